Background: an optimization exercise with open tools, aiming at small area. Do not read the settings as production practice.
At most, simulation tests tie the RTL to the original design; equivalence was not proved.
Order is by start time. A run may have started before the one above it ended, and the first run may already hold edits.
The series may have gaps, and a smaller design here may also do less where the tests do not look.
Only the layout flow was run in runs 2, 6, 8 to 10, 13 and 14; the RTL was not checked for function there.
Power and IR drop assume default switching activity.

<file path="flow/config.mk">
export PLATFORM = sky130hd
export DESIGN_NAME = fir_sym_filter
export DESIGN_NICKNAME = fir_sym_filter
export VERILOG_FILES = /design/flow/design.v
export SDC_FILE = /design/flow/constraint.sdc
export NUM_CORES = 4
export LEC_CHECK = 0
export CAP_MARGIN = 20
export CORE_MARGIN = 2
export CORE_UTILIZATION = 40
export SLEW_MARGIN = 20
</file>
<file path="flow/constraint.sdc">
create_clock -name core_clock -period 6.5 [get_ports {clk}]
set_input_delay 1.3000 -clock core_clock [delete_from_list [all_inputs] [get_ports {clk}]]
set_output_delay 1.3000 -clock core_clock [all_outputs]
set_load 0.01 [all_outputs]
</file>
<file path="flow/design.v">
`timescale 1ns/1ps
`default_nettype none
module fir_sym_tap #(
    parameter int SAMPLE_W = 16,
    parameter int COEFF_W  = 16,
    parameter int ACC_W    = 32
) (
    input  logic                       clk,
    input  logic                       rst,
    input  logic                       step,
    input  logic signed [COEFF_W-1:0]  coeff,
    input  logic signed [SAMPLE_W-1:0] sample_in,
    input  logic signed [SAMPLE_W-1:0] mirror_in,
    input  logic signed [ACC_W-1:0]    casc_in,
    output logic signed [SAMPLE_W-1:0] sample_out,
    output logic signed [ACC_W-1:0]    casc_out
);
    localparam int PREADD_W = SAMPLE_W + 1;     
    logic signed [SAMPLE_W-1:0] din_d1;
    logic signed [SAMPLE_W-1:0] din_d2;
    logic signed [SAMPLE_W-1:0] mirror_q;
    logic signed [PREADD_W-1:0] preadd_q;
    logic signed [ACC_W-1:0]    mult_q;
    logic signed [ACC_W-1:0]    casc_q;
    logic signed [PREADD_W-1:0] din_x;
    logic signed [PREADD_W-1:0] mirror_x;
    logic signed [ACC_W-1:0]    preadd_x;
    logic signed [ACC_W-1:0]    coeff_x;
    assign din_x    = PREADD_W'(din_d2);
    assign mirror_x = PREADD_W'(mirror_q);
    assign preadd_x = ACC_W'(preadd_q);
    assign coeff_x  = ACC_W'(coeff);
    always_ff @(posedge clk) begin
        if (rst) begin
            din_d1   <= '0;
            din_d2   <= '0;
            mirror_q <= '0;
            preadd_q <= '0;
            mult_q   <= '0;
            casc_q   <= '0;
        end else if (step) begin
            din_d1   <= sample_in;
            din_d2   <= din_d1;
            mirror_q <= mirror_in;
            preadd_q <= din_x + mirror_x;
            mult_q   <= preadd_x * coeff_x;
            casc_q   <= mult_q + casc_in;
        end
    end
    assign sample_out = din_d2;
    assign casc_out   = casc_q;      
endmodule
`default_nettype wire
`timescale 1ns/1ps
`default_nettype none
module fir_tap_chain #(
    parameter int                         TAP_COUNT = 5,
    parameter logic [TAP_COUNT*16-1:0]    COEFFS    = {16'd0, 16'd0, 16'd0, 16'd0, 16'd0}
) (
    input  logic               clk,
    input  logic               rst,
    input  logic               step,
    input  logic signed [15:0] feed_sample,
    input  logic signed [15:0] fold_sample,
    output logic signed [31:0] sum
);
    logic signed [15:0] delay_link [TAP_COUNT];     
    logic signed [31:0] casc_link  [TAP_COUNT];     
    for (genvar k = 0; k < TAP_COUNT; k++) begin : g_tap
        logic signed [15:0] tap_sample;
        logic signed [15:0] tap_mirror;
        logic signed [31:0] tap_casc;
        if (k == 0) begin : g_first
            assign tap_sample = feed_sample;
            assign tap_casc   = '0;
        end else begin : g_next
            assign tap_sample = delay_link[k-1];
            assign tap_casc   = casc_link[k-1];
        end
        if (k == TAP_COUNT - 1) begin : g_centre
            assign tap_mirror = '0;
        end else begin : g_outer
            assign tap_mirror = fold_sample;
        end
        fir_sym_tap u_tap (
            .clk        (clk),
            .rst        (rst),
            .step       (step),
            .coeff      (COEFFS[k*16 +: 16]),
            .sample_in  (tap_sample),
            .mirror_in  (tap_mirror),
            .casc_in    (tap_casc),
            .sample_out (delay_link[k]),
            .casc_out   (casc_link[k])
        );
    end
    assign sum = casc_link[TAP_COUNT-1];
endmodule
`default_nettype wire
`timescale 1ns/1ps
`default_nettype none
module fir_fold_line #(
    parameter int TAP_COUNT = 5
) (
    input  logic               clk,
    input  logic               rst,
    input  logic               in_valid,
    input  logic signed [15:0] in_sample,
    input  logic               step,
    input  logic               flushing,
    output logic signed [15:0] feed_sample,
    output logic signed [15:0] fold_sample
);
    localparam int LINE_LEN = 2 * TAP_COUNT - 1;
    logic signed [15:0] line_q [LINE_LEN];
    logic signed [15:0] head;
    assign head = (in_valid && !flushing) ? in_sample : '0;
    assign feed_sample = head;
    always_ff @(posedge clk) begin
        if (rst) begin
            for (int i = 0; i < LINE_LEN; i++) begin
                line_q[i] <= '0;
            end
        end else if (step) begin
            line_q[0] <= head;       
            for (int i = 1; i < LINE_LEN; i++) begin
                line_q[i] <= line_q[i-1];
            end
        end
    end
    assign fold_sample = line_q[LINE_LEN-1];
endmodule
`default_nettype wire
`timescale 1ns/1ps
`default_nettype none
module fir_flush_ctrl #(
    parameter int TAP_COUNT = 5
) (
    input  logic clk,
    input  logic rst,
    input  logic in_valid,
    input  logic in_last,
    output logic step,
    output logic flushing,
    output logic out_valid,
    output logic out_last
);
    localparam int LATENCY   = TAP_COUNT + 4;        
    localparam int FLUSH_LEN = 3 * TAP_COUNT + 1;    
    localparam int CNT_W     = $clog2(FLUSH_LEN + 1);
    localparam logic ST_STREAM = 1'b0;
    localparam logic ST_FLUSH  = 1'b1;
    logic               state;
    logic [CNT_W-1:0]   flush_cnt;
    logic [LATENCY-1:0] valid_pipe;      
    logic               flushing_q;
    assign flushing = (state == ST_FLUSH);
    assign step     = in_valid | flushing;    
    always_ff @(posedge clk) begin
        if (rst) begin
            state     <= ST_STREAM;
            flush_cnt <= '0;
        end else begin
            case (state)
                ST_STREAM: begin
                    flush_cnt <= '0;
                    if (in_valid && in_last) begin    
                        state <= ST_FLUSH;
                    end
                end
                default: begin
                    if (flush_cnt == CNT_W'(FLUSH_LEN - 1)) begin
                        state     <= ST_STREAM;
                        flush_cnt <= '0;
                    end else begin
                        flush_cnt <= flush_cnt + 1'b1;
                    end
                end
            endcase
        end
    end
    always_ff @(posedge clk) begin
        if (rst) begin
            valid_pipe <= '0;
        end else if (step) begin
            valid_pipe <= {valid_pipe[LATENCY-2:0], 1'b1};   
        end
    end
    assign out_valid = valid_pipe[LATENCY-1] & step;
    always_ff @(posedge clk) begin
        if (rst) begin
            flushing_q <= 1'b0;
            out_last   <= 1'b0;
        end else begin
            flushing_q <= flushing;
            out_last   <= flushing_q & ~flushing;    
        end
    end
endmodule
`default_nettype wire
`timescale 1ns/1ps
`default_nettype none
module fir_sym_filter #(
    parameter int                      TAP_COUNT = 5,
    parameter logic [TAP_COUNT*16-1:0] COEFFS    = {16'sd1600, 16'sd1146, 16'sd427, 16'sd0, -16'sd42}
) (
    input  logic               clk,
    input  logic               rst,
    input  logic               in_valid,
    input  logic               in_last,
    input  logic signed [15:0] in_sample,
    output logic               out_valid,
    output logic               out_last,
    output logic signed [31:0] out_sample
);
    logic               step;            
    logic               flushing;        
    logic signed [15:0] feed_sample;     
    logic signed [15:0] fold_sample;     
    fir_flush_ctrl #(
        .TAP_COUNT (TAP_COUNT)
    ) u_ctrl (
        .clk       (clk),
        .rst       (rst),
        .in_valid  (in_valid),
        .in_last   (in_last),
        .step      (step),
        .flushing  (flushing),
        .out_valid (out_valid),
        .out_last  (out_last)
    );
    fir_fold_line #(
        .TAP_COUNT (TAP_COUNT)
    ) u_fold_line (
        .clk         (clk),
        .rst         (rst),
        .in_valid    (in_valid),
        .in_sample   (in_sample),
        .step        (step),
        .flushing    (flushing),
        .feed_sample (feed_sample),
        .fold_sample (fold_sample)
    );
    fir_tap_chain #(
        .TAP_COUNT (TAP_COUNT),
        .COEFFS    (COEFFS)
    ) u_tap_chain (
        .clk         (clk),
        .rst         (rst),
        .step        (step),
        .feed_sample (feed_sample),
        .fold_sample (fold_sample),
        .sum         (out_sample)        
    );
endmodule
`default_nettype wire
</file>
<file path="flow/run.sh">
#!/bin/bash
# synth_recipe.tcl (not shown) runs the flow's synth.tcl, then flattens the netlist and writes it again
# the make line also repeats each setting of config.mk as NAME=value (left out here)
make -C /OpenROAD-flow-scripts/flow DESIGN_CONFIG=/design/flow/config.mk WORK_HOME=/design/flow/orfs CLKGATE_MAP_FILE= SYNTH_SCRIPT=/design/flow/synth_recipe.tcl finish
</file>
==> impl_results.md, run 1 <==
- Async set-reset flop share out of synthesis: 0%
- FF-to-FF path depth: 16
- Post-layout nets: 4666
- Flops & latches, synth: ~490
- Syn avg cell area: ~8.3 µm²
- CTS Sinks: 486
- Static Leakage: 17.2 nW
- Layout Utilization: 44.4%
- CTS Hold Bufs: 0
- Power per cell area: 196 nW/µm²
- Die Y: ~290 µm
- FF-to-FF setup slack: 910 ps
- PostCTS Resize Cnt: 0
- Gate power share: 11.3%
- Most used cell, CP: fa_1
- Final Non-Filler Cells: 5154
- Area Overhead vs Synth: 10.1%
- Core area: 83600 µm²
- Initial Utilization: 40.3%
- Worst path slowest cell: fa_1
- Largest net degree at the start of global routing: between 150 and 200
- Crit path max-delay family: adder cells
- Max-slew violations: 0
- Crit-path cells: ha_1, fa_1, fa_1, fa_1, inv_1, fa_1, inv_1, ha_1, nand4_1, o22ai_1, a221o_1, o311a_1, a221oi_2, a21oi_2, or4b_1, a31oi_1
- Setup violations, final: 0
- First-pass GRT wire length: 135000 µm
- Placer Congestion: 0.881
- Post-route ant nets: 0
- Final WL: 83400 µm
- Fmax: between 150 and 200 MHz
- CTS tree: built
- Commonest non-fill, non-tap cell in the layout: nand2_1
- Site row count: 106
- Critical Path Start: u_tap_chain.g_tap[2].u_tap.preadd_q[4]$_SDFFE_PP0N_
- Most frequent cells in the layout: nand2_1 (774), dfxtp_1 (486), a21oi_1 (483), ha_1 (443), inv_1 (424)
- H-tree Lvls: 2
- Sequential fraction of the synthesis area: 28.9%
- Cell Int Power: 5.33 mW
- Synth unique cells: 80
- Post-synth top flop: dfxtp_1
- Total CTS buffers: 56
- Status: finished clean
- Post-Syn Area: 33700 µm²
- # fillers: 8429
- Min Tclk post-route: 5590 ps
- Worst-path clk slew: 60 ps
- Hold Vio Cnt, Final: 0
- Buf/Inv on CP: 2
- Die area: 86600 µm²
- Sequential Power Share: 43.3%
- Switching share of total power: about a quarter
- Initial antenna violation count: 0
- Power, Total: 7.27 mW
- Area contributors post-synth: dfxtp_1 (29%), ha_1 (16%), fa_1 (10%)
- Drt drc: 0
- Number of port buffers: between 50 and 60
- CP Data Required Time: 7010 ps
- Setup TNS: 0 ps
- Net Switching: between 1.5 and 2 mW
- Setup Buffers After CTS: 0
- Maximum fanout along the worst path: 7
- Final clock skew: about 57 ps
- Hold Crit Class: reg2reg
- Clk buf depth: 3
- Critical Path Stages: 16
- GRT Util Overall: 19.2%
- Worst-skew pair later-pin latency: 640 ps
- Worst r2r src: u_tap_chain.g_tap[2].u_tap.preadd_q[4]$_SDFFE_PP0N_
- CP Launch Type: flip-flop
- DRT iter0 DRCs: 1399
- Yosys top cell area share: 28.9%
- Period utilization: ~86%
- Number of flops mapped to enable cells by yosys: 0
- Hold Slack: 405 ps
- DR WL/cell: 16.2 µm
- Max_slew headroom: 33.0%
- Worst vdd ir: 0.180 mV
- I/O pin total: 54
- Max incr delay on CP: 540 ps
- Remaining Overflow, GRT: 0
- Via count: 26500
- End of the worst register-to-register path: u_tap_chain.g_tap[2].u_tap.mult_q[23]$_SDFFE_PP0N_
- Hpwl dp: 62600 µm
- First drt pass iteration count: 5
- Placed Cells: between 5000 and 6000
- Slew @ Worst Pin: 1000 ps
- Type of the worst setup path: reg2reg
- Crit path DAT: between 6000 and 7000 ps
- Clock share of power: between 40% and 50%
- Via-to-Cell Ratio: 5.13
- RSZ-0062 raised after global routing: false
- Area leader, netlist: dfxtp_1
- Chip Width: 294 µm
- Clk Tree Root Cell: clkbuf_16
- Number of global-route vias before repair: between 20000 and 30000
- Fraction of layout cells with a size suffix above 1: ~3.8%
- Crit path to: u_tap_chain.g_tap[2].u_tap.mult_q[23]$_SDFFE_PP0N_
- MaxCap Viol Count: 0
- Synth Warn #: 7
- Worst Setup End Kind: flip-flop
- Post-synthesis cell count: around 4000
routing by layer:
metal	global-route usage (%)	up-vias	part of all wire (%)
met5	0	-	0
met4	5.62	0	2.7
met3	2.12	106	3.2
met2	31.2	323	45
met1	26.9	12500	49
li1	-	13600	-
cell type report:
class | instances | area (µm²) | share of cell area [%]
multi-input cells | 2987 | 21800 | 58.6
flip-flops and latches | 486 | 9730 | 26.2
clock buffers | 73 | 1610 | 4.32
inverters | 424 | 1590 | 4.29
well taps | 1080 | 1350 | 3.64
repair buffers | 73 | 736 | 1.98
clock inverters | 30 | 357 | 0.961
diodes | 1 | 2.50 | 0.00674
cells by family after synthesis:
| logic type | after synthesis | synth area share (%) |
|---|---|---|
| mux | 25 | 0.746 |
| compound gates | 978 | 17.4 |
| simple gates | 1194 | 15.0 |
| flops | 486 | 28.9 |
| xor+xnor | 172 | 4.47 |
| buf+inv | 591 | 6.70 |
| fa+ha+maj | 618 | 26.8 |
how the worst min path moves through the flow:
stage | slack [ps] | depth (start not counted) | start | to
final | 400 | 2 | u_tap_chain.g_tap[4].u_tap.din_d1[14]$_SDFFE_PP0N_ | u_tap_chain.g_tap[2].u_tap.mirror_q[14]$_SDFFE_PP0N_
after global routing | 430 | 2 | u_ctrl.flushing_q$_SDFF_PP0_ | u_ctrl.out_last$_SDFF_PP0_
after CTS | 400 | 2 | u_tap_chain.g_tap[4].u_tap.din_d1[14]$_SDFFE_PP0N_ | u_tap_chain.g_tap[2].u_tap.mirror_q[14]$_SDFFE_PP0N_
after detailed placement | 410 | 2 | u_ctrl.flushing_q$_SDFF_PP0_ | u_ctrl.out_last$_SDFF_PP0_
after global placement | 410 | 2 | u_ctrl.flushing_q$_SDFF_PP0_ | u_ctrl.out_last$_SDFF_PP0_
after floorplan | 390 | 2 | u_ctrl.flushing_q$_SDFF_PP0_ | u_ctrl.out_last$_SDFF_PP0_
power groups by stage:
stage	Clock, mW	Combinational, mW	Sequential [mW]
floorplan	0	0.622	3.19
global placement	0	0.825	3.21
detailed placement	0	0.831	3.21
CTS	3.38	0.834	3.15
global route	3.51	0.934	3.16
finish	3.30	0.825	3.15
metrics by stage:
step                area [µm²]  worst slack (ps)
finish                   37100               909
global route             37100               649
CTS                      37100               930
detailed placement       35200               980
global placement         35200              1080
floorplan                33700              1340
state kept, by name (all words and copies together) (netlist names):
signal,count
u_ctrl.state,1
u_tap_chain.g_tap.u_tap.din_d2,64
u_tap_chain.g_tap.u_tap.din_d1,80
u_tap_chain.g_tap.u_tap.mult_q,100
u_tap_chain.g_tap.u_tap.casc_q,142
u_ctrl.valid_pipe,9
u_ctrl.flushing_q,1
u_ctrl.out_last,1
u_tap_chain.g_tap.u_tap.mirror_q,16
u_tap_chain.g_tap.u_tap.preadd_q,67
u_ctrl.flush_cnt,5
worst min-delay path, delay by kind of cell (launching register included):
| kind | cells | cell delay [ps] |
|---|---|---|
| AOI/OAI and AO/OA | 1 | 50 |
| DFF | 1 | 310 |
| and+or+nand+nor | 1 | 50 |
cells in the mapped netlist, drive strengths merged, types with 4 or more instances:
library cell and count:
a2111oi 10, a211o 9, a211oi 49, a21boi 9, a21o 99, a21oi 484
a221o 8, a221oi 6, a22o 6, a31o 7, a31oi 15, and2 11
and3 17, and4 4, buf 16, clkbuf 150, dfxtp 486, fa 175
ha 443, inv 424, mux2i 24, nand2 774, nand2b 22, nand3 40
nand3b 6, nand4 19, nand4b 4, nor2 183, nor2b 28, nor3 36
nor4 7, o211ai 12, o21a 23, o21ai 161, o21bai 18, o221ai 4
o22ai 6, o311ai 5, o31a 9, o31ai 12, or2 10, or3 19
xnor2 110, xor2 62
==> run 2: changes to the inputs <==
==> flow/design.v (replaced) <==
`timescale 1ns/1ps
`default_nettype none
module fir_fa (
    input  logic a,
    input  logic b,
    input  logic c,
    output logic s,
    output logic co
);
    assign s  = a ^ b ^ c;
    assign co = (a & b) | (a & c) | (b & c);
endmodule
`default_nettype wire
`timescale 1ns/1ps
`default_nettype none
module fir_ha (
    input  logic a,
    input  logic b,
    output logic s,
    output logic co
);
    assign s  = a ^ b;
    assign co = a & b;
endmodule
`default_nettype wire
`timescale 1ns/1ps
`default_nettype none
module fir_tap_chain (
    input  logic signed [15:0] x0, x2, x3, x4, x5, x6, x8,
    output logic signed [28:0] y
);
    logic signed [16:0] a, b, c;
    logic signed [15:0] d;
    logic [28:0] r0, r1;
    assign a = x0 + x8;
    assign b = x2 + x6;
    assign c = x3 + x5;
    assign d = x4;
    logic fs0, fc0;
    fir_fa u_fa0 (.a(d[0]), .b(d[1]), .c(d[4]), .s(fs0), .co(fc0));
    logic fs1, fc1;
    fir_fa u_fa1 (.a(d[1]), .b(d[2]), .c(d[5]), .s(fs1), .co(fc1));
    logic hs0, hc0;
    fir_ha u_ha0 (.a((~a[6])), .b((~a[8])), .s(hs0), .co(hc0));
    logic fs2, fc2;
    fir_fa u_fa2 (.a(d[2]), .b(d[3]), .c(d[6]), .s(fs2), .co(fc2));
    logic fs3, fc3;
    fir_fa u_fa3 (.a(a[7]), .b(a[9]), .c(a[11]), .s(fs3), .co(fc3));
    logic fs4, fc4;
    fir_fa u_fa4 (.a(d[3]), .b(d[4]), .c(d[7]), .s(fs4), .co(fc4));
    logic fs5, fc5;
    fir_fa u_fa5 (.a(a[8]), .b(a[10]), .c(a[12]), .s(fs5), .co(fc5));
    logic fs6, fc6;
    fir_fa u_fa6 (.a(d[4]), .b(d[5]), .c(d[8]), .s(fs6), .co(fc6));
    logic fs7, fc7;
    fir_fa u_fa7 (.a(a[9]), .b(a[11]), .c(a[13]), .s(fs7), .co(fc7));
    logic fs8, fc8;
    fir_fa u_fa8 (.a(d[5]), .b(d[6]), .c(d[9]), .s(fs8), .co(fc8));
    logic fs9, fc9;
    fir_fa u_fa9 (.a(a[10]), .b(a[12]), .c(a[14]), .s(fs9), .co(fc9));
    logic fs10, fc10;
    fir_fa u_fa10 (.a(d[6]), .b(d[7]), .c(d[10]), .s(fs10), .co(fc10));
    logic fs11, fc11;
    fir_fa u_fa11 (.a(a[11]), .b(a[13]), .c(a[15]), .s(fs11), .co(fc11));
    logic fs12, fc12;
    fir_fa u_fa12 (.a(d[7]), .b(d[8]), .c(d[11]), .s(fs12), .co(fc12));
    logic fs13, fc13;
    fir_fa u_fa13 (.a(1'b1), .b(a[16]), .c(b[8]), .s(fs13), .co(fc13));
    logic hs1, hc1;
    fir_ha u_ha1 (.a((~a[12])), .b((~a[14])), .s(hs1), .co(hc1));
    logic fs14, fc14;
    fir_fa u_fa14 (.a(d[8]), .b(d[9]), .c(d[12]), .s(fs14), .co(fc14));
    logic hs2, hc2;
    fir_ha u_ha2 (.a(d[0]), .b((~a[1])), .s(hs2), .co(hc2));
    logic fs15, fc15;
    fir_fa u_fa15 (.a(a[2]), .b(a[4]), .c(a[6]), .s(fs15), .co(fc15));
    logic fs16, fc16;
    fir_fa u_fa16 (.a(b[1]), .b(b[3]), .c(b[5]), .s(fs16), .co(fc16));
    logic fs17, fc17;
    fir_fa u_fa17 (.a(a[3]), .b(a[5]), .c(a[7]), .s(fs17), .co(fc17));
    logic fs18, fc18;
    fir_fa u_fa18 (.a(b[2]), .b(b[4]), .c(b[6]), .s(fs18), .co(fc18));
    logic fs19, fc19;
    fir_fa u_fa19 (.a(a[4]), .b(a[6]), .c(a[8]), .s(fs19), .co(fc19));
    logic fs20, fc20;
    fir_fa u_fa20 (.a(d[0]), .b(d[3]), .c(b[0]), .s(fs20), .co(fc20));
    logic fs21, fc21;
    fir_fa u_fa21 (.a(b[3]), .b(b[5]), .c(b[7]), .s(fs21), .co(fc21));
    logic fs22, fc22;
    fir_fa u_fa22 (.a(a[5]), .b(a[7]), .c(a[9]), .s(fs22), .co(fc22));
    logic fs23, fc23;
    fir_fa u_fa23 (.a(b[4]), .b(b[6]), .c(b[8]), .s(fs23), .co(fc23));
    logic fs24, fc24;
    fir_fa u_fa24 (.a(fs0), .b(b[1]), .c(c[0]), .s(fs24), .co(fc24));
    logic hs3, hc3;
    fir_ha u_ha3 (.a((~b[10])), .b(c[3]), .s(hs3), .co(hc3));
    logic fs25, fc25;
    fir_fa u_fa25 (.a(fc0), .b(fs1), .c(b[2]), .s(fs25), .co(fc25));
    logic fs26, fc26;
    fir_fa u_fa26 (.a(a[10]), .b(b[5]), .c(b[7]), .s(fs26), .co(fc26));
    logic fs27, fc27;
    fir_fa u_fa27 (.a(b[9]), .b(b[11]), .c(c[8]), .s(fs27), .co(fc27));
    logic fs28, fc28;
    fir_fa u_fa28 (.a(c[1]), .b(c[4]), .c(c[10]), .s(fs28), .co(fc28));
    logic fs29, fc29;
    fir_fa u_fa29 (.a(fc1), .b(fs2), .c(b[3]), .s(fs29), .co(fc29));
    logic fs30, fc30;
    fir_fa u_fa30 (.a(b[6]), .b(b[8]), .c(b[10]), .s(fs30), .co(fc30));
    logic fs31, fc31;
    fir_fa u_fa31 (.a(c[2]), .b(c[5]), .c(c[11]), .s(fs31), .co(fc31));
    logic fs32, fc32;
    fir_fa u_fa32 (.a(b[12]), .b(c[9]), .c((~hc0)), .s(fs32), .co(fc32));
    logic fs33, fc33;
    fir_fa u_fa33 (.a(fc2), .b(fs4), .c(b[4]), .s(fs33), .co(fc33));
    logic fs34, fc34;
    fir_fa u_fa34 (.a(b[7]), .b(b[9]), .c(b[11]), .s(fs34), .co(fc34));
    logic fs35, fc35;
    fir_fa u_fa35 (.a(c[3]), .b(c[6]), .c(c[12]), .s(fs35), .co(fc35));
    logic fs36, fc36;
    fir_fa u_fa36 (.a(b[13]), .b(c[10]), .c(fc3), .s(fs36), .co(fc36));
    logic fs37, fc37;
    fir_fa u_fa37 (.a(fc4), .b(fs6), .c(b[5]), .s(fs37), .co(fc37));
    logic fs38, fc38;
    fir_fa u_fa38 (.a(b[8]), .b(b[10]), .c(b[12]), .s(fs38), .co(fc38));
    logic fs39, fc39;
    fir_fa u_fa39 (.a(c[4]), .b(c[7]), .c(c[13]), .s(fs39), .co(fc39));
    logic fs40, fc40;
    fir_fa u_fa40 (.a(b[14]), .b(c[11]), .c(fc5), .s(fs40), .co(fc40));
    logic fs41, fc41;
    fir_fa u_fa41 (.a(fc6), .b(fs8), .c(b[6]), .s(fs41), .co(fc41));
    logic fs42, fc42;
    fir_fa u_fa42 (.a(b[9]), .b(b[11]), .c(b[13]), .s(fs42), .co(fc42));
    logic fs43, fc43;
    fir_fa u_fa43 (.a(c[5]), .b(c[8]), .c(c[14]), .s(fs43), .co(fc43));
    logic fs44, fc44;
    fir_fa u_fa44 (.a(b[15]), .b(c[12]), .c(fc7), .s(fs44), .co(fc44));
    logic fs45, fc45;
    fir_fa u_fa45 (.a(b[10]), .b(b[12]), .c(b[14]), .s(fs45), .co(fc45));
    logic fs46, fc46;
    fir_fa u_fa46 (.a(fc8), .b(fs10), .c(b[16]), .s(fs46), .co(fc46));
    logic fs47, fc47;
    fir_fa u_fa47 (.a(c[6]), .b(c[9]), .c(c[15]), .s(fs47), .co(fc47));
    logic fs48, fc48;
    fir_fa u_fa48 (.a(c[13]), .b(b[7]), .c(fc9), .s(fs48), .co(fc48));
    logic fs49, fc49;
    fir_fa u_fa49 (.a(b[11]), .b(b[13]), .c(b[15]), .s(fs49), .co(fc49));
    logic fs50, fc50;
    fir_fa u_fa50 (.a(fc10), .b(fs12), .c(c[7]), .s(fs50), .co(fc50));
    logic fs51, fc51;
    fir_fa u_fa51 (.a((~c[10])), .b(c[14]), .c(c[16]), .s(fs51), .co(fc51));
    logic fs52, fc52;
    fir_fa u_fa52 (.a(b[7]), .b((~fc11)), .c(hs1), .s(fs52), .co(fc52));
    logic fs53, fc53;
    fir_fa u_fa53 (.a(fc12), .b(fs14), .c(b[9]), .s(fs53), .co(fc53));
    logic fs54, fc54;
    fir_fa u_fa54 (.a(a[15]), .b(b[12]), .c(b[14]), .s(fs54), .co(fc54));
    logic fs55, fc55;
    fir_fa u_fa55 (.a(b[16]), .b(c[8]), .c(c[11]), .s(fs55), .co(fc55));
    logic fs56, fc56;
    fir_fa u_fa56 (.a(a[13]), .b(hc1), .c(fc13), .s(fs56), .co(fc56));
    logic fs57, fc57;
    fir_fa u_fa57 (.a(d[9]), .b(d[10]), .c(d[13]), .s(fs57), .co(fc57));
    logic fs58, fc58;
    fir_fa u_fa58 (.a(fc14), .b(a[16]), .c(b[10]), .s(fs58), .co(fc58));
    logic fs59, fc59;
    fir_fa u_fa59 (.a(a[14]), .b(b[13]), .c(b[15]), .s(fs59), .co(fc59));
    logic fs60, fc60;
    fir_fa u_fa60 (.a(c[9]), .b(c[12]), .c(c[16]), .s(fs60), .co(fc60));
    logic fs61, fc61;
    fir_fa u_fa61 (.a(d[10]), .b(d[11]), .c(d[14]), .s(fs61), .co(fc61));
    logic fs62, fc62;
    fir_fa u_fa62 (.a(1'b1), .b(b[11]), .c(b[16]), .s(fs62), .co(fc62));
    logic hs4, hc4;
    fir_ha u_ha4 (.a((~a[15])), .b((~b[14])), .s(hs4), .co(hc4));
    logic fs63, fc63;
    fir_fa u_fa63 (.a(d[11]), .b(d[12]), .c((~d[15])), .s(fs63), .co(fc63));
    logic hs5, hc5;
    fir_ha u_ha5 (.a((~a[1])), .b((~a[3])), .s(hs5), .co(hc5));
    logic fs64, fc64;
    fir_fa u_fa64 (.a(a[0]), .b(a[2]), .c(a[4]), .s(fs64), .co(fc64));
    logic hs6, hc6;
    fir_ha u_ha6 (.a((~b[1])), .b((~b[3])), .s(hs6), .co(hc6));
    logic fs65, fc65;
    fir_fa u_fa65 (.a(a[3]), .b(a[5]), .c(b[0]), .s(fs65), .co(fc65));
    logic fs66, fc66;
    fir_fa u_fa66 (.a(b[2]), .b(b[4]), .c(b[6]), .s(fs66), .co(fc66));
    logic hs7, hc7;
    fir_ha u_ha7 (.a((~c[3])), .b(c[5]), .s(hs7), .co(hc7));
    logic fs67, fc67;
    fir_fa u_fa67 (.a(d[1]), .b(1'b1), .c(c[0]), .s(fs67), .co(fc67));
    logic fs68, fc68;
    fir_fa u_fa68 (.a(b[7]), .b(c[4]), .c((~c[6])), .s(fs68), .co(fc68));
    logic fs69, fc69;
    fir_fa u_fa69 (.a((~hc2)), .b(fs15), .c(fs16), .s(fs69), .co(fc69));
    logic fs70, fc70;
    fir_fa u_fa70 (.a(d[2]), .b(c[1]), .c(c[7]), .s(fs70), .co(fc70));
    logic fs71, fc71;
    fir_fa u_fa71 (.a(b[8]), .b(c[5]), .c(fc15), .s(fs71), .co(fc71));
    logic fs72, fc72;
    fir_fa u_fa72 (.a(fc16), .b(fs17), .c(fs18), .s(fs72), .co(fc72));
    logic fs73, fc73;
    fir_fa u_fa73 (.a(b[9]), .b((~c[2])), .c(c[6]), .s(fs73), .co(fc73));
    logic fs74, fc74;
    fir_fa u_fa74 (.a((~c[8])), .b(fc17), .c(fc18), .s(fs74), .co(fc74));
    logic fs75, fc75;
    fir_fa u_fa75 (.a(fs19), .b((~fs20)), .c(fs21), .s(fs75), .co(fc75));
    logic fs76, fc76;
    fir_fa u_fa76 (.a(c[7]), .b(fc19), .c(fc21), .s(fs76), .co(fc76));
    logic fs77, fc77;
    fir_fa u_fa77 (.a(c[9]), .b(fc20), .c(hs3), .s(fs77), .co(fc77));
    logic fs78, fc78;
    fir_fa u_fa78 (.a(fs22), .b(fs23), .c((~fs24)), .s(fs78), .co(fc78));
    logic fs79, fc79;
    fir_fa u_fa79 (.a(hc3), .b(fc24), .c(hs0), .s(fs79), .co(fc79));
    logic fs80, fc80;
    fir_fa u_fa80 (.a(fc22), .b(fc23), .c(fs26), .s(fs80), .co(fc80));
    logic fs81, fc81;
    fir_fa u_fa81 (.a(fs25), .b((~fs27)), .c(fs28), .s(fs81), .co(fc81));
    logic fs82, fc82;
    fir_fa u_fa82 (.a((~fc25)), .b(fc26), .c(fc27), .s(fs82), .co(fc82));
    logic fs83, fc83;
    fir_fa u_fa83 (.a(fc28), .b(fs29), .c(fs31), .s(fs83), .co(fc83));
    logic fs84, fc84;
    fir_fa u_fa84 (.a(fs3), .b(fs30), .c(fs32), .s(fs84), .co(fc84));
    logic fs85, fc85;
    fir_fa u_fa85 (.a(fc29), .b((~fc30)), .c(fc31), .s(fs85), .co(fc85));
    logic fs86, fc86;
    fir_fa u_fa86 (.a(fs5), .b((~fs33)), .c(fs34), .s(fs86), .co(fc86));
    logic fs87, fc87;
    fir_fa u_fa87 (.a((~fs35)), .b(fc32), .c(fs36), .s(fs87), .co(fc87));
    logic fs88, fc88;
    fir_fa u_fa88 (.a(fc33), .b((~fc34)), .c(fc35), .s(fs88), .co(fc88));
    logic fs89, fc89;
    fir_fa u_fa89 (.a(fs7), .b((~fs37)), .c(fs38), .s(fs89), .co(fc89));
    logic fs90, fc90;
    fir_fa u_fa90 (.a((~fs39)), .b(fc36), .c(fs40), .s(fs90), .co(fc90));
    logic fs91, fc91;
    fir_fa u_fa91 (.a(fc37), .b((~fc38)), .c(fc39), .s(fs91), .co(fc91));
    logic fs92, fc92;
    fir_fa u_fa92 (.a(fs9), .b((~fs41)), .c(fs42), .s(fs92), .co(fc92));
    logic fs93, fc93;
    fir_fa u_fa93 (.a((~fs43)), .b(fc40), .c(fs44), .s(fs93), .co(fc93));
    logic fs94, fc94;
    fir_fa u_fa94 (.a(fc41), .b((~fc42)), .c(fc43), .s(fs94), .co(fc94));
    logic fs95, fc95;
    fir_fa u_fa95 (.a(fs11), .b(fs45), .c((~fs46)), .s(fs95), .co(fc95));
    logic fs96, fc96;
    fir_fa u_fa96 (.a((~fs47)), .b(fc44), .c(fs48), .s(fs96), .co(fc96));
    logic fs97, fc97;
    fir_fa u_fa97 (.a((~fc45)), .b(fc46), .c(fc47), .s(fs97), .co(fc97));
    logic fs98, fc98;
    fir_fa u_fa98 (.a(fs13), .b((~fs49)), .c(fs50), .s(fs98), .co(fc98));
    logic fs99, fc99;
    fir_fa u_fa99 (.a(fs51), .b(fc48), .c((~fs52)), .s(fs99), .co(fc99));
    logic fs100, fc100;
    fir_fa u_fa100 (.a(c[15]), .b(fc49), .c((~fc50)), .s(fs100), .co(fc100));
    logic fs101, fc101;
    fir_fa u_fa101 (.a(fc51), .b((~fs53)), .c(fs54), .s(fs101), .co(fc101));
    logic fs102, fc102;
    fir_fa u_fa102 (.a(fs55), .b(fc52), .c(fs56), .s(fs102), .co(fc102));
    logic fs103, fc103;
    fir_fa u_fa103 (.a(fs57), .b(fc53), .c(fc55), .s(fs103), .co(fc103));
    logic fs104, fc104;
    fir_fa u_fa104 (.a(a[13]), .b(fc54), .c(fs59), .s(fs104), .co(fc104));
    logic fs105, fc105;
    fir_fa u_fa105 (.a(fs58), .b(fs60), .c(fc56), .s(fs105), .co(fc105));
    logic fs106, fc106;
    fir_fa u_fa106 (.a(fc57), .b(fs61), .c(c[10]), .s(fs106), .co(fc106));
    logic fs107, fc107;
    fir_fa u_fa107 (.a(c[13]), .b(fc58), .c(fc60), .s(fs107), .co(fc107));
    logic fs108, fc108;
    fir_fa u_fa108 (.a((~fc59)), .b(hs4), .c(fs62), .s(fs108), .co(fc108));
    logic fs109, fc109;
    fir_fa u_fa109 (.a(fc61), .b(fs63), .c(a[16]), .s(fs109), .co(fc109));
    logic fs110, fc110;
    fir_fa u_fa110 (.a(b[12]), .b(c[11]), .c(c[14]), .s(fs110), .co(fc110));
    logic fs111, fc111;
    fir_fa u_fa111 (.a((~b[15])), .b(hc4), .c(fc62), .s(fs111), .co(fc111));
    logic fs112, fc112;
    fir_fa u_fa112 (.a(d[12]), .b(d[13]), .c(1'b1), .s(fs112), .co(fc112));
    logic fs113, fc113;
    fir_fa u_fa113 (.a(fc63), .b(b[13]), .c(b[16]), .s(fs113), .co(fc113));
    logic hs8, hc8;
    fir_ha u_ha8 (.a(c[12]), .b(c[15]), .s(hs8), .co(hc8));
    logic fs114, fc114;
    fir_fa u_fa114 (.a(d[13]), .b(d[14]), .c(1'b1), .s(fs114), .co(fc114));
    logic hs9, hc9;
    fir_ha u_ha9 (.a(b[14]), .b(c[13]), .s(hs9), .co(hc9));
    logic hs10, hc10;
    fir_ha u_ha10 (.a(d[14]), .b((~d[15])), .s(hs10), .co(hc10));
    logic fs115, fc115;
    fir_fa u_fa115 (.a(a[0]), .b(a[2]), .c(b[1]), .s(fs115), .co(fc115));
    logic hs11, hc11;
    fir_ha u_ha11 (.a((~b[3])), .b((~c[0])), .s(hs11), .co(hc11));
    logic fs116, fc116;
    fir_fa u_fa116 (.a(b[0]), .b(b[2]), .c(b[4]), .s(fs116), .co(fc116));
    logic fs117, fc117;
    fir_fa u_fa117 (.a((~c[1])), .b(c[3]), .c(hs5), .s(fs117), .co(fc117));
    logic fs118, fc118;
    fir_fa u_fa118 (.a(b[5]), .b(c[2]), .c((~c[4])), .s(fs118), .co(fc118));
    logic fs119, fc119;
    fir_fa u_fa119 (.a(hc5), .b(hs6), .c((~fs64)), .s(fs119), .co(fc119));
    logic fs120, fc120;
    fir_fa u_fa120 (.a(hc6), .b(hs2), .c(hs7), .s(fs120), .co(fc120));
    logic fs121, fc121;
    fir_fa u_fa121 (.a(fc64), .b(fs65), .c(fs66), .s(fs121), .co(fc121));
    logic fs122, fc122;
    fir_fa u_fa122 (.a((~hc7)), .b(fc65), .c(fc66), .s(fs122), .co(fc122));
    logic fs123, fc123;
    fir_fa u_fa123 (.a((~fs67)), .b(fs68), .c(fs69), .s(fs123), .co(fc123));
    logic fs124, fc124;
    fir_fa u_fa124 (.a(fc67), .b((~fc68)), .c(fs70), .s(fs124), .co(fc124));
    logic fs125, fc125;
    fir_fa u_fa125 (.a(fs71), .b(fc69), .c(fs72), .s(fs125), .co(fc125));
    logic fs126, fc126;
    fir_fa u_fa126 (.a((~fc70)), .b(fs73), .c(fc71), .s(fs126), .co(fc126));
    logic fs127, fc127;
    fir_fa u_fa127 (.a(fs74), .b(fc72), .c(fs75), .s(fs127), .co(fc127));
    logic fs128, fc128;
    fir_fa u_fa128 (.a(fc73), .b(fc74), .c(fs76), .s(fs128), .co(fc128));
    logic fs129, fc129;
    fir_fa u_fa129 (.a((~fs77)), .b(fc75), .c(fs78), .s(fs129), .co(fc129));
    logic fs130, fc130;
    fir_fa u_fa130 (.a((~fc76)), .b(fc77), .c(fs79), .s(fs130), .co(fc130));
    logic fs131, fc131;
    fir_fa u_fa131 (.a(fc78), .b(fs80), .c((~fs81)), .s(fs131), .co(fc131));
    logic fs132, fc132;
    fir_fa u_fa132 (.a(fc79), .b(fc81), .c(fs83), .s(fs132), .co(fc132));
    logic fs133, fc133;
    fir_fa u_fa133 (.a(fc80), .b(fs82), .c(fs84), .s(fs133), .co(fc133));
    logic fs134, fc134;
    fir_fa u_fa134 (.a((~fc82)), .b(fc83), .c(fs85), .s(fs134), .co(fc134));
    logic fs135, fc135;
    fir_fa u_fa135 (.a(fs86), .b(fc84), .c(fs87), .s(fs135), .co(fc135));
    logic fs136, fc136;
    fir_fa u_fa136 (.a(fc85), .b(fs88), .c((~fc86)), .s(fs136), .co(fc136));
    logic fs137, fc137;
    fir_fa u_fa137 (.a(fs89), .b(fc87), .c(fs90), .s(fs137), .co(fc137));
    logic fs138, fc138;
    fir_fa u_fa138 (.a(fc88), .b(fs91), .c((~fc89)), .s(fs138), .co(fc138));
    logic fs139, fc139;
    fir_fa u_fa139 (.a(fs92), .b(fc90), .c(fs93), .s(fs139), .co(fc139));
    logic fs140, fc140;
    fir_fa u_fa140 (.a(fc91), .b(fs94), .c((~fc92)), .s(fs140), .co(fc140));
    logic fs141, fc141;
    fir_fa u_fa141 (.a(fs95), .b(fc93), .c(fs96), .s(fs141), .co(fc141));
    logic fs142, fc142;
    fir_fa u_fa142 (.a(fc94), .b(fs97), .c((~fc95)), .s(fs142), .co(fc142));
    logic fs143, fc143;
    fir_fa u_fa143 (.a((~fs98)), .b(fc96), .c(fs99), .s(fs143), .co(fc143));
    logic fs144, fc144;
    fir_fa u_fa144 (.a(fc97), .b((~fs100)), .c(fc98), .s(fs144), .co(fc144));
    logic fs145, fc145;
    fir_fa u_fa145 (.a(fs101), .b((~fs102)), .c(fc99), .s(fs145), .co(fc145));
    logic fs146, fc146;
    fir_fa u_fa146 (.a(fc100), .b(fc101), .c(fs104), .s(fs146), .co(fc146));
    logic fs147, fc147;
    fir_fa u_fa147 (.a(fs103), .b(fs105), .c(fc102), .s(fs147), .co(fc147));
    logic fs148, fc148;
    fir_fa u_fa148 (.a(fs106), .b(fc103), .c(fs107), .s(fs148), .co(fc148));
    logic fs149, fc149;
    fir_fa u_fa149 (.a((~fc104)), .b(fs108), .c(fc105), .s(fs149), .co(fc149));
    logic fs150, fc150;
    fir_fa u_fa150 (.a(fc106), .b(fs109), .c(fs110), .s(fs150), .co(fc150));
    logic fs151, fc151;
    fir_fa u_fa151 (.a(fc107), .b(fs111), .c(fc108), .s(fs151), .co(fc151));
    logic fs152, fc152;
    fir_fa u_fa152 (.a(fs112), .b(hs8), .c(fc109), .s(fs152), .co(fc152));
    logic fs153, fc153;
    fir_fa u_fa153 (.a(fc110), .b(fs113), .c(fc111), .s(fs153), .co(fc153));
    logic fs154, fc154;
    fir_fa u_fa154 (.a(fc112), .b(fs114), .c((~c[16])), .s(fs154), .co(fc154));
    logic fs155, fc155;
    fir_fa u_fa155 (.a(hc8), .b(hs9), .c(fc113), .s(fs155), .co(fc155));
    logic fs156, fc156;
    fir_fa u_fa156 (.a(1'b1), .b(fc114), .c(hs10), .s(fs156), .co(fc156));
    logic fs157, fc157;
    fir_fa u_fa157 (.a(b[15]), .b(c[14]), .c(hc9), .s(fs157), .co(fc157));
    logic fs158, fc158;
    fir_fa u_fa158 (.a(d[15]), .b((~hc10)), .c(b[16]), .s(fs158), .co(fc158));
    logic fs159, fc159;
    fir_fa u_fa159 (.a(b[0]), .b(b[2]), .c((~c[1])), .s(fs159), .co(fc159));
    logic fs160, fc160;
    fir_fa u_fa160 (.a(c[2]), .b((~a[1])), .c(hs11), .s(fs160), .co(fc160));
    logic fs161, fc161;
    fir_fa u_fa161 (.a((~hc11)), .b(fc115), .c(fs116), .s(fs161), .co(fc161));
    logic fs162, fc162;
    fir_fa u_fa162 (.a(fc116), .b(fs118), .c((~fc117)), .s(fs162), .co(fc162));
    logic fs163, fc163;
    fir_fa u_fa163 (.a((~fc118)), .b(fs120), .c(fc119), .s(fs163), .co(fc163));
    logic fs164, fc164;
    fir_fa u_fa164 (.a((~fc120)), .b(fc121), .c(fs122), .s(fs164), .co(fc164));
    logic fs165, fc165;
    fir_fa u_fa165 (.a(fc122), .b((~fs124)), .c(fc123), .s(fs165), .co(fc165));
    logic fs166, fc166;
    fir_fa u_fa166 (.a((~fc124)), .b(fs126), .c(fc125), .s(fs166), .co(fc166));
    logic fs167, fc167;
    fir_fa u_fa167 (.a(fc126), .b(fs128), .c(fc127), .s(fs167), .co(fc167));
    logic fs168, fc168;
    fir_fa u_fa168 (.a(fc128), .b((~fs130)), .c(fc129), .s(fs168), .co(fc168));
    logic fs169, fc169;
    fir_fa u_fa169 (.a(fc130), .b(fs132), .c((~fc131)), .s(fs169), .co(fc169));
    logic fs170, fc170;
    fir_fa u_fa170 (.a(fc132), .b(fs134), .c((~fc133)), .s(fs170), .co(fc170));
    logic fs171, fc171;
    fir_fa u_fa171 (.a(fc134), .b(fs136), .c((~fc135)), .s(fs171), .co(fc171));
    logic fs172, fc172;
    fir_fa u_fa172 (.a(fc136), .b(fs138), .c((~fc137)), .s(fs172), .co(fc172));
    logic fs173, fc173;
    fir_fa u_fa173 (.a(fc138), .b(fs140), .c((~fc139)), .s(fs173), .co(fc173));
    logic fs174, fc174;
    fir_fa u_fa174 (.a(fc140), .b(fs142), .c((~fc141)), .s(fs174), .co(fc174));
    logic fs175, fc175;
    fir_fa u_fa175 (.a(fc142), .b(fs144), .c((~fc143)), .s(fs175), .co(fc175));
    logic fs176, fc176;
    fir_fa u_fa176 (.a(fc144), .b((~fs146)), .c(fs147), .s(fs176), .co(fc176));
    logic fs177, fc177;
    fir_fa u_fa177 (.a(fs148), .b(fs149), .c(fc147), .s(fs177), .co(fc177));
    logic fs178, fc178;
    fir_fa u_fa178 (.a(fs150), .b(fc148), .c(fs151), .s(fs178), .co(fc178));
    logic fs179, fc179;
    fir_fa u_fa179 (.a(fs152), .b(fc150), .c(fs153), .s(fs179), .co(fc179));
    logic fs180, fc180;
    fir_fa u_fa180 (.a(fs154), .b(fc152), .c(fs155), .s(fs180), .co(fc180));
    logic fs181, fc181;
    fir_fa u_fa181 (.a(fs156), .b(fc154), .c(fs157), .s(fs181), .co(fc181));
    logic fs182, fc182;
    fir_fa u_fa182 (.a(fc156), .b(c[15]), .c((~fs158)), .s(fs182), .co(fc182));
    logic hs12, hc12;
    fir_ha u_ha12 (.a((~b[1])), .b(c[0]), .s(hs12), .co(hc12));
    logic fs183, fc183;
    fir_fa u_fa183 (.a((~a[1])), .b(a[0]), .c(fs159), .s(fs183), .co(fc183));
    logic fs184, fc184;
    fir_fa u_fa184 (.a(fc159), .b(fs115), .c((~fs160)), .s(fs184), .co(fc184));
    logic fs185, fc185;
    fir_fa u_fa185 (.a(fc160), .b(fs117), .c((~fs161)), .s(fs185), .co(fc185));
    logic fs186, fc186;
    fir_fa u_fa186 (.a(fc161), .b((~fs119)), .c(fs162), .s(fs186), .co(fc186));
    logic fs187, fc187;
    fir_fa u_fa187 (.a(fs121), .b(fc162), .c((~fs163)), .s(fs187), .co(fc187));
    logic fs188, fc188;
    fir_fa u_fa188 (.a((~fc163)), .b(fs164), .c(fs123), .s(fs188), .co(fc188));
    logic fs189, fc189;
    fir_fa u_fa189 (.a(fc164), .b(fs125), .c(fs165), .s(fs189), .co(fc189));
    logic fs190, fc190;
    fir_fa u_fa190 (.a(fs127), .b(fc165), .c(fs166), .s(fs190), .co(fc190));
    logic fs191, fc191;
    fir_fa u_fa191 (.a(fs129), .b(fc166), .c(fs167), .s(fs191), .co(fc191));
    logic fs192, fc192;
    fir_fa u_fa192 (.a(fs131), .b(fc167), .c(fs168), .s(fs192), .co(fc192));
    logic fs193, fc193;
    fir_fa u_fa193 (.a(fc168), .b(fs133), .c((~fs169)), .s(fs193), .co(fc193));
    logic fs194, fc194;
    fir_fa u_fa194 (.a((~fs135)), .b(fc169), .c(fs170), .s(fs194), .co(fc194));
    logic fs195, fc195;
    fir_fa u_fa195 (.a((~fs137)), .b(fc170), .c(fs171), .s(fs195), .co(fc195));
    logic fs196, fc196;
    fir_fa u_fa196 (.a((~fs139)), .b(fc171), .c(fs172), .s(fs196), .co(fc196));
    logic fs197, fc197;
    fir_fa u_fa197 (.a((~fs141)), .b(fc172), .c(fs173), .s(fs197), .co(fc197));
    logic fs198, fc198;
    fir_fa u_fa198 (.a((~fs143)), .b(fc173), .c(fs174), .s(fs198), .co(fc198));
    logic fs199, fc199;
    fir_fa u_fa199 (.a((~fs145)), .b(fc174), .c(fs175), .s(fs199), .co(fc199));
    logic fs200, fc200;
    fir_fa u_fa200 (.a((~fc145)), .b(fs176), .c(fc175), .s(fs200), .co(fc200));
    logic fs201, fc201;
    fir_fa u_fa201 (.a((~fc146)), .b(fs177), .c(fc176), .s(fs201), .co(fc201));
    logic fs202, fc202;
    fir_fa u_fa202 (.a(fc149), .b(fs178), .c(fc177), .s(fs202), .co(fc202));
    logic fs203, fc203;
    fir_fa u_fa203 (.a(fc151), .b(fs179), .c(fc178), .s(fs203), .co(fc203));
    logic fs204, fc204;
    fir_fa u_fa204 (.a(fc153), .b(fs180), .c(fc179), .s(fs204), .co(fc204));
    logic fs205, fc205;
    fir_fa u_fa205 (.a(fc155), .b(fs181), .c(fc180), .s(fs205), .co(fc205));
    logic fs206, fc206;
    fir_fa u_fa206 (.a(fc157), .b(fs182), .c(fc181), .s(fs206), .co(fc206));
    logic fs207, fc207;
    fir_fa u_fa207 (.a(c[16]), .b((~fc158)), .c(fc182), .s(fs207), .co(fc207));
    assign r0 = {1'b1, ~c[16], fs207, fs206, fs205, fs204, fs203, fs202, fs201, fs200, fs199, fs198, fs197, fs196, fs195, fs194, ~fs193, ~fs192, ~fs191, ~fs190, ~fs189, ~fs188, ~fs187, ~fs186, fs185, ~fs184, ~fs183, a[0], 1'b1};
    assign r1 = {1'b0, fc207, fc206, fc205, fc204, fc203, fc202, fc201, fc200, fc199, fc198, fc197, fc196, fc195, fc194, ~fc193, ~fc192, ~fc191, ~fc190, ~fc189, ~fc188, ~fc187, ~fc186, fc185, ~fc184, ~fc183, hc12, hs12, ~b[0]};
    assign y  = r0 + r1;
endmodule
`default_nettype wire
`timescale 1ns/1ps
`default_nettype none
module fir_fold_line #(
    parameter int LINE_LEN = 16
) (
    input  logic                       clk,
    input  logic                       step,
    input  logic                       warm8,
    input  logic signed [15:0]         head,
    output logic [LINE_LEN*16-1:0]     line
);
    logic signed [15:0] line_q [LINE_LEN];
    always_ff @(posedge clk) begin
        if (step) begin
            line_q[0] <= head;
            for (int i = 1; i < LINE_LEN; i++) begin
                if (i == 8) line_q[i] <= warm8 ? line_q[i-1] : 16'sd0;
                else        line_q[i] <= line_q[i-1];
            end
        end
    end
    for (genvar i = 0; i < LINE_LEN; i++) begin : g_out
        assign line[i*16 +: 16] = line_q[i];
    end
endmodule
`default_nettype wire
`timescale 1ns/1ps
`default_nettype none
module fir_flush_ctrl (
    input  logic clk,
    input  logic rst,
    input  logic in_valid,
    input  logic in_last,
    output logic step,
    output logic flushing,
    output logic warm8,        
    output logic out_valid,
    output logic out_last
);
    logic [3:0] flush_cnt;     
    logic [3:0] warm_cnt;      
    logic       flush_end_q;   
    assign step  = in_valid | flushing;
    assign warm8 = warm_cnt[3];
    always_ff @(posedge clk) begin
        if (rst) begin
            flushing  <= 1'b0;
            flush_cnt <= '0;
        end else if (flushing) begin
            flush_cnt <= flush_cnt + 1'b1;
            if (&flush_cnt) flushing <= 1'b0;
        end else if (in_valid && in_last) begin
            flushing <= 1'b1;
        end
    end
    always_ff @(posedge clk) begin
        if (rst) begin
            warm_cnt <= '0;
        end else if (step && !(warm_cnt[3] && warm_cnt[0])) begin
            warm_cnt <= warm_cnt + 1'b1;
        end
    end
    assign out_valid = step & warm_cnt[3] & warm_cnt[0];
    always_ff @(posedge clk) begin
        if (rst) begin
            flush_end_q <= 1'b0;
            out_last    <= 1'b0;
        end else begin
            flush_end_q <= flushing & (&flush_cnt);
            out_last    <= flush_end_q;
        end
    end
endmodule
`default_nettype wire
`timescale 1ns/1ps
`default_nettype none
module fir_sym_filter (
    input  logic               clk,
    input  logic               rst,
    input  logic               in_valid,
    input  logic               in_last,
    input  logic signed [15:0] in_sample,
    output logic               out_valid,
    output logic               out_last,
    output logic signed [31:0] out_sample
);
    logic               step;
    logic               flushing;
    logic               warm8;
    logic signed [15:0] head;
    logic [255:0]       line;
    logic signed [28:0] y_next;
    logic signed [28:0] y_q;
    fir_flush_ctrl u_ctrl (
        .clk       (clk),
        .rst       (rst),
        .in_valid  (in_valid),
        .in_last   (in_last),
        .step      (step),
        .flushing  (flushing),
        .warm8     (warm8),
        .out_valid (out_valid),
        .out_last  (out_last)
    );
    assign head = (in_valid && !flushing) ? in_sample : '0;
    fir_fold_line #(.LINE_LEN(16)) u_line (
        .clk   (clk),
        .step  (step),
        .warm8 (warm8),
        .head  (head),
        .line  (line)
    );
    fir_tap_chain u_sum (
        .x0 (line[7*16  +: 16]),
        .x2 (line[9*16  +: 16]),
        .x3 (line[10*16 +: 16]),
        .x4 (line[11*16 +: 16]),
        .x5 (line[12*16 +: 16]),
        .x6 (line[13*16 +: 16]),
        .x8 (line[15*16 +: 16]),
        .y  (y_next)
    );
    always_ff @(posedge clk) begin
        if (step) y_q <= y_next;
    end
    assign out_sample = {{3{y_q[28]}}, y_q};
endmodule
`default_nettype wire
--- a/flow/config.mk
+++ b/flow/config.mk
@@ -10,2 +10,4 @@
 export CORE_UTILIZATION = 40
 export SLEW_MARGIN = 20
+export SYNTH_HIERARCHICAL = 1
+export SYNTH_MINIMUM_KEEP_SIZE = 0
==> run 2 against run 1 <==
Now fails the layout checks on negative setup slack. Core utilization up 6.2 points. Sequential cell count down 190. Routed wire length down 58%. Count of clock-buffer cells in the layout down 36. Synthesized cell count down 71%. Worst hold slack better by 5.8 ps. Critical path depth up 10.
==> impl_results.md, run 2 <==
- Post-synthesis compound-gate area fraction: 7.21%
- Total CTS buffers: 34
- MaxCap Viol Count: 0
- Status: failed layout checks
- First drt pass iteration count: 5
- CTS Sinks: 296
- Post-route ant nets: 0
- Commonest non-fill, non-tap cell in the layout: edfxtp_1
- Initial antenna violation count: 0
- End of the worst register-to-register path: y_q[26]$_DFFE_PP_
- # fillers: 3763
- Area leader, netlist: edfxtp_1
- Clk Tree Root Cell: clkbuf_16
- CTS tree: built
- SO Faults: negative setup slack
- FF-to-FF path depth: 26
- Biggest registers after layout: u_line.line_q: 256 flops, y_q: 29 flops
- Worst-path clk slew: 60 ps
- Die Y: 213 µm
- Die area: between 40000 and 50000 µm²
- Final clock skew: 13.4 ps
- Hold Crit Class: reg2reg
- Number of flops mapped to enable cells by yosys: 285
- Setup violations, final: 9
- First-pass GRT wire length: about 56000 µm
- Antenna cells: 0
- Initial Utilization: 40.6%
- Count leader, synth: edfxtp_1
- Area contributors post-synth: edfxtp_1 (49%), fa_1 (24%), ha_1 (6.3%)
- Site row count: 76
- Simple-gate share of the synthesized area: under 10%
- CTS Hold Bufs: 0
- Number of global-route vias before repair: 10500
- Crit path DAT: 7230 ps
- Worst Setup End Kind: flip-flop
- Fmax: roughly 150 MHz
- Fraction of layout cells with a size suffix above 1: 25.3%
- Largest net degree at the start of global routing: 183
- Hold Vio Cnt, Final: 0
- Period utilization: 106%
- Worst-skew pair later-pin latency: approximately 530 ps
- Xor/xnor cell area share of the yosys netlist: 3.30%
- Top cells by instance count after synthesis: edfxtp_1 (285), fa_1 (212), inv_1 (140)
- Placer Congestion: roughly 0.87
- Via-to-Cell Ratio: 4.77
- CP Data Required Time: ~6900 ps
- Hold Path Sink: u_line.line_q[9][1]$_DFFE_PP_
- Synth unique cells: 67
- Post-layout nets: approximately 1800
- H-tree Lvls: 2
- GRT Util Overall: 16.2%
- Worst Setup Slack, final: -372 ps
- Min Tclk post-route: 6870 ps
- Yosys top cell area share: 48.8%
- Syn avg cell area: 15.0 µm²
- Final WL: 35100 µm
- Most frequent cells in the layout: edfxtp_1 (285), fa_1 (193), buf_4 (192), inv_1 (137), ha_1 (77)
- Synth Warn #: 10
- Hold depth: 0
- Top reg by flops: u_line.line_q
- Post-Syn Area: 17500 µm²
- Async set-reset flop share out of synthesis: 0%
- Main combinational cell family by area after synthesis: adder cells
- Post-synthesis cell count: between 1000 and 1500
- Remaining Overflow, GRT: 0
- Hold Slack: approximately 410 ps
- Post-synthesis adder-cell area fraction: 30.5%
- Number of port buffers: 53
- Worst r2r src: u_line.line_q[7][0]$_DFFE_PP_
- Core area: 43200 µm²
- Sequential fraction of the synthesis area: 50.1%
- CP Launch Type: flip-flop
- I/O pin total: 54
- Via count: 9802
- Max FFs per register: around 260
- Drt drc: 0
- Chip Width: 213 µm
- Type of the worst setup path: reg2reg
- Max-slew violations: 0
- DR WL/cell: about 17 µm
- Area Overhead vs Synth: 24.6%
- Max_slew headroom: 36.9%
- RSZ-0062 raised after global routing: true
- DRT iter0 DRCs: 625
- Clk buf depth: 3
- Slew @ Worst Pin: 946 ps
- Flops & latches, synth: 296
- Hpwl dp: about 27000 µm
- Maximum fanout along the worst path: 3
- FF-to-FF setup slack: -370 ps
- Mux contribution to synthesized area: 0.235%
- Post-synth top flop: edfxtp_1
- Worst hold start: u_line.line_q[8][1]$_SDFFCE_PN0P_
run 2: cell types whose count changed in the layout (fill, tap and decap cells not counted), sizes merged, moves of 64 or more:
cell | previous run | this run
nor2 | 183 | 39
inv | 425 | 142
ha | 443 | 89
a21oi | 484 | 60
o21ai | 161 | 27
a21o | 99 | 27
edfxtp | 0 | 285
xnor2 | 110 | 46
buf | 21 | 201
nand2 | 774 | 27
dfxtp | 486 | 11
run 2: cells by family after synthesis:
group,count (synthesis)
compound gates,186
xor+xnor,66
fa+ha+maj,301
buf+inv,157
flops,296
mux,4
other cells,1
simple gates,157
run 2: worst max-delay path: stages, from the launching register on:
cell	delay, ps
edfxtp_1	410
ha_2	210
fa_2	340
a21o_1	180
a21oi_2	170
nor2b_2	70
o31a_1	330
buf_6	140
a31oi_4	140
buf_4	150
xnor2_2	90
fa_2	410
fa_1	540
fa_1	450
fa_2	360
inv_2	60
fa_1	410
fa_1	530
ha_4	230
a21oi_4	140
o21ai_2	90
a2111oi_4	300
o22ai_2	140
o31ai_4	250
a21oi_2	100
a31o_1	250
a31oi_1	190
run 2: layout make-up:
class | instances | area [µm²] | area share [%]
clock inverter | 21 | 155 | 0.710
multi-input combinational | 720 | 8680 | 39.7
tap | 585 | 732 | 3.35
timing repair buffer | 254 | 2120 | 9.69
sequential | 296 | 8780 | 40.2
clock buffer | 37 | 862 | 3.95
inverter | 140 | 526 | 2.41
run 2: worst max path at each step:
stage	from	end	slack (ps)	cells past startpoint
after floorplan	u_line.line_q[7][0]$_DFFE_PP_	y_q[28]$_DFFE_PP_	-60	26
after global placement	u_line.line_q[7][0]$_DFFE_PP_	y_q[28]$_DFFE_PP_	-490	26
after detailed placement	u_line.line_q[7][0]$_DFFE_PP_	y_q[28]$_DFFE_PP_	-600	26
after CTS	u_line.line_q[7][0]$_DFFE_PP_	y_q[28]$_DFFE_PP_	-510	26
after global routing	u_line.line_q[7][0]$_DFFE_PP_	y_q[28]$_DFFE_PP_	-580	27
final	u_line.line_q[7][0]$_DFFE_PP_	y_q[26]$_DFFE_PP_	-370	26
run 2: metal layers:
metal	global-route usage [%]	part of all wire, %
met5	0	0
met2	26.7	48
met4	4.93	2.3
met1	22.3	46
met3	2.69	3.2
run 2: repair_timing:
| action | in CTS | in global routing |
|---|---|---|
| setup endpoints to repair | 12 | 16 |
| pin swaps | 21 | 28 |
| setup buffers | 7 | 7 |
| gates resized for setup | 34 | 63 |
run 2: per-module statistics from Yosys, one instance, submodules excluded, excerpt:
module | cells inside | flip-flops and latches | area [µm²]
fir_ha | 1 | 0 | 12.5
fir_flush_ctrl | 46 | 11 | 459
fir_sym_filter | 50 | 29 | 1060
fir_tap_chain | 578 | 0 | 3870
fir_fa | 1 | 0 | 20.0
run 2: metrics by stage:
step | util, % | setup TNS [ps] | setup slack [ps] | cells | area [µm²]
finish | 50.6 | -2050 | -372 | 2053 | 21800
detailed placement | 46.9 | -4220 | -601 | 1981 | 20300
global route | 50.6 | -4720 | -585 | 2053 | 21800
global placement | 46.9 | -3500 | -491 | 1981 | 20300
floorplan | - | -57.3 | -57.3 | 1173 | 17700
CTS | 49.8 | -3080 | -513 | 2046 | 21500
Power of run 2 is not shown: default switching activity piles up to over one toggle a cycle in this logic, so the estimate is an artifact.
==> run 3: changes to the inputs <==
--- a/flow/design.v
+++ b/flow/design.v
@@ -28,41 +28,41 @@
 module fir_tap_chain (
     input  logic signed [15:0] x0, x2, x3, x4, x5, x6, x8,
-    output logic signed [28:0] y
+    output logic [11:0] y_lo,      
+    output logic [16:0] y_h0, y_h1,   
+    output logic        y_c        
 );
     logic signed [16:0] a, b, c;
-    logic signed [15:0] d;
     logic [28:0] r0, r1;
     assign a = x0 + x8;
     assign b = x2 + x6;
     assign c = x3 + x5;
-    assign d = x4;
     logic fs0, fc0;
-    fir_fa u_fa0 (.a(d[0]), .b(d[1]), .c(d[4]), .s(fs0), .co(fc0));
+    fir_fa u_fa0 (.a(x4[0]), .b(x4[1]), .c(x4[4]), .s(fs0), .co(fc0));
     logic fs1, fc1;
-    fir_fa u_fa1 (.a(d[1]), .b(d[2]), .c(d[5]), .s(fs1), .co(fc1));
+    fir_fa u_fa1 (.a(x4[1]), .b(x4[2]), .c(x4[5]), .s(fs1), .co(fc1));
     logic hs0, hc0;
     fir_ha u_ha0 (.a((~a[6])), .b((~a[8])), .s(hs0), .co(hc0));
     logic fs2, fc2;
-    fir_fa u_fa2 (.a(d[2]), .b(d[3]), .c(d[6]), .s(fs2), .co(fc2));
+    fir_fa u_fa2 (.a(x4[2]), .b(x4[3]), .c(x4[6]), .s(fs2), .co(fc2));
     logic fs3, fc3;
     fir_fa u_fa3 (.a(a[7]), .b(a[9]), .c(a[11]), .s(fs3), .co(fc3));
     logic fs4, fc4;
-    fir_fa u_fa4 (.a(d[3]), .b(d[4]), .c(d[7]), .s(fs4), .co(fc4));
+    fir_fa u_fa4 (.a(x4[3]), .b(x4[4]), .c(x4[7]), .s(fs4), .co(fc4));
     logic fs5, fc5;
     fir_fa u_fa5 (.a(a[8]), .b(a[10]), .c(a[12]), .s(fs5), .co(fc5));
     logic fs6, fc6;
-    fir_fa u_fa6 (.a(d[4]), .b(d[5]), .c(d[8]), .s(fs6), .co(fc6));
+    fir_fa u_fa6 (.a(x4[4]), .b(x4[5]), .c(x4[8]), .s(fs6), .co(fc6));
     logic fs7, fc7;
     fir_fa u_fa7 (.a(a[9]), .b(a[11]), .c(a[13]), .s(fs7), .co(fc7));
     logic fs8, fc8;
-    fir_fa u_fa8 (.a(d[5]), .b(d[6]), .c(d[9]), .s(fs8), .co(fc8));
+    fir_fa u_fa8 (.a(x4[5]), .b(x4[6]), .c(x4[9]), .s(fs8), .co(fc8));
     logic fs9, fc9;
     fir_fa u_fa9 (.a(a[10]), .b(a[12]), .c(a[14]), .s(fs9), .co(fc9));
     logic fs10, fc10;
-    fir_fa u_fa10 (.a(d[6]), .b(d[7]), .c(d[10]), .s(fs10), .co(fc10));
+    fir_fa u_fa10 (.a(x4[6]), .b(x4[7]), .c(x4[10]), .s(fs10), .co(fc10));
     logic fs11, fc11;
     fir_fa u_fa11 (.a(a[11]), .b(a[13]), .c(a[15]), .s(fs11), .co(fc11));
     logic fs12, fc12;
-    fir_fa u_fa12 (.a(d[7]), .b(d[8]), .c(d[11]), .s(fs12), .co(fc12));
+    fir_fa u_fa12 (.a(x4[7]), .b(x4[8]), .c(x4[11]), .s(fs12), .co(fc12));
     logic fs13, fc13;
     fir_fa u_fa13 (.a(1'b1), .b(a[16]), .c(b[8]), .s(fs13), .co(fc13));
@@ -70,7 +70,7 @@
     fir_ha u_ha1 (.a((~a[12])), .b((~a[14])), .s(hs1), .co(hc1));
     logic fs14, fc14;
-    fir_fa u_fa14 (.a(d[8]), .b(d[9]), .c(d[12]), .s(fs14), .co(fc14));
+    fir_fa u_fa14 (.a(x4[8]), .b(x4[9]), .c(x4[12]), .s(fs14), .co(fc14));
     logic hs2, hc2;
-    fir_ha u_ha2 (.a(d[0]), .b((~a[1])), .s(hs2), .co(hc2));
+    fir_ha u_ha2 (.a(x4[0]), .b((~a[1])), .s(hs2), .co(hc2));
     logic fs15, fc15;
     fir_fa u_fa15 (.a(a[2]), .b(a[4]), .c(a[6]), .s(fs15), .co(fc15));
@@ -84,5 +84,5 @@
     fir_fa u_fa19 (.a(a[4]), .b(a[6]), .c(a[8]), .s(fs19), .co(fc19));
     logic fs20, fc20;
-    fir_fa u_fa20 (.a(d[0]), .b(d[3]), .c(b[0]), .s(fs20), .co(fc20));
+    fir_fa u_fa20 (.a(x4[0]), .b(x4[3]), .c(b[0]), .s(fs20), .co(fc20));
     logic fs21, fc21;
     fir_fa u_fa21 (.a(b[3]), .b(b[5]), .c(b[7]), .s(fs21), .co(fc21));
@@ -158,7 +158,7 @@
     fir_fa u_fa55 (.a(b[16]), .b(c[8]), .c(c[11]), .s(fs55), .co(fc55));
     logic fs56, fc56;
-    fir_fa u_fa56 (.a(a[13]), .b(hc1), .c(fc13), .s(fs56), .co(fc56));
+    fir_fa u_fa56 (.a((~c[15])), .b(a[13]), .c(hc1), .s(fs56), .co(fc56));
     logic fs57, fc57;
-    fir_fa u_fa57 (.a(d[9]), .b(d[10]), .c(d[13]), .s(fs57), .co(fc57));
+    fir_fa u_fa57 (.a(x4[9]), .b(x4[10]), .c(x4[13]), .s(fs57), .co(fc57));
     logic fs58, fc58;
     fir_fa u_fa58 (.a(fc14), .b(a[16]), .c(b[10]), .s(fs58), .co(fc58));
@@ -168,5 +168,5 @@
     fir_fa u_fa60 (.a(c[9]), .b(c[12]), .c(c[16]), .s(fs60), .co(fc60));
     logic fs61, fc61;
-    fir_fa u_fa61 (.a(d[10]), .b(d[11]), .c(d[14]), .s(fs61), .co(fc61));
+    fir_fa u_fa61 (.a(x4[10]), .b(x4[11]), .c(x4[14]), .s(fs61), .co(fc61));
     logic fs62, fc62;
     fir_fa u_fa62 (.a(1'b1), .b(b[11]), .c(b[16]), .s(fs62), .co(fc62));
@@ -174,5 +174,5 @@
     fir_ha u_ha4 (.a((~a[15])), .b((~b[14])), .s(hs4), .co(hc4));
     logic fs63, fc63;
-    fir_fa u_fa63 (.a(d[11]), .b(d[12]), .c((~d[15])), .s(fs63), .co(fc63));
+    fir_fa u_fa63 (.a(x4[11]), .b(x4[12]), .c((~x4[15])), .s(fs63), .co(fc63));
     logic hs5, hc5;
     fir_ha u_ha5 (.a((~a[1])), .b((~a[3])), .s(hs5), .co(hc5));
@@ -188,5 +188,5 @@
     fir_ha u_ha7 (.a((~c[3])), .b(c[5]), .s(hs7), .co(hc7));
     logic fs67, fc67;
-    fir_fa u_fa67 (.a(d[1]), .b(1'b1), .c(c[0]), .s(fs67), .co(fc67));
+    fir_fa u_fa67 (.a(x4[1]), .b(1'b1), .c(c[0]), .s(fs67), .co(fc67));
     logic fs68, fc68;
     fir_fa u_fa68 (.a(b[7]), .b(c[4]), .c((~c[6])), .s(fs68), .co(fc68));
@@ -194,5 +194,5 @@
     fir_fa u_fa69 (.a((~hc2)), .b(fs15), .c(fs16), .s(fs69), .co(fc69));
     logic fs70, fc70;
-    fir_fa u_fa70 (.a(d[2]), .b(c[1]), .c(c[7]), .s(fs70), .co(fc70));
+    fir_fa u_fa70 (.a(x4[2]), .b(c[1]), .c(c[7]), .s(fs70), .co(fc70));
     logic fs71, fc71;
     fir_fa u_fa71 (.a(b[8]), .b(c[5]), .c(fc15), .s(fs71), .co(fc71));
@@ -254,9 +254,9 @@
     fir_fa u_fa99 (.a(fs51), .b(fc48), .c((~fs52)), .s(fs99), .co(fc99));
     logic fs100, fc100;
-    fir_fa u_fa100 (.a(c[15]), .b(fc49), .c((~fc50)), .s(fs100), .co(fc100));
+    fir_fa u_fa100 (.a(fc13), .b((~fc49)), .c(fc50), .s(fs100), .co(fc100));
     logic fs101, fc101;
     fir_fa u_fa101 (.a(fc51), .b((~fs53)), .c(fs54), .s(fs101), .co(fc101));
     logic fs102, fc102;
-    fir_fa u_fa102 (.a(fs55), .b(fc52), .c(fs56), .s(fs102), .co(fc102));
+    fir_fa u_fa102 (.a(fs55), .b(fs56), .c(fc52), .s(fs102), .co(fc102));
     logic fs103, fc103;
     fir_fa u_fa103 (.a(fs57), .b(fc53), .c(fc55), .s(fs103), .co(fc103));
@@ -278,5 +278,5 @@
     fir_fa u_fa111 (.a((~b[15])), .b(hc4), .c(fc62), .s(fs111), .co(fc111));
     logic fs112, fc112;
-    fir_fa u_fa112 (.a(d[12]), .b(d[13]), .c(1'b1), .s(fs112), .co(fc112));
+    fir_fa u_fa112 (.a(x4[12]), .b(x4[13]), .c(1'b1), .s(fs112), .co(fc112));
     logic fs113, fc113;
     fir_fa u_fa113 (.a(fc63), .b(b[13]), .c(b[16]), .s(fs113), .co(fc113));
@@ -284,9 +284,9 @@
     fir_ha u_ha8 (.a(c[12]), .b(c[15]), .s(hs8), .co(hc8));
     logic fs114, fc114;
-    fir_fa u_fa114 (.a(d[13]), .b(d[14]), .c(1'b1), .s(fs114), .co(fc114));
+    fir_fa u_fa114 (.a(x4[13]), .b(x4[14]), .c(1'b1), .s(fs114), .co(fc114));
     logic hs9, hc9;
     fir_ha u_ha9 (.a(b[14]), .b(c[13]), .s(hs9), .co(hc9));
     logic hs10, hc10;
-    fir_ha u_ha10 (.a(d[14]), .b((~d[15])), .s(hs10), .co(hc10));
+    fir_ha u_ha10 (.a(x4[14]), .b((~x4[15])), .s(hs10), .co(hc10));
     logic fs115, fc115;
     fir_fa u_fa115 (.a(a[0]), .b(a[2]), .c(b[1]), .s(fs115), .co(fc115));
@@ -350,11 +350,11 @@
     fir_fa u_fa143 (.a((~fs98)), .b(fc96), .c(fs99), .s(fs143), .co(fc143));
     logic fs144, fc144;
-    fir_fa u_fa144 (.a(fc97), .b((~fs100)), .c(fc98), .s(fs144), .co(fc144));
+    fir_fa u_fa144 (.a(fc97), .b(fs100), .c(fc98), .s(fs144), .co(fc144));
     logic fs145, fc145;
     fir_fa u_fa145 (.a(fs101), .b((~fs102)), .c(fc99), .s(fs145), .co(fc145));
     logic fs146, fc146;
-    fir_fa u_fa146 (.a(fc100), .b(fc101), .c(fs104), .s(fs146), .co(fc146));
+    fir_fa u_fa146 (.a(fc100), .b(fs103), .c((~fc101)), .s(fs146), .co(fc146));
     logic fs147, fc147;
-    fir_fa u_fa147 (.a(fs103), .b(fs105), .c(fc102), .s(fs147), .co(fc147));
+    fir_fa u_fa147 (.a((~fs104)), .b(fs105), .c(fc102), .s(fs147), .co(fc147));
     logic fs148, fc148;
     fir_fa u_fa148 (.a(fs106), .b(fc103), .c(fs107), .s(fs148), .co(fc148));
@@ -378,5 +378,5 @@
     fir_fa u_fa157 (.a(b[15]), .b(c[14]), .c(hc9), .s(fs157), .co(fc157));
     logic fs158, fc158;
-    fir_fa u_fa158 (.a(d[15]), .b((~hc10)), .c(b[16]), .s(fs158), .co(fc158));
+    fir_fa u_fa158 (.a(x4[15]), .b((~hc10)), .c(b[16]), .s(fs158), .co(fc158));
     logic fs159, fc159;
     fir_fa u_fa159 (.a(b[0]), .b(b[2]), .c((~c[1])), .s(fs159), .co(fc159));
@@ -412,9 +412,9 @@
     fir_fa u_fa174 (.a(fc140), .b(fs142), .c((~fc141)), .s(fs174), .co(fc174));
     logic fs175, fc175;
-    fir_fa u_fa175 (.a(fc142), .b(fs144), .c((~fc143)), .s(fs175), .co(fc175));
+    fir_fa u_fa175 (.a(fc142), .b(fs144), .c((~fs145)), .s(fs175), .co(fc175));
     logic fs176, fc176;
-    fir_fa u_fa176 (.a(fc144), .b((~fs146)), .c(fs147), .s(fs176), .co(fc176));
+    fir_fa u_fa176 (.a(fc144), .b(fs146), .c(fs147), .s(fs176), .co(fc176));
     logic fs177, fc177;
-    fir_fa u_fa177 (.a(fs148), .b(fs149), .c(fc147), .s(fs177), .co(fc177));
+    fir_fa u_fa177 (.a(fs148), .b(fc146), .c(fs149), .s(fs177), .co(fc177));
     logic fs178, fc178;
     fir_fa u_fa178 (.a(fs150), .b(fc148), .c(fs151), .s(fs178), .co(fc178));
@@ -462,9 +462,9 @@
     fir_fa u_fa198 (.a((~fs143)), .b(fc173), .c(fs174), .s(fs198), .co(fc198));
     logic fs199, fc199;
-    fir_fa u_fa199 (.a((~fs145)), .b(fc174), .c(fs175), .s(fs199), .co(fc199));
+    fir_fa u_fa199 (.a((~fc143)), .b(fc174), .c(fs175), .s(fs199), .co(fc199));
     logic fs200, fc200;
     fir_fa u_fa200 (.a((~fc145)), .b(fs176), .c(fc175), .s(fs200), .co(fc200));
     logic fs201, fc201;
-    fir_fa u_fa201 (.a((~fc146)), .b(fs177), .c(fc176), .s(fs201), .co(fc201));
+    fir_fa u_fa201 (.a(fc147), .b(fs177), .c(fc176), .s(fs201), .co(fc201));
     logic fs202, fc202;
     fir_fa u_fa202 (.a(fc149), .b(fs178), .c(fc177), .s(fs202), .co(fc202));
@@ -481,5 +481,7 @@
     assign r0 = {1'b1, ~c[16], fs207, fs206, fs205, fs204, fs203, fs202, fs201, fs200, fs199, fs198, fs197, fs196, fs195, fs194, ~fs193, ~fs192, ~fs191, ~fs190, ~fs189, ~fs188, ~fs187, ~fs186, fs185, ~fs184, ~fs183, a[0], 1'b1};
     assign r1 = {1'b0, fc207, fc206, fc205, fc204, fc203, fc202, fc201, fc200, fc199, fc198, fc197, fc196, fc195, fc194, ~fc193, ~fc192, ~fc191, ~fc190, ~fc189, ~fc188, ~fc187, ~fc186, fc185, ~fc184, ~fc183, hc12, hs12, ~b[0]};
-    assign y  = r0 + r1;
+    assign {y_c, y_lo} = 13'(r0[11:0]) + 13'(r1[11:0]);
+    assign y_h0 = r0[28:12];
+    assign y_h1 = r1[28:12];
 endmodule
 `default_nettype wire
@@ -575,6 +577,9 @@
     logic signed [15:0] head;
     logic [255:0]       line;
-    logic signed [28:0] y_next;
-    logic signed [28:0] y_q;
+    logic [11:0]      y_lo, y_lo_q;       
+    logic [16:0]      y_h0, y_h1;         
+    logic [16:0]      y_h0_q, y_h1_q;
+    logic               y_c, y_c_q;         
+    logic [28:0]        y_sum;
     fir_flush_ctrl u_ctrl (
         .clk       (clk),
@@ -604,10 +609,19 @@
         .x6 (line[13*16 +: 16]),
         .x8 (line[15*16 +: 16]),
-        .y  (y_next)
+        .y_lo (y_lo),
+        .y_h0 (y_h0),
+        .y_h1 (y_h1),
+        .y_c  (y_c)
     );
     always_ff @(posedge clk) begin
-        if (step) y_q <= y_next;
+        if (step) begin
+            y_lo_q <= y_lo;
+            y_h0_q <= y_h0;
+            y_h1_q <= y_h1;
+            y_c_q  <= y_c;
+        end
     end
-    assign out_sample = {{3{y_q[28]}}, y_q};
+    assign y_sum      = {y_h0_q + y_h1_q + 17'(y_c_q), y_lo_q};
+    assign out_sample = {{3{y_sum[28]}}, y_sum};
 endmodule
 `default_nettype wire
==> run 3 against run 2 <==
Now clean on timing, DRC and antenna. Critical path type unchanged. Critical endpoint is now y_lo_q[10]$_DFFE_PP_. Global-route usage shrank 1.5 points. Setup slack gained 880 ps. Cell count shrank 4.8%. Register-to-register slack gained 880 ps. Worst hold slack lost 6.9 ps. First-iteration DRC count shrank 5.3%. Core utilization shrank 4.7 points.
==> impl_results.md, run 3 <==
- MaxCap Viol Count: 0
- Max-slew violations: 0
- Number of global-route vias before repair: between 10000 and 15000
- Worst-path clk slew: ~60 ps
- I/O pin total: 54
- Max_slew headroom: 36.0%
- CTS tree: built
- Placer Congestion: around 0.86
- Synth unique cells: 84
- Yosys top cell area share: between 40% and 50%
- Initial antenna violation count: 0
- Period utilization: roughly 92%
- Maximum fanout along the worst path: 9
- Setup violations, final: 0
- Area Overhead vs Synth: 12.7%
- Crit path DAT: about 6200 ps
- Top reg by flops: u_line.line_q
- Post-synth top flop: edfxtp_1
- Most frequent cells in the layout: edfxtp_1 (303), fa_1 (214), inv_1 (133), ha_1 (89), nor2_1 (54)
- Final WL: 33900 µm
- Biggest registers after layout: u_line.line_q: 256 flops, y_h0_q: 17 flops, y_h1_q: 17 flops
- Type of the worst setup path: reg2reg
- CTS Sinks: between 300 and 400
- Sequential fraction of the synthesis area: 50.2%
- CP Data Required Time: a little under 7000 ps
- Final clock skew: 27.0 ps
- CTS Hold Bufs: 0
- Max FFs per register: 256
- Fmax: 167 MHz
- Post-Syn Area: 18600 µm²
- PostCTS Resize Cnt: 0
- Via count: ~9700
- Setup TNS: 0 ps
- Flops & latches, synth: 314
- Via-to-Cell Ratio: 4.95
- Hold Crit Class: reg2reg
- H-tree Lvls: 2
- Async set-reset flop share out of synthesis: 0%
- Setup Buffers After CTS: 0
- Largest net degree at the start of global routing: 177
- Hold Path Sink: u_line.line_q[9][3]$_DFFE_PP_
- GRT Util Overall: approximately 15%
- Number of flops mapped to enable cells by yosys: about 300
- End of the worst register-to-register path: y_lo_q[10]$_DFFE_PP_
- Top cells by instance count after synthesis: edfxtp_1 (303), fa_1 (214), inv_1 (133)
- CP Launch Type: flip-flop
- Core area: roughly 46000 µm²
- FF-to-FF setup slack: 500 ps
- Area leader, netlist: edfxtp_1
- Worst-skew pair later-pin latency: between 500 and 600 ps
- Fraction of layout cells with a size suffix above 1: about 8.3%
- Post-layout nets: 1653
- Status: finished clean
- DR WL/cell: 17.3 µm
- Min Tclk post-route: between 5000 and 6000 ps
- First drt pass iteration count: 5
- Hold Vio Cnt, Final: 0
- Commonest non-fill, non-tap cell in the layout: edfxtp_1
- Die Y: 219 µm
- Clk Tree Root Cell: clkbuf_16
- Slew @ Worst Pin: 959 ps
- Count leader, synth: edfxtp_1
- Post-route ant nets: 0
- Die area: ~48000 µm²
- First-pass GRT wire length: about 54000 µm
- FF-to-FF path depth: 19
- Number of port buffers: 53
- Post-synthesis cell count: 1259
- RSZ-0062 raised after global routing: false
- Area contributors post-synth: edfxtp_1 (49%), fa_1 (23%), ha_1 (6.0%)
- Initial Utilization: 40.7%
- Synth Warn #: 10
- Hold depth: 0
- Worst r2r src: u_line.line_q[7][0]$_DFFE_PP_
- Syn avg cell area: 14.7 µm²
- Worst Setup End Kind: flip-flop
- Total CTS buffers: 37
- Site row count: slightly below 80
- Hpwl dp: 25400 µm
- Clk buf depth: 3
- DRT iter0 DRCs: 592
- Drt drc: 0
- Worst hold start: u_line.line_q[8][3]$_SDFFCE_PN0P_
- Chip Width: between 200 and 250 µm
- Antenna cells: 0
- Remaining Overflow, GRT: 0
==> run 3: logic make-up (layout without fill, tap and decap cells) <==
family | Yosys count | in the layout | synth area share (%)
xor gates and xnor gates | 60 | 60 | 2.83
other | 2 | 8 | 0.0405
AOI/OAI and AO/OA | 188 | 188 | 7.32
DFF | 314 | 314 | 50.2
muxes | 5 | 5 | 0.276
adders and majority gates | 303 | 303 | 29.1
and+or+nand+nor | 205 | 205 | 5.72
buffers and inverters | 182 | 272 | 4.50
==> run 3: per-stage QoR <==
stage | setup slack (ps) | hold WS (ps) | instance area (µm²) | util (%) | cells
2_1_floorplan | 918 | 400 | 18600 | - | 1265
3_3_place_gp | 721 | 400 | 19700 | 43.2 | 1891
3_5_place_dp | 560 | 405 | 19700 | 43.2 | 1891
4_1_cts | 540 | 407 | 20900 | 45.9 | 1955
5_1_grt | 256 | 411 | 20900 | 45.9 | 1955
6_report | 504 | 403 | 20900 | 45.9 | 1955
==> run 3: area by class of cell <==
| class | instances | area (µm²) |
|---|---|---|
| fillers | 3995 | 24700 |
| flip-flops and latches | 314 | 9320 |
| multi-input cells | 769 | 8430 |
| clock buffers | 47 | 1010 |
| well taps | 600 | 751 |
| repair buffers | 75 | 708 |
| inverters | 133 | 499 |
| clock inverters | 17 | 206 |
==> run 3: Yosys stat by module, one instance, submodules excluded, excerpt <==
module          cells inside  times used  cell area (µm²)  flip-flops and latches
fir_tap_chain            543           1             3620                       0
fir_sym_filter           176           1             2340                      47
fir_flush_ctrl            46           1              459                      11
fir_fa                     1         208             20.0                       0
fir_ha                     1          13             12.5                       0
==> run 3: worst max-delay path by stage <==
stage                                   from                    to  slack, ps  cells after the start
6_report       u_line.line_q[7][0]$_DFFE_PP_  y_lo_q[10]$_DFFE_PP_        500                     19
3_3_place_gp   u_line.line_q[7][0]$_DFFE_PP_  y_lo_q[10]$_DFFE_PP_        720                     19
5_1_grt        u_line.line_q[7][1]$_DFFE_PP_  y_lo_q[10]$_DFFE_PP_        260                     17
3_5_place_dp   u_line.line_q[7][0]$_DFFE_PP_  y_lo_q[10]$_DFFE_PP_        560                     19
4_1_cts        u_line.line_q[7][0]$_DFFE_PP_  y_lo_q[10]$_DFFE_PP_        540                     19
2_1_floorplan  u_line.line_q[9][0]$_DFFE_PP_  y_lo_q[10]$_DFFE_PP_        920                     20
==> run 3: layer usage <==
metal  routed length (µm)  track usage (%)  vias up
met5                    0                0        -
met1                15300             19.6     4897
li1                     -                -     4532
met2                16200             24.1      203
met3                 1540             2.80       48
met4                  786             5.00        0
==> run 3: critical path, stage by stage, from the launching register on <==
cell and delay (ps):
edfxtp_1 380, ha_1 240, inv_1 80, fa_1 250, nor2b_4 60, o31a_1 280
o21ai_0 160, nand2b_1 100, a21boi_1 260, xnor2_1 290, fa_1 530, fa_1 500
fa_1 390, fa_1 460, fa_1 510, inv_1 50, ha_1 370, nor4b_1 180
a2111oi_0 350, o311ai_0 240
Power of run 3 is left out for the same reason.
==> run 4: changes to the inputs <==
==> flow/design.v (replaced) <==
`timescale 1ns/1ps
`default_nettype none
module fir_fa (
    input  logic a,
    input  logic b,
    input  logic c,
    output logic s,
    output logic co
);
    assign s  = a ^ b ^ c;
    assign co = (a & b) | (a & c) | (b & c);
endmodule
`default_nettype wire
`timescale 1ns/1ps
`default_nettype none
module fir_ha (
    input  logic a,
    input  logic b,
    output logic s,
    output logic co
);
    assign s  = a ^ b;
    assign co = a & b;
endmodule
`default_nettype wire
`timescale 1ns/1ps
`default_nettype none
module fir_tap_chain (
    input  logic signed [15:0] x0, x2, x3, x4, x5, x6, x8,
    output logic [11:0] y_lo,      
    output logic [16:0] y_h0, y_h1,   
    output logic        y_c        
);
    logic signed [16:0] a, b, c;
    logic [28:0] r0, r1;
    logic a_c1;
    fir_ha u_a_ha0 (.a(x0[0]), .b(x8[0]), .s(a[0]), .co(a_c1));
    logic a_c2;
    fir_fa u_a_fa1 (.a(x0[1]), .b(x8[1]), .c(a_c1), .s(a[1]), .co(a_c2));
    logic a_c3;
    fir_fa u_a_fa2 (.a(x0[2]), .b(x8[2]), .c(a_c2), .s(a[2]), .co(a_c3));
    logic a_c4;
    fir_fa u_a_fa3 (.a(x0[3]), .b(x8[3]), .c(a_c3), .s(a[3]), .co(a_c4));
    logic a_c5;
    fir_ha u_a_ha4 (.a(x0[4]), .b(x8[4]), .s(a[4]), .co(a_c5));
    logic a_c6;
    fir_fa u_a_fa5 (.a(x0[5]), .b(x8[5]), .c(a_c5), .s(a[5]), .co(a_c6));
    logic a_c7;
    fir_fa u_a_fa6 (.a(x0[6]), .b(x8[6]), .c(a_c6), .s(a[6]), .co(a_c7));
    logic a_c8;
    fir_fa u_a_fa7 (.a(x0[7]), .b(x8[7]), .c(a_c7), .s(a[7]), .co(a_c8));
    logic a_c9;
    fir_ha u_a_ha8 (.a(x0[8]), .b(x8[8]), .s(a[8]), .co(a_c9));
    logic a_c10;
    fir_fa u_a_fa9 (.a(x0[9]), .b(x8[9]), .c(a_c9), .s(a[9]), .co(a_c10));
    logic a_c11;
    fir_fa u_a_fa10 (.a(x0[10]), .b(x8[10]), .c(a_c10), .s(a[10]), .co(a_c11));
    logic a_c12;
    fir_fa u_a_fa11 (.a(x0[11]), .b(x8[11]), .c(a_c11), .s(a[11]), .co(a_c12));
    logic a_c13;
    fir_ha u_a_ha12 (.a(x0[12]), .b(x8[12]), .s(a[12]), .co(a_c13));
    logic a_c14;
    fir_fa u_a_fa13 (.a(x0[13]), .b(x8[13]), .c(a_c13), .s(a[13]), .co(a_c14));
    logic a_c15;
    fir_fa u_a_fa14 (.a(x0[14]), .b(x8[14]), .c(a_c14), .s(a[14]), .co(a_c15));
    logic a_c16;
    fir_fa u_a_fa15 (.a(x0[15]), .b(x8[15]), .c(a_c15), .s(a[15]), .co(a_c16));
    assign a[16] = x0[15] ^ x8[15] ^ a_c16;
    logic b_c1;
    fir_ha u_b_ha0 (.a(x2[0]), .b(x6[0]), .s(b[0]), .co(b_c1));
    logic b_c2;
    fir_fa u_b_fa1 (.a(x2[1]), .b(x6[1]), .c(b_c1), .s(b[1]), .co(b_c2));
    logic b_c3;
    fir_fa u_b_fa2 (.a(x2[2]), .b(x6[2]), .c(b_c2), .s(b[2]), .co(b_c3));
    logic b_c4;
    fir_fa u_b_fa3 (.a(x2[3]), .b(x6[3]), .c(b_c3), .s(b[3]), .co(b_c4));
    logic b_c5;
    fir_ha u_b_ha4 (.a(x2[4]), .b(x6[4]), .s(b[4]), .co(b_c5));
    logic b_c6;
    fir_fa u_b_fa5 (.a(x2[5]), .b(x6[5]), .c(b_c5), .s(b[5]), .co(b_c6));
    logic b_c7;
    fir_fa u_b_fa6 (.a(x2[6]), .b(x6[6]), .c(b_c6), .s(b[6]), .co(b_c7));
    logic b_c8;
    fir_fa u_b_fa7 (.a(x2[7]), .b(x6[7]), .c(b_c7), .s(b[7]), .co(b_c8));
    logic b_c9;
    fir_ha u_b_ha8 (.a(x2[8]), .b(x6[8]), .s(b[8]), .co(b_c9));
    logic b_c10;
    fir_fa u_b_fa9 (.a(x2[9]), .b(x6[9]), .c(b_c9), .s(b[9]), .co(b_c10));
    logic b_c11;
    fir_fa u_b_fa10 (.a(x2[10]), .b(x6[10]), .c(b_c10), .s(b[10]), .co(b_c11));
    logic b_c12;
    fir_fa u_b_fa11 (.a(x2[11]), .b(x6[11]), .c(b_c11), .s(b[11]), .co(b_c12));
    logic b_c13;
    fir_ha u_b_ha12 (.a(x2[12]), .b(x6[12]), .s(b[12]), .co(b_c13));
    logic b_c14;
    fir_fa u_b_fa13 (.a(x2[13]), .b(x6[13]), .c(b_c13), .s(b[13]), .co(b_c14));
    logic b_c15;
    fir_fa u_b_fa14 (.a(x2[14]), .b(x6[14]), .c(b_c14), .s(b[14]), .co(b_c15));
    logic b_c16;
    fir_fa u_b_fa15 (.a(x2[15]), .b(x6[15]), .c(b_c15), .s(b[15]), .co(b_c16));
    assign b[16] = x2[15] ^ x6[15] ^ b_c16;
    logic c_c1;
    fir_ha u_c_ha0 (.a(x3[0]), .b(x5[0]), .s(c[0]), .co(c_c1));
    logic c_c2;
    fir_fa u_c_fa1 (.a(x3[1]), .b(x5[1]), .c(c_c1), .s(c[1]), .co(c_c2));
    logic c_c3;
    fir_fa u_c_fa2 (.a(x3[2]), .b(x5[2]), .c(c_c2), .s(c[2]), .co(c_c3));
    logic c_c4;
    fir_fa u_c_fa3 (.a(x3[3]), .b(x5[3]), .c(c_c3), .s(c[3]), .co(c_c4));
    logic c_c5;
    fir_ha u_c_ha4 (.a(x3[4]), .b(x5[4]), .s(c[4]), .co(c_c5));
    logic c_c6;
    fir_fa u_c_fa5 (.a(x3[5]), .b(x5[5]), .c(c_c5), .s(c[5]), .co(c_c6));
    logic c_c7;
    fir_fa u_c_fa6 (.a(x3[6]), .b(x5[6]), .c(c_c6), .s(c[6]), .co(c_c7));
    logic c_c8;
    fir_fa u_c_fa7 (.a(x3[7]), .b(x5[7]), .c(c_c7), .s(c[7]), .co(c_c8));
    logic c_c9;
    fir_ha u_c_ha8 (.a(x3[8]), .b(x5[8]), .s(c[8]), .co(c_c9));
    logic c_c10;
    fir_fa u_c_fa9 (.a(x3[9]), .b(x5[9]), .c(c_c9), .s(c[9]), .co(c_c10));
    logic c_c11;
    fir_fa u_c_fa10 (.a(x3[10]), .b(x5[10]), .c(c_c10), .s(c[10]), .co(c_c11));
    logic c_c12;
    fir_fa u_c_fa11 (.a(x3[11]), .b(x5[11]), .c(c_c11), .s(c[11]), .co(c_c12));
    logic c_c13;
    fir_ha u_c_ha12 (.a(x3[12]), .b(x5[12]), .s(c[12]), .co(c_c13));
    logic c_c14;
    fir_fa u_c_fa13 (.a(x3[13]), .b(x5[13]), .c(c_c13), .s(c[13]), .co(c_c14));
    logic c_c15;
    fir_fa u_c_fa14 (.a(x3[14]), .b(x5[14]), .c(c_c14), .s(c[14]), .co(c_c15));
    logic c_c16;
    fir_fa u_c_fa15 (.a(x3[15]), .b(x5[15]), .c(c_c15), .s(c[15]), .co(c_c16));
    assign c[16] = x3[15] ^ x5[15] ^ c_c16;
    logic hs0, hc0;
    fir_ha u_ha0 (.a(x4[2]), .b(b[4]), .s(hs0), .co(hc0));
    logic fs0, fc0;
    fir_fa u_fa0 (.a(x4[0]), .b(x4[3]), .c(1'b1), .s(fs0), .co(fc0));
    logic fs1, fc1;
    fir_fa u_fa1 (.a(a[4]), .b(a[8]), .c(c[8]), .s(fs1), .co(fc1));
    logic hs1, hc1;
    fir_ha u_ha1 (.a((~b[0])), .b(b[5]), .s(hs1), .co(hc1));
    logic fs2, fc2;
    fir_fa u_fa2 (.a(x4[0]), .b(x4[1]), .c(x4[4]), .s(fs2), .co(fc2));
    logic fs3, fc3;
    fir_fa u_fa3 (.a(1'b1), .b(b[4]), .c(b[8]), .s(fs3), .co(fc3));
    logic fs4, fc4;
    fir_fa u_fa4 (.a(c[0]), .b(a[5]), .c(a[9]), .s(fs4), .co(fc4));
    logic fs5, fc5;
    fir_fa u_fa5 (.a(c[9]), .b(b[6]), .c(b[10]), .s(fs5), .co(fc5));
    logic fs6, fc6;
    fir_fa u_fa6 (.a(x4[1]), .b(x4[2]), .c(x4[5]), .s(fs6), .co(fc6));
    logic fs7, fc7;
    fir_fa u_fa7 (.a(a[8]), .b(c[4]), .c((~c[8])), .s(fs7), .co(fc7));
    logic fs8, fc8;
    fir_fa u_fa8 (.a(b[5]), .b(b[9]), .c(c[1]), .s(fs8), .co(fc8));
    logic fs9, fc9;
    fir_fa u_fa9 (.a(a[6]), .b(a[10]), .c(c[10]), .s(fs9), .co(fc9));
    logic hs2, hc2;
    fir_ha u_ha2 (.a((~b[2])), .b(a_c8), .s(hs2), .co(hc2));
    logic fs10, fc10;
    fir_fa u_fa10 (.a(x4[2]), .b(x4[3]), .c(x4[6]), .s(fs10), .co(fc10));
    logic fs11, fc11;
    fir_fa u_fa11 (.a(1'b1), .b(b[8]), .c(b[12]), .s(fs11), .co(fc11));
    logic fs12, fc12;
    fir_fa u_fa12 (.a(a[9]), .b(c[5]), .c((~c[9])), .s(fs12), .co(fc12));
    logic fs13, fc13;
    fir_fa u_fa13 (.a(b[6]), .b(b[10]), .c(c[2]), .s(fs13), .co(fc13));
    logic fs14, fc14;
    fir_fa u_fa14 (.a(b_c8), .b(b_c12), .c(a[7]), .s(fs14), .co(fc14));
    logic fs15, fc15;
    fir_fa u_fa15 (.a(x4[3]), .b(x4[4]), .c(x4[7]), .s(fs15), .co(fc15));
    logic fs16, fc16;
    fir_fa u_fa16 (.a(a[8]), .b(a[12]), .c(c[12]), .s(fs16), .co(fc16));
    logic fs17, fc17;
    fir_fa u_fa17 (.a((~b[4])), .b(b[9]), .c(b[13]), .s(fs17), .co(fc17));
    logic fs18, fc18;
    fir_fa u_fa18 (.a(a[10]), .b(c[6]), .c((~c[10])), .s(fs18), .co(fc18));
    logic fs19, fc19;
    fir_fa u_fa19 (.a(a_c8), .b(a_c12), .c(c_c12), .s(fs19), .co(fc19));
    logic hs3, hc3;
    fir_ha u_ha3 (.a((~b_c4)), .b(b[7]), .s(hs3), .co(hc3));
    logic fs20, fc20;
    fir_fa u_fa20 (.a(x4[4]), .b(x4[5]), .c(x4[8]), .s(fs20), .co(fc20));
    logic fs21, fc21;
    fir_fa u_fa21 (.a(1'b1), .b(b[8]), .c(b[12]), .s(fs21), .co(fc21));
    logic fs22, fc22;
    fir_fa u_fa22 (.a(c[4]), .b(a[9]), .c(a[13]), .s(fs22), .co(fc22));
    logic fs23, fc23;
    fir_fa u_fa23 (.a(c[13]), .b(b[10]), .c(b[14]), .s(fs23), .co(fc23));
    logic fs24, fc24;
    fir_fa u_fa24 (.a(b_c8), .b(b_c12), .c(c_c4), .s(fs24), .co(fc24));
    logic fs25, fc25;
    fir_fa u_fa25 (.a((~b[5])), .b(a[11]), .c(c[7]), .s(fs25), .co(fc25));
    logic fs26, fc26;
    fir_fa u_fa26 (.a(x4[5]), .b(x4[6]), .c(x4[9]), .s(fs26), .co(fc26));
    logic fs27, fc27;
    fir_fa u_fa27 (.a(a[12]), .b(c[8]), .c((~c[12])), .s(fs27), .co(fc27));
    logic fs28, fc28;
    fir_fa u_fa28 (.a(b[9]), .b(b[13]), .c(c[5]), .s(fs28), .co(fc28));
    logic fs29, fc29;
    fir_fa u_fa29 (.a(a[10]), .b(a[14]), .c(c[14]), .s(fs29), .co(fc29));
    logic fs30, fc30;
    fir_fa u_fa30 (.a((~b[6])), .b(a_c12), .c(c_c8), .s(fs30), .co(fc30));
    logic hs4, hc4;
    fir_ha u_ha4 (.a((~c_c12)), .b(b[11]), .s(hs4), .co(hc4));
    logic fs31, fc31;
    fir_fa u_fa31 (.a(x4[6]), .b(x4[7]), .c(x4[10]), .s(fs31), .co(fc31));
    logic fs32, fc32;
    fir_fa u_fa32 (.a(b[12]), .b(a[13]), .c(c[9]), .s(fs32), .co(fc32));
    logic fs33, fc33;
    fir_fa u_fa33 (.a(b[10]), .b(b[14]), .c(c[6]), .s(fs33), .co(fc33));
    logic fs34, fc34;
    fir_fa u_fa34 (.a(b_c12), .b(a[11]), .c(a[15]), .s(fs34), .co(fc34));
    logic hs5, hc5;
    fir_ha u_ha5 (.a((~c[13])), .b((~b[7])), .s(hs5), .co(hc5));
    logic fs35, fc35;
    fir_fa u_fa35 (.a(x4[7]), .b(x4[8]), .c(x4[11]), .s(fs35), .co(fc35));
    logic fs36, fc36;
    fir_fa u_fa36 (.a(a[12]), .b((~b[8])), .c(b[13]), .s(fs36), .co(fc36));
    logic fs37, fc37;
    fir_fa u_fa37 (.a(a[14]), .b(c[10]), .c((~c[14])), .s(fs37), .co(fc37));
    logic fs38, fc38;
    fir_fa u_fa38 (.a(a_c12), .b(b[11]), .c(b[15]), .s(fs38), .co(fc38));
    logic fs39, fc39;
    fir_fa u_fa39 (.a(x4[8]), .b(x4[9]), .c(x4[12]), .s(fs39), .co(fc39));
    logic fs40, fc40;
    fir_fa u_fa40 (.a(1'b1), .b(b[12]), .c(c[8]), .s(fs40), .co(fc40));
    logic fs41, fc41;
    fir_fa u_fa41 (.a(a[13]), .b((~b[9])), .c(b[14]), .s(fs41), .co(fc41));
    logic fs42, fc42;
    fir_fa u_fa42 (.a(x4[9]), .b(x4[10]), .c(x4[13]), .s(fs42), .co(fc42));
    logic hs6, hc6;
    fir_ha u_ha6 (.a(a[0]), .b(a[4]), .s(hs6), .co(hc6));
    logic fs43, fc43;
    fir_fa u_fa43 (.a(x4[0]), .b(b[0]), .c(b[4]), .s(fs43), .co(fc43));
    logic hs7, hc7;
    fir_ha u_ha7 (.a(a[1]), .b(a[5]), .s(hs7), .co(hc7));
    logic fs44, fc44;
    fir_fa u_fa44 (.a((~x4[1])), .b(a[4]), .c(c[0]), .s(fs44), .co(fc44));
    logic fs45, fc45;
    fir_fa u_fa45 (.a((~c[4])), .b(b[1]), .c(b[5]), .s(fs45), .co(fc45));
    logic fs46, fc46;
    fir_fa u_fa46 (.a(a[2]), .b(a[6]), .c(c[6]), .s(fs46), .co(fc46));
    logic fs47, fc47;
    fir_fa u_fa47 (.a(x4[1]), .b(b[8]), .c(hs0), .s(fs47), .co(fc47));
    logic fs48, fc48;
    fir_fa u_fa48 (.a(a[5]), .b(c[1]), .c((~c[5])), .s(fs48), .co(fc48));
    logic fs49, fc49;
    fir_fa u_fa49 (.a(b[2]), .b(b[6]), .c(b_c4), .s(fs49), .co(fc49));
    logic hs8, hc8;
    fir_ha u_ha8 (.a(b_c8), .b(a[3]), .s(hs8), .co(hc8));
    logic fs50, fc50;
    fir_fa u_fa50 (.a(fs0), .b(hc0), .c(b[9]), .s(fs50), .co(fc50));
    logic fs51, fc51;
    fir_fa u_fa51 (.a(fs1), .b(hs1), .c(a[6]), .s(fs51), .co(fc51));
    logic fs52, fc52;
    fir_fa u_fa52 (.a(c[2]), .b(a_c4), .c(a_c8), .s(fs52), .co(fc52));
    logic fs53, fc53;
    fir_fa u_fa53 (.a(c_c8), .b(b[3]), .c(b[7]), .s(fs53), .co(fc53));
    logic fs54, fc54;
    fir_fa u_fa54 (.a(fc0), .b(fs2), .c(fc1), .s(fs54), .co(fc54));
    logic fs55, fc55;
    fir_fa u_fa55 (.a((~b[1])), .b(fs3), .c(hc1), .s(fs55), .co(fc55));
    logic fs56, fc56;
    fir_fa u_fa56 (.a(fs4), .b(b_c4), .c(b_c8), .s(fs56), .co(fc56));
    logic fs57, fc57;
    fir_fa u_fa57 (.a(a[7]), .b(c[3]), .c((~c[7])), .s(fs57), .co(fc57));
    logic fs58, fc58;
    fir_fa u_fa58 (.a(fc2), .b(fs6), .c(fc3), .s(fs58), .co(fc58));
    logic fs59, fc59;
    fir_fa u_fa59 (.a(fs7), .b(fc4), .c(fs8), .s(fs59), .co(fc59));
    logic fs60, fc60;
    fir_fa u_fa60 (.a(c_c4), .b(b[7]), .c(b[11]), .s(fs60), .co(fc60));
    logic fs61, fc61;
    fir_fa u_fa61 (.a(fc5), .b(fs9), .c(hs2), .s(fs61), .co(fc61));
    logic fs62, fc62;
    fir_fa u_fa62 (.a(fc6), .b(fs10), .c(fc7), .s(fs62), .co(fc62));
    logic fs63, fc63;
    fir_fa u_fa63 (.a(fs11), .b(fc8), .c(fs12), .s(fs63), .co(fc63));
    logic fs64, fc64;
    fir_fa u_fa64 (.a(a[11]), .b(c[11]), .c(fc9), .s(fs64), .co(fc64));
    logic fs65, fc65;
    fir_fa u_fa65 (.a((~b[3])), .b(hc2), .c(fs13), .s(fs65), .co(fc65));
    logic fs66, fc66;
    fir_fa u_fa66 (.a(fc10), .b(fs15), .c(fc11), .s(fs66), .co(fc66));
    logic fs67, fc67;
    fir_fa u_fa67 (.a(fs16), .b(fc12), .c(fs17), .s(fs67), .co(fc67));
    logic fs68, fc68;
    fir_fa u_fa68 (.a(b[11]), .b(c[3]), .c(fc13), .s(fs68), .co(fc68));
    logic fs69, fc69;
    fir_fa u_fa69 (.a(fs18), .b(hs3), .c(fs19), .s(fs69), .co(fc69));
    logic fs70, fc70;
    fir_fa u_fa70 (.a(fc15), .b(fs20), .c(fc16), .s(fs70), .co(fc70));
    logic fs71, fc71;
    fir_fa u_fa71 (.a(fs21), .b(fc17), .c(fs22), .s(fs71), .co(fc71));
    logic fs72, fc72;
    fir_fa u_fa72 (.a((~c[11])), .b(fc18), .c(fs23), .s(fs72), .co(fc72));
    logic fs73, fc73;
    fir_fa u_fa73 (.a(hc3), .b(fc19), .c(fs24), .s(fs73), .co(fc73));
    logic fs74, fc74;
    fir_fa u_fa74 (.a(fc20), .b(fs26), .c(fc21), .s(fs74), .co(fc74));
    logic fs75, fc75;
    fir_fa u_fa75 (.a(fs27), .b(fc22), .c(fs28), .s(fs75), .co(fc75));
    logic fs76, fc76;
    fir_fa u_fa76 (.a(b[15]), .b(fc23), .c(fs29), .s(fs76), .co(fc76));
    logic fs77, fc77;
    fir_fa u_fa77 (.a(fc24), .b(hs4), .c(fs30), .s(fs77), .co(fc77));
    logic fs78, fc78;
    fir_fa u_fa78 (.a(fc26), .b(fs31), .c(fc27), .s(fs78), .co(fc78));
    logic fs79, fc79;
    fir_fa u_fa79 (.a(fc28), .b(fs32), .c(c[15]), .s(fs79), .co(fc79));
    logic fs80, fc80;
    fir_fa u_fa80 (.a(fc29), .b(fs33), .c(hc4), .s(fs80), .co(fc80));
    logic fs81, fc81;
    fir_fa u_fa81 (.a(fc30), .b((~b[16])), .c(hs5), .s(fs81), .co(fc81));
    logic fs82, fc82;
    fir_fa u_fa82 (.a(fc31), .b(fs35), .c(fc32), .s(fs82), .co(fc82));
    logic fs83, fc83;
    fir_fa u_fa83 (.a(fs36), .b(c[7]), .c(fc33), .s(fs83), .co(fc83));
    logic fs84, fc84;
    fir_fa u_fa84 (.a(b_c8), .b(a[16]), .c(c[16]), .s(fs84), .co(fc84));
    logic fs85, fc85;
    fir_fa u_fa85 (.a(fs37), .b(hc5), .c(fc34), .s(fs85), .co(fc85));
    logic fs86, fc86;
    fir_fa u_fa86 (.a(fc35), .b(fs39), .c(fs40), .s(fs86), .co(fc86));
    logic fs87, fc87;
    fir_fa u_fa87 (.a(fc36), .b(b_c12), .c(c_c8), .s(fs87), .co(fc87));
    logic fs88, fc88;
    fir_fa u_fa88 (.a(a[15]), .b(c[11]), .c((~c[15])), .s(fs88), .co(fc88));
    logic fs89, fc89;
    fir_fa u_fa89 (.a(fc37), .b(fs41), .c(fc38), .s(fs89), .co(fc89));
    logic fs90, fc90;
    fir_fa u_fa90 (.a(c[12]), .b(fc39), .c(fs42), .s(fs90), .co(fc90));
    logic fs91, fc91;
    fir_fa u_fa91 (.a(fc40), .b(b[13]), .c(c[9]), .s(fs91), .co(fc91));
    logic fs92, fc92;
    fir_fa u_fa92 (.a(a[14]), .b((~b[10])), .c(c_c12), .s(fs92), .co(fc92));
    logic fs93, fc93;
    fir_fa u_fa93 (.a(b[15]), .b(fc41), .c(c[16]), .s(fs93), .co(fc93));
    logic fs94, fc94;
    fir_fa u_fa94 (.a(x4[10]), .b(x4[11]), .c(x4[14]), .s(fs94), .co(fc94));
    logic fs95, fc95;
    fir_fa u_fa95 (.a(1'b1), .b(fc42), .c(c[13]), .s(fs95), .co(fc95));
    logic fs96, fc96;
    fir_fa u_fa96 (.a(b[14]), .b(c[10]), .c(a[15]), .s(fs96), .co(fc96));
    logic fs97, fc97;
    fir_fa u_fa97 (.a(x4[11]), .b(x4[12]), .c(1'b1), .s(fs97), .co(fc97));
    logic fs98, fc98;
    fir_fa u_fa98 (.a(x4[15]), .b(b[12]), .c((~c[14])), .s(fs98), .co(fc98));
    logic fs99, fc99;
    fir_fa u_fa99 (.a(b[0]), .b(b[4]), .c(a[1]), .s(fs99), .co(fc99));
    logic fs100, fc100;
    fir_fa u_fa100 (.a(c[4]), .b(hs6), .c(b[1]), .s(fs100), .co(fc100));
    logic fs101, fc101;
    fir_fa u_fa101 (.a(b[5]), .b(a[2]), .c((~c[2])), .s(fs101), .co(fc101));
    logic fs102, fc102;
    fir_fa u_fa102 (.a(hc6), .b(c[5]), .c(fs43), .s(fs102), .co(fc102));
    logic fs103, fc103;
    fir_fa u_fa103 (.a(hs7), .b(b[2]), .c(b[6]), .s(fs103), .co(fc103));
    logic hs9, hc9;
    fir_ha u_ha9 (.a(b_c4), .b(a[3]), .s(hs9), .co(hc9));
    logic fs104, fc104;
    fir_fa u_fa104 (.a(fc43), .b(fs44), .c(hc7), .s(fs104), .co(fc104));
    logic fs105, fc105;
    fir_fa u_fa105 (.a(fs45), .b(a_c4), .c((~c_c4)), .s(fs105), .co(fc105));
    logic fs106, fc106;
    fir_fa u_fa106 (.a(b[3]), .b(b[7]), .c(fs46), .s(fs106), .co(fc106));
    logic fs107, fc107;
    fir_fa u_fa107 (.a(fc44), .b(fc45), .c(fs47), .s(fs107), .co(fc107));
    logic fs108, fc108;
    fir_fa u_fa108 (.a(fs48), .b(a[7]), .c(c[7]), .s(fs108), .co(fc108));
    logic fs109, fc109;
    fir_fa u_fa109 (.a(fc46), .b(hs8), .c(fs49), .s(fs109), .co(fc109));
    logic fs110, fc110;
    fir_fa u_fa110 (.a(fc47), .b(fc48), .c(fs50), .s(fs110), .co(fc110));
    logic fs111, fc111;
    fir_fa u_fa111 (.a(fs51), .b(hc8), .c(fc49), .s(fs111), .co(fc111));
    logic fs112, fc112;
    fir_fa u_fa112 (.a((~c[6])), .b(fs52), .c(fs53), .s(fs112), .co(fc112));
    logic fs113, fc113;
    fir_fa u_fa113 (.a(fc50), .b(fs54), .c(fs55), .s(fs113), .co(fc113));
    logic fs114, fc114;
    fir_fa u_fa114 (.a(fc51), .b(fs5), .c(fc52), .s(fs114), .co(fc114));
    logic fs115, fc115;
    fir_fa u_fa115 (.a(fs56), .b(fc53), .c(fs57), .s(fs115), .co(fc115));
    logic fs116, fc116;
    fir_fa u_fa116 (.a(fc54), .b(fs58), .c(fc55), .s(fs116), .co(fc116));
    logic fs117, fc117;
    fir_fa u_fa117 (.a((~c_c8)), .b(fc56), .c(fs59), .s(fs117), .co(fc117));
    logic fs118, fc118;
    fir_fa u_fa118 (.a(fc57), .b(fs60), .c(fs61), .s(fs118), .co(fc118));
    logic fs119, fc119;
    fir_fa u_fa119 (.a(fc58), .b(fs62), .c(fc59), .s(fs119), .co(fc119));
    logic fs120, fc120;
    fir_fa u_fa120 (.a(fs63), .b(fc60), .c(fs14), .s(fs120), .co(fc120));
    logic fs121, fc121;
    fir_fa u_fa121 (.a(fs64), .b(fc61), .c(fs65), .s(fs121), .co(fc121));
    logic fs122, fc122;
    fir_fa u_fa122 (.a(fc62), .b(fs66), .c(fc63), .s(fs122), .co(fc122));
    logic fs123, fc123;
    fir_fa u_fa123 (.a(fs67), .b(fc14), .c(fc64), .s(fs123), .co(fc123));
    logic fs124, fc124;
    fir_fa u_fa124 (.a(fs68), .b(fc65), .c(fs69), .s(fs124), .co(fc124));
    logic fs125, fc125;
    fir_fa u_fa125 (.a(fc66), .b(fs70), .c(fc67), .s(fs125), .co(fc125));
    logic fs126, fc126;
    fir_fa u_fa126 (.a(fs71), .b(fc68), .c(fs25), .s(fs126), .co(fc126));
    logic fs127, fc127;
    fir_fa u_fa127 (.a(fs72), .b(fc69), .c(fs73), .s(fs127), .co(fc127));
    logic fs128, fc128;
    fir_fa u_fa128 (.a(fc70), .b(fs74), .c(fc71), .s(fs128), .co(fc128));
    logic fs129, fc129;
    fir_fa u_fa129 (.a(fs75), .b(fc25), .c(fc72), .s(fs129), .co(fc129));
    logic fs130, fc130;
    fir_fa u_fa130 (.a(fs76), .b(fc73), .c(fs77), .s(fs130), .co(fc130));
    logic fs131, fc131;
    fir_fa u_fa131 (.a(fc74), .b(fs78), .c(fc75), .s(fs131), .co(fc131));
    logic fs132, fc132;
    fir_fa u_fa132 (.a(fs34), .b(fs79), .c(fc76), .s(fs132), .co(fc132));
    logic fs133, fc133;
    fir_fa u_fa133 (.a(fs80), .b(fc77), .c(fs81), .s(fs133), .co(fc133));
    logic fs134, fc134;
    fir_fa u_fa134 (.a(fc78), .b(fs82), .c(fc79), .s(fs134), .co(fc134));
    logic fs135, fc135;
    fir_fa u_fa135 (.a(fs38), .b(fs83), .c(fc80), .s(fs135), .co(fc135));
    logic fs136, fc136;
    fir_fa u_fa136 (.a(fc81), .b((~fs84)), .c(fs85), .s(fs136), .co(fc136));
    logic fs137, fc137;
    fir_fa u_fa137 (.a(fs86), .b(fc82), .c(fs87), .s(fs137), .co(fc137));
    logic fs138, fc138;
    fir_fa u_fa138 (.a((~b[16])), .b(fc83), .c(fs88), .s(fs138), .co(fc138));
    logic fs139, fc139;
    fir_fa u_fa139 (.a((~fc84)), .b(fc85), .c(fs89), .s(fs139), .co(fc139));
    logic fs140, fc140;
    fir_fa u_fa140 (.a(fs90), .b(fc86), .c(fs91), .s(fs140), .co(fc140));
    logic fs141, fc141;
    fir_fa u_fa141 (.a(fc87), .b((~a[16])), .c(fs92), .s(fs141), .co(fc141));
    logic fs142, fc142;
    fir_fa u_fa142 (.a(fc88), .b(fc89), .c(fs93), .s(fs142), .co(fc142));
    logic fs143, fc143;
    fir_fa u_fa143 (.a(fs94), .b(fc90), .c(fc91), .s(fs143), .co(fc143));
    logic fs144, fc144;
    fir_fa u_fa144 (.a(fs95), .b((~b[11])), .c(fc92), .s(fs144), .co(fc144));
    logic fs145, fc145;
    fir_fa u_fa145 (.a((~b[16])), .b(fs96), .c(fc93), .s(fs145), .co(fc145));
    logic fs146, fc146;
    fir_fa u_fa146 (.a(fc94), .b(fs97), .c(fc95), .s(fs146), .co(fc146));
    logic fs147, fc147;
    fir_fa u_fa147 (.a((~b_c12)), .b(b[15]), .c(c[11]), .s(fs147), .co(fc147));
    logic fs148, fc148;
    fir_fa u_fa148 (.a(fs98), .b(a[16]), .c((~fc96)), .s(fs148), .co(fc148));
    logic fs149, fc149;
    fir_fa u_fa149 (.a(x4[12]), .b(x4[13]), .c(c[12]), .s(fs149), .co(fc149));
    logic fs150, fc150;
    fir_fa u_fa150 (.a(fc97), .b((~b[13])), .c(c_c12), .s(fs150), .co(fc150));
    logic fs151, fc151;
    fir_fa u_fa151 (.a((~c[15])), .b(fc98), .c(b[16]), .s(fs151), .co(fc151));
    logic fs152, fc152;
    fir_fa u_fa152 (.a(x4[13]), .b(x4[14]), .c(1'b1), .s(fs152), .co(fc152));
    logic hs10, hc10;
    fir_ha u_ha10 (.a(c[13]), .b((~b[14])), .s(hs10), .co(hc10));
    logic hs11, hc11;
    fir_ha u_ha11 (.a(x4[14]), .b((~x4[15])), .s(hs11), .co(hc11));
    logic fs153, fc153;
    fir_fa u_fa153 (.a(a[0]), .b((~c[0])), .c(b[1]), .s(fs153), .co(fc153));
    logic hs12, hc12;
    fir_ha u_ha12 (.a(a[2]), .b(c[2]), .s(hs12), .co(hc12));
    logic fs154, fc154;
    fir_fa u_fa154 (.a((~c[1])), .b(b[2]), .c(fs99), .s(fs154), .co(fc154));
    logic fs155, fc155;
    fir_fa u_fa155 (.a(b_c4), .b(a[3]), .c(c[3]), .s(fs155), .co(fc155));
    logic fs156, fc156;
    fir_fa u_fa156 (.a(fc99), .b(fs100), .c(a_c4), .s(fs156), .co(fc156));
    logic fs157, fc157;
    fir_fa u_fa157 (.a(c_c4), .b(b[3]), .c(fs101), .s(fs157), .co(fc157));
    logic fs158, fc158;
    fir_fa u_fa158 (.a(fc100), .b(fs102), .c((~c[3])), .s(fs158), .co(fc158));
    logic fs159, fc159;
    fir_fa u_fa159 (.a(fc101), .b(fs103), .c(hs9), .s(fs159), .co(fc159));
    logic fs160, fc160;
    fir_fa u_fa160 (.a(fc102), .b(fs104), .c(fc103), .s(fs160), .co(fc160));
    logic fs161, fc161;
    fir_fa u_fa161 (.a(hc9), .b(fs105), .c(fs106), .s(fs161), .co(fc161));
    logic fs162, fc162;
    fir_fa u_fa162 (.a(fc104), .b(fs107), .c(fc105), .s(fs162), .co(fc162));
    logic fs163, fc163;
    fir_fa u_fa163 (.a(fs108), .b(fc106), .c(fs109), .s(fs163), .co(fc163));
    logic fs164, fc164;
    fir_fa u_fa164 (.a(fc107), .b(fs110), .c(fc108), .s(fs164), .co(fc164));
    logic fs165, fc165;
    fir_fa u_fa165 (.a(fs111), .b(fc109), .c(fs112), .s(fs165), .co(fc165));
    logic fs166, fc166;
    fir_fa u_fa166 (.a(fc110), .b(fs113), .c(fc111), .s(fs166), .co(fc166));
    logic fs167, fc167;
    fir_fa u_fa167 (.a(fs114), .b(fc112), .c(fs115), .s(fs167), .co(fc167));
    logic fs168, fc168;
    fir_fa u_fa168 (.a(fs116), .b(fc113), .c(fc114), .s(fs168), .co(fc168));
    logic fs169, fc169;
    fir_fa u_fa169 (.a(fs117), .b(fc115), .c(fs118), .s(fs169), .co(fc169));
    logic fs170, fc170;
    fir_fa u_fa170 (.a(fc116), .b(fs119), .c(fc117), .s(fs170), .co(fc170));
    logic fs171, fc171;
    fir_fa u_fa171 (.a(fs120), .b(fc118), .c(fs121), .s(fs171), .co(fc171));
    logic fs172, fc172;
    fir_fa u_fa172 (.a(fc119), .b(fs122), .c(fs123), .s(fs172), .co(fc172));
    logic fs173, fc173;
    fir_fa u_fa173 (.a(fc120), .b(fc121), .c(fs124), .s(fs173), .co(fc173));
    logic fs174, fc174;
    fir_fa u_fa174 (.a(fc122), .b(fs125), .c(fc123), .s(fs174), .co(fc174));
    logic fs175, fc175;
    fir_fa u_fa175 (.a(fs126), .b(fc124), .c(fs127), .s(fs175), .co(fc175));
    logic fs176, fc176;
    fir_fa u_fa176 (.a(fc125), .b(fs128), .c(fc126), .s(fs176), .co(fc176));
    logic fs177, fc177;
    fir_fa u_fa177 (.a(fs129), .b(fc127), .c(fs130), .s(fs177), .co(fc177));
    logic fs178, fc178;
    fir_fa u_fa178 (.a(fc128), .b(fs131), .c(fc129), .s(fs178), .co(fc178));
    logic fs179, fc179;
    fir_fa u_fa179 (.a(fs132), .b(fc130), .c(fs133), .s(fs179), .co(fc179));
    logic fs180, fc180;
    fir_fa u_fa180 (.a(fc131), .b(fs134), .c(fc132), .s(fs180), .co(fc180));
    logic fs181, fc181;
    fir_fa u_fa181 (.a(fs135), .b(fc133), .c(fs136), .s(fs181), .co(fc181));
    logic fs182, fc182;
    fir_fa u_fa182 (.a(fc134), .b(fs137), .c(fc135), .s(fs182), .co(fc182));
    logic fs183, fc183;
    fir_fa u_fa183 (.a(fs138), .b(fc136), .c(fs139), .s(fs183), .co(fc183));
    logic fs184, fc184;
    fir_fa u_fa184 (.a(fs140), .b(fc137), .c(fs141), .s(fs184), .co(fc184));
    logic fs185, fc185;
    fir_fa u_fa185 (.a(fc138), .b(fc139), .c(fs142), .s(fs185), .co(fc185));
    logic fs186, fc186;
    fir_fa u_fa186 (.a(fs143), .b(fc140), .c(fs144), .s(fs186), .co(fc186));
    logic fs187, fc187;
    fir_fa u_fa187 (.a(fc141), .b(fs145), .c(fc142), .s(fs187), .co(fc187));
    logic fs188, fc188;
    fir_fa u_fa188 (.a(fc143), .b(fs146), .c(fs147), .s(fs188), .co(fc188));
    logic fs189, fc189;
    fir_fa u_fa189 (.a(fc144), .b((~fs148)), .c(fc145), .s(fs189), .co(fc189));
    logic fs190, fc190;
    fir_fa u_fa190 (.a(fs149), .b(fc146), .c(fs150), .s(fs190), .co(fc190));
    logic fs191, fc191;
    fir_fa u_fa191 (.a((~fc147)), .b(fc148), .c(fs151), .s(fs191), .co(fc191));
    logic fs192, fc192;
    fir_fa u_fa192 (.a(fs152), .b(fc149), .c(hs10), .s(fs192), .co(fc192));
    logic fs193, fc193;
    fir_fa u_fa193 (.a((~fc150)), .b(c[16]), .c(fc151), .s(fs193), .co(fc193));
    logic fs194, fc194;
    fir_fa u_fa194 (.a(1'b1), .b(fc152), .c(hs11), .s(fs194), .co(fc194));
    logic fs195, fc195;
    fir_fa u_fa195 (.a(c[14]), .b(hc10), .c((~b[15])), .s(fs195), .co(fc195));
    logic fs196, fc196;
    fir_fa u_fa196 (.a((~x4[15])), .b(hc11), .c(c[15]), .s(fs196), .co(fc196));
    logic fs197, fc197;
    fir_fa u_fa197 (.a((~b[0])), .b(a[1]), .c(c[1]), .s(fs197), .co(fc197));
    logic fs198, fc198;
    fir_fa u_fa198 (.a(b[0]), .b(fs153), .c(hs12), .s(fs198), .co(fc198));
    logic fs199, fc199;
    fir_fa u_fa199 (.a(fc153), .b(hc12), .c(fs154), .s(fs199), .co(fc199));
    logic fs200, fc200;
    fir_fa u_fa200 (.a(fc154), .b(fs156), .c(fc155), .s(fs200), .co(fc200));
    logic fs201, fc201;
    fir_fa u_fa201 (.a(fc156), .b(fs158), .c(fc157), .s(fs201), .co(fc201));
    logic fs202, fc202;
    fir_fa u_fa202 (.a(fc158), .b(fs160), .c(fc159), .s(fs202), .co(fc202));
    logic fs203, fc203;
    fir_fa u_fa203 (.a(fc160), .b(fs162), .c(fc161), .s(fs203), .co(fc203));
    logic fs204, fc204;
    fir_fa u_fa204 (.a(fc162), .b(fs164), .c(fc163), .s(fs204), .co(fc204));
    logic fs205, fc205;
    fir_fa u_fa205 (.a(fc164), .b(fs166), .c(fc165), .s(fs205), .co(fc205));
    logic fs206, fc206;
    fir_fa u_fa206 (.a(fc166), .b(fs168), .c(fc167), .s(fs206), .co(fc206));
    logic fs207, fc207;
    fir_fa u_fa207 (.a(fc168), .b(fs170), .c(fc169), .s(fs207), .co(fc207));
    logic fs208, fc208;
    fir_fa u_fa208 (.a(fc170), .b(fs172), .c(fc171), .s(fs208), .co(fc208));
    logic fs209, fc209;
    fir_fa u_fa209 (.a(fs174), .b(fc172), .c(fc173), .s(fs209), .co(fc209));
    logic fs210, fc210;
    fir_fa u_fa210 (.a(fc174), .b(fs176), .c(fc175), .s(fs210), .co(fc210));
    logic fs211, fc211;
    fir_fa u_fa211 (.a(fc176), .b(fs178), .c(fc177), .s(fs211), .co(fc211));
    logic fs212, fc212;
    fir_fa u_fa212 (.a(fc178), .b(fs180), .c(fc179), .s(fs212), .co(fc212));
    logic fs213, fc213;
    fir_fa u_fa213 (.a(fc180), .b(fs182), .c(fc181), .s(fs213), .co(fc213));
    logic fs214, fc214;
    fir_fa u_fa214 (.a(fc182), .b(fs184), .c(fc183), .s(fs214), .co(fc214));
    logic fs215, fc215;
    fir_fa u_fa215 (.a(fs186), .b(fc184), .c(fs187), .s(fs215), .co(fc215));
    logic fs216, fc216;
    fir_fa u_fa216 (.a(fs188), .b(fc186), .c(fs189), .s(fs216), .co(fc216));
    logic fs217, fc217;
    fir_fa u_fa217 (.a(fs190), .b(fc188), .c((~fs191)), .s(fs217), .co(fc217));
    logic fs218, fc218;
    fir_fa u_fa218 (.a(fs192), .b(fc190), .c((~fs193)), .s(fs218), .co(fc218));
    logic fs219, fc219;
    fir_fa u_fa219 (.a(fs194), .b(fc192), .c(fs195), .s(fs219), .co(fc219));
    logic fs220, fc220;
    fir_fa u_fa220 (.a(fc194), .b(b[16]), .c(fc195), .s(fs220), .co(fc220));
    logic hs13, hc13;
    fir_ha u_ha13 (.a(c[0]), .b((~a[0])), .s(hs13), .co(hc13));
    logic fs221, fc221;
    fir_fa u_fa221 (.a(a[0]), .b(b[2]), .c(fs197), .s(fs221), .co(fc221));
    logic fs222, fc222;
    fir_fa u_fa222 (.a(fc197), .b(b[3]), .c(fs198), .s(fs222), .co(fc222));
    logic fs223, fc223;
    fir_fa u_fa223 (.a(fc198), .b(fs155), .c(fs199), .s(fs223), .co(fc223));
    logic fs224, fc224;
    fir_fa u_fa224 (.a(fc199), .b(fs157), .c(fs200), .s(fs224), .co(fc224));
    logic fs225, fc225;
    fir_fa u_fa225 (.a(fc200), .b(fs159), .c(fs201), .s(fs225), .co(fc225));
    logic fs226, fc226;
    fir_fa u_fa226 (.a(fc201), .b(fs161), .c(fs202), .s(fs226), .co(fc226));
    logic fs227, fc227;
    fir_fa u_fa227 (.a(fc202), .b(fs163), .c(fs203), .s(fs227), .co(fc227));
    logic fs228, fc228;
    fir_fa u_fa228 (.a(fc203), .b(fs165), .c(fs204), .s(fs228), .co(fc228));
    logic fs229, fc229;
    fir_fa u_fa229 (.a(fs167), .b(fc204), .c(fs205), .s(fs229), .co(fc229));
    logic fs230, fc230;
    fir_fa u_fa230 (.a(fs169), .b(fc205), .c(fs206), .s(fs230), .co(fc230));
    logic fs231, fc231;
    fir_fa u_fa231 (.a(fs171), .b(fc206), .c(fs207), .s(fs231), .co(fc231));
    logic fs232, fc232;
    fir_fa u_fa232 (.a(fs173), .b(fc207), .c(fs208), .s(fs232), .co(fc232));
    logic fs233, fc233;
    fir_fa u_fa233 (.a(fs175), .b(fc208), .c(fs209), .s(fs233), .co(fc233));
    logic fs234, fc234;
    fir_fa u_fa234 (.a(fs177), .b(fc209), .c(fs210), .s(fs234), .co(fc234));
    logic fs235, fc235;
    fir_fa u_fa235 (.a(fs179), .b(fc210), .c(fs211), .s(fs235), .co(fc235));
    logic fs236, fc236;
    fir_fa u_fa236 (.a(fs181), .b(fc211), .c(fs212), .s(fs236), .co(fc236));
    logic fs237, fc237;
    fir_fa u_fa237 (.a(fs183), .b(fc212), .c(fs213), .s(fs237), .co(fc237));
    logic fs238, fc238;
    fir_fa u_fa238 (.a(fs185), .b(fc213), .c(fs214), .s(fs238), .co(fc238));
    logic fs239, fc239;
    fir_fa u_fa239 (.a(fc185), .b(fc214), .c(fs215), .s(fs239), .co(fc239));
    logic fs240, fc240;
    fir_fa u_fa240 (.a(fc187), .b(fs216), .c(fc215), .s(fs240), .co(fc240));
    logic fs241, fc241;
    fir_fa u_fa241 (.a(fc189), .b(fs217), .c(fc216), .s(fs241), .co(fc241));
    logic fs242, fc242;
    fir_fa u_fa242 (.a((~fc191)), .b(fs218), .c(fc217), .s(fs242), .co(fc242));
    logic fs243, fc243;
    fir_fa u_fa243 (.a(fs219), .b((~fc193)), .c(fc218), .s(fs243), .co(fc243));
    logic fs244, fc244;
    fir_fa u_fa244 (.a(fs196), .b(fs220), .c(fc219), .s(fs244), .co(fc244));
    logic fs245, fc245;
    fir_fa u_fa245 (.a(fc196), .b(c[16]), .c(fc220), .s(fs245), .co(fc245));
    assign r0 = {1'b1, ~c[16], fs245, fs244, fs243, fs242, fs241, fs240, fs239, fs238, fs237, fs236, fs235, fs234, fs233, fs232, fs231, fs230, fs229, fs228, fs227, fs226, fs225, fs224, fs223, fs222, fs221, b[1], b[0]};
    assign r1 = {1'b0, fc245, fc244, fc243, fc242, fc241, fc240, fc239, fc238, fc237, fc236, fc235, fc234, fc233, fc232, fc231, fc230, fc229, fc228, fc227, fc226, fc225, fc224, fc223, fc222, fc221, hc13, hs13, 1'b0};
    assign {y_c, y_lo} = 13'(r0[11:0]) + 13'(r1[11:0]);
    assign y_h0 = r0[28:12];
    assign y_h1 = r1[28:12];
endmodule
`default_nettype wire
`timescale 1ns/1ps
`default_nettype none
module fir_fold_line #(
    parameter int              LINE_LEN = 16,
    parameter logic [15:0]     INV_MASK = 16'hE3FF
) (
    input  logic                       clk,
    input  logic                       step,
    input  logic                       warm8,
    input  logic signed [15:0]         head,
    output logic [LINE_LEN*16-1:0]     line
);
    logic [15:0] line_q [LINE_LEN];
    always_ff @(posedge clk) begin
        if (step) begin
            line_q[0] <= INV_MASK[0] ? ~head : head;
            for (int i = 1; i < LINE_LEN; i++) begin
                if (i == 8 && !warm8)
                    line_q[i] <= INV_MASK[i] ? 16'hFFFF : 16'h0000;
                else if (INV_MASK[i] != INV_MASK[i-1])
                    line_q[i] <= ~line_q[i-1];
                else
                    line_q[i] <= line_q[i-1];
            end
        end
    end
    for (genvar i = 0; i < LINE_LEN; i++) begin : g_out
        assign line[i*16 +: 16] = line_q[i];
    end
endmodule
`default_nettype wire
`timescale 1ns/1ps
`default_nettype none
module fir_flush_ctrl (
    input  logic clk,
    input  logic rst,
    input  logic in_valid,
    input  logic in_last,
    output logic step,
    output logic flushing,
    output logic warm8,        
    output logic out_valid,
    output logic out_last
);
    logic [3:0] flush_cnt;     
    logic [3:0] warm_cnt;      
    logic       flush_end_q;   
    assign step  = in_valid | flushing;
    assign warm8 = warm_cnt[3];
    always_ff @(posedge clk) begin
        if (rst) begin
            flushing  <= 1'b0;
            flush_cnt <= '0;
        end else if (flushing) begin
            flush_cnt <= flush_cnt + 1'b1;
            if (&flush_cnt) flushing <= 1'b0;
        end else if (in_valid && in_last) begin
            flushing <= 1'b1;
        end
    end
    always_ff @(posedge clk) begin
        if (rst) begin
            warm_cnt <= '0;
        end else if (step && !(warm_cnt[3] && warm_cnt[0])) begin
            warm_cnt <= warm_cnt + 1'b1;
        end
    end
    assign out_valid = step & warm_cnt[3] & warm_cnt[0];
    always_ff @(posedge clk) begin
        if (rst) begin
            flush_end_q <= 1'b0;
            out_last    <= 1'b0;
        end else begin
            flush_end_q <= flushing & (&flush_cnt);
            out_last    <= flush_end_q;
        end
    end
endmodule
`default_nettype wire
`timescale 1ns/1ps
`default_nettype none
module fir_sym_filter (
    input  logic               clk,
    input  logic               rst,
    input  logic               in_valid,
    input  logic               in_last,
    input  logic signed [15:0] in_sample,
    output logic               out_valid,
    output logic               out_last,
    output logic signed [31:0] out_sample
);
    logic               step;
    logic               flushing;
    logic               warm8;
    logic signed [15:0] head;
    logic [255:0]       line;
    logic [11:0]      y_lo, y_lo_q;       
    logic [16:0]      y_h0, y_h1;         
    logic [16:0]      y_h0_q, y_h1_q;
    logic               y_c, y_c_q;         
    logic [28:0]        y_sum;
    fir_flush_ctrl u_ctrl (
        .clk       (clk),
        .rst       (rst),
        .in_valid  (in_valid),
        .in_last   (in_last),
        .step      (step),
        .flushing  (flushing),
        .warm8     (warm8),
        .out_valid (out_valid),
        .out_last  (out_last)
    );
    assign head = (in_valid && !flushing) ? in_sample : '0;
    fir_fold_line #(.LINE_LEN(16)) u_line (
        .clk   (clk),
        .step  (step),
        .warm8 (warm8),
        .head  (head),
        .line  (line)
    );
    fir_tap_chain u_sum (
        .x0 (line[7*16  +: 16]),
        .x2 (line[9*16  +: 16]),
        .x3 (line[10*16 +: 16]),
        .x4 (line[11*16 +: 16]),
        .x5 (line[12*16 +: 16]),
        .x6 (line[13*16 +: 16]),
        .x8 (line[15*16 +: 16]),
        .y_lo (y_lo),
        .y_h0 (y_h0),
        .y_h1 (y_h1),
        .y_c  (y_c)
    );
    always_ff @(posedge clk) begin
        if (step) begin
            y_lo_q <= y_lo;
            y_h0_q <= y_h0;
            y_h1_q <= y_h1;
            y_c_q  <= y_c;
        end
    end
    assign y_sum      = {y_h0_q + y_h1_q + 17'(y_c_q), y_lo_q};
    assign out_sample = {{3{y_sum[28]}}, y_sum};
endmodule
`default_nettype wire
--- a/flow/config.mk
+++ b/flow/config.mk
@@ -9,4 +9,7 @@
 export CORE_MARGIN = 2
 export CORE_UTILIZATION = 40
+export CTS_BUF_LIST = sky130_fd_sc_hd__clkbuf_4 sky130_fd_sc_hd__clkbuf_8
+export CTS_CLUSTER_DIAMETER = 60
+export CTS_CLUSTER_SIZE = 20
 export SLEW_MARGIN = 20
 export SYNTH_HIERARCHICAL = 1
==> run 4 against run 3 <==
Critical path depth shrank 5. Register-to-register slack better by 110 ps. Maximum frequency is 1.9% higher. Via count fell by 19%. Still clean. Cell area is 6.9% lower. Sequential share of layout area up 3.3 points. Critical path type unchanged. Synthesized cell count is 20% lower. Area after synthesis down 4.2%. Largest cell class unchanged.
==> impl_results.md, run 4 <==
- CP Data Required Time: 6910 ps
- CTS Sinks: between 300 and 400
- Number of port buffers: 53
- Cell area after layout: 19500 µm²
- Post-layout nets: 1422
- Async set-reset flop share out of synthesis: 0%
- Initial Utilization: 40.4%
- Period utilization: 90.6%
- Clk buf depth: 3
- Fraction of layout cells with a size suffix above 1: between 5 and 6%
- Number of flops mapped to enable cells by yosys: 303
- Commonest non-fill, non-tap cell in the layout: edfxtp_1
- GRT Util Overall: around 13%
- Layout Utilization: 44.2%
- Setup TNS: 0 ps
- Largest net degree at the start of global routing: between 150 and 200
- Worst r2r src: u_line.line_q[13][4]$_DFFE_PP_
- Top cells by instance count after synthesis: edfxtp_1 (303), fa_1 (285), inv_1 (104)
- Die area: 46100 µm²
- Core area: 44000 µm²
- Via count: between 7000 and 8000
- Hold Crit Class: reg2reg
- DRT iter0 DRCs: between 500 and 600
- MaxCap Viol Count: 0
- Number of global-route vias before repair: about 8800
- # fillers: 3881
- Biggest registers after layout: u_line.line_q: 256 flops, y_h0_q: 17 flops, y_h1_q: 17 flops
- Post-synth top flop: edfxtp_1
- Min Tclk post-route: ~5900 ps
- Slew @ Worst Pin: 1080 ps
- Flops & latches, synth: 314
- Fmax: 170 MHz
- Critical Path Start: u_line.line_q[13][4]$_DFFE_PP_
- Worst hold start: u_line.line_q[8][3]$_SDFFCE_PN1P_
- Area Overhead vs Synth: 9.50%
- Reg area: 9320 µm²
- DR WL/cell: 18.0 µm
- Top reg by flops: u_line.line_q
- PostCTS Resize Cnt: 0
- CP Launch Type: flip-flop
- First drt pass iteration count: 5
- RSZ-0062 raised after global routing: false
- Via-to-Cell Ratio: 4.69
- Type of the worst setup path: reg2reg
- Count leader, synth: edfxtp_1
- Most frequent cells in the layout: edfxtp_1 (303), fa_1 (285), inv_1 (104), ha_1 (54), clkdlybuf4s50_1 (53)
- Final WL: ~30000 µm
- Area leader, netlist: edfxtp_1
- Placer Congestion: between 0.8 and 0.9
- Hpwl dp: 23000 µm
- Max_slew headroom: 28.3%
- Crit path DAT: 6290 ps
- Worst Setup Slack, final: 614 ps
- Remaining Overflow, GRT: 0
- Setup Buffers After CTS: 0
- Drt drc: 0
- Site row count: 77
- Post-Syn Area: between 15000 and 20000 µm²
- Synth unique cells: 53
- Chip Width: around 210 µm
- Synth Warn #: 10
- Antenna cells: 0
- Post-synthesis cell count: 1011
- Max FFs per register: 256
- Footprint of the multi-input gates: between 7000 and 8000 µm²
- Final clock skew: 60.3 ps
- Syn avg cell area: about 18 µm²
- H-tree Lvls: 1
- Die Y: 215 µm
- Worst Setup End Kind: flip-flop
- I/O pin total: 54
- Placed cell areas: 18800 µm²
- Area contributors post-synth: edfxtp_1 (51%), fa_1 (32%), ha_1 (3.8%)
- Yosys top cell area share: 51.2%
- Post-route ant nets: 0
- Worst-skew pair later-pin latency: about 660 ps
- Setup violations, final: 0
- Hold Vio Cnt, Final: 0
- Sequential fraction of the synthesis area: 52.4%
- Total CTS buffers: 27
- Dpl ws: 661 ps
- Initial antenna violation count: 0
- First-pass GRT wire length: between 40000 and 50000 µm
- CTS tree: built
- Max-slew violations: 0
- Clk Tree Root Cell: clkbuf_8
- Maximum fanout along the worst path: 5
- Worst-path clk slew: 110 ps
- Status: finished clean
- CTS Hold Bufs: 0
## run 4: metal layers
layer	share of wire [%]	routed length [µm]	global-route usage [%]
met1	46	13900	18.7
met2	48	14400	22.1
met3	3.7	1110	2.35
met4	2.2	657	3.22
met5	0	0	0
## run 4: worst max-delay path, stage by stage (launching register included)
cell	delay, ps
edfxtp_1	400
ha_1	210
fa_1	420
fa_1	400
fa_1	700
fa_1	500
fa_1	470
fa_1	410
fa_1	510
fa_1	420
ha_1	340
inv_1	150
o21ai_0	160
a211o_1	290
a31o_2	230
## run 4: cell type report
type,instances,share of cell area [%]
repair buffers,59,3.02
well taps,592,3.80
inverters,104,2.01
clock buffers,28,1.95
flip-flops and latches,314,47.9
clock inverters,21,1.38
multi-input cells,557,40.0
## run 4: cell families (layout without fill, tap and decap cells)
group / after synthesis / in the layout / share of synthesized area, %
mux: 3 / 3 / 0.169
compound gates: 78 / 78 / 3.10
fa+ha+maj: 339 / 339 / 35.9
other cells: 2 / 11 / 0.0422
flops: 314 / 314 / 52.4
simple gates: 98 / 98 / 2.98
xor+xnor: 28 / 28 / 1.38
buf+inv: 149 / 212 / 4.02
## run 4: final timing paths
| check | slack, ps | end | cells after the start |
|---|---|---|---|
| worst max-delay path | 610 | y_c_q$_DFFE_PP_ | 14 |
| worst min-delay path | 380 | u_line.line_q[9][3]$_DFFE_PP_ | 0 |
| worst max register to register | 610 | y_c_q$_DFFE_PP_ | 14 |
| worst min register to register | 380 | u_line.line_q[9][3]$_DFFE_PP_ | 0 |
## run 4: per-module statistics from Yosys, one instance, submodules excluded, a selection
module / area [µm²] / flip-flops and latches / cells inside / copies in the design
fir_fa: 20.0 / 0 / 1 / 282
fir_sym_filter: 2340 / 47 / 176 / 1
fir_tap_chain: 1030 / 0 / 160 / 1
fir_flush_ctrl: 459 / 11 / 46 / 1
fir_ha: 12.5 / 0 / 1 / 26
## run 4: through the flow
stage	hold WS, ps	instances
after global routing	393	1675
after detailed placement	405	1626
after global placement	400	1626
final	382	1675
after CTS	396	1675
after floorplan	400	1020
Power of run 4 is left out for the same reason.
==> run 5: changes to the inputs <==
--- a/flow/design.v
+++ b/flow/design.v
@@ -28,6 +28,6 @@
 module fir_tap_chain (
     input  logic signed [15:0] x0, x2, x3, x4, x5, x6, x8,
-    output logic [11:0] y_lo,      
-    output logic [16:0] y_h0, y_h1,   
+    output logic [15:0] y_lo,      
+    output logic [12:0] y_h0, y_h1,   
     output logic        y_c        
 );
@@ -655,7 +655,7 @@
     assign r0 = {1'b1, ~c[16], fs245, fs244, fs243, fs242, fs241, fs240, fs239, fs238, fs237, fs236, fs235, fs234, fs233, fs232, fs231, fs230, fs229, fs228, fs227, fs226, fs225, fs224, fs223, fs222, fs221, b[1], b[0]};
     assign r1 = {1'b0, fc245, fc244, fc243, fc242, fc241, fc240, fc239, fc238, fc237, fc236, fc235, fc234, fc233, fc232, fc231, fc230, fc229, fc228, fc227, fc226, fc225, fc224, fc223, fc222, fc221, hc13, hs13, 1'b0};
-    assign {y_c, y_lo} = 13'(r0[11:0]) + 13'(r1[11:0]);
-    assign y_h0 = r0[28:12];
-    assign y_h1 = r1[28:12];
+    assign {y_c, y_lo} = 17'(r0[15:0]) + 17'(r1[15:0]);
+    assign y_h0 = r0[28:16];
+    assign y_h1 = r1[28:16];
 endmodule
 `default_nettype wire
@@ -756,7 +756,7 @@
     logic signed [15:0] head;
     logic [255:0]       line;
-    logic [11:0]      y_lo, y_lo_q;       
-    logic [16:0]      y_h0, y_h1;         
-    logic [16:0]      y_h0_q, y_h1_q;
+    logic [15:0]      y_lo, y_lo_q;       
+    logic [12:0]      y_h0, y_h1;         
+    logic [12:0]      y_h0_q, y_h1_q;
     logic               y_c, y_c_q;         
     logic [28:0]        y_sum;
@@ -801,5 +801,5 @@
         end
     end
-    assign y_sum      = {y_h0_q + y_h1_q + 17'(y_c_q), y_lo_q};
+    assign y_sum      = {y_h0_q + y_h1_q + 13'(y_c_q), y_lo_q};
     assign out_sample = {{3{y_sum[28]}}, y_sum};
 endmodule
==> run 5 against run 4 <==
Critical path depth up 2. Count of clock-buffer cells in the layout is 2 higher. Area after synthesis shrank 1.6%. Setup slack lost 140 ps. Critical path type unchanged. Critical endpoint is now y_lo_q[15]$_DFFE_PP_. Highest routed layer unchanged.
==> impl_results.md, run 5 <==
- Status: finished clean
- # fillers: 3777
- Min Tclk post-route: 6020 ps
- Synth Warn #: 10
- Hold Vio Cnt, Final: 0
- Clk Tree Root Cell: clkbuf_8
- Post-synthesis cell count: 974
- Slew @ Worst Pin: approximately 950 ps
- Site row count: 76
- Reg area: 9200 µm²
- Main combinational cell family by area after synthesis: adder cells
- Number of global-route vias before repair: 8479
- DR WL/cell: 17.7 µm
- Top reg by flops: u_line.line_q
- Sequential fraction of the synthesis area: 52.6%
- Worst-skew pair later-pin latency: 640 ps
- Chip Width: 213 µm
- Period utilization: 92.7%
- CP Data Required Time: 6880 ps
- Simple-gate share of the synthesized area: 2.88%
- Antenna cells: 0
- Fmax: roughly 170 MHz
- Async set-reset flop share out of synthesis: 0%
- Maximum fanout along the worst path: 4
- First drt pass iteration count: 4
- CTS Sinks: a little over 300
- Area contributors post-synth: edfxtp_1 (51%), fa_1 (33%), ha_1 (3.9%)
- First-pass GRT wire length: 46400 µm
- Mux contribution to synthesized area: 0.114%
- Fraction of layout cells with a size suffix above 1: roughly 7.2%
- FF-to-FF path depth: 16
- Initial Utilization: 40.6%
- Post-synth top flop: edfxtp_1
- Worst-path clk slew: ~110 ps
- Max FFs per register: 256
- H-tree Lvls: 1
- Remaining Overflow, GRT: 0
- Commonest non-fill, non-tap cell in the layout: edfxtp_1
- Hpwl dp: 22200 µm
- Post-synthesis compound-gate area fraction: 2.55%
- Worst Setup End Kind: flip-flop
- Syn avg cell area: 18.0 µm²
- Hold depth: 0
- Max-slew violations: 0
- CTS tree: built
- DRT iter0 DRCs: 411
- Number of flops mapped to enable cells by yosys: 299
- Die Y: 213 µm
- CP Launch Type: flip-flop
- Biggest registers after layout: u_line.line_q: 256 flops, y_lo_q: 16 flops
- Setup TNS: 0 ps
- Initial antenna violation count: 0
- Core area: 43100 µm²
- Post-Syn Area: 17500 µm²
- Final WL: ~30000 µm
- Via-to-Cell Ratio: around 4.6
- Synth unique cells: between 50 and 60
- Setup Buffers After CTS: 0
- Post-route ant nets: 0
- Post-synthesis adder-cell area fraction: 36.5%
- Setup violations, final: 0
- Placer Congestion: 0.824
- Type of the worst setup path: reg2reg
- MaxCap Viol Count: 0
- Clk buf depth: 3
- Via count: 7602
- Area Overhead vs Synth: 10.6%
- RSZ-0062 raised after global routing: false
- Area leader, netlist: edfxtp_1
- Yosys top cell area share: 51.3%
- Final clock skew: 22.6 ps
- Die area: 45400 µm²
- Count leader, synth: edfxtp_1
- Crit path DAT: approximately 6400 ps
- Max_slew headroom: between 30 and 40%
- Flops & latches, synth: 310
- Drt drc: 0
- Footprint of the multi-input gates: 7680 µm²
- CTS Hold Bufs: 0
- Number of port buffers: 53
- Top cells by instance count after synthesis: edfxtp_1 (299), fa_1 (285), inv_1 (107)
- I/O pin total: 54
- PostCTS Resize Cnt: 0
- Total CTS buffers: 29
- Largest net degree at the start of global routing: 89
- Most frequent cells in the layout: edfxtp_1 (299), fa_1 (285), inv_1 (107), ha_1 (54), clkdlybuf4s50_1 (53)
- Hold Crit Class: reg2reg
- Xor/xnor cell area share of the yosys netlist: approximately 1.6%
- GRT Util Overall: 13.6%
- Post-layout nets: 1403
run 5: path summary, 6_finish.rpt:
kind / endpoint / slack, ps / from
setup / recovery: y_lo_q[15]$_DFFE_PP_ / 480 / u_line.line_q[10][4]$_DFFE_PP_
hold / removal: u_line.line_q[5][0]$_DFFE_PP_ / 410 / u_line.line_q[4][0]$_DFFE_PP_
setup reg to reg: y_lo_q[15]$_DFFE_PP_ / 480 / u_line.line_q[10][4]$_DFFE_PP_
hold reg to reg: u_line.line_q[5][0]$_DFFE_PP_ / 410 / u_line.line_q[4][0]$_DFFE_PP_
run 5: worst max-delay path, stage by stage, from the launching register on:
cell and delay [ps]:
edfxtp_1 400, ha_1 220, fa_1 390, fa_1 400, fa_1 570, fa_1 620, fa_1 430, fa_1 400
fa_1 510, fa_1 410, ha_1 330, a21oi_1 150, o21ai_0 110, and2_1 180, a31o_1 220, a221oi_2 290
xnor2_1 100
run 5: Yosys stat by module (local to each module, per instance), excerpt:
| module | cell area, µm² | cells inside | times used |
|---|---|---|---|
| fir_sym_filter | 1980 | 130 | 1 |
| fir_tap_chain | 1100 | 169 | 1 |
| fir_flush_ctrl | 459 | 46 | 1 |
| fir_ha | 12.5 | 1 | 26 |
| fir_fa | 20.0 | 1 | 282 |
run 5: cells by family (layout without fill, tap and decap cells):
| kind of cell | Yosys count | in the layout |
|---|---|---|
| buf+inv | 141 | 224 |
| xor+xnor | 32 | 32 |
| fa+ha+maj | 339 | 339 |
| flops | 310 | 310 |
| compound gates | 60 | 60 |
| other cells | 2 | 11 |
| simple gates | 88 | 88 |
| mux | 2 | 2 |
run 5: final cells by class:
class / instances / area share [%]
clock inverter: 23 / 1.55
clock buffer: 30 / 2.10
tap: 585 / 3.78
sequential: 310 / 47.6
inverter: 107 / 2.08
multi-input combinational: 532 / 39.7
timing repair buffer: 64 / 3.23
run 5: layer usage:
metal	vias to the layer above	track usage, %	wire [µm]
met2	114	22.4	14000
met3	45	2.04	1070
met4	0	4.10	862
met5	-	0	0
li1	3406	-	-
met1	4037	18.8	13300
run 5: through the flow:
| step | instances | hold slack (ps) | setup WS [ps] | util, % | cell area [µm²] |
|---|---|---|---|---|---|
| floorplan | 983 | 400 | 783 | - | 17500 |
| global placement | 1597 | 400 | 604 | 43.2 | 18600 |
| detailed placement | 1597 | 405 | 565 | 43.2 | 18600 |
| CTS | 1650 | 407 | 506 | 44.9 | 19300 |
| global route | 1651 | 404 | 174 | 44.9 | 19300 |
| finish | 1651 | 407 | 478 | 44.9 | 19300 |
Power of run 5 is left out for the same reason.
==> run 6: changes to the inputs <==
--- a/flow/design.v
+++ b/flow/design.v
@@ -28,6 +28,6 @@
 module fir_tap_chain (
     input  logic signed [15:0] x0, x2, x3, x4, x5, x6, x8,
-    output logic [15:0] y_lo,      
-    output logic [12:0] y_h0, y_h1,   
+    output logic [19:0] y_lo,      
+    output logic [8:0] y_h0, y_h1,   
     output logic        y_c        
 );
@@ -655,7 +655,7 @@
     assign r0 = {1'b1, ~c[16], fs245, fs244, fs243, fs242, fs241, fs240, fs239, fs238, fs237, fs236, fs235, fs234, fs233, fs232, fs231, fs230, fs229, fs228, fs227, fs226, fs225, fs224, fs223, fs222, fs221, b[1], b[0]};
     assign r1 = {1'b0, fc245, fc244, fc243, fc242, fc241, fc240, fc239, fc238, fc237, fc236, fc235, fc234, fc233, fc232, fc231, fc230, fc229, fc228, fc227, fc226, fc225, fc224, fc223, fc222, fc221, hc13, hs13, 1'b0};
-    assign {y_c, y_lo} = 17'(r0[15:0]) + 17'(r1[15:0]);
-    assign y_h0 = r0[28:16];
-    assign y_h1 = r1[28:16];
+    assign {y_c, y_lo} = 21'(r0[19:0]) + 21'(r1[19:0]);
+    assign y_h0 = r0[28:20];
+    assign y_h1 = r1[28:20];
 endmodule
 `default_nettype wire
@@ -756,7 +756,7 @@
     logic signed [15:0] head;
     logic [255:0]       line;
-    logic [15:0]      y_lo, y_lo_q;       
-    logic [12:0]      y_h0, y_h1;         
-    logic [12:0]      y_h0_q, y_h1_q;
+    logic [19:0]      y_lo, y_lo_q;       
+    logic [8:0]      y_h0, y_h1;         
+    logic [8:0]      y_h0_q, y_h1_q;
     logic               y_c, y_c_q;         
     logic [28:0]        y_sum;
@@ -801,5 +801,5 @@
         end
     end
-    assign y_sum      = {y_h0_q + y_h1_q + 13'(y_c_q), y_lo_q};
+    assign y_sum      = {y_h0_q + y_h1_q + 9'(y_c_q), y_lo_q};
     assign out_sample = {{3{y_sum[28]}}, y_sum};
 endmodule
==> run 6 against run 5 <==
Count of clock-buffer cells in the layout rose by 1. Routed wire length rose by 4.4%. Sequential cell count fell by 4. Cell area rose by 0.69%.
==> impl_results.md, run 6 <==
- Footprint of the multi-input gates: 7850 µm²
- CP Launch Type: flip-flop
- Hpwl dp: 23700 µm
- Top cells by instance count after synthesis: edfxtp_1 (295), fa_1 (285), inv_1 (108)
- First drt pass iteration count: 5
- Post-route ant nets: 0
- Placer Congestion: 0.847
- Number of global-route vias before repair: slightly below 9000
- Post-synthesis cell count: 987
- Antenna cells: 0
- Hold Crit Class: reg2reg
- Top reg by flops: u_line.line_q
- Yosys top cell area share: 50.8%
- Min Tclk post-route: 6300 ps
- Maximum fanout along the worst path: 6
- Type of the worst setup path: reg2reg
- CTS Hold Bufs: 0
- Biggest registers after layout: u_line.line_q: 256 flops, y_lo_q: 20 flops
- Clk buf depth: 3
- Most frequent cells in the layout: edfxtp_1 (295), fa_1 (275), inv_1 (108), ha_1 (53), clkdlybuf4s50_1 (53)
- Initial antenna violation count: 0
- Hold Vio Cnt, Final: 0
- Fmax: about 160 MHz
- # fillers: 3738
- Final WL: 30400 µm
- Number of flops mapped to enable cells by yosys: ~300
- I/O pin total: 54
- Die area: 45300 µm²
- Flops & latches, synth: 306
- Fraction of layout cells with a size suffix above 1: a little under a tenth
- Largest net degree at the start of global routing: around 190
- Post-layout nets: 1434
- Count leader, synth: edfxtp_1
- MaxCap Viol Count: 0
- Total CTS buffers: 26
- H-tree Lvls: 1
- Area leader, netlist: edfxtp_1
- Chip Width: 213 µm
- Area contributors post-synth: edfxtp_1 (51%), fa_1 (33%), ha_1 (3.9%)
- Core area: 43100 µm²
- Max FFs per register: 256
- First-pass GRT wire length: 48900 µm
- Clk Tree Root Cell: clkbuf_8
- CP Data Required Time: 6890 ps
- Reg area: 9080 µm²
- Number of port buffers: 53
- GRT Util Overall: around 14%
- Via count: 7870
- DR WL/cell: 18.1 µm
- Setup TNS: 0 ps
- Max-slew violations: 0
- Final clock skew: 43.7 ps
- Post-synth top flop: edfxtp_1
- Syn avg cell area: around 18 µm²
- CTS Sinks: 306
- Sequential fraction of the synthesis area: 52.0%
- Async set-reset flop share out of synthesis: 0%
- Via-to-Cell Ratio: 4.69
- Crit path DAT: 6690 ps
- Worst-path clk slew: 110 ps
- Status: finished clean
- Area Overhead vs Synth: 11.6%
- Initial Utilization: 40.5%
- Worst Setup End Kind: flip-flop
- Slew @ Worst Pin: 948 ps
- Synth Warn #: 10
- DRT iter0 DRCs: between 500 and 600
- Post-Syn Area: 17400 µm²
- Commonest non-fill, non-tap cell in the layout: edfxtp_1
- Setup violations, final: 0
- Die Y: 213 µm
- Synth unique cells: 59
- Worst-skew pair later-pin latency: 640 ps
- Period utilization: 97.0%
- Drt drc: 0
- Max_slew headroom: between 30% and 40%
- Remaining Overflow, GRT: 0
- CTS tree: built
- Site row count: 76
run 6: changes by cell type after synthesis, sizes merged, moves of 3 or more:
cell | previous run | this run
nand2 | 8 | 14
nor3 | 4 | 9
edfxtp | 299 | 295
o21a | 2 | 5
buf | 32 | 24
and3 | 5 | 2
run 6: layout make-up:
class	count	share of cell area, %
sequential	306	46.6
timing repair buffer	80	3.89
tap	585	3.76
clock inverter	16	1.32
clock buffer	31	2.03
inverter	108	2.08
multi-input combinational	553	40.3
run 6: critical path, cell delays in order (launching register included):
cell and delay [ps]:
edfxtp_1 410, ha_1 230, fa_1 400, fa_2 400, fa_2 440, fa_1 460, fa_1 580, fa_1 430
fa_1 400, fa_1 510, fa_1 420, ha_1 390, a21o_2 250, a31oi_2 200, o211ai_1 170, o311ai_2 290
nor3_1 70
run 6: layer usage:
layer | routed length [µm] | up-vias | GRT usage, %
met2 | 14800 | 137 | 23.6
met4 | 595 | 0 | 3.42
met5 | 0 | - | 0
met3 | 1150 | 41 | 2.56
met1 | 13900 | 4179 | 19.9
li1 | - | 3513 | -
run 6: Yosys stat by module (local to each module, per instance), a selection:
module          cells inside  flip-flops and latches
fir_ha                     1                       0
fir_tap_chain            211                       0
fir_flush_ctrl            46                      11
fir_sym_filter           101                      39
fir_fa                     1                       0
run 6: final timing paths:
path                                  from  slack [ps]  cells past startpoint                            end
min reg2reg  u_line.line_q[3][3]$_DFFE_PP_         400                      0  u_line.line_q[4][3]$_DFFE_PP_
max reg2reg  u_line.line_q[7][8]$_DFFE_PP_         200                     16           y_lo_q[18]$_DFFE_PP_
max          u_line.line_q[7][8]$_DFFE_PP_         200                     16           y_lo_q[18]$_DFFE_PP_
min          u_line.line_q[3][3]$_DFFE_PP_         400                      0  u_line.line_q[4][3]$_DFFE_PP_
run 6: kinds of logic after synthesis:
kind of cell,Yosys count,share of synthesized area (%)
other cells,2,0.0430
fa+ha+maj,339,36.6
simple gates,96,3.03
buf+inv,137,3.61
compound gates,73,2.96
flops,306,52.0
mux,5,0.294
xor+xnor,29,1.46
run 6: stage by stage:
step                utilization [%]  worst slack, ps  hold WS, ps  cells  cell area, µm²
detailed placement             43.4             40.9          405   1629           18700
global placement               43.4              203          400   1629           18700
finish                         45.2              197          401   1679           19500
CTS                            45.0             15.7          396   1676           19400
floorplan                         -             80.7          400    996           17500
global route                   45.2            -35.7          399   1679           19500
run 6: repair_timing:
item | in CTS | in global routing
endpoints found under the setup margin | 0 | 5
gates resized for setup | 0 | 19
endpoints found under the hold margin | 0 | 0
setup buffers | 0 | 3
Power of run 6 is left out for the same reason.
==> run 7: changes to the inputs <==
--- a/flow/design.v
+++ b/flow/design.v
@@ -28,6 +28,6 @@
 module fir_tap_chain (
     input  logic signed [15:0] x0, x2, x3, x4, x5, x6, x8,
-    output logic [19:0] y_lo,      
-    output logic [8:0] y_h0, y_h1,   
+    output logic [15:0] y_lo,      
+    output logic [12:0] y_h0, y_h1,   
     output logic        y_c        
 );
@@ -655,7 +655,7 @@
     assign r0 = {1'b1, ~c[16], fs245, fs244, fs243, fs242, fs241, fs240, fs239, fs238, fs237, fs236, fs235, fs234, fs233, fs232, fs231, fs230, fs229, fs228, fs227, fs226, fs225, fs224, fs223, fs222, fs221, b[1], b[0]};
     assign r1 = {1'b0, fc245, fc244, fc243, fc242, fc241, fc240, fc239, fc238, fc237, fc236, fc235, fc234, fc233, fc232, fc231, fc230, fc229, fc228, fc227, fc226, fc225, fc224, fc223, fc222, fc221, hc13, hs13, 1'b0};
-    assign {y_c, y_lo} = 21'(r0[19:0]) + 21'(r1[19:0]);
-    assign y_h0 = r0[28:20];
-    assign y_h1 = r1[28:20];
+    assign {y_c, y_lo} = 17'(r0[15:0]) + 17'(r1[15:0]);
+    assign y_h0 = r0[28:16];
+    assign y_h1 = r1[28:16];
 endmodule
 `default_nettype wire
@@ -756,7 +756,7 @@
     logic signed [15:0] head;
     logic [255:0]       line;
-    logic [19:0]      y_lo, y_lo_q;       
-    logic [8:0]      y_h0, y_h1;         
-    logic [8:0]      y_h0_q, y_h1_q;
+    logic [15:0]      y_lo, y_lo_q;       
+    logic [12:0]      y_h0, y_h1;         
+    logic [12:0]      y_h0_q, y_h1_q;
     logic               y_c, y_c_q;         
     logic [28:0]        y_sum;
@@ -801,5 +801,5 @@
         end
     end
-    assign y_sum      = {y_h0_q + y_h1_q + 9'(y_c_q), y_lo_q};
+    assign y_sum      = {y_h0_q + y_h1_q + 13'(y_c_q), y_lo_q};
     assign out_sample = {{3{y_sum[28]}}, y_sum};
 endmodule
==> flow/flow/run.sh (new file) <==
#!/bin/bash
# The standard layout (standard.sh), with two changes made through
# ORFS's own variables:
#  - the port buffers are the smallest buffer, sky130_fd_sc_hd__buf_1
#    (every input and output port still gets one);
#  - clock tree synthesis inserts no dummy loads, and uses clkbuf_4/clkbuf_8
#    with clusters of up to 20 sinks within 60 um.
# Each tool's full output stays in ORFS's log folder; standard.sh's own
# output goes to standard.log.
export BUFFER_PORTS_ARGS="-buffer_cell sky130_fd_sc_hd__buf_1"
export CTS_ARGS="-sink_clustering_enable -repair_clock_nets -dont_use_dummy_load -buf_list {sky130_fd_sc_hd__clkbuf_4 sky130_fd_sc_hd__clkbuf_8} -sink_clustering_size 20 -sink_clustering_max_diameter 60"
bash standard.sh > standard.log 2>&1
status=$?
cp standard.sh standard_sh_copy.log 2>/dev/null
exit $status
==> flow/standard.sh (new file) <==
#!/bin/bash
# synth_recipe.tcl (not shown) runs the flow's synth.tcl, then flattens the netlist and writes it again
# the make line also repeats each setting of config.mk as NAME=value (left out here)
make -C /OpenROAD-flow-scripts/flow DESIGN_CONFIG=/design/flow/config.mk WORK_HOME=/design/flow/orfs CLKGATE_MAP_FILE= SYNTH_SCRIPT=/design/flow/synth_recipe.tcl "${@:-finish}"
removed: flow/run.sh
==> run 7 against run 6 <==
Via count fell by 4.2%. Non-clock buffer count fell by 17. First-iteration DRC count fell by 19%. Critical path type unchanged. Count of clock-buffer cells in the layout fell by 3. Core utilization fell by 1.9 points. Still clean.
==> impl_results.md, run 7 <==
- Most frequent cells in the layout: edfxtp_1 (299), fa_1 (285), inv_1 (107), ha_1 (54), buf_1 (53)
- Hold Crit Class: reg2reg
- Post-synthesis adder-cell area fraction: 36.5%
- Clk buf depth: 3
- Biggest registers after layout: u_line.line_q: 256 flops, y_lo_q: 16 flops
- Main combinational cell family by area after synthesis: adder cells
- Post-synthesis cell count: 974
- Via-to-Cell Ratio: roughly 4.6
- End of the worst register-to-register path: y_lo_q[14]$_DFFE_PP_
- First-pass GRT wire length: 47000 µm
- Hpwl dp: 22100 µm
- Die area: 45400 µm²
- Fmax: 165 MHz
- Top reg by flops: u_line.line_q
- Remaining Overflow, GRT: 0
- Synth Warn #: 10
- Chip Width: 213 µm
- PostCTS Resize Cnt: 0
- Final WL: 29100 µm
- Number of flops mapped to enable cells by yosys: 299
- H-tree Lvls: 1
- Total CTS buffers: 28
- Xor/xnor cell area share of the yosys netlist: 1.60%
- CTS Hold Bufs: 0
- Post-synthesis compound-gate area fraction: 2.55%
- Hold Path Sink: u_line.line_q[7][14]$_DFFE_PP_
- Type of the worst setup path: reg2reg
- Area contributors post-synth: edfxtp_1 (51%), fa_1 (33%), ha_1 (3.9%)
- Final clock skew: 103 ps
- Setup violations, final: 0
- Slew @ Worst Pin: 935 ps
- Number of port buffers: 53
- Hold depth: 0
- Worst r2r src: u_line.line_q[9][4]$_DFFE_PP_
- Max-slew violations: 0
- Initial Utilization: 40.6%
- CTS Sinks: 310
- Crit path DAT: 6360 ps
- FF-to-FF path depth: 16
- Synth unique cells: 51
- Placer Congestion: between 0.8 and 0.9
- DRT iter0 DRCs: 460
- Site row count: 76
- CTS tree: built
- Hold Slack: ~360 ps
- DR WL/cell: 17.9 µm
- Clk Tree Root Cell: clkbuf_8
- FF-to-FF setup slack: around 440 ps
- Simple-gate share of the synthesized area: 2.88%
- Max_slew headroom: between 30% and 40%
- Post-layout nets: 1401
- Hold Vio Cnt, Final: 0
- RSZ-0062 raised after global routing: false
- Async set-reset flop share out of synthesis: 0%
- Post-synth top flop: edfxtp_1
- GRT Util Overall: 13.8%
- Largest net degree at the start of global routing: 76
- Setup Buffers After CTS: 0
- Min Tclk post-route: 6060 ps
- CP Launch Type: flip-flop
- Via count: 7536
- Core area: around 43000 µm²
- Maximum fanout along the worst path: 5
- Commonest non-fill, non-tap cell in the layout: edfxtp_1
- Sequential fraction of the synthesis area: 52.6%
- Worst Setup End Kind: flip-flop
- Flops & latches, synth: 310
- Post-route ant nets: 0
- I/O pin total: 54
- Count leader, synth: edfxtp_1
- Area leader, netlist: edfxtp_1
- Fraction of layout cells with a size suffix above 1: under 10%
- CP Data Required Time: 6800 ps
- Initial antenna violation count: 1
- Worst hold start: u_line.line_q[6][14]$_DFFE_PP_
- Worst-skew pair later-pin latency: 650 ps
- MaxCap Viol Count: 0
- Status: finished clean
- Die Y: 213 µm
- Post-Syn Area: 17500 µm²
- Period utilization: between 90% and 100%
- Area Overhead vs Synth: 6.73%
- Worst-path clk slew: 120 ps
- Yosys top cell area share: 51.3%
- Mux contribution to synthesized area: less than 1%
- Setup TNS: 0 ps
- Drt drc: 0
- Max FFs per register: 256
- Syn avg cell area: 18.0 µm²
- Top cells by instance count after synthesis: edfxtp_1 (299), fa_1 (285), inv_1 (107)
- Number of global-route vias before repair: 8506
- First drt pass iteration count: 4
run 7: changes by cell type in the layout (fill, tap and decap cells not counted), moves of 5 or more:
cell,change
fa_1,+10
clkdlybuf4s50_1,-53
fa_2,-10
nor3_1,-5
buf_1,+53
clkinv_8,-8
clkbuf_4,-5
buf_4,-15
nand2_1,-6
run 7: cell type report:
type	instances	area [µm²]
antenna	1	2.50
multi-input combinational	532	7680
fill	3824	24400
clock buffer	28	385
timing repair buffer	63	274
sequential	310	9200
tap	585	732
inverter	107	402
run 7: stage by stage:
stage / instances / utilization [%] / worst slack (ps) / instance area (µm²)
2_1_floorplan: 983 / - / 783 / 17500
3_3_place_gp: 1597 / 42.4 / 617 / 18300
3_5_place_dp: 1597 / 42.4 / 519 / 18300
4_1_cts: 1625 / 43.3 / 453 / 18700
5_1_grt: 1626 / 43.3 / 173 / 18700
6_report: 1626 / 43.3 / 439 / 18700
run 7: worst max-delay path by stage:
stage                                   startpoint                    to  slack (ps)  cells after the start
finish               u_line.line_q[9][4]$_DFFE_PP_  y_lo_q[14]$_DFFE_PP_         440                     16
global route         u_line.line_q[9][0]$_DFFE_PP_  y_lo_q[14]$_DFFE_PP_         170                     16
CTS                  u_line.line_q[9][0]$_DFFE_PP_  y_lo_q[14]$_DFFE_PP_         450                     16
detailed placement   u_line.line_q[9][0]$_DFFE_PP_  y_lo_q[14]$_DFFE_PP_         520                     16
global placement    u_line.line_q[10][4]$_DFFE_PP_  y_lo_q[15]$_DFFE_PP_         620                     16
floorplan            u_line.line_q[9][0]$_DFFE_PP_  y_lo_q[15]$_DFFE_PP_         780                     16
run 7: worst max-delay path, cell delays in order (launching register included):
cell	delay, ps
edfxtp_1	420
ha_1	230
fa_1	390
fa_1	410
fa_1	640
ha_1	420
fa_1	480
fa_1	400
fa_1	510
fa_1	410
ha_1	390
nand3_1	120
nor2_1	220
nand2_1	80
o221ai_1	330
a31oi_1	170
xnor2_1	140
run 7: modules after synthesis (local to each module, per instance), a selection:
module / cell area, µm² / times used / cells
fir_fa: 20.0 / 282 / 1
fir_ha: 12.5 / 26 / 1
fir_sym_filter: 1980 / 1 / 130
fir_tap_chain: 1100 / 1 / 169
fir_flush_ctrl: 459 / 1 / 46
run 7: cell families (layout without fill, tap and decap cells):
family	Yosys count	after routing
compound gates	60	60
xor+xnor	32	32
fa+ha+maj	339	339
buf+inv	141	198
flops	310	310
mux	2	2
other cells	2	12
simple gates	88	88
run 7: per-layer routing:
layer | part of all wire, % | global-route usage (%) | up-vias
met5 | 0 | 0 | -
met4 | 2.2 | 3.45 | 0
li1 | - | - | 3372
met3 | 4.1 | 2.31 | 39
met1 | 44 | 18.6 | 4009
met2 | 49 | 23.6 | 116
Power of run 7 is left out for the same reason.
==> run 8: changes to the inputs <==
==> flow/design.v (replaced) <==
`timescale 1ns/1ps
`default_nettype none
module fir_fa (
    input  logic a,
    input  logic b,
    input  logic c,
    output logic s,
    output logic co
);
    assign s  = a ^ b ^ c;
    assign co = (a & b) | (a & c) | (b & c);
endmodule
`default_nettype wire
`timescale 1ns/1ps
`default_nettype none
module fir_ha (
    input  logic a,
    input  logic b,
    output logic s,
    output logic co
);
    assign s  = a ^ b;
    assign co = a & b;
endmodule
`default_nettype wire
`timescale 1ns/1ps
`default_nettype none
module fir_fa1 (
    input  logic a,
    input  logic b,
    output logic s,
    output logic co
);
    assign s  = ~(a ^ b);
    assign co = a | b;
endmodule
`default_nettype wire
`timescale 1ns/1ps
`default_nettype none
module fir_tap_chain (
    input  logic signed [15:0] x0, x2, x3, x4, x5, x6, x8,
    output logic [15:0] y_lo,      
    output logic [12:0] y_h0, y_h1,   
    output logic        y_c        
);
    logic signed [16:0] a, b, c;
    logic [28:0] r0, r1;
    logic a_c1;
    fir_ha u_a_ha0 (.a(x0[0]), .b(x8[0]), .s(a[0]), .co(a_c1));
    logic a_c2;
    fir_fa u_a_fa1 (.a(x0[1]), .b(x8[1]), .c(a_c1), .s(a[1]), .co(a_c2));
    logic a_c3;
    fir_fa u_a_fa2 (.a(x0[2]), .b(x8[2]), .c(a_c2), .s(a[2]), .co(a_c3));
    logic a_c4;
    fir_fa u_a_fa3 (.a(x0[3]), .b(x8[3]), .c(a_c3), .s(a[3]), .co(a_c4));
    logic a_c5;
    fir_ha u_a_ha4 (.a(x0[4]), .b(x8[4]), .s(a[4]), .co(a_c5));
    logic a_c6;
    fir_fa u_a_fa5 (.a(x0[5]), .b(x8[5]), .c(a_c5), .s(a[5]), .co(a_c6));
    logic a_c7;
    fir_fa u_a_fa6 (.a(x0[6]), .b(x8[6]), .c(a_c6), .s(a[6]), .co(a_c7));
    logic a_c8;
    fir_fa u_a_fa7 (.a(x0[7]), .b(x8[7]), .c(a_c7), .s(a[7]), .co(a_c8));
    logic a_c9;
    fir_ha u_a_ha8 (.a(x0[8]), .b(x8[8]), .s(a[8]), .co(a_c9));
    logic a_c10;
    fir_fa u_a_fa9 (.a(x0[9]), .b(x8[9]), .c(a_c9), .s(a[9]), .co(a_c10));
    logic a_c11;
    fir_fa u_a_fa10 (.a(x0[10]), .b(x8[10]), .c(a_c10), .s(a[10]), .co(a_c11));
    logic a_c12;
    fir_fa u_a_fa11 (.a(x0[11]), .b(x8[11]), .c(a_c11), .s(a[11]), .co(a_c12));
    logic a_c13;
    fir_ha u_a_ha12 (.a(x0[12]), .b(x8[12]), .s(a[12]), .co(a_c13));
    logic a_c14;
    fir_fa u_a_fa13 (.a(x0[13]), .b(x8[13]), .c(a_c13), .s(a[13]), .co(a_c14));
    logic a_c15;
    fir_fa u_a_fa14 (.a(x0[14]), .b(x8[14]), .c(a_c14), .s(a[14]), .co(a_c15));
    logic a_c16;
    fir_fa u_a_fa15 (.a(x0[15]), .b(x8[15]), .c(a_c15), .s(a[15]), .co(a_c16));
    assign a[16] = x0[15] ^ x8[15] ^ a_c16;
    logic b_c1;
    fir_ha u_b_ha0 (.a(x2[0]), .b(x6[0]), .s(b[0]), .co(b_c1));
    logic b_c2;
    fir_fa u_b_fa1 (.a(x2[1]), .b(x6[1]), .c(b_c1), .s(b[1]), .co(b_c2));
    logic b_c3;
    fir_fa u_b_fa2 (.a(x2[2]), .b(x6[2]), .c(b_c2), .s(b[2]), .co(b_c3));
    logic b_c4;
    fir_fa u_b_fa3 (.a(x2[3]), .b(x6[3]), .c(b_c3), .s(b[3]), .co(b_c4));
    logic b_c5;
    fir_ha u_b_ha4 (.a(x2[4]), .b(x6[4]), .s(b[4]), .co(b_c5));
    logic b_c6;
    fir_fa u_b_fa5 (.a(x2[5]), .b(x6[5]), .c(b_c5), .s(b[5]), .co(b_c6));
    logic b_c7;
    fir_fa u_b_fa6 (.a(x2[6]), .b(x6[6]), .c(b_c6), .s(b[6]), .co(b_c7));
    logic b_c8;
    fir_fa u_b_fa7 (.a(x2[7]), .b(x6[7]), .c(b_c7), .s(b[7]), .co(b_c8));
    logic b_c9;
    fir_ha u_b_ha8 (.a(x2[8]), .b(x6[8]), .s(b[8]), .co(b_c9));
    logic b_c10;
    fir_fa u_b_fa9 (.a(x2[9]), .b(x6[9]), .c(b_c9), .s(b[9]), .co(b_c10));
    logic b_c11;
    fir_fa u_b_fa10 (.a(x2[10]), .b(x6[10]), .c(b_c10), .s(b[10]), .co(b_c11));
    logic b_c12;
    fir_fa u_b_fa11 (.a(x2[11]), .b(x6[11]), .c(b_c11), .s(b[11]), .co(b_c12));
    logic b_c13;
    fir_ha u_b_ha12 (.a(x2[12]), .b(x6[12]), .s(b[12]), .co(b_c13));
    logic b_c14;
    fir_fa u_b_fa13 (.a(x2[13]), .b(x6[13]), .c(b_c13), .s(b[13]), .co(b_c14));
    logic b_c15;
    fir_fa u_b_fa14 (.a(x2[14]), .b(x6[14]), .c(b_c14), .s(b[14]), .co(b_c15));
    logic b_c16;
    fir_fa u_b_fa15 (.a(x2[15]), .b(x6[15]), .c(b_c15), .s(b[15]), .co(b_c16));
    assign b[16] = x2[15] ^ x6[15] ^ b_c16;
    logic c_c1;
    fir_ha u_c_ha0 (.a(x3[0]), .b(x5[0]), .s(c[0]), .co(c_c1));
    logic c_c2;
    fir_fa u_c_fa1 (.a(x3[1]), .b(x5[1]), .c(c_c1), .s(c[1]), .co(c_c2));
    logic c_c3;
    fir_fa u_c_fa2 (.a(x3[2]), .b(x5[2]), .c(c_c2), .s(c[2]), .co(c_c3));
    logic c_c4;
    fir_fa u_c_fa3 (.a(x3[3]), .b(x5[3]), .c(c_c3), .s(c[3]), .co(c_c4));
    logic c_c5;
    fir_ha u_c_ha4 (.a(x3[4]), .b(x5[4]), .s(c[4]), .co(c_c5));
    logic c_c6;
    fir_fa u_c_fa5 (.a(x3[5]), .b(x5[5]), .c(c_c5), .s(c[5]), .co(c_c6));
    logic c_c7;
    fir_fa u_c_fa6 (.a(x3[6]), .b(x5[6]), .c(c_c6), .s(c[6]), .co(c_c7));
    logic c_c8;
    fir_fa u_c_fa7 (.a(x3[7]), .b(x5[7]), .c(c_c7), .s(c[7]), .co(c_c8));
    logic c_c9;
    fir_ha u_c_ha8 (.a(x3[8]), .b(x5[8]), .s(c[8]), .co(c_c9));
    logic c_c10;
    fir_fa u_c_fa9 (.a(x3[9]), .b(x5[9]), .c(c_c9), .s(c[9]), .co(c_c10));
    logic c_c11;
    fir_fa u_c_fa10 (.a(x3[10]), .b(x5[10]), .c(c_c10), .s(c[10]), .co(c_c11));
    logic c_c12;
    fir_fa u_c_fa11 (.a(x3[11]), .b(x5[11]), .c(c_c11), .s(c[11]), .co(c_c12));
    logic c_c13;
    fir_ha u_c_ha12 (.a(x3[12]), .b(x5[12]), .s(c[12]), .co(c_c13));
    logic c_c14;
    fir_fa u_c_fa13 (.a(x3[13]), .b(x5[13]), .c(c_c13), .s(c[13]), .co(c_c14));
    logic c_c15;
    fir_fa u_c_fa14 (.a(x3[14]), .b(x5[14]), .c(c_c14), .s(c[14]), .co(c_c15));
    logic c_c16;
    fir_fa u_c_fa15 (.a(x3[15]), .b(x5[15]), .c(c_c15), .s(c[15]), .co(c_c16));
    assign c[16] = x3[15] ^ x5[15] ^ c_c16;
    logic hs0, hc0;
    fir_ha u_ha0 (.a(x4[2]), .b(b[4]), .s(hs0), .co(hc0));
    logic fs0, fc0;
    fir_fa1 u_fa0 (.a(x4[0]), .b(x4[3]), .s(fs0), .co(fc0));
    logic fs1, fc1;
    fir_fa u_fa1 (.a(a[4]), .b(a[8]), .c(c[8]), .s(fs1), .co(fc1));
    logic hs1, hc1;
    fir_ha u_ha1 (.a((~b[0])), .b(b[5]), .s(hs1), .co(hc1));
    logic fs2, fc2;
    fir_fa u_fa2 (.a(x4[0]), .b(x4[1]), .c(x4[4]), .s(fs2), .co(fc2));
    logic fs3, fc3;
    fir_fa1 u_fa3 (.a(b[4]), .b(b[8]), .s(fs3), .co(fc3));
    logic fs4, fc4;
    fir_fa u_fa4 (.a(c[0]), .b(a[5]), .c(a[9]), .s(fs4), .co(fc4));
    logic fs5, fc5;
    fir_fa u_fa5 (.a(c[9]), .b(b[6]), .c(b[10]), .s(fs5), .co(fc5));
    logic fs6, fc6;
    fir_fa u_fa6 (.a(x4[1]), .b(x4[2]), .c(x4[5]), .s(fs6), .co(fc6));
    logic fs7, fc7;
    fir_fa u_fa7 (.a(a[8]), .b(c[4]), .c((~c[8])), .s(fs7), .co(fc7));
    logic fs8, fc8;
    fir_fa u_fa8 (.a(b[5]), .b(b[9]), .c(c[1]), .s(fs8), .co(fc8));
    logic fs9, fc9;
    fir_fa u_fa9 (.a(a[6]), .b(a[10]), .c(c[10]), .s(fs9), .co(fc9));
    logic hs2, hc2;
    fir_ha u_ha2 (.a((~b[2])), .b(a_c8), .s(hs2), .co(hc2));
    logic fs10, fc10;
    fir_fa u_fa10 (.a(x4[2]), .b(x4[3]), .c(x4[6]), .s(fs10), .co(fc10));
    logic fs11, fc11;
    fir_fa1 u_fa11 (.a(b[8]), .b(b[12]), .s(fs11), .co(fc11));
    logic fs12, fc12;
    fir_fa u_fa12 (.a(a[9]), .b(c[5]), .c((~c[9])), .s(fs12), .co(fc12));
    logic fs13, fc13;
    fir_fa u_fa13 (.a(b[6]), .b(b[10]), .c(c[2]), .s(fs13), .co(fc13));
    logic fs14, fc14;
    fir_fa u_fa14 (.a(b_c8), .b(b_c12), .c(a[7]), .s(fs14), .co(fc14));
    logic fs15, fc15;
    fir_fa u_fa15 (.a(x4[3]), .b(x4[4]), .c(x4[7]), .s(fs15), .co(fc15));
    logic fs16, fc16;
    fir_fa u_fa16 (.a(a[8]), .b(a[12]), .c(c[12]), .s(fs16), .co(fc16));
    logic fs17, fc17;
    fir_fa u_fa17 (.a((~b[4])), .b(b[9]), .c(b[13]), .s(fs17), .co(fc17));
    logic fs18, fc18;
    fir_fa u_fa18 (.a(a[10]), .b(c[6]), .c((~c[10])), .s(fs18), .co(fc18));
    logic fs19, fc19;
    fir_fa u_fa19 (.a(a_c8), .b(a_c12), .c(c_c12), .s(fs19), .co(fc19));
    logic hs3, hc3;
    fir_ha u_ha3 (.a((~b_c4)), .b(b[7]), .s(hs3), .co(hc3));
    logic fs20, fc20;
    fir_fa u_fa20 (.a(x4[4]), .b(x4[5]), .c(x4[8]), .s(fs20), .co(fc20));
    logic fs21, fc21;
    fir_fa u_fa21 (.a(c[4]), .b(a[9]), .c(a[13]), .s(fs21), .co(fc21));
    logic fs22, fc22;
    fir_fa u_fa22 (.a(c[13]), .b(b[10]), .c(b[14]), .s(fs22), .co(fc22));
    logic fs23, fc23;
    fir_fa u_fa23 (.a(b_c8), .b(b_c12), .c(c_c4), .s(fs23), .co(fc23));
    logic fs24, fc24;
    fir_fa u_fa24 (.a((~b[5])), .b(a[11]), .c(c[7]), .s(fs24), .co(fc24));
    logic fs25, fc25;
    fir_fa u_fa25 (.a(x4[5]), .b(x4[6]), .c(x4[9]), .s(fs25), .co(fc25));
    logic fs26, fc26;
    fir_fa u_fa26 (.a(a[12]), .b(c[8]), .c((~c[12])), .s(fs26), .co(fc26));
    logic fs27, fc27;
    fir_fa u_fa27 (.a(b[9]), .b(b[13]), .c(c[5]), .s(fs27), .co(fc27));
    logic fs28, fc28;
    fir_fa u_fa28 (.a(a[10]), .b(a[14]), .c(c[14]), .s(fs28), .co(fc28));
    logic fs29, fc29;
    fir_fa u_fa29 (.a((~b[6])), .b(a_c12), .c(c_c8), .s(fs29), .co(fc29));
    logic hs4, hc4;
    fir_ha u_ha4 (.a((~c_c12)), .b(b[11]), .s(hs4), .co(hc4));
    logic fs30, fc30;
    fir_fa u_fa30 (.a(x4[6]), .b(x4[7]), .c(x4[10]), .s(fs30), .co(fc30));
    logic fs31, fc31;
    fir_fa u_fa31 (.a(b[12]), .b(a[13]), .c(c[9]), .s(fs31), .co(fc31));
    logic fs32, fc32;
    fir_fa u_fa32 (.a(b[10]), .b(b[14]), .c(c[6]), .s(fs32), .co(fc32));
    logic fs33, fc33;
    fir_fa u_fa33 (.a(b_c12), .b(a[11]), .c(a[15]), .s(fs33), .co(fc33));
    logic hs5, hc5;
    fir_ha u_ha5 (.a((~c[13])), .b((~b[7])), .s(hs5), .co(hc5));
    logic fs34, fc34;
    fir_fa u_fa34 (.a(x4[7]), .b(x4[8]), .c(x4[11]), .s(fs34), .co(fc34));
    logic fs35, fc35;
    fir_fa u_fa35 (.a(a[12]), .b((~b[8])), .c(b[13]), .s(fs35), .co(fc35));
    logic fs36, fc36;
    fir_fa u_fa36 (.a(a[14]), .b(c[10]), .c((~c[14])), .s(fs36), .co(fc36));
    logic fs37, fc37;
    fir_fa u_fa37 (.a(a_c12), .b(b[11]), .c(b[15]), .s(fs37), .co(fc37));
    logic fs38, fc38;
    fir_fa u_fa38 (.a(x4[8]), .b(x4[9]), .c(x4[12]), .s(fs38), .co(fc38));
    logic fs39, fc39;
    fir_fa1 u_fa39 (.a(b[12]), .b(c[8]), .s(fs39), .co(fc39));
    logic fs40, fc40;
    fir_fa u_fa40 (.a(a[13]), .b((~b[9])), .c(b[14]), .s(fs40), .co(fc40));
    logic fs41, fc41;
    fir_fa u_fa41 (.a(x4[9]), .b(x4[10]), .c(x4[13]), .s(fs41), .co(fc41));
    logic hs6, hc6;
    fir_ha u_ha6 (.a(a[0]), .b(a[4]), .s(hs6), .co(hc6));
    logic fs42, fc42;
    fir_fa u_fa42 (.a(x4[0]), .b(b[0]), .c(b[4]), .s(fs42), .co(fc42));
    logic hs7, hc7;
    fir_ha u_ha7 (.a(a[1]), .b(a[5]), .s(hs7), .co(hc7));
    logic fs43, fc43;
    fir_fa u_fa43 (.a((~x4[1])), .b(a[4]), .c(c[0]), .s(fs43), .co(fc43));
    logic fs44, fc44;
    fir_fa u_fa44 (.a((~c[4])), .b(b[1]), .c(b[5]), .s(fs44), .co(fc44));
    logic fs45, fc45;
    fir_fa u_fa45 (.a(a[2]), .b(a[6]), .c(c[6]), .s(fs45), .co(fc45));
    logic fs46, fc46;
    fir_fa u_fa46 (.a(x4[1]), .b(b[8]), .c(hs0), .s(fs46), .co(fc46));
    logic fs47, fc47;
    fir_fa u_fa47 (.a(a[5]), .b(c[1]), .c((~c[5])), .s(fs47), .co(fc47));
    logic fs48, fc48;
    fir_fa u_fa48 (.a(b[2]), .b(b[6]), .c(b_c4), .s(fs48), .co(fc48));
    logic hs8, hc8;
    fir_ha u_ha8 (.a(b_c8), .b(a[3]), .s(hs8), .co(hc8));
    logic fs49, fc49;
    fir_fa u_fa49 (.a(fs0), .b(hc0), .c(b[9]), .s(fs49), .co(fc49));
    logic fs50, fc50;
    fir_fa u_fa50 (.a(fs1), .b(hs1), .c(a[6]), .s(fs50), .co(fc50));
    logic fs51, fc51;
    fir_fa u_fa51 (.a(c[2]), .b(a_c4), .c(a_c8), .s(fs51), .co(fc51));
    logic fs52, fc52;
    fir_fa u_fa52 (.a(c_c8), .b(b[3]), .c(b[7]), .s(fs52), .co(fc52));
    logic fs53, fc53;
    fir_fa u_fa53 (.a(fc0), .b(fs2), .c(fc1), .s(fs53), .co(fc53));
    logic fs54, fc54;
    fir_fa u_fa54 (.a((~b[1])), .b(fs3), .c(hc1), .s(fs54), .co(fc54));
    logic fs55, fc55;
    fir_fa u_fa55 (.a(fs4), .b(b_c4), .c(b_c8), .s(fs55), .co(fc55));
    logic fs56, fc56;
    fir_fa u_fa56 (.a(a[7]), .b(c[3]), .c((~c[7])), .s(fs56), .co(fc56));
    logic fs57, fc57;
    fir_fa u_fa57 (.a(fc2), .b(fs6), .c(fc3), .s(fs57), .co(fc57));
    logic fs58, fc58;
    fir_fa u_fa58 (.a(fs7), .b(fc4), .c(fs8), .s(fs58), .co(fc58));
    logic fs59, fc59;
    fir_fa u_fa59 (.a(c_c4), .b(b[7]), .c(b[11]), .s(fs59), .co(fc59));
    logic fs60, fc60;
    fir_fa u_fa60 (.a(fc5), .b(fs9), .c(hs2), .s(fs60), .co(fc60));
    logic fs61, fc61;
    fir_fa u_fa61 (.a(fc6), .b(fs10), .c(fc7), .s(fs61), .co(fc61));
    logic fs62, fc62;
    fir_fa u_fa62 (.a(fs11), .b(fc8), .c(fs12), .s(fs62), .co(fc62));
    logic fs63, fc63;
    fir_fa u_fa63 (.a(a[11]), .b(c[11]), .c(fc9), .s(fs63), .co(fc63));
    logic fs64, fc64;
    fir_fa u_fa64 (.a((~b[3])), .b(hc2), .c(fs13), .s(fs64), .co(fc64));
    logic fs65, fc65;
    fir_fa u_fa65 (.a(fc10), .b(fs15), .c(fc11), .s(fs65), .co(fc65));
    logic fs66, fc66;
    fir_fa u_fa66 (.a(fs16), .b(fc12), .c(fs17), .s(fs66), .co(fc66));
    logic fs67, fc67;
    fir_fa u_fa67 (.a(b[11]), .b(c[3]), .c(fc13), .s(fs67), .co(fc67));
    logic fs68, fc68;
    fir_fa u_fa68 (.a(fs18), .b(hs3), .c(fs19), .s(fs68), .co(fc68));
    logic fs69, fc69;
    fir_fa u_fa69 (.a(fc15), .b(fs20), .c(fc16), .s(fs69), .co(fc69));
    logic fs70, fc70;
    fir_fa u_fa70 (.a(fs11), .b(fc17), .c(fs21), .s(fs70), .co(fc70));
    logic fs71, fc71;
    fir_fa u_fa71 (.a((~c[11])), .b(fc18), .c(fs22), .s(fs71), .co(fc71));
    logic fs72, fc72;
    fir_fa u_fa72 (.a(hc3), .b(fc19), .c(fs23), .s(fs72), .co(fc72));
    logic fs73, fc73;
    fir_fa u_fa73 (.a(fc20), .b(fs25), .c(fc11), .s(fs73), .co(fc73));
    logic fs74, fc74;
    fir_fa u_fa74 (.a(fs26), .b(fc21), .c(fs27), .s(fs74), .co(fc74));
    logic fs75, fc75;
    fir_fa u_fa75 (.a(b[15]), .b(fc22), .c(fs28), .s(fs75), .co(fc75));
    logic fs76, fc76;
    fir_fa u_fa76 (.a(fc23), .b(hs4), .c(fs29), .s(fs76), .co(fc76));
    logic fs77, fc77;
    fir_fa u_fa77 (.a(fc25), .b(fs30), .c(fc26), .s(fs77), .co(fc77));
    logic fs78, fc78;
    fir_fa u_fa78 (.a(fc27), .b(fs31), .c(c[15]), .s(fs78), .co(fc78));
    logic fs79, fc79;
    fir_fa u_fa79 (.a(fc28), .b(fs32), .c(hc4), .s(fs79), .co(fc79));
    logic fs80, fc80;
    fir_fa u_fa80 (.a(fc29), .b((~b[16])), .c(hs5), .s(fs80), .co(fc80));
    logic fs81, fc81;
    fir_fa u_fa81 (.a(fc30), .b(fs34), .c(fc31), .s(fs81), .co(fc81));
    logic fs82, fc82;
    fir_fa u_fa82 (.a(fs35), .b(c[7]), .c(fc32), .s(fs82), .co(fc82));
    logic fs83, fc83;
    fir_fa u_fa83 (.a(b_c8), .b(a[16]), .c(c[16]), .s(fs83), .co(fc83));
    logic fs84, fc84;
    fir_fa u_fa84 (.a(fs36), .b(hc5), .c(fc33), .s(fs84), .co(fc84));
    logic fs85, fc85;
    fir_fa u_fa85 (.a(fc34), .b(fs38), .c(fs39), .s(fs85), .co(fc85));
    logic fs86, fc86;
    fir_fa u_fa86 (.a(fc35), .b(b_c12), .c(c_c8), .s(fs86), .co(fc86));
    logic fs87, fc87;
    fir_fa u_fa87 (.a(a[15]), .b(c[11]), .c((~c[15])), .s(fs87), .co(fc87));
    logic fs88, fc88;
    fir_fa u_fa88 (.a(fc36), .b(fs40), .c(fc37), .s(fs88), .co(fc88));
    logic fs89, fc89;
    fir_fa u_fa89 (.a(c[12]), .b(fc38), .c(fs41), .s(fs89), .co(fc89));
    logic fs90, fc90;
    fir_fa u_fa90 (.a(fc39), .b(b[13]), .c(c[9]), .s(fs90), .co(fc90));
    logic fs91, fc91;
    fir_fa u_fa91 (.a(a[14]), .b((~b[10])), .c(c_c12), .s(fs91), .co(fc91));
    logic fs92, fc92;
    fir_fa u_fa92 (.a(b[15]), .b(fc40), .c(c[16]), .s(fs92), .co(fc92));
    logic fs93, fc93;
    fir_fa u_fa93 (.a(x4[10]), .b(x4[11]), .c(x4[14]), .s(fs93), .co(fc93));
    logic fs94, fc94;
    fir_fa1 u_fa94 (.a(fc41), .b(c[13]), .s(fs94), .co(fc94));
    logic fs95, fc95;
    fir_fa u_fa95 (.a(b[14]), .b(c[10]), .c(a[15]), .s(fs95), .co(fc95));
    logic fs96, fc96;
    fir_fa1 u_fa96 (.a(x4[11]), .b(x4[12]), .s(fs96), .co(fc96));
    logic fs97, fc97;
    fir_fa u_fa97 (.a(x4[15]), .b(b[12]), .c((~c[14])), .s(fs97), .co(fc97));
    logic fs98, fc98;
    fir_fa u_fa98 (.a(b[0]), .b(b[4]), .c(a[1]), .s(fs98), .co(fc98));
    logic fs99, fc99;
    fir_fa u_fa99 (.a(c[4]), .b(hs6), .c(b[1]), .s(fs99), .co(fc99));
    logic fs100, fc100;
    fir_fa u_fa100 (.a(b[5]), .b(a[2]), .c((~c[2])), .s(fs100), .co(fc100));
    logic fs101, fc101;
    fir_fa u_fa101 (.a(hc6), .b(c[5]), .c(fs42), .s(fs101), .co(fc101));
    logic fs102, fc102;
    fir_fa u_fa102 (.a(hs7), .b(b[2]), .c(b[6]), .s(fs102), .co(fc102));
    logic hs9, hc9;
    fir_ha u_ha9 (.a(b_c4), .b(a[3]), .s(hs9), .co(hc9));
    logic fs103, fc103;
    fir_fa u_fa103 (.a(fc42), .b(fs43), .c(hc7), .s(fs103), .co(fc103));
    logic fs104, fc104;
    fir_fa u_fa104 (.a(fs44), .b(a_c4), .c((~c_c4)), .s(fs104), .co(fc104));
    logic fs105, fc105;
    fir_fa u_fa105 (.a(b[3]), .b(b[7]), .c(fs45), .s(fs105), .co(fc105));
    logic fs106, fc106;
    fir_fa u_fa106 (.a(fc43), .b(fc44), .c(fs46), .s(fs106), .co(fc106));
    logic fs107, fc107;
    fir_fa u_fa107 (.a(fs47), .b(a[7]), .c(c[7]), .s(fs107), .co(fc107));
    logic fs108, fc108;
    fir_fa u_fa108 (.a(fc45), .b(hs8), .c(fs48), .s(fs108), .co(fc108));
    logic fs109, fc109;
    fir_fa u_fa109 (.a(fc46), .b(fc47), .c(fs49), .s(fs109), .co(fc109));
    logic fs110, fc110;
    fir_fa u_fa110 (.a(fs50), .b(hc8), .c(fc48), .s(fs110), .co(fc110));
    logic fs111, fc111;
    fir_fa u_fa111 (.a((~c[6])), .b(fs51), .c(fs52), .s(fs111), .co(fc111));
    logic fs112, fc112;
    fir_fa u_fa112 (.a(fc49), .b(fs53), .c(fs54), .s(fs112), .co(fc112));
    logic fs113, fc113;
    fir_fa u_fa113 (.a(fc50), .b(fs5), .c(fc51), .s(fs113), .co(fc113));
    logic fs114, fc114;
    fir_fa u_fa114 (.a(fs55), .b(fc52), .c(fs56), .s(fs114), .co(fc114));
    logic fs115, fc115;
    fir_fa u_fa115 (.a(fc53), .b(fs57), .c(fc54), .s(fs115), .co(fc115));
    logic fs116, fc116;
    fir_fa u_fa116 (.a((~c_c8)), .b(fc55), .c(fs58), .s(fs116), .co(fc116));
    logic fs117, fc117;
    fir_fa u_fa117 (.a(fc56), .b(fs59), .c(fs60), .s(fs117), .co(fc117));
    logic fs118, fc118;
    fir_fa u_fa118 (.a(fc57), .b(fs61), .c(fc58), .s(fs118), .co(fc118));
    logic fs119, fc119;
    fir_fa u_fa119 (.a(fs62), .b(fc59), .c(fs14), .s(fs119), .co(fc119));
    logic fs120, fc120;
    fir_fa u_fa120 (.a(fs63), .b(fc60), .c(fs64), .s(fs120), .co(fc120));
    logic fs121, fc121;
    fir_fa u_fa121 (.a(fc61), .b(fs65), .c(fc62), .s(fs121), .co(fc121));
    logic fs122, fc122;
    fir_fa u_fa122 (.a(fs66), .b(fc14), .c(fc63), .s(fs122), .co(fc122));
    logic fs123, fc123;
    fir_fa u_fa123 (.a(fs67), .b(fc64), .c(fs68), .s(fs123), .co(fc123));
    logic fs124, fc124;
    fir_fa u_fa124 (.a(fc65), .b(fs69), .c(fc66), .s(fs124), .co(fc124));
    logic fs125, fc125;
    fir_fa u_fa125 (.a(fs70), .b(fc67), .c(fs24), .s(fs125), .co(fc125));
    logic fs126, fc126;
    fir_fa u_fa126 (.a(fs71), .b(fc68), .c(fs72), .s(fs126), .co(fc126));
    logic fs127, fc127;
    fir_fa u_fa127 (.a(fc69), .b(fs73), .c(fc70), .s(fs127), .co(fc127));
    logic fs128, fc128;
    fir_fa u_fa128 (.a(fs74), .b(fc24), .c(fc71), .s(fs128), .co(fc128));
    logic fs129, fc129;
    fir_fa u_fa129 (.a(fs75), .b(fc72), .c(fs76), .s(fs129), .co(fc129));
    logic fs130, fc130;
    fir_fa u_fa130 (.a(fc73), .b(fs77), .c(fc74), .s(fs130), .co(fc130));
    logic fs131, fc131;
    fir_fa u_fa131 (.a(fs33), .b(fs78), .c(fc75), .s(fs131), .co(fc131));
    logic fs132, fc132;
    fir_fa u_fa132 (.a(fs79), .b(fc76), .c(fs80), .s(fs132), .co(fc132));
    logic fs133, fc133;
    fir_fa u_fa133 (.a(fc77), .b(fs81), .c(fc78), .s(fs133), .co(fc133));
    logic fs134, fc134;
    fir_fa u_fa134 (.a(fs37), .b(fs82), .c(fc79), .s(fs134), .co(fc134));
    logic fs135, fc135;
    fir_fa u_fa135 (.a(fc80), .b((~fs83)), .c(fs84), .s(fs135), .co(fc135));
    logic fs136, fc136;
    fir_fa u_fa136 (.a(fs85), .b(fc81), .c(fs86), .s(fs136), .co(fc136));
    logic fs137, fc137;
    fir_fa u_fa137 (.a((~b[16])), .b(fc82), .c(fs87), .s(fs137), .co(fc137));
    logic fs138, fc138;
    fir_fa u_fa138 (.a((~fc83)), .b(fc84), .c(fs88), .s(fs138), .co(fc138));
    logic fs139, fc139;
    fir_fa u_fa139 (.a(fs89), .b(fc85), .c(fs90), .s(fs139), .co(fc139));
    logic fs140, fc140;
    fir_fa u_fa140 (.a(fc86), .b((~a[16])), .c(fs91), .s(fs140), .co(fc140));
    logic fs141, fc141;
    fir_fa u_fa141 (.a(fc87), .b(fc88), .c(fs92), .s(fs141), .co(fc141));
    logic fs142, fc142;
    fir_fa u_fa142 (.a(fs93), .b(fc89), .c(fc90), .s(fs142), .co(fc142));
    logic fs143, fc143;
    fir_fa u_fa143 (.a(fs94), .b((~b[11])), .c(fc91), .s(fs143), .co(fc143));
    logic fs144, fc144;
    fir_fa u_fa144 (.a((~b[16])), .b(fs95), .c(fc92), .s(fs144), .co(fc144));
    logic fs145, fc145;
    fir_fa u_fa145 (.a(fc93), .b(fs96), .c(fc94), .s(fs145), .co(fc145));
    logic fs146, fc146;
    fir_fa u_fa146 (.a((~b_c12)), .b(b[15]), .c(c[11]), .s(fs146), .co(fc146));
    logic fs147, fc147;
    fir_fa u_fa147 (.a(fs97), .b(a[16]), .c((~fc95)), .s(fs147), .co(fc147));
    logic fs148, fc148;
    fir_fa u_fa148 (.a(x4[12]), .b(x4[13]), .c(c[12]), .s(fs148), .co(fc148));
    logic fs149, fc149;
    fir_fa u_fa149 (.a(fc96), .b((~b[13])), .c(c_c12), .s(fs149), .co(fc149));
    logic fs150, fc150;
    fir_fa u_fa150 (.a((~c[15])), .b(fc97), .c(b[16]), .s(fs150), .co(fc150));
    logic fs151, fc151;
    fir_fa1 u_fa151 (.a(x4[13]), .b(x4[14]), .s(fs151), .co(fc151));
    logic hs10, hc10;
    fir_ha u_ha10 (.a(c[13]), .b((~b[14])), .s(hs10), .co(hc10));
    logic hs11, hc11;
    fir_ha u_ha11 (.a(x4[14]), .b((~x4[15])), .s(hs11), .co(hc11));
    logic fs152, fc152;
    fir_fa u_fa152 (.a(a[0]), .b((~c[0])), .c(b[1]), .s(fs152), .co(fc152));
    logic hs12, hc12;
    fir_ha u_ha12 (.a(a[2]), .b(c[2]), .s(hs12), .co(hc12));
    logic fs153, fc153;
    fir_fa u_fa153 (.a((~c[1])), .b(b[2]), .c(fs98), .s(fs153), .co(fc153));
    logic fs154, fc154;
    fir_fa u_fa154 (.a(b_c4), .b(a[3]), .c(c[3]), .s(fs154), .co(fc154));
    logic fs155, fc155;
    fir_fa u_fa155 (.a(fc98), .b(fs99), .c(a_c4), .s(fs155), .co(fc155));
    logic fs156, fc156;
    fir_fa u_fa156 (.a(c_c4), .b(b[3]), .c(fs100), .s(fs156), .co(fc156));
    logic fs157, fc157;
    fir_fa u_fa157 (.a(fc99), .b(fs101), .c((~c[3])), .s(fs157), .co(fc157));
    logic fs158, fc158;
    fir_fa u_fa158 (.a(fc100), .b(fs102), .c(hs9), .s(fs158), .co(fc158));
    logic fs159, fc159;
    fir_fa u_fa159 (.a(fc101), .b(fs103), .c(fc102), .s(fs159), .co(fc159));
    logic fs160, fc160;
    fir_fa u_fa160 (.a(hc9), .b(fs104), .c(fs105), .s(fs160), .co(fc160));
    logic fs161, fc161;
    fir_fa u_fa161 (.a(fc103), .b(fs106), .c(fc104), .s(fs161), .co(fc161));
    logic fs162, fc162;
    fir_fa u_fa162 (.a(fs107), .b(fc105), .c(fs108), .s(fs162), .co(fc162));
    logic fs163, fc163;
    fir_fa u_fa163 (.a(fc106), .b(fs109), .c(fc107), .s(fs163), .co(fc163));
    logic fs164, fc164;
    fir_fa u_fa164 (.a(fs110), .b(fc108), .c(fs111), .s(fs164), .co(fc164));
    logic fs165, fc165;
    fir_fa u_fa165 (.a(fc109), .b(fs112), .c(fc110), .s(fs165), .co(fc165));
    logic fs166, fc166;
    fir_fa u_fa166 (.a(fs113), .b(fc111), .c(fs114), .s(fs166), .co(fc166));
    logic fs167, fc167;
    fir_fa u_fa167 (.a(fs115), .b(fc112), .c(fc113), .s(fs167), .co(fc167));
    logic fs168, fc168;
    fir_fa u_fa168 (.a(fs116), .b(fc114), .c(fs117), .s(fs168), .co(fc168));
    logic fs169, fc169;
    fir_fa u_fa169 (.a(fc115), .b(fs118), .c(fc116), .s(fs169), .co(fc169));
    logic fs170, fc170;
    fir_fa u_fa170 (.a(fs119), .b(fc117), .c(fs120), .s(fs170), .co(fc170));
    logic fs171, fc171;
    fir_fa u_fa171 (.a(fc118), .b(fs121), .c(fs122), .s(fs171), .co(fc171));
    logic fs172, fc172;
    fir_fa u_fa172 (.a(fc119), .b(fc120), .c(fs123), .s(fs172), .co(fc172));
    logic fs173, fc173;
    fir_fa u_fa173 (.a(fc121), .b(fs124), .c(fc122), .s(fs173), .co(fc173));
    logic fs174, fc174;
    fir_fa u_fa174 (.a(fs125), .b(fc123), .c(fs126), .s(fs174), .co(fc174));
    logic fs175, fc175;
    fir_fa u_fa175 (.a(fc124), .b(fs127), .c(fc125), .s(fs175), .co(fc175));
    logic fs176, fc176;
    fir_fa u_fa176 (.a(fs128), .b(fc126), .c(fs129), .s(fs176), .co(fc176));
    logic fs177, fc177;
    fir_fa u_fa177 (.a(fc127), .b(fs130), .c(fc128), .s(fs177), .co(fc177));
    logic fs178, fc178;
    fir_fa u_fa178 (.a(fs131), .b(fc129), .c(fs132), .s(fs178), .co(fc178));
    logic fs179, fc179;
    fir_fa u_fa179 (.a(fc130), .b(fs133), .c(fc131), .s(fs179), .co(fc179));
    logic fs180, fc180;
    fir_fa u_fa180 (.a(fs134), .b(fc132), .c(fs135), .s(fs180), .co(fc180));
    logic fs181, fc181;
    fir_fa u_fa181 (.a(fc133), .b(fs136), .c(fc134), .s(fs181), .co(fc181));
    logic fs182, fc182;
    fir_fa u_fa182 (.a(fs137), .b(fc135), .c(fs138), .s(fs182), .co(fc182));
    logic fs183, fc183;
    fir_fa u_fa183 (.a(fs139), .b(fc136), .c(fs140), .s(fs183), .co(fc183));
    logic fs184, fc184;
    fir_fa u_fa184 (.a(fc137), .b(fc138), .c(fs141), .s(fs184), .co(fc184));
    logic fs185, fc185;
    fir_fa u_fa185 (.a(fs142), .b(fc139), .c(fs143), .s(fs185), .co(fc185));
    logic fs186, fc186;
    fir_fa u_fa186 (.a(fc140), .b(fs144), .c(fc141), .s(fs186), .co(fc186));
    logic fs187, fc187;
    fir_fa u_fa187 (.a(fc142), .b(fs145), .c(fs146), .s(fs187), .co(fc187));
    logic fs188, fc188;
    fir_fa u_fa188 (.a(fc143), .b((~fs147)), .c(fc144), .s(fs188), .co(fc188));
    logic fs189, fc189;
    fir_fa u_fa189 (.a(fs148), .b(fc145), .c(fs149), .s(fs189), .co(fc189));
    logic fs190, fc190;
    fir_fa u_fa190 (.a((~fc146)), .b(fc147), .c(fs150), .s(fs190), .co(fc190));
    logic fs191, fc191;
    fir_fa u_fa191 (.a(fs151), .b(fc148), .c(hs10), .s(fs191), .co(fc191));
    logic fs192, fc192;
    fir_fa u_fa192 (.a((~fc149)), .b(c[16]), .c(fc150), .s(fs192), .co(fc192));
    logic fs193, fc193;
    fir_fa1 u_fa193 (.a(fc151), .b(hs11), .s(fs193), .co(fc193));
    logic fs194, fc194;
    fir_fa u_fa194 (.a(c[14]), .b(hc10), .c((~b[15])), .s(fs194), .co(fc194));
    logic fs195, fc195;
    fir_fa u_fa195 (.a((~x4[15])), .b(hc11), .c(c[15]), .s(fs195), .co(fc195));
    logic fs196, fc196;
    fir_fa u_fa196 (.a((~b[0])), .b(a[1]), .c(c[1]), .s(fs196), .co(fc196));
    logic fs197, fc197;
    fir_fa u_fa197 (.a(b[0]), .b(fs152), .c(hs12), .s(fs197), .co(fc197));
    logic fs198, fc198;
    fir_fa u_fa198 (.a(fc152), .b(hc12), .c(fs153), .s(fs198), .co(fc198));
    logic fs199, fc199;
    fir_fa u_fa199 (.a(fc153), .b(fs155), .c(fc154), .s(fs199), .co(fc199));
    logic fs200, fc200;
    fir_fa u_fa200 (.a(fc155), .b(fs157), .c(fc156), .s(fs200), .co(fc200));
    logic fs201, fc201;
    fir_fa u_fa201 (.a(fc157), .b(fs159), .c(fc158), .s(fs201), .co(fc201));
    logic fs202, fc202;
    fir_fa u_fa202 (.a(fc159), .b(fs161), .c(fc160), .s(fs202), .co(fc202));
    logic fs203, fc203;
    fir_fa u_fa203 (.a(fc161), .b(fs163), .c(fc162), .s(fs203), .co(fc203));
    logic fs204, fc204;
    fir_fa u_fa204 (.a(fc163), .b(fs165), .c(fc164), .s(fs204), .co(fc204));
    logic fs205, fc205;
    fir_fa u_fa205 (.a(fc165), .b(fs167), .c(fc166), .s(fs205), .co(fc205));
    logic fs206, fc206;
    fir_fa u_fa206 (.a(fc167), .b(fs169), .c(fc168), .s(fs206), .co(fc206));
    logic fs207, fc207;
    fir_fa u_fa207 (.a(fc169), .b(fs171), .c(fc170), .s(fs207), .co(fc207));
    logic fs208, fc208;
    fir_fa u_fa208 (.a(fs173), .b(fc171), .c(fc172), .s(fs208), .co(fc208));
    logic fs209, fc209;
    fir_fa u_fa209 (.a(fc173), .b(fs175), .c(fc174), .s(fs209), .co(fc209));
    logic fs210, fc210;
    fir_fa u_fa210 (.a(fc175), .b(fs177), .c(fc176), .s(fs210), .co(fc210));
    logic fs211, fc211;
    fir_fa u_fa211 (.a(fc177), .b(fs179), .c(fc178), .s(fs211), .co(fc211));
    logic fs212, fc212;
    fir_fa u_fa212 (.a(fc179), .b(fs181), .c(fc180), .s(fs212), .co(fc212));
    logic fs213, fc213;
    fir_fa u_fa213 (.a(fc181), .b(fs183), .c(fc182), .s(fs213), .co(fc213));
    logic fs214, fc214;
    fir_fa u_fa214 (.a(fs185), .b(fc183), .c(fs186), .s(fs214), .co(fc214));
    logic fs215, fc215;
    fir_fa u_fa215 (.a(fs187), .b(fc185), .c(fs188), .s(fs215), .co(fc215));
    logic fs216, fc216;
    fir_fa u_fa216 (.a(fs189), .b(fc187), .c((~fs190)), .s(fs216), .co(fc216));
    logic fs217, fc217;
    fir_fa u_fa217 (.a(fs191), .b(fc189), .c((~fs192)), .s(fs217), .co(fc217));
    logic fs218, fc218;
    fir_fa u_fa218 (.a(fs193), .b(fc191), .c(fs194), .s(fs218), .co(fc218));
    logic fs219, fc219;
    fir_fa u_fa219 (.a(fc193), .b(b[16]), .c(fc194), .s(fs219), .co(fc219));
    logic hs13, hc13;
    fir_ha u_ha13 (.a(c[0]), .b((~a[0])), .s(hs13), .co(hc13));
    logic fs220, fc220;
    fir_fa u_fa220 (.a(a[0]), .b(b[2]), .c(fs196), .s(fs220), .co(fc220));
    logic fs221, fc221;
    fir_fa u_fa221 (.a(fc196), .b(b[3]), .c(fs197), .s(fs221), .co(fc221));
    logic fs222, fc222;
    fir_fa u_fa222 (.a(fc197), .b(fs154), .c(fs198), .s(fs222), .co(fc222));
    logic fs223, fc223;
    fir_fa u_fa223 (.a(fc198), .b(fs156), .c(fs199), .s(fs223), .co(fc223));
    logic fs224, fc224;
    fir_fa u_fa224 (.a(fc199), .b(fs158), .c(fs200), .s(fs224), .co(fc224));
    logic fs225, fc225;
    fir_fa u_fa225 (.a(fc200), .b(fs160), .c(fs201), .s(fs225), .co(fc225));
    logic fs226, fc226;
    fir_fa u_fa226 (.a(fc201), .b(fs162), .c(fs202), .s(fs226), .co(fc226));
    logic fs227, fc227;
    fir_fa u_fa227 (.a(fc202), .b(fs164), .c(fs203), .s(fs227), .co(fc227));
    logic fs228, fc228;
    fir_fa u_fa228 (.a(fs166), .b(fc203), .c(fs204), .s(fs228), .co(fc228));
    logic fs229, fc229;
    fir_fa u_fa229 (.a(fs168), .b(fc204), .c(fs205), .s(fs229), .co(fc229));
    logic fs230, fc230;
    fir_fa u_fa230 (.a(fs170), .b(fc205), .c(fs206), .s(fs230), .co(fc230));
    logic fs231, fc231;
    fir_fa u_fa231 (.a(fs172), .b(fc206), .c(fs207), .s(fs231), .co(fc231));
    logic fs232, fc232;
    fir_fa u_fa232 (.a(fs174), .b(fc207), .c(fs208), .s(fs232), .co(fc232));
    logic fs233, fc233;
    fir_fa u_fa233 (.a(fs176), .b(fc208), .c(fs209), .s(fs233), .co(fc233));
    logic fs234, fc234;
    fir_fa u_fa234 (.a(fs178), .b(fc209), .c(fs210), .s(fs234), .co(fc234));
    logic fs235, fc235;
    fir_fa u_fa235 (.a(fs180), .b(fc210), .c(fs211), .s(fs235), .co(fc235));
    logic fs236, fc236;
    fir_fa u_fa236 (.a(fs182), .b(fc211), .c(fs212), .s(fs236), .co(fc236));
    logic fs237, fc237;
    fir_fa u_fa237 (.a(fs184), .b(fc212), .c(fs213), .s(fs237), .co(fc237));
    logic fs238, fc238;
    fir_fa u_fa238 (.a(fc184), .b(fc213), .c(fs214), .s(fs238), .co(fc238));
    logic fs239, fc239;
    fir_fa u_fa239 (.a(fc186), .b(fs215), .c(fc214), .s(fs239), .co(fc239));
    logic fs240, fc240;
    fir_fa u_fa240 (.a(fc188), .b(fs216), .c(fc215), .s(fs240), .co(fc240));
    logic fs241, fc241;
    fir_fa u_fa241 (.a((~fc190)), .b(fs217), .c(fc216), .s(fs241), .co(fc241));
    logic fs242, fc242;
    fir_fa u_fa242 (.a(fs218), .b((~fc192)), .c(fc217), .s(fs242), .co(fc242));
    logic fs243, fc243;
    fir_fa u_fa243 (.a(fs195), .b(fs219), .c(fc218), .s(fs243), .co(fc243));
    logic fs244, fc244;
    fir_fa u_fa244 (.a(fc195), .b(c[16]), .c(fc219), .s(fs244), .co(fc244));
    assign r0 = {1'b1, ~c[16], fs244, fs243, fs242, fs241, fs240, fs239, fs238, fs237, fs236, fs235, fs234, fs233, fs232, fs231, fs230, fs229, fs228, fs227, fs226, fs225, fs224, fs223, fs222, fs221, fs220, b[1], b[0]};
    assign r1 = {1'b0, fc244, fc243, fc242, fc241, fc240, fc239, fc238, fc237, fc236, fc235, fc234, fc233, fc232, fc231, fc230, fc229, fc228, fc227, fc226, fc225, fc224, fc223, fc222, fc221, fc220, hc13, hs13, 1'b0};
    assign {y_c, y_lo} = 17'(r0[15:0]) + 17'(r1[15:0]);
    assign y_h0 = r0[28:16];
    assign y_h1 = r1[28:16];
endmodule
`default_nettype wire
`timescale 1ns/1ps
`default_nettype none
module fir_fold_line #(
    parameter int              LINE_LEN = 16,
    parameter logic [15:0]     INV_MASK = 16'hE3FF
) (
    input  logic                       clk,
    input  logic                       step,
    input  logic                       warm8,
    input  logic signed [15:0]         head,
    output logic [LINE_LEN*16-1:0]     line
);
    logic [15:0] line_q [LINE_LEN];
    always_ff @(posedge clk) begin
        if (step) begin
            line_q[0] <= INV_MASK[0] ? ~head : head;
            for (int i = 1; i < LINE_LEN; i++) begin
                if (i == 8 && !warm8)
                    line_q[i] <= INV_MASK[i] ? 16'hFFFF : 16'h0000;
                else if (INV_MASK[i] != INV_MASK[i-1])
                    line_q[i] <= ~line_q[i-1];
                else
                    line_q[i] <= line_q[i-1];
            end
        end
    end
    for (genvar i = 0; i < LINE_LEN; i++) begin : g_out
        assign line[i*16 +: 16] = line_q[i];
    end
endmodule
`default_nettype wire
`timescale 1ns/1ps
`default_nettype none
module fir_flush_ctrl (
    input  logic clk,
    input  logic rst,
    input  logic in_valid,
    input  logic in_last,
    output logic step,
    output logic flushing,
    output logic warm8,        
    output logic out_valid,
    output logic out_last
);
    logic [3:0] flush_cnt;     
    logic [3:0] warm_cnt;      
    logic       flush_end_q;   
    assign step  = in_valid | flushing;
    assign warm8 = warm_cnt[3];
    always_ff @(posedge clk) begin
        if (rst) begin
            flushing  <= 1'b0;
            flush_cnt <= '0;
        end else if (flushing) begin
            flush_cnt <= flush_cnt + 1'b1;
            if (&flush_cnt) flushing <= 1'b0;
        end else if (in_valid && in_last) begin
            flushing <= 1'b1;
        end
    end
    always_ff @(posedge clk) begin
        if (rst) begin
            warm_cnt <= '0;
        end else if (step && !(warm_cnt[3] && warm_cnt[0])) begin
            warm_cnt <= warm_cnt + 1'b1;
        end
    end
    assign out_valid = step & warm_cnt[3] & warm_cnt[0];
    always_ff @(posedge clk) begin
        if (rst) begin
            flush_end_q <= 1'b0;
            out_last    <= 1'b0;
        end else begin
            flush_end_q <= flushing & (&flush_cnt);
            out_last    <= flush_end_q;
        end
    end
endmodule
`default_nettype wire
`timescale 1ns/1ps
`default_nettype none
module fir_sym_filter (
    input  logic               clk,
    input  logic               rst,
    input  logic               in_valid,
    input  logic               in_last,
    input  logic signed [15:0] in_sample,
    output logic               out_valid,
    output logic               out_last,
    output logic signed [31:0] out_sample
);
    logic               step;
    logic               flushing;
    logic               warm8;
    logic signed [15:0] head;
    logic [255:0]       line;
    logic [15:0]      y_lo, y_lo_q;       
    logic [12:0]      y_h0, y_h1;         
    logic [12:0]      y_h0_q, y_h1_q;
    logic               y_c, y_c_q;         
    logic [28:0]        y_sum;
    fir_flush_ctrl u_ctrl (
        .clk       (clk),
        .rst       (rst),
        .in_valid  (in_valid),
        .in_last   (in_last),
        .step      (step),
        .flushing  (flushing),
        .warm8     (warm8),
        .out_valid (out_valid),
        .out_last  (out_last)
    );
    assign head = (in_valid && !flushing) ? in_sample : '0;
    fir_fold_line #(.LINE_LEN(16)) u_line (
        .clk   (clk),
        .step  (step),
        .warm8 (warm8),
        .head  (head),
        .line  (line)
    );
    fir_tap_chain u_sum (
        .x0 (line[7*16  +: 16]),
        .x2 (line[9*16  +: 16]),
        .x3 (line[10*16 +: 16]),
        .x4 (line[11*16 +: 16]),
        .x5 (line[12*16 +: 16]),
        .x6 (line[13*16 +: 16]),
        .x8 (line[15*16 +: 16]),
        .y_lo (y_lo),
        .y_h0 (y_h0),
        .y_h1 (y_h1),
        .y_c  (y_c)
    );
    always_ff @(posedge clk) begin
        if (step) begin
            y_lo_q <= y_lo;
            y_h0_q <= y_h0;
            y_h1_q <= y_h1;
            y_c_q  <= y_c;
        end
    end
    assign y_sum      = {y_h0_q + y_h1_q + 13'(y_c_q), y_lo_q};
    assign out_sample = {{3{y_sum[28]}}, y_sum};
endmodule
`default_nettype wire
==> run 8 against run 7 <==
Sequential share of layout area hardly changed. Still clean on timing, DRC and antenna. First-iteration DRC count shrank 13%. Critical endpoint is now y_lo_q[15]$_DFFE_PP_. Cell area is essentially flat. Via count grew 0.86%. Register-to-register slack worse by 30 ps. Count of clock-buffer cells in the layout unchanged.
==> impl_results.md, run 8 <==
- Worst-skew pair later-pin latency: 640 ps
- Setup Buffers After CTS: 0
- Synth unique cells: ~50
- Area contributors post-synth: edfxtp_1 (51%), fa_1 (32%), ha_1 (4.4%)
- Min Tclk post-route: 6090 ps
- Post-synthesis compound-gate area fraction: under 10%
- # fillers: between 3000 and 4000
- RSZ-0062 raised after global routing: false
- Total CTS buffers: 28
- Top reg by flops: u_line.line_q
- Worst Setup Slack, final: between 400 and 500 ps
- Initial antenna violation count: 0
- Sequential fraction of the synthesis area: 52.5%
- DR WL/cell: 17.5 µm
- Final WL: 28700 µm
- Area leader, netlist: edfxtp_1
- First-pass GRT wire length: 45700 µm
- Chip Width: roughly 210 µm
- DRT iter0 DRCs: 400
- Yosys top cell area share: 51.2%
- Slew @ Worst Pin: 1050 ps
- Clk buf depth: 3
- Most frequent cells in the layout: edfxtp_1 (299), fa_1 (276), inv_1 (139), ha_1 (62), buf_1 (53)
- Worst hold start: u_line.line_q[4][14]$_DFFE_PP_
- CTS Hold Bufs: 0
- Number of flops mapped to enable cells by yosys: 299
- Flops & latches, synth: 310
- Post-synthesis cell count: 1005
- Worst-path clk slew: 120 ps
- Remaining Overflow, GRT: 0
- Via-to-Cell Ratio: roughly 4.6
- Layout Utilization: 43.2%
- Mux contribution to synthesized area: 0.114%
- Final clock skew: about 83 ps
- Die area: 45500 µm²
- Area Overhead vs Synth: 6.42%
- Max-slew violations: 0
- Hold Crit Class: reg2reg
- Max FFs per register: ~260
- Post-Syn Area: 17500 µm²
- Die Y: roughly 210 µm
- Top cells by instance count after synthesis: edfxtp_1 (299), fa_1 (276), inv_1 (139)
- Post-synthesis adder-cell area fraction: 35.9%
- Via count: 7601
- Critical Path Start: u_line.line_q[9][4]$_DFFE_PP_
- Max_slew headroom: 29.8%
- Main combinational cell family by area after synthesis: adder cells
- Hold Vio Cnt, Final: 0
- Xor/xnor cell area share of the yosys netlist: 1.60%
- Initial Utilization: roughly two fifths
- Simple-gate share of the synthesized area: around 2.9%
- Status: finished clean
- Type of the worst setup path: reg2reg
- Setup TNS: 0 ps
- Fraction of layout cells with a size suffix above 1: 4.81%
- Core area: 43200 µm²
- CP Data Required Time: just under 7000 ps
- Site row count: 76
- CTS Sinks: 310
- GRT Util Overall: between 10% and 20%
- Count leader, synth: edfxtp_1
- Placer Congestion: 0.825
- Async set-reset flop share out of synthesis: 0%
- Dpl ws: 506 ps
- Commonest non-fill, non-tap cell in the layout: edfxtp_1
- PostCTS Resize Cnt: 0
- H-tree Lvls: 1
- First drt pass iteration count: 4
- Drt drc: 0
- Clk Tree Root Cell: clkbuf_8
- Hpwl dp: 22100 µm
- Post-layout nets: roughly 1400
- I/O pin total: 54
- Biggest registers after layout: u_line.line_q: 256 flops, y_lo_q: 16 flops
- Number of global-route vias before repair: 8461
- Crit path DAT: 6400 ps
- Setup violations, final: 0
- Maximum fanout along the worst path: 5
- Fmax: 164 MHz
- Number of port buffers: 53
- Synth Warn #: 10
- Hold Slack: 363 ps
- CTS tree: built
- Post-synth top flop: edfxtp_1
- Syn avg cell area: 17.4 µm²
- Antenna cells: 0
- Post-route ant nets: 0
- Period utilization: 93.8%
- MaxCap Viol Count: 0
- Worst r2r src: u_line.line_q[9][4]$_DFFE_PP_
- FF-to-FF setup slack: 410 ps
- Worst Setup End Kind: flip-flop
- CP Launch Type: flip-flop
- Largest net degree at the start of global routing: 85
[run 8: worst paths after layout]
kind                                                  endpoint  cells past startpoint
worst max-delay path                      y_lo_q[15]$_DFFE_PP_                     16
worst min-delay path            u_line.line_q[5][14]$_DFFE_PP_                      0
worst max register to register            y_lo_q[15]$_DFFE_PP_                     16
worst min register to register  u_line.line_q[5][14]$_DFFE_PP_                      0
[run 8: cells by family after synthesis]
family,after synthesis
adder cells (fa/ha/maj),338
flip-flops,310
buffers and inverters,173
AND/OR/NAND/NOR,88
AO/OA/AOI/OAI,60
XOR/XNOR,32
other,2
multiplexers,2
[run 8: per-layer routing]
metal	GRT usage, %	routed length (µm)
met1	18.2	13100
met5	0	0
met4	2.75	506
met3	2.39	1120
met2	22.6	14000
[run 8: cell type report]
type | count | area (µm²) | area share, %
multi-input cells | 522 | 7560 | 40.5
inverters | 139 | 522 | 2.80
clock buffers | 28 | 385 | 2.07
repair buffers | 61 | 259 | 1.39
flip-flops and latches | 310 | 9200 | 49.3
well taps | 585 | 732 | 3.92
[run 8: Yosys stat by module, one instance, submodules excluded, a selection]
module          cell area [µm²]  flip-flops and latches  cells inside  copies in the design
fir_sym_filter             1980                      43           130                     1
fir_tap_chain              1100                       0           169                     1
fir_flush_ctrl              459                      11            46                     1
fir_fa1                    27.5                       0             5                     8
fir_fa                     20.0                       0             1                   273
fir_ha                     12.5                       0             1                    26
[run 8: stage by stage]
step,std cells,cell area (µm²)
2_1_floorplan,1005,17500
3_3_place_gp,1617,18300
3_5_place_dp,1617,18300
4_1_cts,1645,18700
5_1_grt,1645,18700
6_report,1645,18700
[run 8: worst max-delay path, cell delays in order, from the launching register on]
cell and delay, ps:
edfxtp_1 410, ha_1 220, fa_1 390, fa_1 410
fa_1 700, fa_1 500, fa_1 470, fa_1 400
fa_1 510, fa_1 410, ha_1 330, a21oi_1 150
o21ai_0 110, and2_1 180, a31o_1 210, a221oi_2 300
xnor2_1 90
Power of run 8 is left out for the same reason.
==> run 9: changes to the inputs <==
==> flow/flow/run.sh (replaced) <==
#!/bin/bash
# The standard layout (standard.sh), with two changes made through
# ORFS's own variables:
#  - the port buffers are the smallest buffer, sky130_fd_sc_hd__buf_1
#    (every input and output port still gets one);
#  - clock tree synthesis inserts no dummy loads, and uses clkbuf_8/clkbuf_16
#    with clusters of up to 36 sinks within 80 um.
# Each tool's full output stays in ORFS's log folder; standard.sh's own
# output goes to standard.log.
export BUFFER_PORTS_ARGS="-buffer_cell sky130_fd_sc_hd__buf_1"
export CTS_ARGS="-sink_clustering_enable -repair_clock_nets -dont_use_dummy_load -buf_list {sky130_fd_sc_hd__clkbuf_8 sky130_fd_sc_hd__clkbuf_16} -sink_clustering_size 36 -sink_clustering_max_diameter 80"
bash standard.sh > standard.log 2>&1
status=$?
cp standard.sh standard_sh_copy.log 2>/dev/null
exit $status
==> run 9 against run 8 <==
Global-route usage shrank 0.068 points. Maximum frequency shrank 0.33%. Register-to-register slack lost 20 ps. Setup slack lost 20 ps. Non-clock buffer count is the same. Cell count shrank 0.49%. First-iteration DRC count grew 7.2%. Synthesized cell count is the same. Count of clock-buffer cells in the layout shrank 8. Core utilization grew 0.27 points. Sequential share of layout area shrank 0.30 points. Area after synthesis is the same.
==> impl_results.md, run 9 <==
- Status: finished clean
- GRT Util Overall: between 10% and 20%
- Hold Vio Cnt, Final: 0
- Slew @ Worst Pin: just over 1000 ps
- Max_slew headroom: 30.8%
- Placer Congestion: between 0.8 and 0.9
- Final Non-Filler Cells: 1637
- Max-slew violations: 0
- Dpl ws: 506 ps
- Period utilization: 94.1%
- Type of the worst setup path: reg2reg
- Post-layout nets: 1412
- Worst Setup End Kind: flip-flop
- Post-route ant nets: 0
- Fmax: 164 MHz
- Post-Syn Area: 17500 µm²
- CP Launch Type: flip-flop
- Worst-skew pair later-pin latency: between 500 and 600 ps
- H-tree Lvls: 1
- # fillers: 3909
- Initial antenna violation count: 0
- Hpwl dp: ~22000 µm
- CTS Sinks: between 300 and 400
- MaxCap Viol Count: 0
- PostCTS Resize Cnt: 0
- DRT iter0 DRCs: 429
- Largest net degree at the start of global routing: 85
- Met1 usage: about 18%
- Setup TNS: 0 ps
- Die area: around 46000 µm²
- Setup Buffers After CTS: 0
- CP Data Required Time: 6720 ps
- Fraction of layout cells with a size suffix above 1: slightly above 4%
- Number of port buffers: 53
- Async set-reset flop share out of synthesis: 0%
- Site row count: 76
- Sequential fraction of the synthesis area: 52.5%
- Grt met2 use: 22.5%
- Synth Warn #: 10
- Post-synth top flop: edfxtp_1
- Number of flops mapped to enable cells by yosys: approximately 300
- Chip Width: 213 µm
- Final WL: 28500 µm
- Die Y: between 200 and 250 µm
- RSZ-0062 raised after global routing: false
- Maximum fanout along the worst path: 5
- Main combinational cell family by area after synthesis: adder cells
- Number of global-route vias before repair: 8403
- Crit path DAT: around 6300 ps
- I/O pin total: 54
- CTS Hold Bufs: 0
- Placed Cells: between 1500 and 2000
- Count leader, synth: edfxtp_1
- Post-synthesis compound-gate area fraction: 2.55%
- Core area: approximately 43000 µm²
- Drt drc: 0
- Initial Utilization: 40.6%
- Biggest registers after layout: u_line.line_q: 256 flops, y_lo_q: 16 flops
- Xor/xnor cell area share of the yosys netlist: 1.60%
- Top cells by instance count after synthesis: edfxtp_1 (299), fa_1 (276), inv_1 (139)
- Post-synthesis cell count: 1005
- Hold Crit Class: reg2reg
- Area Overhead vs Synth: 7.08%
- Setup violations, final: 0
- Remaining Overflow, GRT: 0
- Via-to-Cell Ratio: around 4.6
- Most frequent cells in the layout: edfxtp_1 (299), fa_1 (276), inv_1 (139), ha_1 (62), buf_1 (53)
- Via count: 7602
- DR WL/cell: roughly 17 µm
- Met3 usage: 2.24%
- First-pass GRT wire length: 45600 µm
- Top reg by flops: u_line.line_q
- Post-synthesis adder-cell area fraction: 35.9%
- First drt pass iteration count: 4
- Mux contribution to synthesized area: 0.114%
- Top Usage Layer GRT: met2
- Layout Utilization: 43.5%
- Worst-path clk slew: 110 ps
- Flops & latches, synth: 310
- Clk buf depth: 3
- Final clock skew: 69.3 ps
- Area leader, netlist: edfxtp_1
- Most used cell, CP: fa_1
- Worst path slowest cell: fa_1
- Footprint of the multi-input gates: between 7000 and 8000 µm²
- Max incr delay on CP: 710 ps
- Area contributors post-synth: edfxtp_1 (51%), fa_1 (32%), ha_1 (4.4%)
- CTS tree: built
- Crit-path cells: ha_1, fa_1, fa_1, fa_1, fa_1, fa_1, fa_1, fa_1, fa_1, ha_1, a21oi_1, o21ai_0, and2_1, a31o_1, a221oi_2, xnor2_1
- Commonest non-fill, non-tap cell in the layout: edfxtp_1
- Worst Setup Slack, final: 385 ps
- Yosys top cell area share: 51.2%
- Antenna cells: 0
- Max FFs per register: 256
- Reg area: 9200 µm²
- Simple-gate share of the synthesized area: 2.88%
- Syn avg cell area: 17.4 µm²
- Total CTS buffers: 20
- Clk Tree Root Cell: clkbuf_16
- Min Tclk post-route: 6110 ps
- Synth unique cells: 51
-- run 9: cell count changes in the layout (fill, tap and decap cells not counted), sizes merged --
cell and change:
clkbuf -8
-- run 9: path summary, 6_finish.rpt --
check	from	endpoint	slack [ps]	depth (start not counted)
max	u_line.line_q[9][4]$_DFFE_PP_	y_lo_q[15]$_DFFE_PP_	390	16
min	u_line.line_q[1][13]$_DFFE_PP_	u_line.line_q[2][13]$_DFFE_PP_	400	0
max reg2reg	u_line.line_q[9][4]$_DFFE_PP_	y_lo_q[15]$_DFFE_PP_	390	16
min reg2reg	u_line.line_q[1][13]$_DFFE_PP_	u_line.line_q[2][13]$_DFFE_PP_	400	0
-- run 9: critical path, delay by kind of cell (launching register included) --
kind,cells,cell delay (ps)
flip-flops,1,410
AND/OR/NAND/NOR,1,180
adder cells (fa/ha/maj),10,4350
XOR/XNOR,1,90
AO/OA/AOI/OAI,4,770
-- run 9: area by class of cell --
| class | instances | share of cell area [%] |
|---|---|---|
| Clock buffer | 20 | 2.67 |
| Inverter | 139 | 2.78 |
| Multi-Input combinational cell | 522 | 40.3 |
| Sequential cell | 310 | 49.0 |
| Timing Repair Buffer | 61 | 1.38 |
| Tap cell | 585 | 3.90 |
-- run 9: Yosys stat by module, one instance, submodules excluded, excerpt --
module | times used | cell area, µm² | cells
fir_fa | 273 | 20.0 | 1
fir_flush_ctrl | 1 | 459 | 46
fir_fa1 | 8 | 27.5 | 5
fir_sym_filter | 1 | 1980 | 130
fir_tap_chain | 1 | 1100 | 169
fir_ha | 26 | 12.5 | 1
-- run 9: per-layer routing --
layer,up-vias,routed length (µm),share of wire [%]
li1,3415,-,-
met1,4077,13100,46
met2,80,13900,49
met3,30,998,3.5
met4,0,481,1.7
met5,-,0,0
-- run 9: cells by family (layout without fill, tap and decap cells) --
family / count (synthesis) / in the layout
fa+ha+maj: 338 / 338
flops: 310 / 310
buf+inv: 173 / 220
simple gates: 88 / 88
compound gates: 60 / 60
xor+xnor: 32 / 32
other cells: 2 / 2
mux: 2 / 2
-- run 9: metrics by stage --
stage          hold WS [ps]  instance area, µm²
6_report                395               18800
5_1_grt                 396               18800
4_1_cts                 396               18800
3_5_place_dp            405               18300
3_3_place_gp            401               18300
2_1_floorplan           400               17500
Power of run 9 is left out for the same reason.
==> run 10: changes to the inputs <==
==> flow/design.v (replaced) <==
`timescale 1ns/1ps
`default_nettype none
module fir_fa (
    input  logic a,
    input  logic b,
    input  logic c,
    output logic s,
    output logic co
);
    assign s  = a ^ b ^ c;
    assign co = (a & b) | (a & c) | (b & c);
endmodule
`default_nettype wire
`timescale 1ns/1ps
`default_nettype none
module fir_ha (
    input  logic a,
    input  logic b,
    output logic s,
    output logic co
);
    assign s  = a ^ b;
    assign co = a & b;
endmodule
`default_nettype wire
`timescale 1ns/1ps
`default_nettype none
module fir_tap_chain (
    input  logic signed [15:0] x0, x2, x3, x4, x5, x6, x8,
    output logic [17:0] y_lo,      
    output logic [10:0] y_h0, y_h1,   
    output logic        y_c        
);
    logic signed [16:0] a, b, c;
    logic [28:0] r0, r1;
    logic a_c1;
    fir_ha u_a_ha0 (.a(x0[0]), .b(x8[0]), .s(a[0]), .co(a_c1));
    logic a_c2;
    fir_fa u_a_fa1 (.a(x0[1]), .b(x8[1]), .c(a_c1), .s(a[1]), .co(a_c2));
    logic a_c3;
    fir_fa u_a_fa2 (.a(x0[2]), .b(x8[2]), .c(a_c2), .s(a[2]), .co(a_c3));
    logic a_c4;
    fir_fa u_a_fa3 (.a(x0[3]), .b(x8[3]), .c(a_c3), .s(a[3]), .co(a_c4));
    logic a_c5;
    fir_ha u_a_ha4 (.a(x0[4]), .b(x8[4]), .s(a[4]), .co(a_c5));
    logic a_c6;
    fir_fa u_a_fa5 (.a(x0[5]), .b(x8[5]), .c(a_c5), .s(a[5]), .co(a_c6));
    logic a_c7;
    fir_fa u_a_fa6 (.a(x0[6]), .b(x8[6]), .c(a_c6), .s(a[6]), .co(a_c7));
    logic a_c8;
    fir_fa u_a_fa7 (.a(x0[7]), .b(x8[7]), .c(a_c7), .s(a[7]), .co(a_c8));
    logic a_c9;
    fir_ha u_a_ha8 (.a(x0[8]), .b(x8[8]), .s(a[8]), .co(a_c9));
    logic a_c10;
    fir_fa u_a_fa9 (.a(x0[9]), .b(x8[9]), .c(a_c9), .s(a[9]), .co(a_c10));
    logic a_c11;
    fir_fa u_a_fa10 (.a(x0[10]), .b(x8[10]), .c(a_c10), .s(a[10]), .co(a_c11));
    logic a_c12;
    fir_fa u_a_fa11 (.a(x0[11]), .b(x8[11]), .c(a_c11), .s(a[11]), .co(a_c12));
    logic a_c13;
    fir_ha u_a_ha12 (.a(x0[12]), .b(x8[12]), .s(a[12]), .co(a_c13));
    logic a_c14;
    fir_fa u_a_fa13 (.a(x0[13]), .b(x8[13]), .c(a_c13), .s(a[13]), .co(a_c14));
    logic a_c15;
    fir_fa u_a_fa14 (.a(x0[14]), .b(x8[14]), .c(a_c14), .s(a[14]), .co(a_c15));
    logic a_c16;
    fir_fa u_a_fa15 (.a(x0[15]), .b(x8[15]), .c(a_c15), .s(a[15]), .co(a_c16));
    assign a[16] = x0[15] ^ x8[15] ^ a_c16;
    logic b_c1;
    fir_ha u_b_ha0 (.a(x2[0]), .b(x6[0]), .s(b[0]), .co(b_c1));
    logic b_c2;
    fir_fa u_b_fa1 (.a(x2[1]), .b(x6[1]), .c(b_c1), .s(b[1]), .co(b_c2));
    logic b_c3;
    fir_fa u_b_fa2 (.a(x2[2]), .b(x6[2]), .c(b_c2), .s(b[2]), .co(b_c3));
    logic b_c4;
    fir_fa u_b_fa3 (.a(x2[3]), .b(x6[3]), .c(b_c3), .s(b[3]), .co(b_c4));
    logic b_c5;
    fir_ha u_b_ha4 (.a(x2[4]), .b(x6[4]), .s(b[4]), .co(b_c5));
    logic b_c6;
    fir_fa u_b_fa5 (.a(x2[5]), .b(x6[5]), .c(b_c5), .s(b[5]), .co(b_c6));
    logic b_c7;
    fir_fa u_b_fa6 (.a(x2[6]), .b(x6[6]), .c(b_c6), .s(b[6]), .co(b_c7));
    logic b_c8;
    fir_fa u_b_fa7 (.a(x2[7]), .b(x6[7]), .c(b_c7), .s(b[7]), .co(b_c8));
    logic b_c9;
    fir_ha u_b_ha8 (.a(x2[8]), .b(x6[8]), .s(b[8]), .co(b_c9));
    logic b_c10;
    fir_fa u_b_fa9 (.a(x2[9]), .b(x6[9]), .c(b_c9), .s(b[9]), .co(b_c10));
    logic b_c11;
    fir_fa u_b_fa10 (.a(x2[10]), .b(x6[10]), .c(b_c10), .s(b[10]), .co(b_c11));
    logic b_c12;
    fir_fa u_b_fa11 (.a(x2[11]), .b(x6[11]), .c(b_c11), .s(b[11]), .co(b_c12));
    logic b_c13;
    fir_ha u_b_ha12 (.a(x2[12]), .b(x6[12]), .s(b[12]), .co(b_c13));
    logic b_c14;
    fir_fa u_b_fa13 (.a(x2[13]), .b(x6[13]), .c(b_c13), .s(b[13]), .co(b_c14));
    logic b_c15;
    fir_fa u_b_fa14 (.a(x2[14]), .b(x6[14]), .c(b_c14), .s(b[14]), .co(b_c15));
    logic b_c16;
    fir_fa u_b_fa15 (.a(x2[15]), .b(x6[15]), .c(b_c15), .s(b[15]), .co(b_c16));
    assign b[16] = x2[15] ^ x6[15] ^ b_c16;
    logic c_c1;
    fir_ha u_c_ha0 (.a(x3[0]), .b(x5[0]), .s(c[0]), .co(c_c1));
    logic c_c2;
    fir_fa u_c_fa1 (.a(x3[1]), .b(x5[1]), .c(c_c1), .s(c[1]), .co(c_c2));
    logic c_c3;
    fir_fa u_c_fa2 (.a(x3[2]), .b(x5[2]), .c(c_c2), .s(c[2]), .co(c_c3));
    logic c_c4;
    fir_fa u_c_fa3 (.a(x3[3]), .b(x5[3]), .c(c_c3), .s(c[3]), .co(c_c4));
    logic c_c5;
    fir_ha u_c_ha4 (.a(x3[4]), .b(x5[4]), .s(c[4]), .co(c_c5));
    logic c_c6;
    fir_fa u_c_fa5 (.a(x3[5]), .b(x5[5]), .c(c_c5), .s(c[5]), .co(c_c6));
    logic c_c7;
    fir_fa u_c_fa6 (.a(x3[6]), .b(x5[6]), .c(c_c6), .s(c[6]), .co(c_c7));
    logic c_c8;
    fir_fa u_c_fa7 (.a(x3[7]), .b(x5[7]), .c(c_c7), .s(c[7]), .co(c_c8));
    logic c_c9;
    fir_ha u_c_ha8 (.a(x3[8]), .b(x5[8]), .s(c[8]), .co(c_c9));
    logic c_c10;
    fir_fa u_c_fa9 (.a(x3[9]), .b(x5[9]), .c(c_c9), .s(c[9]), .co(c_c10));
    logic c_c11;
    fir_fa u_c_fa10 (.a(x3[10]), .b(x5[10]), .c(c_c10), .s(c[10]), .co(c_c11));
    logic c_c12;
    fir_fa u_c_fa11 (.a(x3[11]), .b(x5[11]), .c(c_c11), .s(c[11]), .co(c_c12));
    logic c_c13;
    fir_ha u_c_ha12 (.a(x3[12]), .b(x5[12]), .s(c[12]), .co(c_c13));
    logic c_c14;
    fir_fa u_c_fa13 (.a(x3[13]), .b(x5[13]), .c(c_c13), .s(c[13]), .co(c_c14));
    logic c_c15;
    fir_fa u_c_fa14 (.a(x3[14]), .b(x5[14]), .c(c_c14), .s(c[14]), .co(c_c15));
    logic c_c16;
    fir_fa u_c_fa15 (.a(x3[15]), .b(x5[15]), .c(c_c15), .s(c[15]), .co(c_c16));
    assign c[16] = x3[15] ^ x5[15] ^ c_c16;
    logic hs0, hc0;
    fir_ha u_ha0 (.a(x4[2]), .b(b[4]), .s(hs0), .co(hc0));
    logic fs0, fc0;
    fir_fa u_fa0 (.a(x4[0]), .b(x4[3]), .c(1'b1), .s(fs0), .co(fc0));
    logic fs1, fc1;
    fir_fa u_fa1 (.a(a[4]), .b(a[8]), .c(c[8]), .s(fs1), .co(fc1));
    logic hs1, hc1;
    fir_ha u_ha1 (.a((~b[0])), .b(b[5]), .s(hs1), .co(hc1));
    logic fs2, fc2;
    fir_fa u_fa2 (.a(x4[0]), .b(x4[1]), .c(x4[4]), .s(fs2), .co(fc2));
    logic fs3, fc3;
    fir_fa u_fa3 (.a(1'b1), .b(b[4]), .c(b[8]), .s(fs3), .co(fc3));
    logic fs4, fc4;
    fir_fa u_fa4 (.a(c[0]), .b(a[5]), .c(a[9]), .s(fs4), .co(fc4));
    logic fs5, fc5;
    fir_fa u_fa5 (.a(c[9]), .b(b[6]), .c(b[10]), .s(fs5), .co(fc5));
    logic fs6, fc6;
    fir_fa u_fa6 (.a(x4[1]), .b(x4[2]), .c(x4[5]), .s(fs6), .co(fc6));
    logic fs7, fc7;
    fir_fa u_fa7 (.a(a[8]), .b(c[4]), .c((~c[8])), .s(fs7), .co(fc7));
    logic fs8, fc8;
    fir_fa u_fa8 (.a(b[5]), .b(b[9]), .c(c[1]), .s(fs8), .co(fc8));
    logic fs9, fc9;
    fir_fa u_fa9 (.a(a[6]), .b(a[10]), .c(c[10]), .s(fs9), .co(fc9));
    logic hs2, hc2;
    fir_ha u_ha2 (.a((~b[2])), .b(a_c8), .s(hs2), .co(hc2));
    logic fs10, fc10;
    fir_fa u_fa10 (.a(x4[2]), .b(x4[3]), .c(x4[6]), .s(fs10), .co(fc10));
    logic fs11, fc11;
    fir_fa u_fa11 (.a(1'b1), .b(b[8]), .c(b[12]), .s(fs11), .co(fc11));
    logic fs12, fc12;
    fir_fa u_fa12 (.a(a[9]), .b(c[5]), .c((~c[9])), .s(fs12), .co(fc12));
    logic fs13, fc13;
    fir_fa u_fa13 (.a(b[6]), .b(b[10]), .c(c[2]), .s(fs13), .co(fc13));
    logic fs14, fc14;
    fir_fa u_fa14 (.a(b_c8), .b(b_c12), .c(a[7]), .s(fs14), .co(fc14));
    logic fs15, fc15;
    fir_fa u_fa15 (.a(x4[3]), .b(x4[4]), .c(x4[7]), .s(fs15), .co(fc15));
    logic fs16, fc16;
    fir_fa u_fa16 (.a(a[8]), .b(a[12]), .c(c[12]), .s(fs16), .co(fc16));
    logic fs17, fc17;
    fir_fa u_fa17 (.a((~b[4])), .b(b[9]), .c(b[13]), .s(fs17), .co(fc17));
    logic fs18, fc18;
    fir_fa u_fa18 (.a(a[10]), .b(c[6]), .c((~c[10])), .s(fs18), .co(fc18));
    logic fs19, fc19;
    fir_fa u_fa19 (.a(a_c8), .b(a_c12), .c(c_c12), .s(fs19), .co(fc19));
    logic hs3, hc3;
    fir_ha u_ha3 (.a((~b_c4)), .b(b[7]), .s(hs3), .co(hc3));
    logic fs20, fc20;
    fir_fa u_fa20 (.a(x4[4]), .b(x4[5]), .c(x4[8]), .s(fs20), .co(fc20));
    logic fs21, fc21;
    fir_fa u_fa21 (.a(1'b1), .b(b[8]), .c(b[12]), .s(fs21), .co(fc21));
    logic fs22, fc22;
    fir_fa u_fa22 (.a(c[4]), .b(a[9]), .c(a[13]), .s(fs22), .co(fc22));
    logic fs23, fc23;
    fir_fa u_fa23 (.a(c[13]), .b(b[10]), .c(b[14]), .s(fs23), .co(fc23));
    logic fs24, fc24;
    fir_fa u_fa24 (.a(b_c8), .b(b_c12), .c(c_c4), .s(fs24), .co(fc24));
    logic fs25, fc25;
    fir_fa u_fa25 (.a((~b[5])), .b(a[11]), .c(c[7]), .s(fs25), .co(fc25));
    logic fs26, fc26;
    fir_fa u_fa26 (.a(x4[5]), .b(x4[6]), .c(x4[9]), .s(fs26), .co(fc26));
    logic fs27, fc27;
    fir_fa u_fa27 (.a(a[12]), .b(c[8]), .c((~c[12])), .s(fs27), .co(fc27));
    logic fs28, fc28;
    fir_fa u_fa28 (.a(b[9]), .b(b[13]), .c(c[5]), .s(fs28), .co(fc28));
    logic fs29, fc29;
    fir_fa u_fa29 (.a(a[10]), .b(a[14]), .c(c[14]), .s(fs29), .co(fc29));
    logic fs30, fc30;
    fir_fa u_fa30 (.a((~b[6])), .b(a_c12), .c(c_c8), .s(fs30), .co(fc30));
    logic hs4, hc4;
    fir_ha u_ha4 (.a((~c_c12)), .b(b[11]), .s(hs4), .co(hc4));
    logic fs31, fc31;
    fir_fa u_fa31 (.a(x4[6]), .b(x4[7]), .c(x4[10]), .s(fs31), .co(fc31));
    logic fs32, fc32;
    fir_fa u_fa32 (.a(b[12]), .b(a[13]), .c(c[9]), .s(fs32), .co(fc32));
    logic fs33, fc33;
    fir_fa u_fa33 (.a(b[10]), .b(b[14]), .c(c[6]), .s(fs33), .co(fc33));
    logic fs34, fc34;
    fir_fa u_fa34 (.a(b_c12), .b(a[11]), .c(a[15]), .s(fs34), .co(fc34));
    logic hs5, hc5;
    fir_ha u_ha5 (.a((~c[13])), .b((~b[7])), .s(hs5), .co(hc5));
    logic fs35, fc35;
    fir_fa u_fa35 (.a(x4[7]), .b(x4[8]), .c(x4[11]), .s(fs35), .co(fc35));
    logic fs36, fc36;
    fir_fa u_fa36 (.a(a[12]), .b((~b[8])), .c(b[13]), .s(fs36), .co(fc36));
    logic fs37, fc37;
    fir_fa u_fa37 (.a(a[14]), .b(c[10]), .c((~c[14])), .s(fs37), .co(fc37));
    logic fs38, fc38;
    fir_fa u_fa38 (.a(a_c12), .b(b[11]), .c(b[15]), .s(fs38), .co(fc38));
    logic fs39, fc39;
    fir_fa u_fa39 (.a(x4[8]), .b(x4[9]), .c(x4[12]), .s(fs39), .co(fc39));
    logic fs40, fc40;
    fir_fa u_fa40 (.a(1'b1), .b(b[12]), .c(c[8]), .s(fs40), .co(fc40));
    logic fs41, fc41;
    fir_fa u_fa41 (.a(a[13]), .b((~b[9])), .c(b[14]), .s(fs41), .co(fc41));
    logic fs42, fc42;
    fir_fa u_fa42 (.a(x4[9]), .b(x4[10]), .c(x4[13]), .s(fs42), .co(fc42));
    logic hs6, hc6;
    fir_ha u_ha6 (.a(a[0]), .b(a[4]), .s(hs6), .co(hc6));
    logic fs43, fc43;
    fir_fa u_fa43 (.a(x4[0]), .b(b[0]), .c(b[4]), .s(fs43), .co(fc43));
    logic hs7, hc7;
    fir_ha u_ha7 (.a(a[1]), .b(a[5]), .s(hs7), .co(hc7));
    logic fs44, fc44;
    fir_fa u_fa44 (.a((~x4[1])), .b(a[4]), .c(c[0]), .s(fs44), .co(fc44));
    logic fs45, fc45;
    fir_fa u_fa45 (.a((~c[4])), .b(b[1]), .c(b[5]), .s(fs45), .co(fc45));
    logic fs46, fc46;
    fir_fa u_fa46 (.a(a[2]), .b(a[6]), .c(c[6]), .s(fs46), .co(fc46));
    logic fs47, fc47;
    fir_fa u_fa47 (.a(x4[1]), .b(b[8]), .c(hs0), .s(fs47), .co(fc47));
    logic fs48, fc48;
    fir_fa u_fa48 (.a(a[5]), .b(c[1]), .c((~c[5])), .s(fs48), .co(fc48));
    logic fs49, fc49;
    fir_fa u_fa49 (.a(b[2]), .b(b[6]), .c(b_c4), .s(fs49), .co(fc49));
    logic hs8, hc8;
    fir_ha u_ha8 (.a(b_c8), .b(a[3]), .s(hs8), .co(hc8));
    logic fs50, fc50;
    fir_fa u_fa50 (.a(fs0), .b(hc0), .c(b[9]), .s(fs50), .co(fc50));
    logic fs51, fc51;
    fir_fa u_fa51 (.a(fs1), .b(hs1), .c(a[6]), .s(fs51), .co(fc51));
    logic fs52, fc52;
    fir_fa u_fa52 (.a(c[2]), .b(a_c4), .c(a_c8), .s(fs52), .co(fc52));
    logic fs53, fc53;
    fir_fa u_fa53 (.a(c_c8), .b(b[3]), .c(b[7]), .s(fs53), .co(fc53));
    logic fs54, fc54;
    fir_fa u_fa54 (.a(fc0), .b(fs2), .c(fc1), .s(fs54), .co(fc54));
    logic fs55, fc55;
    fir_fa u_fa55 (.a((~b[1])), .b(fs3), .c(hc1), .s(fs55), .co(fc55));
    logic fs56, fc56;
    fir_fa u_fa56 (.a(fs4), .b(b_c4), .c(b_c8), .s(fs56), .co(fc56));
    logic fs57, fc57;
    fir_fa u_fa57 (.a(a[7]), .b(c[3]), .c((~c[7])), .s(fs57), .co(fc57));
    logic fs58, fc58;
    fir_fa u_fa58 (.a(fc2), .b(fs6), .c(fc3), .s(fs58), .co(fc58));
    logic fs59, fc59;
    fir_fa u_fa59 (.a(fs7), .b(fc4), .c(fs8), .s(fs59), .co(fc59));
    logic fs60, fc60;
    fir_fa u_fa60 (.a(c_c4), .b(b[7]), .c(b[11]), .s(fs60), .co(fc60));
    logic fs61, fc61;
    fir_fa u_fa61 (.a(fc5), .b(fs9), .c(hs2), .s(fs61), .co(fc61));
    logic fs62, fc62;
    fir_fa u_fa62 (.a(fc6), .b(fs10), .c(fc7), .s(fs62), .co(fc62));
    logic fs63, fc63;
    fir_fa u_fa63 (.a(fs11), .b(fc8), .c(fs12), .s(fs63), .co(fc63));
    logic fs64, fc64;
    fir_fa u_fa64 (.a(a[11]), .b(c[11]), .c(fc9), .s(fs64), .co(fc64));
    logic fs65, fc65;
    fir_fa u_fa65 (.a((~b[3])), .b(hc2), .c(fs13), .s(fs65), .co(fc65));
    logic fs66, fc66;
    fir_fa u_fa66 (.a(fc10), .b(fs15), .c(fc11), .s(fs66), .co(fc66));
    logic fs67, fc67;
    fir_fa u_fa67 (.a(fs16), .b(fc12), .c(fs17), .s(fs67), .co(fc67));
    logic fs68, fc68;
    fir_fa u_fa68 (.a(b[11]), .b(c[3]), .c(fc13), .s(fs68), .co(fc68));
    logic fs69, fc69;
    fir_fa u_fa69 (.a(fs18), .b(hs3), .c(fs19), .s(fs69), .co(fc69));
    logic fs70, fc70;
    fir_fa u_fa70 (.a(fc15), .b(fs20), .c(fc16), .s(fs70), .co(fc70));
    logic fs71, fc71;
    fir_fa u_fa71 (.a(fs21), .b(fc17), .c(fs22), .s(fs71), .co(fc71));
    logic fs72, fc72;
    fir_fa u_fa72 (.a((~c[11])), .b(fc18), .c(fs23), .s(fs72), .co(fc72));
    logic fs73, fc73;
    fir_fa u_fa73 (.a(hc3), .b(fc19), .c(fs24), .s(fs73), .co(fc73));
    logic fs74, fc74;
    fir_fa u_fa74 (.a(fc20), .b(fs26), .c(fc21), .s(fs74), .co(fc74));
    logic fs75, fc75;
    fir_fa u_fa75 (.a(fs27), .b(fc22), .c(fs28), .s(fs75), .co(fc75));
    logic fs76, fc76;
    fir_fa u_fa76 (.a(b[15]), .b(fc23), .c(fs29), .s(fs76), .co(fc76));
    logic fs77, fc77;
    fir_fa u_fa77 (.a(fc24), .b(hs4), .c(fs30), .s(fs77), .co(fc77));
    logic fs78, fc78;
    fir_fa u_fa78 (.a(fc26), .b(fs31), .c(fc27), .s(fs78), .co(fc78));
    logic fs79, fc79;
    fir_fa u_fa79 (.a(fc28), .b(fs32), .c(c[15]), .s(fs79), .co(fc79));
    logic fs80, fc80;
    fir_fa u_fa80 (.a(fc29), .b(fs33), .c(hc4), .s(fs80), .co(fc80));
    logic fs81, fc81;
    fir_fa u_fa81 (.a(fc30), .b((~b[16])), .c(hs5), .s(fs81), .co(fc81));
    logic fs82, fc82;
    fir_fa u_fa82 (.a(fc31), .b(fs35), .c(fc32), .s(fs82), .co(fc82));
    logic fs83, fc83;
    fir_fa u_fa83 (.a(fs36), .b(c[7]), .c(fc33), .s(fs83), .co(fc83));
    logic fs84, fc84;
    fir_fa u_fa84 (.a(b_c8), .b(a[16]), .c(c[16]), .s(fs84), .co(fc84));
    logic fs85, fc85;
    fir_fa u_fa85 (.a(fs37), .b(hc5), .c(fc34), .s(fs85), .co(fc85));
    logic fs86, fc86;
    fir_fa u_fa86 (.a(fc35), .b(fs39), .c(fs40), .s(fs86), .co(fc86));
    logic fs87, fc87;
    fir_fa u_fa87 (.a(fc36), .b(b_c12), .c(c_c8), .s(fs87), .co(fc87));
    logic fs88, fc88;
    fir_fa u_fa88 (.a(a[15]), .b(c[11]), .c((~c[15])), .s(fs88), .co(fc88));
    logic fs89, fc89;
    fir_fa u_fa89 (.a(fc37), .b(fs41), .c(fc38), .s(fs89), .co(fc89));
    logic fs90, fc90;
    fir_fa u_fa90 (.a(c[12]), .b(fc39), .c(fs42), .s(fs90), .co(fc90));
    logic fs91, fc91;
    fir_fa u_fa91 (.a(fc40), .b(b[13]), .c(c[9]), .s(fs91), .co(fc91));
    logic fs92, fc92;
    fir_fa u_fa92 (.a(a[14]), .b((~b[10])), .c(c_c12), .s(fs92), .co(fc92));
    logic fs93, fc93;
    fir_fa u_fa93 (.a(b[15]), .b(fc41), .c(c[16]), .s(fs93), .co(fc93));
    logic fs94, fc94;
    fir_fa u_fa94 (.a(x4[10]), .b(x4[11]), .c(x4[14]), .s(fs94), .co(fc94));
    logic fs95, fc95;
    fir_fa u_fa95 (.a(1'b1), .b(fc42), .c(c[13]), .s(fs95), .co(fc95));
    logic fs96, fc96;
    fir_fa u_fa96 (.a(b[14]), .b(c[10]), .c(a[15]), .s(fs96), .co(fc96));
    logic fs97, fc97;
    fir_fa u_fa97 (.a(x4[11]), .b(x4[12]), .c(1'b1), .s(fs97), .co(fc97));
    logic fs98, fc98;
    fir_fa u_fa98 (.a(x4[15]), .b(b[12]), .c((~c[14])), .s(fs98), .co(fc98));
    logic fs99, fc99;
    fir_fa u_fa99 (.a(b[0]), .b(b[4]), .c(a[1]), .s(fs99), .co(fc99));
    logic fs100, fc100;
    fir_fa u_fa100 (.a(c[4]), .b(hs6), .c(b[1]), .s(fs100), .co(fc100));
    logic fs101, fc101;
    fir_fa u_fa101 (.a(b[5]), .b(a[2]), .c((~c[2])), .s(fs101), .co(fc101));
    logic fs102, fc102;
    fir_fa u_fa102 (.a(hc6), .b(c[5]), .c(fs43), .s(fs102), .co(fc102));
    logic fs103, fc103;
    fir_fa u_fa103 (.a(hs7), .b(b[2]), .c(b[6]), .s(fs103), .co(fc103));
    logic hs9, hc9;
    fir_ha u_ha9 (.a(b_c4), .b(a[3]), .s(hs9), .co(hc9));
    logic fs104, fc104;
    fir_fa u_fa104 (.a(fc43), .b(fs44), .c(hc7), .s(fs104), .co(fc104));
    logic fs105, fc105;
    fir_fa u_fa105 (.a(fs45), .b(a_c4), .c((~c_c4)), .s(fs105), .co(fc105));
    logic fs106, fc106;
    fir_fa u_fa106 (.a(b[3]), .b(b[7]), .c(fs46), .s(fs106), .co(fc106));
    logic fs107, fc107;
    fir_fa u_fa107 (.a(fc44), .b(fc45), .c(fs47), .s(fs107), .co(fc107));
    logic fs108, fc108;
    fir_fa u_fa108 (.a(fs48), .b(a[7]), .c(c[7]), .s(fs108), .co(fc108));
    logic fs109, fc109;
    fir_fa u_fa109 (.a(fc46), .b(hs8), .c(fs49), .s(fs109), .co(fc109));
    logic fs110, fc110;
    fir_fa u_fa110 (.a(fc47), .b(fc48), .c(fs50), .s(fs110), .co(fc110));
    logic fs111, fc111;
    fir_fa u_fa111 (.a(fs51), .b(hc8), .c(fc49), .s(fs111), .co(fc111));
    logic fs112, fc112;
    fir_fa u_fa112 (.a((~c[6])), .b(fs52), .c(fs53), .s(fs112), .co(fc112));
    logic fs113, fc113;
    fir_fa u_fa113 (.a(fc50), .b(fs54), .c(fs55), .s(fs113), .co(fc113));
    logic fs114, fc114;
    fir_fa u_fa114 (.a(fc51), .b(fs5), .c(fc52), .s(fs114), .co(fc114));
    logic fs115, fc115;
    fir_fa u_fa115 (.a(fs56), .b(fc53), .c(fs57), .s(fs115), .co(fc115));
    logic fs116, fc116;
    fir_fa u_fa116 (.a(fc54), .b(fs58), .c(fc55), .s(fs116), .co(fc116));
    logic fs117, fc117;
    fir_fa u_fa117 (.a((~c_c8)), .b(fc56), .c(fs59), .s(fs117), .co(fc117));
    logic fs118, fc118;
    fir_fa u_fa118 (.a(fc57), .b(fs60), .c(fs61), .s(fs118), .co(fc118));
    logic fs119, fc119;
    fir_fa u_fa119 (.a(fc58), .b(fs62), .c(fc59), .s(fs119), .co(fc119));
    logic fs120, fc120;
    fir_fa u_fa120 (.a(fs63), .b(fc60), .c(fs14), .s(fs120), .co(fc120));
    logic fs121, fc121;
    fir_fa u_fa121 (.a(fs64), .b(fc61), .c(fs65), .s(fs121), .co(fc121));
    logic fs122, fc122;
    fir_fa u_fa122 (.a(fc62), .b(fs66), .c(fc63), .s(fs122), .co(fc122));
    logic fs123, fc123;
    fir_fa u_fa123 (.a(fs67), .b(fc14), .c(fc64), .s(fs123), .co(fc123));
    logic fs124, fc124;
    fir_fa u_fa124 (.a(fs68), .b(fc65), .c(fs69), .s(fs124), .co(fc124));
    logic fs125, fc125;
    fir_fa u_fa125 (.a(fc66), .b(fs70), .c(fc67), .s(fs125), .co(fc125));
    logic fs126, fc126;
    fir_fa u_fa126 (.a(fs71), .b(fc68), .c(fs25), .s(fs126), .co(fc126));
    logic fs127, fc127;
    fir_fa u_fa127 (.a(fs72), .b(fc69), .c(fs73), .s(fs127), .co(fc127));
    logic fs128, fc128;
    fir_fa u_fa128 (.a(fc70), .b(fs74), .c(fc71), .s(fs128), .co(fc128));
    logic fs129, fc129;
    fir_fa u_fa129 (.a(fs75), .b(fc25), .c(fc72), .s(fs129), .co(fc129));
    logic fs130, fc130;
    fir_fa u_fa130 (.a(fs76), .b(fc73), .c(fs77), .s(fs130), .co(fc130));
    logic fs131, fc131;
    fir_fa u_fa131 (.a(fc74), .b(fs78), .c(fc75), .s(fs131), .co(fc131));
    logic fs132, fc132;
    fir_fa u_fa132 (.a(fs34), .b(fs79), .c(fc76), .s(fs132), .co(fc132));
    logic fs133, fc133;
    fir_fa u_fa133 (.a(fs80), .b(fc77), .c(fs81), .s(fs133), .co(fc133));
    logic fs134, fc134;
    fir_fa u_fa134 (.a(fc78), .b(fs82), .c(fc79), .s(fs134), .co(fc134));
    logic fs135, fc135;
    fir_fa u_fa135 (.a(fs38), .b(fs83), .c(fc80), .s(fs135), .co(fc135));
    logic fs136, fc136;
    fir_fa u_fa136 (.a(fc81), .b((~fs84)), .c(fs85), .s(fs136), .co(fc136));
    logic fs137, fc137;
    fir_fa u_fa137 (.a(fs86), .b(fc82), .c(fs87), .s(fs137), .co(fc137));
    logic fs138, fc138;
    fir_fa u_fa138 (.a((~b[16])), .b(fc83), .c(fs88), .s(fs138), .co(fc138));
    logic fs139, fc139;
    fir_fa u_fa139 (.a((~fc84)), .b(fc85), .c(fs89), .s(fs139), .co(fc139));
    logic fs140, fc140;
    fir_fa u_fa140 (.a(fs90), .b(fc86), .c(fs91), .s(fs140), .co(fc140));
    logic fs141, fc141;
    fir_fa u_fa141 (.a(fc87), .b((~a[16])), .c(fs92), .s(fs141), .co(fc141));
    logic fs142, fc142;
    fir_fa u_fa142 (.a(fc88), .b(fc89), .c(fs93), .s(fs142), .co(fc142));
    logic fs143, fc143;
    fir_fa u_fa143 (.a(fs94), .b(fc90), .c(fc91), .s(fs143), .co(fc143));
    logic fs144, fc144;
    fir_fa u_fa144 (.a(fs95), .b((~b[11])), .c(fc92), .s(fs144), .co(fc144));
    logic fs145, fc145;
    fir_fa u_fa145 (.a((~b[16])), .b(fs96), .c(fc93), .s(fs145), .co(fc145));
    logic fs146, fc146;
    fir_fa u_fa146 (.a(fc94), .b(fs97), .c(fc95), .s(fs146), .co(fc146));
    logic fs147, fc147;
    fir_fa u_fa147 (.a((~b_c12)), .b(b[15]), .c(c[11]), .s(fs147), .co(fc147));
    logic fs148, fc148;
    fir_fa u_fa148 (.a(fs98), .b(a[16]), .c((~fc96)), .s(fs148), .co(fc148));
    logic fs149, fc149;
    fir_fa u_fa149 (.a(x4[12]), .b(x4[13]), .c(c[12]), .s(fs149), .co(fc149));
    logic fs150, fc150;
    fir_fa u_fa150 (.a(fc97), .b((~b[13])), .c(c_c12), .s(fs150), .co(fc150));
    logic fs151, fc151;
    fir_fa u_fa151 (.a((~c[15])), .b(fc98), .c(b[16]), .s(fs151), .co(fc151));
    logic fs152, fc152;
    fir_fa u_fa152 (.a(x4[13]), .b(x4[14]), .c(1'b1), .s(fs152), .co(fc152));
    logic hs10, hc10;
    fir_ha u_ha10 (.a(c[13]), .b((~b[14])), .s(hs10), .co(hc10));
    logic hs11, hc11;
    fir_ha u_ha11 (.a(x4[14]), .b((~x4[15])), .s(hs11), .co(hc11));
    logic fs153, fc153;
    fir_fa u_fa153 (.a(a[0]), .b((~c[0])), .c(b[1]), .s(fs153), .co(fc153));
    logic hs12, hc12;
    fir_ha u_ha12 (.a(a[2]), .b(c[2]), .s(hs12), .co(hc12));
    logic fs154, fc154;
    fir_fa u_fa154 (.a((~c[1])), .b(b[2]), .c(fs99), .s(fs154), .co(fc154));
    logic fs155, fc155;
    fir_fa u_fa155 (.a(b_c4), .b(a[3]), .c(c[3]), .s(fs155), .co(fc155));
    logic fs156, fc156;
    fir_fa u_fa156 (.a(fc99), .b(fs100), .c(a_c4), .s(fs156), .co(fc156));
    logic fs157, fc157;
    fir_fa u_fa157 (.a(c_c4), .b(b[3]), .c(fs101), .s(fs157), .co(fc157));
    logic fs158, fc158;
    fir_fa u_fa158 (.a(fc100), .b(fs102), .c((~c[3])), .s(fs158), .co(fc158));
    logic fs159, fc159;
    fir_fa u_fa159 (.a(fc101), .b(fs103), .c(hs9), .s(fs159), .co(fc159));
    logic fs160, fc160;
    fir_fa u_fa160 (.a(fc102), .b(fs104), .c(fc103), .s(fs160), .co(fc160));
    logic fs161, fc161;
    fir_fa u_fa161 (.a(hc9), .b(fs105), .c(fs106), .s(fs161), .co(fc161));
    logic fs162, fc162;
    fir_fa u_fa162 (.a(fc104), .b(fs107), .c(fc105), .s(fs162), .co(fc162));
    logic fs163, fc163;
    fir_fa u_fa163 (.a(fs108), .b(fc106), .c(fs109), .s(fs163), .co(fc163));
    logic fs164, fc164;
    fir_fa u_fa164 (.a(fc107), .b(fs110), .c(fc108), .s(fs164), .co(fc164));
    logic fs165, fc165;
    fir_fa u_fa165 (.a(fs111), .b(fc109), .c(fs112), .s(fs165), .co(fc165));
    logic fs166, fc166;
    fir_fa u_fa166 (.a(fc110), .b(fs113), .c(fc111), .s(fs166), .co(fc166));
    logic fs167, fc167;
    fir_fa u_fa167 (.a(fs114), .b(fc112), .c(fs115), .s(fs167), .co(fc167));
    logic fs168, fc168;
    fir_fa u_fa168 (.a(fs116), .b(fc113), .c(fc114), .s(fs168), .co(fc168));
    logic fs169, fc169;
    fir_fa u_fa169 (.a(fs117), .b(fc115), .c(fs118), .s(fs169), .co(fc169));
    logic fs170, fc170;
    fir_fa u_fa170 (.a(fc116), .b(fs119), .c(fc117), .s(fs170), .co(fc170));
    logic fs171, fc171;
    fir_fa u_fa171 (.a(fs120), .b(fc118), .c(fs121), .s(fs171), .co(fc171));
    logic fs172, fc172;
    fir_fa u_fa172 (.a(fc119), .b(fs122), .c(fs123), .s(fs172), .co(fc172));
    logic fs173, fc173;
    fir_fa u_fa173 (.a(fc120), .b(fc121), .c(fs124), .s(fs173), .co(fc173));
    logic fs174, fc174;
    fir_fa u_fa174 (.a(fc122), .b(fs125), .c(fc123), .s(fs174), .co(fc174));
    logic fs175, fc175;
    fir_fa u_fa175 (.a(fs126), .b(fc124), .c(fs127), .s(fs175), .co(fc175));
    logic fs176, fc176;
    fir_fa u_fa176 (.a(fc125), .b(fs128), .c(fc126), .s(fs176), .co(fc176));
    logic fs177, fc177;
    fir_fa u_fa177 (.a(fs129), .b(fc127), .c(fs130), .s(fs177), .co(fc177));
    logic fs178, fc178;
    fir_fa u_fa178 (.a(fc128), .b(fs131), .c(fc129), .s(fs178), .co(fc178));
    logic fs179, fc179;
    fir_fa u_fa179 (.a(fs132), .b(fc130), .c(fs133), .s(fs179), .co(fc179));
    logic fs180, fc180;
    fir_fa u_fa180 (.a(fc131), .b(fs134), .c(fc132), .s(fs180), .co(fc180));
    logic fs181, fc181;
    fir_fa u_fa181 (.a(fs135), .b(fc133), .c(fs136), .s(fs181), .co(fc181));
    logic fs182, fc182;
    fir_fa u_fa182 (.a(fc134), .b(fs137), .c(fc135), .s(fs182), .co(fc182));
    logic fs183, fc183;
    fir_fa u_fa183 (.a(fs138), .b(fc136), .c(fs139), .s(fs183), .co(fc183));
    logic fs184, fc184;
    fir_fa u_fa184 (.a(fs140), .b(fc137), .c(fs141), .s(fs184), .co(fc184));
    logic fs185, fc185;
    fir_fa u_fa185 (.a(fc138), .b(fc139), .c(fs142), .s(fs185), .co(fc185));
    logic fs186, fc186;
    fir_fa u_fa186 (.a(fs143), .b(fc140), .c(fs144), .s(fs186), .co(fc186));
    logic fs187, fc187;
    fir_fa u_fa187 (.a(fc141), .b(fs145), .c(fc142), .s(fs187), .co(fc187));
    logic fs188, fc188;
    fir_fa u_fa188 (.a(fc143), .b(fs146), .c(fs147), .s(fs188), .co(fc188));
    logic fs189, fc189;
    fir_fa u_fa189 (.a(fc144), .b((~fs148)), .c(fc145), .s(fs189), .co(fc189));
    logic fs190, fc190;
    fir_fa u_fa190 (.a(fs149), .b(fc146), .c(fs150), .s(fs190), .co(fc190));
    logic fs191, fc191;
    fir_fa u_fa191 (.a((~fc147)), .b(fc148), .c(fs151), .s(fs191), .co(fc191));
    logic fs192, fc192;
    fir_fa u_fa192 (.a(fs152), .b(fc149), .c(hs10), .s(fs192), .co(fc192));
    logic fs193, fc193;
    fir_fa u_fa193 (.a((~fc150)), .b(c[16]), .c(fc151), .s(fs193), .co(fc193));
    logic fs194, fc194;
    fir_fa u_fa194 (.a(1'b1), .b(fc152), .c(hs11), .s(fs194), .co(fc194));
    logic fs195, fc195;
    fir_fa u_fa195 (.a(c[14]), .b(hc10), .c((~b[15])), .s(fs195), .co(fc195));
    logic fs196, fc196;
    fir_fa u_fa196 (.a((~x4[15])), .b(hc11), .c(c[15]), .s(fs196), .co(fc196));
    logic fs197, fc197;
    fir_fa u_fa197 (.a((~b[0])), .b(a[1]), .c(c[1]), .s(fs197), .co(fc197));
    logic fs198, fc198;
    fir_fa u_fa198 (.a(b[0]), .b(fs153), .c(hs12), .s(fs198), .co(fc198));
    logic fs199, fc199;
    fir_fa u_fa199 (.a(fc153), .b(hc12), .c(fs154), .s(fs199), .co(fc199));
    logic fs200, fc200;
    fir_fa u_fa200 (.a(fc154), .b(fs156), .c(fc155), .s(fs200), .co(fc200));
    logic fs201, fc201;
    fir_fa u_fa201 (.a(fc156), .b(fs158), .c(fc157), .s(fs201), .co(fc201));
    logic fs202, fc202;
    fir_fa u_fa202 (.a(fc158), .b(fs160), .c(fc159), .s(fs202), .co(fc202));
    logic fs203, fc203;
    fir_fa u_fa203 (.a(fc160), .b(fs162), .c(fc161), .s(fs203), .co(fc203));
    logic fs204, fc204;
    fir_fa u_fa204 (.a(fc162), .b(fs164), .c(fc163), .s(fs204), .co(fc204));
    logic fs205, fc205;
    fir_fa u_fa205 (.a(fc164), .b(fs166), .c(fc165), .s(fs205), .co(fc205));
    logic fs206, fc206;
    fir_fa u_fa206 (.a(fc166), .b(fs168), .c(fc167), .s(fs206), .co(fc206));
    logic fs207, fc207;
    fir_fa u_fa207 (.a(fc168), .b(fs170), .c(fc169), .s(fs207), .co(fc207));
    logic fs208, fc208;
    fir_fa u_fa208 (.a(fc170), .b(fs172), .c(fc171), .s(fs208), .co(fc208));
    logic fs209, fc209;
    fir_fa u_fa209 (.a(fs174), .b(fc172), .c(fc173), .s(fs209), .co(fc209));
    logic fs210, fc210;
    fir_fa u_fa210 (.a(fc174), .b(fs176), .c(fc175), .s(fs210), .co(fc210));
    logic fs211, fc211;
    fir_fa u_fa211 (.a(fc176), .b(fs178), .c(fc177), .s(fs211), .co(fc211));
    logic fs212, fc212;
    fir_fa u_fa212 (.a(fc178), .b(fs180), .c(fc179), .s(fs212), .co(fc212));
    logic fs213, fc213;
    fir_fa u_fa213 (.a(fc180), .b(fs182), .c(fc181), .s(fs213), .co(fc213));
    logic fs214, fc214;
    fir_fa u_fa214 (.a(fc182), .b(fs184), .c(fc183), .s(fs214), .co(fc214));
    logic fs215, fc215;
    fir_fa u_fa215 (.a(fs186), .b(fc184), .c(fs187), .s(fs215), .co(fc215));
    logic fs216, fc216;
    fir_fa u_fa216 (.a(fs188), .b(fc186), .c(fs189), .s(fs216), .co(fc216));
    logic fs217, fc217;
    fir_fa u_fa217 (.a(fs190), .b(fc188), .c((~fs191)), .s(fs217), .co(fc217));
    logic fs218, fc218;
    fir_fa u_fa218 (.a(fs192), .b(fc190), .c((~fs193)), .s(fs218), .co(fc218));
    logic fs219, fc219;
    fir_fa u_fa219 (.a(fs194), .b(fc192), .c(fs195), .s(fs219), .co(fc219));
    logic fs220, fc220;
    fir_fa u_fa220 (.a(fc194), .b(b[16]), .c(fc195), .s(fs220), .co(fc220));
    logic hs13, hc13;
    fir_ha u_ha13 (.a(c[0]), .b((~a[0])), .s(hs13), .co(hc13));
    logic fs221, fc221;
    fir_fa u_fa221 (.a(a[0]), .b(b[2]), .c(fs197), .s(fs221), .co(fc221));
    logic fs222, fc222;
    fir_fa u_fa222 (.a(fc197), .b(b[3]), .c(fs198), .s(fs222), .co(fc222));
    logic fs223, fc223;
    fir_fa u_fa223 (.a(fc198), .b(fs155), .c(fs199), .s(fs223), .co(fc223));
    logic fs224, fc224;
    fir_fa u_fa224 (.a(fc199), .b(fs157), .c(fs200), .s(fs224), .co(fc224));
    logic fs225, fc225;
    fir_fa u_fa225 (.a(fc200), .b(fs159), .c(fs201), .s(fs225), .co(fc225));
    logic fs226, fc226;
    fir_fa u_fa226 (.a(fc201), .b(fs161), .c(fs202), .s(fs226), .co(fc226));
    logic fs227, fc227;
    fir_fa u_fa227 (.a(fc202), .b(fs163), .c(fs203), .s(fs227), .co(fc227));
    logic fs228, fc228;
    fir_fa u_fa228 (.a(fc203), .b(fs165), .c(fs204), .s(fs228), .co(fc228));
    logic fs229, fc229;
    fir_fa u_fa229 (.a(fs167), .b(fc204), .c(fs205), .s(fs229), .co(fc229));
    logic fs230, fc230;
    fir_fa u_fa230 (.a(fs169), .b(fc205), .c(fs206), .s(fs230), .co(fc230));
    logic fs231, fc231;
    fir_fa u_fa231 (.a(fs171), .b(fc206), .c(fs207), .s(fs231), .co(fc231));
    logic fs232, fc232;
    fir_fa u_fa232 (.a(fs173), .b(fc207), .c(fs208), .s(fs232), .co(fc232));
    logic fs233, fc233;
    fir_fa u_fa233 (.a(fs175), .b(fc208), .c(fs209), .s(fs233), .co(fc233));
    logic fs234, fc234;
    fir_fa u_fa234 (.a(fs177), .b(fc209), .c(fs210), .s(fs234), .co(fc234));
    logic fs235, fc235;
    fir_fa u_fa235 (.a(fs179), .b(fc210), .c(fs211), .s(fs235), .co(fc235));
    logic fs236, fc236;
    fir_fa u_fa236 (.a(fs181), .b(fc211), .c(fs212), .s(fs236), .co(fc236));
    logic fs237, fc237;
    fir_fa u_fa237 (.a(fs183), .b(fc212), .c(fs213), .s(fs237), .co(fc237));
    logic fs238, fc238;
    fir_fa u_fa238 (.a(fs185), .b(fc213), .c(fs214), .s(fs238), .co(fc238));
    logic fs239, fc239;
    fir_fa u_fa239 (.a(fc185), .b(fc214), .c(fs215), .s(fs239), .co(fc239));
    logic fs240, fc240;
    fir_fa u_fa240 (.a(fc187), .b(fs216), .c(fc215), .s(fs240), .co(fc240));
    logic fs241, fc241;
    fir_fa u_fa241 (.a(fc189), .b(fs217), .c(fc216), .s(fs241), .co(fc241));
    logic fs242, fc242;
    fir_fa u_fa242 (.a((~fc191)), .b(fs218), .c(fc217), .s(fs242), .co(fc242));
    logic fs243, fc243;
    fir_fa u_fa243 (.a(fs219), .b((~fc193)), .c(fc218), .s(fs243), .co(fc243));
    logic fs244, fc244;
    fir_fa u_fa244 (.a(fs196), .b(fs220), .c(fc219), .s(fs244), .co(fc244));
    logic fs245, fc245;
    fir_fa u_fa245 (.a(fc196), .b(c[16]), .c(fc220), .s(fs245), .co(fc245));
    assign r0 = {1'b1, ~c[16], fs245, fs244, fs243, fs242, fs241, fs240, fs239, fs238, fs237, fs236, fs235, fs234, fs233, fs232, fs231, fs230, fs229, fs228, fs227, fs226, fs225, fs224, fs223, fs222, fs221, b[1], b[0]};
    assign r1 = {1'b0, fc245, fc244, fc243, fc242, fc241, fc240, fc239, fc238, fc237, fc236, fc235, fc234, fc233, fc232, fc231, fc230, fc229, fc228, fc227, fc226, fc225, fc224, fc223, fc222, fc221, hc13, hs13, 1'b0};
    assign {y_c, y_lo} = 19'(r0[17:0]) + 19'(r1[17:0]);
    assign y_h0 = r0[28:18];
    assign y_h1 = r1[28:18];
endmodule
`default_nettype wire
`timescale 1ns/1ps
`default_nettype none
module fir_fold_line #(
    parameter int              LINE_LEN = 16,
    parameter logic [15:0]     INV_MASK = 16'hE3FF
) (
    input  logic                       clk,
    input  logic                       step,
    input  logic                       warm8,
    input  logic signed [15:0]         head,
    output logic [LINE_LEN*16-1:0]     line
);
    logic [15:0] line_q [LINE_LEN];
    always_ff @(posedge clk) begin
        if (step) begin
            line_q[0] <= INV_MASK[0] ? ~head : head;
            for (int i = 1; i < LINE_LEN; i++) begin
                if (i == 8 && !warm8)
                    line_q[i] <= INV_MASK[i] ? 16'hFFFF : 16'h0000;
                else if (INV_MASK[i] != INV_MASK[i-1])
                    line_q[i] <= ~line_q[i-1];
                else
                    line_q[i] <= line_q[i-1];
            end
        end
    end
    for (genvar i = 0; i < LINE_LEN; i++) begin : g_out
        assign line[i*16 +: 16] = line_q[i];
    end
endmodule
`default_nettype wire
`timescale 1ns/1ps
`default_nettype none
module fir_flush_ctrl (
    input  logic clk,
    input  logic rst,
    input  logic in_valid,
    input  logic in_last,
    output logic step,
    output logic flushing,
    output logic warm8,        
    output logic out_valid,
    output logic out_last
);
    logic [3:0] flush_cnt;     
    logic [3:0] warm_cnt;      
    logic       flush_end_q;   
    assign step  = in_valid | flushing;
    assign warm8 = warm_cnt[3];
    always_ff @(posedge clk) begin
        if (rst) begin
            flushing  <= 1'b0;
            flush_cnt <= '0;
        end else if (flushing) begin
            flush_cnt <= flush_cnt + 1'b1;
            if (&flush_cnt) flushing <= 1'b0;
        end else if (in_valid && in_last) begin
            flushing <= 1'b1;
        end
    end
    always_ff @(posedge clk) begin
        if (rst) begin
            warm_cnt <= '0;
        end else if (step && !(warm_cnt[3] && warm_cnt[0])) begin
            warm_cnt <= warm_cnt + 1'b1;
        end
    end
    assign out_valid = step & warm_cnt[3] & warm_cnt[0];
    always_ff @(posedge clk) begin
        if (rst) begin
            flush_end_q <= 1'b0;
            out_last    <= 1'b0;
        end else begin
            flush_end_q <= flushing & (&flush_cnt);
            out_last    <= flush_end_q;
        end
    end
endmodule
`default_nettype wire
`timescale 1ns/1ps
`default_nettype none
module fir_sym_filter (
    input  logic               clk,
    input  logic               rst,
    input  logic               in_valid,
    input  logic               in_last,
    input  logic signed [15:0] in_sample,
    output logic               out_valid,
    output logic               out_last,
    output logic signed [31:0] out_sample
);
    logic               step;
    logic               flushing;
    logic               warm8;
    logic signed [15:0] head;
    logic [255:0]       line;
    logic [17:0]      y_lo, y_lo_q;       
    logic [10:0]      y_h0, y_h1;         
    logic [10:0]      y_h0_q, y_h1_q;
    logic               y_c, y_c_q;         
    logic [28:0]        y_sum;
    fir_flush_ctrl u_ctrl (
        .clk       (clk),
        .rst       (rst),
        .in_valid  (in_valid),
        .in_last   (in_last),
        .step      (step),
        .flushing  (flushing),
        .warm8     (warm8),
        .out_valid (out_valid),
        .out_last  (out_last)
    );
    assign head = (in_valid && !flushing) ? in_sample : '0;
    fir_fold_line #(.LINE_LEN(16)) u_line (
        .clk   (clk),
        .step  (step),
        .warm8 (warm8),
        .head  (head),
        .line  (line)
    );
    fir_tap_chain u_sum (
        .x0 (line[7*16  +: 16]),
        .x2 (line[9*16  +: 16]),
        .x3 (line[10*16 +: 16]),
        .x4 (line[11*16 +: 16]),
        .x5 (line[12*16 +: 16]),
        .x6 (line[13*16 +: 16]),
        .x8 (line[15*16 +: 16]),
        .y_lo (y_lo),
        .y_h0 (y_h0),
        .y_h1 (y_h1),
        .y_c  (y_c)
    );
    always_ff @(posedge clk) begin
        if (step) begin
            y_lo_q <= y_lo;
            y_h0_q <= y_h0;
            y_h1_q <= y_h1;
            y_c_q  <= y_c;
        end
    end
    assign y_sum      = {y_h0_q + y_h1_q + 11'(y_c_q), y_lo_q};
    assign out_sample = {{3{y_sum[28]}}, y_sum};
endmodule
`default_nettype wire
==> flow/flow/run.sh (replaced) <==
#!/bin/bash
# The standard layout (standard.sh), with two changes made through
# ORFS's own variables:
#  - the port buffers are the smallest buffer, sky130_fd_sc_hd__buf_1
#    (every input and output port still gets one);
#  - clock tree synthesis inserts no dummy loads, and uses clkbuf_4/clkbuf_8
#    with clusters of up to 20 sinks within 60 um.
# Each tool's full output stays in ORFS's log folder; standard.sh's own
# output goes to standard.log.
export BUFFER_PORTS_ARGS="-buffer_cell sky130_fd_sc_hd__buf_1"
export CTS_ARGS="-sink_clustering_enable -repair_clock_nets -dont_use_dummy_load -buf_list {sky130_fd_sc_hd__clkbuf_4 sky130_fd_sc_hd__clkbuf_8} -sink_clustering_size 20 -sink_clustering_max_diameter 60"
bash standard.sh > standard.log 2>&1
status=$?
cp standard.sh standard_sh_copy.log 2>/dev/null
exit $status
==> run 10 against run 9 <==
Non-clock buffer count is 10 higher. Synthesized cell count is 1.4% lower. Critical endpoint is now y_lo_q[16]$_DFFE_PP_. Critical path type unchanged. First-iteration DRC count is 6.1% higher.
==> impl_results.md, run 10 <==
- Fraction of layout cells with a size suffix above 1: 5.62%
- Number of global-route vias before repair: 8896
- Worst path slowest cell: fa_1
- CTS Hold Bufs: 0
- Period utilization: between 90% and 100%
- Setup violations, final: 0
- Maximum fanout along the worst path: 6
- Die area: 45500 µm²
- Max_slew headroom: between 30% and 40%
- Number of flops mapped to enable cells by yosys: between 200 and 300
- Via-to-Cell Ratio: 4.73
- Biggest registers after layout: u_line.line_q: 256 flops, y_lo_q: 18 flops
- Final Non-Filler Cells: about 1700
- Largest net degree at the start of global routing: 75
- Hold Crit Class: reg2reg
- First drt pass iteration count: 6
- Slew @ Worst Pin: between 900 and 1000 ps
- Crit path DAT: 6550 ps
- CP Launch Type: flip-flop
- Synth unique cells: 52
- Hpwl dp: 23600 µm
- Post-synth top flop: edfxtp_1
- Initial antenna violation count: 0
- Min Tclk post-route: 6250 ps
- I/O pin total: 54
- Top cells by instance count after synthesis: edfxtp_1 (297), fa_1 (285), inv_1 (108)
- DR WL/cell: 18.2 µm
- Chip Width: 213 µm
- Area Overhead vs Synth: 7.26%
- # fillers: just under 4000
- First-pass GRT wire length: a little under 50000 µm
- Antenna cells: 0
- Count leader, synth: edfxtp_1
- Worst Setup Slack, final: 250 ps
- Worst-path clk slew: 110 ps
- Final WL: roughly 30000 µm
- Placed Cells: 1624
- Post-synthesis cell count: between 900 and 1000
- Hold Vio Cnt, Final: 0
- GRT Util Overall: 13.9%
- M1 WL: 13700 µm
- CTS Sinks: around 300
- Post-route ant nets: 0
- H-tree Lvls: 1
- Initial Utilization: 40.6%
- Dpl ws: 265 ps
- FF-to-FF setup slack: 250 ps
- Async set-reset flop share out of synthesis: 0%
- Sequential fraction of the synthesis area: 52.2%
- Most used cell, CP: fa_1
- PostCTS Resize Cnt: 0
- Remaining Overflow, GRT: 0
- Type of the worst setup path: reg2reg
- Commonest non-fill, non-tap cell in the layout: edfxtp_1
- Post-Syn Area: approximately 18000 µm²
- Setup Buffers After CTS: 0
- Final clock skew: a little over 90 ps
- Core area: approximately 43000 µm²
- CTS tree: built
- Placer Congestion: 0.840
- Fmax: 160 MHz
- Area leader, netlist: edfxtp_1
- Clk Tree Root Cell: clkbuf_8
- Flops & latches, synth: 308
- Number of port buffers: 53
- CP Data Required Time: 6800 ps
- Max-slew violations: 0
- Worst Setup End Kind: flip-flop
- Site row count: 76
- Max FFs per register: 256
- Setup TNS: 0 ps
- MaxCap Viol Count: 0
- Crit path max-delay family: adder cells
- Max incr delay on CP: 600 ps
- Total CTS buffers: 28
- Crit-path cells: ha_1, fa_1, fa_1, fa_1, fa_1, fa_1, fa_1, fa_1, fa_1, fa_1, ha_1, o21ai_0, nor2_1, a221oi_1, nand3_1
- Drt drc: 0
- Synth Warn #: 10
- Highest routed layer: met4
- Area contributors post-synth: edfxtp_1 (51%), fa_1 (33%), ha_1 (3.9%)
- Die Y: 213 µm
- Syn avg cell area: 17.7 µm²
- Worst-skew pair later-pin latency: 630 ps
- DRT iter0 DRCs: ~460
- Post-layout nets: 1428
- Status: finished clean
- Routed wire length on met2: 14500 µm
- Most frequent cells in the layout: edfxtp_1 (297), fa_1 (284), inv_1 (108), ha_1 (54), buf_1 (53)
- Clk buf depth: 3
- Hold Slack: approximately 370 ps
- Via count: 7820
- Top reg by flops: u_line.line_q
- Yosys top cell area share: about 51%
- Buf/Inv on CP: 0
- Routed met3 length: 1120 µm
run 10: final cells by class:
| cell class | instances | area [µm²] | share of cell area, % |
|---|---|---|---|
| Sequential cell | 308 | 9140 | 48.6 |
| Multi-Input combinational cell | 552 | 7800 | 41.5 |
| Tap cell | 585 | 732 | 3.89 |
| Inverter | 108 | 405 | 2.16 |
| Clock buffer | 28 | 385 | 2.05 |
| Timing Repair Buffer | 71 | 334 | 1.78 |
run 10: final timing paths:
path	start	endpoint	cells after the start
max	u_line.line_q[7][4]$_DFFE_PP_	y_lo_q[16]$_DFFE_PP_	15
min	u_line.line_q[4][14]$_DFFE_PP_	u_line.line_q[5][14]$_DFFE_PP_	0
max reg2reg	u_line.line_q[7][4]$_DFFE_PP_	y_lo_q[16]$_DFFE_PP_	15
min reg2reg	u_line.line_q[4][14]$_DFFE_PP_	u_line.line_q[5][14]$_DFFE_PP_	0
run 10: per-layer routing:
metal / vias up / GRT usage, %
met5: - / 0
li1: 3469 / -
met3: 40 / 2.12
met1: 4167 / 19.0
met2: 144 / 23.5
met4: 0 / 3.28
run 10: logic make-up (layout without fill, tap and decap cells):
logic type | Yosys count | count (layout) | share of synthesized area, %
compound gates | 67 | 67 | 2.87
xor+xnor | 31 | 31 | 1.55
fa+ha+maj | 339 | 339 | 36.4
buf+inv | 140 | 207 | 3.63
flops | 308 | 308 | 52.2
mux | 3 | 3 | 0.171
other cells | 2 | 11 | 0.0429
simple gates | 101 | 101 | 3.16
run 10: stage by stage:
stage / utilization (%) / area, µm²
2_1_floorplan: - / 17600
3_3_place_gp: 42.6 / 18400
3_5_place_dp: 42.6 / 18400
4_1_cts: 43.5 / 18800
5_1_grt: 43.5 / 18800
6_report: 43.5 / 18800
run 10: Yosys stat by module, one instance, submodules excluded, excerpt:
module,cells,times used,cell area (µm²),flip-flops and latches
fir_ha,1,26,12.5,0
fir_tap_chain,194,1,1270,0
fir_sym_filter,122,1,1840,41
fir_fa,1,282,20.0,0
fir_flush_ctrl,46,1,459,11
Power of run 10 is left out for the same reason.
==> run 11: changes to the inputs <==
--- a/flow/design.v
+++ b/flow/design.v
@@ -28,6 +28,6 @@
 module fir_tap_chain (
     input  logic signed [15:0] x0, x2, x3, x4, x5, x6, x8,
-    output logic [17:0] y_lo,      
-    output logic [10:0] y_h0, y_h1,   
+    output logic [15:0] y_lo,      
+    output logic [12:0] y_h0, y_h1,   
     output logic        y_c        
 );
@@ -655,7 +655,7 @@
     assign r0 = {1'b1, ~c[16], fs245, fs244, fs243, fs242, fs241, fs240, fs239, fs238, fs237, fs236, fs235, fs234, fs233, fs232, fs231, fs230, fs229, fs228, fs227, fs226, fs225, fs224, fs223, fs222, fs221, b[1], b[0]};
     assign r1 = {1'b0, fc245, fc244, fc243, fc242, fc241, fc240, fc239, fc238, fc237, fc236, fc235, fc234, fc233, fc232, fc231, fc230, fc229, fc228, fc227, fc226, fc225, fc224, fc223, fc222, fc221, hc13, hs13, 1'b0};
-    assign {y_c, y_lo} = 19'(r0[17:0]) + 19'(r1[17:0]);
-    assign y_h0 = r0[28:18];
-    assign y_h1 = r1[28:18];
+    assign {y_c, y_lo} = 17'(r0[15:0]) + 17'(r1[15:0]);
+    assign y_h0 = r0[28:16];
+    assign y_h1 = r1[28:16];
 endmodule
 `default_nettype wire
@@ -756,7 +756,7 @@
     logic signed [15:0] head;
     logic [255:0]       line;
-    logic [17:0]      y_lo, y_lo_q;       
-    logic [10:0]      y_h0, y_h1;         
-    logic [10:0]      y_h0_q, y_h1_q;
+    logic [15:0]      y_lo, y_lo_q;       
+    logic [12:0]      y_h0, y_h1;         
+    logic [12:0]      y_h0_q, y_h1_q;
     logic               y_c, y_c_q;         
     logic [28:0]        y_sum;
@@ -801,5 +801,5 @@
         end
     end
-    assign y_sum      = {y_h0_q + y_h1_q + 11'(y_c_q), y_lo_q};
+    assign y_sum      = {y_h0_q + y_h1_q + 13'(y_c_q), y_lo_q};
     assign out_sample = {{3{y_sum[28]}}, y_sum};
 endmodule
--- a/flow/config.mk
+++ b/flow/config.mk
@@ -8,8 +8,9 @@
 export CAP_MARGIN = 20
 export CORE_MARGIN = 2
-export CORE_UTILIZATION = 40
+export CORE_UTILIZATION = 60
 export CTS_BUF_LIST = sky130_fd_sc_hd__clkbuf_4 sky130_fd_sc_hd__clkbuf_8
 export CTS_CLUSTER_DIAMETER = 60
 export CTS_CLUSTER_SIZE = 20
+export PLACE_DENSITY = 0.75
 export SLEW_MARGIN = 20
 export SYNTH_HIERARCHICAL = 1
==> run 11 against run 10 <==
Setup slack better by 84 ps. First-iteration DRC count down 8.1%. Non-clock buffer count down 12. Area after synthesis down 0.16%. Die area down 33%. Maximum frequency up 1.4%. Largest cell class unchanged.
==> impl_results.md, run 11 <==
- Status: finished clean
- Worst r2r src: u_line.line_q[9][4]$_DFFE_PP_
- Maximum fanout along the worst path: 5
- Largest net degree at the start of global routing: 78
- Worst hold start: u_line.line_q[6][0]$_DFFE_PP_
- Initial antenna violation count: 0
- Chip Width: 175 µm
- MaxCap Viol Count: 0
- Via-to-Cell Ratio: 5.40
- Remaining Overflow, GRT: 0
- Hold Crit Class: reg2reg
- Placed cell areas: 18000 µm²
- Final Non-Filler Cells: 1419
- First-pass GRT wire length: between 40000 and 50000 µm
- Post-Syn Area: about 17000 µm²
- CP Data Required Time: 6800 ps
- Cell area after layout: 18400 µm²
- Final clock skew: 68.7 ps
- Site row count: 62
- Antenna cells: 0
- Worst-path clk slew: 110 ps
- DRT iter0 DRCs: 418
- Post-route ant nets: 0
- Placed Cells: 1392
- Syn avg cell area: ~18 µm²
- Worst Setup End Kind: flip-flop
- Hpwl dp: ~22000 µm
- End of the worst register-to-register path: y_lo_q[15]$_DFFE_PP_
- Biggest registers after layout: u_line.line_q: 256 flops, y_lo_q: 16 flops
- Hold depth: 0
- Via count: 7663
- Number of global-route vias before repair: 8607
- H-tree Lvls: 1
- FF-to-FF path depth: 16
- Area leader, netlist: edfxtp_1
- Setup violations, final: 0
- Fmax: 162 MHz
- Number of flops mapped to enable cells by yosys: 299
- I/O pin total: 54
- Total CTS buffers: 27
- Yosys top cell area share: 51.3%
- Post-synth top flop: edfxtp_1
- Hold Path Sink: u_line.line_q[7][0]$_DFFE_PP_
- Commonest non-fill, non-tap cell in the layout: edfxtp_1
- Top cells by instance count after synthesis: edfxtp_1 (299), fa_1 (285), inv_1 (107)
- Crit-path cells: ha_1, fa_1, fa_1, fa_1, fa_1, fa_1, fa_1, fa_1, fa_1, ha_1, a21oi_1, o21ai_0, and2_1, a31o_1, a221oi_2, xnor2_1
- Initial Utilization: 60.9%
- CTS Hold Bufs: 0
- Type of the worst setup path: reg2reg
- Synth unique cells: 51
- Worst-skew pair later-pin latency: 600 ps
- Flops & latches, synth: 310
- CTS Sinks: just over 300
- Setup TNS: 0 ps
- RSZ-0062 raised after global routing: false
- Crit path DAT: 6460 ps
- Clk Tree Root Cell: clkbuf_8
- Die Y: about 170 µm
- Max_slew headroom: a little under two fifths
- Min Tclk post-route: 6170 ps
- Async set-reset flop share out of synthesis: 0%
- Most frequent cells in the layout: edfxtp_1 (299), fa_1 (285), inv_1 (107), ha_1 (54), buf_1 (53)
- Hold Vio Cnt, Final: 0
- Worst path slowest cell: fa_1
- Post-layout nets: roughly 1400
- Max-slew violations: 0
- Period utilization: 94.9%
- Clk buf depth: 3
- Area contributors post-synth: edfxtp_1 (51%), fa_1 (33%), ha_1 (3.9%)
- Most used cell, CP: fa_1
- FF-to-FF setup slack: 330 ps
- Die area: 30500 µm²
- Number of port buffers: 53
- CP Launch Type: flip-flop
- Layout Utilization: 64.0%
- Fraction of layout cells with a size suffix above 1: 4.64%
- DR WL/cell: just under 20 µm
- Slew @ Worst Pin: between 900 and 1000 ps
- Setup Buffers After CTS: 0
- Sequential fraction of the synthesis area: between 50% and 60%
- CTS tree: built
- PostCTS Resize Cnt: 0
- Core area: ~29000 µm²
- Placer Congestion: 0.831
- Max incr delay on CP: 730 ps
- Top reg by flops: u_line.line_q
- Max FFs per register: 256
- Area Overhead vs Synth: 5.03%
- Drt drc: 0
- First drt pass iteration count: 5
- GRT Util Overall: 19.5%
- Final WL: 27700 µm
- Count leader, synth: edfxtp_1
- Critical Path Start: u_line.line_q[9][4]$_DFFE_PP_
- Post-synthesis cell count: about 970
- Synth Warn #: 10
run 11: cell types whose count changed after synthesis, sizes merged, moves of 3 or more:
cell	before	now
nand3	6	3
nand2	15	8
buf	28	32
nand4	4	1
xor2	7	10
run 11: final cells by class:
class,instances,area (µm²)
Multi-Input combinational cell,532,7680
Clock buffer,27,372
Fill cell,2040,10300
Inverter,107,402
Timing Repair Buffer,59,244
Sequential cell,310,9200
Tap cell,384,480
run 11: logic make-up (layout without fill, tap and decap cells):
family                     after synthesis  in the layout  synth area share, %
AOI/OAI and AO/OA                       60             60                 2.55
muxes                                    2              2                0.114
and+or+nand+nor                         88             88                 2.88
adders and majority gates              339            339                 36.5
DFF                                    310            310                 52.6
buffers and inverters                  141            193                 3.74
other                                    2             11               0.0429
xor gates and xnor gates                32             32                 1.60
run 11: through the flow:
step           hold slack (ps)  setup WS, ps
2_1_floorplan              400           783
6_report                   381           334
3_5_place_dp               405           463
3_3_place_gp               400           555
5_1_grt                    387          46.0
4_1_cts                    388           390
run 11: how the worst max path moves through the flow:
stage	end	depth (start not counted)
6_report	y_lo_q[15]$_DFFE_PP_	16
2_1_floorplan	y_lo_q[15]$_DFFE_PP_	16
3_5_place_dp	y_lo_q[15]$_DFFE_PP_	16
3_3_place_gp	y_lo_q[15]$_DFFE_PP_	16
4_1_cts	y_lo_q[15]$_DFFE_PP_	16
5_1_grt	y_lo_q[14]$_DFFE_PP_	16
run 11: Yosys stat by module, one instance, submodules excluded, excerpt:
module          cells inside  copies in the design
fir_sym_filter           130                     1
fir_tap_chain            169                     1
fir_flush_ctrl            46                     1
fir_fa                     1                   282
fir_ha                     1                    26
run 11: worst max-delay path, delay by kind of cell, from the launching register on:
family                   cells  cell delay [ps]
adder cells (fa/ha/maj)     10             4360
AO/OA/AOI/OAI                4              800
AND/OR/NAND/NOR              1              190
flip-flops                   1              420
XOR/XNOR                     1               90
run 11: routing by layer:
metal,vias up,track usage [%],share of wire [%]
met4,0,5.24,2.6
met3,49,2.92,4.7
met5,-,0,0
li1,3361,-,-
met2,189,32.4,48
met1,4064,27.5,45
Power of run 11 is left out for the same reason.
==> run 12: changes to the inputs <==
==> flow/design.v (replaced) <==
`timescale 1ns/1ps
`default_nettype none
module fir_fa (
    input  logic a,
    input  logic b,
    input  logic c,
    output logic s,
    output logic co
);
    assign s  = a ^ b ^ c;
    assign co = (a & b) | (a & c) | (b & c);
endmodule
`default_nettype wire
`timescale 1ns/1ps
`default_nettype none
module fir_ha (
    input  logic a,
    input  logic b,
    output logic s,
    output logic co
);
    assign s  = a ^ b;
    assign co = a & b;
endmodule
`default_nettype wire
`timescale 1ns/1ps
`default_nettype none
module fir_tap_chain (
    input  logic signed [15:0] x0, x2, x3, x4, x5, x6, x8,
    output logic [15:0] y_lo,      
    output logic        y_c,       
    output logic [12:0] y_hs,      
    output logic [0:0] y_hc       
);
    logic signed [16:0] a, b, c;
    logic [28:0] r0, r1;
    logic a_c1;
    fir_ha u_a_ha0 (.a(x0[0]), .b(x8[0]), .s(a[0]), .co(a_c1));
    logic a_c2;
    fir_fa u_a_fa1 (.a(x0[1]), .b(x8[1]), .c(a_c1), .s(a[1]), .co(a_c2));
    logic a_c3;
    fir_fa u_a_fa2 (.a(x0[2]), .b(x8[2]), .c(a_c2), .s(a[2]), .co(a_c3));
    logic a_c4;
    fir_fa u_a_fa3 (.a(x0[3]), .b(x8[3]), .c(a_c3), .s(a[3]), .co(a_c4));
    logic a_c5;
    fir_ha u_a_ha4 (.a(x0[4]), .b(x8[4]), .s(a[4]), .co(a_c5));
    logic a_c6;
    fir_fa u_a_fa5 (.a(x0[5]), .b(x8[5]), .c(a_c5), .s(a[5]), .co(a_c6));
    logic a_c7;
    fir_fa u_a_fa6 (.a(x0[6]), .b(x8[6]), .c(a_c6), .s(a[6]), .co(a_c7));
    logic a_c8;
    fir_fa u_a_fa7 (.a(x0[7]), .b(x8[7]), .c(a_c7), .s(a[7]), .co(a_c8));
    logic a_c9;
    fir_ha u_a_ha8 (.a(x0[8]), .b(x8[8]), .s(a[8]), .co(a_c9));
    logic a_c10;
    fir_fa u_a_fa9 (.a(x0[9]), .b(x8[9]), .c(a_c9), .s(a[9]), .co(a_c10));
    logic a_c11;
    fir_fa u_a_fa10 (.a(x0[10]), .b(x8[10]), .c(a_c10), .s(a[10]), .co(a_c11));
    logic a_c12;
    fir_fa u_a_fa11 (.a(x0[11]), .b(x8[11]), .c(a_c11), .s(a[11]), .co(a_c12));
    logic a_c13;
    fir_ha u_a_ha12 (.a(x0[12]), .b(x8[12]), .s(a[12]), .co(a_c13));
    logic a_c14;
    fir_fa u_a_fa13 (.a(x0[13]), .b(x8[13]), .c(a_c13), .s(a[13]), .co(a_c14));
    logic a_c15;
    fir_fa u_a_fa14 (.a(x0[14]), .b(x8[14]), .c(a_c14), .s(a[14]), .co(a_c15));
    logic a_c16;
    fir_fa u_a_fa15 (.a(x0[15]), .b(x8[15]), .c(a_c15), .s(a[15]), .co(a_c16));
    assign a[16] = x0[15] ^ x8[15] ^ a_c16;
    logic b_c1;
    fir_ha u_b_ha0 (.a(x2[0]), .b(x6[0]), .s(b[0]), .co(b_c1));
    logic b_c2;
    fir_fa u_b_fa1 (.a(x2[1]), .b(x6[1]), .c(b_c1), .s(b[1]), .co(b_c2));
    logic b_c3;
    fir_fa u_b_fa2 (.a(x2[2]), .b(x6[2]), .c(b_c2), .s(b[2]), .co(b_c3));
    logic b_c4;
    fir_fa u_b_fa3 (.a(x2[3]), .b(x6[3]), .c(b_c3), .s(b[3]), .co(b_c4));
    logic b_c5;
    fir_ha u_b_ha4 (.a(x2[4]), .b(x6[4]), .s(b[4]), .co(b_c5));
    logic b_c6;
    fir_fa u_b_fa5 (.a(x2[5]), .b(x6[5]), .c(b_c5), .s(b[5]), .co(b_c6));
    logic b_c7;
    fir_fa u_b_fa6 (.a(x2[6]), .b(x6[6]), .c(b_c6), .s(b[6]), .co(b_c7));
    logic b_c8;
    fir_fa u_b_fa7 (.a(x2[7]), .b(x6[7]), .c(b_c7), .s(b[7]), .co(b_c8));
    logic b_c9;
    fir_ha u_b_ha8 (.a(x2[8]), .b(x6[8]), .s(b[8]), .co(b_c9));
    logic b_c10;
    fir_fa u_b_fa9 (.a(x2[9]), .b(x6[9]), .c(b_c9), .s(b[9]), .co(b_c10));
    logic b_c11;
    fir_fa u_b_fa10 (.a(x2[10]), .b(x6[10]), .c(b_c10), .s(b[10]), .co(b_c11));
    logic b_c12;
    fir_fa u_b_fa11 (.a(x2[11]), .b(x6[11]), .c(b_c11), .s(b[11]), .co(b_c12));
    logic b_c13;
    fir_ha u_b_ha12 (.a(x2[12]), .b(x6[12]), .s(b[12]), .co(b_c13));
    logic b_c14;
    fir_fa u_b_fa13 (.a(x2[13]), .b(x6[13]), .c(b_c13), .s(b[13]), .co(b_c14));
    logic b_c15;
    fir_fa u_b_fa14 (.a(x2[14]), .b(x6[14]), .c(b_c14), .s(b[14]), .co(b_c15));
    logic b_c16;
    fir_fa u_b_fa15 (.a(x2[15]), .b(x6[15]), .c(b_c15), .s(b[15]), .co(b_c16));
    assign b[16] = x2[15] ^ x6[15] ^ b_c16;
    logic c_c1;
    fir_ha u_c_ha0 (.a(x3[0]), .b(x5[0]), .s(c[0]), .co(c_c1));
    logic c_c2;
    fir_fa u_c_fa1 (.a(x3[1]), .b(x5[1]), .c(c_c1), .s(c[1]), .co(c_c2));
    logic c_c3;
    fir_fa u_c_fa2 (.a(x3[2]), .b(x5[2]), .c(c_c2), .s(c[2]), .co(c_c3));
    logic c_c4;
    fir_fa u_c_fa3 (.a(x3[3]), .b(x5[3]), .c(c_c3), .s(c[3]), .co(c_c4));
    logic c_c5;
    fir_ha u_c_ha4 (.a(x3[4]), .b(x5[4]), .s(c[4]), .co(c_c5));
    logic c_c6;
    fir_fa u_c_fa5 (.a(x3[5]), .b(x5[5]), .c(c_c5), .s(c[5]), .co(c_c6));
    logic c_c7;
    fir_fa u_c_fa6 (.a(x3[6]), .b(x5[6]), .c(c_c6), .s(c[6]), .co(c_c7));
    logic c_c8;
    fir_fa u_c_fa7 (.a(x3[7]), .b(x5[7]), .c(c_c7), .s(c[7]), .co(c_c8));
    logic c_c9;
    fir_ha u_c_ha8 (.a(x3[8]), .b(x5[8]), .s(c[8]), .co(c_c9));
    logic c_c10;
    fir_fa u_c_fa9 (.a(x3[9]), .b(x5[9]), .c(c_c9), .s(c[9]), .co(c_c10));
    logic c_c11;
    fir_fa u_c_fa10 (.a(x3[10]), .b(x5[10]), .c(c_c10), .s(c[10]), .co(c_c11));
    logic c_c12;
    fir_fa u_c_fa11 (.a(x3[11]), .b(x5[11]), .c(c_c11), .s(c[11]), .co(c_c12));
    logic c_c13;
    fir_ha u_c_ha12 (.a(x3[12]), .b(x5[12]), .s(c[12]), .co(c_c13));
    logic c_c14;
    fir_fa u_c_fa13 (.a(x3[13]), .b(x5[13]), .c(c_c13), .s(c[13]), .co(c_c14));
    logic c_c15;
    fir_fa u_c_fa14 (.a(x3[14]), .b(x5[14]), .c(c_c14), .s(c[14]), .co(c_c15));
    logic c_c16;
    fir_fa u_c_fa15 (.a(x3[15]), .b(x5[15]), .c(c_c15), .s(c[15]), .co(c_c16));
    assign c[16] = x3[15] ^ x5[15] ^ c_c16;
    logic hs0, hc0;
    fir_ha u_ha0 (.a(x4[2]), .b(b[4]), .s(hs0), .co(hc0));
    logic fs0, fc0;
    fir_fa u_fa0 (.a(x4[0]), .b(x4[3]), .c(1'b1), .s(fs0), .co(fc0));
    logic fs1, fc1;
    fir_fa u_fa1 (.a(a[4]), .b(a[8]), .c(c[8]), .s(fs1), .co(fc1));
    logic hs1, hc1;
    fir_ha u_ha1 (.a((~b[0])), .b(b[5]), .s(hs1), .co(hc1));
    logic fs2, fc2;
    fir_fa u_fa2 (.a(x4[0]), .b(x4[1]), .c(x4[4]), .s(fs2), .co(fc2));
    logic fs3, fc3;
    fir_fa u_fa3 (.a(1'b1), .b(b[4]), .c(b[8]), .s(fs3), .co(fc3));
    logic fs4, fc4;
    fir_fa u_fa4 (.a(c[0]), .b(a[5]), .c(a[9]), .s(fs4), .co(fc4));
    logic fs5, fc5;
    fir_fa u_fa5 (.a(c[9]), .b(b[6]), .c(b[10]), .s(fs5), .co(fc5));
    logic fs6, fc6;
    fir_fa u_fa6 (.a(x4[1]), .b(x4[2]), .c(x4[5]), .s(fs6), .co(fc6));
    logic fs7, fc7;
    fir_fa u_fa7 (.a(a[8]), .b(c[4]), .c((~c[8])), .s(fs7), .co(fc7));
    logic fs8, fc8;
    fir_fa u_fa8 (.a(b[5]), .b(b[9]), .c(c[1]), .s(fs8), .co(fc8));
    logic fs9, fc9;
    fir_fa u_fa9 (.a(a[6]), .b(a[10]), .c(c[10]), .s(fs9), .co(fc9));
    logic hs2, hc2;
    fir_ha u_ha2 (.a((~b[2])), .b(a_c8), .s(hs2), .co(hc2));
    logic fs10, fc10;
    fir_fa u_fa10 (.a(x4[2]), .b(x4[3]), .c(x4[6]), .s(fs10), .co(fc10));
    logic fs11, fc11;
    fir_fa u_fa11 (.a(1'b1), .b(b[8]), .c(b[12]), .s(fs11), .co(fc11));
    logic fs12, fc12;
    fir_fa u_fa12 (.a(a[9]), .b(c[5]), .c((~c[9])), .s(fs12), .co(fc12));
    logic fs13, fc13;
    fir_fa u_fa13 (.a(b[6]), .b(b[10]), .c(c[2]), .s(fs13), .co(fc13));
    logic fs14, fc14;
    fir_fa u_fa14 (.a(b_c8), .b(b_c12), .c(a[7]), .s(fs14), .co(fc14));
    logic fs15, fc15;
    fir_fa u_fa15 (.a(x4[3]), .b(x4[4]), .c(x4[7]), .s(fs15), .co(fc15));
    logic fs16, fc16;
    fir_fa u_fa16 (.a(a[8]), .b(a[12]), .c(c[12]), .s(fs16), .co(fc16));
    logic fs17, fc17;
    fir_fa u_fa17 (.a((~b[4])), .b(b[9]), .c(b[13]), .s(fs17), .co(fc17));
    logic fs18, fc18;
    fir_fa u_fa18 (.a(a[10]), .b(c[6]), .c((~c[10])), .s(fs18), .co(fc18));
    logic fs19, fc19;
    fir_fa u_fa19 (.a(a_c8), .b(a_c12), .c(c_c12), .s(fs19), .co(fc19));
    logic hs3, hc3;
    fir_ha u_ha3 (.a((~b_c4)), .b(b[7]), .s(hs3), .co(hc3));
    logic fs20, fc20;
    fir_fa u_fa20 (.a(x4[4]), .b(x4[5]), .c(x4[8]), .s(fs20), .co(fc20));
    logic fs21, fc21;
    fir_fa u_fa21 (.a(c[4]), .b(a[9]), .c(a[13]), .s(fs21), .co(fc21));
    logic fs22, fc22;
    fir_fa u_fa22 (.a(c[13]), .b(b[10]), .c(b[14]), .s(fs22), .co(fc22));
    logic fs23, fc23;
    fir_fa u_fa23 (.a(b_c8), .b(b_c12), .c(c_c4), .s(fs23), .co(fc23));
    logic fs24, fc24;
    fir_fa u_fa24 (.a((~b[5])), .b(a[11]), .c(c[7]), .s(fs24), .co(fc24));
    logic fs25, fc25;
    fir_fa u_fa25 (.a(x4[5]), .b(x4[6]), .c(x4[9]), .s(fs25), .co(fc25));
    logic fs26, fc26;
    fir_fa u_fa26 (.a(a[12]), .b(c[8]), .c((~c[12])), .s(fs26), .co(fc26));
    logic fs27, fc27;
    fir_fa u_fa27 (.a(b[9]), .b(b[13]), .c(c[5]), .s(fs27), .co(fc27));
    logic fs28, fc28;
    fir_fa u_fa28 (.a(a[10]), .b(a[14]), .c(c[14]), .s(fs28), .co(fc28));
    logic fs29, fc29;
    fir_fa u_fa29 (.a((~b[6])), .b(a_c12), .c(c_c8), .s(fs29), .co(fc29));
    logic hs4, hc4;
    fir_ha u_ha4 (.a((~c_c12)), .b(b[11]), .s(hs4), .co(hc4));
    logic fs30, fc30;
    fir_fa u_fa30 (.a(x4[6]), .b(x4[7]), .c(x4[10]), .s(fs30), .co(fc30));
    logic fs31, fc31;
    fir_fa u_fa31 (.a(b[12]), .b(a[13]), .c(c[9]), .s(fs31), .co(fc31));
    logic fs32, fc32;
    fir_fa u_fa32 (.a(b[10]), .b(b[14]), .c(c[6]), .s(fs32), .co(fc32));
    logic fs33, fc33;
    fir_fa u_fa33 (.a(b_c12), .b(a[11]), .c(a[15]), .s(fs33), .co(fc33));
    logic hs5, hc5;
    fir_ha u_ha5 (.a((~c[13])), .b((~b[7])), .s(hs5), .co(hc5));
    logic fs34, fc34;
    fir_fa u_fa34 (.a(x4[7]), .b(x4[8]), .c(x4[11]), .s(fs34), .co(fc34));
    logic fs35, fc35;
    fir_fa u_fa35 (.a(a[12]), .b((~b[8])), .c(b[13]), .s(fs35), .co(fc35));
    logic fs36, fc36;
    fir_fa u_fa36 (.a(a[14]), .b(c[10]), .c((~c[14])), .s(fs36), .co(fc36));
    logic fs37, fc37;
    fir_fa u_fa37 (.a(a_c12), .b(b[11]), .c(b[15]), .s(fs37), .co(fc37));
    logic fs38, fc38;
    fir_fa u_fa38 (.a(x4[8]), .b(x4[9]), .c(x4[12]), .s(fs38), .co(fc38));
    logic fs39, fc39;
    fir_fa u_fa39 (.a(1'b1), .b(b[12]), .c(c[8]), .s(fs39), .co(fc39));
    logic fs40, fc40;
    fir_fa u_fa40 (.a(a[13]), .b((~b[9])), .c(b[14]), .s(fs40), .co(fc40));
    logic fs41, fc41;
    fir_fa u_fa41 (.a(x4[9]), .b(x4[10]), .c(x4[13]), .s(fs41), .co(fc41));
    logic hs6, hc6;
    fir_ha u_ha6 (.a(a[0]), .b(a[4]), .s(hs6), .co(hc6));
    logic fs42, fc42;
    fir_fa u_fa42 (.a(x4[0]), .b(b[0]), .c(b[4]), .s(fs42), .co(fc42));
    logic hs7, hc7;
    fir_ha u_ha7 (.a(a[1]), .b(a[5]), .s(hs7), .co(hc7));
    logic fs43, fc43;
    fir_fa u_fa43 (.a((~x4[1])), .b(a[4]), .c(c[0]), .s(fs43), .co(fc43));
    logic fs44, fc44;
    fir_fa u_fa44 (.a((~c[4])), .b(b[1]), .c(b[5]), .s(fs44), .co(fc44));
    logic fs45, fc45;
    fir_fa u_fa45 (.a(a[2]), .b(a[6]), .c(c[6]), .s(fs45), .co(fc45));
    logic fs46, fc46;
    fir_fa u_fa46 (.a(x4[1]), .b(b[8]), .c(hs0), .s(fs46), .co(fc46));
    logic fs47, fc47;
    fir_fa u_fa47 (.a(a[5]), .b(c[1]), .c((~c[5])), .s(fs47), .co(fc47));
    logic fs48, fc48;
    fir_fa u_fa48 (.a(b[2]), .b(b[6]), .c(b_c4), .s(fs48), .co(fc48));
    logic hs8, hc8;
    fir_ha u_ha8 (.a(b_c8), .b(a[3]), .s(hs8), .co(hc8));
    logic fs49, fc49;
    fir_fa u_fa49 (.a(fs0), .b(hc0), .c(b[9]), .s(fs49), .co(fc49));
    logic fs50, fc50;
    fir_fa u_fa50 (.a(fs1), .b(hs1), .c(a[6]), .s(fs50), .co(fc50));
    logic fs51, fc51;
    fir_fa u_fa51 (.a(c[2]), .b(a_c4), .c(a_c8), .s(fs51), .co(fc51));
    logic fs52, fc52;
    fir_fa u_fa52 (.a(c_c8), .b(b[3]), .c(b[7]), .s(fs52), .co(fc52));
    logic fs53, fc53;
    fir_fa u_fa53 (.a(fc0), .b(fs2), .c(fc1), .s(fs53), .co(fc53));
    logic fs54, fc54;
    fir_fa u_fa54 (.a((~b[1])), .b(fs3), .c(hc1), .s(fs54), .co(fc54));
    logic fs55, fc55;
    fir_fa u_fa55 (.a(fs4), .b(b_c4), .c(b_c8), .s(fs55), .co(fc55));
    logic fs56, fc56;
    fir_fa u_fa56 (.a(a[7]), .b(c[3]), .c((~c[7])), .s(fs56), .co(fc56));
    logic fs57, fc57;
    fir_fa u_fa57 (.a(fc2), .b(fs6), .c(fc3), .s(fs57), .co(fc57));
    logic fs58, fc58;
    fir_fa u_fa58 (.a(fs7), .b(fc4), .c(fs8), .s(fs58), .co(fc58));
    logic fs59, fc59;
    fir_fa u_fa59 (.a(c_c4), .b(b[7]), .c(b[11]), .s(fs59), .co(fc59));
    logic fs60, fc60;
    fir_fa u_fa60 (.a(fc5), .b(fs9), .c(hs2), .s(fs60), .co(fc60));
    logic fs61, fc61;
    fir_fa u_fa61 (.a(fc6), .b(fs10), .c(fc7), .s(fs61), .co(fc61));
    logic fs62, fc62;
    fir_fa u_fa62 (.a(fs11), .b(fc8), .c(fs12), .s(fs62), .co(fc62));
    logic fs63, fc63;
    fir_fa u_fa63 (.a(a[11]), .b(c[11]), .c(fc9), .s(fs63), .co(fc63));
    logic fs64, fc64;
    fir_fa u_fa64 (.a((~b[3])), .b(hc2), .c(fs13), .s(fs64), .co(fc64));
    logic fs65, fc65;
    fir_fa u_fa65 (.a(fc10), .b(fs15), .c(fc11), .s(fs65), .co(fc65));
    logic fs66, fc66;
    fir_fa u_fa66 (.a(fs16), .b(fc12), .c(fs17), .s(fs66), .co(fc66));
    logic fs67, fc67;
    fir_fa u_fa67 (.a(b[11]), .b(c[3]), .c(fc13), .s(fs67), .co(fc67));
    logic fs68, fc68;
    fir_fa u_fa68 (.a(fs18), .b(hs3), .c(fs19), .s(fs68), .co(fc68));
    logic fs69, fc69;
    fir_fa u_fa69 (.a(fc15), .b(fs20), .c(fc16), .s(fs69), .co(fc69));
    logic fs70, fc70;
    fir_fa u_fa70 (.a(fs11), .b(fc17), .c(fs21), .s(fs70), .co(fc70));
    logic fs71, fc71;
    fir_fa u_fa71 (.a((~c[11])), .b(fc18), .c(fs22), .s(fs71), .co(fc71));
    logic fs72, fc72;
    fir_fa u_fa72 (.a(hc3), .b(fc19), .c(fs23), .s(fs72), .co(fc72));
    logic fs73, fc73;
    fir_fa u_fa73 (.a(fc20), .b(fs25), .c(fc11), .s(fs73), .co(fc73));
    logic fs74, fc74;
    fir_fa u_fa74 (.a(fs26), .b(fc21), .c(fs27), .s(fs74), .co(fc74));
    logic fs75, fc75;
    fir_fa u_fa75 (.a(b[15]), .b(fc22), .c(fs28), .s(fs75), .co(fc75));
    logic fs76, fc76;
    fir_fa u_fa76 (.a(fc23), .b(hs4), .c(fs29), .s(fs76), .co(fc76));
    logic fs77, fc77;
    fir_fa u_fa77 (.a(fc25), .b(fs30), .c(fc26), .s(fs77), .co(fc77));
    logic fs78, fc78;
    fir_fa u_fa78 (.a(fc27), .b(fs31), .c(c[15]), .s(fs78), .co(fc78));
    logic fs79, fc79;
    fir_fa u_fa79 (.a(fc28), .b(fs32), .c(hc4), .s(fs79), .co(fc79));
    logic fs80, fc80;
    fir_fa u_fa80 (.a(fc29), .b((~b[16])), .c(hs5), .s(fs80), .co(fc80));
    logic fs81, fc81;
    fir_fa u_fa81 (.a(fc30), .b(fs34), .c(fc31), .s(fs81), .co(fc81));
    logic fs82, fc82;
    fir_fa u_fa82 (.a(fs35), .b(c[7]), .c(fc32), .s(fs82), .co(fc82));
    logic fs83, fc83;
    fir_fa u_fa83 (.a(b_c8), .b(a[16]), .c(c[16]), .s(fs83), .co(fc83));
    logic fs84, fc84;
    fir_fa u_fa84 (.a(fs36), .b(hc5), .c(fc33), .s(fs84), .co(fc84));
    logic fs85, fc85;
    fir_fa u_fa85 (.a(fc34), .b(fs38), .c(fs39), .s(fs85), .co(fc85));
    logic fs86, fc86;
    fir_fa u_fa86 (.a(fc35), .b(b_c12), .c(c_c8), .s(fs86), .co(fc86));
    logic fs87, fc87;
    fir_fa u_fa87 (.a(a[15]), .b(c[11]), .c((~c[15])), .s(fs87), .co(fc87));
    logic fs88, fc88;
    fir_fa u_fa88 (.a(fc36), .b(fs40), .c(fc37), .s(fs88), .co(fc88));
    logic fs89, fc89;
    fir_fa u_fa89 (.a(c[12]), .b(fc38), .c(fs41), .s(fs89), .co(fc89));
    logic fs90, fc90;
    fir_fa u_fa90 (.a(fc39), .b(b[13]), .c(c[9]), .s(fs90), .co(fc90));
    logic fs91, fc91;
    fir_fa u_fa91 (.a(a[14]), .b((~b[10])), .c(c_c12), .s(fs91), .co(fc91));
    logic fs92, fc92;
    fir_fa u_fa92 (.a(b[15]), .b(fc40), .c(c[16]), .s(fs92), .co(fc92));
    logic fs93, fc93;
    fir_fa u_fa93 (.a(x4[10]), .b(x4[11]), .c(x4[14]), .s(fs93), .co(fc93));
    logic fs94, fc94;
    fir_fa u_fa94 (.a(1'b1), .b(fc41), .c(c[13]), .s(fs94), .co(fc94));
    logic fs95, fc95;
    fir_fa u_fa95 (.a(b[14]), .b(c[10]), .c(a[15]), .s(fs95), .co(fc95));
    logic fs96, fc96;
    fir_fa u_fa96 (.a(x4[11]), .b(x4[12]), .c(1'b1), .s(fs96), .co(fc96));
    logic fs97, fc97;
    fir_fa u_fa97 (.a(x4[15]), .b(b[12]), .c((~c[14])), .s(fs97), .co(fc97));
    logic fs98, fc98;
    fir_fa u_fa98 (.a(b[0]), .b(b[4]), .c(a[1]), .s(fs98), .co(fc98));
    logic fs99, fc99;
    fir_fa u_fa99 (.a(c[4]), .b(hs6), .c(b[1]), .s(fs99), .co(fc99));
    logic fs100, fc100;
    fir_fa u_fa100 (.a(b[5]), .b(a[2]), .c((~c[2])), .s(fs100), .co(fc100));
    logic fs101, fc101;
    fir_fa u_fa101 (.a(hc6), .b(c[5]), .c(fs42), .s(fs101), .co(fc101));
    logic fs102, fc102;
    fir_fa u_fa102 (.a(hs7), .b(b[2]), .c(b[6]), .s(fs102), .co(fc102));
    logic hs9, hc9;
    fir_ha u_ha9 (.a(b_c4), .b(a[3]), .s(hs9), .co(hc9));
    logic fs103, fc103;
    fir_fa u_fa103 (.a(fc42), .b(fs43), .c(hc7), .s(fs103), .co(fc103));
    logic fs104, fc104;
    fir_fa u_fa104 (.a(fs44), .b(a_c4), .c((~c_c4)), .s(fs104), .co(fc104));
    logic fs105, fc105;
    fir_fa u_fa105 (.a(b[3]), .b(b[7]), .c(fs45), .s(fs105), .co(fc105));
    logic fs106, fc106;
    fir_fa u_fa106 (.a(fc43), .b(fc44), .c(fs46), .s(fs106), .co(fc106));
    logic fs107, fc107;
    fir_fa u_fa107 (.a(fs47), .b(a[7]), .c(c[7]), .s(fs107), .co(fc107));
    logic fs108, fc108;
    fir_fa u_fa108 (.a(fc45), .b(hs8), .c(fs48), .s(fs108), .co(fc108));
    logic fs109, fc109;
    fir_fa u_fa109 (.a(fc46), .b(fc47), .c(fs49), .s(fs109), .co(fc109));
    logic fs110, fc110;
    fir_fa u_fa110 (.a(fs50), .b(hc8), .c(fc48), .s(fs110), .co(fc110));
    logic fs111, fc111;
    fir_fa u_fa111 (.a((~c[6])), .b(fs51), .c(fs52), .s(fs111), .co(fc111));
    logic fs112, fc112;
    fir_fa u_fa112 (.a(fc49), .b(fs53), .c(fs54), .s(fs112), .co(fc112));
    logic fs113, fc113;
    fir_fa u_fa113 (.a(fc50), .b(fs5), .c(fc51), .s(fs113), .co(fc113));
    logic fs114, fc114;
    fir_fa u_fa114 (.a(fs55), .b(fc52), .c(fs56), .s(fs114), .co(fc114));
    logic fs115, fc115;
    fir_fa u_fa115 (.a(fc53), .b(fs57), .c(fc54), .s(fs115), .co(fc115));
    logic fs116, fc116;
    fir_fa u_fa116 (.a((~c_c8)), .b(fc55), .c(fs58), .s(fs116), .co(fc116));
    logic fs117, fc117;
    fir_fa u_fa117 (.a(fc56), .b(fs59), .c(fs60), .s(fs117), .co(fc117));
    logic fs118, fc118;
    fir_fa u_fa118 (.a(fc57), .b(fs61), .c(fc58), .s(fs118), .co(fc118));
    logic fs119, fc119;
    fir_fa u_fa119 (.a(fs62), .b(fc59), .c(fs14), .s(fs119), .co(fc119));
    logic fs120, fc120;
    fir_fa u_fa120 (.a(fs63), .b(fc60), .c(fs64), .s(fs120), .co(fc120));
    logic fs121, fc121;
    fir_fa u_fa121 (.a(fc61), .b(fs65), .c(fc62), .s(fs121), .co(fc121));
    logic fs122, fc122;
    fir_fa u_fa122 (.a(fs66), .b(fc14), .c(fc63), .s(fs122), .co(fc122));
    logic fs123, fc123;
    fir_fa u_fa123 (.a(fs67), .b(fc64), .c(fs68), .s(fs123), .co(fc123));
    logic fs124, fc124;
    fir_fa u_fa124 (.a(fc65), .b(fs69), .c(fc66), .s(fs124), .co(fc124));
    logic fs125, fc125;
    fir_fa u_fa125 (.a(fs70), .b(fc67), .c(fs24), .s(fs125), .co(fc125));
    logic fs126, fc126;
    fir_fa u_fa126 (.a(fs71), .b(fc68), .c(fs72), .s(fs126), .co(fc126));
    logic fs127, fc127;
    fir_fa u_fa127 (.a(fc69), .b(fs73), .c(fc70), .s(fs127), .co(fc127));
    logic fs128, fc128;
    fir_fa u_fa128 (.a(fs74), .b(fc24), .c(fc71), .s(fs128), .co(fc128));
    logic fs129, fc129;
    fir_fa u_fa129 (.a(fs75), .b(fc72), .c(fs76), .s(fs129), .co(fc129));
    logic fs130, fc130;
    fir_fa u_fa130 (.a(fc73), .b(fs77), .c(fc74), .s(fs130), .co(fc130));
    logic fs131, fc131;
    fir_fa u_fa131 (.a(fs33), .b(fs78), .c(fc75), .s(fs131), .co(fc131));
    logic fs132, fc132;
    fir_fa u_fa132 (.a(fs79), .b(fc76), .c(fs80), .s(fs132), .co(fc132));
    logic fs133, fc133;
    fir_fa u_fa133 (.a(fc77), .b(fs81), .c(fc78), .s(fs133), .co(fc133));
    logic fs134, fc134;
    fir_fa u_fa134 (.a(fs37), .b(fs82), .c(fc79), .s(fs134), .co(fc134));
    logic fs135, fc135;
    fir_fa u_fa135 (.a(fc80), .b((~fs83)), .c(fs84), .s(fs135), .co(fc135));
    logic fs136, fc136;
    fir_fa u_fa136 (.a(fs85), .b(fc81), .c(fs86), .s(fs136), .co(fc136));
    logic fs137, fc137;
    fir_fa u_fa137 (.a((~b[16])), .b(fc82), .c(fs87), .s(fs137), .co(fc137));
    logic fs138, fc138;
    fir_fa u_fa138 (.a((~fc83)), .b(fc84), .c(fs88), .s(fs138), .co(fc138));
    logic fs139, fc139;
    fir_fa u_fa139 (.a(fs89), .b(fc85), .c(fs90), .s(fs139), .co(fc139));
    logic fs140, fc140;
    fir_fa u_fa140 (.a(fc86), .b((~a[16])), .c(fs91), .s(fs140), .co(fc140));
    logic fs141, fc141;
    fir_fa u_fa141 (.a(fc87), .b(fc88), .c(fs92), .s(fs141), .co(fc141));
    logic fs142, fc142;
    fir_fa u_fa142 (.a(fs93), .b(fc89), .c(fc90), .s(fs142), .co(fc142));
    logic fs143, fc143;
    fir_fa u_fa143 (.a(fs94), .b((~b[11])), .c(fc91), .s(fs143), .co(fc143));
    logic fs144, fc144;
    fir_fa u_fa144 (.a((~b[16])), .b(fs95), .c(fc92), .s(fs144), .co(fc144));
    logic fs145, fc145;
    fir_fa u_fa145 (.a(fc93), .b(fs96), .c(fc94), .s(fs145), .co(fc145));
    logic fs146, fc146;
    fir_fa u_fa146 (.a((~b_c12)), .b(b[15]), .c(c[11]), .s(fs146), .co(fc146));
    logic fs147, fc147;
    fir_fa u_fa147 (.a(fs97), .b(a[16]), .c((~fc95)), .s(fs147), .co(fc147));
    logic fs148, fc148;
    fir_fa u_fa148 (.a(x4[12]), .b(x4[13]), .c(c[12]), .s(fs148), .co(fc148));
    logic fs149, fc149;
    fir_fa u_fa149 (.a(fc96), .b((~b[13])), .c(c_c12), .s(fs149), .co(fc149));
    logic fs150, fc150;
    fir_fa u_fa150 (.a((~c[15])), .b(fc97), .c(b[16]), .s(fs150), .co(fc150));
    logic fs151, fc151;
    fir_fa u_fa151 (.a(x4[13]), .b(x4[14]), .c(1'b1), .s(fs151), .co(fc151));
    logic hs10, hc10;
    fir_ha u_ha10 (.a(c[13]), .b((~b[14])), .s(hs10), .co(hc10));
    logic hs11, hc11;
    fir_ha u_ha11 (.a(x4[14]), .b((~x4[15])), .s(hs11), .co(hc11));
    logic fs152, fc152;
    fir_fa u_fa152 (.a(a[0]), .b((~c[0])), .c(b[1]), .s(fs152), .co(fc152));
    logic hs12, hc12;
    fir_ha u_ha12 (.a(a[2]), .b(c[2]), .s(hs12), .co(hc12));
    logic fs153, fc153;
    fir_fa u_fa153 (.a((~c[1])), .b(b[2]), .c(fs98), .s(fs153), .co(fc153));
    logic fs154, fc154;
    fir_fa u_fa154 (.a(b_c4), .b(a[3]), .c(c[3]), .s(fs154), .co(fc154));
    logic fs155, fc155;
    fir_fa u_fa155 (.a(fc98), .b(fs99), .c(a_c4), .s(fs155), .co(fc155));
    logic fs156, fc156;
    fir_fa u_fa156 (.a(c_c4), .b(b[3]), .c(fs100), .s(fs156), .co(fc156));
    logic fs157, fc157;
    fir_fa u_fa157 (.a(fc99), .b(fs101), .c((~c[3])), .s(fs157), .co(fc157));
    logic fs158, fc158;
    fir_fa u_fa158 (.a(fc100), .b(fs102), .c(hs9), .s(fs158), .co(fc158));
    logic fs159, fc159;
    fir_fa u_fa159 (.a(fc101), .b(fs103), .c(fc102), .s(fs159), .co(fc159));
    logic fs160, fc160;
    fir_fa u_fa160 (.a(hc9), .b(fs104), .c(fs105), .s(fs160), .co(fc160));
    logic fs161, fc161;
    fir_fa u_fa161 (.a(fc103), .b(fs106), .c(fc104), .s(fs161), .co(fc161));
    logic fs162, fc162;
    fir_fa u_fa162 (.a(fs107), .b(fc105), .c(fs108), .s(fs162), .co(fc162));
    logic fs163, fc163;
    fir_fa u_fa163 (.a(fc106), .b(fs109), .c(fc107), .s(fs163), .co(fc163));
    logic fs164, fc164;
    fir_fa u_fa164 (.a(fs110), .b(fc108), .c(fs111), .s(fs164), .co(fc164));
    logic fs165, fc165;
    fir_fa u_fa165 (.a(fc109), .b(fs112), .c(fc110), .s(fs165), .co(fc165));
    logic fs166, fc166;
    fir_fa u_fa166 (.a(fs113), .b(fc111), .c(fs114), .s(fs166), .co(fc166));
    logic fs167, fc167;
    fir_fa u_fa167 (.a(fs115), .b(fc112), .c(fc113), .s(fs167), .co(fc167));
    logic fs168, fc168;
    fir_fa u_fa168 (.a(fs116), .b(fc114), .c(fs117), .s(fs168), .co(fc168));
    logic fs169, fc169;
    fir_fa u_fa169 (.a(fc115), .b(fs118), .c(fc116), .s(fs169), .co(fc169));
    logic fs170, fc170;
    fir_fa u_fa170 (.a(fs119), .b(fc117), .c(fs120), .s(fs170), .co(fc170));
    logic fs171, fc171;
    fir_fa u_fa171 (.a(fc118), .b(fs121), .c(fs122), .s(fs171), .co(fc171));
    logic fs172, fc172;
    fir_fa u_fa172 (.a(fc119), .b(fc120), .c(fs123), .s(fs172), .co(fc172));
    logic fs173, fc173;
    fir_fa u_fa173 (.a(fc121), .b(fs124), .c(fc122), .s(fs173), .co(fc173));
    logic fs174, fc174;
    fir_fa u_fa174 (.a(fs125), .b(fc123), .c(fs126), .s(fs174), .co(fc174));
    logic fs175, fc175;
    fir_fa u_fa175 (.a(fc124), .b(fs127), .c(fc125), .s(fs175), .co(fc175));
    logic fs176, fc176;
    fir_fa u_fa176 (.a(fs128), .b(fc126), .c(fs129), .s(fs176), .co(fc176));
    logic fs177, fc177;
    fir_fa u_fa177 (.a(fc127), .b(fs130), .c(fc128), .s(fs177), .co(fc177));
    logic fs178, fc178;
    fir_fa u_fa178 (.a(fs131), .b(fc129), .c(fs132), .s(fs178), .co(fc178));
    logic fs179, fc179;
    fir_fa u_fa179 (.a(fc130), .b(fs133), .c(fc131), .s(fs179), .co(fc179));
    logic fs180, fc180;
    fir_fa u_fa180 (.a(fs134), .b(fc132), .c(fs135), .s(fs180), .co(fc180));
    logic fs181, fc181;
    fir_fa u_fa181 (.a(fc133), .b(fs136), .c(fc134), .s(fs181), .co(fc181));
    logic fs182, fc182;
    fir_fa u_fa182 (.a(fs137), .b(fc135), .c(fs138), .s(fs182), .co(fc182));
    logic fs183, fc183;
    fir_fa u_fa183 (.a(fs139), .b(fc136), .c(fs140), .s(fs183), .co(fc183));
    logic fs184, fc184;
    fir_fa u_fa184 (.a(fc137), .b(fc138), .c(fs141), .s(fs184), .co(fc184));
    logic fs185, fc185;
    fir_fa u_fa185 (.a(fs142), .b(fc139), .c(fs143), .s(fs185), .co(fc185));
    logic fs186, fc186;
    fir_fa u_fa186 (.a(fc140), .b(fs144), .c(fc141), .s(fs186), .co(fc186));
    logic fs187, fc187;
    fir_fa u_fa187 (.a(fc142), .b(fs145), .c(fs146), .s(fs187), .co(fc187));
    logic fs188, fc188;
    fir_fa u_fa188 (.a(fc143), .b((~fs147)), .c(fc144), .s(fs188), .co(fc188));
    logic fs189, fc189;
    fir_fa u_fa189 (.a(fs148), .b(fc145), .c(fs149), .s(fs189), .co(fc189));
    logic fs190, fc190;
    fir_fa u_fa190 (.a((~fc146)), .b(fc147), .c(fs150), .s(fs190), .co(fc190));
    logic fs191, fc191;
    fir_fa u_fa191 (.a(fs151), .b(fc148), .c(hs10), .s(fs191), .co(fc191));
    logic fs192, fc192;
    fir_fa u_fa192 (.a((~fc149)), .b(c[16]), .c(fc150), .s(fs192), .co(fc192));
    logic fs193, fc193;
    fir_fa u_fa193 (.a(1'b1), .b(fc151), .c(hs11), .s(fs193), .co(fc193));
    logic fs194, fc194;
    fir_fa u_fa194 (.a(c[14]), .b(hc10), .c((~b[15])), .s(fs194), .co(fc194));
    logic fs195, fc195;
    fir_fa u_fa195 (.a((~x4[15])), .b(hc11), .c(c[15]), .s(fs195), .co(fc195));
    logic fs196, fc196;
    fir_fa u_fa196 (.a((~b[0])), .b(a[1]), .c(c[1]), .s(fs196), .co(fc196));
    logic fs197, fc197;
    fir_fa u_fa197 (.a(b[0]), .b(fs152), .c(hs12), .s(fs197), .co(fc197));
    logic fs198, fc198;
    fir_fa u_fa198 (.a(fc152), .b(hc12), .c(fs153), .s(fs198), .co(fc198));
    logic fs199, fc199;
    fir_fa u_fa199 (.a(fc153), .b(fs155), .c(fc154), .s(fs199), .co(fc199));
    logic fs200, fc200;
    fir_fa u_fa200 (.a(fc155), .b(fs157), .c(fc156), .s(fs200), .co(fc200));
    logic fs201, fc201;
    fir_fa u_fa201 (.a(fc157), .b(fs159), .c(fc158), .s(fs201), .co(fc201));
    logic fs202, fc202;
    fir_fa u_fa202 (.a(fc159), .b(fs161), .c(fc160), .s(fs202), .co(fc202));
    logic fs203, fc203;
    fir_fa u_fa203 (.a(fc161), .b(fs163), .c(fc162), .s(fs203), .co(fc203));
    logic fs204, fc204;
    fir_fa u_fa204 (.a(fc163), .b(fs165), .c(fc164), .s(fs204), .co(fc204));
    logic fs205, fc205;
    fir_fa u_fa205 (.a(fc165), .b(fs167), .c(fc166), .s(fs205), .co(fc205));
    logic fs206, fc206;
    fir_fa u_fa206 (.a(fc167), .b(fs169), .c(fc168), .s(fs206), .co(fc206));
    logic fs207, fc207;
    fir_fa u_fa207 (.a(fc169), .b(fs171), .c(fc170), .s(fs207), .co(fc207));
    logic fs208, fc208;
    fir_fa u_fa208 (.a(fs173), .b(fc171), .c(fc172), .s(fs208), .co(fc208));
    logic fs209, fc209;
    fir_fa u_fa209 (.a(fc173), .b(fs175), .c(fc174), .s(fs209), .co(fc209));
    logic fs210, fc210;
    fir_fa u_fa210 (.a(fc175), .b(fs177), .c(fc176), .s(fs210), .co(fc210));
    logic fs211, fc211;
    fir_fa u_fa211 (.a(fc177), .b(fs179), .c(fc178), .s(fs211), .co(fc211));
    logic fs212, fc212;
    fir_fa u_fa212 (.a(fc179), .b(fs181), .c(fc180), .s(fs212), .co(fc212));
    logic fs213, fc213;
    fir_fa u_fa213 (.a(fc181), .b(fs183), .c(fc182), .s(fs213), .co(fc213));
    logic fs214, fc214;
    fir_fa u_fa214 (.a(fs185), .b(fc183), .c(fs186), .s(fs214), .co(fc214));
    logic fs215, fc215;
    fir_fa u_fa215 (.a(fs187), .b(fc185), .c(fs188), .s(fs215), .co(fc215));
    logic fs216, fc216;
    fir_fa u_fa216 (.a(fs189), .b(fc187), .c((~fs190)), .s(fs216), .co(fc216));
    logic fs217, fc217;
    fir_fa u_fa217 (.a(fs191), .b(fc189), .c((~fs192)), .s(fs217), .co(fc217));
    logic fs218, fc218;
    fir_fa u_fa218 (.a(fs193), .b(fc191), .c(fs194), .s(fs218), .co(fc218));
    logic fs219, fc219;
    fir_fa u_fa219 (.a(fc193), .b(b[16]), .c(fc194), .s(fs219), .co(fc219));
    logic hs13, hc13;
    fir_ha u_ha13 (.a(c[0]), .b((~a[0])), .s(hs13), .co(hc13));
    logic fs220, fc220;
    fir_fa u_fa220 (.a(a[0]), .b(b[2]), .c(fs196), .s(fs220), .co(fc220));
    logic fs221, fc221;
    fir_fa u_fa221 (.a(fc196), .b(b[3]), .c(fs197), .s(fs221), .co(fc221));
    logic fs222, fc222;
    fir_fa u_fa222 (.a(fc197), .b(fs154), .c(fs198), .s(fs222), .co(fc222));
    logic fs223, fc223;
    fir_fa u_fa223 (.a(fc198), .b(fs156), .c(fs199), .s(fs223), .co(fc223));
    logic fs224, fc224;
    fir_fa u_fa224 (.a(fc199), .b(fs158), .c(fs200), .s(fs224), .co(fc224));
    logic fs225, fc225;
    fir_fa u_fa225 (.a(fc200), .b(fs160), .c(fs201), .s(fs225), .co(fc225));
    logic fs226, fc226;
    fir_fa u_fa226 (.a(fc201), .b(fs162), .c(fs202), .s(fs226), .co(fc226));
    logic fs227, fc227;
    fir_fa u_fa227 (.a(fc202), .b(fs164), .c(fs203), .s(fs227), .co(fc227));
    logic fs228, fc228;
    fir_fa u_fa228 (.a(fs166), .b(fc203), .c(fs204), .s(fs228), .co(fc228));
    logic fs229, fc229;
    fir_fa u_fa229 (.a(fs168), .b(fc204), .c(fs205), .s(fs229), .co(fc229));
    logic fs230, fc230;
    fir_fa u_fa230 (.a(fs170), .b(fc205), .c(fs206), .s(fs230), .co(fc230));
    logic fs231, fc231;
    fir_fa u_fa231 (.a(fs172), .b(fc206), .c(fs207), .s(fs231), .co(fc231));
    logic fs232, fc232;
    fir_fa u_fa232 (.a(fs174), .b(fc207), .c(fs208), .s(fs232), .co(fc232));
    logic fs233, fc233;
    fir_fa u_fa233 (.a(fs176), .b(fc208), .c(fs209), .s(fs233), .co(fc233));
    logic fs234, fc234;
    fir_fa u_fa234 (.a(fs178), .b(fc209), .c(fs210), .s(fs234), .co(fc234));
    logic fs235, fc235;
    fir_fa u_fa235 (.a(fs180), .b(fc210), .c(fs211), .s(fs235), .co(fc235));
    logic fs236, fc236;
    fir_fa u_fa236 (.a(fs182), .b(fc211), .c(fs212), .s(fs236), .co(fc236));
    logic fs237, fc237;
    fir_fa u_fa237 (.a(fs184), .b(fc212), .c(fs213), .s(fs237), .co(fc237));
    logic fs238, fc238;
    fir_fa u_fa238 (.a(fc184), .b(fc213), .c(fs214), .s(fs238), .co(fc238));
    logic fs239, fc239;
    fir_fa u_fa239 (.a(fc186), .b(fs215), .c(fc214), .s(fs239), .co(fc239));
    logic fs240, fc240;
    fir_fa u_fa240 (.a(fc188), .b(fs216), .c(fc215), .s(fs240), .co(fc240));
    logic fs241, fc241;
    fir_fa u_fa241 (.a((~fc190)), .b(fs217), .c(fc216), .s(fs241), .co(fc241));
    logic fs242, fc242;
    fir_fa u_fa242 (.a(fs218), .b((~fc192)), .c(fc217), .s(fs242), .co(fc242));
    logic fs243, fc243;
    fir_fa u_fa243 (.a(fs195), .b(fs219), .c(fc218), .s(fs243), .co(fc243));
    logic fs244, fc244;
    fir_fa u_fa244 (.a(fc195), .b(c[16]), .c(fc219), .s(fs244), .co(fc244));
    assign r0 = {1'b1, ~c[16], fs244, fs243, fs242, fs241, fs240, fs239, fs238, fs237, fs236, fs235, fs234, fs233, fs232, fs231, fs230, fs229, fs228, fs227, fs226, fs225, fs224, fs223, fs222, fs221, fs220, b[1], b[0]};
    assign r1 = {1'b0, fc244, fc243, fc242, fc241, fc240, fc239, fc238, fc237, fc236, fc235, fc234, fc233, fc232, fc231, fc230, fc229, fc228, fc227, fc226, fc225, fc224, fc223, fc222, fc221, fc220, hc13, hs13, 1'b0};
    assign {y_c, y_lo} = 17'(r0[15:0]) + 17'(r1[15:0]);
    assign {y_hc[0], y_hs[5:0]} = 7'(r0[21:16]) + 7'(r1[21:16]);
    assign y_hs[12:6] = r0[28:22] + r1[28:22];
endmodule
`default_nettype wire
`timescale 1ns/1ps
`default_nettype none
module fir_fold_line #(
    parameter int              LINE_LEN = 16,
    parameter logic [15:0]     INV_MASK = 16'hE3FF
) (
    input  logic                       clk,
    input  logic                       step,
    input  logic                       warm8,
    input  logic signed [15:0]         head,
    output logic [LINE_LEN*16-1:0]     line
);
    logic [15:0] line_q [LINE_LEN];
    always_ff @(posedge clk) begin
        if (step) begin
            line_q[0] <= INV_MASK[0] ? ~head : head;
            for (int i = 1; i < LINE_LEN; i++) begin
                if (i == 8 && !warm8)
                    line_q[i] <= INV_MASK[i] ? 16'hFFFF : 16'h0000;
                else if (INV_MASK[i] != INV_MASK[i-1])
                    line_q[i] <= ~line_q[i-1];
                else
                    line_q[i] <= line_q[i-1];
            end
        end
    end
    for (genvar i = 0; i < LINE_LEN; i++) begin : g_out
        assign line[i*16 +: 16] = line_q[i];
    end
endmodule
`default_nettype wire
`timescale 1ns/1ps
`default_nettype none
module fir_flush_ctrl (
    input  logic clk,
    input  logic rst,
    input  logic in_valid,
    input  logic in_last,
    output logic step,
    output logic flushing,
    output logic warm8,        
    output logic out_valid,
    output logic out_last
);
    logic [3:0] flush_cnt;     
    logic [3:0] warm_cnt;      
    logic       flush_end_q;   
    assign step  = in_valid | flushing;
    assign warm8 = warm_cnt[3];
    always_ff @(posedge clk) begin
        if (rst) begin
            flushing  <= 1'b0;
            flush_cnt <= '0;
        end else if (flushing) begin
            flush_cnt <= flush_cnt + 1'b1;
            if (&flush_cnt) flushing <= 1'b0;
        end else if (in_valid && in_last) begin
            flushing <= 1'b1;
        end
    end
    always_ff @(posedge clk) begin
        if (rst) begin
            warm_cnt <= '0;
        end else if (step && !(warm_cnt[3] && warm_cnt[0])) begin
            warm_cnt <= warm_cnt + 1'b1;
        end
    end
    assign out_valid = step & warm_cnt[3] & warm_cnt[0];
    always_ff @(posedge clk) begin
        if (rst) begin
            flush_end_q <= 1'b0;
            out_last    <= 1'b0;
        end else begin
            flush_end_q <= flushing & (&flush_cnt);
            out_last    <= flush_end_q;
        end
    end
endmodule
`default_nettype wire
`timescale 1ns/1ps
`default_nettype none
module fir_sym_filter (
    input  logic               clk,
    input  logic               rst,
    input  logic               in_valid,
    input  logic               in_last,
    input  logic signed [15:0] in_sample,
    output logic               out_valid,
    output logic               out_last,
    output logic signed [31:0] out_sample
);
    logic               step;
    logic               flushing;
    logic               warm8;
    logic signed [15:0] head;
    logic [255:0]       line;
    logic [15:0]        y_lo, y_lo_q;       
    logic               y_c, y_c_q;         
    logic [12:0]        y_hs, y_hs_q;       
    logic [0:0]         y_hc, y_hc_q;       
    logic [28:0]        y_sum;
    fir_flush_ctrl u_ctrl (
        .clk       (clk),
        .rst       (rst),
        .in_valid  (in_valid),
        .in_last   (in_last),
        .step      (step),
        .flushing  (flushing),
        .warm8     (warm8),
        .out_valid (out_valid),
        .out_last  (out_last)
    );
    assign head = (in_valid && !flushing) ? in_sample : '0;
    fir_fold_line #(.LINE_LEN(16)) u_line (
        .clk   (clk),
        .step  (step),
        .warm8 (warm8),
        .head  (head),
        .line  (line)
    );
    fir_tap_chain u_sum (
        .x0 (line[7*16  +: 16]),
        .x2 (line[9*16  +: 16]),
        .x3 (line[10*16 +: 16]),
        .x4 (line[11*16 +: 16]),
        .x5 (line[12*16 +: 16]),
        .x6 (line[13*16 +: 16]),
        .x8 (line[15*16 +: 16]),
        .y_lo (y_lo),
        .y_c  (y_c),
        .y_hs (y_hs),
        .y_hc (y_hc)
    );
    always_ff @(posedge clk) begin
        if (step) begin
            y_lo_q <= y_lo;
            y_c_q  <= y_c;
            y_hs_q <= y_hs;
            y_hc_q <= y_hc;
        end
    end
    assign y_sum      = {y_hs_q + 13'(y_c_q) + {6'd0, y_hc_q, 6'd0}, y_lo_q};
    assign out_sample = {{3{y_sum[28]}}, y_sum};
endmodule
`default_nettype wire
--- a/flow/config.mk
+++ b/flow/config.mk
@@ -8,9 +8,8 @@
 export CAP_MARGIN = 20
 export CORE_MARGIN = 2
-export CORE_UTILIZATION = 60
+export CORE_UTILIZATION = 40
 export CTS_BUF_LIST = sky130_fd_sc_hd__clkbuf_4 sky130_fd_sc_hd__clkbuf_8
 export CTS_CLUSTER_DIAMETER = 60
 export CTS_CLUSTER_SIZE = 20
-export PLACE_DENSITY = 0.75
 export SLEW_MARGIN = 20
 export SYNTH_HIERARCHICAL = 1
==> run 12 against run 11 <==
Non-clock buffer count grew 14. Routed wire length grew 6.5%. Count of clock-buffer cells in the layout is 1 higher. Area after synthesis fell by 2.6%. Die area up 45%. Setup slack worse by 27 ps. Maximum frequency is 0.44% lower. Global-route usage decreased by 5.3 points. Cell count rose by 13%. Via count decreased by 0.85%. Worst hold slack improved by 8.6 ps. Largest cell class unchanged.
==> impl_results.md, run 12 <==
- Status: finished clean
- Worst r2r src: u_line.line_q[7][4]$_DFFE_PP_
- CP Launch Type: flip-flop
- Post-synth top flop: edfxtp_1
- Crit path DAT: approximately 6500 ps
- Die area: roughly 44000 µm²
- Fmax: 161 MHz
- Slew @ Worst Pin: 1110 ps
- DR WL/cell: 18.4 µm
- Hold Path Sink: u_line.line_q[5][0]$_DFFE_PP_
- Cell area after layout: 18400 µm²
- Most frequent cells in the layout: edfxtp_1 (287), fa_1 (280), inv_1 (110), ha_1 (58), buf_1 (53)
- Biggest registers after layout: u_line.line_q: 256 flops, y_lo_q: 16 flops, y_hs_q: 13 flops
- Remaining Overflow, GRT: 0
- Post-synthesis cell count: 960
- Type of the worst setup path: reg2reg
- Hpwl dp: 22700 µm
- Hold Vio Cnt, Final: 0
- Worst Setup Slack, final: 307 ps
- Sequential fraction of the synthesis area: ~52%
- Drt drc: 0
- CTS tree: built
- Number of global-route vias before repair: 8629
- Antenna cells: 0
- Grt met2 use: 25.2%
- Clk Tree Root Cell: clkbuf_8
- End of the worst register-to-register path: y_hc_q$_DFFE_PP_
- Worst hold start: u_line.line_q[4][0]$_DFFE_PP_
- Initial antenna violation count: 0
- Via count: 7598
- Met3 usage: under 10%
- Setup violations, final: 0
- Placed cell areas: approximately 18000 µm²
- Synth unique cells: 49
- MaxCap Viol Count: 0
- Synth Warn #: 10
- Die Y: roughly 210 µm
- Crit-path cells: ha_1, fa_1, fa_1, fa_1, fa_1, fa_1, fa_1, fa_1, fa_1, fa_1, ha_1, fa_1, a21oi_1, nor2_1, nor2_1, nor2b_1, o21ai_0, nand2b_1
- Hold depth: 0
- Area leader, netlist: edfxtp_1
- Clk buf depth: 3
- Async set-reset flop share out of synthesis: 0%
- Top cells by instance count after synthesis: edfxtp_1 (287), fa_1 (284), inv_1 (110)
- Count leader, synth: edfxtp_1
- I/O pin total: 54
- Flops & latches, synth: 298
- Area contributors post-synth: edfxtp_1 (51%), fa_1 (33%), ha_1 (4.3%)
- Max_slew headroom: 26.3%
- Number of port buffers: 53
- Worst path slowest cell: fa_1
- Met1 usage: 18.4%
- Dpl ws: 147 ps
- Hold Crit Class: reg2reg
- Min Tclk post-route: 6190 ps
- Core area: roughly 42000 µm²
- FF-to-FF path depth: 18
- Max FFs per register: 256
- Top reg by flops: u_line.line_q
- Chip Width: 210 µm
- Most used cell, CP: fa_1
- CTS Hold Bufs: 0
- Commonest non-fill, non-tap cell in the layout: edfxtp_1
- Yosys top cell area share: 50.6%
- GRT Util Overall: 14.2%
- Via-to-Cell Ratio: 4.76
- Initial Utilization: 40.6%
- DRT iter0 DRCs: 508
- Total CTS buffers: 28
- Fraction of layout cells with a size suffix above 1: 5.86%
- Area Overhead vs Synth: 8.13%
- Site row count: 75
- RSZ-0062 raised after global routing: false
- H-tree Lvls: 1
- Post-route ant nets: 0
- Maximum fanout along the worst path: 3
- Worst-path clk slew: ~90 ps
- Syn avg cell area: 17.7 µm²
- First drt pass iteration count: 5
- Post-Syn Area: roughly 17000 µm²
- Max incr delay on CP: 530 ps
- Period utilization: 95.3%
- Post-layout nets: 1422
- First-pass GRT wire length: about 47000 µm
- CTS Sinks: 298
- Max-slew violations: 0
- Largest net degree at the start of global routing: 84
- CP Data Required Time: between 6000 and 7000 ps
- FF-to-FF setup slack: 310 ps
- Placer Congestion: about 0.85
- Setup TNS: 0 ps
- Worst Setup End Kind: flip-flop
- Final clock skew: 75.6 ps
- Final WL: just under 30000 µm
- Worst-skew pair later-pin latency: 630 ps
- Top Usage Layer GRT: met2
- Number of flops mapped to enable cells by yosys: 287
run 12: changes by cell type after synthesis, moves of 4 or more:
cell / delta
o21bai_1: +4
nand3_1: +4
buf_4: -25
nand2_1: +9
ha_1: +4
a21o_1: -5
edfxtp_1: -12
run 12: cells by family (layout without fill, tap and decap cells):
kind of cell	count (synthesis)	count (layout)	share of synthesized area, %
simple gates	99	99	3.14
flops	298	298	51.9
other cells	1	8	0.0220
fa+ha+maj	342	342	37.6
mux	2	2	0.118
buf+inv	120	211	2.84
xor+xnor	35	35	1.80
compound gates	63	63	2.55
run 12: metal layers:
metal | vias up | wire length (µm)
met5 | - | 0
met4 | 0 | 626
met3 | 38 | 983
met2 | 130 | 15100
met1 | 4005 | 12700
li1 | 3425 | -
run 12: cell type report:
| type | instances | area, µm² |
|---|---|---|
| multi-input combinational | 549 | 7760 |
| timing repair buffer | 73 | 349 |
| clock buffer | 28 | 385 |
| inverter | 110 | 413 |
| sequential | 298 | 8840 |
| fill | 3655 | 23500 |
| tap | 539 | 674 |
run 12: how the worst max path moves through the flow:
| stage | start | end | slack, ps | cells past startpoint |
|---|---|---|---|---|
| 6_report | u_line.line_q[7][4]$_DFFE_PP_ | y_hc_q$_DFFE_PP_ | 310 | 18 |
| 5_1_grt | u_line.line_q[7][4]$_DFFE_PP_ | y_hc_q$_DFFE_PP_ | 0.2 | 18 |
| 4_1_cts | u_line.line_q[9][4]$_DFFE_PP_ | y_hc_q$_DFFE_PP_ | 130 | 18 |
| 3_5_place_dp | u_line.line_q[9][4]$_DFFE_PP_ | y_hc_q$_DFFE_PP_ | 150 | 18 |
| 3_3_place_gp | u_line.line_q[9][4]$_DFFE_PP_ | y_hc_q$_DFFE_PP_ | 300 | 18 |
| 2_1_floorplan | u_line.line_q[9][4]$_DFFE_PP_ | y_hc_q$_DFFE_PP_ | 510 | 18 |
run 12: worst max-delay path: cells and delay by family (launching register included):
family                     cells  cell delay (ps)
DFF                            1              410
AOI/OAI and AO/OA              2              280
adders and majority gates     12             4920
and+or+nand+nor                4              330
run 12: through the flow:
stage / hold WS (ps) / utilization, % / std cells
6_report: 390 / 43.9 / 1597
5_1_grt: 403 / 43.9 / 1597
4_1_cts: 395 / 43.9 / 1597
3_5_place_dp: 405 / 42.9 / 1569
3_3_place_gp: 400 / 42.9 / 1569
2_1_floorplan: 400 / - / 967
run 12: repair_timing:
action / CTS / global route
setup buffers: 0 / 0
endpoints found under the setup margin: 0 / 1
gates resized for setup: 0 / 5
run 12: per-module statistics from Yosys, one instance, submodules excluded, excerpt:
module,flip-flops and latches,area (µm²),times used,cells inside
fir_sym_filter,31,1370,1,97
fir_tap_chain,0,1280,1,189
fir_flush_ctrl,11,459,1,46
fir_fa,0,20.0,281,1
fir_ha,0,12.5,26,1
Power of run 12 is left out for the same reason.
==> run 13: changes to the inputs <==
--- a/flow/design.v
+++ b/flow/design.v
@@ -30,6 +30,5 @@
     output logic [15:0] y_lo,      
     output logic        y_c,       
-    output logic [12:0] y_hs,      
-    output logic [0:0] y_hc       
+    output logic [12:0] y_hs       
 );
     logic signed [16:0] a, b, c;
@@ -655,6 +654,5 @@
     assign r1 = {1'b0, fc244, fc243, fc242, fc241, fc240, fc239, fc238, fc237, fc236, fc235, fc234, fc233, fc232, fc231, fc230, fc229, fc228, fc227, fc226, fc225, fc224, fc223, fc222, fc221, fc220, hc13, hs13, 1'b0};
     assign {y_c, y_lo} = 17'(r0[15:0]) + 17'(r1[15:0]);
-    assign {y_hc[0], y_hs[5:0]} = 7'(r0[21:16]) + 7'(r1[21:16]);
-    assign y_hs[12:6] = r0[28:22] + r1[28:22];
+    assign y_hs[12:0] = r0[28:16] + r1[28:16];
 endmodule
 `default_nettype wire
@@ -758,5 +756,4 @@
     logic               y_c, y_c_q;         
     logic [12:0]        y_hs, y_hs_q;       
-    logic [0:0]         y_hc, y_hc_q;       
     logic [28:0]        y_sum;
     fir_flush_ctrl u_ctrl (
@@ -789,6 +786,5 @@
         .y_lo (y_lo),
         .y_c  (y_c),
-        .y_hs (y_hs),
-        .y_hc (y_hc)
+        .y_hs (y_hs)
     );
     always_ff @(posedge clk) begin
@@ -797,8 +793,7 @@
             y_c_q  <= y_c;
             y_hs_q <= y_hs;
-            y_hc_q <= y_hc;
         end
     end
-    assign y_sum      = {y_hs_q + 13'(y_c_q) + {6'd0, y_hc_q, 6'd0}, y_lo_q};
+    assign y_sum      = {y_hs_q + 13'(y_c_q), y_lo_q};
     assign out_sample = {{3{y_sum[28]}}, y_sum};
 endmodule
==> run 13 against run 12 <==
Sequential share of layout area shrank 1.9 points. Via count grew 5.0%. Synthesized cell count grew 1.4%. Die area grew 0.59%. Count of clock-buffer cells in the layout grew 3. Critical path depth is the same. Register-to-register slack lost 230 ps. Clock skew grew 20 ps. Cell count grew 4.3%. Sequential cell count shrank 1. Global-route usage grew 0.79 points. Largest cell class unchanged.
==> impl_results.md, run 13 <==
- Status: finished clean
- Footprint of the multi-input gates: 8040 µm²
- Type of the worst setup path: reg2reg
- Area Overhead vs Synth: 11.6%
- DR WL/cell: between 15 and 20 µm
- Via-to-Cell Ratio: 4.79
- Reg area: 8810 µm²
- Die Y: 211 µm
- Count leader, synth: edfxtp_1
- Site row count: 75
- Slew @ Worst Pin: slightly above 1000 ps
- Post-synth top flop: edfxtp_1
- First-pass GRT wire length: 49900 µm
- Worst r2r src: u_line.line_q[10][4]$_DFFE_PP_
- Area leader, netlist: edfxtp_1
- Min Tclk post-route: 6430 ps
- Synth unique cells: 54
- Worst path slowest cell: fa_1
- I/O pin total: 54
- Post-route ant nets: 0
- End of the worst register-to-register path: y_hs_q[12]$_DFFE_PP_
- Die area: between 40000 and 50000 µm²
- H-tree Lvls: 1
- Fraction of layout cells with a size suffix above 1: 14.1%
- CP Data Required Time: ~6900 ps
- Met1 usage: between 10% and 20%
- Worst-skew pair later-pin latency: 660 ps
- Number of flops mapped to enable cells by yosys: 286
- Flops & latches, synth: roughly 300
- Syn avg cell area: 17.6 µm²
- Sequential fraction of the synthesis area: 51.4%
- Remaining Overflow, GRT: 0
- Most used cell, CP: fa_1
- Initial Utilization: 40.7%
- Most frequent cells in the layout: edfxtp_1 (286), fa_1 (257), inv_1 (113), buf_4 (71), buf_1 (53)
- Post-Syn Area: 17100 µm²
- Number of port buffers: 53
- First drt pass iteration count: 4
- Max FFs per register: 256
- GRT Util Overall: 15.0%
- Hold Vio Cnt, Final: 0
- MaxCap Viol Count: 0
- Crit path DAT: 6870 ps
- CP Launch Type: flip-flop
- Crit-path cells: ha_1, fa_1, fa_1, fa_1, fa_1, fa_1, fa_1, fa_2, fa_1, fa_1, ha_2, fa_2, a21oi_4, o21ai_2, a2111oi_4, nor2_2, a221o_1, a21oi_2
- Async set-reset flop share out of synthesis: 0%
- Number of global-route vias before repair: roughly 9000
- Final clock skew: 96.0 ps
- Layout Utilization: 45.4%
- Maximum fanout along the worst path: 2
- Commonest non-fill, non-tap cell in the layout: edfxtp_1
- Hpwl dp: 24600 µm
- Initial antenna violation count: 0
- Clk Tree Root Cell: clkbuf_8
- Largest net degree at the start of global routing: 148
- Top Usage Layer GRT: met2
- Top reg by flops: u_line.line_q
- Area contributors post-synth: edfxtp_1 (50%), fa_1 (33%), ha_1 (4.2%)
- CTS tree: built
- RSZ-0062 raised after global routing: true
- Worst hold start: u_line.line_q[8][15]$_SDFFCE_PN1P_
- # fillers: 3663
- Synth Warn #: 10
- Hold depth: 0
- Placer Congestion: 0.900
- Post-layout nets: 1488
- DRT iter0 DRCs: 589
- Final WL: between 30000 and 40000 µm
- Drt drc: 0
- Hold Crit Class: reg2reg
- Period utilization: between 90% and 100%
- Max-slew violations: 0
- Antenna cells: 0
- Hold Path Sink: u_line.line_q[9][15]$_DFFE_PP_
- Core area: 42100 µm²
- Chip Width: 211 µm
- Biggest registers after layout: u_line.line_q: 256 flops, y_lo_q: 16 flops, y_hs_q: 13 flops
- Grt met2 use: about a quarter
- Top cells by instance count after synthesis: edfxtp_1 (286), fa_1 (283), inv_1 (113)
- Met3 usage: 2.23%
- FF-to-FF setup slack: 70 ps
- Total CTS buffers: 31
- Via count: 7979
- Fmax: roughly 160 MHz
- Max_slew headroom: a little under a third
- Max incr delay on CP: around 520 ps
- Post-synthesis cell count: 973
- Yosys top cell area share: 50.1%
- FF-to-FF path depth: 18
- Worst-path clk slew: 120 ps
- Worst Setup End Kind: flip-flop
- Clk buf depth: 3
- CTS Sinks: 297
- Setup violations, final: 0
## run 13: cell count changes in the layout (fill, tap and decap cells not counted), sizes merged, moves of 4 or more
cell and change:
buf +52, a21o +4, nor2b +4, o211ai -4, o21bai -4
## run 13: Yosys stat by module, one instance, submodules excluded, a selection
module | flip-flops and latches | cells | times used
fir_tap_chain | 0 | 217 | 1
fir_sym_filter | 30 | 82 | 1
fir_flush_ctrl | 11 | 46 | 1
fir_ha | 0 | 1 | 26
fir_fa | 0 | 1 | 281
## run 13: logic make-up (layout without fill, tap and decap cells)
group | Yosys count | in the layout | share of synthesized area, %
other | 1 | 8 | 0.0219
flip-flops | 297 | 297 | 51.4
buffers and inverters | 123 | 269 | 2.92
AO/OA/AOI/OAI | 62 | 62 | 2.65
AND/OR/NAND/NOR | 108 | 108 | 3.61
adder cells (fa/ha/maj) | 340 | 340 | 37.2
multiplexers | 2 | 2 | 0.117
XOR/XNOR | 40 | 40 | 2.04
## run 13: stage by stage
step	hold WS [ps]	cell area (µm²)	TNS (ps)	setup WS [ps]	instances
6_report	348	19100	0	73.5	1665
5_1_grt	369	19100	-306	-156	1665
4_1_cts	352	19000	0	10.1	1663
3_5_place_dp	405	18500	-952	-385	1630
3_3_place_gp	400	18500	-765	-297	1630
2_1_floorplan	400	17200	0	21.8	980
## run 13: worst max path at each step
stage	start	cells after the start	endpoint	slack [ps]
final	u_line.line_q[10][4]$_DFFE_PP_	18	y_hs_q[12]$_DFFE_PP_	70
after global routing	u_line.line_q[7][8]$_DFFE_PP_	18	y_hs_q[12]$_DFFE_PP_	-160
after CTS	u_line.line_q[7][8]$_DFFE_PP_	18	y_hs_q[12]$_DFFE_PP_	10
after detailed placement	u_line.line_q[7][8]$_DFFE_PP_	18	y_hs_q[12]$_DFFE_PP_	-380
after global placement	u_line.line_q[7][8]$_DFFE_PP_	18	y_hs_q[12]$_DFFE_PP_	-300
after floorplan	u_line.line_q[7][8]$_DFFE_PP_	18	y_hs_q[12]$_DFFE_PP_	20
## run 13: worst max-delay path: cells and delay by family (launching register included)
family	cells	cell delay, ps
fa+ha+maj	12	4700
compound gates	5	1120
flops	1	380
simple gates	1	80
## run 13: cell type report
| class | count | area share [%] |
|---|---|---|
| inverters | 113 | 2.22 |
| flip-flops and latches | 297 | 46.1 |
| repair buffers | 125 | 3.93 |
| well taps | 539 | 3.53 |
| clock buffers | 31 | 2.23 |
| multi-input cells | 560 | 42.0 |
## run 13: routing by layer
layer / wire length (µm) / part of all wire [%]
met1: 13700 / 44
met4: 926 / 2.9
met2: 15700 / 50
met5: 0 / 0
met3: 1070 / 3.4
## run 13: repair_timing
action | CTS | global route
pin swaps | 9 | 12
setup buffers | 2 | 2
endpoints found under the setup margin | 4 | 6
gates resized for setup | 20 | 24
hold buffers | 0 | 0
Power of run 13 is left out for the same reason.
==> run 14: changes to the inputs <==
--- a/flow/design.v
+++ b/flow/design.v
@@ -30,5 +30,6 @@
     output logic [15:0] y_lo,      
     output logic        y_c,       
-    output logic [12:0] y_hs       
+    output logic [12:0] y_hs,      
+    output logic [1:0] y_hc       
 );
     logic signed [16:0] a, b, c;
@@ -654,5 +655,7 @@
     assign r1 = {1'b0, fc244, fc243, fc242, fc241, fc240, fc239, fc238, fc237, fc236, fc235, fc234, fc233, fc232, fc231, fc230, fc229, fc228, fc227, fc226, fc225, fc224, fc223, fc222, fc221, fc220, hc13, hs13, 1'b0};
     assign {y_c, y_lo} = 17'(r0[15:0]) + 17'(r1[15:0]);
-    assign y_hs[12:0] = r0[28:16] + r1[28:16];
+    assign {y_hc[0], y_hs[3:0]} = 5'(r0[19:16]) + 5'(r1[19:16]);
+    assign {y_hc[1], y_hs[7:4]} = 5'(r0[23:20]) + 5'(r1[23:20]);
+    assign y_hs[12:8] = r0[28:24] + r1[28:24];
 endmodule
 `default_nettype wire
@@ -756,4 +759,5 @@
     logic               y_c, y_c_q;         
     logic [12:0]        y_hs, y_hs_q;       
+    logic [1:0]         y_hc, y_hc_q;       
     logic [28:0]        y_sum;
     fir_flush_ctrl u_ctrl (
@@ -786,5 +790,6 @@
         .y_lo (y_lo),
         .y_c  (y_c),
-        .y_hs (y_hs)
+        .y_hs (y_hs),
+        .y_hc (y_hc)
     );
     always_ff @(posedge clk) begin
@@ -793,7 +798,8 @@
             y_c_q  <= y_c;
             y_hs_q <= y_hs;
+            y_hc_q <= y_hc;
         end
     end
-    assign y_sum      = {y_hs_q + 13'(y_c_q), y_lo_q};
+    assign y_sum      = {y_hs_q + 13'(y_c_q) + {4'd0, y_hc_q[1], 3'd0, y_hc_q[0], 4'd0}, y_lo_q};
     assign out_sample = {{3{y_sum[28]}}, y_sum};
 endmodule
--- a/flow/config.mk
+++ b/flow/config.mk
@@ -8,8 +8,9 @@
 export CAP_MARGIN = 20
 export CORE_MARGIN = 2
-export CORE_UTILIZATION = 40
+export CORE_UTILIZATION = 60
 export CTS_BUF_LIST = sky130_fd_sc_hd__clkbuf_4 sky130_fd_sc_hd__clkbuf_8
 export CTS_CLUSTER_DIAMETER = 60
 export CTS_CLUSTER_SIZE = 20
+export PLACE_DENSITY = 0.75
 export SLEW_MARGIN = 20
 export SYNTH_HIERARCHICAL = 1
==> run 14 against run 13 <==
Die area shrank 32%. Critical path type unchanged. Still clean. Largest cell class unchanged. Cell count shrank 14%. Critical path depth shrank 3.
==> impl_results.md, run 14 <==
- Status: finished clean
- Top reg by flops: u_line.line_q
- Hpwl dp: ~21000 µm
- Hold Path Sink: u_line.line_q[1][2]$_DFFE_PP_
- Max FFs per register: 256
- Number of flops mapped to enable cells by yosys: 288
- Worst Setup End Kind: flip-flop
- Post-layout nets: between 1000 and 1500
- I/O pin total: 54
- Placer Congestion: 0.865
- Initial Utilization: 60.5%
- First-pass GRT wire length: 45100 µm
- Area Overhead vs Synth: 5.87%
- Worst-path clk slew: approximately 100 ps
- Number of global-route vias before repair: 8499
- CTS Sinks: 299
- Largest net degree at the start of global routing: 145
- Crit path DAT: 6510 ps
- Sequential fraction of the synthesis area: 51.5%
- Max_slew headroom: 35.9%
- Max-slew violations: 0
- DR WL/cell: roughly 19 µm
- RSZ-0062 raised after global routing: false
- Via-to-Cell Ratio: approximately 5.4
- Worst hold start: u_line.line_q[0][2]$_DFFE_PP_
- Area leader, netlist: edfxtp_1
- Worst Setup Slack, final: 254 ps
- DRT iter0 DRCs: 579
- Yosys top cell area share: 50.2%
- Type of the worst setup path: reg2reg
- GRT Util Overall: 19.5%
- Die Y: 173 µm
- Worst r2r src: u_line.line_q[7][4]$_DFFE_PP_
- CP Launch Type: flip-flop
- Dpl ws: slightly above 300 ps
- Initial antenna violation count: 0
- End of the worst register-to-register path: y_lo_q[14]$_DFFE_PP_
- Post-synthesis cell count: 972
- Core area: between 20000 and 30000 µm²
- Number of port buffers: 53
- CP Data Required Time: 6760 ps
- Total CTS buffers: 24
- Fmax: 160 MHz
- Clk Tree Root Cell: clkbuf_8
- Via count: roughly 7800
- CTS Hold Bufs: 0
- Hold depth: 0
- Synth unique cells: between 50 and 60
- Min Tclk post-route: 6250 ps
- Post-synth top flop: edfxtp_1
- Period utilization: a little over nine tenths
- FF-to-FF setup slack: 250 ps
- Biggest registers after layout: u_line.line_q: 256 flops, y_lo_q: 16 flops, y_hs_q: 13 flops
- Synth Warn #: 10
- First drt pass iteration count: 5
- Area contributors post-synth: edfxtp_1 (50%), fa_1 (33%), ha_1 (4.3%)
- Worst-skew pair later-pin latency: between 500 and 600 ps
- Antenna cells: 0
- Post-route ant nets: 0
- Setup TNS: 0 ps
- Drt drc: 0
- Hold Crit Class: reg2reg
- Async set-reset flop share out of synthesis: 0%
- Final clock skew: ~76 ps
- Count leader, synth: edfxtp_1
- Remaining Overflow, GRT: 0
- Commonest non-fill, non-tap cell in the layout: edfxtp_1
- Final WL: 27500 µm
- Post-Syn Area: 17200 µm²
- Slew @ Worst Pin: 962 ps
- # fillers: 2038
- Syn avg cell area: 17.7 µm²
- Site row count: 62
- Setup violations, final: 0
- FF-to-FF path depth: 15
- Layout Utilization: around 64%
- Most frequent cells in the layout: edfxtp_1 (288), fa_1 (285), inv_1 (104), ha_1 (59), buf_1 (53)
- Maximum fanout along the worst path: 11
- H-tree Lvls: 1
- Clk buf depth: 3
- Die area: 30100 µm²
- Flops & latches, synth: 299
- CTS tree: built
- Chip Width: around 170 µm
- MaxCap Viol Count: 0
- Top cells by instance count after synthesis: edfxtp_1 (288), fa_1 (285), inv_1 (104)
- Hold Vio Cnt, Final: 0
- Fraction of layout cells with a size suffix above 1: 3.82%
run 14: Yosys stat by module, one instance, submodules excluded, excerpt:
module          cell area [µm²]  copies in the design  cells inside  flops+latches
fir_sym_filter             1500                     1           108             32
fir_ha                     12.5                    26             1              0
fir_flush_ctrl              459                     1            46             11
fir_tap_chain              1320                     1           190              0
fir_fa                     20.0                   281             1              0
run 14: worst max-delay path by stage:
stage | start | to | slack (ps) | cells past startpoint
after floorplan | u_line.line_q[9][4]$_DFFE_PP_ | y_hc_q[0]$_DFFE_PP_ | 730 | 14
final | u_line.line_q[7][4]$_DFFE_PP_ | y_lo_q[14]$_DFFE_PP_ | 250 | 15
after global placement | u_line.line_q[10][12]$_DFFE_PP_ | y_hc_q[1]$_DFFE_PP_ | 410 | 15
after global routing | u_line.line_q[7][4]$_DFFE_PP_ | y_lo_q[14]$_DFFE_PP_ | 50 | 15
after detailed placement | u_line.line_q[12][12]$_DFFE_PP_ | y_hc_q[1]$_DFFE_PP_ | 300 | 15
after CTS | u_line.line_q[12][12]$_DFFE_PP_ | y_hc_q[1]$_DFFE_PP_ | 210 | 15
run 14: cells by family after synthesis:
kind of cell	count (synthesis)	synth area share [%]
other cells	1	0.0218
buf+inv	120	2.85
mux	3	0.174
compound gates	65	2.67
simple gates	106	3.60
fa+ha+maj	344	37.4
xor+xnor	34	1.73
flops	299	51.5
run 14: layer usage:
layer / share of wire, % / GRT usage (%) / vias up
met5: 0 / 0 / -
met3: 4.5 / 2.76 / 50
met4: 2.8 / 5.26 / 0
met2: 48 / 32.0 / 194
met1: 44 / 28.2 / 4103
li1: - / - / 3451
run 14: final cells by class:
cell class                      count  area, µm²  share of cell area, %
Tap cell                          384        480                   2.64
Timing Repair Buffer               60        264                   1.45
Sequential cell                   299       8870                   48.7
Inverter                          104        390                   2.14
Multi-Input combinational cell    560       7890                   43.3
Clock buffer                       24        330                   1.81
run 14: what timing repair did:
action / CTS / global route
setup buffers: 0 / 0
resized for setup: 0 / 1
setup endpoints to repair: 0 / 1
run 14: stage by stage:
stage          area (µm²)  instances  hold slack [ps]
2_1_floorplan       17200        979              400
5_1_grt             18200       1431              370
4_1_cts             18200       1431              376
3_3_place_gp        17900       1407              401
3_5_place_dp        17900       1407              405
6_report            18200       1431              379
run 14: worst max-delay path, cell delays in order (launching register included):
cell      delay [ps]
edfxtp_1         450
ha_1             240
fa_1             380
fa_1             400
fa_1             510
ha_1             340
fa_1             520
fa_1             440
fa_1             390
fa_1             510
fa_1             410
ha_1             430
a21oi_1          220
nand2_1          100
o41ai_1          480
xnor2_1          110
Power of run 14 is left out for the same reason.
==> run 15: changes to the inputs <==
--- a/flow/design.v
+++ b/flow/design.v
@@ -31,5 +31,5 @@
     output logic        y_c,       
     output logic [12:0] y_hs,      
-    output logic [1:0] y_hc       
+    output logic [0:0] y_hc       
 );
     logic signed [16:0] a, b, c;
@@ -655,7 +655,6 @@
     assign r1 = {1'b0, fc244, fc243, fc242, fc241, fc240, fc239, fc238, fc237, fc236, fc235, fc234, fc233, fc232, fc231, fc230, fc229, fc228, fc227, fc226, fc225, fc224, fc223, fc222, fc221, fc220, hc13, hs13, 1'b0};
     assign {y_c, y_lo} = 17'(r0[15:0]) + 17'(r1[15:0]);
-    assign {y_hc[0], y_hs[3:0]} = 5'(r0[19:16]) + 5'(r1[19:16]);
-    assign {y_hc[1], y_hs[7:4]} = 5'(r0[23:20]) + 5'(r1[23:20]);
-    assign y_hs[12:8] = r0[28:24] + r1[28:24];
+    assign {y_hc[0], y_hs[5:0]} = 7'(r0[21:16]) + 7'(r1[21:16]);
+    assign y_hs[12:6] = r0[28:22] + r1[28:22];
 endmodule
 `default_nettype wire
@@ -759,5 +758,5 @@
     logic               y_c, y_c_q;         
     logic [12:0]        y_hs, y_hs_q;       
-    logic [1:0]         y_hc, y_hc_q;       
+    logic [0:0]         y_hc, y_hc_q;       
     logic [28:0]        y_sum;
     fir_flush_ctrl u_ctrl (
@@ -801,5 +800,5 @@
         end
     end
-    assign y_sum      = {y_hs_q + 13'(y_c_q) + {4'd0, y_hc_q[1], 3'd0, y_hc_q[0], 4'd0}, y_lo_q};
+    assign y_sum      = {y_hs_q + 13'(y_c_q) + {6'd0, y_hc_q, 6'd0}, y_lo_q};
     assign out_sample = {{3{y_sum[28]}}, y_sum};
 endmodule
==> run 15 against run 14 <==
First-iteration DRC count down 16%. Via count down 2.0%. Core utilization increased by 1.1 points. Setup slack better by 19 ps. Highest routed layer unchanged. Still clean on timing, DRC and antenna. Routed wire length increased by 1.7%. Maximum frequency grew 0.30%. Critical path depth is 3 higher. Largest cell class unchanged. Non-clock buffer count grew 10. Area after synthesis fell by 1.1%. Sequential cell count decreased by 1. Cell count down 0.21%.
==> impl_results.md, run 15 <==
- Hold Slack: 386 ps
- CP Data Required Time: 6760 ps
- CP Launch Type: flip-flop
- Crit path to: y_hc_q$_DFFE_PP_
- Area leader, netlist: edfxtp_1
- H-tree Lvls: 1
- Crit path DAT: 6490 ps
- Initial antenna violation count: 0
- Via count: 7645
- Post-synthesis cell count: 960
- Count leader, synth: edfxtp_1
- Type of the worst setup path: reg2reg
- Worst r2r src: u_line.line_q[9][4]$_DFFE_PP_
- Worst-skew pair later-pin latency: 590 ps
- Crit-path cells: ha_1, fa_1, fa_1, fa_2, inv_1, ha_1, fa_1, fa_1, fa_1, fa_1, fa_1, fa_1, a21oi_1, nor2_1, nor2_1, nor2b_1, o21ai_0, nand2b_1
- Footprint of the multi-input gates: slightly below 8000 µm²
- Top cells by instance count after synthesis: edfxtp_1 (287), fa_1 (284), inv_1 (110)
- Period utilization: 95.8%
- Number of global-route vias before repair: roughly 8400
- Most frequent cells in the layout: edfxtp_1 (287), fa_1 (278), inv_1 (110), ha_1 (58), buf_1 (53)
- Max-slew violations: 0
- Max incr delay on CP: about 680 ps
- Final WL: 28000 µm
- Chip Width: 172 µm
- Highest routed layer: met4
- M1 WL: roughly 12000 µm
- Critical Path Start: u_line.line_q[9][4]$_DFFE_PP_
- Fmax: around 160 MHz
- Die area: roughly 30000 µm²
- DR WL/cell: between 15 and 20 µm
- Routed met3 length: between 1000 and 1500 µm
- Post-layout nets: 1414
- DRT iter0 DRCs: 485
- Worst hold start: u_line.line_q[14][10]$_DFFE_PP_
- Hold Vio Cnt, Final: 0
- End of the worst register-to-register path: y_hc_q$_DFFE_PP_
- Max FFs per register: 256
- Clk Tree Root Cell: clkbuf_8
- Maximum fanout along the worst path: 4
- Hpwl dp: 22000 µm
- Async set-reset flop share out of synthesis: 0%
- First-pass GRT wire length: 44700 µm
- Routed wire length on met2: ~14000 µm
- Max_slew headroom: 31.9%
- Hold Crit Class: reg2reg
- Post-route ant nets: 0
- Largest net degree at the start of global routing: 88
- Site row count: 61
- Min Tclk post-route: 6230 ps
- Slew @ Worst Pin: 1020 ps
- Via-to-Cell Ratio: ~5.4
- GRT Util Overall: about a fifth
- Total CTS buffers: 23
- Clk buf depth: 3
- CTS Sinks: just under 300
- Layout Utilization: 65.1%
- Setup violations, final: 0
- Synth unique cells: slightly below 50
- Number of flops mapped to enable cells by yosys: between 200 and 300
- Core area: 27900 µm²
- Flops & latches, synth: 298
- Placed cell areas: 17800 µm²
- Status: finished clean
- MaxCap Viol Count: 0
- Post-synth top flop: edfxtp_1
- Initial Utilization: between 60% and 70%
- Commonest non-fill, non-tap cell in the layout: edfxtp_1
- Placer Congestion: 0.877
- Area Overhead vs Synth: 6.44%
- Fraction of layout cells with a size suffix above 1: under 10%
- Cell area after layout: 18100 µm²
- Worst path slowest cell: fa_2
- # fillers: 1930
- CTS Hold Bufs: 0
- Number of port buffers: 53
- Worst-path clk slew: 110 ps
- I/O pin total: 54
- Synth Warn #: 10
- Yosys top cell area share: 50.6%
- CTS tree: built
- Remaining Overflow, GRT: 0
- Worst Setup End Kind: flip-flop
- Sequential fraction of the synthesis area: 51.9%
- Top reg by flops: u_line.line_q
- First drt pass iteration count: 4
- Reg area: 8840 µm²
- Final clock skew: around 120 ps
- Syn avg cell area: 17.7 µm²
- Biggest registers after layout: u_line.line_q: 256 flops, y_lo_q: 16 flops, y_hs_q: 13 flops
- Die Y: 172 µm
- Most used cell, CP: fa_1
- Area contributors post-synth: edfxtp_1 (51%), fa_1 (33%), ha_1 (4.3%)
- Antenna cells: 0
- Drt drc: 0
- Post-Syn Area: ~17000 µm²
- FF-to-FF setup slack: ~270 ps
- FF-to-FF path depth: 18
## run 15: metrics by stage
step,std cells,setup TNS (ps),worst slack (ps)
after floorplan,967,0,513
after global placement,1404,0,392
after detailed placement,1404,0,276
after CTS,1427,0,163
after global routing,1428,-7.81,-7.81
final,1428,0,272
## run 15: Yosys stat by module (local to each module, per instance), a selection
module,cells,copies in the design,flops+latches,cell area [µm²]
fir_sym_filter,97,1,31,1370
fir_fa,1,281,0,20.0
fir_ha,1,26,0,12.5
fir_tap_chain,189,1,0,1280
fir_flush_ctrl,46,1,11,459
## run 15: worst max-delay path: cells and delay by family, from the launching register on
family / cells / cell delay, ps
adders and majority gates: 11 / 4780
DFF: 1 / 430
and+or+nand+nor: 4 / 330
AOI/OAI and AO/OA: 2 / 280
buffers and inverters: 1 / 100
## run 15: cell families (layout without fill, tap and decap cells)
| family | count (synthesis) | in the layout | share of synthesized area, % |
|---|---|---|---|
| AO/OA/AOI/OAI | 63 | 63 | 2.55 |
| flip-flops | 298 | 298 | 51.9 |
| other | 1 | 8 | 0.0220 |
| adder cells (fa/ha/maj) | 342 | 342 | 37.6 |
| buffers and inverters | 120 | 203 | 2.84 |
| multiplexers | 2 | 2 | 0.118 |
| XOR/XNOR | 35 | 35 | 1.80 |
| AND/OR/NAND/NOR | 99 | 99 | 3.14 |
## run 15: what timing repair did
| item | 4_1_cts | 5_1_grt |
|---|---|---|
| hold endpoints to repair | 0 | 0 |
| endpoints found under the setup margin | 0 | 5 |
| gates resized for setup | 0 | 7 |
| setup buffers | 0 | 1 |
## run 15: per-layer routing
layer	track usage, %	up-vias
met5	0	-
met4	4.24	0
met3	2.52	35
met2	34.3	151
met1	29.5	4052
li1	-	3407
## run 15: worst min-delay path by stage
stage | endpoint | cells past startpoint
after global placement | u_line.line_q[2][8]$_DFFE_PP_ | 0
after detailed placement | u_line.line_q[15][3]$_DFFE_PP_ | 0
after floorplan | u_line.line_q[15][0]$_DFFE_PP_ | 0
final | u_line.line_q[15][10]$_DFFE_PP_ | 0
after CTS | u_line.line_q[15][10]$_DFFE_PP_ | 0
after global routing | u_line.line_q[15][10]$_DFFE_PP_ | 0
## run 15: cell type report
cell class                 count  area share [%]
sequential                   298            48.8
multi-input combinational    549            42.8
tap                          378            2.61
inverter                     110            2.28
timing repair buffer          70            1.80
clock buffer                  23            1.75
Power of run 15 is left out for the same reason.
==> run 16: changes to the inputs <==
==> flow/flow/run.sh (replaced) <==
#!/bin/bash
# The standard layout (standard.sh), with two changes made through
# ORFS's own variables:
#  - the port buffers are the smallest buffer, sky130_fd_sc_hd__buf_1
#    (every input and output port still gets one);
#  - clock tree synthesis inserts no dummy loads, and uses clkbuf_2/clkbuf_4
#    with clusters of up to 12 sinks within 40 um.
# Each tool's full output stays in ORFS's log folder; standard.sh's own
# output goes to standard.log.
export BUFFER_PORTS_ARGS="-buffer_cell sky130_fd_sc_hd__buf_1"
export CTS_ARGS="-sink_clustering_enable -repair_clock_nets -dont_use_dummy_load -buf_list {sky130_fd_sc_hd__clkbuf_2 sky130_fd_sc_hd__clkbuf_4} -sink_clustering_size 12 -sink_clustering_max_diameter 40"
bash standard.sh > standard.log 2>&1
status=$?
cp standard.sh standard_sh_copy.log 2>/dev/null
exit $status
==> run 16 against run 15 <==
Worst hold slack got worse by 17 ps. Clock skew increased by 19 ps. Routed wire length increased by 0.75%. Synthesized cell count unchanged. Critical path depth decreased by 1. Count of clock-buffer cells in the layout increased by 15. Area after synthesis unchanged. Register-to-register slack got worse by 30 ps. Sequential cell count unchanged. Global-route usage increased by 0.20 points. Die area unchanged. Setup slack got worse by 33 ps. Largest cell class unchanged.
==> impl_results.md, run 16 <==
- Post-Syn Area: 17000 µm²
- Post-synth top flop: edfxtp_1
- Period utilization: 96.3%
- FF-to-FF setup slack: roughly 240 ps
- Most frequent cells in the layout: edfxtp_1 (287), fa_1 (279), inv_1 (110), ha_1 (58), buf_1 (53)
- Clk buf depth: 3
- Top reg by flops: u_line.line_q
- Die area: approximately 30000 µm²
- Initial antenna violation count: 1
- Cell area after layout: 18100 µm²
- Count leader, synth: edfxtp_1
- Mux contribution to synthesized area: 0.118%
- Biggest registers after layout: u_line.line_q: 256 flops, y_lo_q: 16 flops, y_hs_q: 13 flops
- H-tree Lvls: 2
- I/O pin total: 54
- Simple-gate share of the synthesized area: 3.14%
- Final WL: 28200 µm
- Hold Crit Class: reg2reg
- Slew @ Worst Pin: 1020 ps
- Min Tclk post-route: approximately 6300 ps
- Setup violations, final: 0
- Max_slew headroom: 31.7%
- End of the worst register-to-register path: y_lo_q[12]$_DFFE_PP_
- Area contributors post-synth: edfxtp_1 (51%), fa_1 (33%), ha_1 (4.3%)
- Maximum fanout along the worst path: 6
- Critical Path Start: u_line.line_q[9][4]$_DFFE_PP_
- Core area: 27900 µm²
- Crit path DAT: roughly 6600 ps
- Layout Utilization: 65.0%
- Clk Tree Root Cell: clkbuf_4
- Number of port buffers: 53
- Synth unique cells: 49
- Worst-skew pair later-pin latency: 680 ps
- Via count: roughly 7700
- Total CTS buffers: 38
- Status: finished clean
- Drt drc: 0
- Yosys top cell area share: 50.6%
- Post-synthesis compound-gate area fraction: 2.55%
- Placed cell areas: 17800 µm²
- CTS tree: built
- Type of the worst setup path: reg2reg
- Post-route ant nets: 0
- Synth Warn #: 10
- FF-to-FF path depth: 17
- MaxCap Viol Count: 0
- Post-synthesis cell count: 960
- CP Launch Type: flip-flop
- CP Data Required Time: 6790 ps
- Max FFs per register: ~260
- First drt pass iteration count: 5
- Top cells by instance count after synthesis: edfxtp_1 (287), fa_1 (284), inv_1 (110)
- Largest net degree at the start of global routing: 88
- Initial Utilization: between 60% and 70%
- Crit path to: y_lo_q[12]$_DFFE_PP_
- Hpwl dp: 22000 µm
- Post-layout nets: 1429
- Xor/xnor cell area share of the yosys netlist: roughly 1.8%
- Flops & latches, synth: 298
- Async set-reset flop share out of synthesis: 0%
- CTS Sinks: between 200 and 300
- DR WL/cell: 19.5 µm
- Placer Congestion: 0.877
- Area leader, netlist: edfxtp_1
- DRT iter0 DRCs: 503
- Main combinational cell family by area after synthesis: adder cells
- Worst Setup End Kind: flip-flop
- Area Overhead vs Synth: 6.28%
- Site row count: 61
- Via-to-Cell Ratio: 5.34
- Fmax: 160 MHz
- Number of flops mapped to enable cells by yosys: 287
- Dpl ws: between 200 and 300 ps
- Worst-path clk slew: 100 ps
- Max-slew violations: 0
- Commonest non-fill, non-tap cell in the layout: edfxtp_1
- Hold Vio Cnt, Final: 0
- Post-synthesis adder-cell area fraction: 37.6%
- First-pass GRT wire length: 44900 µm
- Fraction of layout cells with a size suffix above 1: 6.67%
- Chip Width: 172 µm
- Number of global-route vias before repair: 8515
- Remaining Overflow, GRT: 0
- Die Y: 172 µm
- Placed Cells: ~1400
- Final clock skew: 135 ps
- Worst Setup Slack, final: 239 ps
- Sequential fraction of the synthesis area: 51.9%
- Syn avg cell area: between 15 and 20 µm²
- Final Non-Filler Cells: 1444
- GRT Util Overall: 20.6%
- Worst r2r src: u_line.line_q[9][4]$_DFFE_PP_
- CTS Hold Bufs: 0
==> run 16: area by class of cell <==
| cell class | count | area [µm²] |
|---|---|---|
| repair buffers | 70 | 327 |
| clock buffers | 38 | 285 |
| diodes | 1 | 2.50 |
| fillers | 1939 | 9760 |
| multi-input cells | 549 | 7760 |
| flip-flops and latches | 298 | 8840 |
| well taps | 378 | 473 |
| inverters | 110 | 413 |
==> run 16: how the worst min path moves through the flow <==
| stage | startpoint | endpoint | slack [ps] | cells after the start |
|---|---|---|---|---|
| 2_1_floorplan | u_line.line_q[14][0]$_DFFE_PP_ | u_line.line_q[15][0]$_DFFE_PP_ | 400 | 0 |
| 3_3_place_gp | u_line.line_q[1][8]$_DFFE_PP_ | u_line.line_q[2][8]$_DFFE_PP_ | 400 | 0 |
| 3_5_place_dp | u_line.line_q[14][3]$_DFFE_PP_ | u_line.line_q[15][3]$_DFFE_PP_ | 400 | 0 |
| 4_1_cts | u_line.line_q[3][12]$_DFFE_PP_ | u_line.line_q[4][12]$_DFFE_PP_ | 340 | 0 |
| 5_1_grt | u_line.line_q[4][11]$_DFFE_PP_ | u_line.line_q[5][11]$_DFFE_PP_ | 360 | 0 |
| 6_report | u_line.line_q[0][2]$_DFFE_PP_ | u_line.line_q[1][2]$_DFFE_PP_ | 370 | 0 |
==> run 16: worst max-delay path, stage by stage, from the launching register on <==
cell	delay (ps)
edfxtp_1	430
ha_1	230
fa_1	400
fa_1	410
fa_2	680
buf_4	170
fa_1	420
fa_1	470
fa_1	400
fa_1	510
fa_1	420
ha_1	390
nand2_1	70
nor2_1	250
o211ai_2	180
a21boi_2	250
nor2_1	80
xnor2_1	130
==> run 16: stage by stage <==
| step | setup TNS, ps | hold slack [ps] |
|---|---|---|
| floorplan | 0 | 400 |
| global placement | 0 | 400 |
| detailed placement | 0 | 405 |
| CTS | 0 | 343 |
| global route | -1.34 | 364 |
| finish | 0 | 369 |
==> run 16: modules after synthesis, one instance, submodules excluded, excerpt <==
module          flip-flops and latches  cells inside  area, µm²  copies in the design
fir_fa                               0             1       20.0                   281
fir_sym_filter                      31            97       1370                     1
fir_flush_ctrl                      11            46        459                     1
fir_ha                               0             1       12.5                    26
fir_tap_chain                        0           189       1280                     1
==> run 16: repair_timing <==
action                                  in CTS  in global routing
setup buffers                                0                  1
hold endpoints to repair                     0                  0
endpoints found under the setup margin       0                  6
gates resized for setup                      0                  7
==> run 16: cell families after synthesis <==
group | count (synthesis)
XOR/XNOR | 35
other | 1
flip-flops | 298
AO/OA/AOI/OAI | 63
adder cells (fa/ha/maj) | 342
buffers and inverters | 120
multiplexers | 2
AND/OR/NAND/NOR | 99
==> run 16: metal layers <==
metal,GRT usage [%],up-vias,routed length (µm),share of wire (%)
met5,0,-,0,0
met4,5.19,0,531,1.9
met3,3.16,40,1180,4.2
met2,34.2,181,14000,49
met1,29.3,4040,12500,44
li1,-,3454,-,-
Power of run 16 is left out for the same reason.
==> run 17: changes to the inputs <==
==> flow/flow/run.sh (replaced) <==
#!/bin/bash
# The standard layout (standard.sh), with two changes made through
# ORFS's own variables:
#  - the port buffers are the smallest buffer, sky130_fd_sc_hd__buf_1
#    (every input and output port still gets one);
#  - clock tree synthesis inserts no dummy loads, and uses clkbuf_4/clkbuf_8
#    with clusters of up to 20 sinks within 60 um.
# Each tool's full output stays in ORFS's log folder; standard.sh's own
# output goes to standard.log.
export BUFFER_PORTS_ARGS="-buffer_cell sky130_fd_sc_hd__buf_1"
export CTS_ARGS="-sink_clustering_enable -repair_clock_nets -dont_use_dummy_load -buf_list {sky130_fd_sc_hd__clkbuf_4 sky130_fd_sc_hd__clkbuf_8} -sink_clustering_size 20 -sink_clustering_max_diameter 60"
bash standard.sh > standard.log 2>&1
status=$?
cp standard.sh standard_sh_copy.log 2>/dev/null
exit $status
--- a/flow/config.mk
+++ b/flow/config.mk
@@ -8,9 +8,9 @@
 export CAP_MARGIN = 20
 export CORE_MARGIN = 2
-export CORE_UTILIZATION = 60
+export CORE_UTILIZATION = 70
 export CTS_BUF_LIST = sky130_fd_sc_hd__clkbuf_4 sky130_fd_sc_hd__clkbuf_8
 export CTS_CLUSTER_DIAMETER = 60
 export CTS_CLUSTER_SIZE = 20
-export PLACE_DENSITY = 0.75
+export PLACE_DENSITY = 0.85
 export SLEW_MARGIN = 20
 export SYNTH_HIERARCHICAL = 1
==> run 17 against run 16 <==
Cell count fell by 5.0%. Register-to-register slack improved by 60 ps. Die area fell by 14%. Sequential share of layout area rose by 0.068 points. Sequential cell count did not move. Synthesized cell count did not move. Area after synthesis did not move. Count of clock-buffer cells in the layout fell by 14. Still clean on timing, DRC and antenna.
==> impl_results.md, run 17 <==
- DR WL/cell: 20.6 µm
- Syn avg cell area: 17.7 µm²
- Drt drc: 0
- Type of the worst setup path: reg2reg
- Area Overhead vs Synth: 6.13%
- Min Tclk post-route: 6200 ps
- CP Data Required Time: 6740 ps
- Hpwl dp: 22100 µm
- Async set-reset flop share out of synthesis: 0%
- Worst Setup End Kind: flip-flop
- Slew @ Worst Pin: 1050 ps
- Synth unique cells: 49
- Number of global-route vias before repair: 8779
- Flops & latches, synth: just under 300
- Yosys top cell area share: around half
- Hold Crit Class: reg2reg
- Clk Tree Root Cell: clkbuf_8
- Site row count: 57
- First-pass GRT wire length: between 40000 and 50000 µm
- Number of port buffers: 53
- Core area: 24100 µm²
- Worst-path clk slew: about 110 ps
- Antenna cells: 0
- Initial antenna violation count: 0
- # fillers: 1386
- Fmax: 161 MHz
- Most frequent cells in the layout: edfxtp_1 (287), fa_1 (276), inv_1 (110), ha_1 (58), buf_1 (53)
- DRT iter0 DRCs: 521
- Total CTS buffers: 24
- Placer Congestion: just under 0.9
- Post-synthesis cell count: between 900 and 1000
- Initial Utilization: a little over two thirds
- Via count: 7758
- Chip Width: 160 µm
- Maximum fanout along the worst path: 5
- Largest net degree at the start of global routing: 162
- Die area: between 20000 and 30000 µm²
- Period utilization: 95.4%
- Commonest non-fill, non-tap cell in the layout: edfxtp_1
- Synth Warn #: 10
- Clk buf depth: 3
- Biggest registers after layout: u_line.line_q: 256 flops, y_lo_q: 16 flops, y_hs_q: 13 flops
- Fraction of layout cells with a size suffix above 1: ~5.5%
- Via-to-Cell Ratio: 5.65
- RSZ-0062 raised after global routing: false
- Remaining Overflow, GRT: 0
- Post-Syn Area: 17000 µm²
- GRT Util Overall: 23.6%
- Setup violations, final: 0
- Crit path DAT: ~6400 ps
- CTS Hold Bufs: 0
- Die Y: 160 µm
- Top cells by instance count after synthesis: edfxtp_1 (287), fa_1 (284), inv_1 (110)
- CP Launch Type: flip-flop
- Count leader, synth: edfxtp_1
- Area contributors post-synth: edfxtp_1 (51%), fa_1 (33%), ha_1 (4.3%)
- MaxCap Viol Count: 0
- I/O pin total: 54
- CTS tree: built
- Status: finished clean
- Final WL: 28300 µm
- Final clock skew: 129 ps
- Number of flops mapped to enable cells by yosys: 287
- Max-slew violations: 0
- Hold Vio Cnt, Final: 0
- Top reg by flops: u_line.line_q
- H-tree Lvls: 1
- Max_slew headroom: 30.1%
- Post-route ant nets: 0
- CTS Sinks: ~300
- Max FFs per register: 256
- Sequential fraction of the synthesis area: 51.9%
- Worst-skew pair later-pin latency: a little under 600 ps
- Setup TNS: 0 ps
- Area leader, netlist: edfxtp_1
- Post-synth top flop: edfxtp_1
- Post-layout nets: about 1400
- First drt pass iteration count: 4
## run 17: cell counts after synthesis
Identical to the previous run, type by type.
## run 17: worst paths after layout
check	cells after the start	slack, ps	start	endpoint
hold reg to reg	0	370	u_line.line_q[1][11]$_DFFE_PP_	u_line.line_q[2][11]$_DFFE_PP_
hold / removal	0	370	u_line.line_q[1][11]$_DFFE_PP_	u_line.line_q[2][11]$_DFFE_PP_
setup / recovery	17	300	u_line.line_q[9][4]$_DFFE_PP_	y_hs_q[5]$_DFFE_PP_
setup reg to reg	17	300	u_line.line_q[9][4]$_DFFE_PP_	y_hs_q[5]$_DFFE_PP_
## run 17: Yosys stat by module, one instance, submodules excluded, excerpt
module / cells inside / flops+latches
fir_sym_filter: 97 / 31
fir_tap_chain: 189 / 0
fir_flush_ctrl: 46 / 11
fir_fa: 1 / 0
fir_ha: 1 / 0
## run 17: layout make-up
type,instances,area (µm²),area share (%)
multi-input cells,549,7770,43.0
repair buffers,67,317,1.75
inverters,110,413,2.28
clock buffers,24,330,1.83
flip-flops and latches,298,8840,48.9
well taps,324,405,2.24
## run 17: logic make-up after synthesis
| family | Yosys count | synth area share, % |
|---|---|---|
| AO/OA/AOI/OAI | 63 | 2.55 |
| XOR/XNOR | 35 | 1.80 |
| adder cells (fa/ha/maj) | 342 | 37.6 |
| buffers and inverters | 120 | 2.84 |
| flip-flops | 298 | 51.9 |
| multiplexers | 2 | 0.118 |
| other | 1 | 0.0220 |
| AND/OR/NAND/NOR | 99 | 3.14 |
## run 17: stage by stage
step                      setup slack [ps]  instance area [µm²]  utilization [%]  hold WS, ps  std cells
after floorplan                        513                17100                -          400        967
after global placement                 333                17700             73.5          400       1347
after detailed placement               242                17700             73.5          405       1347
after CTS                             82.1                18000             74.8          363       1371
after global routing                  16.8                18100             75.0          357       1372
final                                  301                18100             75.0          370       1372
## run 17: what timing repair did
action,4_1_cts,5_1_grt
setup endpoints to repair,0,3
hold endpoints to repair,0,0
setup buffers,0,1
gates resized for setup,0,12
## run 17: layer usage
layer	wire length [µm]	GRT usage [%]
met4	819	7.62
met5	0	0
met2	14300	40.3
met3	1200	3.25
met1	11900	32.3
## run 17: worst max-delay path, stage by stage, from the launching register on
cell and delay [ps]:
edfxtp_1 410, ha_1 240, fa_1 390, fa_1 400
fa_2 680, inv_1 70, ha_1 290, fa_1 500
fa_1 420, fa_1 390, fa_1 510, fa_1 460
ha_1 300, a21o_1 160, a21oi_1 240, o21bai_1 100
a21oi_1 190, xnor2_1 80
Power of run 17 is left out for the same reason.
==> run 18: changes to the inputs <==
--- a/flow/config.mk
+++ b/flow/config.mk
@@ -8,9 +8,10 @@
 export CAP_MARGIN = 20
 export CORE_MARGIN = 2
-export CORE_UTILIZATION = 70
+export CORE_UTILIZATION = 60
 export CTS_BUF_LIST = sky130_fd_sc_hd__clkbuf_4 sky130_fd_sc_hd__clkbuf_8
 export CTS_CLUSTER_DIAMETER = 60
 export CTS_CLUSTER_SIZE = 20
-export PLACE_DENSITY = 0.85
+export GPL_TIMING_DRIVEN = 0
+export PLACE_DENSITY = 0.75
 export SLEW_MARGIN = 20
 export SYNTH_HIERARCHICAL = 1
==> run 18 against run 17 <==
Synthesized cell count unchanged. Setup slack got worse by 72 ps. Sequential cell count unchanged. Routed wire length decreased by 4.3%. Non-clock buffer count increased by 11. Via count decreased by 0.66%. Register-to-register slack got worse by 70 ps. Sequential share of layout area decreased by 0.56 points. Die area increased by 16%. Maximum frequency decreased by 1.1%. Area after synthesis unchanged. Global-route usage decreased by 3.8 points. Critical endpoint is now y_hc_q$_DFFE_PP_.
==> impl_results.md, run 18 <==
- Worst Setup End Kind: flip-flop
- Min Tclk post-route: 6270 ps
- Fmax: approximately 160 MHz
- Worst-skew pair later-pin latency: 590 ps
- GRT Util Overall: between 10% and 20%
- CTS Sinks: 298
- Crit path max-delay family: adder cells
- DRT iter0 DRCs: 444
- Most used cell, CP: fa_1
- Hold Slack: roughly 400 ps
- Worst-path clk slew: 100 ps
- Remaining Overflow, GRT: 0
- Crit path DAT: 6530 ps
- Final Non-Filler Cells: about 1400
- Buf/Inv on CP: 0
- Async set-reset flop share out of synthesis: 0%
- Synth Warn #: 10
- Post-layout nets: 1423
- Main combinational cell family by area after synthesis: adder cells
- Yosys top cell area share: 50.6%
- Maximum fanout along the worst path: 3
- DR WL/cell: 18.8 µm
- Initial antenna violation count: 0
- Fraction of layout cells with a size suffix above 1: 6.70%
- Number of port buffers: 53
- Die area: between 20000 and 30000 µm²
- Initial Utilization: 61.1%
- Crit-path cells: ha_1, fa_1, fa_2, fa_2, fa_1, fa_1, fa_1, fa_1, fa_1, fa_1, ha_1, fa_2, a21oi_1, nor2_1, nor2_2, nor2b_1, o21ai_1, nand2b_1
- Slew @ Worst Pin: 589 ps
- RSZ-0062 raised after global routing: false
- Setup TNS: 0 ps
- Hold Vio Cnt, Final: 0
- Max-slew violations: 0
- CP Data Required Time: approximately 6800 ps
- Drt drc: 0
- Placer Congestion: between 0.8 and 0.9
- CTS tree: built
- Number of flops mapped to enable cells by yosys: 287
- Worst path slowest cell: fa_1
- Total CTS buffers: 24
- Clk Tree Root Cell: clkbuf_8
- Top cells by instance count after synthesis: edfxtp_1 (287), fa_1 (284), inv_1 (110)
- Mux contribution to synthesized area: less than 1%
- Most frequent cells in the layout: edfxtp_1 (287), fa_1 (272), inv_1 (109), ha_1 (58), buf_1 (53)
- CTS Hold Bufs: 0
- Flops & latches, synth: 298
- Largest net degree at the start of global routing: 93
- Xor/xnor cell area share of the yosys netlist: 1.80%
- Hold Crit Class: reg2reg
- Syn avg cell area: 17.7 µm²
- Number of global-route vias before repair: 8394
- Post-Syn Area: approximately 17000 µm²
- Placed Cells: 1401
- Simple-gate share of the synthesized area: between 3 and 4%
- Core area: 27900 µm²
- Period utilization: a little over nine tenths
- Area Overhead vs Synth: 7.35%
- Via-to-Cell Ratio: 5.36
- Chip Width: 172 µm
- Top reg by flops: u_line.line_q
- Antenna cells: 0
- CP Launch Type: flip-flop
- Count leader, synth: edfxtp_1
- First-pass GRT wire length: 43700 µm
- Sequential fraction of the synthesis area: 51.9%
- Site row count: 61
- Type of the worst setup path: reg2reg
- Area contributors post-synth: edfxtp_1 (51%), fa_1 (33%), ha_1 (4.3%)
- First drt pass iteration count: 4
- Status: finished clean
- Max FFs per register: 256
- Biggest registers after layout: u_line.line_q: 256 flops, y_lo_q: 16 flops, y_hs_q: 13 flops
- Clk buf depth: 3
- I/O pin total: 54
- Post-route ant nets: 0
- Post-synthesis cell count: 960
- Post-synthesis compound-gate area fraction: ~2.5%
- Setup violations, final: 0
- Max incr delay on CP: 580 ps
- Post-synth top flop: edfxtp_1
- MaxCap Viol Count: 0
- Max_slew headroom: about three fifths
- Hpwl dp: 21200 µm
- Area leader, netlist: edfxtp_1
- Post-synthesis adder-cell area fraction: 37.6%
- FF-to-FF setup slack: 230 ps
- Commonest non-fill, non-tap cell in the layout: edfxtp_1
- Synth unique cells: 49
- H-tree Lvls: 1
- Die Y: 172 µm
- Via count: 7707
- Layout Utilization: 65.6%
- Final clock skew: 93.0 ps
- Final WL: about 27000 µm
[run 18: cell count changes in the layout (fill, tap and decap cells not counted), sizes merged]
| cell | previous run | this run |
|---|---|---|
| clkbuf | 24 | 26 |
| buf | 67 | 76 |
[run 18: routing by layer]
metal  global-route usage (%)  wire length (µm)
met5                        0                 0
met4                     4.09               509
met3                     2.33               945
met2                     33.7             13600
met1                     28.1             12000
[run 18: layout make-up]
type / count / area [µm²]
Inverter: 110 / 413
Sequential cell: 298 / 8840
Fill cell: 1913 / 9570
Timing Repair Buffer: 68 / 372
Buffer: 10 / 73.8
Multi-Input combinational cell: 549 / 7780
Clock buffer: 24 / 330
Tap cell: 378 / 473
[run 18: final timing paths]
path | start | depth (start not counted) | to
hold reg to reg | u_line.line_q[0][3]$_DFFE_PP_ | 0 | u_line.line_q[1][3]$_DFFE_PP_
setup / recovery | u_line.line_q[7][8]$_DFFE_PP_ | 18 | y_hc_q$_DFFE_PP_
hold / removal | u_line.line_q[0][3]$_DFFE_PP_ | 0 | u_line.line_q[1][3]$_DFFE_PP_
setup reg to reg | u_line.line_q[7][8]$_DFFE_PP_ | 18 | y_hc_q$_DFFE_PP_
[run 18: worst register-to-register path, cell delays in order, from the launching register on]
cell and delay, ps:
edfxtp_1 450, ha_1 250, fa_1 390, fa_2 390, fa_2 440, fa_1 590
fa_1 430, fa_1 470, fa_1 390, fa_1 520, fa_1 420, ha_1 220
fa_2 350, a21oi_1 140, nor2_1 70, nor2_2 160, nor2b_1 70, o21ai_1 140
nand2b_1 70
[run 18: cells by family after synthesis]
group	after synthesis
AO/OA/AOI/OAI	63
XOR/XNOR	35
adder cells (fa/ha/maj)	342
buffers and inverters	120
flip-flops	298
multiplexers	2
other	1
AND/OR/NAND/NOR	99
[run 18: Yosys stat by module (local to each module, per instance), a selection]
module,flip-flops and latches,times used,cell area (µm²),cells
fir_fa,0,281,20.0,1
fir_sym_filter,31,1,1370,97
fir_flush_ctrl,11,1,459,46
fir_tap_chain,0,1,1280,189
fir_ha,0,26,12.5,1
[run 18: metrics by stage]
stage	worst slack, ps	area (µm²)
floorplan	513	17100
global placement	35.7	17700
global route	3.80	18300
detailed placement	-18.4	17800
finish	229	18300
CTS	9.62	18200
[run 18: timing repair]
item	4_1_cts	5_1_grt
setup buffers	0	12
pin swaps	0	5
resized for setup	4	13
endpoints found under the setup margin	1	5
Power of run 18 is left out for the same reason.

re-timing with driven ports:
Ports are ideal in the flow. The routed layouts listed here were re-timed in OpenROAD.
Step 1 (the two cells are an assumption about what drives the block):
set clk [get_ports {clk}]
set_driving_cell -lib_cell sky130_fd_sc_hd__clkbuf_16 $clk
set_driving_cell -lib_cell sky130_fd_sc_hd__buf_2 [delete_from_list [all_inputs] $clk]
Step 2 adds t to the input delays and takes it off the output delays; t is the mean of the earliest and latest rising clock arrival at the registers after step 1. Input paths then give back, and output paths get back, about the clock's delay inside the block.
a / b / c = ideal ports / drivers / drivers and shift; a / b = the first two.
run	t (ns)	slack for setup (ns)	clock arrival spread, ns	worst slew at a driven data input, ns
run 1	0.678	0.909 / 0.909 / 0.909	0.058 / 0.058	0.05
run 2	0.576	-0.372 / -0.372 / -0.372	0.014 / 0.014	0.03
run 3	0.583	0.504 / 0.504 / 0.504	0.031 / 0.031	0.03
run 4	0.675	0.614 / 0.614 / 0.614	0.069 / 0.069	0.03
run 5	0.677	0.478 / 0.478 / 0.478	0.031 / 0.031	0.03
run 6	0.670	0.197 / 0.197 / 0.197	0.045 / 0.045	0.03
run 7	0.658	0.439 / 0.439 / 0.439	0.103 / 0.103	0.03
run 8	0.635	0.406 / 0.406 / 0.406	0.108 / 0.107	0.04
run 9	0.564	0.385 / 0.385 / 0.385	0.072 / 0.072	0.03
run 10	0.633	0.250 / 0.250 / 0.250	0.098 / 0.098	0.03
run 11	0.615	0.334 / 0.334 / 0.334	0.069 / 0.069	0.03
run 12	0.641	0.307 / 0.307 / 0.307	0.088 / 0.088	0.04
run 13	0.660	0.073 / 0.073 / 0.073	0.096 / 0.096	0.04
run 14	0.594	0.254 / 0.254 / 0.254	0.076 / 0.076	0.03
run 15	0.575	0.272 / 0.272 / 0.272	0.116 / 0.116	0.03
run 16	0.655	0.239 / 0.239 / 0.239	0.135 / 0.135	0.03
run 17	0.576	0.301 / 0.301 / 0.301	0.133 / 0.133	0.03
run 18	0.587	0.229 / 0.229 / 0.229	0.097 / 0.097	0.03
